Context: an optimization exercise on an open-source flow, tuned for small area, a short achievable clock period and few clock cycles per item. The choices shown serve that exercise and are no tape-out recipe. Where RTL was checked, it was by simulation tests only, not by an equivalence proof against the original. Runs are listed by start time; runs that overlapped did not see each other's results, and the first one shown may already differ from the original design. Not every run is shown, and edits may drop behaviour that the tests do not exercise. Function not checked in runs 2 to 8, 10, 11, 16 to 18, 20, 21, 24, 27 and 37: the RTL went through the layout flow alone. No activity file was given, so power comes from the tool's default toggle rates.

### run.sh
#!/bin/bash
# synth_recipe.tcl (not shown) runs the flow's synth.tcl, then flattens the netlist and writes it again
# the make line also repeats each setting of config.mk as NAME=value (left out here)
make -C /OpenROAD-flow-scripts/flow DESIGN_CONFIG=/design/flow/config.mk WORK_HOME=/design/flow/orfs CLKGATE_MAP_FILE= SYNTH_SCRIPT=/design/flow/synth_recipe.tcl finish
### config.mk
export PLATFORM = sky130hd
export DESIGN_NAME = segment_address_translation_core
export DESIGN_NICKNAME = segment_address_translation_core
export VERILOG_FILES = /design/flow/design.v
export SDC_FILE = /design/flow/constraint.sdc
export NUM_CORES = 4
export LEC_CHECK = 0
export CAP_MARGIN = 20
export CORE_MARGIN = 2
export CORE_UTILIZATION = 40
export SLEW_MARGIN = 20
### constraint.sdc
create_clock -name core_clock -period 5.0 [get_ports {i_clk}]
set_input_delay 1.0000 -clock core_clock [delete_from_list [all_inputs] [get_ports {i_clk}]]
set_output_delay 1.0000 -clock core_clock [all_outputs]
set_load 0.01 [all_outputs]
### design.v
package sat_pkg;
    localparam int SEGMENTS   = 16;
    localparam int ADDR_WIDTH = 16;
    localparam int DATA_W     = 16;
    localparam int ID_W       = 8;
    localparam int SLOT_W     = 4;
    localparam int SLOT_IDX_W = (SEGMENTS > 1) ? $clog2(SEGMENTS) : 1;
    localparam int CNT_W      = $clog2(DATA_W + 1);
    localparam logic [DATA_W-1:0] MAX_SEG_RESET = 16'd64;
    localparam logic [DATA_W:0] ADDR_MASK =
        (ADDR_WIDTH > DATA_W) ? {(DATA_W+1){1'b1}}
                              : (DATA_W+1)'(((DATA_W+1)'(1) << ADDR_WIDTH) - 1);
    localparam logic ACT_LOAD      = 1'b0;
    localparam logic ACT_TRANSLATE = 1'b1;
    typedef struct packed {
        logic              valid;
        logic [ID_W-1:0]   id;
        logic [DATA_W-1:0] base;
        logic [DATA_W-1:0] size;
    } t_slot_entry;
    typedef struct packed {
        logic                  en;
        logic [SLOT_IDX_W-1:0] slot;
        t_slot_entry           entry;
    } t_slot_write;
    typedef struct packed {
        logic              hit;
        logic [DATA_W-1:0] base;
        logic [DATA_W-1:0] size;
    } t_lookup_result;
    typedef struct packed {
        logic busy;
        logic done;
    } t_div_status;
endpackage
module sat_divider (
    input  logic                       i_clk,
    input  logic                       i_rst_n,
    input  logic                       i_start,
    input  logic [sat_pkg::DATA_W-1:0] i_dividend,
    input  logic [sat_pkg::DATA_W-1:0] i_divisor,
    output sat_pkg::t_div_status       o_status,
    output logic [sat_pkg::DATA_W-1:0] o_quotient,
    output logic [sat_pkg::DATA_W-1:0] o_remainder
);
    logic [sat_pkg::CNT_W-1:0]  r_cnt;
    logic                       r_done;
    logic [sat_pkg::DATA_W-1:0] r_rem;
    logic [sat_pkg::DATA_W-1:0] r_quo;
    logic [sat_pkg::DATA_W-1:0] r_div;
    logic [sat_pkg::DATA_W:0]   trial;
    logic [sat_pkg::DATA_W:0]   diff;
    logic                       ge;
    logic                       busy;
    assign busy  = (r_cnt != '0);
    assign trial = {r_rem, r_quo[sat_pkg::DATA_W-1]};
    assign ge    = (trial >= {1'b0, r_div});
    assign diff  = trial - {1'b0, r_div};
    always_ff @(posedge i_clk) begin
        if (!i_rst_n) begin
            r_cnt  <= '0;
            r_done <= 1'b0;
        end else begin
            r_done <= busy && (r_cnt == sat_pkg::CNT_W'(1));
            if (i_start) begin
                r_cnt <= sat_pkg::CNT_W'(sat_pkg::DATA_W);
            end else if (busy) begin
                r_cnt <= r_cnt - sat_pkg::CNT_W'(1);
            end
        end
    end
    always_ff @(posedge i_clk) begin
        if (i_start) begin
            r_rem <= '0;
            r_quo <= i_dividend;
            r_div <= i_divisor;
        end else if (busy) begin
            r_rem <= ge ? diff[sat_pkg::DATA_W-1:0] : trial[sat_pkg::DATA_W-1:0];
            r_quo <= {r_quo[sat_pkg::DATA_W-2:0], ge};
        end
    end
    assign o_status.busy = busy;
    assign o_status.done = r_done;
    assign o_quotient    = r_quo;
    assign o_remainder   = r_rem;
endmodule
module sat_lookup (
    input  logic                       i_clk,
    input  logic                       i_rst_n,
    input  sat_pkg::t_slot_write       i_write,
    input  logic                       i_search,
    input  logic [sat_pkg::DATA_W-1:0] i_key,
    output sat_pkg::t_lookup_result    o_result
);
    logic                         r_valid [sat_pkg::SEGMENTS];
    logic [sat_pkg::ID_W-1:0]     r_id    [sat_pkg::SEGMENTS];
    logic [sat_pkg::DATA_W-1:0]   r_base  [sat_pkg::SEGMENTS];
    logic [sat_pkg::DATA_W-1:0]   r_size  [sat_pkg::SEGMENTS];
    sat_pkg::t_lookup_result      r_result;
    logic                         hit;
    logic [sat_pkg::SLOT_IDX_W-1:0] hit_idx;
    always_ff @(posedge i_clk) begin
        if (!i_rst_n) begin
            for (int i = 0; i < sat_pkg::SEGMENTS; i++) begin
                r_valid[i] <= 1'b0;
            end
        end else if (i_write.en) begin
            r_valid[i_write.slot] <= i_write.entry.valid;
        end
    end
    always_ff @(posedge i_clk) begin
        if (i_write.en) begin
            r_id[i_write.slot]   <= i_write.entry.id;
            r_base[i_write.slot] <= i_write.entry.base;
            r_size[i_write.slot] <= i_write.entry.size;
        end
    end
    always_comb begin
        hit     = 1'b0;
        hit_idx = '0;
        for (int i = sat_pkg::SEGMENTS - 1; i >= 0; i--) begin
            if (r_valid[i] && (i_key == sat_pkg::DATA_W'(r_id[i]))) begin
                hit     = 1'b1;
                hit_idx = sat_pkg::SLOT_IDX_W'(i);
            end
        end
    end
    always_ff @(posedge i_clk) begin
        if (i_search) begin
            r_result.hit  <= hit;
            r_result.base <= r_base[hit_idx];
            r_result.size <= r_size[hit_idx];
        end
    end
    assign o_result = r_result;
endmodule
module segment_address_translation_core (
    input  logic                         i_clk,
    input  logic                         i_rst_n,
    input  logic                         i_cfg_valid,
    output logic                         o_cfg_ready,
    input  logic [sat_pkg::DATA_W-1:0]   i_cfg_data,
    input  logic                         i_valid,
    output logic                         o_ready,
    input  logic                         i_action,
    input  logic [sat_pkg::DATA_W-1:0]   i_logical_address,
    input  logic [sat_pkg::DATA_W-1:0]   i_byte_count,
    input  logic [sat_pkg::SLOT_W-1:0]   i_entry_slot,
    input  logic [sat_pkg::ID_W-1:0]     i_entry_id,
    input  logic [sat_pkg::DATA_W-1:0]   i_entry_base,
    input  logic [sat_pkg::DATA_W-1:0]   i_entry_size,
    input  logic                         i_entry_valid,
    output logic                         o_valid,
    input  logic                         i_ready,
    output logic [sat_pkg::DATA_W-1:0]   o_physical_address,
    output logic                         o_fault,
    output logic [sat_pkg::DATA_W-1:0]   o_segment_number,
    output logic [sat_pkg::DATA_W-1:0]   o_offset
);
    localparam logic [2:0] S_IDLE  = 3'd0;
    localparam logic [2:0] S_DIV   = 3'd1;
    localparam logic [2:0] S_MATCH = 3'd2;
    localparam logic [2:0] S_CHECK = 3'd3;
    localparam logic [2:0] S_OUT   = 3'd4;
    logic [2:0]                 r_state;
    logic [2:0]                 n_state;
    logic [sat_pkg::DATA_W-1:0] r_max_seg;
    logic [sat_pkg::DATA_W-1:0] r_count;
    logic [sat_pkg::DATA_W-1:0] r_res_phys;
    logic                       r_res_fault;
    logic [sat_pkg::DATA_W-1:0] r_res_seg;
    logic [sat_pkg::DATA_W-1:0] r_res_off;
    logic                       r_out_valid;
    logic [sat_pkg::DATA_W-1:0] r_out_phys;
    logic                       r_out_fault;
    logic [sat_pkg::DATA_W-1:0] r_out_seg;
    logic [sat_pkg::DATA_W-1:0] r_out_off;
    logic                       in_fire;
    logic                       out_free;
    logic                       div_start;
    sat_pkg::t_div_status       div_status;
    logic [sat_pkg::DATA_W-1:0] quotient;
    logic [sat_pkg::DATA_W-1:0] remainder;
    sat_pkg::t_slot_write       slot_write;
    sat_pkg::t_lookup_result    lookup;
    logic [sat_pkg::DATA_W:0]   limit_sum;
    logic [sat_pkg::DATA_W:0]   phys_sum;
    logic                       over_limit;
    assign o_ready     = (r_state == S_IDLE);
    assign o_cfg_ready = 1'b1;
    assign in_fire     = i_valid && o_ready;
    assign out_free    = !r_out_valid || i_ready;
    assign div_start   = in_fire && (i_action == sat_pkg::ACT_TRANSLATE);
    always_ff @(posedge i_clk) begin
        if (!i_rst_n) begin
            r_max_seg <= sat_pkg::MAX_SEG_RESET;
        end else if (i_cfg_valid && o_cfg_ready) begin
            r_max_seg <= i_cfg_data;
        end
    end
    always_comb begin
        slot_write.en          = in_fire && (i_action == sat_pkg::ACT_LOAD) &&
                                 (32'(i_entry_slot) < sat_pkg::SEGMENTS);
        slot_write.slot        = sat_pkg::SLOT_IDX_W'(i_entry_slot);
        slot_write.entry.valid = i_entry_valid;
        slot_write.entry.id    = i_entry_id;
        slot_write.entry.base  = i_entry_base;
        slot_write.entry.size  = i_entry_size;
    end
    sat_divider u_divider (
        .i_clk       (i_clk),
        .i_rst_n     (i_rst_n),
        .i_start     (div_start),
        .i_dividend  (i_logical_address),
        .i_divisor   (r_max_seg),
        .o_status    (div_status),
        .o_quotient  (quotient),
        .o_remainder (remainder)
    );
    sat_lookup u_lookup (
        .i_clk    (i_clk),
        .i_rst_n  (i_rst_n),
        .i_write  (slot_write),
        .i_search (r_state == S_MATCH),
        .i_key    (quotient),
        .o_result (lookup)
    );
    assign limit_sum  = {1'b0, remainder} + {1'b0, r_count};
    assign over_limit = limit_sum > {1'b0, lookup.size};
    assign phys_sum   = ({1'b0, lookup.base} + {1'b0, remainder}) & sat_pkg::ADDR_MASK;
    always_comb begin
        n_state = r_state;
        case (r_state)
            S_IDLE: begin
                if (in_fire) begin
                    n_state = (i_action == sat_pkg::ACT_TRANSLATE) ? S_DIV : S_OUT;
                end
            end
            S_DIV: begin
                if (div_status.done) begin
                    n_state = S_MATCH;
                end
            end
            S_MATCH: n_state = S_CHECK;
            S_CHECK: n_state = S_OUT;
            S_OUT: begin
                if (out_free) begin
                    n_state = S_IDLE;
                end
            end
            default: n_state = S_IDLE;
        endcase
    end
    always_ff @(posedge i_clk) begin
        if (!i_rst_n) begin
            r_state <= S_IDLE;
        end else begin
            r_state <= n_state;
        end
    end
    always_ff @(posedge i_clk) begin
        if (div_start) begin
            r_count <= i_byte_count;
        end
        if (in_fire && (i_action == sat_pkg::ACT_LOAD)) begin
            r_res_phys  <= '0;
            r_res_fault <= 1'b0;
            r_res_seg   <= '0;
            r_res_off   <= '0;
        end else if (r_state == S_CHECK) begin
            r_res_fault <= !lookup.hit || over_limit;
            r_res_phys  <= (!lookup.hit || over_limit) ? '0
                                                       : phys_sum[sat_pkg::DATA_W-1:0];
            r_res_seg   <= quotient;
            r_res_off   <= remainder;
        end
    end
    always_ff @(posedge i_clk) begin
        if (!i_rst_n) begin
            r_out_valid <= 1'b0;
        end else if ((r_state == S_OUT) && out_free) begin
            r_out_valid <= 1'b1;
        end else if (i_ready) begin
            r_out_valid <= 1'b0;
        end
    end
    always_ff @(posedge i_clk) begin
        if ((r_state == S_OUT) && out_free) begin
            r_out_phys  <= r_res_phys;
            r_out_fault <= r_res_fault;
            r_out_seg   <= r_res_seg;
            r_out_off   <= r_res_off;
        end
    end
    assign o_valid            = r_out_valid;
    assign o_physical_address = r_out_phys;
    assign o_fault            = r_out_fault;
    assign o_segment_number   = r_out_seg;
    assign o_offset           = r_out_off;
endmodule
==> results of run 1 <==
==> per-layer routing <==
layer / vias up / share of wire / GRT usage
met5: - / 0.00058 / 0
met4: 8 / 0.026 / 0.0614
met3: 153 / 0.061 / 0.0366
met2: 655 / 0.48 / 0.325
met1: 10500 / 0.44 / 0.260
li1: 9787 / - / -
==> cells by family after synthesis <==
| family | count (synthesis) | share of synthesized area |
|---|---|---|
| flip-flops | 877 | 0.697 |
| AND/OR/NAND/NOR | 532 | 0.0723 |
| AO/OA/AOI/OAI | 367 | 0.0671 |
| multiplexers | 278 | 0.0791 |
| XOR/XNOR | 165 | 0.0399 |
| buffers and inverters | 156 | 0.0202 |
| adder cells (fa/ha/maj) | 69 | 0.0244 |
| other | 1 | 0.000103 |
==> layout make-up <==
type | instances | area [um^2] | share of cell area
sequential | 877 | 25300 | 0.590
tap | 1176 | 1470 | 0.0343
antenna | 1 | 2.50 | 0.0000584
clock buffer | 137 | 2790 | 0.0651
clock inverter | 33 | 302 | 0.00704
timing repair buffer | 226 | 2410 | 0.0562
multi-input combinational | 1412 | 10400 | 0.244
inverter | 47 | 176 | 0.00412
==> sequential cells by signal, indices dropped and copies added, names as in the netlist, 3 cells and up <==
register,count
u_lookup.r_base,256
u_lookup.r_size,256
u_lookup.r_id,128
u_lookup.r_result,33
r_count,16
r_max_seg,16
r_out_off,16
r_out_phys,16
r_out_seg,16
r_res_off,16
r_res_phys,16
r_res_seg,16
u_divider.r_div,16
u_divider.r_quo,16
u_divider.r_rem,16
u_lookup.r_valid,16
u_divider.r_cnt,5
r_state,3
==> Yosys cell counts, drive strengths merged (3+ instances only) <==
cell	n
nand3	27
a21boi	14
or2	3
nand2b	11
o21bai	7
a22oi	14
nand2	199
nor2	83
a211o	3
ha	66
a21oi	86
o41ai	4
buf	54
a211oi	6
mux2	64
xor2	9
dfxtp	107
edfxtp	770
nor3	26
a31oi	4
inv	46
nor4	44
xnor2	156
or3	35
a311oi	3
nand4	41
clkbuf	55
fa	3
or4	10
mux2i	214
o21ai	51
o21a	9
and3	4
a221o	32
a21o	11
nand3b	4
nor2b	34
and2	4
o22ai	98
o31ai	4
==> final timing paths <==
kind	slack, ps	endpoint	startpoint	cells after the start
max	600	u_lookup.r_result[17]	u_divider.r_quo[15]	13
min reg2reg	430	r_out_off[0]	r_res_off[0]	0
min	430	r_out_off[0]	r_res_off[0]	0
max reg2reg	600	u_lookup.r_result[17]	u_divider.r_quo[15]	13
==> worst reg2reg max path, delay by kind of cell, from the launching register on <==
kind / cells / cell delay, ps
buffers and inverters: 4 / 890
AND/OR/NAND/NOR: 4 / 1390
AO/OA/AOI/OAI: 4 / 920
multiplexers: 1 / 430
flip-flops: 1 / 460
==> power by group <==
group	switching [mW]	internal (mW)	total, mW
combinational	2.20	1.56	3.76
sequential	0.254	8.24	8.49
clock	2.81	3.99	6.80
total	5.26	13.8	19.0
==> per-stage QoR <==
| stage | instances | setup slack (ps) |
|---|---|---|
| after floorplan | 2445 | 452 |
| after global placement | 3738 | 574 |
| after detailed placement | 3738 | 572 |
| after CTS | 3908 | 570 |
| after global routing | 3908 | 150 |
| final | 3909 | 600 |
==> results.json, run 1 <==
{
  "max_slew.worst_pin.slew_ps": 1000,
  "nFillCells": 7622,
  "whs_ps": 428,
  "powerDensity_nw_per_um2": 445,
  "yosys.area.top_type": "edfxtp_1",
  "path_cells": "nor4_1 -> nand2_1 -> buf_4 -> nor4_1 -> buf_4 -> a211oi_1 -> o31ai_1 -> a31oi_4 -> buf_12 -> buf_12 -> mux2_1 -> a221o_1 -> or3_1",
  "cp_max_fo": 52,
  "fin_nets": 2824,
  "run_status": "finished clean",
  "dp_hpwl_um": 55500,
  "worstPathRequired_ps": 5350,
  "synthArstFlopShare": 0,
  "ys_seq_elements": 877,
  "grt_pass1_wl_um": 136000,
  "tns_ps": 0,
  "overflow": 0,
  "synth.distinct_cells": 74,
  "io_pins": 151,
  "grt_pass1_vias": 21500,
  "syn_area_um2": 36200,
  "clk_latency_ps": 660,
  "die_w_um": 305,
  "drive_gt1_frac": 0.108,
  "vdd_drop_max_mv": 0.267,
  "layout_common_cells": "edfxtp_1, mux2i_1, nand2_1",
  "grt.total_usage": 0.196,
  "fin_crit_sh": 0.880,
  "ant_nets": 0,
  "area_growth_pct": 18.2,
  "vias_per_cell": 5.40,
  "cp-end-kind": "register",
  "max_cap_violations": 0,
  "vias": 21100,
  "synth-main-ff-cell": "edfxtp_1",
  "period_minus_slack_ps": 4400,
  "cts_tree": "built",
  "cts_resized": 0,
  "synth_edf_count": 770,
  "critPathLaunchType": "register",
  "place_area_um2": 39800,
  "synth_top_area_share": 0.638,
  "cts_buffer_depth": 3,
  "slew_headroom": 0.330,
  "crit_buf_inv": 4,
  "design_area_um2": 42900,
  "slowest_delay_ps": 530,
  "die_h_um": 305,
  "antenna_found_initial": 5,
  "drt-total-wl_um": 92000,
  "max_freq_ghz": 0.227,
  "seq_area_frac_synth": 0.697,
  "dr.pass1.iters": 5,
  "finalSetupViolations": 0,
  "worstPathArrival_ps": 4750,
  "final_common_cell": "edfxtp_1",
  "hold_buffers": 0,
  "final_util": 0.477,
  "start_util": 0.403,
  "die-area_um2": 93000,
  "synth_warnings": 3,
  "leakagePower_nw": 15.5,
  "crit_family": "simple AND/OR/NAND/NOR gates",
  "gp_congestion": 0.872,
  "synth_area_leaders": "edfxtp_1, dfxtp_1, mux2i_1",
  "p_total_mw": 19.0,
  "hold_class": "reg2reg",
  "cts_made_buffers": 92,
  "finalHoldViolations": 0,
  "core_um2": 89900,
  "synth.avg_cell_area_um2": 14.8,
  "maxSlewViolCount": 0,
  "drc": 0,
  "synthCells": 2445,
  "drtIter0Drc": 1659,
  "drt-wirelength-per-cell_um": 23.5,
  "h-tree-depth": 3,
  "cp_slowest_cell": "or3_1",
  "clock-sinks": 877,
  "rows": 110,
  "grt_setup_unrepaired": "no",
  "path_class": "reg2reg",
  "syn_nets": 2613,
  "place.port_buffers": 149,
  "postCtsSetupRepairBufs": 0,
  "grt_max_degree": 81,
  "clkSlewWorstSetupHoldPaths_ps": 60,
  "clock-skew-final_ps": 32.3,
  "clk_root_buffer_cell": "clkbuf_16"
}
Testbench counts, summed over its fixed seeds: cycles 90,776, items 4,800.
==> inputs of run 2 (changes only) <==
==> design.v (replaced) <==
package sat_pkg;
    localparam int SEGMENTS   = 16;
    localparam int DATA_W     = 16;
    localparam int ID_W       = 8;
    localparam int SLOT_W     = 4;
    localparam logic [DATA_W-1:0] MAX_SEG_RESET = 16'd64;
    localparam logic [16:0] DIV_REGPOS = 17'b1_0100_1001_0010_0101;
endpackage
module sat_div_step #(
    parameter int STEP = 0
) (
    input  logic [15:0] i_rem,
    input  logic [15:0] i_quo,
    input  logic [15:0] i_div,
    input  logic        i_hz,
    input  logic        i_nosub,
    output logic [15:0] o_rem,
    output logic [15:0] o_quo
);
    logic [STEP:0]   trial;
    logic [STEP+1:0] diff;
    logic            ge;
    if (STEP == 0) begin : g_t0
        assign trial = i_quo[15];
    end else begin : g_tn
        assign trial = {i_rem[STEP-1:0], i_quo[15]};
    end
    assign diff = {1'b0, trial} - {1'b0, i_div[STEP:0]};
    assign ge   = i_hz && !diff[STEP+1] && !i_nosub;
    always_comb begin
        o_rem = '0;
        o_rem[STEP:0] = ge ? diff[STEP:0] : trial;
    end
    assign o_quo = {i_quo[14:0], ge};
endmodule
module sat_match (
    input  logic [15:0]  i_key,
    input  logic [15:0]  i_live,
    input  logic [127:0] i_ids,
    output logic         o_hit,
    output logic [3:0]   o_idx
);
    logic [15:0] m;
    always_comb begin
        for (int i = 0; i < 16; i++)
            m[i] = i_live[i] && (i_key[15:8] == 8'd0) && (i_key[7:0] == i_ids[i*8 +: 8]);
        o_hit = |m;
        o_idx = '0;
        for (int i = 15; i >= 0; i--)
            if (m[i]) o_idx = 4'(i);
    end
endmodule
module segment_address_translation_core (
    input  logic                         i_clk,
    input  logic                         i_rst_n,
    input  logic                         i_cfg_valid,
    output logic                         o_cfg_ready,
    input  logic [sat_pkg::DATA_W-1:0]   i_cfg_data,
    input  logic                         i_valid,
    output logic                         o_ready,
    input  logic                         i_action,
    input  logic [sat_pkg::DATA_W-1:0]   i_logical_address,
    input  logic [sat_pkg::DATA_W-1:0]   i_byte_count,
    input  logic [sat_pkg::SLOT_W-1:0]   i_entry_slot,
    input  logic [sat_pkg::ID_W-1:0]     i_entry_id,
    input  logic [sat_pkg::DATA_W-1:0]   i_entry_base,
    input  logic [sat_pkg::DATA_W-1:0]   i_entry_size,
    input  logic                         i_entry_valid,
    output logic                         o_valid,
    input  logic                         i_ready,
    output logic [sat_pkg::DATA_W-1:0]   o_physical_address,
    output logic                         o_fault,
    output logic [sat_pkg::DATA_W-1:0]   o_segment_number,
    output logic [sat_pkg::DATA_W-1:0]   o_offset
);
    localparam logic [16:0] RP = sat_pkg::DIV_REGPOS;
    logic        adv;
    logic        in_fire;
    logic        div_busy;
    logic [15:0] r_max_seg;
    logic [15:0] r_div;
    logic        r_dpend;
    logic [16:0] hz;
    logic        r_out_valid;
    logic [15:0] r_out_phys;
    logic        r_out_fault;
    logic [15:0] r_out_seg;
    logic [15:0] r_out_off;
    assign adv         = !r_out_valid || i_ready;
    assign o_ready     = adv && !r_dpend;
    assign o_cfg_ready = 1'b1;
    assign in_fire     = i_valid && o_ready;
    always_ff @(posedge i_clk) begin
        if (!i_rst_n) begin
            r_max_seg <= sat_pkg::MAX_SEG_RESET;
            r_div     <= sat_pkg::MAX_SEG_RESET;
            r_dpend   <= 1'b0;
        end else if (i_cfg_valid) begin
            r_max_seg <= i_cfg_data;
            if (!div_busy && !in_fire) begin
                r_div   <= i_cfg_data;
                r_dpend <= 1'b0;
            end else begin
                r_dpend <= 1'b1;
            end
        end else if (r_dpend && !div_busy) begin
            r_div   <= r_max_seg;
            r_dpend <= 1'b0;
        end
    end
    always_comb begin
        hz[16] = 1'b1;
        for (int k = 15; k >= 1; k--) hz[k] = hz[k+1] && !r_div[k];
        hz[0] = hz[1] && !r_div[0];
    end
    logic [16:0]    nv, nld;
    logic [17*16-1:0] nR, nQ, nC;
    logic [17*13-1:0] nX;
    logic [16:0]    busy_at;
    for (genvar p = 0; p <= 16; p++) begin : g_node
        logic        sv, sld;
        logic [15:0] sR, sQ, sC;
        logic [12:0] sX;
        if (p == 0) begin : g_src_in
            assign sv  = in_fire;
            assign sld = !i_action;
            assign sR  = '0;
            assign sQ  = i_action ? i_logical_address : i_entry_base;
            assign sC  = i_action ? i_byte_count : i_entry_size;
            assign sX  = {i_entry_slot, i_entry_valid, i_entry_id};
        end else begin : g_src_step
            sat_div_step #(.STEP(p - 1)) u_step (
                .i_rem   (nR[(p-1)*16 +: 16]),
                .i_quo   (nQ[(p-1)*16 +: 16]),
                .i_div   (r_div),
                .i_hz    (hz[p]),
                .i_nosub (nld[p-1]),
                .o_rem   (sR),
                .o_quo   (sQ)
            );
            assign sv  = nv[p-1];
            assign sld = nld[p-1];
            assign sC  = nC[(p-1)*16 +: 16];
            assign sX  = nX[(p-1)*13 +: 13];
        end
        if (RP[p]) begin : g_reg
            logic        r_v, r_ld;
            logic [15:0] r_R, r_Q, r_C;
            logic [12:0] r_X;
            always_ff @(posedge i_clk) begin
                if (!i_rst_n)  r_v <= 1'b0;
                else if (adv)  r_v <= sv;
            end
            always_ff @(posedge i_clk) begin
                if (adv) begin
                    r_ld <= sld;
                    r_R  <= sR;
                    r_Q  <= sQ;
                    r_C  <= sC;
                    r_X  <= sX;
                end
            end
            assign nv[p]            = r_v;
            assign nld[p]           = r_ld;
            assign nR[p*16 +: 16]   = r_R;
            assign nQ[p*16 +: 16]   = r_Q;
            assign nC[p*16 +: 16]   = r_C;
            assign nX[p*13 +: 13]   = r_X;
            assign busy_at[p]       = (p < 16) && r_v && !r_ld;
        end else begin : g_wire
            assign nv[p]            = sv;
            assign nld[p]           = sld;
            assign nR[p*16 +: 16]   = sR;
            assign nQ[p*16 +: 16]   = sQ;
            assign nC[p*16 +: 16]   = sC;
            assign nX[p*13 +: 13]   = sX;
            assign busy_at[p]       = 1'b0;
        end
    end
    assign div_busy = |busy_at;
    logic        m_v, m_ld;
    logic [15:0] m_q, m_r, m_c;
    logic [12:0] m_x;
    logic        m_hit;
    logic [3:0]  m_idx;
    logic [16:0] m_sum;
    assign m_v  = nv[16];
    assign m_ld = nld[16];
    assign m_q  = nQ[16*16 +: 16];
    assign m_r  = nR[16*16 +: 16];
    assign m_c  = nC[16*16 +: 16];
    assign m_x  = nX[16*13 +: 13];
    logic [15:0]  t_live;
    logic [127:0] t_ids;
    logic [15:0]  t_base [16];
    logic [15:0]  t_size [16];
    sat_match u_match (
        .i_key  (m_q),
        .i_live (t_live),
        .i_ids  (t_ids),
        .o_hit  (m_hit),
        .o_idx  (m_idx)
    );
    assign m_sum = {1'b0, m_r} + {1'b0, m_c};
    logic        t_we;
    logic [3:0]  t_slot;
    assign t_we   = adv && m_v && m_ld;
    assign t_slot = m_x[12:9];
    always_ff @(posedge i_clk) begin
        if (!i_rst_n) begin
            t_live <= '0;
        end else if (t_we) begin
            t_live[t_slot] <= m_x[8];
        end
    end
    always_ff @(posedge i_clk) begin
        if (t_we) begin
            t_ids[t_slot*8 +: 8] <= m_x[7:0];
            t_base[t_slot]       <= m_r;
            t_size[t_slot]       <= m_c;
        end
    end
    logic        f_v, f_ld, f_hit;
    logic [3:0]  f_idx;
    logic [15:0] f_q, f_r;
    logic [16:0] f_sum;
    always_ff @(posedge i_clk) begin
        if (!i_rst_n)  f_v <= 1'b0;
        else if (adv)  f_v <= m_v;
    end
    always_ff @(posedge i_clk) begin
        if (adv) begin
            f_ld  <= m_ld;
            f_hit <= m_hit;
            f_idx <= m_idx;
            f_q   <= m_q;
            f_r   <= m_r;
            f_sum <= m_sum;
        end
    end
    logic [15:0] f_base, f_size, f_phys;
    logic        f_fault;
    assign f_base  = t_base[f_idx];
    assign f_size  = t_size[f_idx];
    assign f_phys  = f_base + f_r;
    assign f_fault = !f_hit || (f_sum > {1'b0, f_size});
    always_ff @(posedge i_clk) begin
        if (!i_rst_n)  r_out_valid <= 1'b0;
        else if (adv)  r_out_valid <= f_v;
    end
    always_ff @(posedge i_clk) begin
        if (adv) begin
            r_out_phys  <= (f_ld || f_fault) ? '0 : f_phys;
            r_out_fault <= !f_ld && f_fault;
            r_out_seg   <= f_ld ? '0 : f_q;
            r_out_off   <= f_ld ? '0 : f_r;
        end
    end
    assign o_valid            = r_out_valid;
    assign o_physical_address = r_out_phys;
    assign o_fault            = r_out_fault;
    assign o_segment_number   = r_out_seg;
    assign o_offset           = r_out_off;
endmodule
==> results.json, run 2 <==
{
  "cts_tree": "built",
  "overflow": 0,
  "rows": 133,
  "max_cap_violations": 0,
  "worstPathRequired_ps": 5500,
  "vias": 30100,
  "core_um2": 131000,
  "cp-startpoint": "g_node[11].g_reg.r_Q[15]",
  "design_area_um2": 65500,
  "met3_usage": 0.0244,
  "synth.distinct_cells": 86,
  "h-tree-depth": 3,
  "synth_warnings": 18,
  "start_util": 0.403,
  "clk_latency_ps": 750,
  "worstPathArrival_ps": 6890,
  "final_common_cell": "edfxtp_1",
  "die-area_um2": 135000,
  "critPathLaunchType": "register",
  "final_util": 0.498,
  "grt_setup_unrepaired": "yes",
  "grt_pass1_wl_um": 183000,
  "synthCells": 3314,
  "finalHoldViolations": 0,
  "crit_family": "compound AO/OA/AOI/OAI gates",
  "clock-skew-final_ps": 43.3,
  "ys_seq_elements": 1180,
  "tns_ps": -37280,
  "leakagePower_nw": 23.4,
  "fin_crit_sh": 1.28,
  "synthArstFlopShare": 0,
  "synth_edf_count": 1122,
  "yosys.area.top_type": "edfxtp_1",
  "setup_ws_ps": -1390,
  "hold_class": "reg2reg",
  "cts_made_buffers": 120,
  "grt_max_degree": 156,
  "synth_area_leaders": "edfxtp_1, mux4_2, mux2_2",
  "place.port_buffers": 149,
  "syn_nets": 3617,
  "vias_per_cell": 5.15,
  "slowest_delay_ps": 380,
  "dp_hpwl_um": 75100,
  "yosysMostFrequentCell": "edfxtp_1",
  "cp_slowest_cell": "edfxtp_1",
  "so_faults": "setup timing",
  "top_regs": "t_base (256), t_size (256), t_ids (128)",
  "grt_use_met1": 0.232,
  "layout_common_cells": "edfxtp_1, buf_4, xnor2_1",
  "ant_nets": 0,
  "hp-start": "g_node[2].g_reg.r_C[5]",
  "crit_buf_inv": 5,
  "run_status": "finished with violations",
  "path_class": "reg2reg",
  "synth-main-ff-cell": "edfxtp_1",
  "clk_root_buffer_cell": "clkbuf_16",
  "drive_gt1_frac": 0.308,
  "max_slew.worst_pin.slew_ps": 1130,
  "finalSetupViolations": 36,
  "drtIter0Drc": 2287,
  "drt-total-wl_um": 120000,
  "place_area_um2": 59700,
  "placedCellCount": 5549,
  "max_freq_ghz": 0.156,
  "synth.avg_cell_area_um2": 16.0,
  "vdd_drop_max_mv": 0.517,
  "die_h_um": 368,
  "clkSlewWorstSetupHoldPaths_ps": 70,
  "drc": 0,
  "area_growth_pct": 23.8,
  "fin_nets": 4293,
  "gp_congestion": 0.838,
  "grt_pass1_vias": 30700,
  "grt.total_usage": 0.177,
  "r2r_start": "g_node[11].g_reg.r_Q[15]",
  "powerDensity_nw_per_um2": 558,
  "nFillCells": 11100,
  "met2_usage": 0.305,
  "synth_top_area_share": 0.637,
  "synth_common_cells": "edfxtp_1, mux2_2, xnor2_1, ha_1, nand2_1",
  "maxSlewViolCount": 0,
  "dr.pass1.iters": 5,
  "final_cells": 5847,
  "slew_headroom": 0.245,
  "clock-sinks": 1180,
  "hold_buffers": 0,
  "cp-end-kind": "register",
  "place_ws_ps": -1730,
  "period_minus_slack_ps": 6390,
  "grt_busiest_layer": "met2",
  "drt-wirelength-per-cell_um": 20.5,
  "die_w_um": 368,
  "seq_area_frac_synth": 0.659,
  "antenna_found_initial": 2,
  "cp_max_fo": 7,
  "io_pins": 151,
  "cts_buffer_depth": 3,
  "rrSetupSlack_ps": -1390,
  "syn_area_um2": 52900
}
[run 2: changes by cell type after synthesis, moves of 93 or more]
cell      change
edfxtp_1    +352
mux2i_1     -179
mux2_2      +177
mux4_2      +160
ha_1        +121
o22ai_1      -93
[run 2: worst paths after layout]
| kind | depth (start not counted) | to |
|---|---|---|
| worst min-delay path | 0 | g_node[5].g_reg.r_C[5] |
| worst max-delay path | 28 | g_node[14].g_reg.r_R[2] |
| worst min register to register | 0 | g_node[5].g_reg.r_C[5] |
| worst max register to register | 28 | g_node[14].g_reg.r_R[2] |
[run 2: area by class of cell]
cell class | count | area (um^2) | share of cell area
clock buffers | 145 | 3120 | 0.0476
clock inverters | 78 | 855 | 0.0130
flip-flops and latches | 1180 | 34900 | 0.532
multi-input cells | 1905 | 18300 | 0.280
diodes | 1 | 2.50 | 0.0000382
repair buffers | 653 | 5650 | 0.0862
well taps | 1755 | 2200 | 0.0335
inverters | 130 | 518 | 0.00790
[run 2: power breakdown]
group          switching [mW]  leakage, nW  internal (mW)
Combinational            6.33         9.97           8.03
Clock                    3.80         1.95           5.26
Sequential              0.936         11.5           12.2
[run 2: through the flow]
stage	hold slack, ps	power (mW)
final	402	36.5
after global routing	419	38.7
after CTS	395	35.9
after detailed placement	405	25.2
after global placement	400	25.1
after floorplan	400	20.4
[run 2: kinds of logic (layout without fill, tap and decap cells)]
logic type               count (synthesis)  count (layout)  share of synthesized area
AND/OR/NAND/NOR                        651             651                     0.0616
multiplexers                           423             423                      0.124
other                                    1               2                  0.0000709
XOR/XNOR                               232             232                     0.0384
AO/OA/AOI/OAI                          393             394                     0.0500
adder cells (fa/ha/maj)                204             204                     0.0506
buffers and inverters                  230            1006                     0.0171
flip-flops                            1180            1180                      0.659
[run 2: per-layer routing]
layer,share of wire,up-vias,wire [um]
li1,-,14200,-
met1,0.42,15200,50800
met2,0.51,655,60700
met3,0.047,134,5580
met4,0.022,0,2630
met5,0,-,0
[run 2: repair_timing]
| action | CTS | global route |
|---|---|---|
| gates cloned | 3 | 0 |
| setup endpoints to repair | 59 | 59 |
| pin swaps | 74 | 66 |
| setup buffers | 48 | 31 |
| gates resized for setup | 170 | 123 |
==> inputs of run 3 (changes only) <==
--- a/design.v
+++ b/design.v
@@ -4,7 +4,7 @@
     localparam int ID_W       = 8;
     localparam int SLOT_W     = 4;
     localparam logic [DATA_W-1:0] MAX_SEG_RESET = 16'd64;
-    localparam logic [16:0] DIV_REGPOS = 17'b1_0100_1001_0010_0101;
+    localparam logic [16:0] DIV_REGPOS = 17'b1_1010_1010_1010_1000;
 endpackage
 module sat_div_step #(
     parameter int STEP = 0
@@ -13,41 +13,52 @@
     input  logic [15:0] i_quo,
     input  logic [15:0] i_div,
     input  logic        i_hz,
-    input  logic        i_nosub,
+    input  logic        i_load,
+    input  logic        i_xbit,
     output logic [15:0] o_rem,
     output logic [15:0] o_quo
 );
-    logic [STEP:0]   trial;
-    logic [STEP+1:0] diff;
-    logic            ge;
-    if (STEP == 0) begin : g_t0
-        assign trial = i_quo[15];
-    end else begin : g_tn
-        assign trial = {i_rem[STEP-1:0], i_quo[15]};
-    end
-    assign diff = {1'b0, trial} - {1'b0, i_div[STEP:0]};
-    assign ge   = i_hz && !diff[STEP+1] && !i_nosub;
+    localparam int W = STEP + 1;
+    logic [W-1:0] t, d, g, p, gg, pp, bor;
+    logic         ge;
     always_comb begin
+        if (STEP == 0) t = i_quo[15];
+        else           t = {i_rem[W-2:0], i_quo[15]};
+        d = i_div[W-1:0];
+        g = ~t & d;
+        p = ~(t ^ d);
+        gg = g;
+        pp = p;
+        for (int s = 1; s < W; s = s * 2) begin
+            for (int i = W - 1; i >= s; i--) begin
+                gg[i] = gg[i] | (pp[i] & gg[i-s]);
+                pp[i] = pp[i] & pp[i-s];
+            end
+        end
+        bor = '0;
+        for (int i = 1; i < W; i++) bor[i] = gg[i-1];
+        ge = i_hz && !gg[W-1] && !i_load;
         o_rem = '0;
-        o_rem[STEP:0] = ge ? diff[STEP:0] : trial;
-    end
-    assign o_quo = {i_quo[14:0], ge};
+        o_rem[W-1:0] = t ^ ({W{ge}} & (d ^ bor));
+    end
+    assign o_quo = {i_quo[14:0], i_load ? i_xbit : ge};
 endmodule
 module sat_match (
     input  logic [15:0]  i_key,
     input  logic [15:0]  i_live,
     input  logic [127:0] i_ids,
     output logic         o_hit,
-    output logic [3:0]   o_idx
+    output logic [15:0]  o_sel
 );
     logic [15:0] m;
+    logic [15:0] below;
     always_comb begin
         for (int i = 0; i < 16; i++)
             m[i] = i_live[i] && (i_key[15:8] == 8'd0) && (i_key[7:0] == i_ids[i*8 +: 8]);
+        below[0] = 1'b0;
+        for (int i = 1; i < 16; i++) below[i] = below[i-1] | m[i-1];
+        o_sel = m & ~below;
         o_hit = |m;
-        o_idx = '0;
-        for (int i = 15; i >= 0; i--)
-            if (m[i]) o_idx = 4'(i);
     end
 endmodule
 module segment_address_translation_core (
@@ -80,6 +91,7 @@
     logic [15:0] r_max_seg;
     logic [15:0] r_div;
     logic        r_dpend;
+    logic [16:1] r_hz;
     logic [16:0] hz;
     logic        r_out_valid;
     logic [15:0] r_out_phys;
@@ -94,25 +106,27 @@
         if (!i_rst_n) begin
             r_max_seg <= sat_pkg::MAX_SEG_RESET;
             r_div     <= sat_pkg::MAX_SEG_RESET;
+            r_hz      <= hz_of(sat_pkg::MAX_SEG_RESET);
             r_dpend   <= 1'b0;
         end else if (i_cfg_valid) begin
             r_max_seg <= i_cfg_data;
             if (!div_busy && !in_fire) begin
                 r_div   <= i_cfg_data;
+                r_hz    <= hz_of(i_cfg_data);
                 r_dpend <= 1'b0;
             end else begin
                 r_dpend <= 1'b1;
             end
         end else if (r_dpend && !div_busy) begin
             r_div   <= r_max_seg;
+            r_hz    <= hz_of(r_max_seg);
             r_dpend <= 1'b0;
         end
     end
-    always_comb begin
-        hz[16] = 1'b1;
-        for (int k = 15; k >= 1; k--) hz[k] = hz[k+1] && !r_div[k];
-        hz[0] = hz[1] && !r_div[0];
-    end
+    function automatic logic [16:1] hz_of(input logic [15:0] d);
+        for (int k = 1; k <= 16; k++) hz_of[k] = ((d >> k) == 16'd0);
+    endfunction
+    assign hz = {r_hz, 1'b0};
     logic [16:0]    nv, nld;
     logic [17*16-1:0] nR, nQ, nC;
     logic [17*13-1:0] nX;
@@ -134,14 +148,15 @@
                 .i_quo   (nQ[(p-1)*16 +: 16]),
                 .i_div   (r_div),
                 .i_hz    (hz[p]),
-                .i_nosub (nld[p-1]),
+                .i_load  (nld[p-1]),
+                .i_xbit  (nX[(p-1)*13 + 12]),
                 .o_rem   (sR),
                 .o_quo   (sQ)
             );
             assign sv  = nv[p-1];
             assign sld = nld[p-1];
             assign sC  = nC[(p-1)*16 +: 16];
-            assign sX  = nX[(p-1)*13 +: 13];
+            assign sX  = {nX[(p-1)*13 +: 12], 1'b0};
         end
         if (RP[p]) begin : g_reg
             logic        r_v, r_ld;
@@ -182,14 +197,14 @@
     logic [15:0] m_q, m_r, m_c;
     logic [12:0] m_x;
     logic        m_hit;
-    logic [3:0]  m_idx;
+    logic [15:0] m_sel;
     logic [16:0] m_sum;
     assign m_v  = nv[16];
     assign m_ld = nld[16];
     assign m_q  = nQ[16*16 +: 16];
     assign m_r  = nR[16*16 +: 16];
     assign m_c  = nC[16*16 +: 16];
-    assign m_x  = nX[16*13 +: 13];
+    assign m_x  = m_q[15:3];
     logic [15:0]  t_live;
     logic [127:0] t_ids;
     logic [15:0]  t_base [16];
@@ -199,7 +214,7 @@
         .i_live (t_live),
         .i_ids  (t_ids),
         .o_hit  (m_hit),
-        .o_idx  (m_idx)
+        .o_sel  (m_sel)
     );
     assign m_sum = {1'b0, m_r} + {1'b0, m_c};
     logic        t_we;
@@ -221,7 +236,7 @@
         end
     end
     logic        f_v, f_ld, f_hit;
-    logic [3:0]  f_idx;
+    logic [15:0] f_sel;
     logic [15:0] f_q, f_r;
     logic [16:0] f_sum;
     always_ff @(posedge i_clk) begin
@@ -232,7 +247,7 @@
         if (adv) begin
             f_ld  <= m_ld;
             f_hit <= m_hit;
-            f_idx <= m_idx;
+            f_sel <= m_sel;
             f_q   <= m_q;
             f_r   <= m_r;
             f_sum <= m_sum;
@@ -240,8 +255,14 @@
     end
     logic [15:0] f_base, f_size, f_phys;
     logic        f_fault;
-    assign f_base  = t_base[f_idx];
-    assign f_size  = t_size[f_idx];
+    always_comb begin
+        f_base = '0;
+        f_size = '0;
+        for (int i = 0; i < 16; i++) begin
+            f_base = f_base | ({16{f_sel[i]}} & t_base[i]);
+            f_size = f_size | ({16{f_sel[i]}} & t_size[i]);
+        end
+    end
     assign f_phys  = f_base + f_r;
     assign f_fault = !f_hit || (f_sum > {1'b0, f_size});
     always_ff @(posedge i_clk) begin
==> results.json, run 3 <==
{
  "run_status": "finished clean",
  "cts_made_buffers": 132,
  "vias_per_cell": 5.35,
  "setup_ws_ps": 385,
  "finalSetupViolations": 0,
  "drt-wirelength-per-cell_um": 22.0,
  "tns_ps": 0,
  "yosys.area.top_type": "edfxtp_1",
  "worstPathRequired_ps": 5480,
  "cts_buffer_depth": 3,
  "synth.avg_cell_area_um2": 14.3,
  "cp_max_fo": 6,
  "maxSlewViolCount": 0,
  "top_regs": "t_base (256), t_size (256)",
  "synth.distinct_cells": 83,
  "synth_compound_area_frac": 0.0885,
  "slew_headroom": 0.247,
  "clk_root_buffer_cell": "clkbuf_16",
  "design_area_um2": 60400,
  "clock-skew-final_ps": 23.6,
  "fin_nets": 4184,
  "worstPathArrival_ps": 5100,
  "ant_nets": 0,
  "synth_simple_gate_area_frac": 0.0781,
  "antenna_found_initial": 2,
  "cts_tree": "built",
  "cp-end-kind": "register",
  "synth_top_area_share": 0.654,
  "synth_xor_area_frac": 0.0670,
  "dr.pass1.iters": 8,
  "layout_common_cells": "edfxtp_1, nand2_1, xnor2_1",
  "overflow": 0,
  "drtIter0Drc": 2792,
  "ys_seq_elements": 1203,
  "drt-total-wl_um": 127000,
  "core_um2": 129000,
  "place_area_um2": 56200,
  "grt_max_degree": 175,
  "fin_crit_sh": 0.923,
  "io_pins": 151,
  "die_h_um": 364,
  "synthCells": 3623,
  "dp_hpwl_um": 79800,
  "syn_area_um2": 51900,
  "final_common_cell": "edfxtp_1",
  "area_growth_pct": 16.5,
  "grt_setup_unrepaired": "no",
  "max_cap_violations": 0,
  "synth_mux_area_frac": 0.0233,
  "max_freq_ghz": 0.217,
  "place_ws_ps": -416,
  "synth-main-ff-cell": "edfxtp_1",
  "die_w_um": 364,
  "drc": 0,
  "gp_congestion": 0.853,
  "drive_gt1_frac": 0.117,
  "max_slew.worst_pin.slew_ps": 1120,
  "seq_area_frac_synth": 0.682,
  "synthArstFlopShare": 0,
  "grt_pass1_vias": 30100,
  "synth_common_cells": "edfxtp_1, nand2_1, xnor2_1, nor2_1, ha_1",
  "vias": 30800,
  "h-tree-depth": 4,
  "powerDensity_nw_per_um2": 456,
  "grt_pass1_wl_um": 190000,
  "path_class": "reg2reg",
  "syn_nets": 3896,
  "start_util": 0.402,
  "yosysMostFrequentCell": "edfxtp_1",
  "period_minus_slack_ps": 4610,
  "place.port_buffers": 149,
  "leakagePower_nw": 21.9,
  "synth_warnings": 18,
  "p_total_mw": 27.5,
  "whs_ps": 407,
  "synth_adder_area_share": 0.0423,
  "synth_edf_count": 1129,
  "clk_latency_ps": 750,
  "synth_comb_area_leader": "compound AO/OA/AOI/OAI gates",
  "vdd_drop_max_mv": 0.411,
  "clkSlewWorstSetupHoldPaths_ps": 60,
  "finalHoldViolations": 0,
  "die-area_um2": 133000,
  "critPathLaunchType": "register",
  "clock-sinks": 1203,
  "synth_area_leaders": "edfxtp_1, xnor2_1, ha_1",
  "hold_class": "reg2reg",
  "rows": 132,
  "grt.total_usage": 0.190
}
==> run 3: cell types whose count changed in the layout (fill, tap and decap cells not counted), moves of 39 or more <==
cell      delta
a221oi_1    +87
a22o_1      +72
a22oi_1     +91
buf_4      -314
mux2_2      -91
mux2_4      -50
mux4_2     -160
nand2_1    +135
nand3_1     +39
nor2_1      +79
nor2b_1     -42
xnor2_1     +75
xor2_1      +87
==> run 3: repair_timing <==
item / 4_1_cts / 5_1_grt
setup endpoints to repair: 13 / 44
setup buffers: 0 / 2
resized for setup: 3 / 8
hold buffers: 0 / 0
pin swaps: 0 / 2
==> run 3: kinds of logic (layout without fill, tap and decap cells) <==
kind of cell | Yosys count | count (layout)
mux | 110 | 110
flops | 1203 | 1203
fa+ha+maj | 174 | 174
buf+inv | 249 | 640
simple gates | 852 | 852
other cells | 1 | 3
compound gates | 639 | 639
xor+xnor | 395 | 395
==> run 3: through the flow <==
stage / instances / util
after floorplan: 3623 / -
after global placement: 5517 / 0.435
after detailed placement: 5517 / 0.435
after CTS: 5754 / 0.467
after global routing: 5756 / 0.468
final: 5758 / 0.468
==> run 3: layout make-up <==
type,instances,area [um^2]
Antenna cell,2,5.00
Clock buffer,170,3580
Clock inverter,67,553
Fill cell,11400,68700
Inverter,111,428
Multi-Input combinational cell,2171,15600
Sequential cell,1203,35400
Tap cell,1742,2180
Timing Repair Buffer,292,2680
==> run 3: path summary, 6_finish.rpt <==
check | cells after the start | slack (ps) | endpoint | from
max | 20 | 390 | g_node[13].g_reg.r_R[1] | g_node[11].g_reg.r_R[1]
min | 0 | 410 | g_node[13].g_reg.r_Q[5] | g_node[11].g_reg.r_Q[3]
max reg2reg | 20 | 390 | g_node[13].g_reg.r_R[1] | g_node[11].g_reg.r_R[1]
min reg2reg | 0 | 410 | g_node[13].g_reg.r_Q[5] | g_node[11].g_reg.r_Q[3]
==> run 3: power by group <==
group / leakage, nW / internal (mW) / switching [mW]
Sequential: 11.7 / 12.4 / 0.838
Combinational: 8.24 / 2.27 / 2.74
Clock: 2.03 / 5.38 / 3.94
Total: 21.9 / 20.0 / 7.52
==> run 3: critical path, stage by stage, from the launching register on <==
cell and delay (ps):
edfxtp_1 360, inv_1 100, ha_1 250, a21oi_1 180, a21oi_1 130, o2111ai_1 260
nand3_1 140, a31oi_2 340, buf_4 200, nand2_1 60, xor2_1 160, ha_1 300
nand4b_1 90, nand2_1 120, a41o_1 310, o31ai_4 100, a221oi_2 420, a31oi_4 210
a21bo_1 210, a221oi_1 320, xnor2_1 100
==> run 3: metal layers <==
metal / part of all wire / GRT usage
met4: 0.023 / 0.0556
met1: 0.43 / 0.254
met3: 0.059 / 0.0303
met2: 0.49 / 0.320
met5: 0 / 0
==> inputs of run 4 (changes only) <==
--- a/config.mk
+++ b/config.mk
@@ -5,7 +5,9 @@
 export SDC_FILE = /design/flow/constraint.sdc
 export NUM_CORES = 4
 export LEC_CHECK = 0
+export ABC_CLOCK_PERIOD_IN_PS = 3000
 export CAP_MARGIN = 20
 export CORE_MARGIN = 2
 export CORE_UTILIZATION = 40
+export SETUP_SLACK_MARGIN = 2.0
 export SLEW_MARGIN = 20
==> results.json, run 4 <==
{
  "crit_family": "compound AO/OA/AOI/OAI gates",
  "syn_area_um2": 51900,
  "slowest_delay_ps": 360,
  "cp_max_fo": 8,
  "synth_common_cells": "edfxtp_1, nand2_1, xnor2_1, nor2_1, ha_1",
  "vias": 32100,
  "path_cells": "buf_6 -> buf_4 -> buf_6 -> buf_6 -> buf_6 -> ha_4 -> a21o_1 -> a21o_1 -> a21o_1 -> a21o_1 -> a21oi_4 -> nand2_2 -> xor2_2 -> ha_1 -> a21o_1 -> a21o_1 -> a21o_1 -> a21o_1 -> a21o_1 -> a21oi_4 -> nand2_1 -> xor2_1",
  "rrSetupSlack_ps": 480,
  "cts_made_buffers": 132,
  "synth.avg_cell_area_um2": 14.3,
  "r2r_start": "r_div[1]",
  "max_freq_ghz": 0.221,
  "synth.distinct_cells": 83,
  "hp-start": "g_node[11].g_reg.r_C[5]",
  "h-tree-depth": 4,
  "grt_setup_unrepaired": "yes",
  "grt_pass1_wl_um": 197000,
  "period_minus_slack_ps": 4520,
  "clk_root_buffer_cell": "clkbuf_16",
  "synth_top_area_share": 0.654,
  "layout_common_cells": "edfxtp_1, buf_4, nand2_1",
  "overflow": 0,
  "cpMostUsedCell": "a21o_1",
  "timing.rr.end": "g_node[7].g_reg.r_R[5]",
  "drc": 0,
  "clkSlewWorstSetupHoldPaths_ps": 50,
  "tns_ps": 0,
  "clock-sinks": 1203,
  "synthCells": 3623,
  "critPathCapture": "g_node[7].g_reg.r_R[5]",
  "final_common_cell": "edfxtp_1",
  "drt-wirelength-per-cell_um": 22.6,
  "clock-skew-final_ps": 32.4,
  "grt.total_usage": 0.198,
  "synth_edf_count": 1129,
  "synth_warnings": 18,
  "fin_crit_sh": 0.903,
  "gp_congestion": 0.862,
  "ant_nets": 0,
  "cts_tree": "built",
  "critPathLaunchType": "register",
  "start_util": 0.402,
  "top_regs": "t_base (256), t_size (256)",
  "seq_area_frac_synth": 0.682,
  "die_w_um": 364,
  "finalSetupViolations": 0,
  "cts_buffer_depth": 3,
  "synth_area_leaders": "edfxtp_1, xnor2_1, ha_1",
  "maxSlewViolCount": 0,
  "yosysMostFrequentCell": "edfxtp_1",
  "worst-path-stages": 22,
  "cp-end-kind": "register",
  "vias_per_cell": 5.36,
  "vdd_drop_max_mv": 0.365,
  "final_cells": 5984,
  "dp_hpwl_um": 79100,
  "drt-total-wl_um": 135000,
  "run_status": "finished clean",
  "max_slew.worst_pin.slew_ps": 1180,
  "powerDensity_nw_per_um2": 450,
  "antenna_found_initial": 0,
  "die_h_um": 364,
  "synthArstFlopShare": 0,
  "p_total_mw": 29.1,
  "path_class": "reg2reg",
  "drive_gt1_frac": 0.230,
  "worstPathRequired_ps": 5500,
  "cp_slowest_cell": "dfxtp_4",
  "placedCellCount": 5492,
  "whs_ps": 405,
  "fin_nets": 4413,
  "final_util": 0.500,
  "antennaDiodeCount": 0,
  "hold_class": "reg2reg",
  "place.port_buffers": 149,
  "worstPathArrival_ps": 5020,
  "crit_buf_inv": 5,
  "core_um2": 129000,
  "slew_headroom": 0.213,
  "ys_seq_elements": 1203,
  "clk_latency_ps": 760,
  "yosys.area.top_type": "edfxtp_1",
  "drtIter0Drc": 3035,
  "syn_nets": 3896,
  "leakagePower_nw": 23.8,
  "worstRegToRegCells": 22,
  "grt_pass1_vias": 31300,
  "synth-main-ff-cell": "edfxtp_1",
  "die-area_um2": 133000,
  "dr.pass1.iters": 6,
  "finalHoldViolations": 0,
  "max_cap_violations": 0,
  "rows": 132,
  "area_growth_pct": 24.5,
  "io_pins": 151,
  "grt_max_degree": 179,
  "cp-startpoint": "r_div[1]"
}
## run 4: cell counts after synthesis
No cell type changed its count.
## run 4: per-stage QoR
stage                     area (um^2)  setup slack, ps
after floorplan                 52200              728
after global placement          56300              284
after detailed placement        56300              159
after CTS                       63400              599
after global routing            64600              299
final                           64600              483
## run 4: logic make-up (layout without fill, tap and decap cells)
| kind of cell | after synthesis | after routing | share of synthesized area |
|---|---|---|---|
| DFF | 1203 | 1203 | 0.682 |
| and+or+nand+nor | 852 | 860 | 0.0781 |
| AOI/OAI and AO/OA | 639 | 640 | 0.0885 |
| xor gates and xnor gates | 395 | 395 | 0.0670 |
| buffers and inverters | 249 | 859 | 0.0185 |
| adders and majority gates | 174 | 174 | 0.0423 |
| muxes | 110 | 110 | 0.0233 |
| other | 1 | 1 | 0.0000723 |
## run 4: worst reg2reg max path: cells and delay by family, from the launching register on
kind / cells / cell delay [ps]
AOI/OAI and AO/OA: 11 / 2320
xor gates and xnor gates: 2 / 290
adders and majority gates: 2 / 490
buffers and inverters: 5 / 590
DFF: 1 / 360
and+or+nand+nor: 2 / 200
## run 4: what timing repair did
action	CTS	global route
pin swaps	162	137
cloned	7	9
setup endpoints to repair	259	526
hold buffers	0	0
setup buffers	180	60
gates resized for setup	286	137
## run 4: per-layer routing
layer	routed length, um	vias to the layer above	track usage
li1	-	14800	-
met1	57000	15900	0.264
met2	65600	1125	0.332
met3	9030	226	0.0311
met4	3620	0	0.0600
met5	0	-	0
## run 4: area by class of cell
type / count / area, um^2
clock buffer: 175 / 3630
clock inverter: 61 / 508
multi-input combinational: 2180 / 17500
inverter: 111 / 435
tap: 1742 / 2180
timing repair buffer: 512 / 4960
sequential: 1203 / 35400
fill: 10900 / 64600
## run 4: worst min path at each step
stage | end | slack [ps] | cells after the start
5_1_grt | g_node[13].g_reg.r_C[1] | 420 | 0
2_1_floorplan | g_node[11].g_reg.r_C[0] | 400 | 0
3_3_place_gp | g_node[16].g_reg.r_Q[10] | 400 | 0
6_report | g_node[13].g_reg.r_C[5] | 400 | 0
4_1_cts | g_node[13].g_reg.r_C[5] | 410 | 0
3_5_place_dp | g_node[11].g_reg.r_C[12] | 400 | 0
## run 4: report_power, final
| group | internal (mW) | leakage [nW] | switching (mW) | total [mW] |
|---|---|---|---|---|
| clock network | 5.42 | 2.00 | 3.92 | 9.34 |
| registers | 12.4 | 11.7 | 0.763 | 13.1 |
| logic | 3.07 | 10.1 | 3.51 | 6.58 |
==> inputs of run 5 (changes only) <==
--- a/design.v
+++ b/design.v
@@ -4,7 +4,7 @@
     localparam int ID_W       = 8;
     localparam int SLOT_W     = 4;
     localparam logic [DATA_W-1:0] MAX_SEG_RESET = 16'd64;
-    localparam logic [16:0] DIV_REGPOS = 17'b1_1010_1010_1010_1000;
+    localparam logic [16:0] DIV_REGPOS = 17'b0_1010_1010_1010_1000;
 endpackage
 module sat_div_step #(
     parameter int STEP = 0
@@ -131,6 +131,8 @@
     logic [17*16-1:0] nR, nQ, nC;
     logic [17*13-1:0] nX;
     logic [16:0]    busy_at;
+    logic [17*16-1:0] nD;
+    logic [17*17-1:0] nH;
     for (genvar p = 0; p <= 16; p++) begin : g_node
         logic        sv, sld;
         logic [15:0] sR, sQ, sC;
@@ -146,8 +148,8 @@
             sat_div_step #(.STEP(p - 1)) u_step (
                 .i_rem   (nR[(p-1)*16 +: 16]),
                 .i_quo   (nQ[(p-1)*16 +: 16]),
-                .i_div   (r_div),
-                .i_hz    (hz[p]),
+                .i_div   (nD[(p-1)*16 +: 16]),
+                .i_hz    (nH[(p-1)*17 + p]),
                 .i_load  (nld[p-1]),
                 .i_xbit  (nX[(p-1)*13 + 12]),
                 .o_rem   (sR),
@@ -159,6 +161,14 @@
             assign sX  = {nX[(p-1)*13 +: 12], 1'b0};
         end
         if (RP[p]) begin : g_reg
+            logic [15:0] r_dc;
+            logic [16:1] r_hc;
+            always_ff @(posedge i_clk) begin
+                r_dc <= r_div;
+                r_hc <= r_hz;
+            end
+            assign nD[p*16 +: 16]   = r_dc;
+            assign nH[p*17 +: 17]   = {r_hc, 1'b0};
             logic        r_v, r_ld;
             logic [15:0] r_R, r_Q, r_C;
             logic [12:0] r_X;
@@ -190,6 +200,13 @@
             assign nC[p*16 +: 16]   = sC;
             assign nX[p*13 +: 13]   = sX;
             assign busy_at[p]       = 1'b0;
+            if (p == 0) begin : g_d0
+                assign nD[p*16 +: 16] = r_div;
+                assign nH[p*17 +: 17] = hz;
+            end else begin : g_dn
+                assign nD[p*16 +: 16] = nD[(p-1)*16 +: 16];
+                assign nH[p*17 +: 17] = nH[(p-1)*17 +: 17];
+            end
         end
     end
     assign div_busy = |busy_at;
@@ -198,7 +215,6 @@
     logic [12:0] m_x;
     logic        m_hit;
     logic [15:0] m_sel;
-    logic [16:0] m_sum;
     assign m_v  = nv[16];
     assign m_ld = nld[16];
     assign m_q  = nQ[16*16 +: 16];
@@ -216,7 +232,6 @@
         .o_hit  (m_hit),
         .o_sel  (m_sel)
     );
-    assign m_sum = {1'b0, m_r} + {1'b0, m_c};
     logic        t_we;
     logic [3:0]  t_slot;
     assign t_we   = adv && m_v && m_ld;
@@ -237,8 +252,7 @@
     end
     logic        f_v, f_ld, f_hit;
     logic [15:0] f_sel;
-    logic [15:0] f_q, f_r;
-    logic [16:0] f_sum;
+    logic [15:0] f_q, f_r, f_c;
     always_ff @(posedge i_clk) begin
         if (!i_rst_n)  f_v <= 1'b0;
         else if (adv)  f_v <= m_v;
@@ -250,7 +264,7 @@
             f_sel <= m_sel;
             f_q   <= m_q;
             f_r   <= m_r;
-            f_sum <= m_sum;
+            f_c   <= m_c;
         end
     end
     logic [15:0] f_base, f_size, f_phys;
@@ -264,7 +278,7 @@
         end
     end
     assign f_phys  = f_base + f_r;
-    assign f_fault = !f_hit || (f_sum > {1'b0, f_size});
+    assign f_fault = !f_hit || (({1'b0, f_r} + {1'b0, f_c}) > {1'b0, f_size});
     always_ff @(posedge i_clk) begin
         if (!i_rst_n)  r_out_valid <= 1'b0;
         else if (adv)  r_out_valid <= f_v;
--- a/config.mk
+++ b/config.mk
@@ -5,7 +5,7 @@
 export SDC_FILE = /design/flow/constraint.sdc
 export NUM_CORES = 4
 export LEC_CHECK = 0
-export ABC_CLOCK_PERIOD_IN_PS = 3000
+export ABC_CLOCK_PERIOD_IN_PS = 1200
 export CAP_MARGIN = 20
 export CORE_MARGIN = 2
 export CORE_UTILIZATION = 40
==> results.json, run 5 <==
{
  "final_cells": 5844,
  "die_w_um": 360,
  "drt-wirelength-per-cell_um": 22.3,
  "seq_area_frac_synth": 0.678,
  "drive_gt1_frac": 0.204,
  "r2r_start": "g_node[7].g_reg.r_dc[1]",
  "drtIter0Drc": 2900,
  "synth.distinct_cells": 82,
  "synth_top_area_share": 0.638,
  "yosys.area.top_type": "edfxtp_1",
  "synth-main-ff-cell": "edfxtp_1",
  "die-area_um2": 130000,
  "grt.total_usage": 0.198,
  "synth.avg_cell_area_um2": 14.1,
  "max_freq_ghz": 0.212,
  "finalHoldViolations": 0,
  "tns_ps": 0,
  "slew_headroom": 0.301,
  "hold_class": "reg2reg",
  "grt_pass1_vias": 31100,
  "ant_nets": 0,
  "cts_made_buffers": 131,
  "worstHoldEndpoint": "g_node[7].g_reg.r_hc[9]",
  "vias_per_cell": 5.40,
  "hp-start": "r_hz[9]",
  "leakagePower_nw": 23.2,
  "place.port_buffers": 149,
  "io_pins": 151,
  "clock-sinks": 1180,
  "worstPathArrival_ps": 5200,
  "period_minus_slack_ps": 4710,
  "grt_max_degree": 161,
  "fin_nets": 4360,
  "grt_pass1_wl_um": 193000,
  "worstRegToRegCells": 25,
  "overflow": 0,
  "synth_edf_count": 1079,
  "cts_buffer_depth": 3,
  "synth_xor_area_frac": 0.0665,
  "grt_setup_unrepaired": "yes",
  "vias": 31600,
  "worstPathRequired_ps": 5480,
  "finalSetupViolations": 0,
  "syn_nets": 3883,
  "drc": 0,
  "max_cap_violations": 0,
  "dr.pass1.iters": 8,
  "synth_compound_area_frac": 0.0956,
  "rows": 130,
  "cts_tree": "built",
  "max_slew.worst_pin.slew_ps": 1050,
  "syn_area_um2": 50800,
  "synth_mux_area_frac": 0.0191,
  "p_total_mw": 29.9,
  "synthArstFlopShare": 0,
  "final_common_cell": "edfxtp_1",
  "clkSlewWorstSetupHoldPaths_ps": 60,
  "synth_comb_area_leader": "compound AO/OA/AOI/OAI gates",
  "core_um2": 126000,
  "die_h_um": 360,
  "antennaDiodeCount": 0,
  "top_regs": "t_base (256), t_size (256), t_ids (128)",
  "yosysMostFrequentCell": "edfxtp_1",
  "clk_latency_ps": 780,
  "area_growth_pct": 23.2,
  "synth_adder_area_share": 0.0431,
  "start_util": 0.404,
  "synth_common_cells": "edfxtp_1, nand2_1, xnor2_1, ha_1, nor2_1",
  "run_status": "finished clean",
  "layout_common_cells": "edfxtp_1, nand2_1, buf_4",
  "synth_warnings": 18,
  "timing.rr.end": "g_node[11].g_reg.r_R[10]",
  "antenna_found_initial": 4,
  "gp_congestion": 0.824,
  "fin_crit_sh": 0.943,
  "synth_area_leaders": "edfxtp_1, xnor2_1, ha_1",
  "vdd_drop_max_mv": 0.374,
  "clk_root_buffer_cell": "clkbuf_16",
  "synthCells": 3610,
  "path_class": "reg2reg",
  "powerDensity_nw_per_um2": 477,
  "cp-end-kind": "register",
  "synth_simple_gate_area_frac": 0.0790,
  "cp_max_fo": 3,
  "clock-skew-final_ps": 39.4,
  "placedCellCount": 5436,
  "drt-total-wl_um": 130000,
  "hold_depth": 0,
  "rrSetupSlack_ps": 290,
  "ys_seq_elements": 1180,
  "critPathLaunchType": "register",
  "h-tree-depth": 4,
  "maxSlewViolCount": 0,
  "whs_ps": 355,
  "dp_hpwl_um": 81000
}
-- run 5: cell count changes in the layout (fill, tap and decap cells not counted), sizes merged, moves of 11 or more --
cell    previous run  this run
nand2            297       345
dfxtp             74       101
edfxtp          1129      1079
o21bai             4        16
nor2             197       156
nand4             51        63
nor4              22         9
or3                9        20
or2               19         8
o21ai            108       149
buf              361       331
nand3             80        56
mux2              87        62
-- run 5: power by group --
part / internal [mW] / switching (mW)
registers: 12.1 / 0.535
logic: 3.45 / 3.92
clock network: 5.82 / 4.04
total: 21.4 / 8.49
-- run 5: worst max path at each step --
stage | startpoint | endpoint | slack, ps | cells after the start
global placement | g_node[13].g_reg.r_R[6] | g_node[15].g_reg.r_R[1] | 130 | 23
detailed placement | g_node[11].g_reg.r_R[1] | g_node[13].g_reg.r_R[1] | -40 | 21
global route | g_node[13].g_reg.r_R[1] | g_node[15].g_reg.r_R[1] | 70 | 23
finish | g_node[7].g_reg.r_dc[1] | g_node[11].g_reg.r_R[10] | 290 | 25
floorplan | g_node[13].g_reg.r_R[6] | g_node[15].g_reg.r_R[1] | 250 | 23
CTS | g_node[13].g_reg.r_R[5] | g_node[15].g_reg.r_R[1] | 280 | 22
-- run 5: critical path, cell delays in order, from the launching register on --
cell,delay (ps)
dfxtp_4,360
buf_12,130
buf_6,120
buf_6,110
ha_4,220
a21o_1,160
a21o_1,200
a21oi_2,190
o21ai_2,100
o21a_1,230
a21oi_4,230
nand2_2,90
xor2_2,160
ha_1,270
a21o_1,170
a21o_1,210
a21oi_2,200
o21ai_2,110
o41ai_4,310
o21bai_2,120
buf_4,140
buf_6,100
buf_6,100
xor2_2,140
nand2_1,100
xor2_1,160
-- run 5: cell families after synthesis --
family / after synthesis
adder cells (fa/ha/maj): 174
flip-flops: 1180
multiplexers: 89
AND/OR/NAND/NOR: 844
AO/OA/AOI/OAI: 685
other: 1
XOR/XNOR: 386
buffers and inverters: 251
-- run 5: area by class of cell --
type | instances | area [um^2]
Fill cell | 10800 | 63300
Clock buffer | 171 | 3570
Sequential cell | 1180 | 34400
Inverter | 113 | 453
Clock inverter | 69 | 848
Timing Repair Buffer | 479 | 4400
Multi-Input combinational cell | 2182 | 16800
Tap cell | 1650 | 2060
-- run 5: metal layers --
metal	share of wire	global-route usage
met4	0.027	0.0686
met2	0.49	0.329
met5	0.00010	0
met3	0.067	0.0367
met1	0.42	0.260
-- run 5: metrics by stage --
step	setup WS [ps]	util	instance area (um^2)
after global placement	128	0.440	55500
after floorplan	250	-	51100
after CTS	278	0.487	61400
final	286	0.497	62600
after detailed placement	-38.8	0.441	55500
after global routing	65.2	0.497	62600
-- run 5: repair_timing --
item,in CTS,in global routing
hold buffers,0,0
resized for setup,170,131
setup buffers,86,76
gates cloned,6,0
endpoints found under the hold margin,0,0
pin swaps,108,102
endpoints found under the setup margin,758,996
==> inputs of run 6 (changes only) <==
--- a/config.mk
+++ b/config.mk
@@ -5,9 +5,9 @@
 export SDC_FILE = /design/flow/constraint.sdc
 export NUM_CORES = 4
 export LEC_CHECK = 0
-export ABC_CLOCK_PERIOD_IN_PS = 1200
+export ABC_CLOCK_PERIOD_IN_PS = 2000
 export CAP_MARGIN = 20
 export CORE_MARGIN = 2
 export CORE_UTILIZATION = 40
-export SETUP_SLACK_MARGIN = 2.0
+export SETUP_SLACK_MARGIN = 1.5
 export SLEW_MARGIN = 20
==> results.json, run 6 <==
{
  "clk_root_buffer_cell": "clkbuf_16",
  "crit_family": "compound AO/OA/AOI/OAI gates",
  "placedCellCount": 5427,
  "drive_gt1_frac": 0.204,
  "h-tree-depth": 4,
  "finalSetupViolations": 0,
  "leakagePower_nw": 23.2,
  "die_w_um": 360,
  "slowest_delay_ps": 390,
  "worstRegToRegCells": 22,
  "worstHoldEndpoint": "g_node[7].g_reg.r_hc[11]",
  "top_regs": "t_base (256), t_size (256), t_ids (128)",
  "grt_max_degree": 138,
  "fin_crit_sh": 0.932,
  "switching_share": 0.283,
  "nFillCells": 10800,
  "hp-start": "r_hz[11]",
  "p_sw_mw": 8.32,
  "seq_area_frac_synth": 0.678,
  "wl_met2_um": 63500,
  "clk_latency_ps": 760,
  "vias": 31500,
  "die_h_um": 360,
  "clock-sinks": 1180,
  "design_area_um2": 62500,
  "final_common_cell": "edfxtp_1",
  "p_int_mw": 21.1,
  "timing.rr.end": "g_node[15].g_reg.r_R[1]",
  "die-area_um2": 130000,
  "antennaDiodeCount": 0,
  "tns_ps": 0,
  "synth-main-ff-cell": "edfxtp_1",
  "cp_max_fo": 4,
  "dp_hpwl_um": 80400,
  "power_frac_clock": 0.323,
  "grt_setup_unrepaired": "yes",
  "run_status": "finished clean",
  "cts_tree": "built",
  "synth.distinct_cells": 82,
  "yosysMostFrequentCell": "edfxtp_1",
  "max_cap_violations": 0,
  "synth_area_leaders": "edfxtp_1, xnor2_1, ha_1",
  "cpMostUsedCell": "a21o_1",
  "dr.pass1.iters": 7,
  "crit_buf_inv": 2,
  "layout_common_cells": "edfxtp_1, nand2_1, buf_4",
  "fin_nets": 4358,
  "cts_made_buffers": 133,
  "synth_warnings": 18,
  "grt.total_usage": 0.195,
  "path_cells": "inv_2 -> ha_4 -> a21o_1 -> a211o_1 -> a21o_1 -> a211o_1 -> a21o_1 -> a31o_4 -> inv_6 -> nand2_4 -> xnor2_4 -> ha_2 -> or3_4 -> o22ai_4 -> o211ai_1 -> a31oi_1 -> o21ai_1 -> a31oi_2 -> o21ba_4 -> a21boi_2 -> o211ai_1 -> xor2_1",
  "drt-wirelength-per-cell_um": 22.1,
  "seqPwrFrac": 0.428,
  "start_util": 0.404,
  "yosys.area.top_type": "edfxtp_1",
  "syn_nets": 3883,
  "cp-end-kind": "register",
  "ant_nets": 0,
  "rows": 130,
  "place.port_buffers": 149,
  "gp_congestion": 0.832,
  "hold_class": "reg2reg",
  "worstPathArrival_ps": 5150,
  "critPathLaunchType": "register",
  "antenna_found_initial": 2,
  "ys_seq_elements": 1180,
  "hold_depth": 0,
  "finalHoldViolations": 0,
  "worstPathRequired_ps": 5490,
  "vias_per_cell": 5.41,
  "hold_buffers": 0,
  "maxSlewViolCount": 0,
  "routed-wl-met3_um": 8580,
  "combPwrFrac": 0.248,
  "cp_slowest_cell": "or3_4",
  "cts_buffer_depth": 3,
  "cp-startpoint": "g_node[13].g_reg.r_R[5]",
  "highest_layer": "met5",
  "synth_edf_count": 1079,
  "core_um2": 126000,
  "clock-skew-final_ps": 34.2,
  "synthCells": 3610,
  "period_minus_slack_ps": 4660,
  "drt-total-wl_um": 129000,
  "powerDensity_nw_per_um2": 471,
  "grt_pass1_vias": 30900,
  "drtIter0Drc": 2663,
  "synth_common_cells": "edfxtp_1, nand2_1, xnor2_1, ha_1, nor2_1",
  "rrSetupSlack_ps": 340,
  "syn_area_um2": 50800,
  "path_class": "reg2reg",
  "synthArstFlopShare": 0,
  "clkSlewWorstSetupHoldPaths_ps": 50,
  "max_freq_ghz": 0.215,
  "synth_top_area_share": 0.638,
  "final_cells": 5835,
  "met1Wirelength_um": 53900,
  "max_slew.worst_pin.slew_ps": 1120,
  "area_growth_pct": 23.0,
  "grt_pass1_wl_um": 192000,
  "overflow": 0,
  "slew_headroom": 0.250,
  "io_pins": 151,
  "r2r_start": "g_node[13].g_reg.r_R[5]",
  "place_area_um2": 55400,
  "vdd_drop_max_mv": 0.500,
  "drc": 0,
  "synth.avg_cell_area_um2": 14.1
}
[run 6: changes by cell type in the layout (fill, tap and decap cells not counted), moves of 5 or more]
cell	change
nand2_4	+14
o21ai_0	+11
nand2_1	-9
o21ai_1	-8
a21oi_2	-6
clkbuf_8	-6
inv_6	+6
and2_1	-5
and2_4	+5
o21ai_2	-5
xnor2_2	-5
[run 6: logic make-up (layout without fill, tap and decap cells)]
group | count (synthesis) | count (layout) | synth area share
AO/OA/AOI/OAI | 685 | 685 | 0.0956
adder cells (fa/ha/maj) | 174 | 174 | 0.0431
flip-flops | 1180 | 1180 | 0.678
multiplexers | 89 | 89 | 0.0191
AND/OR/NAND/NOR | 844 | 844 | 0.0790
other | 1 | 1 | 0.0000738
buffers and inverters | 251 | 826 | 0.0191
XOR/XNOR | 386 | 386 | 0.0665
[run 6: worst register-to-register path, cell delays in order (launching register included)]
cell and delay (ps):
edfxtp_1 370, inv_2 100, ha_4 210, a21o_1 190
a211o_1 290, a21o_1 170, a211o_1 280, a21o_1 180
a31o_4 240, inv_6 80, nand2_4 60, xnor2_4 130
ha_2 190, or3_4 390, o22ai_4 190, o211ai_1 140
a31oi_1 210, o21ai_1 130, a31oi_2 220, o21ba_4 210
a21boi_2 160, o211ai_1 100, xor2_1 150
[run 6: layout make-up]
class                           count  area [um^2]  share of cell area
Multi-Input combinational cell   2179        16900               0.270
Clock inverter                     69          689              0.0110
Sequential cell                  1180        34400               0.551
Clock buffer                      166         3540              0.0566
Tap cell                         1650         2060              0.0330
Inverter                          113          443             0.00709
Timing Repair Buffer              478         4440              0.0711
[run 6: worst max path at each step]
| stage | to | slack [ps] | depth (start not counted) |
|---|---|---|---|
| after floorplan | g_node[15].g_reg.r_R[1] | 250 | 23 |
| after global placement | g_node[15].g_reg.r_R[1] | 120 | 23 |
| after detailed placement | g_node[15].g_reg.r_R[1] | 50 | 22 |
| after CTS | g_node[15].g_reg.r_R[1] | 210 | 22 |
| after global routing | g_node[15].g_reg.r_R[1] | 50 | 22 |
| final | g_node[15].g_reg.r_R[1] | 340 | 22 |
[run 6: power groups by stage]
stage               Combinational, mW  Clock, mW  Sequential [mW]
finish                           7.31       9.51             12.6
global route                     8.04       10.1             12.7
CTS                              6.67       9.70             12.6
detailed placement               5.84          0             12.8
global placement                 5.71          0             12.8
floorplan                        4.14          0             12.6
[run 6: metal layers]
layer,vias up,global-route usage
met4,2,0.0601
met1,15700,0.257
met5,-,0
met3,208,0.0316
li1,14600,-
met2,1050,0.332
[run 6: what timing repair did]
| action | in CTS | in global routing |
|---|---|---|
| setup buffers | 105 | 63 |
| pin swaps | 109 | 97 |
| cloned | 3 | 1 |
| setup endpoints to repair | 222 | 189 |
| resized for setup | 192 | 130 |
[run 6: per-stage QoR]
step / utilization / setup WS [ps] / power [mW] / hold WS [ps]
5_1_grt: 0.496 / 54.6 / 30.8 / 353
3_5_place_dp: 0.440 / 53.5 / 18.7 / 336
3_3_place_gp: 0.440 / 124 / 18.5 / 333
6_report: 0.496 / 338 / 29.4 / 347
4_1_cts: 0.487 / 212 / 29.0 / 350
2_1_floorplan: - / 250 / 16.7 / 326
==> inputs of run 7 (changes only) <==
--- a/design.v
+++ b/design.v
@@ -4,7 +4,8 @@
     localparam int ID_W       = 8;
     localparam int SLOT_W     = 4;
     localparam logic [DATA_W-1:0] MAX_SEG_RESET = 16'd64;
-    localparam logic [16:0] DIV_REGPOS = 17'b0_1010_1010_1010_1000;
+    localparam logic [16:0] DIV_REGPOS = 17'b0_1111_1111_1111_1000;
+    localparam logic [16:0] DIV_COPYPOS = 17'b0_1010_1010_1010_1000;
 endpackage
 module sat_div_step #(
     parameter int STEP = 0
@@ -85,14 +86,13 @@
     output logic [sat_pkg::DATA_W-1:0]   o_offset
 );
     localparam logic [16:0] RP = sat_pkg::DIV_REGPOS;
+    localparam logic [16:0] CP = sat_pkg::DIV_COPYPOS;
     logic        adv;
     logic        in_fire;
     logic        div_busy;
     logic [15:0] r_max_seg;
     logic [15:0] r_div;
     logic        r_dpend;
-    logic [16:1] r_hz;
-    logic [16:0] hz;
     logic        r_out_valid;
     logic [15:0] r_out_phys;
     logic        r_out_fault;
@@ -106,33 +106,25 @@
         if (!i_rst_n) begin
             r_max_seg <= sat_pkg::MAX_SEG_RESET;
             r_div     <= sat_pkg::MAX_SEG_RESET;
-            r_hz      <= hz_of(sat_pkg::MAX_SEG_RESET);
             r_dpend   <= 1'b0;
         end else if (i_cfg_valid) begin
             r_max_seg <= i_cfg_data;
             if (!div_busy && !in_fire) begin
                 r_div   <= i_cfg_data;
-                r_hz    <= hz_of(i_cfg_data);
                 r_dpend <= 1'b0;
             end else begin
                 r_dpend <= 1'b1;
             end
         end else if (r_dpend && !div_busy) begin
             r_div   <= r_max_seg;
-            r_hz    <= hz_of(r_max_seg);
             r_dpend <= 1'b0;
         end
     end
-    function automatic logic [16:1] hz_of(input logic [15:0] d);
-        for (int k = 1; k <= 16; k++) hz_of[k] = ((d >> k) == 16'd0);
-    endfunction
-    assign hz = {r_hz, 1'b0};
     logic [16:0]    nv, nld;
     logic [17*16-1:0] nR, nQ, nC;
     logic [17*13-1:0] nX;
     logic [16:0]    busy_at;
     logic [17*16-1:0] nD;
-    logic [17*17-1:0] nH;
     for (genvar p = 0; p <= 16; p++) begin : g_node
         logic        sv, sld;
         logic [15:0] sR, sQ, sC;
@@ -149,7 +141,7 @@
                 .i_rem   (nR[(p-1)*16 +: 16]),
                 .i_quo   (nQ[(p-1)*16 +: 16]),
                 .i_div   (nD[(p-1)*16 +: 16]),
-                .i_hz    (nH[(p-1)*17 + p]),
+                .i_hz    (nD[(p-1)*16 +: 16] >> p == 16'd0),
                 .i_load  (nld[p-1]),
                 .i_xbit  (nX[(p-1)*13 + 12]),
                 .o_rem   (sR),
@@ -161,14 +153,6 @@
             assign sX  = {nX[(p-1)*13 +: 12], 1'b0};
         end
         if (RP[p]) begin : g_reg
-            logic [15:0] r_dc;
-            logic [16:1] r_hc;
-            always_ff @(posedge i_clk) begin
-                r_dc <= r_div;
-                r_hc <= r_hz;
-            end
-            assign nD[p*16 +: 16]   = r_dc;
-            assign nH[p*17 +: 17]   = {r_hc, 1'b0};
             logic        r_v, r_ld;
             logic [15:0] r_R, r_Q, r_C;
             logic [12:0] r_X;
@@ -200,13 +184,15 @@
             assign nC[p*16 +: 16]   = sC;
             assign nX[p*13 +: 13]   = sX;
             assign busy_at[p]       = 1'b0;
-            if (p == 0) begin : g_d0
-                assign nD[p*16 +: 16] = r_div;
-                assign nH[p*17 +: 17] = hz;
-            end else begin : g_dn
-                assign nD[p*16 +: 16] = nD[(p-1)*16 +: 16];
-                assign nH[p*17 +: 17] = nH[(p-1)*17 +: 17];
-            end
+        end
+        if (CP[p]) begin : g_dcopy
+            logic [15:0] r_dc;
+            always_ff @(posedge i_clk) r_dc <= nD[(p-1)*16 +: 16];
+            assign nD[p*16 +: 16] = r_dc;
+        end else if (p == 0) begin : g_d0
+            assign nD[p*16 +: 16] = r_div;
+        end else begin : g_dn
+            assign nD[p*16 +: 16] = nD[(p-1)*16 +: 16];
         end
     end
     assign div_busy = |busy_at;
--- a/config.mk
+++ b/config.mk
@@ -5,9 +5,7 @@
 export SDC_FILE = /design/flow/constraint.sdc
 export NUM_CORES = 4
 export LEC_CHECK = 0
-export ABC_CLOCK_PERIOD_IN_PS = 2000
 export CAP_MARGIN = 20
 export CORE_MARGIN = 2
 export CORE_UTILIZATION = 40
-export SETUP_SLACK_MARGIN = 1.5
 export SLEW_MARGIN = 20
==> results.json, run 7 <==
{
  "fin_crit_sh": 0.945,
  "worstPathRequired_ps": 5630,
  "cts_tree": "built",
  "cp_max_fo": 9,
  "drt-total-wl_um": 129000,
  "leakagePower_nw": 25.9,
  "grt_max_degree": 183,
  "synth_edf_count": 1356,
  "synthCells": 3862,
  "power_frac_clock": 0.374,
  "core_um2": 150000,
  "finalHoldViolations": 0,
  "area_growth_pct": 16.1,
  "worstRegToRegCells": 22,
  "nFillCells": 12900,
  "synth.distinct_cells": 78,
  "drc": 0,
  "synthArstFlopShare": 0,
  "powerDensity_nw_per_um2": 451,
  "multi_input_area_um2": 15200,
  "die_w_um": 393,
  "drt-wirelength-per-cell_um": 20.5,
  "slew_headroom": 0.338,
  "drive_gt1_frac": 0.109,
  "die_h_um": 393,
  "rrSetupSlack_ps": 270,
  "grt_pass1_wl_um": 195000,
  "io_pins": 151,
  "critPathLaunchType": "register",
  "r2r_start": "f_r[0]",
  "met3_usage": 0.0335,
  "fin_nets": 4430,
  "syn_area_um2": 60600,
  "switching_share": 0.244,
  "dp_hpwl_um": 77700,
  "syn_nets": 4135,
  "final_common_cell": "edfxtp_1",
  "seqPwrFrac": 0.501,
  "h-tree-depth": 4,
  "hold_class": "reg2reg",
  "timing.rr.end": "r_out_phys[4]",
  "place.port_buffers": 149,
  "antenna_found_initial": 4,
  "p_int_mw": 24.0,
  "vdd_drop_max_mv": 0.471,
  "period_minus_slack_ps": 4730,
  "ys_seq_elements": 1532,
  "hp-start": "g_node[11].g_dcopy.r_dc[14]",
  "tns_ps": 0,
  "max_cap_violations": 0,
  "path_class": "reg2reg",
  "rows": 142,
  "start_util": 0.404,
  "crit_family": "compound AO/OA/AOI/OAI gates",
  "cp_slowest_cell": "edfxtp_1",
  "synth_warnings": 18,
  "combPwrFrac": 0.125,
  "gp_congestion": 0.843,
  "yosysMostFrequentCell": "edfxtp_1",
  "vias_per_cell": 5.19,
  "max_freq_ghz": 0.212,
  "yosys.area.top_type": "edfxtp_1",
  "maxSlewViolCount": 0,
  "synth.avg_cell_area_um2": 15.7,
  "synth-main-ff-cell": "edfxtp_1",
  "synth_area_leaders": "edfxtp_1, dfxtp_1, xnor2_1",
  "worstHoldEndpoint": "g_node[13].g_dcopy.r_dc[14]",
  "seq_area_frac_synth": 0.730,
  "regArea_um2": 44200,
  "path_cells": "ha_1 -> fa_1 -> a21o_1 -> a21oi_2 -> o21ai_0 -> nand4_1 -> nand3_1 -> o41ai_4 -> nor2b_1 -> o21a_1 -> o21ai_0 -> o31a_1 -> ha_1 -> a211o_1 -> a21oi_1 -> a311oi_1 -> o32a_1 -> a21oi_1 -> buf_4 -> nand2b_2 -> buf_4 -> nor2_1",
  "max_slew.worst_pin.slew_ps": 993,
  "dr.pass1.iters": 7,
  "p_sw_mw": 7.75,
  "met2_usage": 0.274,
  "vias": 32700,
  "die-area_um2": 155000,
  "clkSlewWorstSetupHoldPaths_ps": 60,
  "hold_buffers": 0,
  "run_status": "finished clean",
  "layout_common_cells": "edfxtp_1, xnor2_1, nand2_1",
  "hold_depth": 0,
  "grt_use_met1": 0.222,
  "grt_busiest_layer": "met2",
  "crit_buf_inv": 2,
  "overflow": 0,
  "finalSetupViolations": 0,
  "cp-end-kind": "register",
  "synth_top_area_share": 0.672,
  "cts_buffer_depth": 3,
  "clock-sinks": 1532,
  "grt_pass1_vias": 32400,
  "slowest_delay_ps": 420,
  "clock-skew-final_ps": 45.5,
  "worstPathArrival_ps": 5360,
  "clk_root_buffer_cell": "clkbuf_16",
  "cts_made_buffers": 163,
  "ant_nets": 0,
  "top_regs": "t_base (256), t_size (256)",
  "final_util": 0.469,
  "clk_latency_ps": 790,
  "synth_common_cells": "edfxtp_1, xnor2_1, nand2_1, dfxtp_1, ha_1",
  "grt.total_usage": 0.167,
  "drtIter0Drc": 2852,
  "grt_setup_unrepaired": "no"
}
-- run 7: timing repair --
item,in CTS,in global routing
setup buffers,0,1
resized for setup,0,4
endpoints found under the setup margin,0,16
-- run 7: layer usage --
metal	vias up	wire length [um]
met5	-	0
li1	15200	-
met2	1018	61800
met1	16300	55000
met3	230	8310
met4	0	3770
-- run 7: final cells by class --
cell class              count  share of cell area
well taps                2016              0.0359
inverters                 169             0.00920
multi-input cells        2035               0.217
repair buffers            256              0.0337
clock buffers             218              0.0638
diodes                      2           0.0000712
flip-flops and latches   1532               0.629
clock inverters            77              0.0118
-- run 7: cells by family (layout without fill, tap and decap cells) --
| kind of cell | Yosys count | after routing | synth area share |
|---|---|---|---|
| other | 1 | 3 | 0.0000619 |
| multiplexers | 104 | 104 | 0.0187 |
| adder cells (fa/ha/maj) | 174 | 174 | 0.0362 |
| XOR/XNOR | 395 | 395 | 0.0571 |
| buffers and inverters | 295 | 720 | 0.0191 |
| flip-flops | 1532 | 1532 | 0.730 |
| AO/OA/AOI/OAI | 634 | 634 | 0.0798 |
| AND/OR/NAND/NOR | 727 | 727 | 0.0589 |
-- run 7: worst reg2reg max path, delay by kind of cell (launching register included) --
kind / cells / cell delay, ps
AOI/OAI and AO/OA: 12 / 2300
adders and majority gates: 3 / 910
DFF: 1 / 420
buffers and inverters: 2 / 370
and+or+nand+nor: 5 / 580
-- run 7: through the flow --
step	worst slack (ps)	hold slack, ps	cells	cell area (um^2)	power (mW)
2_1_floorplan	67.3	323	3862	60600	18.7
5_1_grt	2.20	357	6303	70300	33.1
3_5_place_dp	175	328	6007	65000	20.1
3_3_place_gp	224	332	6006	65000	20.0
6_report	274	348	6305	70300	31.7
4_1_cts	128	350	6302	70300	32.0
-- run 7: power groups by stage --
| stage | Clock [mW] | Sequential, mW | Combinational (mW) |
|---|---|---|---|
| floorplan | 0 | 15.9 | 2.77 |
| global placement | 0 | 16.1 | 3.84 |
| detailed placement | 0 | 16.2 | 3.94 |
| CTS | 12.2 | 15.9 | 3.96 |
| global route | 12.7 | 16.0 | 4.47 |
| finish | 11.9 | 15.9 | 3.97 |
-- run 7: worst max path at each step --
| stage | depth (start not counted) | to | slack (ps) | start |
|---|---|---|---|---|
| 4_1_cts | 21 | r_out_phys[4] | 130 | f_c[1] |
| 3_5_place_dp | 21 | r_out_phys[4] | 180 | f_r[0] |
| 3_3_place_gp | 22 | r_out_phys[5] | 220 | f_r[0] |
| 2_1_floorplan | 8 | t_base[12][0] | 70 | i_ready |
| 5_1_grt | 22 | r_out_phys[9] | 2 | f_r[0] |
| 6_report | 22 | r_out_phys[4] | 270 | f_r[0] |
==> inputs of run 8 (changes only) <==
--- a/config.mk
+++ b/config.mk
@@ -8,4 +8,5 @@
 export CAP_MARGIN = 20
 export CORE_MARGIN = 2
 export CORE_UTILIZATION = 40
+export SETUP_SLACK_MARGIN = 2.2
 export SLEW_MARGIN = 20
==> results.json, run 8 <==
{
  "run_status": "finished clean",
  "period_minus_slack_ps": 4300,
  "syn_nets": 4135,
  "drt-total-wl_um": 139000,
  "clkSlewWorstSetupHoldPaths_ps": 60,
  "synth.distinct_cells": 78,
  "grt.total_usage": 0.176,
  "place.port_buffers": 149,
  "powerDensity_nw_per_um2": 449,
  "met2_usage": 0.297,
  "dp_hpwl_um": 78000,
  "leakagePower_nw": 27.7,
  "core_um2": 150000,
  "antennaDiodeCount": 0,
  "max_slew.worst_pin.slew_ps": 1090,
  "ant_nets": 0,
  "synth_common_cells": "edfxtp_1, xnor2_1, nand2_1, dfxtp_1, ha_1",
  "grt_max_degree": 193,
  "seq_area_frac_synth": 0.730,
  "dr.pass1.iters": 7,
  "grt_use_met1": 0.229,
  "grt_pass1_wl_um": 205000,
  "rrSetupSlack_ps": 700,
  "io_pins": 151,
  "fin_crit_sh": 0.859,
  "fin_nets": 4622,
  "drtIter0Drc": 3032,
  "power_frac_clock": 0.353,
  "gp_congestion": 0.852,
  "rows": 142,
  "p_int_mw": 24.8,
  "finalSetupViolations": 0,
  "clock-sinks": 1532,
  "synth.avg_cell_area_um2": 15.7,
  "synth_top_area_share": 0.672,
  "clock-skew-final_ps": 42.8,
  "synthCells": 3862,
  "cp-end-kind": "register",
  "vias_per_cell": 5.24,
  "start_util": 0.404,
  "drive_gt1_frac": 0.202,
  "synth_edf_count": 1356,
  "vias": 34100,
  "layout_common_cells": "edfxtp_1, xnor2_1, nand2_1",
  "finalHoldViolations": 0,
  "synth-main-ff-cell": "edfxtp_1",
  "cp_max_fo": 6,
  "synth_warnings": 18,
  "synthArstFlopShare": 0,
  "grt_busiest_layer": "met2",
  "die_w_um": 393,
  "cts_tree": "built",
  "p_sw_mw": 8.43,
  "yosys.area.top_type": "edfxtp_1",
  "final_common_cell": "edfxtp_1",
  "worstPathArrival_ps": 4910,
  "top_regs": "t_base (256), t_size (256)",
  "clk_root_buffer_cell": "clkbuf_16",
  "grt_pass1_vias": 33600,
  "ys_seq_elements": 1532,
  "slew_headroom": 0.271,
  "syn_area_um2": 60600,
  "vdd_drop_max_mv": 0.461,
  "switching_share": 0.254,
  "synth_area_leaders": "edfxtp_1, dfxtp_1, xnor2_1",
  "die-area_um2": 155000,
  "path_class": "reg2reg",
  "critPathLaunchType": "register",
  "cts_buffer_depth": 3,
  "hold_class": "reg2reg",
  "max_freq_ghz": 0.233,
  "cts_made_buffers": 164,
  "drc": 0,
  "whs_ps": 349,
  "die_h_um": 393,
  "antenna_found_initial": 2,
  "grt_setup_unrepaired": "yes",
  "maxSlewViolCount": 0,
  "combPwrFrac": 0.169,
  "met3_usage": 0.0331,
  "tns_ps": 0,
  "worstPathRequired_ps": 5610,
  "max_cap_violations": 0,
  "setup_ws_ps": 704,
  "overflow": 0,
  "area_growth_pct": 22.0,
  "yosysMostFrequentCell": "edfxtp_1",
  "clk_latency_ps": 800,
  "drt-wirelength-per-cell_um": 21.3,
  "seqPwrFrac": 0.477,
  "h-tree-depth": 4,
  "place_ws_ps": 113
}
-- run 8: layout make-up --
class	count	area, um^2
clock buffer	217	4480
inverter	169	668
timing repair buffer	437	4250
tap	2016	2520
clock inverter	85	736
fill	12600	76200
sequential	1532	44300
multi-input combinational	2045	17000
-- run 8: kinds of logic (layout without fill, tap and decap cells) --
kind of cell	count (synthesis)	count (layout)	share of synthesized area
xor+xnor	395	395	0.0571
simple gates	727	736	0.0589
mux	104	104	0.0187
other cells	1	1	0.0000619
flops	1532	1532	0.730
buf+inv	295	908	0.0191
fa+ha+maj	174	174	0.0362
compound gates	634	635	0.0798
-- run 8: final timing paths --
| check | startpoint | end | cells past startpoint |
|---|---|---|---|
| min | g_node[11].g_dcopy.r_dc[14] | g_node[13].g_dcopy.r_dc[14] | 0 |
| max | f_r[1] | r_out_phys[14] | 22 |
| max reg2reg | f_r[1] | r_out_phys[14] | 22 |
| min reg2reg | g_node[11].g_dcopy.r_dc[14] | g_node[13].g_dcopy.r_dc[14] | 0 |
-- run 8: power by group through the flow --
| stage | combinational (mW) | clock, mW | sequential, mW |
|---|---|---|---|
| 3_3_place_gp | 3.86 | 0 | 16.1 |
| 5_1_grt | 6.10 | 12.5 | 15.9 |
| 3_5_place_dp | 3.96 | 0 | 16.2 |
| 2_1_floorplan | 2.80 | 0 | 15.9 |
| 4_1_cts | 4.95 | 12.0 | 15.9 |
| 6_report | 5.63 | 11.7 | 15.9 |
-- run 8: routing by layer --
layer / vias up / wire [um]
li1: 15600 / -
met4: 0 / 3510
met2: 1167 / 68500
met5: - / 0
met1: 17100 / 57400
met3: 242 / 9350
-- run 8: worst max-delay path, cell delays in order (launching register included) --
cell and delay (ps):
edfxtp_1 400, buf_6 150, fa_2 390, a21o_1 190, a21oi_2 190, o21ai_2 80, nand4_1 110, nand3_2 120
o41ai_4 250, nor2b_1 110, buf_4 140, buf_4 120, buf_4 120, buf_4 120, buf_4 120, buf_4 120
buf_4 130, buf_4 120, buf_4 120, a311o_1 390, a21oi_4 270, nand2b_4 130, a311oi_2 200
-- run 8: timing repair --
action | in CTS | in global routing
endpoints found under the hold margin | 0 | 0
hold buffers | 0 | 0
gates resized for setup | 272 | 197
pin swaps | 116 | 73
setup buffers | 127 | 54
gates cloned | 18 | 12
endpoints found under the setup margin | 1200 | 674
-- run 8: stage by stage --
stage | power, mW | cell area, um^2 | cells | util
after floorplan | 18.7 | 60800 | 3862 | -
after global placement | 20.0 | 65000 | 5988 | 0.433
after detailed placement | 20.1 | 65000 | 5988 | 0.433
after CTS | 32.8 | 72600 | 6435 | 0.483
after global routing | 34.5 | 73900 | 6501 | 0.492
final | 33.2 | 73900 | 6501 | 0.492
==> inputs of run 9 (changes only) <==
--- a/design.v
+++ b/design.v
@@ -92,10 +92,12 @@
     logic        div_busy;
     logic [15:0] r_max_seg;
     logic [15:0] r_div;
+    logic [16:1] r_hz;
     logic        r_dpend;
     logic        r_out_valid;
     logic [15:0] r_out_phys;
     logic        r_out_fault;
+    logic        r_out_zero;
     logic [15:0] r_out_seg;
     logic [15:0] r_out_off;
     assign adv         = !r_out_valid || i_ready;
@@ -106,20 +108,26 @@
         if (!i_rst_n) begin
             r_max_seg <= sat_pkg::MAX_SEG_RESET;
             r_div     <= sat_pkg::MAX_SEG_RESET;
+            r_hz      <= hz_of(sat_pkg::MAX_SEG_RESET);
             r_dpend   <= 1'b0;
         end else if (i_cfg_valid) begin
             r_max_seg <= i_cfg_data;
             if (!div_busy && !in_fire) begin
                 r_div   <= i_cfg_data;
+                r_hz    <= hz_of(i_cfg_data);
                 r_dpend <= 1'b0;
             end else begin
                 r_dpend <= 1'b1;
             end
         end else if (r_dpend && !div_busy) begin
             r_div   <= r_max_seg;
+            r_hz    <= hz_of(r_max_seg);
             r_dpend <= 1'b0;
         end
     end
+    function automatic logic [16:1] hz_of(input logic [15:0] d);
+        for (int k = 1; k <= 16; k++) hz_of[k] = ((d >> k) == 16'd0);
+    endfunction
     logic [16:0]    nv, nld;
     logic [17*16-1:0] nR, nQ, nC;
     logic [17*13-1:0] nX;
@@ -141,7 +149,8 @@
                 .i_rem   (nR[(p-1)*16 +: 16]),
                 .i_quo   (nQ[(p-1)*16 +: 16]),
                 .i_div   (nD[(p-1)*16 +: 16]),
-                .i_hz    (nD[(p-1)*16 +: 16] >> p == 16'd0),
+                .i_hz    (((CP & ((17'd1 << p) - 17'd1)) == 17'd0) ? r_hz[p]
+                                                                   : (nD[(p-1)*16 +: 16] >> p == 16'd0)),
                 .i_load  (nld[p-1]),
                 .i_xbit  (nX[(p-1)*13 + 12]),
                 .o_rem   (sR),
@@ -201,6 +210,8 @@
     logic [12:0] m_x;
     logic        m_hit;
     logic [15:0] m_sel;
+    logic [15:0] m_t;
+    logic [16:0] m_sum, m_sum_keep, m_sum_sub;
     assign m_v  = nv[16];
     assign m_ld = nld[16];
     assign m_q  = nQ[16*16 +: 16];
@@ -211,6 +222,10 @@
     logic [127:0] t_ids;
     logic [15:0]  t_base [16];
     logic [15:0]  t_size [16];
+    assign m_t        = {nR[15*16 +: 15], nQ[15*16 + 15]};
+    assign m_sum_keep = {1'b0, m_t} + {1'b0, m_c};
+    assign m_sum_sub  = {1'b0, m_t} + {1'b0, m_c} - {1'b0, nD[15*16 +: 16]};
+    assign m_sum      = m_q[0] ? m_sum_sub : m_sum_keep;
     sat_match u_match (
         .i_key  (m_q),
         .i_live (t_live),
@@ -238,7 +253,8 @@
     end
     logic        f_v, f_ld, f_hit;
     logic [15:0] f_sel;
-    logic [15:0] f_q, f_r, f_c;
+    logic [15:0] f_q, f_r;
+    logic [16:0] f_sum;
     always_ff @(posedge i_clk) begin
         if (!i_rst_n)  f_v <= 1'b0;
         else if (adv)  f_v <= m_v;
@@ -250,7 +266,7 @@
             f_sel <= m_sel;
             f_q   <= m_q;
             f_r   <= m_r;
-            f_c   <= m_c;
+            f_sum <= m_sum;
         end
     end
     logic [15:0] f_base, f_size, f_phys;
@@ -264,21 +280,22 @@
         end
     end
     assign f_phys  = f_base + f_r;
-    assign f_fault = !f_hit || (({1'b0, f_r} + {1'b0, f_c}) > {1'b0, f_size});
+    assign f_fault = !f_hit || (f_sum > {1'b0, f_size});
     always_ff @(posedge i_clk) begin
         if (!i_rst_n)  r_out_valid <= 1'b0;
         else if (adv)  r_out_valid <= f_v;
     end
     always_ff @(posedge i_clk) begin
         if (adv) begin
-            r_out_phys  <= (f_ld || f_fault) ? '0 : f_phys;
+            r_out_phys  <= f_phys;
+            r_out_zero  <= f_ld || f_fault;
             r_out_fault <= !f_ld && f_fault;
             r_out_seg   <= f_ld ? '0 : f_q;
             r_out_off   <= f_ld ? '0 : f_r;
         end
     end
     assign o_valid            = r_out_valid;
-    assign o_physical_address = r_out_phys;
+    assign o_physical_address = r_out_zero ? '0 : r_out_phys;
     assign o_fault            = r_out_fault;
     assign o_segment_number   = r_out_seg;
     assign o_offset           = r_out_off;
--- a/config.mk
+++ b/config.mk
@@ -8,5 +8,4 @@
 export CAP_MARGIN = 20
 export CORE_MARGIN = 2
 export CORE_UTILIZATION = 40
-export SETUP_SLACK_MARGIN = 2.2
 export SLEW_MARGIN = 20
==> results.json, run 9 <==
{
  "run_status": "finished clean",
  "vias": 34200,
  "start_util": 0.403,
  "synth_area_leaders": "edfxtp_1, dfxtp_1, xnor2_1",
  "place.port_buffers": 149,
  "syn_area_um2": 62000,
  "clk_latency_ps": 780,
  "synth_edf_count": 1358,
  "h-tree-depth": 4,
  "grt.total_usage": 0.167,
  "max_slew.worst_pin.slew_ps": 1070,
  "met1Wirelength_um": 55900,
  "routed-wl-met3_um": 9140,
  "nFillCells": 13400,
  "synth_warnings": 18,
  "fin_crit_sh": 0.838,
  "antenna_found_initial": 2,
  "clock-skew-final_ps": 26.2,
  "slew_headroom": 0.284,
  "yosys.area.top_type": "edfxtp_1",
  "cp_max_fo": 17,
  "drt-total-wl_um": 133000,
  "whs_ps": 348,
  "clock-sinks": 1537,
  "ys_seq_elements": 1537,
  "final_common_cell": "edfxtp_1",
  "gp_congestion": 0.858,
  "synth-main-ff-cell": "edfxtp_1",
  "seq_area_frac_synth": 0.716,
  "syn_nets": 4383,
  "die_h_um": 398,
  "grt_max_degree": 186,
  "max_cap_violations": 0,
  "highest_layer": "met5",
  "critPathLaunchType": "register",
  "crit_buf_inv": 0,
  "postCtsSetupRepairBufs": 0,
  "synth_common_cells": "edfxtp_1, xnor2_1, nand2_1, inv_1, ha_1",
  "ant_nets": 0,
  "synthCells": 4093,
  "area_growth_pct": 15.2,
  "leakagePower_nw": 26.2,
  "finalHoldViolations": 0,
  "cts_buffer_depth": 3,
  "worstPathRequired_ps": 5500,
  "slowest_delay_ps": 580,
  "max_freq_ghz": 0.239,
  "die_w_um": 398,
  "layout_common_cells": "edfxtp_1, xnor2_1, nand2_1",
  "vdd_drop_max_mv": 0.330,
  "crit_family": "compound AO/OA/AOI/OAI gates",
  "cts_resized": 0,
  "hold_class": "reg2reg",
  "drt-wirelength-per-cell_um": 20.3,
  "maxSlewViolCount": 0,
  "grt_pass1_vias": 33900,
  "powerDensity_nw_per_um2": 462,
  "dp_hpwl_um": 82300,
  "synth.avg_cell_area_um2": 15.1,
  "fin_nets": 4660,
  "core_um2": 154000,
  "synth_top_area_share": 0.658,
  "synthArstFlopShare": 0,
  "cts_tree": "built",
  "hold_buffers": 0,
  "clkSlewWorstSetupHoldPaths_ps": 60,
  "wl_met2_um": 63900,
  "vias_per_cell": 5.23,
  "top_regs": "t_base (256), t_size (256)",
  "grt_pass1_wl_um": 202000,
  "rows": 144,
  "grt_setup_unrepaired": "no",
  "cpMostUsedCell": "a21oi_1",
  "cp_slowest_cell": "edfxtp_1",
  "finalSetupViolations": 0,
  "clk_root_buffer_cell": "clkbuf_16",
  "tns_ps": 0,
  "io_pins": 151,
  "cts_made_buffers": 160,
  "drive_gt1_frac": 0.0936,
  "yosysMostFrequentCell": "edfxtp_1",
  "overflow": 0,
  "drc": 0,
  "worstPathArrival_ps": 4690,
  "die-area_um2": 158000,
  "dr.pass1.iters": 6,
  "p_total_mw": 33.0,
  "period_minus_slack_ps": 4190,
  "path_cells": "ha_1 -> fa_1 -> a21oi_1 -> o21bai_1 -> a21oi_1 -> o21ai_0 -> a221oi_1 -> nor2b_1 -> xnor2_1 -> ha_1 -> and3_1 -> a21oi_1 -> o21ai_0 -> o2111ai_1 -> or3b_1",
  "drtIter0Drc": 2811,
  "synth.distinct_cells": 80,
  "cp-end-kind": "register",
  "path_class": "reg2reg"
}
[run 9: cell count changes in the layout (fill, tap and decap cells not counted), sizes merged, moves of 12 or more]
cell    previous run  this run
ha               172       188
mux2              74        60
nand3             40        54
or2               22         6
inv              177       199
nor3              33        52
nand2            273       312
a21o              76        58
o21ai             66        99
a21oi             79       108
xnor2            312       324
and3              14        26
buf              288        93
a21boi            28        15
[run 9: per-layer routing]
layer  track usage  up-vias
li1              -    16000
met1         0.218    16900
met2         0.278     1057
met3        0.0360      246
met4        0.0545        2
met5             0        -
[run 9: worst register-to-register path, stage by stage, from the launching register on]
cell and delay, ps:
edfxtp_1 580, ha_1 310, fa_1 400, a21oi_1 150, o21bai_1 110, a21oi_1 180
o21ai_0 200, a221oi_1 340, nor2b_1 200, xnor2_1 160, ha_1 340, and3_1 200
a21oi_1 110, o21ai_0 130, o2111ai_1 190, or3b_1 360
[run 9: worst paths after layout]
path                           endpoint  depth (start not counted)  slack [ps]                       start
min          g_node[5].g_dcopy.r_dc[14]                          0         350  g_node[3].g_dcopy.r_dc[14]
min reg2reg  g_node[5].g_dcopy.r_dc[14]                          0         350  g_node[3].g_dcopy.r_dc[14]
max reg2reg                   f_sum[15]                         15         810     g_node[15].g_reg.r_C[0]
max                           f_sum[15]                         15         810     g_node[15].g_reg.r_C[0]
[run 9: report_power, final]
group	leakage, nW	internal (mW)	switching (mW)	total [mW]
logic	8.76	2.30	2.99	5.29
registers	15.0	15.7	0.631	16.3
clock network	2.47	6.66	4.77	11.4
total	26.2	24.6	8.40	33.0
[run 9: cell type report]
| cell class | count | area [um^2] | share of cell area |
|---|---|---|---|
| Timing Repair Buffer | 240 | 2300 | 0.0323 |
| Clock inverter | 75 | 648 | 0.00908 |
| Inverter | 193 | 734 | 0.0103 |
| Clock buffer | 214 | 4410 | 0.0618 |
| Sequential cell | 1537 | 44400 | 0.621 |
| Tap cell | 2044 | 2560 | 0.0358 |
| Multi-Input combinational cell | 2238 | 16400 | 0.229 |
| Antenna cell | 1 | 2.50 | 0.0000351 |
[run 9: per-stage QoR]
step | setup slack, ps | util | instance area [um^2] | std cells
after floorplan | 158 | - | 62000 | 4093
after global placement | 789 | 0.431 | 66300 | 6252
after detailed placement | 820 | 0.431 | 66300 | 6252
after CTS | 797 | 0.464 | 71400 | 6541
after global routing | 359 | 0.464 | 71400 | 6541
final | 810 | 0.464 | 71400 | 6542
[run 9: kinds of logic after synthesis]
logic type / synth area share
buffers and inverters: 0.0203
AND/OR/NAND/NOR: 0.0680
adder cells (fa/ha/maj): 0.0389
XOR/XNOR: 0.0589
AO/OA/AOI/OAI: 0.0817
multiplexers: 0.0161
other: 0.0000605
flip-flops: 0.716
Testbench counts for the RTL of run 9, summed over its fixed seeds: cycles 4,920, items 4,800.
==> inputs of run 10 (changes only) <==
--- a/design.v
+++ b/design.v
@@ -205,6 +205,10 @@
         end
     end
     assign div_busy = |busy_at;
+    logic [16:0] r_cd15;
+    always_ff @(posedge i_clk) begin
+        if (adv) r_cd15 <= {1'b0, nC[14*16 +: 16]} - {1'b0, nD[14*16 +: 16]};
+    end
     logic        m_v, m_ld;
     logic [15:0] m_q, m_r, m_c;
     logic [12:0] m_x;
@@ -224,7 +228,7 @@
     logic [15:0]  t_size [16];
     assign m_t        = {nR[15*16 +: 15], nQ[15*16 + 15]};
     assign m_sum_keep = {1'b0, m_t} + {1'b0, m_c};
-    assign m_sum_sub  = {1'b0, m_t} + {1'b0, m_c} - {1'b0, nD[15*16 +: 16]};
+    assign m_sum_sub  = {1'b0, m_t} + r_cd15;
     assign m_sum      = m_q[0] ? m_sum_sub : m_sum_keep;
     sat_match u_match (
         .i_key  (m_q),
@@ -247,7 +251,7 @@
     always_ff @(posedge i_clk) begin
         if (t_we) begin
             t_ids[t_slot*8 +: 8] <= m_x[7:0];
-            t_base[t_slot]       <= m_r;
+            t_base[t_slot]       <= m_t;
             t_size[t_slot]       <= m_c;
         end
     end
--- a/config.mk
+++ b/config.mk
@@ -8,4 +8,5 @@
 export CAP_MARGIN = 20
 export CORE_MARGIN = 2
 export CORE_UTILIZATION = 40
+export SETUP_SLACK_MARGIN = 2.3
 export SLEW_MARGIN = 20
==> results.json, run 10 <==
{
  "grt_pass1_wl_um": 212000,
  "final_util": 0.489,
  "dr.pass1.iters": 6,
  "hold_class": "reg2reg",
  "synthCells": 4094,
  "worstPathRequired_ps": 5510,
  "worstRegToRegCells": 19,
  "die_h_um": 400,
  "synth_top_area_share": 0.658,
  "clkSlewWorstSetupHoldPaths_ps": 60,
  "synth_warnings": 18,
  "path_class": "reg2reg",
  "syn_area_um2": 62800,
  "cp_max_fo": 4,
  "drt-wirelength-per-cell_um": 21.0,
  "io_pins": 151,
  "place_area_um2": 67100,
  "start_util": 0.402,
  "worstPathArrival_ps": 5110,
  "h-tree-depth": 4,
  "whs_ps": 341,
  "powerDensity_nw_per_um2": 445,
  "run_status": "finished clean",
  "max_cap_violations": 0,
  "synth_area_leaders": "edfxtp_1, dfxtp_1, xnor2_1",
  "synth.distinct_cells": 82,
  "rows": 145,
  "hold_buffers": 0,
  "ant_nets": 0,
  "antenna_found_initial": 5,
  "p_total_mw": 33.9,
  "timing.rr.end": "f_sum[16]",
  "cts_made_buffers": 162,
  "rrSetupSlack_ps": 400,
  "nFillCells": 13100,
  "clk_root_buffer_cell": "clkbuf_16",
  "fin_crit_sh": 0.919,
  "vias": 35800,
  "place_ws_ps": 371,
  "drc": 0,
  "cts_tree": "built",
  "cp-end-kind": "register",
  "r2r_start": "g_node[15].g_reg.r_R[0]",
  "die-area_um2": 160000,
  "ys_seq_elements": 1554,
  "leakagePower_nw": 28.1,
  "multi_input_area_um2": 18600,
  "synthArstFlopShare": 0,
  "layout_common_cells": "edfxtp_1, xnor2_1, nand2_1",
  "yosysMostFrequentCell": "edfxtp_1",
  "seq_area_frac_synth": 0.715,
  "top_regs": "t_base (256), t_size (256)",
  "grt.total_usage": 0.174,
  "cts_buffer_depth": 3,
  "final_cells": 6747,
  "synth_common_cells": "edfxtp_1, xnor2_1, nand2_1, inv_1, ha_1",
  "hp-start": "g_node[7].g_dcopy.r_dc[13]",
  "drive_gt1_frac": 0.205,
  "finalSetupViolations": 0,
  "overflow": 0,
  "placedCellCount": 6263,
  "synth.avg_cell_area_um2": 15.3,
  "regArea_um2": 44900,
  "grt_max_degree": 180,
  "antennaDiodeCount": 0,
  "final_common_cell": "edfxtp_1",
  "gp_congestion": 0.825,
  "synth_edf_count": 1375,
  "tns_ps": 0,
  "finalHoldViolations": 0,
  "slew_headroom": 0.269,
  "grt_setup_unrepaired": "yes",
  "vdd_drop_max_mv": 0.323,
  "fin_nets": 4839,
  "clk_latency_ps": 780,
  "area_growth_pct": 21.4,
  "yosys.area.top_type": "edfxtp_1",
  "clock-skew-final_ps": 26.7,
  "syn_nets": 4384,
  "period_minus_slack_ps": 4600,
  "grt_pass1_vias": 35300,
  "clock-sinks": 1554,
  "critPathLaunchType": "register",
  "max_slew.worst_pin.slew_ps": 1100,
  "vias_per_cell": 5.31,
  "worstHoldEndpoint": "g_node[9].g_dcopy.r_dc[13]",
  "synth-main-ff-cell": "edfxtp_1",
  "place.port_buffers": 149,
  "dp_hpwl_um": 84500,
  "core_um2": 156000,
  "maxSlewViolCount": 0,
  "die_w_um": 400,
  "drtIter0Drc": 2937,
  "design_area_um2": 76200,
  "setup_ws_ps": 405,
  "drt-total-wl_um": 142000,
  "max_freq_ghz": 0.218,
  "hold_depth": 0
}
-- run 10: cell types whose count changed after synthesis, sizes merged, moves of 12 or more --
cell and change:
mux2 +18, a22o +50, o21a +12, a21oi -13
edfxtp +17, xor2 -34, xnor2 +22, nand2 -67
nor2 +34, o21ai -48, a21o -15
-- run 10: cell type report --
type                    instances  area share
flip-flops and latches       1554       0.589
multi-input cells            2225       0.244
clock buffers                 206      0.0585
repair buffers                413      0.0530
well taps                    2058      0.0338
clock inverters                98      0.0120
inverters                     193     0.00991
-- run 10: cell families (layout without fill, tap and decap cells) --
| family | count (synthesis) | in the layout | synth area share |
|---|---|---|---|
| AO/OA/AOI/OAI | 693 | 695 | 0.0849 |
| buffers and inverters | 318 | 910 | 0.0208 |
| XOR/XNOR | 403 | 403 | 0.0562 |
| AND/OR/NAND/NOR | 826 | 827 | 0.0661 |
| flip-flops | 1554 | 1554 | 0.715 |
| adder cells (fa/ha/maj) | 191 | 191 | 0.0384 |
| other | 1 | 1 | 0.0000597 |
| multiplexers | 108 | 108 | 0.0188 |
-- run 10: worst max path at each step --
stage          cells past startpoint         to  slack, ps                      from
6_report                          19  f_sum[16]        400   g_node[15].g_reg.r_R[0]
2_1_floorplan                     19  f_sum[16]        340  g_node[15].g_reg.r_R[12]
5_1_grt                           19  f_sum[16]        270   g_node[15].g_reg.r_R[0]
3_3_place_gp                      18  f_sum[16]        480  g_node[15].g_reg.r_R[12]
4_1_cts                           18  f_sum[16]        480  g_node[15].g_reg.r_R[12]
3_5_place_dp                      18  f_sum[16]        370  g_node[15].g_reg.r_R[12]
-- run 10: timing repair --
action                     in CTS  in global routing
gates cloned                    5                  3
setup endpoints to repair     667                581
gates resized for setup       354                224
pin swaps                      89                113
setup buffers                 127                 45
-- run 10: worst max-delay path, cell delays in order (launching register included) --
cell and delay [ps]:
edfxtp_1 360, inv_2 60, ha_4 250, nand3b_1 140, a221oi_2 370, a22oi_2 150, o21ai_4 250, inv_4 90
mux2_4 320, ha_4 170, fa_2 350, a21o_1 180, a22o_1 200, o41a_1 350, a41o_1 240, o41ai_4 340
buf_4 190, o2111ai_4 110, a21oi_2 160, xor2_1 80
-- run 10: where the power goes --
group	internal (mW)	switching, mW
Clock	7.06	4.95
Combinational	2.58	2.95
Sequential	15.7	0.680
Total	25.3	8.58
-- run 10: metal layers --
| layer | global-route usage | wire length [um] | up-vias |
|---|---|---|---|
| li1 | - | - | 16500 |
| met3 | 0.0280 | 9490 | 263 |
| met5 | 0 | 27 | - |
| met2 | 0.288 | 68800 | 1198 |
| met1 | 0.234 | 59300 | 17800 |
| met4 | 0.0593 | 4100 | 4 |
==> inputs of run 11 (changes only) <==
--- a/design.v
+++ b/design.v
@@ -215,7 +215,7 @@
     logic        m_hit;
     logic [15:0] m_sel;
     logic [15:0] m_t;
-    logic [16:0] m_sum, m_sum_keep, m_sum_sub;
+    logic [16:0] m_sum_keep, m_sum_sub;
     assign m_v  = nv[16];
     assign m_ld = nld[16];
     assign m_q  = nQ[16*16 +: 16];
@@ -229,7 +229,6 @@
     assign m_t        = {nR[15*16 +: 15], nQ[15*16 + 15]};
     assign m_sum_keep = {1'b0, m_t} + {1'b0, m_c};
     assign m_sum_sub  = {1'b0, m_t} + r_cd15;
-    assign m_sum      = m_q[0] ? m_sum_sub : m_sum_keep;
     sat_match u_match (
         .i_key  (m_q),
         .i_live (t_live),
@@ -258,7 +257,7 @@
     logic        f_v, f_ld, f_hit;
     logic [15:0] f_sel;
     logic [15:0] f_q, f_r;
-    logic [16:0] f_sum;
+    logic [16:0] f_sum_keep, f_sum_sub;
     always_ff @(posedge i_clk) begin
         if (!i_rst_n)  f_v <= 1'b0;
         else if (adv)  f_v <= m_v;
@@ -270,7 +269,8 @@
             f_sel <= m_sel;
             f_q   <= m_q;
             f_r   <= m_r;
-            f_sum <= m_sum;
+            f_sum_keep <= m_sum_keep;
+            f_sum_sub  <= m_sum_sub;
         end
     end
     logic [15:0] f_base, f_size, f_phys;
@@ -284,7 +284,8 @@
         end
     end
     assign f_phys  = f_base + f_r;
-    assign f_fault = !f_hit || (f_sum > {1'b0, f_size});
+    assign f_fault = !f_hit || (f_q[0] ? (f_sum_sub  > {1'b0, f_size})
+                                       : (f_sum_keep > {1'b0, f_size}));
     always_ff @(posedge i_clk) begin
         if (!i_rst_n)  r_out_valid <= 1'b0;
         else if (adv)  r_out_valid <= f_v;
==> results.json, run 11 <==
{
  "cts_buffer_depth": 3,
  "maxSlewViolCount": 0,
  "dr.pass1.iters": 5,
  "layout_common_cells": "edfxtp_1, xnor2_1, buf_4",
  "clkSlewWorstSetupHoldPaths_ps": 60,
  "leakagePower_nw": 29.8,
  "top_regs": "t_base (256), t_size (256)",
  "finalSetupViolations": 0,
  "ys_seq_elements": 1571,
  "antenna_found_initial": 5,
  "drt-total-wl_um": 157000,
  "core_um2": 159000,
  "synth_area_leaders": "edfxtp_1, dfxtp_1, xnor2_1",
  "max_slew.worst_pin.slew_ps": 1050,
  "clk_root_buffer_cell": "clkbuf_16",
  "worstPathRequired_ps": 5530,
  "rows": 146,
  "path_cells": "buf_12 -> a22o_1 -> a221oi_2 -> nand4_1 -> ha_4 -> buf_6 -> a21oi_2 -> o21ai_2 -> a21oi_2 -> o21ai_2 -> nand4_1 -> a31oi_2 -> a21o_1 -> a21oi_2 -> xnor2_1",
  "drc": 0,
  "run_status": "finished clean",
  "dp_hpwl_um": 93000,
  "max_cap_violations": 0,
  "slew_headroom": 0.298,
  "overflow": 0,
  "critPathLaunchType": "register",
  "cpMostUsedCell": "a21oi_2",
  "synth_edf_count": 1392,
  "clk_latency_ps": 800,
  "p_total_mw": 35.1,
  "hold_class": "reg2reg",
  "fin_crit_sh": 0.674,
  "synth_common_cells": "edfxtp_1, xnor2_1, nand2_1, ha_1, inv_1",
  "path_class": "reg2reg",
  "final_common_cell": "edfxtp_1",
  "start_util": 0.403,
  "gp_congestion": 0.841,
  "synth-main-ff-cell": "edfxtp_1",
  "synth_top_area_share": 0.654,
  "slowest_delay_ps": 470,
  "h-tree-depth": 4,
  "die_w_um": 404,
  "vias": 37000,
  "synth.distinct_cells": 81,
  "seq_area_frac_synth": 0.710,
  "period_minus_slack_ps": 3370,
  "die_h_um": 404,
  "vdd_drop_max_mv": 0.425,
  "clock-skew-final_ps": 28.6,
  "powerDensity_nw_per_um2": 443,
  "synth.avg_cell_area_um2": 15.5,
  "ant_nets": 0,
  "drive_gt1_frac": 0.252,
  "die-area_um2": 163000,
  "place.port_buffers": 149,
  "clock-sinks": 1571,
  "cts_tree": "built",
  "worstPathArrival_ps": 3900,
  "hold_buffers": 0,
  "grt_pass1_wl_um": 230000,
  "synthArstFlopShare": 0,
  "fin_nets": 5050,
  "cp-end-kind": "register",
  "finalHoldViolations": 0,
  "syn_nets": 4459,
  "max_freq_ghz": 0.297,
  "cp_slowest_cell": "edfxtp_1",
  "synthCells": 4136,
  "synth_warnings": 18,
  "grt_pass1_vias": 37000,
  "cp_max_fo": 6,
  "cts_made_buffers": 164,
  "syn_area_um2": 63900,
  "tns_ps": 0,
  "yosysMostFrequentCell": "edfxtp_1",
  "io_pins": 151,
  "drtIter0Drc": 3237,
  "yosys.area.top_type": "edfxtp_1",
  "drt-wirelength-per-cell_um": 22.7,
  "vias_per_cell": 5.34,
  "area_growth_pct": 24.2,
  "grt_max_degree": 190,
  "grt_setup_unrepaired": "yes",
  "grt.total_usage": 0.188
}
==> run 11: cell types whose count changed after synthesis, moves of 17 or more <==
cell	previous run	this run
mux2_2	78	159
edfxtp_1	1375	1392
ha_1	188	220
xor2_1	57	84
a22o_1	186	89
nor2_1	148	89
a21o_1	43	65
==> run 11: cell families after synthesis <==
family,share of synthesized area
flops,0.710
simple gates,0.0637
compound gates,0.0721
xor+xnor,0.0582
buf+inv,0.0194
fa+ha+maj,0.0443
mux,0.0323
other cells,0.0000587
==> run 11: routing by layer <==
layer,part of all wire,vias up,global-route usage
met3,0.070,328,0.0382
met5,0,-,0
met4,0.039,0,0.0698
li1,-,16900,-
met1,0.40,18500,0.237
met2,0.49,1311,0.320
==> run 11: layout make-up <==
| type | instances | area [um^2] |
|---|---|---|
| diodes | 1 | 2.50 |
| clock buffers | 212 | 4470 |
| clock inverters | 88 | 822 |
| fillers | 13200 | 79100 |
| inverters | 193 | 761 |
| multi-input cells | 2257 | 19900 |
| flip-flops and latches | 1571 | 45400 |
| well taps | 2072 | 2590 |
| repair buffers | 540 | 5430 |
==> run 11: worst paths after layout <==
check                           cells after the start  slack, ps                         to                 startpoint
worst max-delay path                               15       1630             r_out_phys[14]                  f_sel[11]
worst min-delay path                                0        340  g_node[9].g_dcopy.r_dc[9]  g_node[7].g_dcopy.r_dc[9]
worst max register to register                     15       1630             r_out_phys[14]                  f_sel[11]
worst min register to register                      0        340  g_node[9].g_dcopy.r_dc[9]  g_node[7].g_dcopy.r_dc[9]
==> run 11: power by group <==
part	internal [mW]	leakage, nW	switching, mW
registers	15.9	15.3	0.758
logic	3.11	11.9	3.45
clock network	6.82	2.56	5.09
total	25.8	29.8	9.30
==> run 11: what timing repair did <==
| item | in CTS | in global routing |
|---|---|---|
| pin swaps | 153 | 156 |
| setup endpoints to repair | 957 | 728 |
| gates resized for setup | 538 | 267 |
| gates cloned | 14 | 6 |
| setup buffers | 198 | 83 |
==> run 11: worst max-delay path: cells and delay by family (launching register included) <==
| family | cells | cell delay [ps] |
|---|---|---|
| AOI/OAI and AO/OA | 9 | 1320 |
| and+or+nand+nor | 2 | 490 |
| DFF | 1 | 470 |
| adders and majority gates | 1 | 390 |
| buffers and inverters | 2 | 290 |
| xor gates and xnor gates | 1 | 120 |
==> run 11: stage by stage <==
stage	worst slack, ps	hold slack, ps	cells	util	instance area (um^2)
after floorplan	1430	323	4136	-	64000
after global placement	634	335	6332	0.431	68300
after detailed placement	518	335	6332	0.431	68300
after CTS	1740	337	6844	0.488	77400
after global routing	1520	349	6933	0.501	79400
final	1630	342	6934	0.501	79400
==> inputs of run 12 (changes only) <==
--- a/design.v
+++ b/design.v
@@ -205,17 +205,13 @@
         end
     end
     assign div_busy = |busy_at;
-    logic [16:0] r_cd15;
-    always_ff @(posedge i_clk) begin
-        if (adv) r_cd15 <= {1'b0, nC[14*16 +: 16]} - {1'b0, nD[14*16 +: 16]};
-    end
     logic        m_v, m_ld;
     logic [15:0] m_q, m_r, m_c;
     logic [12:0] m_x;
     logic        m_hit;
     logic [15:0] m_sel;
     logic [15:0] m_t;
-    logic [16:0] m_sum_keep, m_sum_sub;
+    logic [16:0] m_sum, m_sum_keep, m_sum_sub;
     assign m_v  = nv[16];
     assign m_ld = nld[16];
     assign m_q  = nQ[16*16 +: 16];
@@ -228,7 +224,8 @@
     logic [15:0]  t_size [16];
     assign m_t        = {nR[15*16 +: 15], nQ[15*16 + 15]};
     assign m_sum_keep = {1'b0, m_t} + {1'b0, m_c};
-    assign m_sum_sub  = {1'b0, m_t} + r_cd15;
+    assign m_sum_sub  = {1'b0, m_t} + {1'b0, m_c} - {1'b0, nD[15*16 +: 16]};
+    assign m_sum      = m_q[0] ? m_sum_sub : m_sum_keep;
     sat_match u_match (
         .i_key  (m_q),
         .i_live (t_live),
@@ -250,14 +247,14 @@
     always_ff @(posedge i_clk) begin
         if (t_we) begin
             t_ids[t_slot*8 +: 8] <= m_x[7:0];
-            t_base[t_slot]       <= m_t;
+            t_base[t_slot]       <= m_r;
             t_size[t_slot]       <= m_c;
         end
     end
     logic        f_v, f_ld, f_hit;
     logic [15:0] f_sel;
     logic [15:0] f_q, f_r;
-    logic [16:0] f_sum_keep, f_sum_sub;
+    logic [16:0] f_sum;
     always_ff @(posedge i_clk) begin
         if (!i_rst_n)  f_v <= 1'b0;
         else if (adv)  f_v <= m_v;
@@ -269,8 +266,7 @@
             f_sel <= m_sel;
             f_q   <= m_q;
             f_r   <= m_r;
-            f_sum_keep <= m_sum_keep;
-            f_sum_sub  <= m_sum_sub;
+            f_sum <= m_sum;
         end
     end
     logic [15:0] f_base, f_size, f_phys;
@@ -284,8 +280,7 @@
         end
     end
     assign f_phys  = f_base + f_r;
-    assign f_fault = !f_hit || (f_q[0] ? (f_sum_sub  > {1'b0, f_size})
-                                       : (f_sum_keep > {1'b0, f_size}));
+    assign f_fault = !f_hit || (f_sum > {1'b0, f_size});
     always_ff @(posedge i_clk) begin
         if (!i_rst_n)  r_out_valid <= 1'b0;
         else if (adv)  r_out_valid <= f_v;
==> results.json, run 12 <==
{
  "grt_pass1_wl_um": 217000,
  "grt_setup_unrepaired": "yes",
  "cp_max_fo": 4,
  "finalHoldViolations": 0,
  "gp_congestion": 0.833,
  "io_pins": 151,
  "regArea_um2": 44400,
  "synth_common_cells": "edfxtp_1, xnor2_1, nand2_1, inv_1, ha_1",
  "drt-wirelength-per-cell_um": 21.5,
  "synthCells": 4093,
  "nFillCells": 12800,
  "top_regs": "t_base (256), t_size (256)",
  "rows": 144,
  "path_class": "reg2reg",
  "place_area_um2": 66300,
  "maxSlewViolCount": 0,
  "die-area_um2": 158000,
  "period_minus_slack_ps": 3720,
  "p_total_mw": 36.5,
  "cts_tree": "built",
  "cp-end-kind": "register",
  "worstPathRequired_ps": 5520,
  "ant_nets": 0,
  "hold_class": "reg2reg",
  "clk_latency_ps": 800,
  "design_area_um2": 77400,
  "max_slew.worst_pin.slew_ps": 1040,
  "critPathLaunchType": "register",
  "worstPathArrival_ps": 4230,
  "worstHoldEndpoint": "g_node[7].g_dcopy.r_dc[7]",
  "hold_depth": 0,
  "dr.pass1.iters": 7,
  "cts_made_buffers": 162,
  "slew_headroom": 0.307,
  "r2r_start": "g_node[15].g_reg.r_C[0]",
  "grt_max_degree": 150,
  "antenna_found_initial": 0,
  "ys_seq_elements": 1537,
  "syn_area_um2": 62000,
  "grt_pass1_vias": 35800,
  "drtIter0Drc": 2934,
  "drc": 0,
  "max_cap_violations": 0,
  "synth_edf_count": 1358,
  "multi_input_area_um2": 18800,
  "leakagePower_nw": 29.1,
  "synth.avg_cell_area_um2": 15.1,
  "hp-start": "g_node[5].g_dcopy.r_dc[7]",
  "cts_buffer_depth": 3,
  "synth_top_area_share": 0.658,
  "die_h_um": 398,
  "fin_nets": 4968,
  "h-tree-depth": 4,
  "clock-skew-final_ps": 35.3,
  "synth_area_leaders": "edfxtp_1, dfxtp_1, xnor2_1",
  "clock-sinks": 1537,
  "whs_ps": 350,
  "synth_warnings": 18,
  "syn_nets": 4383,
  "clk_root_buffer_cell": "clkbuf_16",
  "seq_area_frac_synth": 0.716,
  "core_um2": 154000,
  "yosys.area.top_type": "edfxtp_1",
  "synth.distinct_cells": 80,
  "worstRegToRegCells": 15,
  "yosysMostFrequentCell": "edfxtp_1",
  "antennaDiodeCount": 0,
  "fin_crit_sh": 0.744,
  "final_common_cell": "edfxtp_1",
  "synthArstFlopShare": 0,
  "finalSetupViolations": 0,
  "die_w_um": 398,
  "powerDensity_nw_per_um2": 472,
  "synth-main-ff-cell": "edfxtp_1",
  "clkSlewWorstSetupHoldPaths_ps": 60,
  "vdd_drop_max_mv": 0.499,
  "rrSetupSlack_ps": 1280,
  "vias": 36100,
  "hold_buffers": 0,
  "vias_per_cell": 5.27,
  "run_status": "finished clean",
  "timing.rr.end": "f_sum[15]",
  "overflow": 0,
  "area_growth_pct": 24.8,
  "dp_hpwl_um": 82100,
  "grt.total_usage": 0.181,
  "place.port_buffers": 149,
  "tns_ps": 0,
  "start_util": 0.403,
  "drive_gt1_frac": 0.220,
  "layout_common_cells": "edfxtp_1, xnor2_1, nand2_1",
  "drt-total-wl_um": 147000,
  "max_freq_ghz": 0.269
}
## run 12: changes by cell type in the layout (fill, tap and decap cells not counted), moves of 13 or more
cell      delta
nand4_1     -15
nor2_1      +29
nor2b_1     +13
ha_1        -26
o21ai_0     +40
mux2_2     -101
xnor2_1     -23
edfxtp_1    -34
buf_4       -30
a22o_1      +47
nand2_1     +65
## run 12: logic make-up after synthesis
logic type | synth area share
compound gates | 0.0817
fa+ha+maj | 0.0389
flops | 0.716
mux | 0.0161
other cells | 0.0000605
simple gates | 0.0680
xor+xnor | 0.0589
buf+inv | 0.0203
## run 12: repair_timing
item | 4_1_cts | 5_1_grt
endpoints found under the setup margin | 1247 | 666
gates resized for setup | 455 | 275
gates cloned | 32 | 10
pin swaps | 119 | 131
setup buffers | 192 | 75
## run 12: worst max-delay path by stage
stage / start / to / slack (ps) / cells past startpoint
6_report: g_node[15].g_reg.r_C[0] / f_sum[15] / 1280 / 15
2_1_floorplan: g_node[15].g_reg.r_C[0] / f_sum[15] / 1380 / 15
3_5_place_dp: i_ready / g_node[3].g_reg.r_C[5] / 330 / 6
3_3_place_gp: i_ready / g_node[3].g_reg.r_C[7] / 340 / 6
5_1_grt: g_node[15].g_reg.r_R[0] / f_sum[15] / 1140 / 14
4_1_cts: g_node[15].g_reg.r_C[3] / f_sum[15] / 1370 / 14
## run 12: cell type report
| type | instances | area share |
|---|---|---|
| Tap cell | 2044 | 0.0331 |
| Clock inverter | 71 | 0.00862 |
| Multi-Input combinational cell | 2246 | 0.243 |
| Clock buffer | 224 | 0.0585 |
| Inverter | 193 | 0.00977 |
| Sequential cell | 1537 | 0.574 |
| Timing Repair Buffer | 538 | 0.0733 |
## run 12: metrics by stage
step | cells | utilization | setup slack, ps
finish | 6853 | 0.503 | 1280
global route | 6853 | 0.503 | 1140
CTS | 6767 | 0.489 | 1370
detailed placement | 6248 | 0.431 | 326
global placement | 6248 | 0.431 | 344
floorplan | 4093 | - | 1380
## run 12: report_power, final
group          total [mW]  internal [mW]  switching [mW]
registers            16.2           15.7           0.594
logic                8.63           4.21            4.42
clock network        11.6           6.68            4.96
## run 12: per-layer routing
metal,up-vias,global-route usage,share of wire
met5,-,0,0
met4,0,0.0581,0.031
met3,273,0.0335,0.068
met2,1245,0.304,0.49
met1,18000,0.236,0.41
li1,16600,-,-
## run 12: worst max-delay path: stages (launching register included)
cell	delay, ps
edfxtp_1	410
ha_2	220
fa_2	350
a21oi_2	170
o21bai_2	110
a21oi_2	230
o21ai_4	110
a221oi_4	280
nor2b_4	200
xnor2_2	140
ha_4	250
and3_1	160
a21oi_1	120
o21ai_1	110
o2111ai_1	210
or3b_1	380
Testbench counts for the RTL of run 12, summed over its fixed seeds: cycles 4,920, items 4,800.
==> inputs of run 13 (changes only) <==
--- a/design.v
+++ b/design.v
@@ -97,7 +97,6 @@
     logic        r_out_valid;
     logic [15:0] r_out_phys;
     logic        r_out_fault;
-    logic        r_out_zero;
     logic [15:0] r_out_seg;
     logic [15:0] r_out_off;
     assign adv         = !r_out_valid || i_ready;
@@ -205,13 +204,17 @@
         end
     end
     assign div_busy = |busy_at;
+    logic [16:0] r_cd15;
+    always_ff @(posedge i_clk) begin
+        if (adv) r_cd15 <= {1'b0, nC[14*16 +: 16]} - {1'b0, nD[14*16 +: 16]};
+    end
     logic        m_v, m_ld;
     logic [15:0] m_q, m_r, m_c;
     logic [12:0] m_x;
     logic        m_hit;
     logic [15:0] m_sel;
     logic [15:0] m_t;
-    logic [16:0] m_sum, m_sum_keep, m_sum_sub;
+    logic [16:0] m_sum_keep, m_sum_sub;
     assign m_v  = nv[16];
     assign m_ld = nld[16];
     assign m_q  = nQ[16*16 +: 16];
@@ -224,8 +227,7 @@
     logic [15:0]  t_size [16];
     assign m_t        = {nR[15*16 +: 15], nQ[15*16 + 15]};
     assign m_sum_keep = {1'b0, m_t} + {1'b0, m_c};
-    assign m_sum_sub  = {1'b0, m_t} + {1'b0, m_c} - {1'b0, nD[15*16 +: 16]};
-    assign m_sum      = m_q[0] ? m_sum_sub : m_sum_keep;
+    assign m_sum_sub  = {1'b0, m_t} + r_cd15;
     sat_match u_match (
         .i_key  (m_q),
         .i_live (t_live),
@@ -247,14 +249,14 @@
     always_ff @(posedge i_clk) begin
         if (t_we) begin
             t_ids[t_slot*8 +: 8] <= m_x[7:0];
-            t_base[t_slot]       <= m_r;
+            t_base[t_slot]       <= m_t;
             t_size[t_slot]       <= m_c;
         end
     end
     logic        f_v, f_ld, f_hit;
     logic [15:0] f_sel;
     logic [15:0] f_q, f_r;
-    logic [16:0] f_sum;
+    logic [16:0] f_sum_keep, f_sum_sub;
     always_ff @(posedge i_clk) begin
         if (!i_rst_n)  f_v <= 1'b0;
         else if (adv)  f_v <= m_v;
@@ -266,10 +268,11 @@
             f_sel <= m_sel;
             f_q   <= m_q;
             f_r   <= m_r;
-            f_sum <= m_sum;
+            f_sum_keep <= m_sum_keep;
+            f_sum_sub  <= m_sum_sub;
         end
     end
-    logic [15:0] f_base, f_size, f_phys;
+    logic [15:0] f_base, f_size;
     logic        f_fault;
     always_comb begin
         f_base = '0;
@@ -279,23 +282,37 @@
             f_size = f_size | ({16{f_sel[i]}} & t_size[i]);
         end
     end
-    assign f_phys  = f_base + f_r;
-    assign f_fault = !f_hit || (f_sum > {1'b0, f_size});
+    assign f_fault = !f_hit || (f_q[0] ? (f_sum_sub  > {1'b0, f_size})
+                                       : (f_sum_keep > {1'b0, f_size}));
+    logic        g_v, g_ld, g_fault;
+    logic [15:0] g_base, g_q, g_r;
+    always_ff @(posedge i_clk) begin
+        if (!i_rst_n)  g_v <= 1'b0;
+        else if (adv)  g_v <= f_v;
+    end
+    always_ff @(posedge i_clk) begin
+        if (adv) begin
+            g_ld    <= f_ld;
+            g_fault <= f_fault;
+            g_base  <= f_base;
+            g_q     <= f_ld ? '0 : f_q;
+            g_r     <= f_ld ? '0 : f_r;
+        end
+    end
     always_ff @(posedge i_clk) begin
         if (!i_rst_n)  r_out_valid <= 1'b0;
-        else if (adv)  r_out_valid <= f_v;
+        else if (adv)  r_out_valid <= g_v;
     end
     always_ff @(posedge i_clk) begin
         if (adv) begin
-            r_out_phys  <= f_phys;
-            r_out_zero  <= f_ld || f_fault;
-            r_out_fault <= !f_ld && f_fault;
-            r_out_seg   <= f_ld ? '0 : f_q;
-            r_out_off   <= f_ld ? '0 : f_r;
+            r_out_phys  <= (g_ld || g_fault) ? '0 : (g_base + g_r);
+            r_out_fault <= !g_ld && g_fault;
+            r_out_seg   <= g_q;
+            r_out_off   <= g_r;
         end
     end
     assign o_valid            = r_out_valid;
-    assign o_physical_address = r_out_zero ? '0 : r_out_phys;
+    assign o_physical_address = r_out_phys;
     assign o_fault            = r_out_fault;
     assign o_segment_number   = r_out_seg;
     assign o_offset           = r_out_off;
==> results.json, run 13 <==
{
  "cts_buffer_depth": 3,
  "setup_ws_ps": 1850,
  "synth_top_area_share": 0.660,
  "worstRegToRegCells": 13,
  "critPathLaunchType": "register",
  "clk_root_buffer_cell": "clkbuf_16",
  "vias": 36800,
  "clock-skew-final_ps": 47.1,
  "cts_made_buffers": 166,
  "clkSlewWorstSetupHoldPaths_ps": 60,
  "final_common_cell": "edfxtp_1",
  "synth_warnings": 18,
  "layout_common_cells": "edfxtp_1, xnor2_1, buf_4",
  "clk_latency_ps": 800,
  "grt.total_usage": 0.178,
  "grt_max_degree": 197,
  "dr.pass1.iters": 5,
  "start_util": 0.403,
  "syn_nets": 4542,
  "leakagePower_nw": 29.9,
  "overflow": 0,
  "io_pins": 151,
  "grt_setup_unrepaired": "yes",
  "p_total_mw": 35.5,
  "die_w_um": 409,
  "top_regs": "t_base (256), t_size (256)",
  "place_ws_ps": 696,
  "cp-end-kind": "register",
  "worstPathRequired_ps": 5490,
  "rows": 148,
  "ant_nets": 0,
  "drt-wirelength-per-cell_um": 21.4,
  "max_freq_ghz": 0.317,
  "cpMostUsedCell": "o21a_1",
  "vias_per_cell": 5.20,
  "synthArstFlopShare": 0,
  "slowest_delay_ps": 520,
  "yosysMostFrequentCell": "edfxtp_1",
  "max_slew.worst_pin.slew_ps": 1020,
  "gp_congestion": 0.822,
  "path_class": "reg2reg",
  "max_cap_violations": 0,
  "fin_crit_sh": 0.631,
  "synth.avg_cell_area_um2": 15.5,
  "drt-total-wl_um": 152000,
  "clock-sinks": 1621,
  "core_um2": 163000,
  "tns_ps": 0,
  "seq_area_frac_synth": 0.715,
  "period_minus_slack_ps": 3150,
  "hold_depth": 0,
  "cts_tree": "built",
  "dp_hpwl_um": 91500,
  "yosys.area.top_type": "edfxtp_1",
  "drc": 0,
  "cp_slowest_cell": "edfxtp_1",
  "nFillCells": 13600,
  "synth_area_leaders": "edfxtp_1, dfxtp_1, xnor2_1",
  "slew_headroom": 0.318,
  "run_status": "finished clean",
  "vdd_drop_max_mv": 0.387,
  "synth-main-ff-cell": "edfxtp_1",
  "fin_nets": 5099,
  "synth_edf_count": 1441,
  "powerDensity_nw_per_um2": 443,
  "final_util": 0.492,
  "hold_buffers": 0,
  "syn_area_um2": 65600,
  "finalSetupViolations": 0,
  "antenna_found_initial": 5,
  "ys_seq_elements": 1621,
  "finalHoldViolations": 0,
  "cp_max_fo": 15,
  "drtIter0Drc": 3005,
  "drive_gt1_frac": 0.220,
  "maxSlewViolCount": 0,
  "worstPathArrival_ps": 3640,
  "grt_pass1_vias": 37000,
  "synthCells": 4219,
  "path_cells": "buf_6 -> a22o_1 -> a221oi_1 -> nand3_1 -> nor2_4 -> ha_1 -> o21a_1 -> o21a_1 -> o21a_1 -> o21bai_1 -> a21oi_1 -> o21ai_1 -> a41oi_1",
  "die-area_um2": 167000,
  "area_growth_pct": 22.1,
  "die_h_um": 409,
  "hold_class": "reg2reg",
  "synth_common_cells": "edfxtp_1, xnor2_1, nand2_1, ha_1, inv_1",
  "place.port_buffers": 149,
  "grt_pass1_wl_um": 225000,
  "synth.distinct_cells": 87,
  "h-tree-depth": 4
}
[run 13: cell types whose count changed after synthesis, moves of 18 or more]
cell | before | now
nand2_1 | 311 | 248
nand3_1 | 53 | 71
a22o_1 | 136 | 88
o21ai_0 | 97 | 64
edfxtp_1 | 1358 | 1441
mux2_2 | 60 | 158
xnor2_1 | 324 | 343
ha_1 | 188 | 220
[run 13: worst paths after layout]
check,from,to,slack (ps)
hold reg to reg,g_node[7].g_dcopy.r_dc[15],g_node[9].g_dcopy.r_dc[15],350
setup / recovery,f_sel[8],g_fault,1850
setup reg to reg,f_sel[8],g_fault,1850
hold / removal,g_node[7].g_dcopy.r_dc[15],g_node[9].g_dcopy.r_dc[15],350
[run 13: timing repair]
item                       4_1_cts  5_1_grt
setup buffers                  182       86
pin swaps                      136      148
setup endpoints to repair      693     1044
gates cloned                    10        3
resized for setup              341      181
[run 13: logic make-up after synthesis]
family                   Yosys count  share of synthesized area
flip-flops                      1621                      0.715
AND/OR/NAND/NOR                  828                     0.0645
AO/OA/AOI/OAI                    622                     0.0702
XOR/XNOR                         417                     0.0557
buffers and inverters            319                     0.0200
adder cells (fa/ha/maj)          224                     0.0432
multiplexers                     187                     0.0316
other                              1                  0.0000572
[run 13: worst max-delay path: cells and delay by family, from the launching register on]
| kind | cells | cell delay [ps] |
|---|---|---|
| buffers and inverters | 1 | 240 |
| and+or+nand+nor | 2 | 400 |
| adders and majority gates | 1 | 270 |
| DFF | 1 | 520 |
| AOI/OAI and AO/OA | 9 | 1400 |
[run 13: area by class of cell]
cell class | instances | area [um^2] | share of cell area
multi-input combinational | 2282 | 19300 | 0.241
tap | 2175 | 2720 | 0.0340
inverter | 198 | 786 | 0.00981
timing repair buffer | 507 | 4990 | 0.0623
clock buffer | 225 | 4540 | 0.0567
antenna | 1 | 2.50 | 0.0000312
clock inverter | 78 | 842 | 0.0105
sequential | 1621 | 46900 | 0.586
[run 13: report_power, final]
part | leakage, nW | internal [mW] | switching [mW] | total [mW]
registers | 16.0 | 16.4 | 0.690 | 17.1
logic | 11.4 | 2.97 | 3.32 | 6.30
clock network | 2.58 | 6.91 | 5.24 | 12.1
[run 13: routing by layer]
layer	part of all wire	GRT usage	wire [um]	vias to the layer above
li1	-	-	-	17100
met1	0.41	0.224	62000	18300
met2	0.49	0.302	74700	1164
met3	0.066	0.0361	10100	277
met4	0.034	0.0668	5090	4
met5	0.00022	0	33	-
[run 13: through the flow]
step / area [um^2] / hold WS [ps] / instances
after global placement: 70000 / 335 / 6502
after CTS: 78500 / 346 / 6997
after detailed placement: 70000 / 337 / 6502
after global routing: 80100 / 358 / 7086
after floorplan: 65700 / 323 / 4219
final: 80100 / 349 / 7087
Testbench counts for the RTL of run 13, summed over its fixed seeds: cycles 4,928, items 4,800.
==> inputs of run 14 (changes only) <==
--- a/config.mk
+++ b/config.mk
@@ -8,5 +8,6 @@
 export CAP_MARGIN = 20
 export CORE_MARGIN = 2
 export CORE_UTILIZATION = 40
-export SETUP_SLACK_MARGIN = 2.3
+export CTS_BUF_LIST = sky130_fd_sc_hd__clkbuf_4 sky130_fd_sc_hd__clkbuf_8
+export SETUP_SLACK_MARGIN = 1.9
 export SLEW_MARGIN = 20
==> results.json, run 14 <==
{
  "synth_common_cells": "edfxtp_1, xnor2_1, nand2_1, ha_1, inv_1",
  "core_um2": 163000,
  "max_freq_ghz": 0.317,
  "period_minus_slack_ps": 3160,
  "syn_area_um2": 65600,
  "fin_nets": 5055,
  "worstRegToRegCells": 12,
  "top_regs": "t_base (256), t_size (256)",
  "synthArstFlopShare": 0,
  "clk_root_buffer_cell": "clkbuf_8",
  "ys_seq_elements": 1621,
  "clock-skew-final_ps": 71.9,
  "yosysMostFrequentCell": "edfxtp_1",
  "rows": 148,
  "cp_slowest_cell": "a222oi_1",
  "hp-start": "r_div[5]",
  "seq_area_frac_synth": 0.715,
  "cp-startpoint": "g_node[15].g_reg.r_Q[12]",
  "crit_buf_inv": 3,
  "synth_edf_count": 1441,
  "max_slew.worst_pin.slew_ps": 1110,
  "synth-main-ff-cell": "edfxtp_1",
  "die_h_um": 409,
  "overflow": 0,
  "place.port_buffers": 149,
  "grt_setup_unrepaired": "yes",
  "synth.distinct_cells": 87,
  "grt.total_usage": 0.174,
  "regArea_um2": 46900,
  "synth_top_area_share": 0.660,
  "synthCells": 4219,
  "finalSetupViolations": 0,
  "dr.pass1.iters": 6,
  "synth_area_leaders": "edfxtp_1, dfxtp_1, xnor2_1",
  "nFillCells": 14000,
  "slew_headroom": 0.262,
  "hold_depth": 0,
  "drive_gt1_frac": 0.189,
  "r2r_start": "g_node[15].g_reg.r_Q[12]",
  "multi_input_area_um2": 18000,
  "cts_tree": "built",
  "final_common_cell": "edfxtp_1",
  "worstPathRequired_ps": 5770,
  "synth.avg_cell_area_um2": 15.5,
  "die-area_um2": 167000,
  "tns_ps": 0,
  "worst-path-stages": 12,
  "cts_buffer_depth": 4,
  "ant_nets": 0,
  "leakagePower_nw": 28.5,
  "drt-total-wl_um": 148000,
  "synth_warnings": 18,
  "vias_per_cell": 5.13,
  "slowest_delay_ps": 490,
  "start_util": 0.403,
  "area_growth_pct": 17.7,
  "fin_crit_sh": 0.631,
  "layout_common_cells": "edfxtp_1, xnor2_1, clkbuf_8",
  "die_w_um": 409,
  "antenna_found_initial": 5,
  "path_class": "reg2reg",
  "grt_pass1_wl_um": 221000,
  "place_ws_ps": 334,
  "grt_pass1_vias": 36700,
  "clock-sinks": 1621,
  "syn_nets": 4542,
  "drc": 0,
  "gp_congestion": 0.831,
  "h-tree-depth": 5,
  "setup_ws_ps": 1840,
  "vdd_drop_max_mv": 0.322,
  "io_pins": 151,
  "powerDensity_nw_per_um2": 442,
  "crit_family": "simple AND/OR/NAND/NOR gates",
  "grt_max_degree": 161,
  "max_cap_violations": 0,
  "cp_max_fo": 11,
  "path_cells": "inv_1 -> ha_4 -> nand3_4 -> buf_4 -> nor3_1 -> a222oi_1 -> nand4_1 -> nand4b_1 -> mux2i_2 -> nand4_1 -> buf_4 -> nor4b_4",
  "vias": 36400,
  "worstPathArrival_ps": 3930,
  "cts_made_buffers": 288,
  "maxSlewViolCount": 0,
  "drtIter0Drc": 2893,
  "finalHoldViolations": 0,
  "critPathLaunchType": "register",
  "clkSlewWorstSetupHoldPaths_ps": 60,
  "hold_class": "reg2reg",
  "dp_hpwl_um": 90600,
  "cp-end-kind": "register",
  "drt-wirelength-per-cell_um": 20.8,
  "run_status": "finished clean",
  "clk_latency_ps": 970,
  "yosys.area.top_type": "edfxtp_1"
}
run 14: cell counts after synthesis:
No cell type changed its count.
run 14: final timing paths:
| kind | endpoint | slack, ps |
|---|---|---|
| setup / recovery | f_sel[15] | 1840 |
| hold / removal | g_node[3].g_dcopy.r_dc[5] | 320 |
| hold reg to reg | g_node[3].g_dcopy.r_dc[5] | 320 |
| setup reg to reg | f_sel[15] | 1840 |
run 14: stage by stage:
stage          utilization  hold slack [ps]  area [um^2]  total power, mW  instances
4_1_cts              0.470              320        76500             34.2       7063
2_1_floorplan            -              323        65700             20.5       4219
3_5_place_dp         0.430              336        70000             22.1       6504
3_3_place_gp         0.430              338        70000             22.0       6504
5_1_grt              0.474              328        77200             35.8       7099
6_report             0.474              320        77200             34.1       7101
run 14: cell families after synthesis:
family	after synthesis	synth area share
AO/OA/AOI/OAI	622	0.0702
XOR/XNOR	417	0.0557
adder cells (fa/ha/maj)	224	0.0432
buffers and inverters	319	0.0200
flip-flops	1621	0.715
multiplexers	187	0.0316
other	1	0.0000572
AND/OR/NAND/NOR	828	0.0645
run 14: metal layers:
| layer | wire [um] | vias to the layer above | track usage |
|---|---|---|---|
| met5 | 22 | - | 0 |
| met4 | 4930 | 4 | 0.0680 |
| met3 | 9610 | 306 | 0.0362 |
| met2 | 72000 | 1214 | 0.292 |
| met1 | 61000 | 17900 | 0.221 |
| li1 | - | 17000 | - |
run 14: where the power goes:
group	leakage [nW]	internal, mW	switching, mW
registers	15.9	16.4	0.678
logic	9.61	2.34	2.90
clock network	2.94	6.77	5.10
run 14: layout make-up:
type                    instances  share of cell area
flip-flops and latches       1621               0.608
multi-input cells            2282               0.234
clock buffers                 410              0.0650
repair buffers                341              0.0418
well taps                    2175              0.0353
inverters                     198              0.0101
clock inverters                71             0.00644
diodes                          3           0.0000973
run 14: what timing repair did:
| item | CTS | global route |
|---|---|---|
| setup buffers | 75 | 33 |
| pin swaps | 16 | 24 |
| setup endpoints to repair | 338 | 283 |
| hold buffers | 0 | 0 |
| cloned | 3 | 2 |
| gates resized for setup | 80 | 73 |
==> inputs of run 15 (changes only) <==
--- a/config.mk
+++ b/config.mk
@@ -8,6 +8,6 @@
 export CAP_MARGIN = 20
 export CORE_MARGIN = 2
 export CORE_UTILIZATION = 40
-export CTS_BUF_LIST = sky130_fd_sc_hd__clkbuf_4 sky130_fd_sc_hd__clkbuf_8
-export SETUP_SLACK_MARGIN = 1.9
+export CTS_BUF_LIST = sky130_fd_sc_hd__clkbuf_8
+export SETUP_SLACK_MARGIN = 2.3
 export SLEW_MARGIN = 20
==> results.json, run 15 <==
{
  "clock-sinks": 1621,
  "syn_nets": 4542,
  "synth.distinct_cells": 87,
  "r2r_start": "f_sel[8]",
  "crit_family": "simple AND/OR/NAND/NOR gates",
  "cts_tree": "built",
  "placedCellCount": 6502,
  "grt_pass1_vias": 37800,
  "synth_top_area_share": 0.660,
  "clkSlewWorstSetupHoldPaths_ps": 60,
  "dr.pass1.iters": 5,
  "run_status": "finished clean",
  "seq_area_frac_synth": 0.715,
  "path_cells": "buf_12 -> a22o_1 -> a221oi_1 -> nand3_1 -> nor2_1 -> ha_1 -> and4_1 -> nand3_1 -> nor4_2 -> inv_1 -> a21oi_1 -> a41oi_1",
  "worst-path-stages": 12,
  "drt-total-wl_um": 154000,
  "overflow": 0,
  "cp_slowest_cell": "edfxtp_1",
  "io_pins": 151,
  "synth_warnings": 18,
  "p_total_mw": 34.6,
  "yosys.area.top_type": "edfxtp_1",
  "cpMostUsedCell": "nand3_1",
  "hp-start": "g_node[5].g_dcopy.r_dc[15]",
  "cp-end-kind": "register",
  "tns_ps": 0,
  "die-area_um2": 167000,
  "met3_usage": 0.0373,
  "critPathCapture": "g_fault",
  "final_cells": 7287,
  "setup_ws_ps": 1790,
  "drive_gt1_frac": 0.246,
  "crit_buf_inv": 2,
  "dp_hpwl_um": 91500,
  "vias": 37700,
  "place_ws_ps": 696,
  "h-tree-depth": 5,
  "fin_nets": 5235,
  "ys_seq_elements": 1621,
  "synth_edf_count": 1441,
  "syn_area_um2": 65600,
  "grt.total_usage": 0.180,
  "gp_congestion": 0.822,
  "yosysMostFrequentCell": "edfxtp_1",
  "die_h_um": 409,
  "worstRegToRegCells": 12,
  "maxSlewViolCount": 0,
  "rows": 148,
  "synth_common_cells": "edfxtp_1, xnor2_1, nand2_1, ha_1, inv_1",
  "drt-wirelength-per-cell_um": 21.2,
  "max_cap_violations": 0,
  "worstPathArrival_ps": 3870,
  "path_class": "reg2reg",
  "fin_crit_sh": 0.642,
  "timing.rr.end": "g_fault",
  "synth_area_leaders": "edfxtp_1, dfxtp_1, xnor2_1",
  "synth.avg_cell_area_um2": 15.5,
  "grt_max_degree": 197,
  "cts_buffer_depth": 4,
  "max_slew.worst_pin.slew_ps": 1020,
  "vdd_drop_max_mv": 0.338,
  "max_freq_ghz": 0.312,
  "met2_usage": 0.309,
  "place.port_buffers": 149,
  "slowest_delay_ps": 520,
  "worstPathRequired_ps": 5660,
  "synthCells": 4219,
  "synth-main-ff-cell": "edfxtp_1",
  "die_w_um": 409,
  "clock-skew-final_ps": 111,
  "top_regs": "t_base (256), t_size (256)",
  "drtIter0Drc": 2974,
  "vias_per_cell": 5.17,
  "final_util": 0.492,
  "hold_class": "reg2reg",
  "ant_nets": 0,
  "start_util": 0.403,
  "cp-startpoint": "f_sel[8]",
  "powerDensity_nw_per_um2": 432,
  "antenna_found_initial": 4,
  "drc": 0,
  "grt_use_met1": 0.225,
  "synthArstFlopShare": 0,
  "clk_latency_ps": 1030,
  "grt_pass1_wl_um": 228000,
  "final_common_cell": "edfxtp_1",
  "grt_busiest_layer": "met2",
  "period_minus_slack_ps": 3210,
  "cp_max_fo": 14,
  "cts_made_buffers": 288,
  "finalHoldViolations": 0,
  "rrSetupSlack_ps": 1790,
  "layout_common_cells": "edfxtp_1, xnor2_1, clkbuf_8",
  "leakagePower_nw": 30.2,
  "core_um2": 163000,
  "area_growth_pct": 22.2,
  "finalSetupViolations": 0,
  "critPathLaunchType": "register",
  "slew_headroom": 0.318,
  "grt_setup_unrepaired": "yes",
  "clk_root_buffer_cell": "clkbuf_8"
}
run 15: cell counts after synthesis:
No cell type changed its count.
run 15: worst reg2reg max path: cells and delay by family, from the launching register on:
kind / cells / cell delay (ps)
adders and majority gates: 1 / 200
DFF: 1 / 520
and+or+nand+nor: 5 / 1000
buffers and inverters: 2 / 290
AOI/OAI and AO/OA: 4 / 840
run 15: through the flow:
stage	hold slack (ps)	area, um^2
6_report	344	80100
5_1_grt	351	80100
4_1_cts	333	78000
3_5_place_dp	337	70000
3_3_place_gp	335	70000
2_1_floorplan	323	65700
run 15: logic make-up after synthesis:
family,count (synthesis),synth area share
fa+ha+maj,224,0.0432
simple gates,828,0.0645
mux,187,0.0316
xor+xnor,417,0.0557
compound gates,622,0.0702
flops,1621,0.715
other cells,1,0.0000572
buf+inv,319,0.0200
run 15: layer usage:
metal / up-vias / wire length [um]
met5: - / 13
met4: 2 / 4710
met3: 314 / 9970
met2: 1290 / 77000
met1: 18600 / 62800
li1: 17400 / -
run 15: final cells by class:
type	count	area (um^2)
flip-flops and latches	1621	46900
repair buffers	519	5080
clock inverters	180	832
fillers	13700	82600
well taps	2175	2720
clock buffers	307	4230
inverters	198	796
multi-input cells	2284	19600
diodes	3	7.51
run 15: worst min path at each step:
stage,to,cells past startpoint
2_1_floorplan,g_node[13].g_dcopy.r_dc[15],0
3_3_place_gp,g_node[13].g_dcopy.r_dc[15],0
3_5_place_dp,g_node[13].g_dcopy.r_dc[15],0
4_1_cts,g_node[7].g_dcopy.r_dc[15],0
5_1_grt,g_node[7].g_dcopy.r_dc[15],0
6_report,g_node[7].g_dcopy.r_dc[15],0
run 15: where the power goes:
part	total [mW]	switching, mW	internal [mW]
clock network	11.0	5.17	5.82
logic	6.51	3.43	3.09
registers	17.1	0.697	16.4
run 15: repair_timing:
item,CTS,global route
gates resized for setup,407,263
cloned,10,7
setup endpoints to repair,618,367
pin swaps,121,169
hold buffers,0,0
setup buffers,174,104
==> inputs of run 16 (changes only) <==
--- a/design.v
+++ b/design.v
@@ -45,21 +45,30 @@
     assign o_quo = {i_quo[14:0], i_load ? i_xbit : ge};
 endmodule
 module sat_match (
-    input  logic [15:0]  i_key,
+    input  logic [15:1]  i_key,
+    input  logic         i_key0,
     input  logic [15:0]  i_live,
     input  logic [127:0] i_ids,
     output logic         o_hit,
     output logic [15:0]  o_sel
 );
-    logic [15:0] m;
-    logic [15:0] below;
+    logic [15:0] e, m0, m1, s0, s1, below0, below1;
     always_comb begin
-        for (int i = 0; i < 16; i++)
-            m[i] = i_live[i] && (i_key[15:8] == 8'd0) && (i_key[7:0] == i_ids[i*8 +: 8]);
-        below[0] = 1'b0;
-        for (int i = 1; i < 16; i++) below[i] = below[i-1] | m[i-1];
-        o_sel = m & ~below;
-        o_hit = |m;
+        for (int i = 0; i < 16; i++) begin
+            e[i]  = i_live[i] && (i_key[15:8] == 8'd0) && (i_key[7:1] == i_ids[i*8+1 +: 7]);
+            m0[i] = e[i] && !i_ids[i*8];
+            m1[i] = e[i] &&  i_ids[i*8];
+        end
+        below0[0] = 1'b0;
+        below1[0] = 1'b0;
+        for (int i = 1; i < 16; i++) begin
+            below0[i] = below0[i-1] | m0[i-1];
+            below1[i] = below1[i-1] | m1[i-1];
+        end
+        s0 = m0 & ~below0;
+        s1 = m1 & ~below1;
+        o_sel = i_key0 ? s1 : s0;
+        o_hit = i_key0 ? |m1 : |m0;
     end
 endmodule
 module segment_address_translation_core (
@@ -229,7 +238,8 @@
     assign m_sum_keep = {1'b0, m_t} + {1'b0, m_c};
     assign m_sum_sub  = {1'b0, m_t} + r_cd15;
     sat_match u_match (
-        .i_key  (m_q),
+        .i_key  (m_q[15:1]),
+        .i_key0 (m_q[0]),
         .i_live (t_live),
         .i_ids  (t_ids),
         .o_hit  (m_hit),
--- a/config.mk
+++ b/config.mk
@@ -8,6 +8,6 @@
 export CAP_MARGIN = 20
 export CORE_MARGIN = 2
 export CORE_UTILIZATION = 40
-export CTS_BUF_LIST = sky130_fd_sc_hd__clkbuf_8
-export SETUP_SLACK_MARGIN = 2.3
+export CTS_BUF_LIST = sky130_fd_sc_hd__clkbuf_4 sky130_fd_sc_hd__clkbuf_8
+export SETUP_SLACK_MARGIN = 1.9
 export SLEW_MARGIN = 20
==> results.json, run 16 <==
{
  "run_status": "finished clean",
  "grt_setup_unrepaired": "yes",
  "finalHoldViolations": 0,
  "period_minus_slack_ps": 3290,
  "wl_met2_um": 72600,
  "synthCells": 4265,
  "worstPathRequired_ps": 5660,
  "drc": 0,
  "setup_ws_ps": 1710,
  "cts_buffer_depth": 4,
  "combPwrFrac": 0.154,
  "die_w_um": 409,
  "die-area_um2": 167000,
  "place_ws_ps": 625,
  "dr.pass1.iters": 5,
  "grt_pass1_vias": 37300,
  "fin_crit_sh": 0.659,
  "yosys.area.top_type": "edfxtp_1",
  "leakagePower_nw": 28.4,
  "start_util": 0.403,
  "cts_made_buffers": 280,
  "fin_nets": 5089,
  "critPathLaunchType": "register",
  "seqPwrFrac": 0.503,
  "worstRegToRegCells": 14,
  "worstHoldEndpoint": "g_node[11].g_dcopy.r_dc[15]",
  "p_int_mw": 25.2,
  "syn_nets": 4588,
  "synth.avg_cell_area_um2": 15.4,
  "p_sw_mw": 8.55,
  "hold_buffers": 0,
  "clock-sinks": 1621,
  "rrSetupSlack_ps": 1710,
  "grt_max_degree": 177,
  "antenna_found_initial": 5,
  "io_pins": 151,
  "die_h_um": 409,
  "crit_buf_inv": 0,
  "gp_congestion": 0.860,
  "clk_latency_ps": 980,
  "synth_warnings": 18,
  "synth_top_area_share": 0.659,
  "met1Wirelength_um": 60600,
  "cp_slowest_cell": "edfxtp_1",
  "grt_pass1_wl_um": 221000,
  "rows": 148,
  "hold_class": "reg2reg",
  "dp_hpwl_um": 88300,
  "seq_area_frac_synth": 0.714,
  "highest_layer": "met4",
  "clock-skew-final_ps": 58.6,
  "final_common_cell": "edfxtp_1",
  "max_slew.worst_pin.slew_ps": 1140,
  "top_regs": "t_base (256), t_size (256)",
  "synth_common_cells": "edfxtp_1, xnor2_1, nand2_1, ha_1, inv_1",
  "slowest_delay_ps": 540,
  "synth_edf_count": 1441,
  "synth-main-ff-cell": "edfxtp_1",
  "h-tree-depth": 5,
  "power_frac_clock": 0.343,
  "clkSlewWorstSetupHoldPaths_ps": 60,
  "cp_max_fo": 3,
  "powerDensity_nw_per_um2": 438,
  "maxSlewViolCount": 0,
  "yosysMostFrequentCell": "edfxtp_1",
  "synth.distinct_cells": 84,
  "overflow": 0,
  "synth_area_leaders": "edfxtp_1, dfxtp_1, xnor2_1",
  "r2r_start": "f_sel[1]",
  "switching_share": 0.254,
  "slew_headroom": 0.231,
  "hold_depth": 0,
  "place.port_buffers": 149,
  "routed-wl-met3_um": 9860,
  "area_growth_pct": 17.3,
  "vias": 36900,
  "path_class": "reg2reg",
  "max_freq_ghz": 0.304,
  "ant_nets": 0,
  "path_cells": "a22o_1 -> a221oi_2 -> nand3_1 -> nor2_4 -> ha_4 -> nor2b_1 -> o21a_1 -> o21ai_0 -> nand2b_1 -> a21oi_2 -> o211ai_1 -> a221oi_1 -> a41o_1 -> a32oi_1",
  "cts_tree": "built",
  "vdd_drop_max_mv": 0.347,
  "tns_ps": 0,
  "core_um2": 163000,
  "finalSetupViolations": 0,
  "clk_root_buffer_cell": "clkbuf_8",
  "syn_area_um2": 65700,
  "vias_per_cell": 5.18,
  "max_cap_violations": 0,
  "ys_seq_elements": 1621,
  "drt-total-wl_um": 147000,
  "drive_gt1_frac": 0.180,
  "grt.total_usage": 0.172,
  "drt-wirelength-per-cell_um": 20.6,
  "drtIter0Drc": 2827,
  "timing.rr.end": "g_fault",
  "layout_common_cells": "edfxtp_1, xnor2_1, clkbuf_8",
  "worstPathArrival_ps": 3950,
  "synthArstFlopShare": 0,
  "crit_family": "compound AO/OA/AOI/OAI gates",
  "cp-end-kind": "register",
  "hp-start": "g_node[9].g_dcopy.r_dc[15]"
}
[run 16: repair_timing]
item / 4_1_cts / 5_1_grt
gates resized for setup: 78 / 69
endpoints found under the setup margin: 131 / 101
cloned: 2 / 5
pin swaps: 22 / 41
setup buffers: 77 / 19
[run 16: metal layers]
metal  vias to the layer above  global-route usage
met5                         -                   0
met4                         0              0.0569
met3                       307              0.0361
met2                      1148               0.293
met1                     18300               0.220
li1                      17200                   -
[run 16: power by group through the flow]
| stage | sequential, mW | clock, mW | combinational [mW] |
|---|---|---|---|
| final | 17.0 | 11.6 | 5.18 |
| after global routing | 17.1 | 12.5 | 5.74 |
| after CTS | 17.0 | 11.9 | 4.93 |
| after detailed placement | 17.4 | 0 | 4.46 |
| after global placement | 17.4 | 0 | 4.34 |
| after floorplan | 17.2 | 0 | 3.20 |
[run 16: worst max-delay path by stage]
stage | startpoint | to | depth (start not counted)
final | f_sel[1] | g_fault | 14
after global placement | i_ready | t_live[3] | 11
after floorplan | i_ready | f_hit | 4
after CTS | f_sel[1] | g_fault | 14
after detailed placement | i_ready | t_live[1] | 11
after global routing | f_sel[1] | g_fault | 14
[run 16: stage by stage]
stage | hold WS (ps) | power (mW) | cell area, um^2 | std cells | util
final | 311 | 33.7 | 77000 | 7130 | 0.473
after global routing | 322 | 35.3 | 77000 | 7129 | 0.473
after CTS | 314 | 33.8 | 76500 | 7103 | 0.469
after detailed placement | 339 | 21.9 | 70100 | 6556 | 0.430
after global placement | 337 | 21.7 | 70100 | 6556 | 0.430
after floorplan | 323 | 20.4 | 65800 | 4265 | -
[run 16: kinds of logic after synthesis]
| family | after synthesis | share of synthesized area |
|---|---|---|
| muxes | 182 | 0.0307 |
| adders and majority gates | 224 | 0.0431 |
| AOI/OAI and AO/OA | 651 | 0.0727 |
| and+or+nand+nor | 855 | 0.0655 |
| other | 1 | 0.0000571 |
| buffers and inverters | 325 | 0.0202 |
| xor gates and xnor gates | 406 | 0.0541 |
| DFF | 1621 | 0.714 |
[run 16: final cells by class]
cell class,instances,area [um^2]
Clock buffer,397,4830
Inverter,205,798
Antenna cell,3,7.51
Tap cell,2175,2720
Sequential cell,1621,46900
Fill cell,14100,85900
Timing Repair Buffer,337,3240
Clock inverter,71,490
Multi-Input combinational cell,2321,18100
==> inputs of run 17 (changes only) <==
--- a/config.mk
+++ b/config.mk
@@ -8,6 +8,5 @@
 export CAP_MARGIN = 20
 export CORE_MARGIN = 2
 export CORE_UTILIZATION = 40
-export CTS_BUF_LIST = sky130_fd_sc_hd__clkbuf_4 sky130_fd_sc_hd__clkbuf_8
-export SETUP_SLACK_MARGIN = 1.9
+export SETUP_SLACK_MARGIN = 2.1
 export SLEW_MARGIN = 20
==> results.json, run 17 <==
{
  "critPathLaunchType": "register",
  "worstPathRequired_ps": 5520,
  "max_cap_violations": 0,
  "grt_pass1_vias": 36400,
  "run_status": "finished clean",
  "overflow": 0,
  "fin_crit_sh": 0.687,
  "crit_buf_inv": 0,
  "maxSlewViolCount": 0,
  "io_pins": 151,
  "top_regs": "t_base (256), t_size (256)",
  "drtIter0Drc": 2921,
  "finalHoldViolations": 0,
  "drc": 0,
  "rows": 148,
  "fin_nets": 4993,
  "syn_nets": 4588,
  "yosysMostFrequentCell": "edfxtp_1",
  "slew_headroom": 0.365,
  "die_w_um": 409,
  "cp-end-kind": "register",
  "slowest_delay_ps": 520,
  "final_common_cell": "edfxtp_1",
  "vias": 36500,
  "area_growth_pct": 18.0,
  "drive_gt1_frac": 0.165,
  "leakagePower_nw": 28.3,
  "cp_slowest_cell": "edfxtp_1",
  "synth_top_area_share": 0.659,
  "grt.total_usage": 0.170,
  "grt_setup_unrepaired": "yes",
  "start_util": 0.403,
  "die_h_um": 409,
  "cp_max_fo": 4,
  "antennaDiodeCount": 0,
  "synthCells": 4265,
  "gp_congestion": 0.845,
  "p_total_mw": 34.1,
  "antenna_found_initial": 0,
  "yosys.area.top_type": "edfxtp_1",
  "hold_buffers": 0,
  "final_util": 0.476,
  "path_cells": "a22o_1 -> a221oi_2 -> nand3_1 -> nor2_4 -> ha_4 -> nor2b_4 -> o21a_1 -> o21ai_1 -> nand2b_1 -> a21oi_2 -> o211ai_1 -> a221oi_2 -> a41o_1 -> a32oi_1",
  "tns_ps": 0,
  "syn_area_um2": 65700,
  "powerDensity_nw_per_um2": 441,
  "path_class": "reg2reg",
  "clock-skew-final_ps": 29.4,
  "finalSetupViolations": 0,
  "ant_nets": 0,
  "clkSlewWorstSetupHoldPaths_ps": 60,
  "max_slew.worst_pin.slew_ps": 952,
  "dr.pass1.iters": 6,
  "synthArstFlopShare": 0,
  "dp_hpwl_um": 87000,
  "worstPathArrival_ps": 3960,
  "cpMostUsedCell": "a221oi_2",
  "drt-total-wl_um": 145000,
  "clk_latency_ps": 800,
  "vias_per_cell": 5.22,
  "synth-main-ff-cell": "edfxtp_1",
  "place.port_buffers": 149,
  "cts_tree": "built",
  "grt_pass1_wl_um": 218000,
  "place_ws_ps": 635,
  "synth_area_leaders": "edfxtp_1, dfxtp_1, xnor2_1",
  "nFillCells": 14000,
  "core_um2": 163000,
  "period_minus_slack_ps": 3430,
  "synth_warnings": 18,
  "synth_edf_count": 1441,
  "ys_seq_elements": 1621,
  "drt-wirelength-per-cell_um": 20.8,
  "synth.avg_cell_area_um2": 15.4,
  "synth_common_cells": "edfxtp_1, xnor2_1, nand2_1, ha_1, inv_1",
  "cts_made_buffers": 166,
  "whs_ps": 351,
  "layout_common_cells": "edfxtp_1, xnor2_1, nand2_1",
  "h-tree-depth": 4,
  "crit_family": "compound AO/OA/AOI/OAI gates",
  "max_freq_ghz": 0.291,
  "cts_buffer_depth": 3,
  "clk_root_buffer_cell": "clkbuf_16",
  "die-area_um2": 167000,
  "grt_max_degree": 172,
  "synth.distinct_cells": 84,
  "clock-sinks": 1621,
  "seq_area_frac_synth": 0.714,
  "vdd_drop_max_mv": 0.367,
  "setup_ws_ps": 1570,
  "hold_class": "reg2reg"
}
==> run 17: logic make-up (layout without fill, tap and decap cells) <==
| group | count (synthesis) | in the layout | synth area share |
|---|---|---|---|
| simple gates | 855 | 858 | 0.0655 |
| flops | 1621 | 1621 | 0.714 |
| fa+ha+maj | 224 | 224 | 0.0431 |
| xor+xnor | 406 | 406 | 0.0541 |
| other cells | 1 | 1 | 0.0000571 |
| compound gates | 651 | 652 | 0.0727 |
| mux | 182 | 182 | 0.0307 |
| buf+inv | 325 | 862 | 0.0202 |
==> run 17: layer usage <==
layer  GRT usage  vias to the layer above  share of wire
met3      0.0316                      267          0.063
li1            -                    17000              -
met1       0.220                    18100           0.42
met4      0.0538                        0          0.027
met5           0                        -              0
met2       0.289                     1105           0.49
==> run 17: cell type report <==
cell class | instances | area (um^2) | share of cell area
sequential | 1621 | 46900 | 0.605
timing repair buffer | 352 | 3420 | 0.0442
clock buffer | 216 | 4370 | 0.0564
tap | 2175 | 2720 | 0.0351
timing repair inverter | 1 | 8.76 | 0.000113
inverter | 205 | 802 | 0.0103
multi-input combinational | 2323 | 18500 | 0.239
clock inverter | 88 | 783 | 0.0101
==> run 17: worst paths after layout <==
check | startpoint | to | slack (ps) | depth (start not counted)
max | f_sel[1] | g_fault | 1570 | 14
min | r_div[14] | g_node[3].g_dcopy.r_dc[14] | 350 | 0
max reg2reg | f_sel[1] | g_fault | 1570 | 14
min reg2reg | r_div[14] | g_node[3].g_dcopy.r_dc[14] | 350 | 0
==> run 17: per-stage QoR <==
stage                     std cells  cell area (um^2)
final                          6981             77500
after global routing           6981             77500
after CTS                      6939             76600
after detailed placement       6551             70100
after global placement         6550             70100
after floorplan                4265             65700
==> run 17: repair_timing <==
action,in CTS,in global routing
setup endpoints to repair,953,332
gates resized for setup,122,135
endpoints found under the hold margin,0,0
setup buffers,77,40
cloned,7,2
pin swaps,53,77
==> run 17: power by group <==
group	switching [mW]	total (mW)	internal (mW)
clock	5.14	11.8	6.63
combinational	3.02	5.42	2.41
sequential	0.602	17.0	16.4
==> inputs of run 18 (changes only) <==
--- a/design.v
+++ b/design.v
@@ -46,13 +46,14 @@
 endmodule
 module sat_match (
     input  logic [15:1]  i_key,
-    input  logic         i_key0,
     input  logic [15:0]  i_live,
     input  logic [127:0] i_ids,
-    output logic         o_hit,
-    output logic [15:0]  o_sel
+    output logic         o_hit0,
+    output logic         o_hit1,
+    output logic [15:0]  o_sel0,
+    output logic [15:0]  o_sel1
 );
-    logic [15:0] e, m0, m1, s0, s1, below0, below1;
+    logic [15:0] e, m0, m1, below0, below1;
     always_comb begin
         for (int i = 0; i < 16; i++) begin
             e[i]  = i_live[i] && (i_key[15:8] == 8'd0) && (i_key[7:1] == i_ids[i*8+1 +: 7]);
@@ -65,10 +66,10 @@
             below0[i] = below0[i-1] | m0[i-1];
             below1[i] = below1[i-1] | m1[i-1];
         end
-        s0 = m0 & ~below0;
-        s1 = m1 & ~below1;
-        o_sel = i_key0 ? s1 : s0;
-        o_hit = i_key0 ? |m1 : |m0;
+        o_sel0 = m0 & ~below0;
+        o_sel1 = m1 & ~below1;
+        o_hit0 = |m0;
+        o_hit1 = |m1;
     end
 endmodule
 module segment_address_translation_core (
@@ -221,7 +222,9 @@
     logic [15:0] m_q, m_r, m_c;
     logic [12:0] m_x;
     logic        m_hit;
-    logic [15:0] m_sel;
+    logic [15:0] m_sel, m_sel0, m_sel1;
+    logic        m_hit0, m_hit1;
+    logic [15:0] m_size, m_size0, m_size1;
     logic [15:0] m_t;
     logic [16:0] m_sum_keep, m_sum_sub;
     assign m_v  = nv[16];
@@ -239,12 +242,24 @@
     assign m_sum_sub  = {1'b0, m_t} + r_cd15;
     sat_match u_match (
         .i_key  (m_q[15:1]),
-        .i_key0 (m_q[0]),
         .i_live (t_live),
         .i_ids  (t_ids),
-        .o_hit  (m_hit),
-        .o_sel  (m_sel)
+        .o_hit0 (m_hit0),
+        .o_hit1 (m_hit1),
+        .o_sel0 (m_sel0),
+        .o_sel1 (m_sel1)
     );
+    always_comb begin
+        m_size0 = '0;
+        m_size1 = '0;
+        for (int i = 0; i < 16; i++) begin
+            m_size0 = m_size0 | ({16{m_sel0[i]}} & t_size[i]);
+            m_size1 = m_size1 | ({16{m_sel1[i]}} & t_size[i]);
+        end
+    end
+    assign m_sel  = m_q[0] ? m_sel1  : m_sel0;
+    assign m_hit  = m_q[0] ? m_hit1  : m_hit0;
+    assign m_size = m_q[0] ? m_size1 : m_size0;
     logic        t_we;
     logic [3:0]  t_slot;
     assign t_we   = adv && m_v && m_ld;
@@ -265,6 +280,7 @@
     end
     logic        f_v, f_ld, f_hit;
     logic [15:0] f_sel;
+    logic [15:0] f_size;
     logic [15:0] f_q, f_r;
     logic [16:0] f_sum_keep, f_sum_sub;
     always_ff @(posedge i_clk) begin
@@ -276,21 +292,19 @@
             f_ld  <= m_ld;
             f_hit <= m_hit;
             f_sel <= m_sel;
+            f_size <= m_size;
             f_q   <= m_q;
             f_r   <= m_r;
             f_sum_keep <= m_sum_keep;
             f_sum_sub  <= m_sum_sub;
         end
     end
-    logic [15:0] f_base, f_size;
+    logic [15:0] f_base;
     logic        f_fault;
     always_comb begin
         f_base = '0;
-        f_size = '0;
-        for (int i = 0; i < 16; i++) begin
+        for (int i = 0; i < 16; i++)
             f_base = f_base | ({16{f_sel[i]}} & t_base[i]);
-            f_size = f_size | ({16{f_sel[i]}} & t_size[i]);
-        end
     end
     assign f_fault = !f_hit || (f_q[0] ? (f_sum_sub  > {1'b0, f_size})
                                        : (f_sum_keep > {1'b0, f_size}));
--- a/config.mk
+++ b/config.mk
@@ -8,5 +8,6 @@
 export CAP_MARGIN = 20
 export CORE_MARGIN = 2
 export CORE_UTILIZATION = 40
-export SETUP_SLACK_MARGIN = 2.1
+export CTS_BUF_LIST = sky130_fd_sc_hd__clkbuf_4 sky130_fd_sc_hd__clkbuf_8
+export SETUP_SLACK_MARGIN = 1.9
 export SLEW_MARGIN = 20
==> results.json, run 18 <==
{
  "die_h_um": 419,
  "cts_buffer_depth": 4,
  "path_cells": "buf_4 -> buf_4 -> xnor2_1 -> nand4_1 -> buf_4 -> nor4_4 -> or4_4 -> buf_12 -> nor4b_4 -> buf_4 -> nor2b_4 -> buf_6 -> buf_12 -> nand2_1 -> nor4bb_1 -> o211ai_1",
  "synth_edf_count": 1457,
  "design_area_um2": 82600,
  "die-area_um2": 175000,
  "dp_hpwl_um": 108000,
  "vias_per_cell": 5.47,
  "synth.distinct_cells": 94,
  "critPathLaunchType": "register",
  "vias": 42500,
  "ys_seq_elements": 1637,
  "max_slew.worst_pin.slew_ps": 1150,
  "worstRegToRegCells": 16,
  "clk_root_buffer_cell": "clkbuf_8",
  "grt_pass1_wl_um": 267000,
  "synth-main-ff-cell": "edfxtp_1",
  "slowest_delay_ps": 590,
  "hold_buffers": 0,
  "grt_setup_unrepaired": "yes",
  "synth_warnings": 18,
  "cts_tree": "built",
  "top_regs": "t_base (256), t_size (256)",
  "worstHoldEndpoint": "g_node[3].g_dcopy.r_dc[14]",
  "hold_depth": 0,
  "core_um2": 171000,
  "clkSlewWorstSetupHoldPaths_ps": 60,
  "synth_top_area_share": 0.636,
  "crit_buf_inv": 7,
  "maxSlewViolCount": 0,
  "met2_usage": 0.341,
  "ant_nets": 0,
  "start_util": 0.402,
  "run_status": "finished clean",
  "p_total_mw": 34.8,
  "drt-wirelength-per-cell_um": 23.6,
  "crit_family": "simple AND/OR/NAND/NOR gates",
  "grt_pass1_vias": 42700,
  "max_cap_violations": 0,
  "gp_congestion": 0.893,
  "syn_nets": 5104,
  "seq_area_frac_synth": 0.689,
  "dr.pass1.iters": 8,
  "r2r_start": "g_node[15].g_reg.r_Q[3]",
  "drtIter0Drc": 3947,
  "yosys.area.top_type": "edfxtp_1",
  "timing.rr.end": "f_size[15]",
  "tns_ps": 0,
  "synth_common_cells": "edfxtp_1, nand2_1, xnor2_1, inv_1, ha_1",
  "rrSetupSlack_ps": 1510,
  "die_w_um": 419,
  "clock-sinks": 1637,
  "worstPathArrival_ps": 4350,
  "synthArstFlopShare": 0,
  "synth_area_leaders": "edfxtp_1, dfxtp_1, ha_1",
  "h-tree-depth": 5,
  "met3_usage": 0.0445,
  "grt_busiest_layer": "met2",
  "syn_area_um2": 68800,
  "overflow": 0,
  "yosysMostFrequentCell": "edfxtp_1",
  "max_freq_ghz": 0.287,
  "drt-total-wl_um": 183000,
  "grt_max_degree": 171,
  "drc": 0,
  "final_common_cell": "edfxtp_1",
  "place.port_buffers": 149,
  "antenna_found_initial": 3,
  "vdd_drop_max_mv": 0.289,
  "worstPathRequired_ps": 5860,
  "io_pins": 151,
  "fin_crit_sh": 0.698,
  "synth.avg_cell_area_um2": 14.4,
  "place_area_um2": 73400,
  "path_class": "reg2reg",
  "leakagePower_nw": 30.8,
  "rows": 152,
  "period_minus_slack_ps": 3490,
  "drive_gt1_frac": 0.198,
  "cpMostUsedCell": "buf_4",
  "clock-skew-final_ps": 99.9,
  "hp-start": "r_div[14]",
  "hold_class": "reg2reg",
  "slew_headroom": 0.226,
  "powerDensity_nw_per_um2": 421,
  "cp_slowest_cell": "or4_4",
  "finalSetupViolations": 0,
  "layout_common_cells": "edfxtp_1, nand2_1, clkbuf_8",
  "cp-end-kind": "register",
  "cp_max_fo": 8,
  "clk_latency_ps": 1030,
  "synthCells": 4781,
  "fin_nets": 5660,
  "cts_made_buffers": 289,
  "finalHoldViolations": 0,
  "area_growth_pct": 20.1,
  "grt.total_usage": 0.205,
  "grt_use_met1": 0.259
}
-- run 18: cell types whose count changed after synthesis, moves of 22 or more --
cell,before,now
nand2_1,268,418
mux2_2,155,73
inv_1,204,281
o21ai_0,58,128
a22oi_1,84,15
a21oi_1,110,147
a22o_1,89,125
a222oi_1,2,31
clkbuf_1,93,117
xor2_1,73,95
-- run 18: where the power goes --
part | switching (mW) | internal, mW | total, mW
Clock | 5.31 | 6.66 | 12.0
Sequential | 0.735 | 16.5 | 17.3
Combinational | 3.00 | 2.51 | 5.51
Total | 9.04 | 25.7 | 34.8
-- run 18: stage by stage --
step	setup slack (ps)	utilization	hold WS, ps	instances
after floorplan	718	-	323	4781
after global placement	675	0.429	339	7110
after detailed placement	597	0.429	339	7110
after CTS	1560	0.476	335	7733
after global routing	1410	0.482	349	7776
final	1510	0.482	332	7776
-- run 18: area by class of cell --
type,instances,area (um^2)
repair buffers,440,4620
diodes,1,2.50
multi-input cells,2687,21200
clock inverters,81,450
fillers,14800,88600
flip-flops and latches,1637,47400
well taps,2233,2790
clock buffers,415,5090
inverters,282,1100
-- run 18: timing repair --
item	in CTS	in global routing
hold endpoints to repair	0	0
setup buffers	116	36
cloned	11	4
setup endpoints to repair	236	237
resized for setup	271	152
pin swaps	78	97
-- run 18: worst max path at each step --
stage | to | startpoint | cells after the start | slack [ps]
after floorplan | t_base[0][0] | i_ready | 6 | 720
after detailed placement | f_size[15] | g_node[15].g_reg.r_Q[12] | 12 | 600
after global placement | f_size[15] | g_node[15].g_reg.r_Q[12] | 12 | 680
final | f_size[15] | g_node[15].g_reg.r_Q[3] | 16 | 1510
after global routing | f_size[15] | g_node[15].g_reg.r_Q[3] | 16 | 1410
after CTS | f_size[5] | g_node[15].g_reg.r_Q[2] | 12 | 1560
-- run 18: logic make-up (layout without fill, tap and decap cells) --
| kind of cell | after synthesis | after routing | synth area share |
|---|---|---|---|
| flip-flops | 1637 | 1637 | 0.689 |
| other | 1 | 2 | 0.0000545 |
| AND/OR/NAND/NOR | 1116 | 1118 | 0.0858 |
| AO/OA/AOI/OAI | 834 | 834 | 0.0890 |
| multiplexers | 102 | 102 | 0.0162 |
| buffers and inverters | 459 | 1218 | 0.0271 |
| XOR/XNOR | 408 | 408 | 0.0520 |
| adder cells (fa/ha/maj) | 224 | 224 | 0.0412 |
-- run 18: per-layer routing --
| metal | part of all wire | vias to the layer above |
|---|---|---|
| met3 | 0.081 | 433 |
| li1 | - | 19200 |
| met1 | 0.40 | 21100 |
| met5 | 0 | - |
| met4 | 0.037 | 0 |
| met2 | 0.48 | 1844 |
==> inputs of run 19 (changes only) <==
==> design.v: back to that of run 13 <==
--- a/config.mk
+++ b/config.mk
@@ -7,7 +7,7 @@
 export LEC_CHECK = 0
 export CAP_MARGIN = 20
 export CORE_MARGIN = 2
-export CORE_UTILIZATION = 40
+export CORE_UTILIZATION = 55
 export CTS_BUF_LIST = sky130_fd_sc_hd__clkbuf_4 sky130_fd_sc_hd__clkbuf_8
 export SETUP_SLACK_MARGIN = 1.9
 export SLEW_MARGIN = 20
==> results.json, run 19 <==
{
  "area_growth_pct": 16.0,
  "synth_edf_count": 1441,
  "grt_pass1_wl_um": 219000,
  "tns_ps": 0,
  "synth.avg_cell_area_um2": 15.5,
  "io_pins": 151,
  "finalSetupViolations": 0,
  "die-area_um2": 122000,
  "place.port_buffers": 149,
  "cts_made_buffers": 284,
  "synthArstFlopShare": 0,
  "clock-skew-final_ps": 56.3,
  "leakagePower_nw": 28.3,
  "yosys.area.top_type": "edfxtp_1",
  "hold_buffers": 0,
  "nFillCells": 8679,
  "gp_congestion": 0.835,
  "drtIter0Drc": 2918,
  "cp-end-kind": "register",
  "dp_hpwl_um": 89200,
  "slew_headroom": 0.364,
  "hold_class": "reg2reg",
  "powerDensity_nw_per_um2": 443,
  "clkSlewWorstSetupHoldPaths_ps": 60,
  "path_cells": "buf_4 -> buf_4 -> buf_4 -> a22oi_1 -> nand4_1 -> nor2_1 -> ha_1 -> a21o_1 -> a21oi_1 -> a21oi_1 -> o21ai_0 -> a41oi_1",
  "period_minus_slack_ps": 3170,
  "clk_root_buffer_cell": "clkbuf_8",
  "final_cells": 6442,
  "top_regs": "t_base (256), t_size (256)",
  "syn_nets": 4542,
  "grt.total_usage": 0.240,
  "synth_top_area_share": 0.660,
  "drt-total-wl_um": 147000,
  "run_status": "finished clean",
  "synth-main-ff-cell": "edfxtp_1",
  "cts_buffer_depth": 4,
  "placedCellCount": 5870,
  "crit_family": "compound AO/OA/AOI/OAI gates",
  "dr.pass1.iters": 5,
  "worstPathArrival_ps": 3830,
  "synth_area_leaders": "edfxtp_1, dfxtp_1, xnor2_1",
  "max_cap_violations": 0,
  "grt_max_degree": 188,
  "fin_crit_sh": 0.633,
  "maxSlewViolCount": 0,
  "clock-sinks": 1621,
  "max_freq_ghz": 0.316,
  "antenna_found_initial": 3,
  "final_common_cell": "edfxtp_1",
  "clk_latency_ps": 950,
  "ant_nets": 0,
  "drc": 0,
  "cp_max_fo": 10,
  "grt_pass1_vias": 35900,
  "critPathLaunchType": "register",
  "vias_per_cell": 5.64,
  "ys_seq_elements": 1621,
  "synth_warnings": 18,
  "die_w_um": 349,
  "synthCells": 4219,
  "grt_setup_unrepaired": "yes",
  "vias": 36300,
  "cp_slowest_cell": "nor2_1",
  "fin_nets": 5040,
  "finalHoldViolations": 0,
  "start_util": 0.555,
  "drt-wirelength-per-cell_um": 22.8,
  "max_slew.worst_pin.slew_ps": 954,
  "path_class": "reg2reg",
  "seq_area_frac_synth": 0.715,
  "syn_area_um2": 65600,
  "crit_buf_inv": 3,
  "synth.distinct_cells": 87,
  "vdd_drop_max_mv": 0.310,
  "cts_tree": "built",
  "h-tree-depth": 5,
  "synth_common_cells": "edfxtp_1, xnor2_1, nand2_1, ha_1, inv_1",
  "layout_common_cells": "edfxtp_1, xnor2_1, clkbuf_8",
  "yosysMostFrequentCell": "edfxtp_1",
  "worstPathRequired_ps": 5670,
  "overflow": 0,
  "cpMostUsedCell": "buf_4",
  "slowest_delay_ps": 510,
  "core_um2": 118000,
  "die_h_um": 349,
  "drive_gt1_frac": 0.185,
  "rows": 126
}
## run 19: repair_timing
item	in CTS	in global routing
cloned	3	6
pin swaps	10	29
gates resized for setup	69	82
endpoints found under the setup margin	125	100
endpoints found under the hold margin	0	0
setup buffers	52	36
## run 19: kinds of logic (layout without fill, tap and decap cells)
kind of cell / after synthesis / count (layout) / share of synthesized area
other: 1 / 3 / 0.0000572
AOI/OAI and AO/OA: 622 / 622 / 0.0702
buffers and inverters: 319 / 1000 / 0.0200
xor gates and xnor gates: 417 / 417 / 0.0557
and+or+nand+nor: 828 / 832 / 0.0645
DFF: 1621 / 1621 / 0.715
muxes: 187 / 187 / 0.0316
adders and majority gates: 224 / 224 / 0.0432
## run 19: through the flow
stage / total power, mW / utilization / hold WS (ps) / worst slack [ps] / area (um^2)
after floorplan: 20.5 / - / 323 / 540 / 65700
after global placement: 22.0 / 0.586 / 330 / 1040 / 69200
after detailed placement: 22.1 / 0.586 / 335 / 981 / 69200
after CTS: 33.8 / 0.637 / 317 / 1900 / 75300
after global routing: 35.3 / 0.644 / 316 / 1730 / 76100
final: 33.7 / 0.644 / 316 / 1830 / 76100
## run 19: final timing paths
check                                            endpoint  cells past startpoint  slack (ps)      from
worst max-delay path                              g_fault                     12        1830  f_sel[9]
worst min-delay path            g_node[3].g_dcopy.r_dc[4]                      0         320  r_div[4]
worst max register to register                    g_fault                     12        1830  f_sel[9]
worst min register to register  g_node[3].g_dcopy.r_dc[4]                      0         320  r_div[4]
## run 19: layout make-up
class / instances / area [um^2] / area share
well taps: 1536 / 1920 / 0.0253
multi-input cells: 2283 / 18000 / 0.237
inverters: 198 / 777 / 0.0102
clock inverters: 86 / 534 / 0.00702
flip-flops and latches: 1621 / 46900 / 0.616
repair buffers: 329 / 3180 / 0.0418
diodes: 2 / 5.00 / 0.0000658
clock buffers: 387 / 4760 / 0.0625
## run 19: routing by layer
metal / wire [um] / GRT usage / vias to the layer above
li1: - / - / 17000
met1: 62200 / 0.320 / 17900
met2: 72300 / 0.405 / 1086
met3: 8540 / 0.0386 / 303
met4: 4140 / 0.0786 / 0
met5: 0 / 0 / -
## run 19: where the power goes
part / switching [mW] / internal [mW] / total [mW]
logic: 2.90 / 2.33 / 5.23
registers: 0.676 / 16.4 / 17.0
clock network: 5.04 / 6.43 / 11.5
Testbench counts for the RTL of run 19, summed over its fixed seeds: cycles 4,928, items 4,800.
==> inputs of run 20 (changes only) <==
--- a/design.v
+++ b/design.v
@@ -4,7 +4,7 @@
     localparam int ID_W       = 8;
     localparam int SLOT_W     = 4;
     localparam logic [DATA_W-1:0] MAX_SEG_RESET = 16'd64;
-    localparam logic [16:0] DIV_REGPOS = 17'b0_1111_1111_1111_1000;
+    localparam logic [16:0] DIV_REGPOS = 17'b1_1111_1111_1111_1000;
     localparam logic [16:0] DIV_COPYPOS = 17'b0_1010_1010_1010_1000;
 endpackage
 module sat_div_step #(
@@ -204,17 +204,13 @@
         end
     end
     assign div_busy = |busy_at;
-    logic [16:0] r_cd15;
-    always_ff @(posedge i_clk) begin
-        if (adv) r_cd15 <= {1'b0, nC[14*16 +: 16]} - {1'b0, nD[14*16 +: 16]};
-    end
     logic        m_v, m_ld;
     logic [15:0] m_q, m_r, m_c;
     logic [12:0] m_x;
     logic        m_hit;
     logic [15:0] m_sel;
-    logic [15:0] m_t;
-    logic [16:0] m_sum_keep, m_sum_sub;
+    logic [16:0] m_sum;
+    logic [15:0] m_size;
     assign m_v  = nv[16];
     assign m_ld = nld[16];
     assign m_q  = nQ[16*16 +: 16];
@@ -225,9 +221,7 @@
     logic [127:0] t_ids;
     logic [15:0]  t_base [16];
     logic [15:0]  t_size [16];
-    assign m_t        = {nR[15*16 +: 15], nQ[15*16 + 15]};
-    assign m_sum_keep = {1'b0, m_t} + {1'b0, m_c};
-    assign m_sum_sub  = {1'b0, m_t} + r_cd15;
+    assign m_sum = {1'b0, m_r} + {1'b0, m_c};
     sat_match u_match (
         .i_key  (m_q),
         .i_live (t_live),
@@ -235,6 +229,11 @@
         .o_hit  (m_hit),
         .o_sel  (m_sel)
     );
+    always_comb begin
+        m_size = '0;
+        for (int i = 0; i < 16; i++)
+            m_size = m_size | ({16{m_sel[i]}} & t_size[i]);
+    end
     logic        t_we;
     logic [3:0]  t_slot;
     assign t_we   = adv && m_v && m_ld;
@@ -249,14 +248,15 @@
     always_ff @(posedge i_clk) begin
         if (t_we) begin
             t_ids[t_slot*8 +: 8] <= m_x[7:0];
-            t_base[t_slot]       <= m_t;
+            t_base[t_slot]       <= m_r;
             t_size[t_slot]       <= m_c;
         end
     end
     logic        f_v, f_ld, f_hit;
     logic [15:0] f_sel;
     logic [15:0] f_q, f_r;
-    logic [16:0] f_sum_keep, f_sum_sub;
+    logic [16:0] f_sum;
+    logic [15:0] f_size;
     always_ff @(posedge i_clk) begin
         if (!i_rst_n)  f_v <= 1'b0;
         else if (adv)  f_v <= m_v;
@@ -268,22 +268,18 @@
             f_sel <= m_sel;
             f_q   <= m_q;
             f_r   <= m_r;
-            f_sum_keep <= m_sum_keep;
-            f_sum_sub  <= m_sum_sub;
+            f_sum  <= m_sum;
+            f_size <= m_size;
         end
     end
-    logic [15:0] f_base, f_size;
+    logic [15:0] f_base;
     logic        f_fault;
     always_comb begin
         f_base = '0;
-        f_size = '0;
-        for (int i = 0; i < 16; i++) begin
+        for (int i = 0; i < 16; i++)
             f_base = f_base | ({16{f_sel[i]}} & t_base[i]);
-            f_size = f_size | ({16{f_sel[i]}} & t_size[i]);
-        end
     end
-    assign f_fault = !f_hit || (f_q[0] ? (f_sum_sub  > {1'b0, f_size})
-                                       : (f_sum_keep > {1'b0, f_size}));
+    assign f_fault = !f_hit || (f_sum > {1'b0, f_size});
     logic        g_v, g_ld, g_fault;
     logic [15:0] g_base, g_q, g_r;
     always_ff @(posedge i_clk) begin
==> results.json, run 20 <==
{
  "run_status": "finished clean",
  "die_w_um": 348,
  "cp_max_fo": 8,
  "yosys.area.top_type": "edfxtp_1",
  "grt.total_usage": 0.224,
  "grt_setup_unrepaired": "yes",
  "worstRegToRegCells": 16,
  "finalHoldViolations": 0,
  "r2r_start": "g_node[16].g_reg.r_Q[13]",
  "worstPathArrival_ps": 4280,
  "clk_latency_ps": 960,
  "critPathLaunchType": "register",
  "synth_top_area_share": 0.678,
  "clkSlewWorstSetupHoldPaths_ps": 60,
  "fin_crit_sh": 0.698,
  "max_cap_violations": 0,
  "cts_buffer_depth": 4,
  "die_h_um": 348,
  "core_um2": 118000,
  "die-area_um2": 121000,
  "final_cells": 6368,
  "hold_depth": 0,
  "top_regs": "t_base (256), t_size (256)",
  "p_sw_mw": 7.92,
  "placedCellCount": 5783,
  "drtIter0Drc": 2916,
  "cts_made_buffers": 287,
  "rrSetupSlack_ps": 1510,
  "hold_buffers": 0,
  "worstPathRequired_ps": 5790,
  "gp_congestion": 0.849,
  "power_frac_clock": 0.355,
  "nFillCells": 8546,
  "synth_edf_count": 1472,
  "cp-end-kind": "register",
  "synth_common_cells": "edfxtp_1, nand2_1, xnor2_1, inv_1, dfxtp_1",
  "synth.avg_cell_area_um2": 15.7,
  "h-tree-depth": 5,
  "syn_nets": 4432,
  "drc": 0,
  "max_slew.worst_pin.slew_ps": 1110,
  "vias_per_cell": 5.54,
  "vdd_drop_max_mv": 0.275,
  "layout_common_cells": "edfxtp_1, nand2_1, xnor2_1",
  "clk_root_buffer_cell": "clkbuf_8",
  "hp-start": "r_div[8]",
  "area_growth_pct": 16.8,
  "rows": 126,
  "dp_hpwl_um": 81000,
  "seq_area_frac_synth": 0.733,
  "synth_area_leaders": "edfxtp_1, dfxtp_1, xnor2_1",
  "p_int_mw": 24.9,
  "ys_seq_elements": 1653,
  "synth.distinct_cells": 82,
  "powerDensity_nw_per_um2": 431,
  "leakagePower_nw": 28.6,
  "seqPwrFrac": 0.532,
  "period_minus_slack_ps": 3490,
  "timing.rr.end": "f_size[10]",
  "slew_headroom": 0.260,
  "grt_pass1_wl_um": 208000,
  "p_total_mw": 32.8,
  "synthArstFlopShare": 0,
  "final_common_cell": "edfxtp_1",
  "hold_class": "reg2reg",
  "drt-wirelength-per-cell_um": 21.6,
  "overflow": 0,
  "drive_gt1_frac": 0.185,
  "grt_max_degree": 161,
  "clock-skew-final_ps": 60.6,
  "worstHoldEndpoint": "g_node[3].g_dcopy.r_dc[8]",
  "synth_warnings": 18,
  "finalSetupViolations": 0,
  "whs_ps": 329,
  "tns_ps": 0,
  "cts_tree": "built",
  "ant_nets": 0,
  "dr.pass1.iters": 6,
  "fin_nets": 4907,
  "syn_area_um2": 65200,
  "antenna_found_initial": 2,
  "yosysMostFrequentCell": "edfxtp_1",
  "grt_pass1_vias": 35600,
  "switching_share": 0.241,
  "io_pins": 151,
  "max_freq_ghz": 0.286,
  "clock-sinks": 1653,
  "final_util": 0.646,
  "start_util": 0.553,
  "maxSlewViolCount": 0,
  "synth-main-ff-cell": "edfxtp_1",
  "vias": 35300,
  "combPwrFrac": 0.113,
  "place.port_buffers": 149,
  "path_class": "reg2reg",
  "drt-total-wl_um": 137000,
  "synthCells": 4159
}
run 20: cell types whose count changed after synthesis, moves of 32 or more:
| cell | before | now |
|---|---|---|
| nand4_1 | 78 | 42 |
| xnor2_1 | 343 | 311 |
| ha_1 | 220 | 172 |
| a22oi_1 | 83 | 39 |
| nand2_1 | 248 | 349 |
| mux2_2 | 158 | 117 |
run 20: critical path, cell delays in order, from the launching register on:
cell,delay (ps)
edfxtp_1,400
inv_2,70
ha_4,160
nor3b_4,160
buf_6,150
nand4_4,80
buf_4,120
nor3_2,40
or4_4,600
nor4b_4,420
nand4b_4,200
buf_6,180
buf_12,120
buf_4,180
a21oi_1,240
a2111oi_4,100
o2111ai_1,120
run 20: routing by layer:
metal | share of wire | global-route usage
met3 | 0.053 | 0.0422
met5 | 0 | 0
met2 | 0.50 | 0.379
met4 | 0.019 | 0.0672
met1 | 0.43 | 0.298
run 20: power groups by stage:
stage / sequential (mW) / combinational (mW) / clock, mW
3_3_place_gp: 17.8 / 3.20 / 0
6_report: 17.5 / 3.71 / 11.7
4_1_cts: 17.5 / 3.50 / 12.0
3_5_place_dp: 17.9 / 3.24 / 0
5_1_grt: 17.6 / 4.13 / 12.6
2_1_floorplan: 17.4 / 2.45 / 0
run 20: layout make-up:
type,count,area (um^2),share of cell area
flip-flops and latches,1653,47800,0.628
multi-input cells,2170,17000,0.223
clock buffers,395,4890,0.0642
repair buffers,320,3230,0.0424
well taps,1536,1920,0.0252
inverters,202,793,0.0104
clock inverters,91,527,0.00691
diodes,1,2.50,0.0000328
run 20: repair_timing:
item,4_1_cts,5_1_grt
setup buffers,50,38
pin swaps,84,61
cloned,3,7
endpoints found under the setup margin,222,262
gates resized for setup,119,105
run 20: worst max path at each step:
stage | endpoint | from | cells after the start | slack (ps)
after global routing | f_size[9] | g_node[16].g_reg.r_Q[13] | 16 | 1350
after global placement | f_size[4] | g_node[16].g_reg.r_Q[13] | 12 | 810
after floorplan | t_base[13][0] | i_ready | 7 | 720
after detailed placement | f_size[4] | g_node[16].g_reg.r_Q[13] | 12 | 670
final | f_size[10] | g_node[16].g_reg.r_Q[13] | 16 | 1510
after CTS | f_size[4] | g_node[16].g_reg.r_Q[13] | 14 | 1590
run 20: through the flow:
stage | area [um^2] | setup WS [ps]
after floorplan | 65300 | 723
after global placement | 68800 | 810
after detailed placement | 68800 | 667
after CTS | 75300 | 1590
after global routing | 76200 | 1350
final | 76200 | 1510
run 20: kinds of logic after synthesis:
logic type,share of synthesized area
xor+xnor,0.0532
fa+ha+maj,0.0336
compound gates,0.0667
other cells,0.0000575
simple gates,0.0678
mux,0.0246
buf+inv,0.0208
flops,0.733
==> inputs of run 21 (changes only) <==
--- a/design.v
+++ b/design.v
@@ -4,8 +4,8 @@
     localparam int ID_W       = 8;
     localparam int SLOT_W     = 4;
     localparam logic [DATA_W-1:0] MAX_SEG_RESET = 16'd64;
-    localparam logic [16:0] DIV_REGPOS = 17'b1_1111_1111_1111_1000;
-    localparam logic [16:0] DIV_COPYPOS = 17'b0_1010_1010_1010_1000;
+    localparam logic [16:0] DIV_REGPOS = 17'b0_1111_1111_1111_1000;
+    localparam logic [16:0] DIV_COPYPOS = 17'b0_0001_0010_0100_1000;
 endpackage
 module sat_div_step #(
     parameter int STEP = 0
@@ -204,13 +204,17 @@
         end
     end
     assign div_busy = |busy_at;
+    logic [16:0] r_cd15;
+    always_ff @(posedge i_clk) begin
+        if (adv) r_cd15 <= {1'b0, nC[14*16 +: 16]} - {1'b0, nD[14*16 +: 16]};
+    end
     logic        m_v, m_ld;
     logic [15:0] m_q, m_r, m_c;
     logic [12:0] m_x;
     logic        m_hit;
     logic [15:0] m_sel;
-    logic [16:0] m_sum;
-    logic [15:0] m_size;
+    logic [15:0] m_t;
+    logic [16:0] m_sum_keep, m_sum_sub;
     assign m_v  = nv[16];
     assign m_ld = nld[16];
     assign m_q  = nQ[16*16 +: 16];
@@ -221,7 +225,9 @@
     logic [127:0] t_ids;
     logic [15:0]  t_base [16];
     logic [15:0]  t_size [16];
-    assign m_sum = {1'b0, m_r} + {1'b0, m_c};
+    assign m_t        = {nR[15*16 +: 15], nQ[15*16 + 15]};
+    assign m_sum_keep = {1'b0, m_t} + {1'b0, m_c};
+    assign m_sum_sub  = {1'b0, m_t} + r_cd15;
     sat_match u_match (
         .i_key  (m_q),
         .i_live (t_live),
@@ -229,11 +235,6 @@
         .o_hit  (m_hit),
         .o_sel  (m_sel)
     );
-    always_comb begin
-        m_size = '0;
-        for (int i = 0; i < 16; i++)
-            m_size = m_size | ({16{m_sel[i]}} & t_size[i]);
-    end
     logic        t_we;
     logic [3:0]  t_slot;
     assign t_we   = adv && m_v && m_ld;
@@ -248,15 +249,14 @@
     always_ff @(posedge i_clk) begin
         if (t_we) begin
             t_ids[t_slot*8 +: 8] <= m_x[7:0];
-            t_base[t_slot]       <= m_r;
+            t_base[t_slot]       <= m_t;
             t_size[t_slot]       <= m_c;
         end
     end
     logic        f_v, f_ld, f_hit;
     logic [15:0] f_sel;
     logic [15:0] f_q, f_r;
-    logic [16:0] f_sum;
-    logic [15:0] f_size;
+    logic [16:0] f_sum_keep, f_sum_sub;
     always_ff @(posedge i_clk) begin
         if (!i_rst_n)  f_v <= 1'b0;
         else if (adv)  f_v <= m_v;
@@ -268,18 +268,22 @@
             f_sel <= m_sel;
             f_q   <= m_q;
             f_r   <= m_r;
-            f_sum  <= m_sum;
-            f_size <= m_size;
+            f_sum_keep <= m_sum_keep;
+            f_sum_sub  <= m_sum_sub;
         end
     end
-    logic [15:0] f_base;
+    logic [15:0] f_base, f_size;
     logic        f_fault;
     always_comb begin
         f_base = '0;
-        for (int i = 0; i < 16; i++)
+        f_size = '0;
+        for (int i = 0; i < 16; i++) begin
             f_base = f_base | ({16{f_sel[i]}} & t_base[i]);
+            f_size = f_size | ({16{f_sel[i]}} & t_size[i]);
+        end
     end
-    assign f_fault = !f_hit || (f_sum > {1'b0, f_size});
+    assign f_fault = !f_hit || (f_q[0] ? (f_sum_sub  > {1'b0, f_size})
+                                       : (f_sum_keep > {1'b0, f_size}));
     logic        g_v, g_ld, g_fault;
     logic [15:0] g_base, g_q, g_r;
     always_ff @(posedge i_clk) begin
==> results.json, run 21 <==
{
  "cp-end-kind": "register",
  "grt_pass1_wl_um": 216000,
  "seq_area_frac_synth": 0.714,
  "crit_family": "simple AND/OR/NAND/NOR gates",
  "area_growth_pct": 17.3,
  "h-tree-depth": 5,
  "synth_comb_area_leader": "compound AO/OA/AOI/OAI gates",
  "drt-wirelength-per-cell_um": 22.7,
  "grt_pass1_vias": 36100,
  "dp_hpwl_um": 86900,
  "finalSetupViolations": 0,
  "synth_common_cells": "edfxtp_1, xnor2_1, ha_1, nand2_1, inv_1",
  "antenna_found_initial": 3,
  "fin_crit_sh": 0.639,
  "grt_max_degree": 180,
  "period_minus_slack_ps": 3200,
  "hold_class": "reg2reg",
  "synth_mux_area_frac": 0.0320,
  "synthArstFlopShare": 0,
  "die_h_um": 346,
  "nFillCells": 8501,
  "cp_max_fo": 5,
  "place.port_buffers": 149,
  "clkSlewWorstSetupHoldPaths_ps": 60,
  "vdd_drop_max_mv": 0.252,
  "vias_per_cell": 5.65,
  "path_cells": "buf_12 -> inv_2 -> ha_1 -> a21boi_2 -> o2111ai_2 -> a21oi_2 -> o21a_4 -> or2_4 -> buf_8 -> xnor2_2 -> or4_4 -> and3_4 -> and3b_1",
  "rrSetupSlack_ps": 1800,
  "slowest_delay_ps": 510,
  "hold_buffers": 0,
  "hold_depth": 0,
  "gp_congestion": 0.858,
  "critPathLaunchType": "register",
  "synth_area_leaders": "edfxtp_1, xnor2_1, ha_1",
  "overflow": 0,
  "timing.rr.end": "f_sel[14]",
  "worstPathArrival_ps": 3880,
  "worstPathRequired_ps": 5680,
  "cp_slowest_cell": "or4_4",
  "synth_compound_area_frac": 0.0708,
  "rows": 125,
  "worstHoldEndpoint": "g_node[3].g_dcopy.r_dc[5]",
  "final_common_cell": "edfxtp_1",
  "dr.pass1.iters": 5,
  "clock-sinks": 1573,
  "grt.total_usage": 0.239,
  "clk_latency_ps": 930,
  "path_class": "reg2reg",
  "tns_ps": 0,
  "max_freq_ghz": 0.313,
  "p_total_mw": 32.8,
  "slew_headroom": 0.245,
  "clk_root_buffer_cell": "clkbuf_8",
  "synth_simple_gate_area_frac": 0.0624,
  "yosys.area.top_type": "edfxtp_1",
  "syn_nets": 4439,
  "ant_nets": 0,
  "max_slew.worst_pin.slew_ps": 1130,
  "clock-skew-final_ps": 74.9,
  "synth_warnings": 18,
  "cts_buffer_depth": 4,
  "multi_input_area_um2": 18000,
  "r2r_start": "g_node[15].g_reg.r_R[2]",
  "synth_xor_area_frac": 0.0567,
  "leakagePower_nw": 28.1,
  "fin_nets": 4982,
  "die-area_um2": 120000,
  "synth_edf_count": 1441,
  "place_area_um2": 68000,
  "cts_tree": "built",
  "final_util": 0.649,
  "regArea_um2": 45900,
  "layout_common_cells": "edfxtp_1, xnor2_1, clkbuf_8",
  "finalHoldViolations": 0,
  "worstRegToRegCells": 13,
  "synth.avg_cell_area_um2": 15.6,
  "drive_gt1_frac": 0.209,
  "hp-start": "r_div[5]",
  "final_cells": 6370,
  "yosysMostFrequentCell": "edfxtp_1",
  "design_area_um2": 75400,
  "start_util": 0.554,
  "run_status": "finished clean",
  "syn_area_um2": 64300,
  "placedCellCount": 5761,
  "powerDensity_nw_per_um2": 436,
  "maxSlewViolCount": 0,
  "synthCells": 4116,
  "grt_setup_unrepaired": "yes",
  "drtIter0Drc": 2925,
  "drc": 0,
  "ys_seq_elements": 1573,
  "synth_adder_area_share": 0.0441,
  "synth-main-ff-cell": "edfxtp_1",
  "drt-total-wl_um": 144000,
  "synth.distinct_cells": 85,
  "crit_buf_inv": 3,
  "vias": 36000,
  "core_um2": 116000,
  "io_pins": 151,
  "cts_made_buffers": 275,
  "synth_top_area_share": 0.673,
  "die_w_um": 346,
  "top_regs": "t_base (256), t_size (256)",
  "max_cap_violations": 0
}
## run 21: layer usage
layer  global-route usage  part of all wire  up-vias
li1                     -                 -    16800
met1                0.318              0.42    17900
met2                0.404              0.50     1124
met3               0.0409             0.062      215
met4               0.0749             0.025        2
met5                    0          0.000090        -
## run 21: cells by family after synthesis
| family | after synthesis |
|---|---|
| AO/OA/AOI/OAI | 615 |
| XOR/XNOR | 415 |
| adder cells (fa/ha/maj) | 224 |
| buffers and inverters | 321 |
| flip-flops | 1573 |
| multiplexers | 186 |
| other | 1 |
| AND/OR/NAND/NOR | 781 |
## run 21: worst max path at each step
| stage | cells past startpoint | slack (ps) | start | to |
|---|---|---|---|---|
| final | 13 | 1800 | g_node[15].g_reg.r_R[2] | f_sel[14] |
| after global routing | 15 | 1700 | f_sel[7] | g_fault |
| after CTS | 13 | 1830 | g_node[15].g_reg.r_R[8] | f_sel[14] |
| after detailed placement | 13 | 750 | g_node[15].g_reg.r_R[0] | f_sel[14] |
| after global placement | 13 | 800 | g_node[15].g_reg.r_R[0] | f_sel[14] |
| after floorplan | 6 | 660 | i_ready | t_base[1][0] |
## run 21: through the flow
stage / hold slack [ps] / setup slack [ps]
final: 337 / 1800
after global routing: 352 / 1700
after CTS: 334 / 1830
after detailed placement: 336 / 749
after global placement: 337 / 799
after floorplan: 323 / 663
## run 21: area by class of cell
| type | instances | share of cell area |
|---|---|---|
| diodes | 2 | 0.0000664 |
| clock inverters | 94 | 0.00706 |
| clock buffers | 368 | 0.0604 |
| multi-input cells | 2223 | 0.239 |
| repair buffers | 389 | 0.0482 |
| inverters | 197 | 0.0103 |
| well taps | 1524 | 0.0253 |
| flip-flops and latches | 1573 | 0.610 |
## run 21: what timing repair did
item                                    4_1_cts  5_1_grt
pin swaps                                    26       56
endpoints found under the setup margin      145      245
hold endpoints to repair                      0        0
cloned                                        3        3
gates resized for setup                     115      121
setup buffers                                73       66
## run 21: report_power, final
part	total, mW	switching [mW]	leakage (nW)	internal [mW]
sequential	16.6	0.661	15.6	15.9
clock	11.0	4.94	2.68	6.05
combinational	5.23	2.87	9.84	2.36
==> inputs of run 22 (changes only) <==
--- a/design.v
+++ b/design.v
@@ -5,7 +5,7 @@
     localparam int SLOT_W     = 4;
     localparam logic [DATA_W-1:0] MAX_SEG_RESET = 16'd64;
     localparam logic [16:0] DIV_REGPOS = 17'b0_1111_1111_1111_1000;
-    localparam logic [16:0] DIV_COPYPOS = 17'b0_0001_0010_0100_1000;
+    localparam logic [16:0] DIV_COPYPOS = 17'b0_1010_1010_1010_1000;
 endpackage
 module sat_div_step #(
     parameter int STEP = 0
--- a/config.mk
+++ b/config.mk
@@ -5,6 +5,7 @@
 export SDC_FILE = /design/flow/constraint.sdc
 export NUM_CORES = 4
 export LEC_CHECK = 0
+export ABC_AREA = 1
 export CAP_MARGIN = 20
 export CORE_MARGIN = 2
 export CORE_UTILIZATION = 55
==> results.json, run 22 <==
{
  "synth.avg_cell_area_um2": 13.0,
  "gp_congestion": 0.914,
  "vias_per_cell": 5.46,
  "multi_input_area_um2": 18200,
  "critPathCapture": "g_fault",
  "final_util": 0.646,
  "cp-startpoint": "f_sel[0]",
  "hold_class": "reg2reg",
  "syn_nets": 5435,
  "maxSlewViolCount": 0,
  "cpMostUsedCell": "nand2_1",
  "place.port_buffers": 149,
  "met3_usage": 0.0388,
  "seqPwrFrac": 0.491,
  "hold_buffers": 0,
  "hp-start": "r_div[11]",
  "die-area_um2": 124000,
  "critPathLaunchType": "register",
  "drt-total-wl_um": 153000,
  "path_class": "reg2reg",
  "synth_mux_area_frac": 0.00166,
  "synth_area_leaders": "edfxtp_1, dfxtp_1, nand2_1",
  "power_frac_clock": 0.329,
  "period_minus_slack_ps": 3720,
  "finalHoldViolations": 0,
  "final_common_cell": "edfxtp_1",
  "rrSetupSlack_ps": 1280,
  "synth_edf_count": 1441,
  "drt-wirelength-per-cell_um": 20.6,
  "slew_headroom": 0.279,
  "clock-skew-final_ps": 58.4,
  "p_sw_mw": 9.88,
  "antenna_found_initial": 3,
  "synth_warnings": 18,
  "cts_buffer_depth": 4,
  "seq_area_frac_synth": 0.706,
  "die_w_um": 351,
  "drtIter0Drc": 3853,
  "place_ws_ps": 331,
  "met2_usage": 0.392,
  "cp-end-kind": "register",
  "synth_common_cells": "edfxtp_1, nand2_1, inv_1, a21oi_1, nor2_1",
  "tns_ps": 0,
  "run_status": "finished clean",
  "grt_use_met1": 0.353,
  "ys_seq_elements": 1621,
  "worstPathRequired_ps": 5690,
  "yosys.area.top_type": "edfxtp_1",
  "slowest_delay_ps": 490,
  "clock-sinks": 1621,
  "setup_ws_ps": 1280,
  "die_h_um": 351,
  "synthCells": 5112,
  "synth_adder_area_share": 0.0427,
  "ant_nets": 0,
  "leakagePower_nw": 30.2,
  "layout_common_cells": "edfxtp_1, nand2_1, inv_1",
  "worstPathArrival_ps": 4410,
  "synth_compound_area_frac": 0.0754,
  "synth_simple_gate_area_frac": 0.0987,
  "combPwrFrac": 0.180,
  "clk_latency_ps": 990,
  "start_util": 0.554,
  "h-tree-depth": 5,
  "yosysMostFrequentCell": "edfxtp_1",
  "max_slew.worst_pin.slew_ps": 1080,
  "drive_gt1_frac": 0.151,
  "switching_share": 0.279,
  "p_int_mw": 25.5,
  "powerDensity_nw_per_um2": 457,
  "grt_max_degree": 174,
  "cp_slowest_cell": "edfxtp_1",
  "nFillCells": 9245,
  "hold_depth": 0,
  "max_freq_ghz": 0.269,
  "overflow": 0,
  "io_pins": 151,
  "rows": 127,
  "synth_xor_area_frac": 0.0410,
  "syn_area_um2": 66400,
  "grt_pass1_wl_um": 231000,
  "finalSetupViolations": 0,
  "fin_crit_sh": 0.744,
  "vias": 40500,
  "regArea_um2": 46900,
  "fin_nets": 5935,
  "clkSlewWorstSetupHoldPaths_ps": 60,
  "cts_tree": "built",
  "path_cells": "buf_6 -> nand2_1 -> nand3_2 -> a21oi_2 -> nand4_1 -> a221oi_2 -> nand4_1 -> a21oi_2 -> nand2_2 -> a221oi_4 -> buf_4 -> ha_4 -> inv_2 -> nor3_1 -> o31ai_1 -> o211ai_1 -> nand2_1 -> o211ai_1 -> o41ai_2 -> nand2_1 -> nand2_1 -> nand2_1",
  "synth_comb_area_leader": "simple AND/OR/NAND/NOR gates",
  "worstRegToRegCells": 22,
  "r2r_start": "f_sel[0]",
  "synth-main-ff-cell": "edfxtp_1",
  "grt_setup_unrepaired": "yes",
  "cts_made_buffers": 282,
  "area_growth_pct": 16.6,
  "max_cap_violations": 0,
  "grt.total_usage": 0.249,
  "grt_busiest_layer": "met2",
  "clk_root_buffer_cell": "clkbuf_8",
  "synth_top_area_share": 0.652,
  "drc": 0,
  "vdd_drop_max_mv": 0.312,
  "cp_max_fo": 5,
  "dr.pass1.iters": 5,
  "synth.distinct_cells": 72,
  "core_um2": 120000,
  "synthArstFlopShare": 0,
  "dp_hpwl_um": 99600,
  "timing.rr.end": "g_fault",
  "top_regs": "t_base (256), t_size (256)",
  "grt_pass1_vias": 39400
}
[run 22: per-layer routing]
layer	routed length [um]	vias up
li1	-	19300
met1	66400	19500
met2	71800	1338
met3	10000	293
met4	4910	0
met5	0	-
[run 22: worst min-delay path by stage]
stage / end / slack, ps
6_report: g_node[3].g_dcopy.r_dc[11] / 320
5_1_grt: g_node[3].g_dcopy.r_dc[11] / 330
4_1_cts: g_node[5].g_dcopy.r_dc[12] / 320
3_5_place_dp: g_node[13].g_dcopy.r_dc[15] / 330
3_3_place_gp: g_node[13].g_dcopy.r_dc[15] / 330
2_1_floorplan: g_node[13].g_dcopy.r_dc[15] / 320
[run 22: power groups by stage]
stage	Combinational [mW]	Sequential (mW)	Clock (mW)
global placement	5.90	17.6	0
detailed placement	6.00	17.7	0
CTS	6.12	17.4	11.9
floorplan	4.07	17.4	0
finish	6.37	17.4	11.6
global route	7.16	17.5	12.5
[run 22: cell type report]
class / instances / share of cell area
Sequential cell: 1621 / 0.605
Timing Repair inverter: 1 / 0.0000646
Clock inverter: 92 / 0.00754
Antenna cell: 3 / 0.0000969
Multi-Input combinational cell: 2896 / 0.235
Timing Repair Buffer: 336 / 0.0401
Clock buffer: 388 / 0.0618
Inverter: 474 / 0.0235
Tap cell: 1612 / 0.0260
[run 22: worst max-delay path: cells and delay by family (launching register included)]
kind | cells | cell delay (ps)
fa+ha+maj | 1 | 190
buf+inv | 3 | 420
compound gates | 8 | 1470
simple gates | 10 | 860
flops | 1 | 490
[run 22: repair_timing]
action                                  in CTS  in global routing
setup buffers                               45                 36
gates resized for setup                     94                127
endpoints found under the setup margin      83                405
pin swaps                                   27                 60
cloned                                       2                  3
[run 22: stage by stage]
step                      instance area [um^2]  hold slack [ps]  std cells  power, mW
after floorplan                          66500              323       5112       21.5
after global placement                   70400              334       6854       23.5
after detailed placement                 70400              331       6854       23.7
after CTS                                76600              315       7381       35.4
after global routing                     77400              334       7423       37.1
final                                    77400              320       7423       35.4
[run 22: logic make-up after synthesis]
family	Yosys count
DFF	1621
and+or+nand+nor	1519
AOI/OAI and AO/OA	829
buffers and inverters	597
xor gates and xnor gates	310
adders and majority gates	224
muxes	11
other	1
Testbench counts for the RTL of run 22, summed over its fixed seeds: cycles 4,928, items 4,800.
==> inputs of run 23 (changes only) <==
--- a/design.v
+++ b/design.v
@@ -4,8 +4,8 @@
     localparam int ID_W       = 8;
     localparam int SLOT_W     = 4;
     localparam logic [DATA_W-1:0] MAX_SEG_RESET = 16'd64;
-    localparam logic [16:0] DIV_REGPOS = 17'b0_1111_1111_1111_1000;
-    localparam logic [16:0] DIV_COPYPOS = 17'b0_1010_1010_1010_1000;
+    localparam logic [16:0] DIV_REGPOS = 17'b1_1111_1111_1111_1000;
+    localparam logic [16:0] DIV_COPYPOS = 17'b0_0001_0010_0100_1000;
 endpackage
 module sat_div_step #(
     parameter int STEP = 0
@@ -204,17 +204,12 @@
         end
     end
     assign div_busy = |busy_at;
-    logic [16:0] r_cd15;
-    always_ff @(posedge i_clk) begin
-        if (adv) r_cd15 <= {1'b0, nC[14*16 +: 16]} - {1'b0, nD[14*16 +: 16]};
-    end
     logic        m_v, m_ld;
     logic [15:0] m_q, m_r, m_c;
     logic [12:0] m_x;
     logic        m_hit;
     logic [15:0] m_sel;
-    logic [15:0] m_t;
-    logic [16:0] m_sum_keep, m_sum_sub;
+    logic [16:0] m_sum;
     assign m_v  = nv[16];
     assign m_ld = nld[16];
     assign m_q  = nQ[16*16 +: 16];
@@ -225,9 +220,7 @@
     logic [127:0] t_ids;
     logic [15:0]  t_base [16];
     logic [15:0]  t_size [16];
-    assign m_t        = {nR[15*16 +: 15], nQ[15*16 + 15]};
-    assign m_sum_keep = {1'b0, m_t} + {1'b0, m_c};
-    assign m_sum_sub  = {1'b0, m_t} + r_cd15;
+    assign m_sum = {1'b0, m_r} + {1'b0, m_c};
     sat_match u_match (
         .i_key  (m_q),
         .i_live (t_live),
@@ -249,14 +242,14 @@
     always_ff @(posedge i_clk) begin
         if (t_we) begin
             t_ids[t_slot*8 +: 8] <= m_x[7:0];
-            t_base[t_slot]       <= m_t;
+            t_base[t_slot]       <= m_r;
             t_size[t_slot]       <= m_c;
         end
     end
     logic        f_v, f_ld, f_hit;
     logic [15:0] f_sel;
     logic [15:0] f_q, f_r;
-    logic [16:0] f_sum_keep, f_sum_sub;
+    logic [16:0] f_sum;
     always_ff @(posedge i_clk) begin
         if (!i_rst_n)  f_v <= 1'b0;
         else if (adv)  f_v <= m_v;
@@ -268,12 +261,10 @@
             f_sel <= m_sel;
             f_q   <= m_q;
             f_r   <= m_r;
-            f_sum_keep <= m_sum_keep;
-            f_sum_sub  <= m_sum_sub;
+            f_sum  <= m_sum;
         end
     end
     logic [15:0] f_base, f_size;
-    logic        f_fault;
     always_comb begin
         f_base = '0;
         f_size = '0;
@@ -282,23 +273,26 @@
             f_size = f_size | ({16{f_sel[i]}} & t_size[i]);
         end
     end
-    assign f_fault = !f_hit || (f_q[0] ? (f_sum_sub  > {1'b0, f_size})
-                                       : (f_sum_keep > {1'b0, f_size}));
-    logic        g_v, g_ld, g_fault;
-    logic [15:0] g_base, g_q, g_r;
+    logic        g_v, g_ld, g_hit;
+    logic [15:0] g_base, g_size, g_q, g_r;
+    logic [16:0] g_sum;
     always_ff @(posedge i_clk) begin
         if (!i_rst_n)  g_v <= 1'b0;
         else if (adv)  g_v <= f_v;
     end
     always_ff @(posedge i_clk) begin
         if (adv) begin
-            g_ld    <= f_ld;
-            g_fault <= f_fault;
-            g_base  <= f_base;
-            g_q     <= f_ld ? '0 : f_q;
-            g_r     <= f_ld ? '0 : f_r;
+            g_ld   <= f_ld;
+            g_hit  <= f_hit;
+            g_base <= f_base;
+            g_size <= f_size;
+            g_sum  <= f_sum;
+            g_q    <= f_ld ? '0 : f_q;
+            g_r    <= f_ld ? '0 : f_r;
         end
     end
+    logic g_fault;
+    assign g_fault = !g_hit || (g_sum > {1'b0, g_size});
     always_ff @(posedge i_clk) begin
         if (!i_rst_n)  r_out_valid <= 1'b0;
         else if (adv)  r_out_valid <= g_v;
--- a/config.mk
+++ b/config.mk
@@ -5,7 +5,6 @@
 export SDC_FILE = /design/flow/constraint.sdc
 export NUM_CORES = 4
 export LEC_CHECK = 0
-export ABC_AREA = 1
 export CAP_MARGIN = 20
 export CORE_MARGIN = 2
 export CORE_UTILIZATION = 55
==> results.json, run 23 <==
{
  "clk_latency_ps": 980,
  "p_sw_mw": 7.70,
  "synth_area_leaders": "edfxtp_1, xnor2_1, dfxtp_1",
  "ys_seq_elements": 1622,
  "cp-end-kind": "register",
  "overflow": 0,
  "grt_max_degree": 180,
  "clock-sinks": 1622,
  "dp_hpwl_um": 75100,
  "drtIter0Drc": 3063,
  "fin_crit_sh": 0.611,
  "worstRegToRegCells": 14,
  "finalSetupViolations": 0,
  "clock-skew-final_ps": 59.6,
  "yosys.area.top_type": "edfxtp_1",
  "final_util": 0.635,
  "vdd_drop_max_mv": 0.311,
  "path_class": "reg2reg",
  "drc": 0,
  "worstPathArrival_ps": 3730,
  "cp-startpoint": "r_div[0]",
  "design_area_um2": 73600,
  "start_util": 0.553,
  "die-area_um2": 119000,
  "cts_made_buffers": 281,
  "clk_root_buffer_cell": "clkbuf_8",
  "synthCells": 3983,
  "syn_nets": 4256,
  "powerDensity_nw_per_um2": 438,
  "critPathCapture": "g_node[3].g_reg.r_R[2]",
  "nFillCells": 8524,
  "synth_edf_count": 1489,
  "seq_area_frac_synth": 0.740,
  "clkSlewWorstSetupHoldPaths_ps": 60,
  "fin_nets": 4678,
  "rrSetupSlack_ps": 1940,
  "finalHoldViolations": 0,
  "critPathLaunchType": "register",
  "grt_setup_unrepaired": "yes",
  "layout_common_cells": "edfxtp_1, xnor2_1, clkbuf_8",
  "synth_warnings": 18,
  "synth-main-ff-cell": "edfxtp_1",
  "cts_buffer_depth": 4,
  "r2r_start": "r_div[0]",
  "switching_share": 0.239,
  "gp_congestion": 0.816,
  "power_frac_clock": 0.356,
  "synth.distinct_cells": 78,
  "max_slew.worst_pin.slew_ps": 1020,
  "dr.pass1.iters": 5,
  "leakagePower_nw": 27.2,
  "drt-wirelength-per-cell_um": 21.5,
  "vias": 34500,
  "tns_ps": 0,
  "multi_input_area_um2": 15900,
  "yosysMostFrequentCell": "edfxtp_1",
  "slew_headroom": 0.319,
  "grt_pass1_vias": 34100,
  "synth_common_cells": "edfxtp_1, xnor2_1, nand2_1, inv_1, ha_1",
  "regArea_um2": 47400,
  "syn_area_um2": 64100,
  "antenna_found_initial": 3,
  "seqPwrFrac": 0.537,
  "combPwrFrac": 0.108,
  "hold_buffers": 0,
  "synth_top_area_share": 0.698,
  "area_growth_pct": 15.0,
  "vias_per_cell": 5.63,
  "cp_max_fo": 8,
  "ant_nets": 0,
  "period_minus_slack_ps": 3060,
  "max_freq_ghz": 0.327,
  "cts_tree": "built",
  "timing.rr.end": "g_node[3].g_reg.r_R[2]",
  "worstPathRequired_ps": 5680,
  "drt-total-wl_um": 132000,
  "h-tree-depth": 5,
  "p_int_mw": 24.6,
  "grt.total_usage": 0.221,
  "die_h_um": 345,
  "run_status": "finished clean",
  "final_common_cell": "edfxtp_1",
  "drive_gt1_frac": 0.163,
  "synth.avg_cell_area_um2": 16.1,
  "place.port_buffers": 149,
  "place_area_um2": 67600,
  "die_w_um": 345,
  "grt_pass1_wl_um": 200000,
  "max_cap_violations": 0,
  "top_regs": "t_base (256), t_size (256)",
  "io_pins": 151,
  "hold_class": "reg2reg",
  "rows": 125,
  "maxSlewViolCount": 0,
  "synthArstFlopShare": 0,
  "core_um2": 116000
}
## run 23: critical path: stages (launching register included)
cell and delay [ps]:
dfxtp_4 380, nand2_2 60, and3_4 170, a21oi_2 40
ha_2 210, nor2b_4 130, nand2_1 70, or3_1 400
a21oi_2 150, a21oi_2 60, ha_1 310, a31o_4 240
a211oi_4 290, nand2_1 110, xor2_1 140
## run 23: power groups by stage
stage / Clock (mW) / Sequential (mW) / Combinational (mW)
2_1_floorplan: 0 / 17.2 / 2.44
3_3_place_gp: 0 / 17.6 / 3.19
3_5_place_dp: 0 / 17.7 / 3.25
4_1_cts: 11.8 / 17.3 / 3.39
5_1_grt: 12.4 / 17.5 / 3.90
6_report: 11.5 / 17.3 / 3.47
## run 23: layout make-up
cell class | count | share of cell area
Clock buffer | 397 | 0.0664
Inverter | 176 | 0.00938
Sequential cell | 1622 | 0.644
Clock inverter | 70 | 0.00579
Antenna cell | 2 | 0.0000680
Tap cell | 1524 | 0.0259
Timing Repair Buffer | 260 | 0.0330
Multi-Input combinational cell | 2064 | 0.216
## run 23: worst min path at each step
stage                               startpoint                     endpoint  slack (ps)  depth (start not counted)
global route                         r_div[15]   g_node[3].g_dcopy.r_dc[15]         330                          0
detailed placement  g_node[9].g_dcopy.r_dc[15]  g_node[12].g_dcopy.r_dc[15]         330                          0
finish                               r_div[15]   g_node[3].g_dcopy.r_dc[15]         320                          0
floorplan           g_node[9].g_dcopy.r_dc[14]  g_node[12].g_dcopy.r_dc[14]         320                          0
CTS                                  r_div[15]   g_node[3].g_dcopy.r_dc[15]         310                          0
global placement    g_node[9].g_dcopy.r_dc[13]  g_node[12].g_dcopy.r_dc[13]         340                          0
## run 23: stage by stage
step | std cells | hold slack, ps | setup slack (ps) | power [mW]
4_1_cts | 6092 | 310 | 1810 | 32.5
6_report | 6115 | 316 | 1940 | 32.3
3_5_place_dp | 5608 | 333 | 706 | 20.9
5_1_grt | 6114 | 329 | 1810 | 33.7
3_3_place_gp | 5608 | 335 | 768 | 20.8
2_1_floorplan | 3983 | 323 | 627 | 19.7
## run 23: cell families (layout without fill, tap and decap cells)
logic type	Yosys count	after routing	share of synthesized area
DFF	1622	1622	0.740
and+or+nand+nor	759	759	0.0597
AOI/OAI and AO/OA	590	590	0.0695
xor gates and xnor gates	393	393	0.0537
buffers and inverters	297	903	0.0178
adders and majority gates	174	174	0.0342
muxes	147	147	0.0253
other	1	3	0.0000585
## run 23: timing repair
action,in CTS,in global routing
gates resized for setup,37,38
pin swaps,8,23
setup buffers,17,21
setup endpoints to repair,107,133
## run 23: per-layer routing
layer / vias up / track usage / part of all wire
li1: 16000 / - / -
met1: 17000 / 0.291 / 0.42
met2: 1137 / 0.364 / 0.49
met3: 245 / 0.0486 / 0.067
met4: 2 / 0.0765 / 0.025
met5: - / 0 / 0.000099
Testbench counts for the RTL of run 23, summed over its fixed seeds: cycles 4,936, items 4,800.
==> inputs of run 24 (changes only) <==
==> design.v: back to that of run 21 <==
--- a/config.mk
+++ b/config.mk
@@ -8,6 +8,8 @@
 export CAP_MARGIN = 20
 export CORE_MARGIN = 2
 export CORE_UTILIZATION = 55
-export CTS_BUF_LIST = sky130_fd_sc_hd__clkbuf_4 sky130_fd_sc_hd__clkbuf_8
+export CTS_BUF_LIST = sky130_fd_sc_hd__clkbuf_8 sky130_fd_sc_hd__clkbuf_16
+export CTS_CLUSTER_DIAMETER = 100
+export CTS_CLUSTER_SIZE = 30
 export SETUP_SLACK_MARGIN = 1.9
 export SLEW_MARGIN = 20
==> results.json, run 24 <==
{
  "place.port_buffers": 149,
  "synth_common_cells": "edfxtp_1, xnor2_1, ha_1, nand2_1, inv_1",
  "synth_comb_area_leader": "compound AO/OA/AOI/OAI gates",
  "worstPathRequired_ps": 5490,
  "start_util": 0.554,
  "synth.distinct_cells": 85,
  "grt_setup_unrepaired": "yes",
  "final_util": 0.621,
  "cts_made_buffers": 59,
  "synth_edf_count": 1441,
  "ant_nets": 0,
  "ys_seq_elements": 1573,
  "gp_congestion": 0.858,
  "die-area_um2": 120000,
  "finalSetupViolations": 0,
  "finalHoldViolations": 0,
  "clock-skew-final_ps": 34.6,
  "max_freq_ghz": 0.312,
  "critPathLaunchType": "register",
  "maxSlewViolCount": 0,
  "antenna_found_initial": 1,
  "synth.avg_cell_area_um2": 15.6,
  "die_w_um": 346,
  "grt_pass1_vias": 33600,
  "dr.pass1.iters": 6,
  "synth-main-ff-cell": "edfxtp_1",
  "area_growth_pct": 12.2,
  "clk_root_buffer_cell": "clkbuf_16",
  "syn_nets": 4439,
  "rrSetupSlack_ps": 1790,
  "grt_pass1_wl_um": 209000,
  "max_slew.worst_pin.slew_ps": 1110,
  "synth_warnings": 18,
  "slew_headroom": 0.263,
  "drt-wirelength-per-cell_um": 23.5,
  "die_h_um": 346,
  "tns_ps": 0,
  "io_pins": 151,
  "cts_tree": "built",
  "synth_adder_area_share": 0.0441,
  "top_regs": "t_base (256), t_size (256)",
  "overflow": 0,
  "synth_simple_gate_area_frac": 0.0624,
  "p_int_mw": 20.6,
  "clk_latency_ps": 730,
  "power_frac_clock": 0.218,
  "synth_top_area_share": 0.673,
  "path_cells": "inv_2 -> ha_4 -> a21o_1 -> a21oi_2 -> nor2b_1 -> a311o_1 -> o21a_4 -> or2_4 -> buf_6 -> xnor2_1 -> or4_1 -> and3_4 -> and3b_1",
  "path_class": "reg2reg",
  "crit_family": "simple AND/OR/NAND/NOR gates",
  "period_minus_slack_ps": 3210,
  "p_sw_mw": 7.35,
  "rows": 125,
  "synthCells": 4116,
  "seqPwrFrac": 0.593,
  "synth_compound_area_frac": 0.0708,
  "combPwrFrac": 0.189,
  "cp_slowest_cell": "or4_1",
  "crit_buf_inv": 2,
  "drtIter0Drc": 2972,
  "synth_mux_area_frac": 0.0320,
  "syn_area_um2": 64300,
  "vias": 34600,
  "max_cap_violations": 0,
  "powerDensity_nw_per_um2": 387,
  "synth_xor_area_frac": 0.0567,
  "grt.total_usage": 0.231,
  "vias_per_cell": 5.77,
  "dp_hpwl_um": 86900,
  "grt_max_degree": 180,
  "core_um2": 116000,
  "seq_area_frac_synth": 0.714,
  "drc": 0,
  "final_common_cell": "edfxtp_1",
  "slowest_delay_ps": 470,
  "layout_common_cells": "edfxtp_1, xnor2_1, inv_1",
  "run_status": "finished clean",
  "h-tree-depth": 2,
  "drt-total-wl_um": 141000,
  "fin_crit_sh": 0.641,
  "clkSlewWorstSetupHoldPaths_ps": 120,
  "hold_class": "reg2reg",
  "clock-sinks": 1573,
  "cp_max_fo": 5,
  "leakagePower_nw": 26.3,
  "worstPathArrival_ps": 3700,
  "switching_share": 0.263,
  "vdd_drop_max_mv": 0.336,
  "drive_gt1_frac": 0.150,
  "place_ws_ps": 749,
  "synthArstFlopShare": 0,
  "fin_nets": 4762,
  "synth_area_leaders": "edfxtp_1, xnor2_1, ha_1",
  "yosys.area.top_type": "edfxtp_1",
  "setup_ws_ps": 1790,
  "cts_buffer_depth": 3,
  "yosysMostFrequentCell": "edfxtp_1",
  "cp-end-kind": "register"
}
## run 24: changes by cell type in the layout (fill, tap and decap cells not counted), moves of 40 or more
cell       before   now
buf_4         103   185
a22oi_1        13    80
clkbuf_16       0    62
edfxtp_1     1489  1441
clkbuf_8      305     2
a221oi_1      130    86
nand2_1       268   203
clkbuf_4       92     0
mux2_2        118   158
## run 24: repair_timing
action                                  4_1_cts  5_1_grt
gates cloned                                  5        3
endpoints found under the setup margin      232      249
setup buffers                                72       61
pin swaps                                    30       64
resized for setup                           129      134
hold buffers                                  0        0
hold endpoints to repair                      0        0
## run 24: cell type report
| class | instances | area (um^2) |
|---|---|---|
| diodes | 1 | 2.50 |
| clock buffers | 63 | 1550 |
| clock inverters | 36 | 169 |
| fillers | 8722 | 44000 |
| inverters | 197 | 783 |
| multi-input cells | 2223 | 18000 |
| flip-flops and latches | 1573 | 45900 |
| well taps | 1524 | 1910 |
| repair buffers | 385 | 3700 |
## run 24: power groups by stage
stage,Clock [mW],Combinational [mW],Sequential [mW]
2_1_floorplan,0,3.14,16.7
3_3_place_gp,0,4.29,17.1
3_5_place_dp,0,4.35,17.1
4_1_cts,6.27,4.84,16.6
5_1_grt,6.70,5.82,16.7
6_report,6.09,5.28,16.6
## run 24: cells by family after synthesis
group	count (synthesis)
DFF	1573
and+or+nand+nor	781
AOI/OAI and AO/OA	615
xor gates and xnor gates	415
buffers and inverters	321
adders and majority gates	224
muxes	186
other	1
## run 24: per-stage QoR
step | cell area (um^2) | hold slack [ps] | power, mW | instances
after global routing | 72100 | 362 | 29.2 | 6001
after CTS | 70900 | 356 | 27.7 | 5937
after global placement | 68000 | 337 | 21.4 | 5761
after detailed placement | 68000 | 336 | 21.5 | 5761
final | 72100 | 357 | 27.9 | 6002
after floorplan | 64400 | 323 | 19.9 | 4116
## run 24: final timing paths
check,from,endpoint,cells past startpoint
hold / removal,g_node[9].g_dcopy.r_dc[13],g_node[12].g_dcopy.r_dc[13],0
setup / recovery,g_node[15].g_reg.r_R[8],f_sel[14],13
hold reg to reg,g_node[9].g_dcopy.r_dc[13],g_node[12].g_dcopy.r_dc[13],0
setup reg to reg,g_node[15].g_reg.r_R[8],f_sel[14],13
## run 24: layer usage
layer / wire length [um] / global-route usage / vias up
met4: 3180 / 0.0483 / 0
li1: - / - / 16200
met5: 0 / 0 / -
met3: 7050 / 0.0240 / 143
met2: 70300 / 0.400 / 857
met1: 60400 / 0.319 / 17500
==> inputs of run 25 (changes only) <==
==> design.v: back to that of run 23 <==
--- a/config.mk
+++ b/config.mk
@@ -8,8 +8,6 @@
 export CAP_MARGIN = 20
 export CORE_MARGIN = 2
 export CORE_UTILIZATION = 55
-export CTS_BUF_LIST = sky130_fd_sc_hd__clkbuf_8 sky130_fd_sc_hd__clkbuf_16
-export CTS_CLUSTER_DIAMETER = 100
-export CTS_CLUSTER_SIZE = 30
-export SETUP_SLACK_MARGIN = 1.9
+export CTS_BUF_LIST = sky130_fd_sc_hd__clkbuf_4 sky130_fd_sc_hd__clkbuf_8
+export SETUP_SLACK_MARGIN = 2.2
 export SLEW_MARGIN = 20
==> results.json, run 25 <==
{
  "path_class": "reg2reg",
  "clock-sinks": 1622,
  "synth_warnings": 18,
  "place_area_um2": 67600,
  "max_freq_ghz": 0.336,
  "run_status": "finished clean",
  "die_w_um": 345,
  "drc": 0,
  "placedCellCount": 5608,
  "area_growth_pct": 16.8,
  "vdd_drop_max_mv": 0.310,
  "ys_seq_elements": 1622,
  "max_cap_violations": 0,
  "cts_made_buffers": 281,
  "maxSlewViolCount": 0,
  "vias_per_cell": 5.62,
  "finalHoldViolations": 0,
  "core_um2": 116000,
  "io_pins": 151,
  "worstRegToRegCells": 12,
  "drive_gt1_frac": 0.194,
  "leakagePower_nw": 27.9,
  "critPathLaunchType": "register",
  "dr.pass1.iters": 5,
  "yosys.area.top_type": "edfxtp_1",
  "synth_area_leaders": "edfxtp_1, xnor2_1, dfxtp_1",
  "worstPathRequired_ps": 5680,
  "final_util": 0.645,
  "p_total_mw": 32.7,
  "tns_ps": 0,
  "slew_headroom": 0.313,
  "max_slew.worst_pin.slew_ps": 1030,
  "drt-wirelength-per-cell_um": 21.8,
  "grt_setup_unrepaired": "yes",
  "grt_pass1_wl_um": 203000,
  "final_common_cell": "edfxtp_1",
  "cp_max_fo": 7,
  "synth_common_cells": "edfxtp_1, xnor2_1, nand2_1, inv_1, ha_1",
  "period_minus_slack_ps": 2970,
  "multi_input_area_um2": 16500,
  "ant_nets": 0,
  "worstPathArrival_ps": 3660,
  "seq_area_frac_synth": 0.740,
  "powerDensity_nw_per_um2": 437,
  "final_cells": 6178,
  "synth.distinct_cells": 78,
  "cts_buffer_depth": 4,
  "clock-skew-final_ps": 61.2,
  "overflow": 0,
  "nFillCells": 8446,
  "start_util": 0.553,
  "syn_area_um2": 64100,
  "synth_edf_count": 1489,
  "fin_crit_sh": 0.595,
  "yosysMostFrequentCell": "edfxtp_1",
  "grt_pass1_vias": 34400,
  "place.port_buffers": 149,
  "dp_hpwl_um": 75100,
  "synth.avg_cell_area_um2": 16.1,
  "design_area_um2": 74800,
  "die-area_um2": 119000,
  "gp_congestion": 0.816,
  "synth-main-ff-cell": "edfxtp_1",
  "hold_depth": 0,
  "clkSlewWorstSetupHoldPaths_ps": 60,
  "cts_tree": "built",
  "layout_common_cells": "edfxtp_1, xnor2_1, clkbuf_8",
  "drt-total-wl_um": 135000,
  "clk_root_buffer_cell": "clkbuf_8",
  "hold_class": "reg2reg",
  "vias": 34700,
  "antenna_found_initial": 4,
  "synth_top_area_share": 0.698,
  "die_h_um": 345,
  "top_regs": "t_base (256), t_size (256)",
  "h-tree-depth": 5,
  "syn_nets": 4256,
  "clk_latency_ps": 970,
  "synthArstFlopShare": 0,
  "hold_buffers": 0,
  "regArea_um2": 47400,
  "cp-end-kind": "register",
  "drtIter0Drc": 2993,
  "finalSetupViolations": 0,
  "grt.total_usage": 0.224,
  "grt_max_degree": 180,
  "fin_nets": 4741,
  "synthCells": 3983,
  "rows": 125
}
==> run 25: path summary, 6_finish.rpt <==
path	from	slack, ps	endpoint
worst max-delay path	g_node[14].g_reg.r_R[0]	2030	g_node[15].g_reg.r_R[8]
worst min-delay path	r_div[15]	310	g_node[3].g_dcopy.r_dc[15]
worst max register to register	g_node[14].g_reg.r_R[0]	2030	g_node[15].g_reg.r_R[8]
worst min register to register	r_div[15]	310	g_node[3].g_dcopy.r_dc[15]
==> run 25: per-stage QoR <==
stage,setup WS (ps),hold slack (ps)
final,2030,314
after global routing,1900,329
after CTS,1980,310
after detailed placement,706,333
after global placement,768,335
after floorplan,627,323
==> run 25: power by group <==
group          total, mW  internal [mW]  switching (mW)  leakage [nW]
Clock               11.5           6.46            5.01          2.82
Combinational       3.93           1.84            2.09          9.00
Sequential          17.3           16.5           0.831          16.1
==> run 25: per-layer routing <==
metal	global-route usage	part of all wire	routed length, um	vias to the layer above
met3	0.0499	0.068	9210	234
met5	0	0.000096	13	-
met1	0.294	0.41	55700	17200
met4	0.0778	0.024	3220	2
met2	0.371	0.49	66700	1162
li1	-	-	-	16100
==> run 25: repair_timing <==
item | in CTS | in global routing
endpoints found under the setup margin | 307 | 264
setup buffers | 66 | 29
resized for setup | 180 | 99
cloned | 2 | 4
hold endpoints to repair | 0 | 0
pin swaps | 33 | 43
==> run 25: layout make-up <==
cell class / count / area share
timing repair buffer: 321 / 0.0393
inverter: 176 / 0.00923
antenna: 2 / 0.0000669
tap: 1524 / 0.0255
multi-input combinational: 2066 / 0.221
clock inverter: 70 / 0.00570
clock buffer: 397 / 0.0654
sequential: 1622 / 0.634
==> run 25: cells by family (layout without fill, tap and decap cells) <==
family          Yosys count  in the layout  share of synthesized area
flops                  1622           1622                      0.740
simple gates            759            759                     0.0597
compound gates          590            592                     0.0695
xor+xnor                393            393                     0.0537
buf+inv                 297            964                     0.0178
fa+ha+maj               174            174                     0.0342
mux                     147            147                     0.0253
other cells               1              3                  0.0000585
==> run 25: worst max-delay path: stages, from the launching register on <==
cell and delay (ps):
edfxtp_1 390, inv_1 110, ha_4 200, and3b_2 220
o22ai_4 220, o221ai_4 150, a221o_1 330, a221o_1 350
a31oi_4 280, buf_12 140, buf_16 130, nand2_4 50
xnor2_2 130
Testbench counts for the RTL of run 25, summed over its fixed seeds: cycles 4,936, items 4,800.
==> inputs of run 26 (changes only) <==
--- a/config.mk
+++ b/config.mk
@@ -8,6 +8,8 @@
 export CAP_MARGIN = 20
 export CORE_MARGIN = 2
 export CORE_UTILIZATION = 55
-export CTS_BUF_LIST = sky130_fd_sc_hd__clkbuf_4 sky130_fd_sc_hd__clkbuf_8
+export CTS_BUF_LIST = sky130_fd_sc_hd__clkbuf_8 sky130_fd_sc_hd__clkbuf_16
+export CTS_CLUSTER_DIAMETER = 100
+export CTS_CLUSTER_SIZE = 30
 export SETUP_SLACK_MARGIN = 2.2
 export SLEW_MARGIN = 20
==> results.json, run 26 <==
{
  "critPathLaunchType": "register",
  "synth_edf_count": 1489,
  "path_cells": "inv_1 -> ha_4 -> and3b_2 -> o22ai_4 -> o221ai_4 -> a221o_1 -> a221o_1 -> a31oi_4 -> buf_12 -> buf_16 -> nand2_4 -> xnor2_1",
  "whs_ps": 352,
  "drtIter0Drc": 3031,
  "drc": 0,
  "start_util": 0.553,
  "place.port_buffers": 149,
  "cp-startpoint": "g_node[14].g_reg.r_R[0]",
  "drt-wirelength-per-cell_um": 22.5,
  "cts_buffer_depth": 3,
  "fin_nets": 4529,
  "ys_seq_elements": 1622,
  "placedCellCount": 5608,
  "synthCells": 3983,
  "die_h_um": 345,
  "finalSetupViolations": 0,
  "clock-skew-final_ps": 35.7,
  "cp_max_fo": 7,
  "grt_max_degree": 180,
  "period_minus_slack_ps": 2950,
  "met1Wirelength_um": 55600,
  "path_class": "reg2reg",
  "cts_tree": "built",
  "leakagePower_nw": 25.9,
  "cp-end-kind": "register",
  "cp_slowest_cell": "edfxtp_1",
  "synth.avg_cell_area_um2": 16.1,
  "synth_top_area_share": 0.698,
  "powerDensity_nw_per_um2": 385,
  "maxSlewViolCount": 0,
  "dr.pass1.iters": 5,
  "synth_common_cells": "edfxtp_1, xnor2_1, nand2_1, inv_1, ha_1",
  "layout_common_cells": "edfxtp_1, xnor2_1, nand2_1",
  "clock-sinks": 1622,
  "drive_gt1_frac": 0.128,
  "top_regs": "t_base (256), t_size (256)",
  "fin_crit_sh": 0.590,
  "final_cells": 5820,
  "hold_class": "reg2reg",
  "highest_layer": "met5",
  "antenna_found_initial": 2,
  "hold_buffers": 0,
  "rows": 125,
  "worstRegToRegCells": 12,
  "vias": 33400,
  "die_w_um": 345,
  "yosys.area.top_type": "edfxtp_1",
  "critPathCapture": "g_node[15].g_reg.r_R[13]",
  "grt_pass1_vias": 32100,
  "drt-total-wl_um": 131000,
  "seq_area_frac_synth": 0.740,
  "slowest_delay_ps": 420,
  "grt.total_usage": 0.215,
  "synth_area_leaders": "edfxtp_1, xnor2_1, dfxtp_1",
  "die-area_um2": 119000,
  "yosysMostFrequentCell": "edfxtp_1",
  "timing.rr.end": "g_node[15].g_reg.r_R[13]",
  "crit_buf_inv": 3,
  "grt_setup_unrepaired": "yes",
  "worst-path-stages": 12,
  "cts_made_buffers": 61,
  "clkSlewWorstSetupHoldPaths_ps": 120,
  "synthArstFlopShare": 0,
  "r2r_start": "g_node[14].g_reg.r_R[0]",
  "vdd_drop_max_mv": 0.314,
  "final_common_cell": "edfxtp_1",
  "worstPathArrival_ps": 3430,
  "synth_warnings": 18,
  "grt_pass1_wl_um": 196000,
  "synth.distinct_cells": 78,
  "core_um2": 116000,
  "finalHoldViolations": 0,
  "ant_nets": 0,
  "cpMostUsedCell": "a221o_1",
  "clk_latency_ps": 740,
  "tns_ps": 0,
  "h-tree-depth": 2,
  "nFillCells": 8713,
  "gp_congestion": 0.816,
  "worstPathRequired_ps": 5480,
  "syn_nets": 4256,
  "slew_headroom": 0.346,
  "clk_root_buffer_cell": "clkbuf_16",
  "routed-wl-met3_um": 7360,
  "area_growth_pct": 11.4,
  "dp_hpwl_um": 75100,
  "max_slew.worst_pin.slew_ps": 981,
  "vias_per_cell": 5.75,
  "max_cap_violations": 0,
  "overflow": 0,
  "syn_area_um2": 64100,
  "run_status": "finished clean",
  "io_pins": 151,
  "wl_met2_um": 65200,
  "rrSetupSlack_ps": 2050,
  "max_freq_ghz": 0.339,
  "crit_family": "compound AO/OA/AOI/OAI gates",
  "synth-main-ff-cell": "edfxtp_1"
}
## run 26: cell counts after synthesis
Identical to the previous run, type by type.
## run 26: metrics by stage
stage	instance area (um^2)	total power, mW	worst slack [ps]	util
finish	71400	27.5	2050	0.616
global route	71400	28.7	1940	0.616
CTS	70600	27.5	1960	0.609
detailed placement	67600	20.9	706	0.584
global placement	67600	20.8	768	0.584
floorplan	64100	19.7	627	-
## run 26: final cells by class
class / instances / area [um^2] / share of cell area
timing repair buffer: 329 / 3090 / 0.0433
inverter: 176 / 691 / 0.00968
multi-input combinational: 2066 / 16500 / 0.231
sequential: 1622 / 47400 / 0.664
clock inverter: 36 / 185 / 0.00259
tap: 1524 / 1910 / 0.0267
clock buffer: 66 / 1630 / 0.0228
antenna: 1 / 2.50 / 0.0000351
## run 26: cells by family after synthesis
family | count (synthesis) | share of synthesized area
other | 1 | 0.0000585
buffers and inverters | 297 | 0.0178
XOR/XNOR | 393 | 0.0537
adder cells (fa/ha/maj) | 174 | 0.0342
multiplexers | 147 | 0.0253
AND/OR/NAND/NOR | 759 | 0.0597
AO/OA/AOI/OAI | 590 | 0.0695
flip-flops | 1622 | 0.740
## run 26: per-layer routing
layer | up-vias | GRT usage
li1 | 15600 | -
met1 | 16900 | 0.296
met2 | 842 | 0.365
met3 | 158 | 0.0323
met4 | 2 | 0.0474
met5 | - | 0
## run 26: worst min path at each step
stage                                     from                           to  slack (ps)  depth (start not counted)
floorplan           g_node[9].g_dcopy.r_dc[14]  g_node[12].g_dcopy.r_dc[14]         320                          0
global placement    g_node[9].g_dcopy.r_dc[13]  g_node[12].g_dcopy.r_dc[13]         340                          0
detailed placement  g_node[9].g_dcopy.r_dc[15]  g_node[12].g_dcopy.r_dc[15]         330                          0
CTS                  g_node[3].g_dcopy.r_dc[7]    g_node[6].g_dcopy.r_dc[7]         350                          0
global route        g_node[9].g_dcopy.r_dc[15]  g_node[12].g_dcopy.r_dc[15]         360                          0
finish               g_node[3].g_dcopy.r_dc[7]    g_node[6].g_dcopy.r_dc[7]         350                          0
## run 26: where the power goes
| part | switching, mW | total [mW] | internal, mW |
|---|---|---|---|
| combinational | 2.05 | 3.92 | 1.86 |
| clock | 3.94 | 6.33 | 2.39 |
| sequential | 0.829 | 17.2 | 16.4 |
## run 26: timing repair
item	in CTS	in global routing
resized for setup	134	93
pin swaps	36	54
setup endpoints to repair	388	322
setup buffers	66	37
gates cloned	3	3
==> inputs of run 27 (changes only) <==
--- a/design.v
+++ b/design.v
@@ -273,9 +273,8 @@
             f_size = f_size | ({16{f_sel[i]}} & t_size[i]);
         end
     end
-    logic        g_v, g_ld, g_hit;
-    logic [15:0] g_base, g_size, g_q, g_r;
-    logic [16:0] g_sum;
+    logic        g_v, g_ld, g_fault;
+    logic [15:0] g_base, g_q, g_r;
     always_ff @(posedge i_clk) begin
         if (!i_rst_n)  g_v <= 1'b0;
         else if (adv)  g_v <= f_v;
@@ -283,16 +282,12 @@
     always_ff @(posedge i_clk) begin
         if (adv) begin
             g_ld   <= f_ld;
-            g_hit  <= f_hit;
+            g_fault <= !f_hit || (f_sum > {1'b0, f_size});
             g_base <= f_base;
-            g_size <= f_size;
-            g_sum  <= f_sum;
             g_q    <= f_ld ? '0 : f_q;
             g_r    <= f_ld ? '0 : f_r;
         end
     end
-    logic g_fault;
-    assign g_fault = !g_hit || (g_sum > {1'b0, g_size});
     always_ff @(posedge i_clk) begin
         if (!i_rst_n)  r_out_valid <= 1'b0;
         else if (adv)  r_out_valid <= g_v;
--- a/config.mk
+++ b/config.mk
@@ -9,7 +9,7 @@
 export CORE_MARGIN = 2
 export CORE_UTILIZATION = 55
 export CTS_BUF_LIST = sky130_fd_sc_hd__clkbuf_8 sky130_fd_sc_hd__clkbuf_16
-export CTS_CLUSTER_DIAMETER = 100
-export CTS_CLUSTER_SIZE = 30
+export CTS_CLUSTER_DIAMETER = 80
+export CTS_CLUSTER_SIZE = 24
 export SETUP_SLACK_MARGIN = 2.2
 export SLEW_MARGIN = 20
==> results.json, run 27 <==
{
  "slew_headroom": 0.224,
  "syn_area_um2": 63000,
  "core_um2": 114000,
  "synthCells": 3988,
  "vdd_drop_max_mv": 0.298,
  "synth-main-ff-cell": "edfxtp_1",
  "grt_max_degree": 171,
  "synth_edf_count": 1456,
  "finalHoldViolations": 0,
  "maxSlewViolCount": 0,
  "synth_xor_area_frac": 0.0554,
  "drt-total-wl_um": 133000,
  "grt_pass1_wl_um": 202000,
  "synth_top_area_share": 0.694,
  "drt-wirelength-per-cell_um": 22.7,
  "path_cells": "buf_6 -> a22o_1 -> a221oi_2 -> nand3_1 -> nor2_2 -> ha_1 -> nor2b_1 -> o21a_1 -> o21ai_1 -> nand2b_1 -> a21oi_1 -> o21ai_1 -> a221o_1 -> a2111oi_2 -> a21oi_1",
  "final_common_cell": "edfxtp_1",
  "final_cells": 5875,
  "synth_area_leaders": "edfxtp_1, dfxtp_1, xnor2_1",
  "area_growth_pct": 13.7,
  "synth_common_cells": "edfxtp_1, nand2_1, xnor2_1, ha_1, inv_1",
  "max_cap_violations": 0,
  "nFillCells": 8403,
  "syn_nets": 4261,
  "synth_adder_area_share": 0.0348,
  "crit_buf_inv": 1,
  "clk_latency_ps": 700,
  "leakagePower_nw": 26.3,
  "max_freq_ghz": 0.304,
  "fin_crit_sh": 0.658,
  "crit_family": "compound AO/OA/AOI/OAI gates",
  "top_regs": "t_base (256), t_size (256)",
  "dp_hpwl_um": 80400,
  "yosysMostFrequentCell": "edfxtp_1",
  "clk_root_buffer_cell": "clkbuf_16",
  "ys_seq_elements": 1589,
  "ant_nets": 0,
  "fin_nets": 4596,
  "start_util": 0.553,
  "worstPathRequired_ps": 5450,
  "powerDensity_nw_per_um2": 399,
  "drtIter0Drc": 2886,
  "cts_made_buffers": 80,
  "yosys.area.top_type": "edfxtp_1",
  "vias_per_cell": 5.75,
  "period_minus_slack_ps": 3290,
  "vias": 33800,
  "clock-skew-final_ps": 35.3,
  "synth_mux_area_frac": 0.0154,
  "placedCellCount": 5594,
  "synthArstFlopShare": 0,
  "cts_tree": "built",
  "drc": 0,
  "cp-end-kind": "register",
  "synth.distinct_cells": 84,
  "synth_simple_gate_area_frac": 0.0629,
  "drive_gt1_frac": 0.140,
  "cp_max_fo": 3,
  "clock-sinks": 1589,
  "overflow": 0,
  "grt_pass1_vias": 32900,
  "max_slew.worst_pin.slew_ps": 1160,
  "run_status": "finished clean",
  "regArea_um2": 46400,
  "clkSlewWorstSetupHoldPaths_ps": 100,
  "grt_setup_unrepaired": "yes",
  "place.port_buffers": 149,
  "grt.total_usage": 0.227,
  "cp_slowest_cell": "edfxtp_1",
  "tns_ps": 0,
  "p_total_mw": 28.5,
  "die_w_um": 342,
  "synth_compound_area_frac": 0.0762,
  "antenna_found_initial": 2,
  "io_pins": 151,
  "rows": 124,
  "synth_comb_area_leader": "compound AO/OA/AOI/OAI gates",
  "gp_congestion": 0.841,
  "synth_warnings": 18,
  "dr.pass1.iters": 5,
  "path_class": "reg2reg",
  "finalSetupViolations": 0,
  "die-area_um2": 117000,
  "design_area_um2": 71600,
  "worstPathArrival_ps": 3740,
  "critPathLaunchType": "register",
  "h-tree-depth": 3,
  "cts_buffer_depth": 3,
  "slowest_delay_ps": 520,
  "layout_common_cells": "edfxtp_1, nand2_1, xnor2_1",
  "seq_area_frac_synth": 0.737,
  "synth.avg_cell_area_um2": 15.8,
  "hold_class": "reg2reg",
  "place_area_um2": 66600,
  "die_h_um": 342,
  "multi_input_area_um2": 16600
}
[run 27: cells by family after synthesis]
family | count (synthesis)
AND/OR/NAND/NOR | 805
buffers and inverters | 299
flip-flops | 1589
other | 1
adder cells (fa/ha/maj) | 174
multiplexers | 89
XOR/XNOR | 391
AO/OA/AOI/OAI | 640
[run 27: through the flow]
stage,hold slack [ps],worst slack (ps),util
after floorplan,323,303,-
after global placement,336,800,0.585
after detailed placement,333,771,0.585
after CTS,349,1720,0.620
after global routing,343,1510,0.629
final,351,1710,0.629
[run 27: power by group]
group          internal, mW  leakage, nW  switching [mW]
Sequential             16.0         15.7           0.727
Clock                  3.21         1.23            4.13
Combinational          2.02         9.31            2.40
Total                  21.3         26.3            7.26
[run 27: timing repair]
action / CTS / global route
resized for setup: 119 / 136
pin swaps: 37 / 71
hold buffers: 0 / 0
cloned: 5 / 1
setup buffers: 112 / 41
endpoints found under the setup margin: 1159 / 717
[run 27: metal layers]
metal,global-route usage,part of all wire,vias up
met5,0,0,-
met4,0.0678,0.026,0
met3,0.0296,0.055,151
met2,0.386,0.50,902
met1,0.307,0.42,17000
li1,-,-,15700
[run 27: cell type report]
type                            instances  share of cell area
Timing Repair Buffer                  378              0.0506
Inverter                              170             0.00933
Clock buffer                           84              0.0294
Timing Repair inverter                  1            0.000157
Antenna cell                            1           0.0000349
Clock inverter                         37             0.00454
Tap cell                             1512              0.0264
Multi-Input combinational cell       2103               0.231
Sequential cell                      1589               0.648
[run 27: path summary, 6_finish.rpt]
kind                            cells past startpoint                         end                  startpoint  slack [ps]
worst max-delay path                               15                     g_fault                    f_sel[0]        1710
worst min-delay path                                0  g_node[6].g_dcopy.r_dc[12]  g_node[3].g_dcopy.r_dc[12]         350
worst max register to register                     15                     g_fault                    f_sel[0]        1710
worst min register to register                      0  g_node[6].g_dcopy.r_dc[12]  g_node[3].g_dcopy.r_dc[12]         350
==> inputs of run 28 (changes only) <==
--- a/design.v
+++ b/design.v
@@ -273,8 +273,9 @@
             f_size = f_size | ({16{f_sel[i]}} & t_size[i]);
         end
     end
-    logic        g_v, g_ld, g_fault;
-    logic [15:0] g_base, g_q, g_r;
+    logic        g_v, g_ld, g_hit;
+    logic [15:0] g_base, g_size, g_q, g_r;
+    logic [16:0] g_sum;
     always_ff @(posedge i_clk) begin
         if (!i_rst_n)  g_v <= 1'b0;
         else if (adv)  g_v <= f_v;
@@ -282,12 +283,16 @@
     always_ff @(posedge i_clk) begin
         if (adv) begin
             g_ld   <= f_ld;
-            g_fault <= !f_hit || (f_sum > {1'b0, f_size});
+            g_hit  <= f_hit;
             g_base <= f_base;
+            g_size <= f_size;
+            g_sum  <= f_sum;
             g_q    <= f_ld ? '0 : f_q;
             g_r    <= f_ld ? '0 : f_r;
         end
     end
+    logic g_fault;
+    assign g_fault = !g_hit || (g_sum > {1'b0, g_size});
     always_ff @(posedge i_clk) begin
         if (!i_rst_n)  r_out_valid <= 1'b0;
         else if (adv)  r_out_valid <= g_v;
--- a/config.mk
+++ b/config.mk
@@ -11,5 +11,5 @@
 export CTS_BUF_LIST = sky130_fd_sc_hd__clkbuf_8 sky130_fd_sc_hd__clkbuf_16
 export CTS_CLUSTER_DIAMETER = 80
 export CTS_CLUSTER_SIZE = 24
-export SETUP_SLACK_MARGIN = 2.2
+export SETUP_SLACK_MARGIN = 2.4
 export SLEW_MARGIN = 20
==> results.json, run 28 <==
{
  "worstPathArrival_ps": 3440,
  "combPwrFrac": 0.151,
  "hold_depth": 0,
  "vias_per_cell": 5.77,
  "overflow": 0,
  "cp_max_fo": 7,
  "syn_area_um2": 64100,
  "hp-start": "g_node[9].g_dcopy.r_dc[12]",
  "dp_hpwl_um": 75100,
  "powerDensity_nw_per_um2": 395,
  "seqPwrFrac": 0.592,
  "place_ws_ps": 706,
  "rows": 125,
  "grt_pass1_vias": 33000,
  "grt_pass1_wl_um": 201000,
  "slowest_delay_ps": 400,
  "drt-total-wl_um": 134000,
  "multi_input_area_um2": 17300,
  "critPathLaunchType": "register",
  "area_growth_pct": 14.9,
  "tns_ps": 0,
  "max_cap_violations": 0,
  "fin_crit_sh": 0.601,
  "yosysMostFrequentCell": "edfxtp_1",
  "synthCells": 3983,
  "maxSlewViolCount": 0,
  "routed-wl-met3_um": 7490,
  "synth_area_leaders": "edfxtp_1, xnor2_1, dfxtp_1",
  "drt-wirelength-per-cell_um": 22.6,
  "power_frac_clock": 0.257,
  "io_pins": 151,
  "synth_common_cells": "edfxtp_1, xnor2_1, nand2_1, inv_1, ha_1",
  "worstRegToRegCells": 12,
  "fin_nets": 4619,
  "vdd_drop_max_mv": 0.289,
  "finalSetupViolations": 0,
  "die_w_um": 345,
  "r2r_start": "g_node[14].g_reg.r_R[0]",
  "switching_share": 0.250,
  "hold_class": "reg2reg",
  "antenna_found_initial": 4,
  "die_h_um": 345,
  "grt.total_usage": 0.221,
  "setup_ws_ps": 1990,
  "cts_buffer_depth": 3,
  "core_um2": 116000,
  "grt_max_degree": 180,
  "max_slew.worst_pin.slew_ps": 981,
  "cp-end-kind": "register",
  "final_util": 0.635,
  "worstPathRequired_ps": 5430,
  "synth.distinct_cells": 78,
  "synth.avg_cell_area_um2": 16.1,
  "finalHoldViolations": 0,
  "met1Wirelength_um": 56100,
  "ant_nets": 0,
  "grt_setup_unrepaired": "yes",
  "synth_edf_count": 1489,
  "cts_made_buffers": 82,
  "hold_buffers": 0,
  "slew_headroom": 0.346,
  "period_minus_slack_ps": 3010,
  "path_cells": "inv_2 -> ha_4 -> or3_4 -> o22ai_4 -> o221ai_4 -> a221o_1 -> a221o_1 -> a31oi_4 -> buf_12 -> buf_16 -> nand2_4 -> xnor2_2",
  "regArea_um2": 47400,
  "syn_nets": 4256,
  "cp_slowest_cell": "edfxtp_1",
  "top_regs": "t_base (256), t_size (256)",
  "place.port_buffers": 149,
  "yosys.area.top_type": "edfxtp_1",
  "drive_gt1_frac": 0.174,
  "p_total_mw": 29.1,
  "seq_area_frac_synth": 0.740,
  "die-area_um2": 119000,
  "clk_latency_ps": 690,
  "cpMostUsedCell": "a221o_1",
  "path_class": "reg2reg",
  "run_status": "finished clean",
  "p_sw_mw": 7.29,
  "drtIter0Drc": 2941,
  "final_common_cell": "edfxtp_1",
  "nFillCells": 8472,
  "highest_layer": "met5",
  "clock-skew-final_ps": 32.7,
  "synthArstFlopShare": 0,
  "start_util": 0.553,
  "drc": 0,
  "gp_congestion": 0.816,
  "h-tree-depth": 3,
  "synth_warnings": 18,
  "p_int_mw": 21.8,
  "clock-sinks": 1622,
  "clkSlewWorstSetupHoldPaths_ps": 90,
  "cts_tree": "built",
  "max_freq_ghz": 0.333,
  "synth_top_area_share": 0.698,
  "vias": 34100,
  "wl_met2_um": 66700,
  "leakagePower_nw": 27.3,
  "cp-startpoint": "g_node[14].g_reg.r_R[0]",
  "clk_root_buffer_cell": "clkbuf_16",
  "synth-main-ff-cell": "edfxtp_1",
  "layout_common_cells": "edfxtp_1, xnor2_1, nand2_1",
  "ys_seq_elements": 1622,
  "dr.pass1.iters": 8
}
-- run 28: kinds of logic after synthesis --
family	after synthesis	share of synthesized area
flops	1622	0.740
simple gates	759	0.0597
compound gates	590	0.0695
xor+xnor	393	0.0537
buf+inv	297	0.0178
fa+ha+maj	174	0.0342
mux	147	0.0253
other cells	1	0.0000585
-- run 28: timing repair --
item / in CTS / in global routing
pin swaps: 83 / 87
setup buffers: 112 / 59
endpoints found under the setup margin: 867 / 536
gates cloned: 6 / 1
gates resized for setup: 288 / 194
-- run 28: worst paths after layout --
check / end / slack, ps
setup / recovery: g_node[15].g_reg.r_R[7] / 1990
hold / removal: g_node[12].g_dcopy.r_dc[12] / 350
setup reg to reg: g_node[15].g_reg.r_R[7] / 1990
hold reg to reg: g_node[12].g_dcopy.r_dc[12] / 350
-- run 28: critical path, delay by kind of cell (launching register included) --
family / cells / cell delay (ps)
adder cells (fa/ha/maj): 1 / 150
AND/OR/NAND/NOR: 2 / 420
XOR/XNOR: 1 / 120
flip-flops: 1 / 400
AO/OA/AOI/OAI: 5 / 1320
buffers and inverters: 3 / 340
-- run 28: stage by stage --
step           instances  hold WS [ps]  area (um^2)
2_1_floorplan       3983           323        64100
4_1_cts             5856           352        72300
5_1_grt             5916           354        73600
6_report            5917           351        73600
3_5_place_dp        5608           333        67600
3_3_place_gp        5608           335        67600
-- run 28: power by group through the flow --
stage / logic, mW / registers [mW] / clock network [mW]
floorplan: 2.44 / 17.2 / 0
global placement: 3.19 / 17.6 / 0
detailed placement: 3.25 / 17.7 / 0
CTS: 4.03 / 17.2 / 7.71
global route: 4.83 / 17.4 / 8.13
finish: 4.39 / 17.2 / 7.49
-- run 28: area by class of cell --
class                      count  area share
sequential                  1622       0.644
clock inverter                45     0.00476
multi-input combinational   2066       0.235
tap                         1524      0.0259
clock buffer                  85      0.0289
antenna                        1   0.0000340
timing repair inverter         1    0.000153
timing repair buffer         397      0.0513
inverter                     176     0.00942
-- run 28: per-layer routing --
layer	up-vias	global-route usage
li1	15800	-
met1	17100	0.302
met2	1025	0.378
met3	187	0.0281
met4	2	0.0557
met5	-	0
Testbench counts for the RTL of run 28, summed over its fixed seeds: cycles 4,936, items 4,800.
==> inputs of run 29 (changes only) <==
--- a/config.mk
+++ b/config.mk
@@ -11,5 +11,5 @@
 export CTS_BUF_LIST = sky130_fd_sc_hd__clkbuf_8 sky130_fd_sc_hd__clkbuf_16
 export CTS_CLUSTER_DIAMETER = 80
 export CTS_CLUSTER_SIZE = 24
-export SETUP_SLACK_MARGIN = 2.4
+export SETUP_SLACK_MARGIN = 2.2
 export SLEW_MARGIN = 20
==> results.json, run 29 <==
{
  "hold_depth": 0,
  "tns_ps": 0,
  "drc": 0,
  "start_util": 0.553,
  "worstRegToRegCells": 12,
  "top_regs": "t_base (256), t_size (256)",
  "worstPathRequired_ps": 5430,
  "layout_common_cells": "edfxtp_1, xnor2_1, nand2_1",
  "fin_nets": 4549,
  "grt_pass1_wl_um": 198000,
  "place.port_buffers": 149,
  "yosysMostFrequentCell": "edfxtp_1",
  "cp_max_fo": 7,
  "crit_family": "compound AO/OA/AOI/OAI gates",
  "syn_area_um2": 64100,
  "routed-wl-met3_um": 7010,
  "drive_gt1_frac": 0.136,
  "cp_slowest_cell": "edfxtp_1",
  "finalHoldViolations": 0,
  "area_growth_pct": 12.7,
  "die-area_um2": 119000,
  "worstHoldEndpoint": "g_node[12].g_dcopy.r_dc[12]",
  "dr.pass1.iters": 5,
  "synth.distinct_cells": 78,
  "cp-end-kind": "register",
  "synth_area_leaders": "edfxtp_1, xnor2_1, dfxtp_1",
  "maxSlewViolCount": 0,
  "synth.avg_cell_area_um2": 16.1,
  "place_area_um2": 67600,
  "hold_class": "reg2reg",
  "ant_nets": 0,
  "drt-wirelength-per-cell_um": 22.5,
  "max_cap_violations": 0,
  "synth_edf_count": 1489,
  "period_minus_slack_ps": 2960,
  "critPathLaunchType": "register",
  "antenna_found_initial": 4,
  "cpMostUsedCell": "a221o_1",
  "timing.rr.end": "g_node[15].g_reg.r_R[2]",
  "hp-start": "g_node[9].g_dcopy.r_dc[12]",
  "synth-main-ff-cell": "edfxtp_1",
  "io_pins": 151,
  "leakagePower_nw": 26.3,
  "vdd_drop_max_mv": 0.289,
  "max_freq_ghz": 0.338,
  "gp_congestion": 0.816,
  "final_common_cell": "edfxtp_1",
  "core_um2": 116000,
  "run_status": "finished clean",
  "vias": 33600,
  "dp_hpwl_um": 75100,
  "cts_tree": "built",
  "drtIter0Drc": 2912,
  "synth_common_cells": "edfxtp_1, xnor2_1, nand2_1, inv_1, ha_1",
  "cts_buffer_depth": 3,
  "slowest_delay_ps": 440,
  "yosys.area.top_type": "edfxtp_1",
  "p_total_mw": 28.7,
  "crit_buf_inv": 3,
  "h-tree-depth": 3,
  "r2r_start": "g_node[14].g_reg.r_R[0]",
  "vias_per_cell": 5.74,
  "finalSetupViolations": 0,
  "fin_crit_sh": 0.592,
  "powerDensity_nw_per_um2": 398,
  "path_class": "reg2reg",
  "syn_nets": 4256,
  "path_cells": "inv_2 -> ha_4 -> and3b_2 -> o22ai_4 -> o221ai_4 -> a221o_1 -> a221o_1 -> a31oi_4 -> buf_12 -> buf_16 -> nand2_4 -> xnor2_2",
  "final_util": 0.623,
  "synth_warnings": 18,
  "synth_top_area_share": 0.698,
  "seq_area_frac_synth": 0.740,
  "rrSetupSlack_ps": 2040,
  "grt_setup_unrepaired": "yes",
  "clock-sinks": 1622,
  "ys_seq_elements": 1622,
  "final_cells": 5847,
  "slew_headroom": 0.338,
  "highest_layer": "met5",
  "cts_made_buffers": 82,
  "die_w_um": 345,
  "grt_max_degree": 180,
  "synthArstFlopShare": 0,
  "clkSlewWorstSetupHoldPaths_ps": 90,
  "clk_latency_ps": 690,
  "clk_root_buffer_cell": "clkbuf_16",
  "die_h_um": 345,
  "placedCellCount": 5608,
  "worstPathArrival_ps": 3390,
  "overflow": 0,
  "grt_pass1_vias": 32500,
  "synthCells": 3983,
  "wl_met2_um": 65700,
  "max_slew.worst_pin.slew_ps": 992,
  "grt.total_usage": 0.217,
  "met1Wirelength_um": 55900,
  "clock-skew-final_ps": 33.2,
  "design_area_um2": 72200,
  "drt-total-wl_um": 131000,
  "rows": 125
}
==> run 29: cell count changes in the layout (fill, tap and decap cells not counted), moves of 8 or more <==
cell and change:
nand2_1 +29, buf_4 -52, nor3_1 +11, nand2_4 -17
dlymetal6s2s_1 -22, buf_6 -10, clkdlybuf4s50_1 +29, ha_1 +8
xnor2_1 +8, nor2_1 +8
==> run 29: cells by family (layout without fill, tap and decap cells) <==
kind of cell	Yosys count	in the layout	share of synthesized area
adder cells (fa/ha/maj)	174	174	0.0342
multiplexers	147	147	0.0253
AO/OA/AOI/OAI	590	591	0.0695
XOR/XNOR	393	393	0.0537
flip-flops	1622	1622	0.740
other	1	2	0.0000585
buffers and inverters	297	635	0.0178
AND/OR/NAND/NOR	759	759	0.0597
==> run 29: layout make-up <==
cell class              count  area (um^2)
diodes                      1         2.50
clock buffers              85         2130
inverters                 176          691
flip-flops and latches   1622        47400
fillers                  8614        43700
repair buffers            329         3100
clock inverters            45          350
multi-input cells        2065        16600
well taps                1524         1910
==> run 29: worst register-to-register path: cells and delay by family (launching register included) <==
family          cells  cell delay (ps)
compound gates      5             1330
xor+xnor            1              120
fa+ha+maj           1              190
buf+inv             3              380
flops               1              440
simple gates        2              280
==> run 29: power by group <==
group / switching, mW / internal, mW
combinational: 2.09 / 1.89
sequential: 0.829 / 16.4
clock: 4.18 / 3.29
==> run 29: routing by layer <==
layer	up-vias	track usage
met5	-	0
met4	2	0.0477
met3	168	0.0294
met2	934	0.372
met1	16800	0.300
li1	15600	-
==> run 29: through the flow <==
step                      worst slack, ps  hold WS [ps]
after floorplan                       627           323
after global placement                768           335
after detailed placement              706           333
after CTS                            1960           352
after global routing                 1930           354
final                                2040           352
==> run 29: repair_timing <==
item                       in CTS  in global routing
gates cloned                    3                  2
resized for setup             161                 99
setup buffers                  70                 33
pin swaps                      41                 40
setup endpoints to repair     491                320
hold buffers                    0                  0
==> run 29: worst max-delay path by stage <==
stage                                  from                 endpoint  slack (ps)  depth (start not counted)
floorplan                           i_ready             t_base[1][0]         630                          6
global placement      i_logical_address[15]   g_node[3].g_reg.r_R[1]         770                         14
detailed placement    i_logical_address[15]   g_node[3].g_reg.r_R[2]         710                         14
CTS                 g_node[14].g_reg.r_R[1]  g_node[15].g_reg.r_R[3]        1960                         12
global route        g_node[14].g_reg.r_R[0]  g_node[15].g_reg.r_R[3]        1930                         12
finish              g_node[14].g_reg.r_R[0]  g_node[15].g_reg.r_R[2]        2040                         12
==> inputs of run 30 (changes only) <==
--- a/config.mk
+++ b/config.mk
@@ -9,7 +9,7 @@
 export CORE_MARGIN = 2
 export CORE_UTILIZATION = 55
 export CTS_BUF_LIST = sky130_fd_sc_hd__clkbuf_8 sky130_fd_sc_hd__clkbuf_16
-export CTS_CLUSTER_DIAMETER = 80
-export CTS_CLUSTER_SIZE = 24
-export SETUP_SLACK_MARGIN = 2.2
+export CTS_CLUSTER_DIAMETER = 90
+export CTS_CLUSTER_SIZE = 28
+export SETUP_SLACK_MARGIN = 2.1
 export SLEW_MARGIN = 20
==> results.json, run 30 <==
{
  "cp_max_fo": 7,
  "path_class": "reg2reg",
  "synth_area_leaders": "edfxtp_1, xnor2_1, dfxtp_1",
  "tns_ps": 0,
  "slew_headroom": 0.304,
  "drt-wirelength-per-cell_um": 22.4,
  "nFillCells": 8686,
  "fin_nets": 4513,
  "syn_area_um2": 64100,
  "vias_per_cell": 5.75,
  "max_cap_violations": 0,
  "drive_gt1_frac": 0.123,
  "synthArstFlopShare": 0,
  "gp_congestion": 0.816,
  "hold_class": "reg2reg",
  "area_growth_pct": 11.3,
  "synth.avg_cell_area_um2": 16.1,
  "rows": 125,
  "slowest_delay_ps": 460,
  "maxSlewViolCount": 0,
  "die_w_um": 345,
  "drt-total-wl_um": 130000,
  "whs_ps": 354,
  "dp_hpwl_um": 75100,
  "synth_common_cells": "edfxtp_1, xnor2_1, nand2_1, inv_1, ha_1",
  "synth-main-ff-cell": "edfxtp_1",
  "grt_setup_unrepaired": "yes",
  "h-tree-depth": 3,
  "dr.pass1.iters": 6,
  "worstPathArrival_ps": 3440,
  "fin_crit_sh": 0.603,
  "run_status": "finished clean",
  "die-area_um2": 119000,
  "cts_made_buffers": 69,
  "cpMostUsedCell": "a221o_1",
  "drtIter0Drc": 3129,
  "synth.distinct_cells": 78,
  "die_h_um": 345,
  "place.port_buffers": 149,
  "clkSlewWorstSetupHoldPaths_ps": 100,
  "cp_slowest_cell": "edfxtp_1",
  "layout_common_cells": "edfxtp_1, xnor2_1, nand2_1",
  "antenna_found_initial": 3,
  "synth_edf_count": 1489,
  "synth_warnings": 18,
  "core_um2": 116000,
  "antennaDiodeCount": 0,
  "grt_pass1_wl_um": 197000,
  "synthCells": 3983,
  "syn_nets": 4256,
  "finalHoldViolations": 0,
  "critPathLaunchType": "register",
  "grt_pass1_vias": 32300,
  "drc": 0,
  "placedCellCount": 5608,
  "cts_tree": "built",
  "clk_latency_ps": 690,
  "leakagePower_nw": 25.9,
  "io_pins": 151,
  "grt.total_usage": 0.217,
  "yosys.area.top_type": "edfxtp_1",
  "clk_root_buffer_cell": "clkbuf_16",
  "cts_buffer_depth": 3,
  "max_slew.worst_pin.slew_ps": 1040,
  "ys_seq_elements": 1622,
  "overflow": 0,
  "final_cells": 5799,
  "vias": 33300,
  "final_common_cell": "edfxtp_1",
  "worstPathRequired_ps": 5420,
  "yosysMostFrequentCell": "edfxtp_1",
  "max_freq_ghz": 0.332,
  "seq_area_frac_synth": 0.740,
  "finalSetupViolations": 0,
  "path_cells": "inv_2 -> ha_4 -> and3b_2 -> o22ai_4 -> o221ai_4 -> a221o_1 -> a221o_1 -> a31oi_4 -> buf_12 -> buf_16 -> nand2_4 -> xnor2_2",
  "synth_top_area_share": 0.698,
  "clock-sinks": 1622,
  "ant_nets": 0,
  "hold_buffers": 0,
  "powerDensity_nw_per_um2": 390,
  "top_regs": "t_base (256), t_size (256)",
  "clock-skew-final_ps": 26.1,
  "vdd_drop_max_mv": 0.249,
  "grt_max_degree": 180,
  "cp-end-kind": "register",
  "start_util": 0.553,
  "period_minus_slack_ps": 3010
}
-- run 30: worst paths after layout --
path                              start                          end  slack (ps)  depth (start not counted)
max reg2reg     g_node[14].g_reg.r_R[0]      g_node[15].g_reg.r_R[1]        1990                         12
min          g_node[9].g_dcopy.r_dc[15]  g_node[12].g_dcopy.r_dc[15]         350                          0
max             g_node[14].g_reg.r_R[0]      g_node[15].g_reg.r_R[1]        1990                         12
min reg2reg  g_node[9].g_dcopy.r_dc[15]  g_node[12].g_dcopy.r_dc[15]         350                          0
-- run 30: repair_timing --
action | CTS | global route
gates resized for setup | 135 | 76
gates cloned | 3 | 0
setup endpoints to repair | 302 | 237
pin swaps | 33 | 31
setup buffers | 66 | 16
-- run 30: where the power goes --
part           total (mW)  leakage, nW  switching (mW)  internal [mW]
clock                6.76         1.08            4.00           2.76
combinational        3.81         8.74            2.01           1.81
sequential           17.3         16.1           0.830           16.4
-- run 30: area by class of cell --
cell class                      instances  area (um^2)  share of cell area
Clock inverter                         32          208             0.00291
Inverter                              176          691             0.00968
Tap cell                             1524         1910              0.0267
Sequential cell                      1622        47400               0.665
Clock buffer                           74         1840              0.0258
Timing Repair Buffer                  307         2880              0.0404
Multi-Input combinational cell       2064        16400               0.230
-- run 30: per-stage QoR --
step | area, um^2 | power [mW] | utilization | setup slack (ps)
2_1_floorplan | 64100 | 19.7 | - | 627
3_3_place_gp | 67600 | 20.8 | 0.584 | 768
3_5_place_dp | 67600 | 20.9 | 0.584 | 706
4_1_cts | 70800 | 28.0 | 0.611 | 1970
5_1_grt | 71300 | 29.1 | 0.615 | 1900
6_report | 71300 | 27.8 | 0.615 | 1990
-- run 30: kinds of logic (layout without fill, tap and decap cells) --
| family | after synthesis | after routing | synth area share |
|---|---|---|---|
| compound gates | 590 | 590 | 0.0695 |
| fa+ha+maj | 174 | 174 | 0.0342 |
| xor+xnor | 393 | 393 | 0.0537 |
| mux | 147 | 147 | 0.0253 |
| other cells | 1 | 1 | 0.0000585 |
| buf+inv | 297 | 589 | 0.0178 |
| simple gates | 759 | 759 | 0.0597 |
| flops | 1622 | 1622 | 0.740 |
-- run 30: worst max-delay path: cells and delay by family (launching register included) --
family / cells / cell delay [ps]
compound gates: 5 / 1310
flops: 1 / 460
buf+inv: 3 / 390
simple gates: 2 / 280
fa+ha+maj: 1 / 190
xor+xnor: 1 / 130
-- run 30: metal layers --
metal  vias up  track usage  part of all wire
met5         -            0           0.00010
met4         2       0.0465             0.016
met3       118       0.0260             0.058
met2       926        0.372              0.50
met1     16700        0.300              0.43
li1      15500            -                 -
==> inputs of run 31 (changes only) <==
--- a/config.mk
+++ b/config.mk
@@ -9,7 +9,8 @@
 export CORE_MARGIN = 2
 export CORE_UTILIZATION = 55
 export CTS_BUF_LIST = sky130_fd_sc_hd__clkbuf_8 sky130_fd_sc_hd__clkbuf_16
-export CTS_CLUSTER_DIAMETER = 90
-export CTS_CLUSTER_SIZE = 28
-export SETUP_SLACK_MARGIN = 2.1
+export CTS_CLUSTER_DIAMETER = 80
+export CTS_CLUSTER_SIZE = 24
+export SETUP_SLACK_MARGIN = 2.2
 export SLEW_MARGIN = 20
+export TNS_END_PERCENT = 20
==> results.json, run 31 <==
{
  "clkSlewWorstSetupHoldPaths_ps": 90,
  "fin_nets": 4533,
  "seq_area_frac_synth": 0.740,
  "synthCells": 3983,
  "h-tree-depth": 3,
  "synth_common_cells": "edfxtp_1, xnor2_1, nand2_1, inv_1, ha_1",
  "synth_area_leaders": "edfxtp_1, xnor2_1, dfxtp_1",
  "synth_edf_count": 1489,
  "core_um2": 116000,
  "drtIter0Drc": 2927,
  "fin_crit_sh": 0.592,
  "cts_made_buffers": 82,
  "cp_max_fo": 7,
  "cp_slowest_cell": "or3_4",
  "synth_simple_gate_area_frac": 0.0597,
  "worstPathArrival_ps": 3390,
  "run_status": "finished clean",
  "cts_tree": "built",
  "vias": 33400,
  "yosysMostFrequentCell": "edfxtp_1",
  "whs_ps": 351,
  "synth_top_area_share": 0.698,
  "layout_common_cells": "edfxtp_1, xnor2_1, nand2_1",
  "worstPathRequired_ps": 5430,
  "synth_comb_area_leader": "compound AO/OA/AOI/OAI gates",
  "place.port_buffers": 149,
  "finalHoldViolations": 0,
  "synth.distinct_cells": 78,
  "highest_layer": "met5",
  "clock-sinks": 1622,
  "dp_hpwl_um": 75100,
  "top_regs": "t_base (256), t_size (256)",
  "leakagePower_nw": 26.2,
  "hold_buffers": 0,
  "grt_pass1_wl_um": 198000,
  "ys_seq_elements": 1622,
  "rows": 125,
  "ant_nets": 0,
  "slowest_delay_ps": 390,
  "grt_pass1_vias": 32400,
  "grt_max_degree": 180,
  "vdd_drop_max_mv": 0.287,
  "cpMostUsedCell": "a221o_1",
  "max_freq_ghz": 0.338,
  "path_class": "reg2reg",
  "start_util": 0.553,
  "clk_latency_ps": 690,
  "maxSlewViolCount": 0,
  "synth_warnings": 18,
  "die-area_um2": 119000,
  "max_cap_violations": 0,
  "drt-wirelength-per-cell_um": 22.4,
  "syn_area_um2": 64100,
  "cp-end-kind": "register",
  "drive_gt1_frac": 0.127,
  "drt-total-wl_um": 130000,
  "finalSetupViolations": 0,
  "dr.pass1.iters": 5,
  "slew_headroom": 0.313,
  "powerDensity_nw_per_um2": 397,
  "syn_nets": 4256,
  "wl_met2_um": 65100,
  "grt_setup_unrepaired": "yes",
  "die_w_um": 345,
  "period_minus_slack_ps": 2960,
  "clock-skew-final_ps": 36.6,
  "synth-main-ff-cell": "edfxtp_1",
  "crit_buf_inv": 3,
  "routed-wl-met3_um": 6900,
  "clk_root_buffer_cell": "clkbuf_16",
  "grt.total_usage": 0.217,
  "drc": 0,
  "die_h_um": 345,
  "synth_adder_area_share": 0.0342,
  "yosys.area.top_type": "edfxtp_1",
  "synth.avg_cell_area_um2": 16.1,
  "overflow": 0,
  "area_growth_pct": 12.2,
  "hold_class": "reg2reg",
  "final_common_cell": "edfxtp_1",
  "synth_xor_area_frac": 0.0537,
  "tns_ps": 0,
  "met1Wirelength_um": 55600,
  "gp_congestion": 0.816,
  "path_cells": "inv_1 -> ha_2 -> or3_4 -> o22ai_4 -> o221ai_4 -> a221o_1 -> a221o_1 -> a31oi_4 -> buf_12 -> buf_16 -> nand2_4 -> xnor2_2",
  "critPathLaunchType": "register",
  "crit_family": "compound AO/OA/AOI/OAI gates",
  "synthArstFlopShare": 0,
  "io_pins": 151,
  "synth_compound_area_frac": 0.0695,
  "synth_mux_area_frac": 0.0253,
  "vias_per_cell": 5.74,
  "antenna_found_initial": 4,
  "max_slew.worst_pin.slew_ps": 1030,
  "cts_buffer_depth": 3
}
## run 31: cell types whose count changed in the layout (fill, tap and decap cells not counted), sizes merged, moves of 2 or more
cell    change
inv         +8
buf         +6
clkinv      +2
bufinv      +2
clkbuf     +10
## run 31: metrics by stage
step / instance area, um^2 / utilization / std cells / worst slack, ps / power [mW]
2_1_floorplan: 64100 / - / 3983 / 627 / 19.7
3_3_place_gp: 67600 / 0.584 / 5608 / 768 / 20.8
3_5_place_dp: 67600 / 0.584 / 5608 / 706 / 20.9
4_1_cts: 71200 / 0.615 / 5804 / 1870 / 28.7
5_1_grt: 71800 / 0.620 / 5830 / 1930 / 29.8
6_report: 71800 / 0.620 / 5831 / 2040 / 28.5
## run 31: repair_timing
item | CTS | global route
pin swaps | 33 | 26
gates resized for setup | 124 | 86
setup buffers | 64 | 24
endpoints found under the setup margin | 491 | 350
gates cloned | 2 | 2
## run 31: final cells by class
class	instances	area, um^2
timing repair buffer	313	2950
antenna	1	2.50
clock buffer	85	2130
multi-input combinational	2065	16400
clock inverter	45	350
fill	8641	44000
tap	1524	1910
sequential	1622	47400
inverter	176	691
## run 31: final timing paths
| path | startpoint | endpoint | slack, ps | depth (start not counted) |
|---|---|---|---|---|
| max | g_node[14].g_reg.r_R[1] | g_node[15].g_reg.r_R[3] | 2040 | 12 |
| min | r_div[7] | g_node[3].g_dcopy.r_dc[7] | 350 | 0 |
| max reg2reg | g_node[14].g_reg.r_R[1] | g_node[15].g_reg.r_R[3] | 2040 | 12 |
| min reg2reg | r_div[7] | g_node[3].g_dcopy.r_dc[7] | 350 | 0 |
## run 31: kinds of logic after synthesis
| kind of cell | after synthesis |
|---|---|
| flops | 1622 |
| compound gates | 590 |
| xor+xnor | 393 |
| fa+ha+maj | 174 |
| other cells | 1 |
| buf+inv | 297 |
| simple gates | 759 |
| mux | 147 |
## run 31: layer usage
metal | track usage | vias to the layer above
met3 | 0.0294 | 168
li1 | - | 15600
met1 | 0.299 | 16800
met4 | 0.0468 | 2
met2 | 0.370 | 885
met5 | 0 | -
## run 31: report_power, final
group          leakage [nW]  switching, mW  internal (mW)  total, mW
Sequential             16.1          0.829           16.4       17.3
Clock                  1.29           4.16           3.29       7.46
Combinational          8.80           2.02           1.81       3.83
Total                  26.2           7.01           21.5       28.5
==> inputs of run 32 (changes only) <==
--- a/config.mk
+++ b/config.mk
@@ -11,6 +11,6 @@
 export CTS_BUF_LIST = sky130_fd_sc_hd__clkbuf_8 sky130_fd_sc_hd__clkbuf_16
 export CTS_CLUSTER_DIAMETER = 80
 export CTS_CLUSTER_SIZE = 24
+export PLACE_DENSITY = 0.75
 export SETUP_SLACK_MARGIN = 2.2
 export SLEW_MARGIN = 20
-export TNS_END_PERCENT = 20
==> results.json, run 32 <==
{
  "fin_nets": 4546,
  "synth.distinct_cells": 78,
  "synth_top_area_share": 0.698,
  "worstPathArrival_ps": 3420,
  "h-tree-depth": 3,
  "crit_family": "compound AO/OA/AOI/OAI gates",
  "synthCells": 3983,
  "switching_share": 0.245,
  "clk_latency_ps": 700,
  "max_slew.worst_pin.slew_ps": 1100,
  "nFillCells": 8148,
  "overflow": 0,
  "gp_congestion": 0.862,
  "ys_seq_elements": 1622,
  "routed-wl-met3_um": 9640,
  "combPwrFrac": 0.145,
  "finalHoldViolations": 0,
  "drtIter0Drc": 3143,
  "wl_met2_um": 62300,
  "path_class": "reg2reg",
  "dr.pass1.iters": 6,
  "vias_per_cell": 5.79,
  "crit_buf_inv": 3,
  "cts_buffer_depth": 3,
  "slew_headroom": 0.264,
  "syn_area_um2": 64100,
  "die-area_um2": 119000,
  "rows": 125,
  "final_common_cell": "edfxtp_1",
  "hold_buffers": 0,
  "r2r_start": "g_node[14].g_reg.r_R[2]",
  "drt-wirelength-per-cell_um": 21.2,
  "synth_area_leaders": "edfxtp_1, xnor2_1, dfxtp_1",
  "cts_made_buffers": 81,
  "hold_class": "reg2reg",
  "synth.avg_cell_area_um2": 16.1,
  "vdd_drop_max_mv": 0.331,
  "maxSlewViolCount": 0,
  "finalSetupViolations": 0,
  "drt-total-wl_um": 124000,
  "clock-sinks": 1622,
  "p_sw_mw": 6.95,
  "cp-end-kind": "register",
  "powerDensity_nw_per_um2": 395,
  "ant_nets": 0,
  "critPathLaunchType": "register",
  "highest_layer": "met4",
  "synth_warnings": 18,
  "met1Wirelength_um": 49100,
  "cts_tree": "built",
  "grt_setup_unrepaired": "yes",
  "clock-skew-final_ps": 45.8,
  "max_freq_ghz": 0.335,
  "synthArstFlopShare": 0,
  "cp_max_fo": 7,
  "area_growth_pct": 12.2,
  "power_frac_clock": 0.253,
  "start_util": 0.553,
  "fin_crit_sh": 0.598,
  "period_minus_slack_ps": 2990,
  "io_pins": 151,
  "tns_ps": 0,
  "top_regs": "t_base (256), t_size (256)",
  "drive_gt1_frac": 0.127,
  "path_cells": "inv_2 -> ha_4 -> or3_4 -> o22ai_4 -> o221ai_4 -> a221o_1 -> a221o_1 -> a31oi_4 -> buf_12 -> buf_16 -> nand2_1 -> xnor2_1",
  "synth_edf_count": 1489,
  "layout_common_cells": "edfxtp_1, xnor2_1, nand2_1",
  "die_w_um": 345,
  "yosys.area.top_type": "edfxtp_1",
  "grt.total_usage": 0.201,
  "seqPwrFrac": 0.602,
  "max_cap_violations": 0,
  "leakagePower_nw": 26.2,
  "cpMostUsedCell": "a221o_1",
  "run_status": "finished clean",
  "dp_hpwl_um": 71600,
  "seq_area_frac_synth": 0.740,
  "drc": 0,
  "clkSlewWorstSetupHoldPaths_ps": 90,
  "hp-start": "g_node[9].g_dcopy.r_dc[12]",
  "synth_common_cells": "edfxtp_1, xnor2_1, nand2_1, inv_1, ha_1",
  "grt_pass1_vias": 33000,
  "place.port_buffers": 149,
  "core_um2": 116000,
  "p_total_mw": 28.4,
  "synth-main-ff-cell": "edfxtp_1",
  "cp_slowest_cell": "or3_4",
  "syn_nets": 4256,
  "grt_max_degree": 173,
  "yosysMostFrequentCell": "edfxtp_1",
  "clk_root_buffer_cell": "clkbuf_16",
  "worstPathRequired_ps": 5440,
  "p_int_mw": 21.4,
  "antenna_found_initial": 2,
  "vias": 33800,
  "grt_pass1_wl_um": 187000,
  "cp-startpoint": "g_node[14].g_reg.r_R[2]",
  "die_h_um": 345,
  "slowest_delay_ps": 400
}
## run 32: path summary, 6_finish.rpt
path	end	slack, ps	cells after the start
hold reg to reg	g_node[12].g_dcopy.r_dc[12]	340	0
hold / removal	g_node[12].g_dcopy.r_dc[12]	340	0
setup / recovery	g_node[15].g_reg.r_R[12]	2010	12
setup reg to reg	g_node[15].g_reg.r_R[12]	2010	12
## run 32: cells by family (layout without fill, tap and decap cells)
family | count (synthesis) | count (layout) | synth area share
compound gates | 590 | 592 | 0.0695
xor+xnor | 393 | 393 | 0.0537
buf+inv | 297 | 622 | 0.0178
flops | 1622 | 1622 | 0.740
simple gates | 759 | 759 | 0.0597
mux | 147 | 147 | 0.0253
fa+ha+maj | 174 | 174 | 0.0342
other cells | 1 | 2 | 0.0000585
## run 32: worst reg2reg max path, delay by kind of cell, from the launching register on
family,cells,cell delay (ps)
buffers and inverters,3,310
AOI/OAI and AO/OA,5,1350
and+or+nand+nor,2,460
xor gates and xnor gates,1,120
DFF,1,370
adders and majority gates,1,160
## run 32: power by group through the flow
| stage | Clock, mW | Combinational (mW) | Sequential [mW] |
|---|---|---|---|
| 6_report | 7.19 | 4.11 | 17.1 |
| 5_1_grt | 7.77 | 4.54 | 17.2 |
| 4_1_cts | 7.34 | 3.87 | 17.1 |
| 3_5_place_dp | 0 | 3.33 | 17.6 |
| 3_3_place_gp | 0 | 3.21 | 17.5 |
| 2_1_floorplan | 0 | 2.44 | 17.2 |
## run 32: repair_timing
item,4_1_cts,5_1_grt
cloned,4,3
setup buffers,88,28
endpoints found under the setup margin,904,997
pin swaps,47,47
resized for setup,143,85
## run 32: stage by stage
stage | instance area (um^2) | cells | worst slack (ps) | hold slack, ps | utilization
after floorplan | 64100 | 3983 | 627 | 323 | -
after detailed placement | 67500 | 5591 | 725 | 336 | 0.582
final | 71900 | 5835 | 2010 | 341 | 0.620
after global placement | 67500 | 5591 | 818 | 333 | 0.582
after global routing | 71900 | 5834 | 1930 | 347 | 0.620
after CTS | 71200 | 5803 | 1910 | 342 | 0.615
## run 32: area by class of cell
cell class	count	area [um^2]	area share
inverters	176	698	0.00972
repair buffers	326	3130	0.0436
multi-input cells	2066	16400	0.228
clock inverters	35	229	0.00319
flip-flops and latches	1622	47400	0.660
well taps	1524	1910	0.0265
clock buffers	85	2130	0.0296
diodes	1	2.50	0.0000348
## run 32: per-layer routing
layer,track usage,up-vias
met3,0.0314,176
met4,0.0534,0
li1,-,15600
met2,0.349,1248
met1,0.267,16700
met5,0,-
==> inputs of run 33 (changes only) <==
--- a/config.mk
+++ b/config.mk
@@ -7,10 +7,9 @@
 export LEC_CHECK = 0
 export CAP_MARGIN = 20
 export CORE_MARGIN = 2
-export CORE_UTILIZATION = 55
+export CORE_UTILIZATION = 65
 export CTS_BUF_LIST = sky130_fd_sc_hd__clkbuf_8 sky130_fd_sc_hd__clkbuf_16
 export CTS_CLUSTER_DIAMETER = 80
 export CTS_CLUSTER_SIZE = 24
-export PLACE_DENSITY = 0.75
 export SETUP_SLACK_MARGIN = 2.2
 export SLEW_MARGIN = 20
==> results.json, run 33 <==
{
  "drt-total-wl_um": 132000,
  "syn_nets": 4256,
  "finalHoldViolations": 0,
  "die_w_um": 318,
  "grt_max_degree": 193,
  "area_growth_pct": 12.5,
  "place.port_buffers": 149,
  "drc": 0,
  "synth_edf_count": 1489,
  "yosysMostFrequentCell": "edfxtp_1",
  "synth.avg_cell_area_um2": 16.1,
  "seq_area_frac_synth": 0.740,
  "clk_root_buffer_cell": "clkbuf_16",
  "start_util": 0.654,
  "drive_gt1_frac": 0.141,
  "vias": 34600,
  "synth_common_cells": "edfxtp_1, xnor2_1, nand2_1, inv_1, ha_1",
  "synth_area_leaders": "edfxtp_1, xnor2_1, dfxtp_1",
  "vdd_drop_max_mv": 0.280,
  "finalSetupViolations": 0,
  "clk_latency_ps": 690,
  "period_minus_slack_ps": 2970,
  "multi_input_area_um2": 16700,
  "die_h_um": 318,
  "grt.total_usage": 0.258,
  "tns_ps": 0,
  "rows": 115,
  "clock-sinks": 1622,
  "gp_congestion": 0.873,
  "grt_setup_unrepaired": "yes",
  "dr.pass1.iters": 5,
  "run_status": "finished clean",
  "leakagePower_nw": 26.4,
  "max_slew.worst_pin.slew_ps": 1090,
  "cp_max_fo": 2,
  "antenna_found_initial": 5,
  "hold_buffers": 0,
  "dp_hpwl_um": 76000,
  "slew_headroom": 0.271,
  "p_total_mw": 28.4,
  "critPathLaunchType": "register",
  "vias_per_cell": 6.15,
  "synth_top_area_share": 0.698,
  "path_class": "reg2reg",
  "h-tree-depth": 3,
  "grt_pass1_vias": 34500,
  "placedCellCount": 5360,
  "ant_nets": 0,
  "hold_class": "reg2reg",
  "final_common_cell": "edfxtp_1",
  "drtIter0Drc": 3496,
  "ys_seq_elements": 1622,
  "regArea_um2": 47400,
  "drt-wirelength-per-cell_um": 23.6,
  "grt_pass1_wl_um": 199000,
  "cts_made_buffers": 78,
  "final_cells": 5619,
  "fin_nets": 4571,
  "clkSlewWorstSetupHoldPaths_ps": 100,
  "synth-main-ff-cell": "edfxtp_1",
  "top_regs": "t_base (256), t_size (256)",
  "overflow": 0,
  "synth.distinct_cells": 78,
  "fin_crit_sh": 0.594,
  "worstPathRequired_ps": 5430,
  "die-area_um2": 101000,
  "io_pins": 151,
  "max_cap_violations": 0,
  "worstPathArrival_ps": 3400,
  "yosys.area.top_type": "edfxtp_1",
  "core_um2": 98000,
  "cts_buffer_depth": 3,
  "synthCells": 3983,
  "rrSetupSlack_ps": 2030,
  "synthArstFlopShare": 0,
  "layout_common_cells": "edfxtp_1, xnor2_1, nand2_1",
  "synth_warnings": 18,
  "powerDensity_nw_per_um2": 394,
  "max_freq_ghz": 0.336,
  "whs_ps": 348,
  "maxSlewViolCount": 0,
  "clock-skew-final_ps": 31.6,
  "cts_tree": "built",
  "cp-end-kind": "register",
  "nFillCells": 6013,
  "syn_area_um2": 64100
}
run 33: cell counts after synthesis:
Identical to the previous run, type by type.
run 33: final cells by class:
type,instances,area share
tap,1287,0.0223
antenna,1,0.0000347
sequential,1622,0.658
clock inverter,33,0.00335
inverter,176,0.00976
multi-input combinational,2068,0.231
timing repair inverter,1,0.000156
clock buffer,80,0.0276
timing repair buffer,351,0.0473
run 33: worst max-delay path, cell delays in order, from the launching register on:
cell and delay [ps]:
edfxtp_1 390, inv_2 60, ha_4 160, or3_4 380, o22ai_4 190, o221ai_4 130, a221o_1 360, a221o_1 370
buf_4 180, a21oi_4 170, mux2i_1 250, xnor2_1 80
run 33: layer usage:
layer | global-route usage | routed length (um)
met1 | 0.336 | 51000
met2 | 0.441 | 67100
met3 | 0.0564 | 11100
met4 | 0.0745 | 3190
met5 | 0 | 34
run 33: power breakdown:
| part | leakage (nW) | total [mW] | internal (mW) | switching, mW |
|---|---|---|---|---|
| registers | 16.1 | 17.2 | 16.4 | 0.796 |
| logic | 9.07 | 4.23 | 1.97 | 2.26 |
| clock network | 1.17 | 6.96 | 2.97 | 3.98 |
run 33: timing repair:
action | in CTS | in global routing
gates cloned | 7 | 3
setup buffers | 86 | 49
setup endpoints to repair | 1140 | 672
pin swaps | 49 | 50
resized for setup | 177 | 119
run 33: logic make-up after synthesis:
logic type                 count (synthesis)  share of synthesized area
buffers and inverters                    297                     0.0178
adders and majority gates                174                     0.0342
AOI/OAI and AO/OA                        590                     0.0695
muxes                                    147                     0.0253
and+or+nand+nor                          759                     0.0597
DFF                                     1622                      0.740
xor gates and xnor gates                 393                     0.0537
other                                      1                  0.0000585
run 33: final timing paths:
path              cells past startpoint                           to                  startpoint
hold / removal                        0  g_node[12].g_dcopy.r_dc[13]  g_node[9].g_dcopy.r_dc[13]
setup / recovery                     11     g_node[15].g_reg.r_R[14]     g_node[14].g_reg.r_R[2]
setup reg to reg                     11     g_node[15].g_reg.r_R[14]     g_node[14].g_reg.r_R[2]
hold reg to reg                       0  g_node[12].g_dcopy.r_dc[13]  g_node[9].g_dcopy.r_dc[13]
run 33: metrics by stage:
stage	area [um^2]	setup slack, ps	util
finish	72100	2030	0.735
global route	72100	1910	0.735
CTS	71100	1970	0.725
detailed placement	67300	625	0.686
global placement	67300	706	0.686
floorplan	64100	627	-
==> inputs of run 34 (changes only) <==
--- a/design.v
+++ b/design.v
@@ -5,7 +5,7 @@
     localparam int SLOT_W     = 4;
     localparam logic [DATA_W-1:0] MAX_SEG_RESET = 16'd64;
     localparam logic [16:0] DIV_REGPOS = 17'b1_1111_1111_1111_1000;
-    localparam logic [16:0] DIV_COPYPOS = 17'b0_0001_0010_0100_1000;
+    localparam logic [16:0] DIV_COPYPOS = 17'b0_0001_0001_0000_1000;
 endpackage
 module sat_div_step #(
     parameter int STEP = 0
--- a/config.mk
+++ b/config.mk
@@ -7,9 +7,9 @@
 export LEC_CHECK = 0
 export CAP_MARGIN = 20
 export CORE_MARGIN = 2
-export CORE_UTILIZATION = 65
+export CORE_UTILIZATION = 55
 export CTS_BUF_LIST = sky130_fd_sc_hd__clkbuf_8 sky130_fd_sc_hd__clkbuf_16
 export CTS_CLUSTER_DIAMETER = 80
 export CTS_CLUSTER_SIZE = 24
-export SETUP_SLACK_MARGIN = 2.2
+export SETUP_SLACK_MARGIN = 2.6
 export SLEW_MARGIN = 20
==> results.json, run 34 <==
{
  "run_status": "finished clean",
  "cts_tree": "built",
  "grt_pass1_wl_um": 203000,
  "synth_area_leaders": "edfxtp_1, xnor2_1, dfxtp_1",
  "drt-total-wl_um": 136000,
  "die-area_um2": 119000,
  "area_growth_pct": 18.5,
  "vias": 34900,
  "nFillCells": 8277,
  "fin_nets": 4777,
  "regArea_um2": 47100,
  "powerDensity_nw_per_um2": 390,
  "antenna_found_initial": 2,
  "critPathLaunchType": "primary input",
  "antennaDiodeCount": 0,
  "crit_buf_inv": 1,
  "top_regs": "t_base (256), t_size (256)",
  "cp_slowest_cell": "a221o_1",
  "slew_headroom": 0.235,
  "yosysMostFrequentCell": "edfxtp_1",
  "grt_max_degree": 178,
  "synth_edf_count": 1489,
  "overflow": 0,
  "dp_hpwl_um": 74800,
  "io_pins": 151,
  "synth_common_cells": "edfxtp_1, xnor2_1, nand2_1, inv_1, ha_1",
  "hold_class": "reg2reg",
  "max_freq_ghz": 0.371,
  "rows": 125,
  "grt_pass1_vias": 33500,
  "clk_latency_ps": 700,
  "drtIter0Drc": 2926,
  "max_slew.worst_pin.slew_ps": 1150,
  "clock-sinks": 1606,
  "synth_top_area_share": 0.700,
  "leakagePower_nw": 28.1,
  "ant_nets": 0,
  "drt-wirelength-per-cell_um": 22.3,
  "vias_per_cell": 5.74,
  "synth.distinct_cells": 84,
  "r2r_start": "r_div[0]",
  "maxSlewViolCount": 0,
  "worstPathRequired_ps": 5440,
  "syn_area_um2": 63900,
  "synth.avg_cell_area_um2": 15.9,
  "max_cap_violations": 0,
  "finalSetupViolations": 0,
  "grt.total_usage": 0.226,
  "tns_ps": 0,
  "core_um2": 116000,
  "period_minus_slack_ps": 2690,
  "place.port_buffers": 149,
  "yosys.area.top_type": "edfxtp_1",
  "cpMostUsedCell": "ha_4",
  "clock-skew-final_ps": 31.8,
  "crit_family": "compound AO/OA/AOI/OAI gates",
  "cts_made_buffers": 80,
  "worstPathArrival_ps": 3130,
  "vdd_drop_max_mv": 0.328,
  "h-tree-depth": 3,
  "clkSlewWorstSetupHoldPaths_ps": 90,
  "die_h_um": 345,
  "cp-end-kind": "register",
  "start_util": 0.552,
  "cts_buffer_depth": 3,
  "drc": 0,
  "syn_nets": 4297,
  "synthArstFlopShare": 0,
  "hp-start": "r_div[14]",
  "cp-startpoint": "i_action",
  "ys_seq_elements": 1606,
  "whs_ps": 346,
  "synthCells": 4024,
  "cp_max_fo": 7,
  "slowest_delay_ps": 330,
  "gp_congestion": 0.795,
  "fin_crit_sh": 0.539,
  "synth-main-ff-cell": "edfxtp_1",
  "placedCellCount": 5646,
  "grt_setup_unrepaired": "yes",
  "path_cells": "clkbuf_4 -> and3_4 -> a21oi_4 -> ha_4 -> nor2_1 -> a221o_1 -> o21ai_2 -> ha_4 -> a31o_4 -> a211oi_4 -> nand2_1 -> xor2_1",
  "multi_input_area_um2": 18200,
  "hold_buffers": 0,
  "final_common_cell": "edfxtp_1",
  "synth_warnings": 18,
  "clk_root_buffer_cell": "clkbuf_16",
  "path_class": "in2reg",
  "seq_area_frac_synth": 0.736,
  "dr.pass1.iters": 7,
  "die_w_um": 345,
  "drive_gt1_frac": 0.220,
  "layout_common_cells": "edfxtp_1, xnor2_1, buf_4",
  "finalHoldViolations": 0,
  "final_cells": 6072
}
## run 34: cell count changes in the layout (fill, tap and decap cells not counted), sizes merged, moves of 16 or more
cell / previous run / this run
buf: 200 / 373
mux2: 118 / 94
nor2: 100 / 119
clkdlybuf4s15: 1 / 41
dfxtp: 133 / 117
o21ai: 80 / 98
clkdlybuf4s50: 143 / 93
nand3: 39 / 60
## run 34: report_power, final
part           switching [mW]  internal [mW]
Combinational            2.77           2.48
Sequential              0.661           16.3
Clock                    4.14           3.20
Total                    7.57           22.0
## run 34: through the flow
step	total power, mW	util	cell area (um^2)	worst slack (ps)
after floorplan	19.7	-	64000	499
after global placement	20.9	0.584	67600	808
after detailed placement	21.0	0.584	67600	744
after CTS	29.3	0.637	73700	2260
after global routing	30.9	0.654	75700	2190
final	29.5	0.654	75700	2310
## run 34: kinds of logic after synthesis
kind of cell	synth area share
AO/OA/AOI/OAI	0.0745
XOR/XNOR	0.0533
adder cells (fa/ha/maj)	0.0343
buffers and inverters	0.0193
flip-flops	0.736
multiplexers	0.0205
other	0.0000587
AND/OR/NAND/NOR	0.0616
## run 34: repair_timing
item,CTS,global route
gates cloned,11,3
pin swaps,163,156
gates resized for setup,483,338
setup buffers,206,80
endpoints found under the setup margin,1826,748
## run 34: final timing paths
check,end,slack (ps),cells after the start
max,g_node[3].g_reg.r_R[0],2310,12
min,g_node[3].g_dcopy.r_dc[14],350,0
max reg2reg,g_node[3].g_reg.r_R[0],2340,12
min reg2reg,g_node[3].g_dcopy.r_dc[14],350,0
## run 34: cell type report
cell class	count	share of cell area
Multi-Input combinational cell	2106	0.241
Sequential cell	1606	0.623
Clock buffer	86	0.0283
Tap cell	1524	0.0252
Inverter	185	0.00967
Timing Repair inverter	1	0.000215
Clock inverter	40	0.00388
Timing Repair Buffer	524	0.0695
## run 34: metal layers
layer	wire length (um)	global-route usage	part of all wire
met5	0	0	0
met4	2610	0.0495	0.019
met3	8250	0.0322	0.061
met2	68300	0.387	0.50
met1	56500	0.311	0.42
Testbench counts for the RTL of run 34, summed over its fixed seeds: cycles 4,936, items 4,800.
==> inputs of run 35 (changes only) <==
--- a/config.mk
+++ b/config.mk
@@ -11,5 +11,5 @@
 export CTS_BUF_LIST = sky130_fd_sc_hd__clkbuf_8 sky130_fd_sc_hd__clkbuf_16
 export CTS_CLUSTER_DIAMETER = 80
 export CTS_CLUSTER_SIZE = 24
-export SETUP_SLACK_MARGIN = 2.6
+export SETUP_SLACK_MARGIN = 2.4
 export SLEW_MARGIN = 20
==> results.json, run 35 <==
{
  "critPathLaunchType": "register",
  "drt-wirelength-per-cell_um": 22.2,
  "drive_gt1_frac": 0.163,
  "cts_made_buffers": 80,
  "synth_area_leaders": "edfxtp_1, xnor2_1, dfxtp_1",
  "final_cells": 5982,
  "dr.pass1.iters": 8,
  "fin_crit_sh": 0.540,
  "clock-sinks": 1606,
  "ant_nets": 0,
  "worstPathRequired_ps": 5450,
  "grt_setup_unrepaired": "yes",
  "area_growth_pct": 14.9,
  "antenna_found_initial": 2,
  "drc": 0,
  "synth_edf_count": 1489,
  "powerDensity_nw_per_um2": 394,
  "r2r_start": "g_node[16].g_reg.r_Q[12]",
  "timing.rr.end": "f_sel[15]",
  "path_class": "reg2reg",
  "seq_area_frac_synth": 0.736,
  "grt_pass1_wl_um": 199000,
  "die_w_um": 345,
  "grt_max_degree": 178,
  "clock-skew-final_ps": 31.1,
  "overflow": 0,
  "cp_max_fo": 6,
  "rrSetupSlack_ps": 2300,
  "run_status": "finished clean",
  "max_slew.worst_pin.slew_ps": 1100,
  "cp-end-kind": "register",
  "tns_ps": 0,
  "grt_pass1_vias": 32700,
  "path_cells": "inv_2 -> ha_4 -> nor3b_4 -> nand2_4 -> buf_6 -> nor4_4 -> nor3_2 -> nand4_1 -> nand4b_1 -> nor4_2 -> and2_1",
  "h-tree-depth": 3,
  "syn_area_um2": 63900,
  "yosysMostFrequentCell": "edfxtp_1",
  "max_freq_ghz": 0.370,
  "synth.distinct_cells": 84,
  "hold_buffers": 0,
  "clk_latency_ps": 700,
  "synth_common_cells": "edfxtp_1, xnor2_1, nand2_1, inv_1, ha_1",
  "synth_warnings": 18,
  "yosys.area.top_type": "edfxtp_1",
  "drtIter0Drc": 2867,
  "cp-startpoint": "g_node[16].g_reg.r_Q[12]",
  "synth_top_area_share": 0.700,
  "clk_root_buffer_cell": "clkbuf_16",
  "leakagePower_nw": 27.0,
  "io_pins": 151,
  "synth.avg_cell_area_um2": 15.9,
  "slowest_delay_ps": 460,
  "crit_family": "simple AND/OR/NAND/NOR gates",
  "layout_common_cells": "edfxtp_1, xnor2_1, nand2_1",
  "placedCellCount": 5646,
  "antennaDiodeCount": 0,
  "syn_nets": 4297,
  "rows": 125,
  "dp_hpwl_um": 74800,
  "worst-path-stages": 11,
  "synthArstFlopShare": 0,
  "max_cap_violations": 0,
  "gp_congestion": 0.795,
  "final_common_cell": "edfxtp_1",
  "finalSetupViolations": 0,
  "core_um2": 116000,
  "ys_seq_elements": 1606,
  "critPathCapture": "f_sel[15]",
  "grt.total_usage": 0.222,
  "synth-main-ff-cell": "edfxtp_1",
  "crit_buf_inv": 2,
  "synthCells": 4024,
  "vias_per_cell": 5.73,
  "hold_class": "reg2reg",
  "worstRegToRegCells": 11,
  "vias": 34300,
  "worstPathArrival_ps": 3150,
  "maxSlewViolCount": 0,
  "period_minus_slack_ps": 2700,
  "die_h_um": 345,
  "place.port_buffers": 149,
  "cts_buffer_depth": 3,
  "slew_headroom": 0.269,
  "cp_slowest_cell": "edfxtp_1",
  "drt-total-wl_um": 133000,
  "finalHoldViolations": 0,
  "die-area_um2": 119000,
  "cts_tree": "built",
  "top_regs": "t_base (256), t_size (256)",
  "vdd_drop_max_mv": 0.332,
  "start_util": 0.552,
  "clkSlewWorstSetupHoldPaths_ps": 90,
  "fin_nets": 4687
}
## run 35: metrics by stage
| step | power (mW) | utilization | hold slack (ps) | setup WS, ps | instance area [um^2] |
|---|---|---|---|---|---|
| 2_1_floorplan | 19.7 | - | 323 | 499 | 64000 |
| 3_3_place_gp | 20.9 | 0.584 | 331 | 808 | 67600 |
| 3_5_place_dp | 21.0 | 0.584 | 338 | 744 | 67600 |
| 4_1_cts | 28.9 | 0.622 | 349 | 2250 | 72000 |
| 5_1_grt | 30.2 | 0.634 | 360 | 2190 | 73400 |
| 6_report | 28.9 | 0.634 | 346 | 2300 | 73400 |
## run 35: worst reg2reg max path, cell delays in order (launching register included)
cell and delay [ps]:
edfxtp_1 460, inv_2 120, ha_4 150, nor3b_4 300
nand2_4 160, buf_6 160, nor4_4 380, nor3_2 90
nand4_1 160, nand4b_1 220, nor4_2 90, and2_1 180
## run 35: final cells by class
type,instances,area [um^2]
Sequential cell,1606,47100
Fill cell,8577,42300
Multi-Input combinational cell,2106,17000
Timing Repair Buffer,434,4180
Clock buffer,86,2140
Tap cell,1524,1910
Inverter,185,724
Clock inverter,40,294
Timing Repair inverter,1,11.3
## run 35: cell families (layout without fill, tap and decap cells)
logic type,after synthesis,in the layout,synth area share
XOR/XNOR,389,389,0.0533
adder cells (fa/ha/maj),174,174,0.0343
multiplexers,119,119,0.0205
AO/OA/AOI/OAI,624,627,0.0745
other,1,1,0.0000587
AND/OR/NAND/NOR,795,796,0.0616
flip-flops,1606,1606,0.736
buffers and inverters,316,746,0.0193
## run 35: worst min path at each step
| stage | cells after the start | from | slack [ps] | endpoint |
|---|---|---|---|---|
| floorplan | 0 | g_node[8].g_dcopy.r_dc[14] | 320 | g_node[12].g_dcopy.r_dc[14] |
| global placement | 0 | g_node[8].g_dcopy.r_dc[14] | 330 | g_node[12].g_dcopy.r_dc[14] |
| detailed placement | 0 | g_node[8].g_dcopy.r_dc[15] | 340 | g_node[12].g_dcopy.r_dc[15] |
| CTS | 0 | r_div[14] | 350 | g_node[3].g_dcopy.r_dc[14] |
| global route | 0 | r_div[14] | 360 | g_node[3].g_dcopy.r_dc[14] |
| finish | 0 | r_div[14] | 350 | g_node[3].g_dcopy.r_dc[14] |
## run 35: where the power goes
part / leakage [nW] / switching [mW] / internal (mW)
logic: 9.76 / 2.51 / 2.16
clock network: 1.27 / 4.13 / 3.20
registers: 16.0 / 0.651 / 16.3
total: 27.0 / 7.29 / 21.7
## run 35: repair_timing
action / CTS / global route
setup endpoints to repair: 1630 / 695
gates resized for setup: 269 / 138
pin swaps: 77 / 109
setup buffers: 110 / 90
gates cloned: 8 / 2
## run 35: layer usage
layer  share of wire  routed length [um]  track usage  vias up
met5               0                   0            0        -
met4           0.018                2410       0.0477        0
met3           0.058                7760       0.0300      152
met2            0.50               66900        0.377      926
met1            0.42               55700        0.308    17200
li1                -                   -            -    16000
==> inputs of run 36 (changes only) <==
--- a/config.mk
+++ b/config.mk
@@ -11,5 +11,5 @@
 export CTS_BUF_LIST = sky130_fd_sc_hd__clkbuf_8 sky130_fd_sc_hd__clkbuf_16
 export CTS_CLUSTER_DIAMETER = 80
 export CTS_CLUSTER_SIZE = 24
-export SETUP_SLACK_MARGIN = 2.4
+export SETUP_SLACK_MARGIN = 2.2
 export SLEW_MARGIN = 20
==> results.json, run 36 <==
{
  "run_status": "finished clean",
  "crit_buf_inv": 1,
  "antennaDiodeCount": 0,
  "grt.total_usage": 0.217,
  "setup_ws_ps": 2260,
  "clock-skew-final_ps": 32.6,
  "top_regs": "t_base (256), t_size (256)",
  "final_util": 0.619,
  "design_area_um2": 71700,
  "leakagePower_nw": 26.0,
  "cpMostUsedCell": "ha_4",
  "ant_nets": 0,
  "synth_warnings": 18,
  "gp_congestion": 0.795,
  "clkSlewWorstSetupHoldPaths_ps": 90,
  "finalSetupViolations": 0,
  "cts_made_buffers": 80,
  "synth_area_leaders": "edfxtp_1, xnor2_1, dfxtp_1",
  "placedCellCount": 5646,
  "overflow": 0,
  "synth_top_area_share": 0.700,
  "hold_buffers": 0,
  "cp_max_fo": 4,
  "drc": 0,
  "place_area_um2": 67600,
  "synth-main-ff-cell": "edfxtp_1",
  "synthCells": 4024,
  "max_slew.worst_pin.slew_ps": 1120,
  "synth.distinct_cells": 84,
  "synth_xor_area_frac": 0.0533,
  "synth_edf_count": 1489,
  "grt_setup_unrepaired": "yes",
  "grt_pass1_wl_um": 195000,
  "clk_root_buffer_cell": "clkbuf_16",
  "max_cap_violations": 0,
  "die_w_um": 345,
  "dr.pass1.iters": 5,
  "max_freq_ghz": 0.364,
  "place.port_buffers": 149,
  "path_cells": "clkdlybuf4s15_1 -> and3_4 -> a21oi_4 -> ha_4 -> nor2b_4 -> a221o_1 -> o21ai_2 -> ha_4 -> a31o_4 -> a211oi_4 -> nand2_1 -> xor2_1",
  "yosys.area.top_type": "edfxtp_1",
  "cp_slowest_cell": "a221o_1",
  "layout_common_cells": "edfxtp_1, xnor2_1, nand2_1",
  "ys_seq_elements": 1606,
  "core_um2": 116000,
  "syn_nets": 4297,
  "drt-wirelength-per-cell_um": 22.0,
  "fin_crit_sh": 0.549,
  "synth_compound_area_frac": 0.0745,
  "fin_nets": 4573,
  "slowest_delay_ps": 350,
  "worstPathRequired_ps": 5440,
  "worstRegToRegCells": 11,
  "crit_family": "compound AO/OA/AOI/OAI gates",
  "hold_depth": 0,
  "final_cells": 5868,
  "powerDensity_nw_per_um2": 398,
  "dp_hpwl_um": 74800,
  "maxSlewViolCount": 0,
  "critPathLaunchType": "primary input",
  "drt-total-wl_um": 129000,
  "die-area_um2": 119000,
  "hold_class": "reg2reg",
  "area_growth_pct": 12.2,
  "finalHoldViolations": 0,
  "synth_comb_area_leader": "compound AO/OA/AOI/OAI gates",
  "worst-path-stages": 12,
  "vdd_drop_max_mv": 0.330,
  "vias": 33600,
  "period_minus_slack_ps": 2740,
  "h-tree-depth": 3,
  "final_common_cell": "edfxtp_1",
  "drive_gt1_frac": 0.120,
  "synth_common_cells": "edfxtp_1, xnor2_1, nand2_1, inv_1, ha_1",
  "grt_pass1_vias": 32300,
  "drtIter0Drc": 2642,
  "start_util": 0.552,
  "place_ws_ps": 744,
  "seq_area_frac_synth": 0.736,
  "syn_area_um2": 63900,
  "synth_adder_area_share": 0.0343,
  "slew_headroom": 0.248,
  "cts_tree": "built",
  "cp-end-kind": "register",
  "synth_simple_gate_area_frac": 0.0616,
  "antenna_found_initial": 2,
  "grt_max_degree": 178,
  "worstPathArrival_ps": 3190,
  "die_h_um": 345,
  "vias_per_cell": 5.73,
  "synthArstFlopShare": 0,
  "io_pins": 151,
  "cts_buffer_depth": 3,
  "synth_mux_area_frac": 0.0205,
  "clk_latency_ps": 700,
  "tns_ps": 0,
  "synth.avg_cell_area_um2": 15.9,
  "path_class": "in2reg",
  "yosysMostFrequentCell": "edfxtp_1",
  "clock-sinks": 1606,
  "rows": 125
}
[run 36: final timing paths]
check	start	slack, ps	to
worst min register to register	r_div[14]	350	g_node[3].g_dcopy.r_dc[14]
worst max register to register	g_node[16].g_reg.r_Q[12]	2280	f_sel[11]
worst min-delay path	r_div[14]	350	g_node[3].g_dcopy.r_dc[14]
worst max-delay path	i_logical_address[15]	2260	g_node[3].g_reg.r_R[0]
[run 36: what timing repair did]
| item | in CTS | in global routing |
|---|---|---|
| endpoints found under the setup margin | 1113 | 217 |
| pin swaps | 28 | 37 |
| resized for setup | 110 | 63 |
| endpoints found under the hold margin | 0 | 0 |
| setup buffers | 61 | 30 |
| cloned | 2 | 3 |
[run 36: cell families (layout without fill, tap and decap cells)]
family          after synthesis  after routing
flops                      1606           1606
simple gates                795            796
compound gates              624            627
xor+xnor                    389            389
buf+inv                     316            632
fa+ha+maj                   174            174
mux                         119            119
other cells                   1              1
[run 36: through the flow]
step | power (mW) | hold WS [ps]
final | 28.5 | 355
after detailed placement | 21.0 | 338
after floorplan | 19.7 | 323
after global routing | 29.8 | 360
after CTS | 28.7 | 355
after global placement | 20.9 | 331
[run 36: power by group]
group	leakage, nW	internal (mW)	total (mW)	switching (mW)
Sequential	16.0	16.3	17.0	0.666
Combinational	8.76	1.92	4.24	2.32
Clock	1.27	3.20	7.34	4.13
[run 36: routing by layer]
layer  track usage  vias to the layer above  wire [um]
met5             0                        -          0
met4        0.0451                        0       2410
met3        0.0310                      143       7540
met2         0.367                      883      64400
met1         0.302                    16800      54900
li1              -                    15800          -
[run 36: cell type report]
type | count | area [um^2]
inverter | 185 | 724
multi-input combinational | 2106 | 16400
clock buffer | 86 | 2140
clock inverter | 40 | 294
fill | 8734 | 44100
sequential | 1606 | 47100
timing repair buffer | 321 | 3060
tap | 1524 | 1910
==> inputs of run 37 (changes only) <==
--- a/design.v
+++ b/design.v
@@ -5,7 +5,7 @@
     localparam int SLOT_W     = 4;
     localparam logic [DATA_W-1:0] MAX_SEG_RESET = 16'd64;
     localparam logic [16:0] DIV_REGPOS = 17'b1_1111_1111_1111_1000;
-    localparam logic [16:0] DIV_COPYPOS = 17'b0_0001_0001_0000_1000;
+    localparam logic [16:0] DIV_COPYPOS = 17'b0_0000_0010_0000_1000;
 endpackage
 module sat_div_step #(
     parameter int STEP = 0
==> results.json, run 37 <==
{
  "power_frac_clock": 0.252,
  "die_w_um": 344,
  "max_freq_ghz": 0.349,
  "fin_nets": 4616,
  "synth-main-ff-cell": "edfxtp_1",
  "seq_area_frac_synth": 0.734,
  "overflow": 0,
  "grt_pass1_wl_um": 202000,
  "dr.pass1.iters": 5,
  "start_util": 0.556,
  "synth_top_area_share": 0.702,
  "seqPwrFrac": 0.595,
  "ys_seq_elements": 1590,
  "drive_gt1_frac": 0.148,
  "rows": 124,
  "worstPathRequired_ps": 5440,
  "leakagePower_nw": 26.4,
  "yosys.area.top_type": "edfxtp_1",
  "synthCells": 4025,
  "clock-skew-final_ps": 27.2,
  "hold_class": "reg2reg",
  "antennaDiodeCount": 0,
  "dp_hpwl_um": 76900,
  "grt_pass1_vias": 33000,
  "core_um2": 115000,
  "cts_tree": "built",
  "final_cells": 5893,
  "max_cap_violations": 0,
  "cts_made_buffers": 79,
  "die_h_um": 344,
  "gp_congestion": 0.817,
  "synth_area_leaders": "edfxtp_1, xnor2_1, ha_1",
  "grt_setup_unrepaired": "yes",
  "finalSetupViolations": 0,
  "worstPathArrival_ps": 3310,
  "vdd_drop_max_mv": 0.283,
  "run_status": "finished clean",
  "syn_nets": 4298,
  "powerDensity_nw_per_um2": 393,
  "regArea_um2": 46800,
  "maxSlewViolCount": 0,
  "cp-end-kind": "register",
  "cts_buffer_depth": 3,
  "io_pins": 151,
  "drt-wirelength-per-cell_um": 23.1,
  "vias_per_cell": 5.76,
  "synth.avg_cell_area_um2": 15.8,
  "drt-total-wl_um": 136000,
  "multi_input_area_um2": 17100,
  "synth.distinct_cells": 84,
  "clk_latency_ps": 690,
  "die-area_um2": 118000,
  "clkSlewWorstSetupHoldPaths_ps": 90,
  "nFillCells": 8372,
  "synthArstFlopShare": 0,
  "layout_common_cells": "edfxtp_1, xnor2_1, nand2_1",
  "p_int_mw": 21.3,
  "switching_share": 0.253,
  "tns_ps": 0,
  "p_total_mw": 28.5,
  "synth_edf_count": 1489,
  "slew_headroom": 0.402,
  "grt.total_usage": 0.228,
  "placedCellCount": 5635,
  "yosysMostFrequentCell": "edfxtp_1",
  "area_growth_pct": 14.1,
  "critPathLaunchType": "primary input",
  "max_slew.worst_pin.slew_ps": 898,
  "path_class": "in2reg",
  "p_sw_mw": 7.23,
  "period_minus_slack_ps": 2870,
  "final_common_cell": "edfxtp_1",
  "drtIter0Drc": 2982,
  "vias": 34000,
  "combPwrFrac": 0.154,
  "place.port_buffers": 149,
  "drc": 0,
  "synth_warnings": 18,
  "syn_area_um2": 63700,
  "grt_max_degree": 170,
  "top_regs": "t_base (256), t_size (256)",
  "finalHoldViolations": 0,
  "clk_root_buffer_cell": "clkbuf_16",
  "h-tree-depth": 3,
  "antenna_found_initial": 1,
  "fin_crit_sh": 0.573,
  "cp_max_fo": 4,
  "ant_nets": 0,
  "synth_common_cells": "edfxtp_1, xnor2_1, nand2_1, inv_1, ha_1",
  "clock-sinks": 1590
}
-- run 37: per-layer routing --
metal  vias up  GRT usage  routed length (um)
met5         -          0                   0
met2      1000      0.379               67200
met4         0     0.0584                2670
met1     17000      0.317               57400
met3       140     0.0371                8930
li1      15800          -                   -
-- run 37: cell families after synthesis --
family	count (synthesis)	share of synthesized area
AO/OA/AOI/OAI	629	0.0755
XOR/XNOR	390	0.0538
adder cells (fa/ha/maj)	174	0.0344
buffers and inverters	327	0.0200
flip-flops	1590	0.734
multiplexers	121	0.0209
other	1	0.0000589
AND/OR/NAND/NOR	793	0.0612
-- run 37: critical path, stage by stage --
cell and delay (ps):
buf_2 100, and3_4 190, a21oi_4 40, ha_4 170, nor2b_4 120, nand2_2 70, or3_4 370, a21oi_2 140
a21oi_2 50, ha_1 300, a31o_4 240, a211oi_4 250, nand2_1 110, xor2_1 150
-- run 37: layout make-up --
cell class / count / share of cell area
Multi-Input combinational cell: 2112 / 0.235
Clock buffer: 80 / 0.0274
Inverter: 189 / 0.0102
Timing Repair Buffer: 371 / 0.0523
Clock inverter: 39 / 0.00474
Tap cell: 1512 / 0.0261
Sequential cell: 1590 / 0.644
-- run 37: through the flow --
step,instance area [um^2],setup WS (ps),hold WS (ps),util
2_1_floorplan,63800,303,329,-
3_3_place_gp,67300,678,341,0.588
3_5_place_dp,67400,652,345,0.588
4_1_cts,71500,2040,349,0.625
5_1_grt,72600,2010,364,0.634
6_report,72600,2130,353,0.634
-- run 37: final timing paths --
kind,from,to,cells past startpoint,slack [ps]
max reg2reg,g_node[16].g_reg.r_C[1],f_sum[15],10,2140
min,g_node[3].g_dcopy.r_dc[10],g_node[9].g_dcopy.r_dc[10],0,350
max,i_logical_address[15],g_node[3].g_reg.r_R[2],14,2130
min reg2reg,g_node[3].g_dcopy.r_dc[10],g_node[9].g_dcopy.r_dc[10],0,350
-- run 37: power by group through the flow --
stage	clock (mW)	combinational, mW	sequential (mW)
after floorplan	0	2.57	17.0
after global placement	0	3.35	17.4
after detailed placement	0	3.44	17.4
after CTS	7.42	4.03	17.0
after global routing	7.86	4.83	17.1
final	7.19	4.38	17.0
-- run 37: timing repair --
item	in CTS	in global routing
setup endpoints to repair	911	1011
hold endpoints to repair	0	0
hold buffers	0	0
pin swaps	53	60
setup buffers	75	52
gates cloned	7	5
resized for setup	235	128
==> inputs of run 38 (changes only) <==
--- a/design.v
+++ b/design.v
@@ -5,7 +5,7 @@
     localparam int SLOT_W     = 4;
     localparam logic [DATA_W-1:0] MAX_SEG_RESET = 16'd64;
     localparam logic [16:0] DIV_REGPOS = 17'b1_1111_1111_1111_1000;
-    localparam logic [16:0] DIV_COPYPOS = 17'b0_0000_0010_0000_1000;
+    localparam logic [16:0] DIV_COPYPOS = 17'b0_0001_0001_0000_1000;
 endpackage
 module sat_div_step #(
     parameter int STEP = 0
--- a/config.mk
+++ b/config.mk
@@ -11,5 +11,5 @@
 export CTS_BUF_LIST = sky130_fd_sc_hd__clkbuf_8 sky130_fd_sc_hd__clkbuf_16
 export CTS_CLUSTER_DIAMETER = 80
 export CTS_CLUSTER_SIZE = 24
-export SETUP_SLACK_MARGIN = 2.2
+export SETUP_SLACK_MARGIN = 2.3
 export SLEW_MARGIN = 20
==> results.json, run 38 <==
{
  "antenna_found_initial": 2,
  "max_cap_violations": 0,
  "drt-total-wl_um": 131000,
  "run_status": "finished clean",
  "yosys.area.top_type": "edfxtp_1",
  "yosysMostFrequentCell": "edfxtp_1",
  "cts_tree": "built",
  "grt.total_usage": 0.220,
  "max_freq_ghz": 0.370,
  "synth-main-ff-cell": "edfxtp_1",
  "worstPathArrival_ps": 3140,
  "cp-end-kind": "register",
  "met3_usage": 0.0314,
  "top_regs": "t_base (256), t_size (256)",
  "synth_adder_area_share": 0.0343,
  "tns_ps": 0,
  "grt_pass1_wl_um": 198000,
  "dr.pass1.iters": 7,
  "powerDensity_nw_per_um2": 396,
  "hold_buffers": 0,
  "hp-start": "r_div[14]",
  "ant_nets": 0,
  "start_util": 0.552,
  "grt_setup_unrepaired": "yes",
  "worstPathRequired_ps": 5440,
  "seqPwrFrac": 0.589,
  "slew_headroom": 0.265,
  "ys_seq_elements": 1606,
  "slowest_delay_ps": 320,
  "cts_made_buffers": 80,
  "r2r_start": "r_div[0]",
  "critPathLaunchType": "primary input",
  "design_area_um2": 72600,
  "synth_mux_area_frac": 0.0205,
  "place.port_buffers": 149,
  "drt-wirelength-per-cell_um": 22.1,
  "drtIter0Drc": 2614,
  "period_minus_slack_ps": 2700,
  "h-tree-depth": 3,
  "syn_nets": 4297,
  "dp_hpwl_um": 74800,
  "synthArstFlopShare": 0,
  "die_h_um": 345,
  "leakagePower_nw": 26.5,
  "crit_buf_inv": 1,
  "met2_usage": 0.373,
  "overflow": 0,
  "p_sw_mw": 7.23,
  "clk_root_buffer_cell": "clkbuf_16",
  "fin_nets": 4636,
  "grt_busiest_layer": "met2",
  "synth_area_leaders": "edfxtp_1, xnor2_1, dfxtp_1",
  "synthCells": 4024,
  "vdd_drop_max_mv": 0.332,
  "rows": 125,
  "p_int_mw": 21.6,
  "clk_latency_ps": 700,
  "grt_max_degree": 178,
  "final_common_cell": "edfxtp_1",
  "synth_top_area_share": 0.700,
  "area_growth_pct": 13.7,
  "max_slew.worst_pin.slew_ps": 1100,
  "power_frac_clock": 0.255,
  "synth_comb_area_leader": "compound AO/OA/AOI/OAI gates",
  "cp-startpoint": "i_action",
  "vias_per_cell": 5.73,
  "io_pins": 151,
  "syn_area_um2": 63900,
  "synth.avg_cell_area_um2": 15.9,
  "synth_xor_area_frac": 0.0533,
  "layout_common_cells": "edfxtp_1, xnor2_1, nand2_1",
  "final_util": 0.628,
  "drive_gt1_frac": 0.143,
  "maxSlewViolCount": 0,
  "synth_warnings": 18,
  "cpMostUsedCell": "ha_4",
  "combPwrFrac": 0.156,
  "finalSetupViolations": 0,
  "seq_area_frac_synth": 0.736,
  "nFillCells": 8649,
  "gp_congestion": 0.795,
  "p_total_mw": 28.8,
  "finalHoldViolations": 0,
  "synth_compound_area_frac": 0.0745,
  "cp_max_fo": 7,
  "vias": 34000,
  "switching_share": 0.251,
  "crit_family": "compound AO/OA/AOI/OAI gates",
  "die_w_um": 345,
  "synth_edf_count": 1489,
  "core_um2": 116000,
  "synth_simple_gate_area_frac": 0.0616,
  "cts_buffer_depth": 3,
  "grt_pass1_vias": 32600,
  "path_cells": "clkbuf_4 -> and3_4 -> a21oi_4 -> ha_4 -> nor2_1 -> a221o_1 -> o21ai_2 -> ha_4 -> a31o_4 -> a211oi_4 -> nand2_1 -> xor2_1",
  "synth.distinct_cells": 84,
  "grt_use_met1": 0.305,
  "die-area_um2": 119000,
  "synth_common_cells": "edfxtp_1, xnor2_1, nand2_1, inv_1, ha_1",
  "drc": 0,
  "path_class": "in2reg",
  "antennaDiodeCount": 0,
  "fin_crit_sh": 0.540,
  "clock-sinks": 1606,
  "place_area_um2": 67600,
  "hold_class": "reg2reg",
  "cp_slowest_cell": "a221o_1",
  "clkSlewWorstSetupHoldPaths_ps": 90,
  "clock-skew-final_ps": 29.4
}
-- run 38: changes by cell type in the layout (fill, tap and decap cells not counted), moves of 8 or more --
cell / delta
nand2b_1: -9
buf_8: -9
a21boi_1: -8
nand2_4: -14
a32o_1: -8
nand3_1: +15
dfxtp_1: +8
buf_6: +11
dfxtp_2: +8
buf_4: +18
xor2_1: +15
nand2_1: -10
nor2_1: +16
-- run 38: what timing repair did --
| action | in CTS | in global routing |
|---|---|---|
| setup buffers | 86 | 65 |
| endpoints found under the setup margin | 1341 | 739 |
| gates cloned | 6 | 2 |
| hold endpoints to repair | 0 | 0 |
| resized for setup | 154 | 111 |
| pin swaps | 58 | 67 |
-- run 38: final timing paths --
path	end	slack (ps)	cells after the start
max	g_node[3].g_reg.r_R[0]	2300	12
max reg2reg	g_node[3].g_reg.r_R[0]	2320	12
min	g_node[3].g_dcopy.r_dc[14]	350	0
min reg2reg	g_node[3].g_dcopy.r_dc[14]	350	0
-- run 38: final cells by class --
class                      instances  area (um^2)  share of cell area
inverter                         185          724             0.00997
tap                             1524         1910              0.0263
clock inverter                    40          294             0.00405
timing repair buffer             383         3700              0.0509
clock buffer                      86         2140              0.0295
sequential                      1606        47100               0.648
multi-input combinational       2107        16800               0.231
-- run 38: power by group through the flow --
stage	sequential (mW)	combinational, mW	clock [mW]
global placement	17.4	3.46	0
global route	17.1	4.96	8.03
finish	16.9	4.50	7.34
CTS	17.0	4.24	7.59
detailed placement	17.5	3.54	0
floorplan	17.1	2.59	0
-- run 38: kinds of logic after synthesis --
| family | Yosys count |
|---|---|
| compound gates | 624 |
| xor+xnor | 389 |
| fa+ha+maj | 174 |
| buf+inv | 316 |
| flops | 1606 |
| mux | 119 |
| other cells | 1 |
| simple gates | 795 |
-- run 38: routing by layer --
metal | part of all wire | up-vias
met5 | 0 | -
li1 | - | 15900
met1 | 0.43 | 17100
met2 | 0.50 | 867
met4 | 0.017 | 0
met3 | 0.056 | 141
-- run 38: stage by stage --
step,worst slack (ps),std cells,hold WS [ps]
after CTS,2250,5864,355
after floorplan,499,4024,323
after global placement,808,5646,331
after global routing,2180,5931,360
after detailed placement,744,5646,338
final,2300,5931,347
Testbench counts for the RTL of run 38, summed over its fixed seeds: cycles 4,936, items 4,800.
==> inputs of run 39 (changes only) <==
--- a/config.mk
+++ b/config.mk
@@ -9,7 +9,7 @@
 export CORE_MARGIN = 2
 export CORE_UTILIZATION = 55
 export CTS_BUF_LIST = sky130_fd_sc_hd__clkbuf_8 sky130_fd_sc_hd__clkbuf_16
-export CTS_CLUSTER_DIAMETER = 80
-export CTS_CLUSTER_SIZE = 24
-export SETUP_SLACK_MARGIN = 2.3
+export CTS_CLUSTER_DIAMETER = 90
+export CTS_CLUSTER_SIZE = 28
+export SETUP_SLACK_MARGIN = 2.2
 export SLEW_MARGIN = 20
==> results.json, run 39 <==
{
  "vias_per_cell": 5.74,
  "layout_common_cells": "edfxtp_1, xnor2_1, nand2_1",
  "run_status": "finished clean",
  "max_freq_ghz": 0.355,
  "h-tree-depth": 3,
  "synth_top_area_share": 0.700,
  "rows": 125,
  "worstPathArrival_ps": 3260,
  "max_cap_violations": 0,
  "hold_buffers": 0,
  "synthCells": 4024,
  "clk_latency_ps": 690,
  "start_util": 0.552,
  "dr.pass1.iters": 7,
  "synth_area_leaders": "edfxtp_1, xnor2_1, dfxtp_1",
  "grt_max_degree": 178,
  "grt_setup_unrepaired": "yes",
  "synthArstFlopShare": 0,
  "maxSlewViolCount": 0,
  "grt_pass1_vias": 32100,
  "die_h_um": 345,
  "clkSlewWorstSetupHoldPaths_ps": 100,
  "fin_crit_sh": 0.564,
  "seq_area_frac_synth": 0.736,
  "ys_seq_elements": 1606,
  "core_um2": 116000,
  "antenna_found_initial": 2,
  "syn_nets": 4297,
  "path_class": "reg2reg",
  "cp_max_fo": 34,
  "yosys.area.top_type": "edfxtp_1",
  "cts_tree": "built",
  "syn_area_um2": 63900,
  "vdd_drop_max_mv": 0.250,
  "synth_edf_count": 1489,
  "clock-sinks": 1606,
  "rrSetupSlack_ps": 2180,
  "top_regs": "t_base (256), t_size (256)",
  "synth_warnings": 18,
  "vias": 33500,
  "synth-main-ff-cell": "edfxtp_1",
  "tns_ps": 0,
  "hold_class": "reg2reg",
  "die-area_um2": 119000,
  "worstPathRequired_ps": 5440,
  "io_pins": 151,
  "max_slew.worst_pin.slew_ps": 1130,
  "dp_hpwl_um": 74800,
  "cts_buffer_depth": 3,
  "synth_common_cells": "edfxtp_1, xnor2_1, nand2_1, inv_1, ha_1",
  "drc": 0,
  "drt-wirelength-per-cell_um": 22.0,
  "synth.distinct_cells": 84,
  "finalHoldViolations": 0,
  "fin_nets": 4556,
  "grt.total_usage": 0.215,
  "powerDensity_nw_per_um2": 392,
  "clk_root_buffer_cell": "clkbuf_16",
  "gp_congestion": 0.795,
  "final_common_cell": "edfxtp_1",
  "slew_headroom": 0.242,
  "place.port_buffers": 149,
  "cp-end-kind": "register",
  "clock-skew-final_ps": 37.0,
  "overflow": 0,
  "cts_made_buffers": 69,
  "setup_ws_ps": 2180,
  "finalSetupViolations": 0,
  "die_w_um": 345,
  "synth.avg_cell_area_um2": 15.9,
  "drt-total-wl_um": 129000,
  "drtIter0Drc": 2639,
  "critPathLaunchType": "register",
  "yosysMostFrequentCell": "edfxtp_1",
  "grt_pass1_wl_um": 194000,
  "ant_nets": 0,
  "area_growth_pct": 11.4,
  "drive_gt1_frac": 0.115,
  "place_ws_ps": 744,
  "leakagePower_nw": 25.8,
  "period_minus_slack_ps": 2820
}
## run 39: layout make-up
class,instances,area (um^2)
clock buffers,71,1770
flip-flops and latches,1606,47100
multi-input cells,2106,16400
fillers,8734,44500
diodes,1,2.50
well taps,1524,1910
repair buffers,315,3060
inverters,185,724
clock inverters,35,264
## run 39: path summary, 6_finish.rpt
kind                                                   end  cells after the start                      from
worst max-delay path                             t_ids[69]                      8  g_node[16].g_reg.r_Q[12]
worst min-delay path            g_node[3].g_dcopy.r_dc[14]                      0                 r_div[14]
worst max register to register                   t_ids[69]                      8  g_node[16].g_reg.r_Q[12]
worst min register to register  g_node[3].g_dcopy.r_dc[14]                      0                 r_div[14]
## run 39: kinds of logic after synthesis
| group | synth area share |
|---|---|
| buffers and inverters | 0.0193 |
| adders and majority gates | 0.0343 |
| muxes | 0.0205 |
| AOI/OAI and AO/OA | 0.0745 |
| DFF | 0.736 |
| other | 0.0000587 |
| xor gates and xnor gates | 0.0533 |
| and+or+nand+nor | 0.0616 |
## run 39: critical path, cell delays in order (launching register included)
cell      delay, ps
edfxtp_1        400
buf_6           280
nor3_1          100
ha_1            440
nand3_1         120
buf_4           210
or2_2           390
nor2_4          250
mux2_2          370
## run 39: per-layer routing
metal / wire length [um] / part of all wire / GRT usage / vias up
met5: 0 / 0 / 0 / -
met4: 2660 / 0.021 / 0.0455 / 0
met3: 6980 / 0.054 / 0.0251 / 148
met2: 64100 / 0.50 / 0.365 / 848
met1: 54900 / 0.43 / 0.303 / 16800
li1: - / - / - / 15700
## run 39: through the flow
step	instance area (um^2)	hold slack, ps	utilization	instances	power [mW]
final	71200	356	0.615	5843	27.9
after global routing	71200	366	0.615	5842	29.1
after CTS	70800	357	0.611	5822	28.0
after detailed placement	67600	338	0.584	5646	21.0
after global placement	67600	331	0.584	5646	20.9
after floorplan	64000	323	-	4024	19.7
## run 39: power breakdown
part	switching, mW	internal, mW	leakage [nW]
Combinational	2.31	1.92	8.72
Sequential	0.663	16.3	16.0
Clock	3.98	2.74	1.08
Total	6.95	20.9	25.8
## run 39: what timing repair did
item,CTS,global route
endpoints found under the hold margin,0,0
setup buffers,69,16
gates cloned,1,4
setup endpoints to repair,1128,228
gates resized for setup,105,59
pin swaps,26,32
==> inputs of run 40 (changes only) <==
--- a/config.mk
+++ b/config.mk
@@ -9,7 +9,8 @@
 export CORE_MARGIN = 2
 export CORE_UTILIZATION = 55
 export CTS_BUF_LIST = sky130_fd_sc_hd__clkbuf_8 sky130_fd_sc_hd__clkbuf_16
-export CTS_CLUSTER_DIAMETER = 90
-export CTS_CLUSTER_SIZE = 28
+export CTS_CLUSTER_DIAMETER = 80
+export CTS_CLUSTER_SIZE = 24
+export GPL_ROUTABILITY_DRIVEN = 0
 export SETUP_SLACK_MARGIN = 2.2
 export SLEW_MARGIN = 20
==> results.json, run 40 <==
{
  "drt-total-wl_um": 129000,
  "overflow": 0,
  "die_h_um": 345,
  "maxSlewViolCount": 0,
  "antennaDiodeCount": 0,
  "crit_family": "compound AO/OA/AOI/OAI gates",
  "syn_area_um2": 63900,
  "die_w_um": 345,
  "finalSetupViolations": 0,
  "ys_seq_elements": 1606,
  "power_frac_clock": 0.257,
  "vdd_drop_max_mv": 0.330,
  "grt_setup_unrepaired": "yes",
  "drc": 0,
  "syn_nets": 4297,
  "combPwrFrac": 0.149,
  "grt_pass1_wl_um": 195000,
  "setup_ws_ps": 2260,
  "period_minus_slack_ps": 2740,
  "synth_warnings": 18,
  "cp_slowest_cell": "a221o_1",
  "synth_top_area_share": 0.700,
  "whs_ps": 355,
  "cpMostUsedCell": "ha_4",
  "path_cells": "clkdlybuf4s15_1 -> and3_4 -> a21oi_4 -> ha_4 -> nor2b_4 -> a221o_1 -> o21ai_2 -> ha_4 -> a31o_4 -> a211oi_4 -> nand2_1 -> xor2_1",
  "p_int_mw": 21.4,
  "multi_input_area_um2": 16400,
  "drive_gt1_frac": 0.120,
  "regArea_um2": 47100,
  "vias": 33600,
  "critPathLaunchType": "primary input",
  "antenna_found_initial": 2,
  "grt_max_degree": 178,
  "worstPathArrival_ps": 3190,
  "worstPathRequired_ps": 5440,
  "place_ws_ps": 744,
  "crit_buf_inv": 1,
  "nFillCells": 8734,
  "dp_hpwl_um": 74800,
  "place.port_buffers": 149,
  "core_um2": 116000,
  "synth_mux_area_frac": 0.0205,
  "synth-main-ff-cell": "edfxtp_1",
  "synth_comb_area_leader": "compound AO/OA/AOI/OAI gates",
  "seq_area_frac_synth": 0.736,
  "drtIter0Drc": 2642,
  "synthArstFlopShare": 0,
  "tns_ps": 0,
  "p_sw_mw": 7.12,
  "fin_nets": 4573,
  "cp_max_fo": 4,
  "seqPwrFrac": 0.594,
  "cts_tree": "built",
  "finalHoldViolations": 0,
  "run_status": "finished clean",
  "grt.total_usage": 0.217,
  "clk_latency_ps": 700,
  "clock-skew-final_ps": 32.6,
  "ant_nets": 0,
  "hold_buffers": 0,
  "max_slew.worst_pin.slew_ps": 1120,
  "io_pins": 151,
  "start_util": 0.552,
  "slowest_delay_ps": 350,
  "synthCells": 4024,
  "clock-sinks": 1606,
  "slew_headroom": 0.248,
  "switching_share": 0.249,
  "max_freq_ghz": 0.364,
  "area_growth_pct": 12.2,
  "top_regs": "t_base (256), t_size (256)",
  "synth.distinct_cells": 84,
  "path_class": "in2reg",
  "synth_xor_area_frac": 0.0533,
  "drt-wirelength-per-cell_um": 22.0,
  "synth_common_cells": "edfxtp_1, xnor2_1, nand2_1, inv_1, ha_1",
  "clkSlewWorstSetupHoldPaths_ps": 90,
  "dr.pass1.iters": 5,
  "h-tree-depth": 3,
  "synth_simple_gate_area_frac": 0.0616,
  "powerDensity_nw_per_um2": 398,
  "final_common_cell": "edfxtp_1",
  "synth_adder_area_share": 0.0343,
  "synth.avg_cell_area_um2": 15.9,
  "synth_compound_area_frac": 0.0745,
  "vias_per_cell": 5.73,
  "die-area_um2": 119000,
  "cts_made_buffers": 80,
  "rows": 125,
  "max_cap_violations": 0,
  "hold_class": "reg2reg",
  "leakagePower_nw": 26.0,
  "clk_root_buffer_cell": "clkbuf_16",
  "cp-end-kind": "register",
  "synth_edf_count": 1489,
  "layout_common_cells": "edfxtp_1, xnor2_1, nand2_1",
  "fin_crit_sh": 0.549,
  "yosysMostFrequentCell": "edfxtp_1",
  "cts_buffer_depth": 3,
  "synth_area_leaders": "edfxtp_1, xnor2_1, dfxtp_1",
  "grt_pass1_vias": 32300,
  "yosys.area.top_type": "edfxtp_1"
}
## run 40: worst paths after layout
path	from	to	slack (ps)	cells past startpoint
max	i_logical_address[15]	g_node[3].g_reg.r_R[0]	2260	12
min	r_div[14]	g_node[3].g_dcopy.r_dc[14]	350	0
max reg2reg	g_node[16].g_reg.r_Q[12]	f_sel[11]	2280	11
min reg2reg	r_div[14]	g_node[3].g_dcopy.r_dc[14]	350	0
## run 40: power groups by stage
stage | registers [mW] | clock network [mW] | logic (mW)
floorplan | 17.1 | 0 | 2.59
global placement | 17.4 | 0 | 3.46
detailed placement | 17.5 | 0 | 3.54
CTS | 17.0 | 7.59 | 4.09
global route | 17.1 | 8.03 | 4.70
finish | 17.0 | 7.34 | 4.24
## run 40: final cells by class
class	count	area share
sequential	1606	0.657
multi-input combinational	2106	0.229
timing repair buffer	321	0.0428
clock buffer	86	0.0299
inverter	185	0.0101
tap	1524	0.0266
clock inverter	40	0.00410
## run 40: repair_timing
item,in CTS,in global routing
pin swaps,28,37
gates cloned,2,3
gates resized for setup,110,63
endpoints found under the setup margin,1113,217
setup buffers,61,30
## run 40: cells by family (layout without fill, tap and decap cells)
logic type / after synthesis / after routing
compound gates: 624 / 627
xor+xnor: 389 / 389
fa+ha+maj: 174 / 174
buf+inv: 316 / 632
flops: 1606 / 1606
mux: 119 / 119
other cells: 1 / 1
simple gates: 795 / 796
## run 40: metal layers
metal | vias up | GRT usage | wire [um]
met2 | 883 | 0.367 | 64400
met5 | - | 0 | 0
li1 | 15800 | - | -
met4 | 0 | 0.0451 | 2410
met1 | 16800 | 0.302 | 54900
met3 | 143 | 0.0310 | 7540
## run 40: through the flow
step           area [um^2]  std cells  power, mW  utilization
2_1_floorplan        64000       4024       19.7            -
3_3_place_gp         67600       5646       20.9        0.584
3_5_place_dp         67600       5646       21.0        0.584
4_1_cts              71100       5835       28.7        0.614
5_1_grt              71700       5868       29.8        0.619
6_report             71700       5868       28.5        0.619
## run 40: worst register-to-register path, cell delays in order, from the launching register on
cell	delay [ps]
edfxtp_1	470
inv_2	120
ha_4	180
nor3b_4	330
nand2_4	220
nor4_4	390
nor3_4	120
nand4_1	150
buf_4	130
nand2b_1	110
nor2b_1	60
and3b_1	190
==> inputs of run 41 (changes only) <==
--- a/config.mk
+++ b/config.mk
@@ -6,11 +6,12 @@
 export NUM_CORES = 4
 export LEC_CHECK = 0
 export CAP_MARGIN = 20
+export CELL_PAD_IN_SITES_DETAIL_PLACEMENT = 0
+export CELL_PAD_IN_SITES_GLOBAL_PLACEMENT = 0
 export CORE_MARGIN = 2
 export CORE_UTILIZATION = 55
 export CTS_BUF_LIST = sky130_fd_sc_hd__clkbuf_8 sky130_fd_sc_hd__clkbuf_16
 export CTS_CLUSTER_DIAMETER = 80
 export CTS_CLUSTER_SIZE = 24
-export GPL_ROUTABILITY_DRIVEN = 0
 export SETUP_SLACK_MARGIN = 2.2
 export SLEW_MARGIN = 20
==> results.json, run 41 <==
{
  "run_status": "finished clean",
  "path_cells": "clkdlybuf4s15_1 -> and3_4 -> a21oi_4 -> ha_4 -> nor2b_4 -> a221o_1 -> o21ai_2 -> ha_4 -> a31o_4 -> a211oi_4 -> nand2_1 -> xor2_1",
  "synth_area_leaders": "edfxtp_1, xnor2_1, dfxtp_1",
  "synth-main-ff-cell": "edfxtp_1",
  "area_growth_pct": 12.2,
  "drc": 0,
  "cpMostUsedCell": "ha_4",
  "hold_class": "reg2reg",
  "synth_mux_area_frac": 0.0205,
  "cts_buffer_depth": 3,
  "max_slew.worst_pin.slew_ps": 1120,
  "wl_met2_um": 64400,
  "worstPathArrival_ps": 3190,
  "synth_edf_count": 1489,
  "core_um2": 116000,
  "nFillCells": 8734,
  "cp_max_fo": 4,
  "powerDensity_nw_per_um2": 398,
  "switching_share": 0.249,
  "slew_headroom": 0.248,
  "die_h_um": 345,
  "grt_pass1_vias": 32300,
  "grt_pass1_wl_um": 195000,
  "synth_compound_area_frac": 0.0745,
  "drive_gt1_frac": 0.120,
  "met1Wirelength_um": 54900,
  "synth.avg_cell_area_um2": 15.9,
  "synth.distinct_cells": 84,
  "crit_family": "compound AO/OA/AOI/OAI gates",
  "synth_top_area_share": 0.700,
  "maxSlewViolCount": 0,
  "period_minus_slack_ps": 2740,
  "cp-end-kind": "register",
  "gp_congestion": 0.795,
  "vias": 33600,
  "ant_nets": 0,
  "die_w_um": 345,
  "drtIter0Drc": 2642,
  "fin_crit_sh": 0.549,
  "synth_adder_area_share": 0.0343,
  "synth_warnings": 18,
  "clock-skew-final_ps": 32.6,
  "path_class": "in2reg",
  "syn_area_um2": 63900,
  "h-tree-depth": 3,
  "synth_common_cells": "edfxtp_1, xnor2_1, nand2_1, inv_1, ha_1",
  "synthArstFlopShare": 0,
  "top_regs": "t_base (256), t_size (256)",
  "clock-sinks": 1606,
  "die-area_um2": 119000,
  "place_area_um2": 67600,
  "place.port_buffers": 149,
  "highest_layer": "met4",
  "seq_area_frac_synth": 0.736,
  "vdd_drop_max_mv": 0.330,
  "power_frac_clock": 0.257,
  "critPathLaunchType": "primary input",
  "drt-total-wl_um": 129000,
  "clk_root_buffer_cell": "clkbuf_16",
  "crit_buf_inv": 1,
  "combPwrFrac": 0.149,
  "overflow": 0,
  "cts_made_buffers": 80,
  "yosysMostFrequentCell": "edfxtp_1",
  "rows": 125,
  "grt_max_degree": 178,
  "synth_simple_gate_area_frac": 0.0616,
  "cts_tree": "built",
  "max_freq_ghz": 0.364,
  "finalSetupViolations": 0,
  "vias_per_cell": 5.73,
  "finalHoldViolations": 0,
  "drt-wirelength-per-cell_um": 22.0,
  "clk_latency_ps": 700,
  "dr.pass1.iters": 5,
  "seqPwrFrac": 0.594,
  "p_sw_mw": 7.12,
  "antenna_found_initial": 2,
  "cp_slowest_cell": "a221o_1",
  "tns_ps": 0,
  "synthCells": 4024,
  "routed-wl-met3_um": 7540,
  "layout_common_cells": "edfxtp_1, xnor2_1, nand2_1",
  "slowest_delay_ps": 350,
  "max_cap_violations": 0,
  "fin_nets": 4573,
  "yosys.area.top_type": "edfxtp_1",
  "syn_nets": 4297,
  "start_util": 0.552,
  "leakagePower_nw": 26.0,
  "antennaDiodeCount": 0,
  "p_int_mw": 21.4,
  "synth_comb_area_leader": "compound AO/OA/AOI/OAI gates",
  "synth_xor_area_frac": 0.0533,
  "final_common_cell": "edfxtp_1",
  "design_area_um2": 71700,
  "io_pins": 151,
  "clkSlewWorstSetupHoldPaths_ps": 90,
  "grt.total_usage": 0.217,
  "dp_hpwl_um": 74800,
  "worstPathRequired_ps": 5440,
  "hold_buffers": 0,
  "ys_seq_elements": 1606,
  "grt_setup_unrepaired": "yes"
}
run 41: final timing paths:
kind,slack [ps],to,cells after the start,startpoint
worst max-delay path,2260,g_node[3].g_reg.r_R[0],12,i_logical_address[15]
worst min-delay path,350,g_node[3].g_dcopy.r_dc[14],0,r_div[14]
worst min register to register,350,g_node[3].g_dcopy.r_dc[14],0,r_div[14]
worst max register to register,2280,f_sel[11],11,g_node[16].g_reg.r_Q[12]
run 41: per-layer routing:
layer  track usage  vias to the layer above
met3        0.0310                      143
met1         0.302                    16800
met2         0.367                      883
li1              -                    15800
met4        0.0451                        0
met5             0                        -
run 41: per-stage QoR:
| step | power [mW] | setup WS [ps] | utilization | hold WS, ps | std cells |
|---|---|---|---|---|---|
| global placement | 20.9 | 808 | 0.584 | 331 | 5646 |
| global route | 29.8 | 2140 | 0.619 | 360 | 5868 |
| finish | 28.5 | 2260 | 0.619 | 355 | 5868 |
| CTS | 28.7 | 2070 | 0.614 | 355 | 5835 |
| detailed placement | 21.0 | 744 | 0.584 | 338 | 5646 |
| floorplan | 19.7 | 499 | - | 323 | 4024 |
run 41: power groups by stage:
stage | clock network, mW | logic, mW | registers [mW]
floorplan | 0 | 2.59 | 17.1
global placement | 0 | 3.46 | 17.4
detailed placement | 0 | 3.54 | 17.5
CTS | 7.59 | 4.09 | 17.0
global route | 8.03 | 4.70 | 17.1
finish | 7.34 | 4.24 | 17.0
run 41: layout make-up:
type | instances | area (um^2) | share of cell area
flip-flops and latches | 1606 | 47100 | 0.657
multi-input cells | 2106 | 16400 | 0.229
repair buffers | 321 | 3060 | 0.0428
clock buffers | 86 | 2140 | 0.0299
well taps | 1524 | 1910 | 0.0266
inverters | 185 | 724 | 0.0101
clock inverters | 40 | 294 | 0.00410
run 41: cell families after synthesis:
group,after synthesis
AO/OA/AOI/OAI,624
adder cells (fa/ha/maj),174
flip-flops,1606
multiplexers,119
XOR/XNOR,389
other,1
buffers and inverters,316
AND/OR/NAND/NOR,795
run 41: repair_timing:
item                       in CTS  in global routing
setup buffers                  61                 30
pin swaps                      28                 37
setup endpoints to repair    1113                217
cloned                          2                  3
gates resized for setup       110                 63

-- separate check: timing with driven ports --
In the flow no input, the clock included, has a driving cell. The finished layouts below were timed again as built, in two steps.
Step 1 assumes that a clkbuf_16 drives the clock port and a buf_2 every other input.
Step 2 moves the port delays by t, midway between the first and last clock arrival at a register: inputs arrive t later, outputs are due t later. That takes back most of the time a late clock gives input paths.
Three values: ideal, step 1, step 2; two values: the first two.
run	t (ns)	slack for setup (ns)	worst setup path at the end	clock arrival spread, ns	worst register clock-pin slew, ns
run 1	0.708	0.600 / 0.600 / 0.600	register to register	0.033 / 0.033	0.06 / 0.06
run 2	0.802	-1.394 / -1.394 / -1.394	register to register	0.047 / 0.047	0.07 / 0.07
run 3	0.812	0.385 / 0.385 / 0.385	register to register	0.031 / 0.030	0.06 / 0.06
run 4	0.810	0.483 / 0.483 / 0.483	register to register	0.035 / 0.035	0.06 / 0.06
run 5	0.821	0.286 / 0.286 / 0.286	register to register	0.055 / 0.055	0.07 / 0.07
run 6	0.817	0.338 / 0.338 / 0.338	register to register	0.034 / 0.034	0.06 / 0.06
run 7	0.844	0.274 / 0.274 / 0.274	register to register	0.052 / 0.052	0.07 / 0.07
run 8	0.847	0.704 / 0.704 / 0.704	register to register	0.054 / 0.054	0.07 / 0.07
run 9	0.833	0.810 / 0.810 / 0.810	register to register	0.027 / 0.027	0.06 / 0.06
run 10	0.834	0.405 / 0.405 / 0.405	register to register	0.028 / 0.028	0.07 / 0.07
run 11	0.863	1.629 / 1.629 / 1.401	input to register	0.033 / 0.032	0.07 / 0.07
run 12	0.853	1.282 / 1.282 / 1.282	register to register	0.041 / 0.041	0.07 / 0.07
run 13	0.848	1.846 / 1.846 / 1.423	input to register	0.047 / 0.048	0.07 / 0.07
run 14	1.006	1.844 / 1.844 / 1.167	input to register	0.078 / 0.077	0.07 / 0.07
run 15	1.037	1.791 / 1.791 / 1.411	input to register	0.124 / 0.124	0.07 / 0.07
run 16	1.020	1.706 / 1.706 / 1.141	input to register	0.065 / 0.064	0.06 / 0.06
run 17	0.858	1.567 / 1.567 / 1.389	input to register	0.030 / 0.030	0.06 / 0.06
run 18	1.049	1.511 / 1.511 / 0.981	input to register	0.102 / 0.102	0.07 / 0.07
run 19	0.995	1.833 / 1.833 / 0.946	input to register	0.058 / 0.058	0.06 / 0.06
run 20	1.002	1.508 / 1.508 / 1.046	input to register	0.063 / 0.062	0.07 / 0.07
run 21	0.958	1.804 / 1.804 / 1.155	input to register	0.081 / 0.081	0.07 / 0.07
run 22	1.023	1.282 / 1.282 / 1.042	input to register	0.078 / 0.078	0.07 / 0.07
run 23	1.012	1.943 / 1.943 / 1.051	input to register	0.063 / 0.064	0.06 / 0.06
run 24	0.778	1.793 / 1.793 / 1.223	input to register	0.040 / 0.039	0.12 / 0.12
run 25	1.004	2.025 / 2.025 / 1.114	input to register	0.065 / 0.065	0.06 / 0.06
run 26	0.784	2.049 / 2.049 / 1.317	input to register	0.041 / 0.041	0.12 / 0.12
run 27	0.754	1.711 / 1.711 / 1.463	input to register	0.037 / 0.037	0.10 / 0.10
run 28	0.746	1.995 / 1.995 / 1.388	input to register	0.037 / 0.036	0.10 / 0.10
run 29	0.740	2.039 / 2.039 / 1.387	input to register	0.039 / 0.038	0.10 / 0.10
run 30	0.741	1.987 / 1.987 / 1.407	input to register	0.029 / 0.030	0.11 / 0.11
run 31	0.740	2.038 / 2.038 / 1.387	input to register	0.041 / 0.040	0.10 / 0.10
run 32	0.747	2.011 / 2.011 / 1.309	input to register	0.053 / 0.054	0.10 / 0.10
run 33	0.742	2.028 / 2.028 / 1.359	input to register	0.035 / 0.034	0.10 / 0.10
run 34	0.756	2.307 / 2.339 / 1.596	input to register	0.039 / 0.039	0.10 / 0.10
run 35	0.754	2.299 / 2.299 / 1.597	input to register	0.036 / 0.037	0.10 / 0.10
run 36	0.754	2.256 / 2.253 / 1.551	input to register	0.037 / 0.037	0.10 / 0.10
run 37	0.750	2.134 / 2.139 / 1.401	input to register	0.031 / 0.031	0.11 / 0.11
run 38	0.756	2.300 / 2.310 / 1.589	input to register	0.036 / 0.036	0.10 / 0.10
run 39	0.739	2.181 / 2.181 / 1.547	input to register	0.040 / 0.040	0.11 / 0.11
run 40	0.754	2.256 / 2.253 / 1.551	input to register	0.037 / 0.037	0.10 / 0.10
run 41	0.754	2.256 / 2.253 / 1.551	input to register	0.037 / 0.037	0.10 / 0.10
For run 25, which loses most, drivers alone change the setup slack by 0.000 ns; drivers and shift together by -0.911 ns.
